Context: an optimization exercise on an open-source flow, tuned for small area, a short achievable clock period and few clock cycles per item. The choices shown serve that exercise and are no tape-out recipe.
At most, simulation tests tie the RTL to the original design; equivalence was not proved.
Order is by start time. A run may have started before the one above it ended, and the first run may already hold edits.
Not every run is shown, and edits may drop behaviour that the tests do not exercise.
The RTL of runs 3, 7, 8, 11, 12, 16, 17, 20 and 24 was laid out without a check of its function.
Power figures rest on the tool's default switching activity, not on a simulated workload.

--- design/flow/config.mk ---
export PLATFORM = sky130hd
export DESIGN_NAME = yuv_to_rgb_top
export DESIGN_NICKNAME = yuv_to_rgb_top
export VERILOG_FILES = /design/flow/design.v
export SDC_FILE = /design/flow/constraint.sdc
export NUM_CORES = 4
export LEC_CHECK = 0
export CAP_MARGIN = 20
export CORE_MARGIN = 2
export CORE_UTILIZATION = 40
export SLEW_MARGIN = 20
--- design/flow/constraint.sdc ---
create_clock -name core_clock -period 12.0 [get_ports {CLOCK_50_I}]
set_input_delay 2.4000 -clock core_clock [delete_from_list [all_inputs] [get_ports {CLOCK_50_I}]]
set_output_delay 2.4000 -clock core_clock [all_outputs]
set_load 0.01 [all_outputs]
--- design/flow/design.v ---
package yuv_rgb_pkg;
	localparam int LINE_PAIRS      = 160;
	localparam int NUM_LANES       = 3;
	localparam int LANE_FIFO_DEPTH = 4;
	localparam int IN_FIFO_DEPTH   = 4;
	localparam int FIR_TAP_OUTER  = 21;
	localparam int FIR_TAP_MIDDLE = 52;
	localparam int FIR_TAP_INNER  = 159;
	localparam int FIR_ROUND      = 128;
	localparam int FIR_SHIFT      = 8;
	localparam int Y_OFFSET  = 16;
	localparam int C_OFFSET  = 128;
	localparam int K_Y       = 76284;
	localparam int K_RV      = 104595;
	localparam int K_GU      = 25624;
	localparam int K_GV      = 53281;
	localparam int K_BU      = 132251;
	localparam int CSC_SHIFT = 16;
	typedef logic [7:0] pixel_t;
	typedef struct packed {
		pixel_t y_even;
		pixel_t y_odd;
		pixel_t u;
		pixel_t v;
	} yuv422_pair_t;
	typedef struct packed {
		pixel_t y_even;
		pixel_t y_odd;
		pixel_t u_even;
		pixel_t v_even;
		pixel_t u_odd;
		pixel_t v_odd;
	} yuv444_pair_t;
	typedef struct packed {
		pixel_t r;
		pixel_t g;
		pixel_t b;
	} rgb_t;
	typedef struct packed {
		rgb_t pix_even;
		rgb_t pix_odd;
	} rgb_pair_t;
	typedef logic [1:0] lane_idx_t;
	function automatic pixel_t clip_pixel(input int value);
		if (value < 0) begin
			clip_pixel = 8'd0;
		end else if (value > 255) begin
			clip_pixel = 8'd255;
		end else begin
			clip_pixel = value[7:0];
		end
	endfunction
endpackage
`timescale 1ns/10ps
module stream_fifo #(
	parameter int WIDTH = 8,
	parameter int DEPTH = 4
) (
	input logic CLOCK_50_I,
	input logic Resetn,
	input logic [WIDTH-1:0] wr_data,
	input logic wr_valid,
	output logic wr_ready,
	output logic [WIDTH-1:0] rd_data,
	output logic rd_valid,
	input logic rd_ready,
	output logic [$clog2(DEPTH + 1)-1:0] count
);
	localparam int PTR_W = (DEPTH > 1) ? $clog2(DEPTH) : 1;
	localparam int CNT_W = $clog2(DEPTH + 1);
	logic [WIDTH-1:0] mem [DEPTH];
	logic [PTR_W-1:0] wr_ptr, rd_ptr;
	logic [CNT_W-1:0] count_next;
	logic push, pop;
	assign push = wr_valid && wr_ready;
	assign pop = rd_valid && rd_ready;
	assign rd_valid = (count != '0);
	assign rd_data = mem[rd_ptr];
	always_comb begin
		count_next = count;
		if (push && !pop) begin
			count_next = count + 1'b1;
		end else if (pop && !push) begin
			count_next = count - 1'b1;
		end
	end
	always_ff @(posedge CLOCK_50_I or negedge Resetn) begin
		if (!Resetn) begin
			wr_ptr <= '0;
			rd_ptr <= '0;
			count <= '0;
			wr_ready <= 1'b0;
		end else begin
			if (push) begin
				wr_ptr <= (wr_ptr == PTR_W'(DEPTH - 1)) ? '0 : wr_ptr + 1'b1;
			end
			if (pop) begin
				rd_ptr <= (rd_ptr == PTR_W'(DEPTH - 1)) ? '0 : rd_ptr + 1'b1;
			end
			count <= count_next;
			wr_ready <= (count_next != CNT_W'(DEPTH));
		end
	end
	always_ff @(posedge CLOCK_50_I) begin
		if (push) begin
			mem[wr_ptr] <= wr_data;
		end
	end
endmodule
`timescale 1ns/10ps
module chroma_upsampler (
	input logic CLOCK_50_I,
	input logic Resetn,
	input yuv_rgb_pkg::yuv422_pair_t in_pair,
	input logic in_valid,
	output logic in_ready,
	output yuv_rgb_pkg::yuv444_pair_t lane_pair,
	output logic [yuv_rgb_pkg::NUM_LANES-1:0] lane_valid,
	input logic [yuv_rgb_pkg::NUM_LANES-1:0] lane_ready
);
	localparam int CNT_W = $clog2(yuv_rgb_pkg::LINE_PAIRS);
	yuv_rgb_pkg::pixel_t u_win [6];
	yuv_rgb_pkg::pixel_t v_win [6];
	yuv_rgb_pkg::pixel_t u_next [6];
	yuv_rgb_pkg::pixel_t v_next [6];
	logic [15:0] y_q [3];
	logic [CNT_W-1:0] pair_cnt;
	logic [1:0] flush_left;
	yuv_rgb_pkg::lane_idx_t disp_ptr;
	logic out_vld;
	logic flushing, preload;
	logic out_free, dispatched;
	logic accept, flush_step, emit;
	function automatic yuv_rgb_pkg::pixel_t fir6(input yuv_rgb_pkg::pixel_t w0, input yuv_rgb_pkg::pixel_t w1, input yuv_rgb_pkg::pixel_t w2,
			input yuv_rgb_pkg::pixel_t w3, input yuv_rgb_pkg::pixel_t w4, input yuv_rgb_pkg::pixel_t w5);
		int acc;
		acc = yuv_rgb_pkg::FIR_TAP_OUTER * (int'(w0) + int'(w5))
			- yuv_rgb_pkg::FIR_TAP_MIDDLE * (int'(w1) + int'(w4))
			+ yuv_rgb_pkg::FIR_TAP_INNER * (int'(w2) + int'(w3))
			+ yuv_rgb_pkg::FIR_ROUND;
		fir6 = yuv_rgb_pkg::clip_pixel(acc >>> yuv_rgb_pkg::FIR_SHIFT);
	endfunction
	assign flushing = (flush_left != 2'd0);
	assign preload = !flushing && (pair_cnt == '0);
	assign dispatched = out_vld && lane_ready[disp_ptr];
	assign out_free = !out_vld || lane_ready[disp_ptr];
	assign in_ready = out_free && !flushing;
	assign accept = in_valid && in_ready;
	assign flush_step = flushing && out_free;
	assign emit = (accept && (pair_cnt >= CNT_W'(3))) || flush_step;
	always_comb begin
		for (int i = 0; i < yuv_rgb_pkg::NUM_LANES; i++) begin
			lane_valid[i] = out_vld && (disp_ptr == yuv_rgb_pkg::lane_idx_t'(i));
		end
	end
	always_comb begin
		for (int i = 0; i < 5; i++) begin
			u_next[i] = preload ? in_pair.u : u_win[i+1];
			v_next[i] = preload ? in_pair.v : v_win[i+1];
		end
		u_next[5] = flushing ? u_win[5] : in_pair.u;
		v_next[5] = flushing ? v_win[5] : in_pair.v;
	end
	always_ff @(posedge CLOCK_50_I or negedge Resetn) begin
		if (!Resetn) begin
			pair_cnt <= '0;
			flush_left <= 2'd0;
			disp_ptr <= '0;
			out_vld <= 1'b0;
		end else begin
			if (dispatched) begin
				disp_ptr <= (disp_ptr == yuv_rgb_pkg::lane_idx_t'(yuv_rgb_pkg::NUM_LANES - 1)) ? '0 : disp_ptr + 2'd1;
			end
			if (emit) begin
				out_vld <= 1'b1;
			end else if (dispatched) begin
				out_vld <= 1'b0;
			end
			if (accept) begin
				if (pair_cnt == CNT_W'(yuv_rgb_pkg::LINE_PAIRS - 1)) begin
					pair_cnt <= '0;
					flush_left <= 2'd3;
				end else begin
					pair_cnt <= pair_cnt + 1'b1;
				end
			end
			if (flush_step) begin
				flush_left <= flush_left - 2'd1;
			end
		end
	end
	always_ff @(posedge CLOCK_50_I) begin
		if (accept || flush_step) begin
			for (int i = 0; i < 6; i++) begin
				u_win[i] <= u_next[i];
				v_win[i] <= v_next[i];
			end
			y_q[0] <= y_q[1];
			y_q[1] <= y_q[2];
			if (accept) begin
				y_q[2] <= {in_pair.y_even, in_pair.y_odd};
			end
		end
		if (emit) begin
			lane_pair.y_even <= y_q[0][15:8];
			lane_pair.y_odd <= y_q[0][7:0];
			lane_pair.u_even <= u_next[2];
			lane_pair.v_even <= v_next[2];
			lane_pair.u_odd <= fir6(u_next[0], u_next[1], u_next[2], u_next[3], u_next[4], u_next[5]);
			lane_pair.v_odd <= fir6(v_next[0], v_next[1], v_next[2], v_next[3], v_next[4], v_next[5]);
		end
	end
endmodule
`timescale 1ns/10ps
module csc_lane (
	input logic CLOCK_50_I,
	input logic Resetn,
	input yuv_rgb_pkg::yuv444_pair_t pair_in,
	input logic pair_valid,
	output logic pair_ready,
	output logic [47:0] res_pair,
	output logic res_valid,
	input logic res_ready
);
	localparam int CNT_W = $clog2(yuv_rgb_pkg::LANE_FIFO_DEPTH + 1);
	logic signed [8:0] s1_y [2];
	logic signed [8:0] s1_u [2];
	logic signed [8:0] s1_v_s [2];
	logic signed [31:0] s2_y [2];
	logic signed [31:0] s2_rv [2];
	logic signed [31:0] s2_gu [2];
	logic signed [31:0] s2_gv [2];
	logic signed [31:0] s2_bu [2];
	logic [47:0] s3_q;
	logic s1_v, s2_v, s3_v;
	logic [1:0] in_flight;
	logic [CNT_W-1:0] fifo_count;
	logic fifo_wr_ready;
	logic accept;
	logic [7:0] px_y [2];
	logic [7:0] px_u [2];
	logic [7:0] px_v [2];
	assign px_y[0] = pair_in.y_even;
	assign px_u[0] = pair_in.u_even;
	assign px_v[0] = pair_in.v_even;
	assign px_y[1] = pair_in.y_odd;
	assign px_u[1] = pair_in.u_odd;
	assign px_v[1] = pair_in.v_odd;
	function automatic logic signed [8:0] remove_offset(input logic [7:0] x, input int offset);
		remove_offset = 9'($signed({1'b0, x}) - offset);
	endfunction
	function automatic logic [23:0] combine(input logic signed [31:0] py,
			input logic signed [31:0] prv, input logic signed [31:0] pgu,
			input logic signed [31:0] pgv, input logic signed [31:0] pbu);
		combine[23:16] = yuv_rgb_pkg::clip_pixel((py + prv) >>> yuv_rgb_pkg::CSC_SHIFT);
		combine[15:8] = yuv_rgb_pkg::clip_pixel((py - pgu - pgv) >>> yuv_rgb_pkg::CSC_SHIFT);
		combine[7:0] = yuv_rgb_pkg::clip_pixel((py + pbu) >>> yuv_rgb_pkg::CSC_SHIFT);
	endfunction
	assign in_flight = {1'b0, s1_v} + {1'b0, s2_v} + {1'b0, s3_v};
	assign pair_ready = fifo_wr_ready
		&& (int'(fifo_count) + int'(in_flight) < yuv_rgb_pkg::LANE_FIFO_DEPTH);
	assign accept = pair_valid && pair_ready;
	always_ff @(posedge CLOCK_50_I or negedge Resetn) begin
		if (!Resetn) begin
			s1_v <= 1'b0;
			s2_v <= 1'b0;
			s3_v <= 1'b0;
		end else begin
			s1_v <= accept;
			s2_v <= s1_v;
			s3_v <= s2_v;
		end
	end
	always_ff @(posedge CLOCK_50_I) begin
		for (int i = 0; i < 2; i++) begin
			if (accept) begin
				s1_y[i] <= remove_offset(px_y[i], yuv_rgb_pkg::Y_OFFSET);
				s1_u[i] <= remove_offset(px_u[i], yuv_rgb_pkg::C_OFFSET);
				s1_v_s[i] <= remove_offset(px_v[i], yuv_rgb_pkg::C_OFFSET);
			end
			if (s1_v) begin
				s2_y[i] <= s1_y[i] * yuv_rgb_pkg::K_Y;
				s2_rv[i] <= s1_v_s[i] * yuv_rgb_pkg::K_RV;
				s2_gu[i] <= s1_u[i] * yuv_rgb_pkg::K_GU;
				s2_gv[i] <= s1_v_s[i] * yuv_rgb_pkg::K_GV;
				s2_bu[i] <= s1_u[i] * yuv_rgb_pkg::K_BU;
			end
		end
		if (s2_v) begin
			s3_q[47:24] <= combine(s2_y[0], s2_rv[0], s2_gu[0], s2_gv[0], s2_bu[0]);
			s3_q[23:0] <= combine(s2_y[1], s2_rv[1], s2_gu[1], s2_gv[1], s2_bu[1]);
		end
	end
	stream_fifo #(
		.WIDTH(48),
		.DEPTH(yuv_rgb_pkg::LANE_FIFO_DEPTH)
	) u_res_fifo (
		.CLOCK_50_I(CLOCK_50_I),
		.Resetn(Resetn),
		.wr_data(s3_q),
		.wr_valid(s3_v),
		.wr_ready(fifo_wr_ready),
		.rd_data(res_pair),
		.rd_valid(res_valid),
		.rd_ready(res_ready),
		.count(fifo_count)
	);
endmodule
`timescale 1ns/10ps
module rgb_word_packer (
	input logic CLOCK_50_I,
	input logic Resetn,
	input logic [yuv_rgb_pkg::NUM_LANES*48-1:0] res_pair,
	input logic [yuv_rgb_pkg::NUM_LANES-1:0] res_valid,
	output logic [yuv_rgb_pkg::NUM_LANES-1:0] res_ready,
	output logic [15:0] out_word,
	output logic out_valid,
	input logic out_ready
);
	yuv_rgb_pkg::lane_idx_t rd_ptr, nxt_ptr;
	logic [47:0] held_pair;
	logic held;
	logic [1:0] phase;
	logic last_word;
	assign nxt_ptr = (rd_ptr == yuv_rgb_pkg::lane_idx_t'(yuv_rgb_pkg::NUM_LANES - 1)) ? '0 : rd_ptr + 2'd1;
	assign last_word = held && out_ready && (phase == 2'd2);
	assign out_valid = held;
	always_comb begin
		res_ready = '0;
		res_ready[rd_ptr] = last_word;
	end
	always_comb begin
		case (phase)
			2'd0: out_word = held_pair[47:32];
			2'd1: out_word = held_pair[31:16];
			default: out_word = held_pair[15:0];
		endcase
	end
	always_ff @(posedge CLOCK_50_I or negedge Resetn) begin
		if (!Resetn) begin
			rd_ptr <= '0;
			phase <= 2'd0;
			held <= 1'b0;
		end else begin
			if (last_word) begin
				rd_ptr <= nxt_ptr;
				phase <= 2'd0;
				held <= res_valid[nxt_ptr];
			end else if (held && out_ready) begin
				phase <= phase + 2'd1;
			end else if (!held && res_valid[rd_ptr]) begin
				held <= 1'b1;
			end
		end
	end
	always_ff @(posedge CLOCK_50_I) begin
		if (last_word) begin
			held_pair <= res_pair[nxt_ptr*48 +: 48];
		end else if (!held) begin
			held_pair <= res_pair[rd_ptr*48 +: 48];
		end
	end
endmodule
`timescale 1ns/10ps
module yuv_to_rgb_top (
	input logic CLOCK_50_I,
	input logic Resetn,
	input logic [31:0] in_pair,
	input logic in_valid,
	output logic in_ready,
	output logic [15:0] out_word,
	output logic out_valid,
	input logic out_ready
);
	yuv_rgb_pkg::yuv422_pair_t fifo_pair;
	logic fifo_valid, fifo_ready;
	yuv_rgb_pkg::yuv444_pair_t lane_pair;
	logic [yuv_rgb_pkg::NUM_LANES-1:0] lane_valid, lane_ready;
	logic [yuv_rgb_pkg::NUM_LANES*48-1:0] res_pair;
	logic [yuv_rgb_pkg::NUM_LANES-1:0] res_valid, res_ready;
	stream_fifo #(
		.WIDTH(32),
		.DEPTH(yuv_rgb_pkg::IN_FIFO_DEPTH)
	) u_in_fifo (
		.CLOCK_50_I(CLOCK_50_I),
		.Resetn(Resetn),
		.wr_data(in_pair),
		.wr_valid(in_valid),
		.wr_ready(in_ready),
		.rd_data(fifo_pair),
		.rd_valid(fifo_valid),
		.rd_ready(fifo_ready),
		.count()
	);
	chroma_upsampler u_upsampler (
		.CLOCK_50_I(CLOCK_50_I),
		.Resetn(Resetn),
		.in_pair(fifo_pair),
		.in_valid(fifo_valid),
		.in_ready(fifo_ready),
		.lane_pair(lane_pair),
		.lane_valid(lane_valid),
		.lane_ready(lane_ready)
	);
	for (genvar i = 0; i < yuv_rgb_pkg::NUM_LANES; i++) begin : g_lane
		csc_lane u_lane (
			.CLOCK_50_I(CLOCK_50_I),
			.Resetn(Resetn),
			.pair_in(lane_pair),
			.pair_valid(lane_valid[i]),
			.pair_ready(lane_ready[i]),
			.res_pair(res_pair[i*48 +: 48]),
			.res_valid(res_valid[i]),
			.res_ready(res_ready[i])
		);
	end
	rgb_word_packer u_packer (
		.CLOCK_50_I(CLOCK_50_I),
		.Resetn(Resetn),
		.res_pair(res_pair),
		.res_valid(res_valid),
		.res_ready(res_ready),
		.out_word(out_word),
		.out_valid(out_valid),
		.out_ready(out_ready)
	);
endmodule
--- design/flow/run.sh ---
#!/bin/bash
# synth_recipe.tcl (not shown) runs the flow's synth.tcl, then flattens the netlist and writes it again
# the make line also repeats each setting of config.mk as NAME=value (left out here)
make -C /OpenROAD-flow-scripts/flow DESIGN_CONFIG=/design/flow/config.mk WORK_HOME=/design/flow/orfs CLKGATE_MAP_FILE= SYNTH_SCRIPT=/design/flow/synth_recipe.tcl finish
==> results of run 1 <==
-- worst paths after layout --
path                                                startpoint                                                 to  slack (ns)
max                        u_upsampler.pair_cnt[2]$_DFFE_PN0P_            u_upsampler.lane_pair[13]$_SDFFCE_PN0P_        1.08
min                            u_upsampler.y_q[2][4]$_DFFE_PP_                    u_upsampler.y_q[1][4]$_DFFE_PP_        0.41
max reg2reg                u_upsampler.pair_cnt[2]$_DFFE_PN0P_            u_upsampler.lane_pair[13]$_SDFFCE_PN0P_        1.08
min reg2reg                    u_upsampler.y_q[2][4]$_DFFE_PP_                    u_upsampler.y_q[1][4]$_DFFE_PP_        0.41
max in group asynchronous                               Resetn                    u_in_fifo.rd_ptr[0]$_DFFE_PN0P_        9.31
min in group asynchronous                               Resetn  g_lane[1].u_lane.u_res_fifo.wr_ptr[0]$_DFFE_PN0P_        1.31
-- registers in the layout, summed over array words and instances (netlist names), 9 cells and up --
register                        count
u_upsampler.v_win                  40
u_in_fifo.mem                     128
g_lane.u_lane.s2_gu               114
g_lane.u_lane.s1_y                 54
g_lane.u_lane.u_res_fifo.mem      576
g_lane.u_lane.s2_gv               154
g_lane.u_lane.s2_rv               152
u_upsampler.u_win                  40
g_lane.u_lane.s2_y                150
u_upsampler.lane_pair              48
u_packer.held_pair                 48
g_lane.u_lane.s3_q                144
g_lane.u_lane.s1_v_s               48
g_lane.u_lane.s2_bu               168
u_upsampler.y_q                    48
g_lane.u_lane.u_res_fifo.count      9
g_lane.u_lane.s1_u                 48
-- per-layer routing --
metal,up-vias,GRT usage,share of wire
met1,46300,0.269,0.49
met5,-,0,0.000036
met2,1593,0.292,0.45
met4,2,0.0330,0.017
li1,46000,-,-
met3,331,0.0218,0.049
-- final cells by class --
class                   count  area [sq um]
fillers                 35700        218000
multi-input cells        8611         87300
flip-flops and latches   2019         60400
inverters                2066          7750
well taps                5197          6500
clock buffers             264          5800
clock inverters           148          1600
repair buffers            118          1020
diodes                     19          47.5
-- critical path: cells and delay by family, from the launching register on --
kind	cells	cell delay (ns)
adder cells (fa/ha/maj)	10	4.07
XOR/XNOR	1	0.20
buffers and inverters	8	0.72
flip-flops	1	0.42
AO/OA/AOI/OAI	19	4.02
AND/OR/NAND/NOR	5	1.18
-- per-stage QoR --
stage                util  cells  cell area, sq um  hold WS (ns)  setup WS [ns]
floorplan               -  12800            156000         0.400           1.46
global placement    0.420  18000            163000         0.401           1.03
detailed placement  0.420  18000            163000         0.405          0.888
CTS                 0.439  18400            170000         0.404          0.880
global route        0.439  18400            170000         0.422         0.0888
finish              0.439  18400            170000         0.410           1.08
-- synth_stat cells, drive strengths merged, types with 46 or more instances --
cell / n / area (sq um)
mux4: 176 / 3960
fa: 847 / 17000
xnor2: 484 / 4240
or2: 46 / 288
dfrtp: 59 / 1480
o21a: 144 / 1080
nand3: 150 / 751
xor2: 211 / 1850
nor3: 165 / 826
o21bai: 99 / 743
ha: 2960 / 37000
mux2i: 78 / 781
and3: 100 / 626
nand2: 413 / 1550
a21oi: 622 / 3120
nand2b: 90 / 563
a21o: 324 / 2430
a211oi: 57 / 433
nor2: 475 / 1780
o21ai: 377 / 1890
nor2b: 124 / 776
o211ai: 56 / 440
clkbuf: 76 / 285
inv: 2066 / 7750
edfxtp: 1960 / 58900
a31oi: 76 / 488
-- repair_timing --
item	in CTS	in global routing
setup endpoints to repair	0	8
gates resized for setup	0	1
setup buffers	0	0
-- cells by family after synthesis --
kind of cell,synth area share
adder cells (fa/ha/maj),0.347
buffers and inverters,0.0519
flip-flops,0.388
AO/OA/AOI/OAI,0.0871
XOR/XNOR,0.0391
multiplexers,0.0323
AND/OR/NAND/NOR,0.0548
-- placed cells by master (no fill, tap or decap), types with 42 or more instances in the layout --
master / Yosys / final
or2_2: 46 / 45
a211oi_1: 56 / 56
o21ai_0: 364 / 364
nand3_1: 150 / 150
o21a_1: 144 / 144
o211ai_1: 52 / 52
clkinv_1: 0 / 42
a21o_1: 324 / 324
mux4_2: 176 / 176
a21oi_1: 619 / 619
clkdlybuf4s50_1: 0 / 52
nand2_1: 413 / 412
or3_1: 45 / 45
and3_1: 100 / 84
ha_1: 2960 / 2960
nor3_1: 165 / 165
fa_1: 847 / 847
nor2b_1: 124 / 124
nor2_1: 475 / 475
a31oi_1: 74 / 74
buf_4: 0 / 65
o21bai_1: 99 / 98
inv_1: 2066 / 2066
dfrtp_1: 59 / 46
xor2_1: 211 / 211
xnor2_1: 484 / 484
nand2b_1: 90 / 90
clkbuf_16: 0 / 225
mux2i_1: 78 / 77
edfxtp_1: 1960 / 1960
==> results_dict.tcl, run 1 <==
set metrics [dict create \
    status "no timing/DRC/antenna violations" \
    cts_tree "done" \
    min_period_ns 10.92 \
    io_pins 54 \
    synth.net_count 16600 \
    synth_edf_count 1960 \
    design.die.area_sq_mm 0.394 \
    numClockSinks 2019 \
    routed_wl_um 359000 \
    synthToLayoutAreaGrowth_pct 9.48 \
    cp_common_cell "a21oi_1" \
    grt_pass1_vias 94700 \
    ys_types 99 \
    slowest_delay_ns 0.59 \
    track_usage 0.183 \
    avgSynthCellArea_sq_um 12.2 \
    synth_area_sq_mm 0.156 \
    numPortBuffers 53 \
    fmax_mhz 91.6 \
    worst_pin_slew_ns 1.04 \
    clk_pin_slew_worst_paths_ns 0.06 \
    whs_path_depth 0 \
    postCtsHoldBufs 0 \
    ant_nets 0 \
    synthCells 12800 \
    root_buffer "clkbuf_16" \
    setup_viol 0 \
    core_area_sq_mm 0.388 \
    start_util 0.401 \
    hp-class "reg -> reg" \
    seq_area_frac_synth 0.388 \
    slew_viol_final 0 \
    antenna_found_initial 37 \
    place_congestion 0.849 \
    insertion_delay_ns 0.98 \
    r2r_cells 43 \
    grt_pass1_wl_um 556000 \
    critPathMaxFanout 65 \
    timing.setup.tns_ns 0 \
    dr.first_iter.drc_count 6191 \
    worstSetupPathType "reg -> reg" \
    crit_path_end_kind "flip-flop" \
    drive_gt1_frac 0.0566 \
    die_w_um 628 \
    required_ns 12.63 \
    gr-total-overflow 0 \
    cts_max_path_buffers 4 \
    numCtsBuffers 225 \
    drt_first_pass_iters 5 \
    routed_via_density 5.11 \
    fin_crit_sh 0.910 \
    placementRows 229 \
    place.detailed.hpwl_um 284000 \
    setup.worst_path.start_class "flip-flop" \
    synth_top_flop_cell "edfxtp_1" \
    die_h_um 628 \
    fin_nets 16900 \
    fin_skew_ns 0.135 \
    timing.final.hold_violations 0 \
    grt_max_degree 76 \
    maxSlewHeadroom 0.305 \
    crit_slowest_cell "a2111oi_4" \
    htree_levels 4 \
    maxCapViolations 0 \
    async_flop_share 0.0292 \
    drc 0 \
    vias 94300 \
    ys_ff_latch 2019 \
    rsz0062_at_grt "false" \
    yosysWarningCount 21 \
    wire_per_inst_um 19.4 \
    arrival_ns 11.55 \
]
Testbench counts, summed over its fixed seeds: cycles 23,200, items 7,680.
Power of run 1 is left out: the tool's default activity adds up to more than one toggle a clock period on the data nets, which glitch-free logic cannot reach.
==> inputs of run 2 (changes only) <==
==> design/flow/design.v (replaced) <==
package yuv_rgb_pkg;
	localparam int LINE_PAIRS = 160;
	function automatic logic [7:0] clip11(input logic signed [10:0] value);
		if (value[10]) begin
			clip11 = 8'd0;
		end else if (value[9:8] != 2'd0) begin
			clip11 = 8'd255;
		end else begin
			clip11 = value[7:0];
		end
	endfunction
endpackage
`timescale 1ns/10ps
module fir_core (input logic [8:0] p, input logic [8:0] q, input logic [8:0] r, output logic [7:0] o);
	logic n_0;
	logic n_1;
	logic n_2;
	logic n_3;
	logic n_4;
	logic n_5;
	logic n_6;
	logic n_7;
	logic n_8;
	logic n_9;
	logic n_10;
	logic n_11;
	logic n_12;
	logic n_13;
	logic n_14;
	logic n_15;
	logic n_16;
	logic n_17;
	logic n_18;
	logic n_19;
	logic n_20;
	logic n_21;
	logic n_22;
	logic n_23;
	logic n_24;
	logic n_25;
	logic n_26;
	logic n_27;
	logic n_28;
	logic n_29;
	logic n_30;
	logic n_31;
	logic n_32;
	logic n_33;
	logic n_34;
	logic n_35;
	logic n_36;
	logic n_37;
	logic n_38;
	logic n_39;
	logic n_40;
	logic n_41;
	logic n_42;
	logic n_43;
	logic n_44;
	logic n_45;
	logic n_46;
	logic n_47;
	logic n_48;
	logic n_49;
	logic n_50;
	logic n_51;
	logic n_52;
	logic n_53;
	logic n_54;
	logic n_55;
	logic n_56;
	logic n_57;
	logic n_58;
	logic n_59;
	logic n_60;
	logic n_61;
	logic n_62;
	logic n_63;
	logic n_64;
	logic n_65;
	logic n_66;
	logic n_67;
	logic n_68;
	logic n_69;
	logic n_70;
	logic n_71;
	logic n_72;
	logic n_73;
	logic n_74;
	logic n_75;
	logic n_76;
	logic n_77;
	logic n_78;
	logic n_79;
	logic n_80;
	logic n_81;
	logic n_82;
	logic n_83;
	logic n_84;
	logic n_85;
	logic n_86;
	logic n_87;
	logic n_88;
	logic n_89;
	logic n_90;
	logic n_91;
	logic n_92;
	logic n_93;
	logic n_94;
	logic n_95;
	logic n_96;
	logic n_97;
	logic n_98;
	logic n_99;
	logic n_100;
	logic n_101;
	logic n_102;
	logic n_103;
	logic n_104;
	logic n_105;
	logic n_106;
	logic n_107;
	logic n_108;
	logic n_109;
	logic n_110;
	logic n_111;
	logic n_112;
	logic n_113;
	logic n_114;
	logic n_115;
	logic n_116;
	logic n_117;
	logic n_118;
	logic n_119;
	logic n_120;
	logic n_121;
	logic n_122;
	logic n_123;
	logic n_124;
	logic n_125;
	logic n_126;
	logic n_127;
	logic n_128;
	logic n_129;
	logic n_130;
	logic n_131;
	logic n_132;
	logic n_133;
	logic n_134;
	logic n_135;
	logic n_136;
	logic n_137;
	logic n_138;
	logic n_139;
	logic n_140;
	logic n_141;
	logic n_142;
	logic n_143;
	logic n_144;
	logic n_145;
	logic n_146;
	logic n_147;
	logic n_148;
	logic n_149;
	logic n_150;
	logic n_151;
	logic n_152;
	logic n_153;
	logic n_154;
	logic n_155;
	logic n_156;
	logic n_157;
	logic n_158;
	logic n_159;
	logic n_160;
	logic n_161;
	logic n_162;
	logic n_163;
	logic [17:0] ra, rb;
	logic [9:0] h;
	assign n_0 = ~r[0];
	assign n_1 = ~r[1];
	assign n_2 = ~q[0];
	assign n_3 = ~r[2];
	assign n_4 = ~q[1];
	assign n_5 = ~r[3];
	assign n_6 = ~q[2];
	assign n_7 = ~r[4];
	assign n_8 = ~q[3];
	assign n_9 = ~r[5];
	assign n_10 = ~q[4];
	assign n_11 = ~q[0];
	assign n_12 = ~r[6];
	assign n_13 = ~q[5];
	assign n_14 = ~q[1];
	assign n_15 = ~r[7];
	assign n_16 = ~q[6];
	assign n_17 = ~q[2];
	assign n_18 = ~r[8];
	assign n_19 = ~q[7];
	assign n_20 = ~q[3];
	assign n_21 = ~q[8];
	assign n_22 = ~q[4];
	assign n_23 = ~q[5];
	assign n_24 = ~q[6];
	assign n_25 = ~q[7];
	assign n_26 = ~q[8];
	assign n_27 = ~p[7];
	assign n_28 = p[8] ^ p[6];
	assign n_29 = p[8] & p[6];
	assign n_30 = p[5] ^ p[3];
	assign n_31 = p[5] & p[3];
	assign n_32 = ~(p[6] ^ p[4]);
	assign n_33 = p[6] | p[4];
	assign n_34 = p[2] ^ n_10 ^ q[2];
	assign n_35 = (p[2] & n_10) | (p[2] & q[2]) | (n_10 & q[2]);
	assign n_36 = n_27 ^ p[5] ^ p[3];
	assign n_37 = (n_27 & p[5]) | (n_27 & p[3]) | (p[5] & p[3]);
	assign n_38 = n_13 ^ q[3] ^ n_14;
	assign n_39 = (n_13 & q[3]) | (n_13 & n_14) | (q[3] & n_14);
	assign n_40 = n_15 ^ r[2];
	assign n_41 = n_15 & r[2];
	assign n_42 = n_28 ^ p[4] ^ n_16;
	assign n_43 = (n_28 & p[4]) | (n_28 & n_16) | (p[4] & n_16);
	assign n_44 = q[4] ^ n_17 ^ n_18;
	assign n_45 = (q[4] & n_17) | (q[4] & n_18) | (n_17 & n_18);
	assign n_46 = r[3] ^ r[1] ^ p[7];
	assign n_47 = (r[3] & r[1]) | (r[3] & p[7]) | (r[1] & p[7]);
	assign n_48 = ~(p[7] ^ p[5]);
	assign n_49 = p[7] | p[5];
	assign n_50 = n_19 ^ q[5] ^ n_20;
	assign n_51 = (n_19 & q[5]) | (n_19 & n_20) | (q[5] & n_20);
	assign n_52 = r[4] ^ r[2] ^ n_29;
	assign n_53 = (r[4] & r[2]) | (r[4] & n_29) | (r[2] & n_29);
	assign n_54 = ~(p[8] ^ p[6]);
	assign n_55 = p[8] | p[6];
	assign n_56 = n_21 ^ q[6] ^ n_22;
	assign n_57 = (n_21 & q[6]) | (n_21 & n_22) | (q[6] & n_22);
	assign n_58 = r[5] ^ r[3];
	assign n_59 = r[5] & r[3];
	assign n_60 = p[7] ^ q[7] ^ n_23;
	assign n_61 = (p[7] & q[7]) | (p[7] & n_23) | (q[7] & n_23);
	assign n_62 = ~p[8];
	assign n_63 = ~p[2];
	assign n_64 = p[3] ^ p[1];
	assign n_65 = p[3] & p[1];
	assign n_66 = p[4] ^ p[2] ^ p[0];
	assign n_67 = (p[4] & p[2]) | (p[4] & p[0]) | (p[2] & p[0]);
	assign n_68 = n_6 ^ q[0];
	assign n_69 = n_6 & q[0];
	assign n_70 = n_30 ^ p[1] ^ n_8;
	assign n_71 = (n_30 & p[1]) | (n_30 & n_8) | (p[1] & n_8);
	assign n_72 = q[1] ^ n_9 ^ r[0];
	assign n_73 = (q[1] & n_9) | (q[1] & r[0]) | (n_9 & r[0]);
	assign n_74 = n_32 ^ n_34 ^ n_11;
	assign n_75 = (n_32 & n_34) | (n_32 & n_11) | (n_34 & n_11);
	assign n_76 = n_12 ^ r[1] ^ n_31;
	assign n_77 = (n_12 & r[1]) | (n_12 & n_31) | (r[1] & n_31);
	assign n_78 = n_36 ^ n_38 ^ n_40;
	assign n_79 = (n_36 & n_38) | (n_36 & n_40) | (n_38 & n_40);
	assign n_80 = r[0] ^ n_33 ^ n_35;
	assign n_81 = (r[0] & n_33) | (r[0] & n_35) | (n_33 & n_35);
	assign n_82 = n_42 ^ n_44 ^ n_46;
	assign n_83 = (n_42 & n_44) | (n_42 & n_46) | (n_44 & n_46);
	assign n_84 = n_37 ^ n_39 ^ n_41;
	assign n_85 = (n_37 & n_39) | (n_37 & n_41) | (n_39 & n_41);
	assign n_86 = n_48 ^ n_50 ^ n_52;
	assign n_87 = (n_48 & n_50) | (n_48 & n_52) | (n_50 & n_52);
	assign n_88 = n_43 ^ n_45 ^ n_47;
	assign n_89 = (n_43 & n_45) | (n_43 & n_47) | (n_45 & n_47);
	assign n_90 = n_54 ^ n_56 ^ n_58;
	assign n_91 = (n_54 & n_56) | (n_54 & n_58) | (n_56 & n_58);
	assign n_92 = n_49 ^ n_51 ^ n_53;
	assign n_93 = (n_49 & n_51) | (n_49 & n_53) | (n_51 & n_53);
	assign n_94 = n_60 ^ r[6] ^ r[4];
	assign n_95 = (n_60 & r[6]) | (n_60 & r[4]) | (r[6] & r[4]);
	assign n_96 = n_55 ^ n_57 ^ n_59;
	assign n_97 = (n_55 & n_57) | (n_55 & n_59) | (n_57 & n_59);
	assign n_98 = n_62 ^ q[8] ^ n_24;
	assign n_99 = (n_62 & q[8]) | (n_62 & n_24) | (q[8] & n_24);
	assign n_100 = r[7] ^ r[5] ^ n_61;
	assign n_101 = (r[7] & r[5]) | (r[7] & n_61) | (r[5] & n_61);
	assign n_102 = ~(n_25 ^ r[8]);
	assign n_103 = n_25 | r[8];
	assign n_104 = r[6] ^ p[8];
	assign n_105 = r[6] & p[8];
	assign n_106 = ~n_26;
	assign n_107 = n_63 ^ p[0];
	assign n_108 = n_63 & p[0];
	assign n_109 = n_64 ^ n_4 ^ n_5;
	assign n_110 = (n_64 & n_4) | (n_64 & n_5) | (n_4 & n_5);
	assign n_111 = n_66 ^ n_68 ^ n_7;
	assign n_112 = (n_66 & n_68) | (n_66 & n_7) | (n_68 & n_7);
	assign n_113 = n_70 ^ n_72 ^ n_67;
	assign n_114 = (n_70 & n_72) | (n_70 & n_67) | (n_72 & n_67);
	assign n_115 = n_74 ^ n_76 ^ n_71;
	assign n_116 = (n_74 & n_76) | (n_74 & n_71) | (n_76 & n_71);
	assign n_117 = n_78 ^ n_80 ^ n_75;
	assign n_118 = (n_78 & n_80) | (n_78 & n_75) | (n_80 & n_75);
	assign n_119 = n_82 ^ n_84 ^ n_79;
	assign n_120 = (n_82 & n_84) | (n_82 & n_79) | (n_84 & n_79);
	assign n_121 = n_86 ^ n_88 ^ n_83;
	assign n_122 = (n_86 & n_88) | (n_86 & n_83) | (n_88 & n_83);
	assign n_123 = n_90 ^ n_92 ^ n_87;
	assign n_124 = (n_90 & n_92) | (n_90 & n_87) | (n_92 & n_87);
	assign n_125 = n_94 ^ n_96 ^ n_91;
	assign n_126 = (n_94 & n_96) | (n_94 & n_91) | (n_96 & n_91);
	assign n_127 = n_98 ^ n_100 ^ n_95;
	assign n_128 = (n_98 & n_100) | (n_98 & n_95) | (n_100 & n_95);
	assign n_129 = n_102 ^ n_104 ^ n_99;
	assign n_130 = (n_102 & n_104) | (n_102 & n_99) | (n_104 & n_99);
	assign n_131 = n_106 ^ r[7] ^ n_103;
	assign n_132 = (n_106 & r[7]) | (n_106 & n_103) | (r[7] & n_103);
	assign n_133 = ~p[0];
	assign n_134 = p[1] ^ n_1;
	assign n_135 = p[1] & n_1;
	assign n_136 = n_107 ^ n_2 ^ n_3;
	assign n_137 = (n_107 & n_2) | (n_107 & n_3) | (n_2 & n_3);
	assign n_138 = n_109 ^ p[2] ^ n_108;
	assign n_139 = (n_109 & p[2]) | (n_109 & n_108) | (p[2] & n_108);
	assign n_140 = n_111 ^ n_65 ^ n_110;
	assign n_141 = (n_111 & n_65) | (n_111 & n_110) | (n_65 & n_110);
	assign n_142 = n_113 ^ n_69 ^ n_112;
	assign n_143 = (n_113 & n_69) | (n_113 & n_112) | (n_69 & n_112);
	assign n_144 = n_115 ^ n_73 ^ n_114;
	assign n_145 = (n_115 & n_73) | (n_115 & n_114) | (n_73 & n_114);
	assign n_146 = n_117 ^ n_77 ^ n_116;
	assign n_147 = (n_117 & n_77) | (n_117 & n_116) | (n_77 & n_116);
	assign n_148 = n_119 ^ n_81 ^ n_118;
	assign n_149 = (n_119 & n_81) | (n_119 & n_118) | (n_81 & n_118);
	assign n_150 = n_121 ^ n_85 ^ n_120;
	assign n_151 = (n_121 & n_85) | (n_121 & n_120) | (n_85 & n_120);
	assign n_152 = n_123 ^ n_89 ^ n_122;
	assign n_153 = (n_123 & n_89) | (n_123 & n_122) | (n_89 & n_122);
	assign n_154 = n_125 ^ n_93 ^ n_124;
	assign n_155 = (n_125 & n_93) | (n_125 & n_124) | (n_93 & n_124);
	assign n_156 = n_127 ^ n_97 ^ n_126;
	assign n_157 = (n_127 & n_97) | (n_127 & n_126) | (n_97 & n_126);
	assign n_158 = n_129 ^ n_101 ^ n_128;
	assign n_159 = (n_129 & n_101) | (n_129 & n_128) | (n_101 & n_128);
	assign n_160 = n_131 ^ n_105 ^ n_130;
	assign n_161 = (n_131 & n_105) | (n_131 & n_130) | (n_105 & n_130);
	assign n_162 = r[8] ^ n_26 ^ n_132;
	assign n_163 = (r[8] & n_26) | (r[8] & n_132) | (n_26 & n_132);
	assign ra = {1'b0, n_163, n_162, n_160, n_158, n_156, n_154, n_152, n_150, n_148, n_146, n_144, n_142, n_140, n_138, n_136, n_134, n_133};
	assign rb = {1'b0, 1'b0, n_161, n_159, n_157, n_155, n_153, n_151, n_149, n_147, n_145, n_143, n_141, n_139, n_137, n_135, p[0], n_0};
	logic [17:0] sum;
	assign sum = ra + rb;
	assign h = sum[17:8];
	assign o = h[9] ? 8'd255 : (h[8] ? h[7:0] : 8'd0);
endmodule
module chroma_fir (input logic [7:0] c0, input logic [7:0] c1, input logic [7:0] c2,
	input logic [7:0] c3, input logic [7:0] c4, input logic [7:0] c5, output logic [7:0] q);
	fir_core u_core(.p({1'b0, c0} + {1'b0, c5}), .q({1'b0, c1} + {1'b0, c4}), .r({1'b0, c2} + {1'b0, c3}), .o(q));
endmodule
`timescale 1ns/10ps
module csc_lane (
	input logic [7:0] y,
	input logic [7:0] u,
	input logic [7:0] v,
	output logic [7:0] r,
	output logic [7:0] g,
	output logic [7:0] b
);
	csc_r u_r (.y(y), .v(v), .q(r));
	csc_g u_g (.y(y), .u(u), .v(v), .q(g));
	csc_b u_b (.y(y), .u(u), .q(b));
endmodule
module csc_r (input logic [7:0] y, input logic [7:0] v, output logic [7:0] q);
	logic n_0;
	logic n_1;
	logic n_2;
	logic n_3;
	logic n_4;
	logic n_5;
	logic n_6;
	logic n_7;
	logic n_8;
	logic n_9;
	logic n_10;
	logic n_11;
	logic n_12;
	logic n_13;
	logic n_14;
	logic n_15;
	logic n_16;
	logic n_17;
	logic n_18;
	logic n_19;
	logic n_20;
	logic n_21;
	logic n_22;
	logic n_23;
	logic n_24;
	logic n_25;
	logic n_26;
	logic n_27;
	logic n_28;
	logic n_29;
	logic n_30;
	logic n_31;
	logic n_32;
	logic n_33;
	logic n_34;
	logic n_35;
	logic n_36;
	logic n_37;
	logic n_38;
	logic n_39;
	logic n_40;
	logic n_41;
	logic n_42;
	logic n_43;
	logic n_44;
	logic n_45;
	logic n_46;
	logic n_47;
	logic n_48;
	logic n_49;
	logic n_50;
	logic n_51;
	logic n_52;
	logic n_53;
	logic n_54;
	logic n_55;
	logic n_56;
	logic n_57;
	logic n_58;
	logic n_59;
	logic n_60;
	logic n_61;
	logic n_62;
	logic n_63;
	logic n_64;
	logic n_65;
	logic n_66;
	logic n_67;
	logic n_68;
	logic n_69;
	logic n_70;
	logic n_71;
	logic n_72;
	logic n_73;
	logic n_74;
	logic n_75;
	logic n_76;
	logic n_77;
	logic n_78;
	logic n_79;
	logic n_80;
	logic n_81;
	logic n_82;
	logic n_83;
	logic n_84;
	logic n_85;
	logic n_86;
	logic n_87;
	logic n_88;
	logic n_89;
	logic n_90;
	logic n_91;
	logic n_92;
	logic n_93;
	logic n_94;
	logic n_95;
	logic n_96;
	logic n_97;
	logic n_98;
	logic n_99;
	logic n_100;
	logic n_101;
	logic n_102;
	logic n_103;
	logic n_104;
	logic n_105;
	logic n_106;
	logic n_107;
	logic n_108;
	logic n_109;
	logic n_110;
	logic n_111;
	logic n_112;
	logic n_113;
	logic n_114;
	logic n_115;
	logic n_116;
	logic n_117;
	logic n_118;
	logic n_119;
	logic n_120;
	logic n_121;
	logic n_122;
	logic n_123;
	logic n_124;
	logic n_125;
	logic n_126;
	logic n_127;
	logic n_128;
	logic n_129;
	logic n_130;
	logic n_131;
	logic n_132;
	logic n_133;
	logic n_134;
	logic n_135;
	logic n_136;
	logic n_137;
	logic n_138;
	logic n_139;
	logic n_140;
	logic n_141;
	logic n_142;
	logic n_143;
	logic n_144;
	logic n_145;
	logic n_146;
	logic n_147;
	logic n_148;
	logic n_149;
	logic n_150;
	logic n_151;
	logic n_152;
	logic n_153;
	logic n_154;
	logic n_155;
	logic n_156;
	logic n_157;
	logic n_158;
	logic n_159;
	logic n_160;
	logic n_161;
	logic n_162;
	logic n_163;
	logic n_164;
	logic n_165;
	logic n_166;
	logic n_167;
	logic n_168;
	logic n_169;
	logic n_170;
	logic n_171;
	logic n_172;
	logic n_173;
	logic n_174;
	logic n_175;
	logic n_176;
	logic n_177;
	logic n_178;
	logic n_179;
	logic n_180;
	logic n_181;
	logic n_182;
	logic n_183;
	logic n_184;
	logic n_185;
	logic n_186;
	logic n_187;
	logic n_188;
	logic n_189;
	logic n_190;
	logic n_191;
	logic n_192;
	logic [25:0] ra, rb;
	logic [9:0] h;
	assign n_0 = ~v[0];
	assign n_1 = ~v[1];
	assign n_2 = ~y[0];
	assign n_3 = ~v[2];
	assign n_4 = ~y[1];
	assign n_5 = ~v[3];
	assign n_6 = ~y[2];
	assign n_7 = ~v[4];
	assign n_8 = ~y[3];
	assign n_9 = ~v[5];
	assign n_10 = ~y[4];
	assign n_11 = ~v[6];
	assign n_12 = ~y[5];
	assign n_13 = ~v[7];
	assign n_14 = ~y[6];
	assign n_15 = ~y[7];
	assign n_16 = ~v[0];
	assign n_17 = ~v[1];
	assign n_18 = ~v[2];
	assign n_19 = ~v[3];
	assign n_20 = ~v[4];
	assign n_21 = ~v[0];
	assign n_22 = ~v[5];
	assign n_23 = ~v[1];
	assign n_24 = ~v[6];
	assign n_25 = ~v[2];
	assign n_26 = ~v[7];
	assign n_27 = ~v[3];
	assign n_28 = ~v[4];
	assign n_29 = ~v[5];
	assign n_30 = ~v[6];
	assign n_31 = ~v[7];
	assign n_32 = ~y[6];
	assign n_33 = ~(y[7] ^ y[5]);
	assign n_34 = y[7] | y[5];
	assign n_35 = y[3] ^ y[0];
	assign n_36 = y[3] & y[0];
	assign n_37 = y[6] ^ y[4] ^ y[1];
	assign n_38 = (y[6] & y[4]) | (y[6] & y[1]) | (y[4] & y[1]);
	assign n_39 = n_24 ^ v[4];
	assign n_40 = n_24 & v[4];
	assign n_41 = y[7] ^ y[5] ^ y[2];
	assign n_42 = (y[7] & y[5]) | (y[7] & y[2]) | (y[5] & y[2]);
	assign n_43 = n_26 ^ v[5];
	assign n_44 = n_26 & v[5];
	assign n_45 = ~(y[6] ^ y[3]);
	assign n_46 = y[6] | y[3];
	assign n_47 = ~y[7];
	assign n_48 = ~n_10;
	assign n_49 = ~(n_12 ^ n_13);
	assign n_50 = n_12 | n_13;
	assign n_51 = v[5] ^ v[3];
	assign n_52 = v[5] & v[3];
	assign n_53 = ~(n_14 ^ v[6]);
	assign n_54 = n_14 | v[6];
	assign n_55 = v[4] ^ v[1];
	assign n_56 = v[4] & v[1];
	assign n_57 = n_15 ^ y[0] ^ v[7];
	assign n_58 = (n_15 & y[0]) | (n_15 & v[7]) | (y[0] & v[7]);
	assign n_59 = v[5] ^ v[2];
	assign n_60 = v[5] & v[2];
	assign n_61 = y[1] ^ v[6];
	assign n_62 = y[1] & v[6];
	assign n_63 = ~(y[2] ^ y[0]);
	assign n_64 = y[2] | y[0];
	assign n_65 = v[7] ^ v[4];
	assign n_66 = v[7] & v[4];
	assign n_67 = ~(y[3] ^ y[1]);
	assign n_68 = y[3] | y[1];
	assign n_69 = v[5] ^ n_17;
	assign n_70 = v[5] & n_17;
	assign n_71 = y[4] ^ y[2] ^ y[0];
	assign n_72 = (y[4] & y[2]) | (y[4] & y[0]) | (y[2] & y[0]);
	assign n_73 = v[6] ^ n_18 ^ v[0];
	assign n_74 = (v[6] & n_18) | (v[6] & v[0]) | (n_18 & v[0]);
	assign n_75 = y[5] ^ y[3] ^ y[1];
	assign n_76 = (y[5] & y[3]) | (y[5] & y[1]) | (y[3] & y[1]);
	assign n_77 = v[7] ^ n_19 ^ v[1];
	assign n_78 = (v[7] & n_19) | (v[7] & v[1]) | (n_19 & v[1]);
	assign n_79 = n_32 ^ y[4] ^ y[2];
	assign n_80 = (n_32 & y[4]) | (n_32 & y[2]) | (y[4] & y[2]);
	assign n_81 = n_20 ^ v[2] ^ n_21;
	assign n_82 = (n_20 & v[2]) | (n_20 & n_21) | (v[2] & n_21);
	assign n_83 = n_33 ^ n_35 ^ n_22;
	assign n_84 = (n_33 & n_35) | (n_33 & n_22) | (n_35 & n_22);
	assign n_85 = v[3] ^ n_23 ^ y[6];
	assign n_86 = (v[3] & n_23) | (v[3] & y[6]) | (n_23 & y[6]);
	assign n_87 = n_37 ^ n_39 ^ n_25;
	assign n_88 = (n_37 & n_39) | (n_37 & n_25) | (n_39 & n_25);
	assign n_89 = v[0] ^ n_34 ^ n_36;
	assign n_90 = (v[0] & n_34) | (v[0] & n_36) | (n_34 & n_36);
	assign n_91 = n_41 ^ n_43 ^ n_27;
	assign n_92 = (n_41 & n_43) | (n_41 & n_27) | (n_43 & n_27);
	assign n_93 = v[1] ^ n_38 ^ n_40;
	assign n_94 = (v[1] & n_38) | (v[1] & n_40) | (n_38 & n_40);
	assign n_95 = n_45 ^ v[6] ^ n_28;
	assign n_96 = (n_45 & v[6]) | (n_45 & n_28) | (v[6] & n_28);
	assign n_97 = v[2] ^ n_42 ^ n_44;
	assign n_98 = (v[2] & n_42) | (v[2] & n_44) | (n_42 & n_44);
	assign n_99 = n_47 ^ y[4] ^ v[7];
	assign n_100 = (n_47 & y[4]) | (n_47 & v[7]) | (y[4] & v[7]);
	assign n_101 = n_29 ^ v[3] ^ n_46;
	assign n_102 = (n_29 & v[3]) | (n_29 & n_46) | (v[3] & n_46);
	assign n_103 = y[5] ^ n_30 ^ v[4];
	assign n_104 = (y[5] & n_30) | (y[5] & v[4]) | (n_30 & v[4]);
	assign n_105 = ~n_2;
	assign n_106 = n_4 ^ n_5;
	assign n_107 = n_4 & n_5;
	assign n_108 = n_6 ^ n_7 ^ v[2];
	assign n_109 = (n_6 & n_7) | (n_6 & v[2]) | (n_7 & v[2]);
	assign n_110 = n_8 ^ n_9 ^ v[3];
	assign n_111 = (n_8 & n_9) | (n_8 & v[3]) | (n_9 & v[3]);
	assign n_112 = n_48 ^ n_11 ^ v[4];
	assign n_113 = (n_48 & n_11) | (n_48 & v[4]) | (n_11 & v[4]);
	assign n_114 = n_49 ^ n_51 ^ v[0];
	assign n_115 = (n_49 & n_51) | (n_49 & v[0]) | (n_51 & v[0]);
	assign n_116 = n_53 ^ n_55 ^ n_50;
	assign n_117 = (n_53 & n_55) | (n_53 & n_50) | (n_55 & n_50);
	assign n_118 = n_57 ^ n_59 ^ n_54;
	assign n_119 = (n_57 & n_59) | (n_57 & n_54) | (n_59 & n_54);
	assign n_120 = n_61 ^ v[3] ^ n_58;
	assign n_121 = (n_61 & v[3]) | (n_61 & n_58) | (v[3] & n_58);
	assign n_122 = n_63 ^ n_65 ^ n_16;
	assign n_123 = (n_63 & n_65) | (n_63 & n_16) | (n_65 & n_16);
	assign n_124 = n_67 ^ n_69 ^ n_64;
	assign n_125 = (n_67 & n_69) | (n_67 & n_64) | (n_69 & n_64);
	assign n_126 = n_71 ^ n_73 ^ n_68;
	assign n_127 = (n_71 & n_73) | (n_71 & n_68) | (n_73 & n_68);
	assign n_128 = n_75 ^ n_77 ^ n_72;
	assign n_129 = (n_75 & n_77) | (n_75 & n_72) | (n_77 & n_72);
	assign n_130 = n_79 ^ n_81 ^ n_76;
	assign n_131 = (n_79 & n_81) | (n_79 & n_76) | (n_81 & n_76);
	assign n_132 = n_83 ^ n_85 ^ n_80;
	assign n_133 = (n_83 & n_85) | (n_83 & n_80) | (n_85 & n_80);
	assign n_134 = n_87 ^ n_89 ^ n_84;
	assign n_135 = (n_87 & n_89) | (n_87 & n_84) | (n_89 & n_84);
	assign n_136 = n_91 ^ n_93 ^ n_88;
	assign n_137 = (n_91 & n_93) | (n_91 & n_88) | (n_93 & n_88);
	assign n_138 = n_95 ^ n_97 ^ n_92;
	assign n_139 = (n_95 & n_97) | (n_95 & n_92) | (n_97 & n_92);
	assign n_140 = n_99 ^ n_101 ^ n_96;
	assign n_141 = (n_99 & n_101) | (n_99 & n_96) | (n_101 & n_96);
	assign n_142 = n_103 ^ y[7] ^ n_100;
	assign n_143 = (n_103 & y[7]) | (n_103 & n_100) | (y[7] & n_100);
	assign n_144 = y[6] ^ n_31 ^ v[5];
	assign n_145 = (y[6] & n_31) | (y[6] & v[5]) | (n_31 & v[5]);
	assign n_146 = ~y[7];
	assign n_147 = n_105 ^ n_3;
	assign n_148 = n_105 & n_3;
	assign n_149 = n_106 ^ v[1] ^ n_2;
	assign n_150 = (n_106 & v[1]) | (n_106 & n_2) | (v[1] & n_2);
	assign n_151 = n_108 ^ v[0] ^ n_107;
	assign n_152 = (n_108 & v[0]) | (n_108 & n_107) | (v[0] & n_107);
	assign n_153 = n_110 ^ v[1] ^ n_109;
	assign n_154 = (n_110 & v[1]) | (n_110 & n_109) | (v[1] & n_109);
	assign n_155 = n_112 ^ v[2] ^ n_111;
	assign n_156 = (n_112 & v[2]) | (n_112 & n_111) | (v[2] & n_111);
	assign n_157 = n_114 ^ n_10 ^ n_113;
	assign n_158 = (n_114 & n_10) | (n_114 & n_113) | (n_10 & n_113);
	assign n_159 = n_116 ^ n_52 ^ n_115;
	assign n_160 = (n_116 & n_52) | (n_116 & n_115) | (n_52 & n_115);
	assign n_161 = n_118 ^ n_56 ^ n_117;
	assign n_162 = (n_118 & n_56) | (n_118 & n_117) | (n_56 & n_117);
	assign n_163 = n_120 ^ n_60 ^ n_119;
	assign n_164 = (n_120 & n_60) | (n_120 & n_119) | (n_60 & n_119);
	assign n_165 = n_122 ^ n_62 ^ n_121;
	assign n_166 = (n_122 & n_62) | (n_122 & n_121) | (n_62 & n_121);
	assign n_167 = n_124 ^ n_66 ^ n_123;
	assign n_168 = (n_124 & n_66) | (n_124 & n_123) | (n_66 & n_123);
	assign n_169 = n_126 ^ n_70 ^ n_125;
	assign n_170 = (n_126 & n_70) | (n_126 & n_125) | (n_70 & n_125);
	assign n_171 = n_128 ^ n_74 ^ n_127;
	assign n_172 = (n_128 & n_74) | (n_128 & n_127) | (n_74 & n_127);
	assign n_173 = n_130 ^ n_78 ^ n_129;
	assign n_174 = (n_130 & n_78) | (n_130 & n_129) | (n_78 & n_129);
	assign n_175 = n_132 ^ n_82 ^ n_131;
	assign n_176 = (n_132 & n_82) | (n_132 & n_131) | (n_82 & n_131);
	assign n_177 = n_134 ^ n_86 ^ n_133;
	assign n_178 = (n_134 & n_86) | (n_134 & n_133) | (n_86 & n_133);
	assign n_179 = n_136 ^ n_90 ^ n_135;
	assign n_180 = (n_136 & n_90) | (n_136 & n_135) | (n_90 & n_135);
	assign n_181 = n_138 ^ n_94 ^ n_137;
	assign n_182 = (n_138 & n_94) | (n_138 & n_137) | (n_94 & n_137);
	assign n_183 = n_140 ^ n_98 ^ n_139;
	assign n_184 = (n_140 & n_98) | (n_140 & n_139) | (n_98 & n_139);
	assign n_185 = n_142 ^ n_102 ^ n_141;
	assign n_186 = (n_142 & n_102) | (n_142 & n_141) | (n_102 & n_141);
	assign n_187 = n_144 ^ n_104 ^ n_143;
	assign n_188 = (n_144 & n_104) | (n_144 & n_143) | (n_104 & n_143);
	assign n_189 = n_146 ^ v[6] ^ n_145;
	assign n_190 = (n_146 & v[6]) | (n_146 & n_145) | (v[6] & n_145);
	assign n_191 = ~(v[7] ^ y[7]);
	assign n_192 = v[7] | y[7];
	assign ra = {n_192, n_191, n_189, n_187, n_185, n_183, n_181, n_179, n_177, n_175, n_173, n_171, n_169, n_167, n_165, n_163, n_161, n_159, n_157, n_155, n_153, n_151, n_149, n_147, n_1, n_0};
	assign rb = {1'b1, n_190, n_188, n_186, n_184, n_182, n_180, n_178, n_176, n_174, n_172, n_170, n_168, n_166, n_164, n_162, n_160, n_158, n_156, n_154, n_152, n_150, n_148, v[0], 1'b0, 1'b1};
	logic [25:0] sum;
	assign sum = ra + rb;
	assign h = sum[25:16];
	assign q = h[9] ? 8'd255 : (h[8] ? h[7:0] : 8'd0);
endmodule
module csc_g (input logic [7:0] y, input logic [7:0] u, input logic [7:0] v, output logic [7:0] q);
	logic n_0;
	logic n_1;
	logic n_2;
	logic n_3;
	logic n_4;
	logic n_5;
	logic n_6;
	logic n_7;
	logic n_8;
	logic n_9;
	logic n_10;
	logic n_11;
	logic n_12;
	logic n_13;
	logic n_14;
	logic n_15;
	logic n_16;
	logic n_17;
	logic n_18;
	logic n_19;
	logic n_20;
	logic n_21;
	logic n_22;
	logic n_23;
	logic n_24;
	logic n_25;
	logic n_26;
	logic n_27;
	logic n_28;
	logic n_29;
	logic n_30;
	logic n_31;
	logic n_32;
	logic n_33;
	logic n_34;
	logic n_35;
	logic n_36;
	logic n_37;
	logic n_38;
	logic n_39;
	logic n_40;
	logic n_41;
	logic n_42;
	logic n_43;
	logic n_44;
	logic n_45;
	logic n_46;
	logic n_47;
	logic n_48;
	logic n_49;
	logic n_50;
	logic n_51;
	logic n_52;
	logic n_53;
	logic n_54;
	logic n_55;
	logic n_56;
	logic n_57;
	logic n_58;
	logic n_59;
	logic n_60;
	logic n_61;
	logic n_62;
	logic n_63;
	logic n_64;
	logic n_65;
	logic n_66;
	logic n_67;
	logic n_68;
	logic n_69;
	logic n_70;
	logic n_71;
	logic n_72;
	logic n_73;
	logic n_74;
	logic n_75;
	logic n_76;
	logic n_77;
	logic n_78;
	logic n_79;
	logic n_80;
	logic n_81;
	logic n_82;
	logic n_83;
	logic n_84;
	logic n_85;
	logic n_86;
	logic n_87;
	logic n_88;
	logic n_89;
	logic n_90;
	logic n_91;
	logic n_92;
	logic n_93;
	logic n_94;
	logic n_95;
	logic n_96;
	logic n_97;
	logic n_98;
	logic n_99;
	logic n_100;
	logic n_101;
	logic n_102;
	logic n_103;
	logic n_104;
	logic n_105;
	logic n_106;
	logic n_107;
	logic n_108;
	logic n_109;
	logic n_110;
	logic n_111;
	logic n_112;
	logic n_113;
	logic n_114;
	logic n_115;
	logic n_116;
	logic n_117;
	logic n_118;
	logic n_119;
	logic n_120;
	logic n_121;
	logic n_122;
	logic n_123;
	logic n_124;
	logic n_125;
	logic n_126;
	logic n_127;
	logic n_128;
	logic n_129;
	logic n_130;
	logic n_131;
	logic n_132;
	logic n_133;
	logic n_134;
	logic n_135;
	logic n_136;
	logic n_137;
	logic n_138;
	logic n_139;
	logic n_140;
	logic n_141;
	logic n_142;
	logic n_143;
	logic n_144;
	logic n_145;
	logic n_146;
	logic n_147;
	logic n_148;
	logic n_149;
	logic n_150;
	logic n_151;
	logic n_152;
	logic n_153;
	logic n_154;
	logic n_155;
	logic n_156;
	logic n_157;
	logic n_158;
	logic n_159;
	logic n_160;
	logic n_161;
	logic n_162;
	logic n_163;
	logic n_164;
	logic n_165;
	logic n_166;
	logic n_167;
	logic n_168;
	logic n_169;
	logic n_170;
	logic n_171;
	logic n_172;
	logic n_173;
	logic n_174;
	logic n_175;
	logic n_176;
	logic n_177;
	logic n_178;
	logic n_179;
	logic n_180;
	logic n_181;
	logic n_182;
	logic n_183;
	logic n_184;
	logic n_185;
	logic n_186;
	logic n_187;
	logic n_188;
	logic n_189;
	logic n_190;
	logic n_191;
	logic n_192;
	logic n_193;
	logic n_194;
	logic n_195;
	logic n_196;
	logic n_197;
	logic n_198;
	logic n_199;
	logic n_200;
	logic n_201;
	logic n_202;
	logic n_203;
	logic n_204;
	logic n_205;
	logic n_206;
	logic n_207;
	logic n_208;
	logic n_209;
	logic n_210;
	logic n_211;
	logic n_212;
	logic n_213;
	logic n_214;
	logic n_215;
	logic n_216;
	logic n_217;
	logic n_218;
	logic n_219;
	logic n_220;
	logic n_221;
	logic n_222;
	logic n_223;
	logic n_224;
	logic n_225;
	logic n_226;
	logic n_227;
	logic n_228;
	logic n_229;
	logic n_230;
	logic n_231;
	logic n_232;
	logic n_233;
	logic n_234;
	logic n_235;
	logic n_236;
	logic n_237;
	logic n_238;
	logic n_239;
	logic n_240;
	logic n_241;
	logic n_242;
	logic n_243;
	logic n_244;
	logic n_245;
	logic n_246;
	logic n_247;
	logic n_248;
	logic n_249;
	logic [25:0] ra, rb;
	logic [9:0] h;
	assign n_0 = ~v[0];
	assign n_1 = ~v[1];
	assign n_2 = ~y[0];
	assign n_3 = ~v[2];
	assign n_4 = ~y[1];
	assign n_5 = ~v[3];
	assign n_6 = ~y[2];
	assign n_7 = ~v[4];
	assign n_8 = ~y[3];
	assign n_9 = ~u[0];
	assign n_10 = ~v[5];
	assign n_11 = ~v[0];
	assign n_12 = ~y[4];
	assign n_13 = ~u[1];
	assign n_14 = ~v[6];
	assign n_15 = ~v[1];
	assign n_16 = ~y[5];
	assign n_17 = ~u[2];
	assign n_18 = ~v[7];
	assign n_19 = ~v[2];
	assign n_20 = ~y[6];
	assign n_21 = ~u[3];
	assign n_22 = ~v[3];
	assign n_23 = ~y[7];
	assign n_24 = ~u[4];
	assign n_25 = ~v[4];
	assign n_26 = ~u[5];
	assign n_27 = ~u[0];
	assign n_28 = ~v[5];
	assign n_29 = ~u[6];
	assign n_30 = ~u[1];
	assign n_31 = ~v[6];
	assign n_32 = ~u[7];
	assign n_33 = ~u[2];
	assign n_34 = ~v[7];
	assign n_35 = ~v[0];
	assign n_36 = ~u[3];
	assign n_37 = ~v[1];
	assign n_38 = ~u[4];
	assign n_39 = ~v[2];
	assign n_40 = ~u[5];
	assign n_41 = ~u[0];
	assign n_42 = ~v[3];
	assign n_43 = ~u[6];
	assign n_44 = ~u[1];
	assign n_45 = ~v[4];
	assign n_46 = ~v[0];
	assign n_47 = ~u[7];
	assign n_48 = ~u[2];
	assign n_49 = ~v[5];
	assign n_50 = ~v[1];
	assign n_51 = ~u[3];
	assign n_52 = ~v[6];
	assign n_53 = ~v[2];
	assign n_54 = ~u[4];
	assign n_55 = ~v[7];
	assign n_56 = ~v[3];
	assign n_57 = ~u[5];
	assign n_58 = ~v[4];
	assign n_59 = ~u[6];
	assign n_60 = ~v[5];
	assign n_61 = ~u[7];
	assign n_62 = ~v[6];
	assign n_63 = ~v[7];
	assign n_64 = y[7] ^ y[5];
	assign n_65 = y[7] & y[5];
	assign n_66 = y[6] ^ y[4];
	assign n_67 = y[6] & y[4];
	assign n_68 = ~y[7];
	assign n_69 = ~(y[5] ^ y[3]);
	assign n_70 = y[5] | y[3];
	assign n_71 = ~(y[6] ^ y[4]);
	assign n_72 = y[6] | y[4];
	assign n_73 = y[2] ^ n_40 ^ u[2];
	assign n_74 = (y[2] & n_40) | (y[2] & u[2]) | (n_40 & u[2]);
	assign n_75 = n_64 ^ y[3] ^ y[0];
	assign n_76 = (n_64 & y[3]) | (n_64 & y[0]) | (y[3] & y[0]);
	assign n_77 = n_43 ^ u[3] ^ n_44;
	assign n_78 = (n_43 & u[3]) | (n_43 & n_44) | (u[3] & n_44);
	assign n_79 = n_45 ^ v[2];
	assign n_80 = n_45 & v[2];
	assign n_81 = n_66 ^ y[1] ^ n_47;
	assign n_82 = (n_66 & y[1]) | (n_66 & n_47) | (y[1] & n_47);
	assign n_83 = u[4] ^ n_48 ^ n_49;
	assign n_84 = (u[4] & n_48) | (u[4] & n_49) | (n_48 & n_49);
	assign n_85 = v[3] ^ n_50 ^ n_65;
	assign n_86 = (v[3] & n_50) | (v[3] & n_65) | (n_50 & n_65);
	assign n_87 = n_68 ^ y[5] ^ y[2];
	assign n_88 = (n_68 & y[5]) | (n_68 & y[2]) | (y[5] & y[2]);
	assign n_89 = u[5] ^ n_51 ^ n_52;
	assign n_90 = (u[5] & n_51) | (u[5] & n_52) | (n_51 & n_52);
	assign n_91 = v[4] ^ n_53 ^ n_67;
	assign n_92 = (v[4] & n_53) | (v[4] & n_67) | (n_53 & n_67);
	assign n_93 = y[6] ^ y[3] ^ u[6];
	assign n_94 = (y[6] & y[3]) | (y[6] & u[6]) | (y[3] & u[6]);
	assign n_95 = n_54 ^ n_55 ^ v[5];
	assign n_96 = (n_54 & n_55) | (n_54 & v[5]) | (n_55 & v[5]);
	assign n_97 = n_56 ^ y[7];
	assign n_98 = n_56 & y[7];
	assign n_99 = ~(y[7] ^ y[4]);
	assign n_100 = y[7] | y[4];
	assign n_101 = u[7] ^ n_57 ^ v[6];
	assign n_102 = (u[7] & n_57) | (u[7] & v[6]) | (n_57 & v[6]);
	assign n_103 = ~y[5];
	assign n_104 = n_8 ^ u[2];
	assign n_105 = n_8 & u[2];
	assign n_106 = n_12 ^ u[3] ^ n_13;
	assign n_107 = (n_12 & u[3]) | (n_12 & n_13) | (u[3] & n_13);
	assign n_108 = n_16 ^ u[4] ^ n_17;
	assign n_109 = (n_16 & u[4]) | (n_16 & n_17) | (u[4] & n_17);
	assign n_110 = n_20 ^ u[5];
	assign n_111 = n_20 & u[5];
	assign n_112 = n_23 ^ y[0] ^ u[6];
	assign n_113 = (n_23 & y[0]) | (n_23 & u[6]) | (y[0] & u[6]);
	assign n_114 = ~(y[1] ^ u[7]);
	assign n_115 = y[1] | u[7];
	assign n_116 = n_26 ^ n_27;
	assign n_117 = n_26 & n_27;
	assign n_118 = ~(y[2] ^ y[0]);
	assign n_119 = y[2] | y[0];
	assign n_120 = n_29 ^ n_30 ^ n_31;
	assign n_121 = (n_29 & n_30) | (n_29 & n_31) | (n_30 & n_31);
	assign n_122 = y[3] ^ y[1] ^ n_32;
	assign n_123 = (y[3] & y[1]) | (y[3] & n_32) | (y[1] & n_32);
	assign n_124 = n_33 ^ n_34 ^ n_35;
	assign n_125 = (n_33 & n_34) | (n_33 & n_35) | (n_34 & n_35);
	assign n_126 = y[4] ^ y[2] ^ y[0];
	assign n_127 = (y[4] & y[2]) | (y[4] & y[0]) | (y[2] & y[0]);
	assign n_128 = n_36 ^ u[0] ^ n_37;
	assign n_129 = (n_36 & u[0]) | (n_36 & n_37) | (u[0] & n_37);
	assign n_130 = n_69 ^ y[1] ^ n_38;
	assign n_131 = (n_69 & y[1]) | (n_69 & n_38) | (y[1] & n_38);
	assign n_132 = u[1] ^ n_39 ^ v[0];
	assign n_133 = (u[1] & n_39) | (u[1] & v[0]) | (n_39 & v[0]);
	assign n_134 = n_71 ^ n_73 ^ n_41;
	assign n_135 = (n_71 & n_73) | (n_71 & n_41) | (n_73 & n_41);
	assign n_136 = n_42 ^ v[1] ^ n_70;
	assign n_137 = (n_42 & v[1]) | (n_42 & n_70) | (v[1] & n_70);
	assign n_138 = n_75 ^ n_77 ^ n_79;
	assign n_139 = (n_75 & n_77) | (n_75 & n_79) | (n_77 & n_79);
	assign n_140 = n_46 ^ n_72 ^ n_74;
	assign n_141 = (n_46 & n_72) | (n_46 & n_74) | (n_72 & n_74);
	assign n_142 = n_81 ^ n_83 ^ n_85;
	assign n_143 = (n_81 & n_83) | (n_81 & n_85) | (n_83 & n_85);
	assign n_144 = n_76 ^ n_78 ^ n_80;
	assign n_145 = (n_76 & n_78) | (n_76 & n_80) | (n_78 & n_80);
	assign n_146 = n_87 ^ n_89 ^ n_91;
	assign n_147 = (n_87 & n_89) | (n_87 & n_91) | (n_89 & n_91);
	assign n_148 = n_82 ^ n_84 ^ n_86;
	assign n_149 = (n_82 & n_84) | (n_82 & n_86) | (n_84 & n_86);
	assign n_150 = n_93 ^ n_95 ^ n_97;
	assign n_151 = (n_93 & n_95) | (n_93 & n_97) | (n_95 & n_97);
	assign n_152 = n_88 ^ n_90 ^ n_92;
	assign n_153 = (n_88 & n_90) | (n_88 & n_92) | (n_90 & n_92);
	assign n_154 = n_99 ^ n_101 ^ n_58;
	assign n_155 = (n_99 & n_101) | (n_99 & n_58) | (n_101 & n_58);
	assign n_156 = n_94 ^ n_96 ^ n_98;
	assign n_157 = (n_94 & n_96) | (n_94 & n_98) | (n_96 & n_98);
	assign n_158 = n_103 ^ n_59 ^ v[7];
	assign n_159 = (n_103 & n_59) | (n_103 & v[7]) | (n_59 & v[7]);
	assign n_160 = n_60 ^ n_100 ^ n_102;
	assign n_161 = (n_60 & n_100) | (n_60 & n_102) | (n_100 & n_102);
	assign n_162 = ~(y[6] ^ n_61);
	assign n_163 = y[6] | n_61;
	assign n_164 = n_62 ^ y[5];
	assign n_165 = n_62 & y[5];
	assign n_166 = ~y[7];
	assign n_167 = n_104 ^ n_9;
	assign n_168 = n_104 & n_9;
	assign n_169 = n_106 ^ n_14 ^ n_15;
	assign n_170 = (n_106 & n_14) | (n_106 & n_15) | (n_14 & n_15);
	assign n_171 = n_108 ^ n_18 ^ n_19;
	assign n_172 = (n_108 & n_18) | (n_108 & n_19) | (n_18 & n_19);
	assign n_173 = n_110 ^ n_21 ^ n_22;
	assign n_174 = (n_110 & n_21) | (n_110 & n_22) | (n_21 & n_22);
	assign n_175 = n_112 ^ n_24 ^ n_25;
	assign n_176 = (n_112 & n_24) | (n_112 & n_25) | (n_24 & n_25);
	assign n_177 = n_114 ^ n_116 ^ n_28;
	assign n_178 = (n_114 & n_116) | (n_114 & n_28) | (n_116 & n_28);
	assign n_179 = n_118 ^ n_120 ^ n_115;
	assign n_180 = (n_118 & n_120) | (n_118 & n_115) | (n_120 & n_115);
	assign n_181 = n_122 ^ n_124 ^ n_119;
	assign n_182 = (n_122 & n_124) | (n_122 & n_119) | (n_124 & n_119);
	assign n_183 = n_126 ^ n_128 ^ n_123;
	assign n_184 = (n_126 & n_128) | (n_126 & n_123) | (n_128 & n_123);
	assign n_185 = n_130 ^ n_132 ^ n_127;
	assign n_186 = (n_130 & n_132) | (n_130 & n_127) | (n_132 & n_127);
	assign n_187 = n_134 ^ n_136 ^ n_131;
	assign n_188 = (n_134 & n_136) | (n_134 & n_131) | (n_136 & n_131);
	assign n_189 = n_138 ^ n_140 ^ n_135;
	assign n_190 = (n_138 & n_140) | (n_138 & n_135) | (n_140 & n_135);
	assign n_191 = n_142 ^ n_144 ^ n_139;
	assign n_192 = (n_142 & n_144) | (n_142 & n_139) | (n_144 & n_139);
	assign n_193 = n_146 ^ n_148 ^ n_143;
	assign n_194 = (n_146 & n_148) | (n_146 & n_143) | (n_148 & n_143);
	assign n_195 = n_150 ^ n_152 ^ n_147;
	assign n_196 = (n_150 & n_152) | (n_150 & n_147) | (n_152 & n_147);
	assign n_197 = n_154 ^ n_156 ^ n_151;
	assign n_198 = (n_154 & n_156) | (n_154 & n_151) | (n_156 & n_151);
	assign n_199 = n_158 ^ n_160 ^ n_155;
	assign n_200 = (n_158 & n_160) | (n_158 & n_155) | (n_160 & n_155);
	assign n_201 = n_162 ^ n_164 ^ n_159;
	assign n_202 = (n_162 & n_164) | (n_162 & n_159) | (n_164 & n_159);
	assign n_203 = n_166 ^ n_63 ^ n_163;
	assign n_204 = (n_166 & n_63) | (n_166 & n_163) | (n_63 & n_163);
	assign n_205 = ~n_2;
	assign n_206 = n_4 ^ u[0] ^ n_5;
	assign n_207 = (n_4 & u[0]) | (n_4 & n_5) | (u[0] & n_5);
	assign n_208 = n_6 ^ u[1] ^ n_7;
	assign n_209 = (n_6 & u[1]) | (n_6 & n_7) | (u[1] & n_7);
	assign n_210 = n_167 ^ n_10 ^ n_11;
	assign n_211 = (n_167 & n_10) | (n_167 & n_11) | (n_10 & n_11);
	assign n_212 = n_169 ^ n_105 ^ n_168;
	assign n_213 = (n_169 & n_105) | (n_169 & n_168) | (n_105 & n_168);
	assign n_214 = n_171 ^ n_107 ^ n_170;
	assign n_215 = (n_171 & n_107) | (n_171 & n_170) | (n_107 & n_170);
	assign n_216 = n_173 ^ n_109 ^ n_172;
	assign n_217 = (n_173 & n_109) | (n_173 & n_172) | (n_109 & n_172);
	assign n_218 = n_175 ^ n_111 ^ n_174;
	assign n_219 = (n_175 & n_111) | (n_175 & n_174) | (n_111 & n_174);
	assign n_220 = n_177 ^ n_113 ^ n_176;
	assign n_221 = (n_177 & n_113) | (n_177 & n_176) | (n_113 & n_176);
	assign n_222 = n_179 ^ n_117 ^ n_178;
	assign n_223 = (n_179 & n_117) | (n_179 & n_178) | (n_117 & n_178);
	assign n_224 = n_181 ^ n_121 ^ n_180;
	assign n_225 = (n_181 & n_121) | (n_181 & n_180) | (n_121 & n_180);
	assign n_226 = n_183 ^ n_125 ^ n_182;
	assign n_227 = (n_183 & n_125) | (n_183 & n_182) | (n_125 & n_182);
	assign n_228 = n_185 ^ n_129 ^ n_184;
	assign n_229 = (n_185 & n_129) | (n_185 & n_184) | (n_129 & n_184);
	assign n_230 = n_187 ^ n_133 ^ n_186;
	assign n_231 = (n_187 & n_133) | (n_187 & n_186) | (n_133 & n_186);
	assign n_232 = n_189 ^ n_137 ^ n_188;
	assign n_233 = (n_189 & n_137) | (n_189 & n_188) | (n_137 & n_188);
	assign n_234 = n_191 ^ n_141 ^ n_190;
	assign n_235 = (n_191 & n_141) | (n_191 & n_190) | (n_141 & n_190);
	assign n_236 = n_193 ^ n_145 ^ n_192;
	assign n_237 = (n_193 & n_145) | (n_193 & n_192) | (n_145 & n_192);
	assign n_238 = n_195 ^ n_149 ^ n_194;
	assign n_239 = (n_195 & n_149) | (n_195 & n_194) | (n_149 & n_194);
	assign n_240 = n_197 ^ n_153 ^ n_196;
	assign n_241 = (n_197 & n_153) | (n_197 & n_196) | (n_153 & n_196);
	assign n_242 = n_199 ^ n_157 ^ n_198;
	assign n_243 = (n_199 & n_157) | (n_199 & n_198) | (n_157 & n_198);
	assign n_244 = n_201 ^ n_161 ^ n_200;
	assign n_245 = (n_201 & n_161) | (n_201 & n_200) | (n_161 & n_200);
	assign n_246 = n_203 ^ n_165 ^ n_202;
	assign n_247 = (n_203 & n_165) | (n_203 & n_202) | (n_165 & n_202);
	assign n_248 = ~(y[7] ^ n_204);
	assign n_249 = y[7] | n_204;
	assign ra = {n_249, n_248, n_246, n_244, n_242, n_240, n_238, n_236, n_234, n_232, n_230, n_228, n_226, n_224, n_222, n_220, n_218, n_216, n_214, n_212, n_210, n_208, n_206, n_205, n_1, n_0};
	assign rb = {1'b1, n_247, n_245, n_243, n_241, n_239, n_237, n_235, n_233, n_231, n_229, n_227, n_225, n_223, n_221, n_219, n_217, n_215, n_213, n_211, n_209, n_207, n_2, n_3, 1'b0, 1'b1};
	logic [25:0] sum;
	assign sum = ra + rb;
	assign h = sum[25:16];
	assign q = h[9] ? 8'd255 : (h[8] ? h[7:0] : 8'd0);
endmodule
module csc_b (input logic [7:0] y, input logic [7:0] u, output logic [7:0] q);
	logic n_0;
	logic n_1;
	logic n_2;
	logic n_3;
	logic n_4;
	logic n_5;
	logic n_6;
	logic n_7;
	logic n_8;
	logic n_9;
	logic n_10;
	logic n_11;
	logic n_12;
	logic n_13;
	logic n_14;
	logic n_15;
	logic n_16;
	logic n_17;
	logic n_18;
	logic n_19;
	logic n_20;
	logic n_21;
	logic n_22;
	logic n_23;
	logic n_24;
	logic n_25;
	logic n_26;
	logic n_27;
	logic n_28;
	logic n_29;
	logic n_30;
	logic n_31;
	logic n_32;
	logic n_33;
	logic n_34;
	logic n_35;
	logic n_36;
	logic n_37;
	logic n_38;
	logic n_39;
	logic n_40;
	logic n_41;
	logic n_42;
	logic n_43;
	logic n_44;
	logic n_45;
	logic n_46;
	logic n_47;
	logic n_48;
	logic n_49;
	logic n_50;
	logic n_51;
	logic n_52;
	logic n_53;
	logic n_54;
	logic n_55;
	logic n_56;
	logic n_57;
	logic n_58;
	logic n_59;
	logic n_60;
	logic n_61;
	logic n_62;
	logic n_63;
	logic n_64;
	logic n_65;
	logic n_66;
	logic n_67;
	logic n_68;
	logic n_69;
	logic n_70;
	logic n_71;
	logic n_72;
	logic n_73;
	logic n_74;
	logic n_75;
	logic n_76;
	logic n_77;
	logic n_78;
	logic n_79;
	logic n_80;
	logic n_81;
	logic n_82;
	logic n_83;
	logic n_84;
	logic n_85;
	logic n_86;
	logic n_87;
	logic n_88;
	logic n_89;
	logic n_90;
	logic n_91;
	logic n_92;
	logic n_93;
	logic n_94;
	logic n_95;
	logic n_96;
	logic n_97;
	logic n_98;
	logic n_99;
	logic n_100;
	logic n_101;
	logic n_102;
	logic n_103;
	logic n_104;
	logic n_105;
	logic n_106;
	logic n_107;
	logic n_108;
	logic n_109;
	logic n_110;
	logic n_111;
	logic n_112;
	logic n_113;
	logic n_114;
	logic n_115;
	logic n_116;
	logic n_117;
	logic n_118;
	logic n_119;
	logic n_120;
	logic n_121;
	logic n_122;
	logic n_123;
	logic n_124;
	logic n_125;
	logic n_126;
	logic n_127;
	logic n_128;
	logic n_129;
	logic n_130;
	logic n_131;
	logic n_132;
	logic n_133;
	logic n_134;
	logic n_135;
	logic n_136;
	logic n_137;
	logic n_138;
	logic n_139;
	logic n_140;
	logic n_141;
	logic n_142;
	logic n_143;
	logic n_144;
	logic n_145;
	logic n_146;
	logic n_147;
	logic n_148;
	logic n_149;
	logic n_150;
	logic n_151;
	logic [26:0] ra, rb;
	logic [10:0] h;
	assign n_0 = ~u[0];
	assign n_1 = ~u[1];
	assign n_2 = ~y[0];
	assign n_3 = ~u[2];
	assign n_4 = ~u[0];
	assign n_5 = ~y[1];
	assign n_6 = ~u[3];
	assign n_7 = ~u[1];
	assign n_8 = ~y[2];
	assign n_9 = ~u[4];
	assign n_10 = ~u[2];
	assign n_11 = ~y[3];
	assign n_12 = ~u[5];
	assign n_13 = ~u[3];
	assign n_14 = ~y[4];
	assign n_15 = ~u[6];
	assign n_16 = ~u[4];
	assign n_17 = ~y[5];
	assign n_18 = ~u[7];
	assign n_19 = ~u[5];
	assign n_20 = ~y[6];
	assign n_21 = ~u[6];
	assign n_22 = ~y[7];
	assign n_23 = ~u[7];
	assign n_24 = ~n_14;
	assign n_25 = ~(n_17 ^ n_18);
	assign n_26 = n_17 | n_18;
	assign n_27 = n_19 ^ u[2];
	assign n_28 = n_19 & u[2];
	assign n_29 = ~(n_20 ^ n_21);
	assign n_30 = n_20 | n_21;
	assign n_31 = u[3] ^ u[1];
	assign n_32 = u[3] & u[1];
	assign n_33 = n_22 ^ y[0] ^ n_23;
	assign n_34 = (n_22 & y[0]) | (n_22 & n_23) | (y[0] & n_23);
	assign n_35 = u[4] ^ u[2];
	assign n_36 = u[4] & u[2];
	assign n_37 = y[1] ^ u[5] ^ u[3];
	assign n_38 = (y[1] & u[5]) | (y[1] & u[3]) | (u[5] & u[3]);
	assign n_39 = ~(y[2] ^ y[0]);
	assign n_40 = y[2] | y[0];
	assign n_41 = u[6] ^ u[4];
	assign n_42 = u[6] & u[4];
	assign n_43 = y[3] ^ y[1] ^ u[7];
	assign n_44 = (y[3] & y[1]) | (y[3] & u[7]) | (y[1] & u[7]);
	assign n_45 = u[5] ^ u[2];
	assign n_46 = u[5] & u[2];
	assign n_47 = y[4] ^ y[2] ^ y[0];
	assign n_48 = (y[4] & y[2]) | (y[4] & y[0]) | (y[2] & y[0]);
	assign n_49 = u[6] ^ u[3];
	assign n_50 = u[6] & u[3];
	assign n_51 = y[5] ^ y[3] ^ y[1];
	assign n_52 = (y[5] & y[3]) | (y[5] & y[1]) | (y[3] & y[1]);
	assign n_53 = u[7] ^ u[4];
	assign n_54 = u[7] & u[4];
	assign n_55 = y[6] ^ y[4] ^ y[2];
	assign n_56 = (y[6] & y[4]) | (y[6] & y[2]) | (y[4] & y[2]);
	assign n_57 = ~(y[7] ^ y[5]);
	assign n_58 = y[7] | y[5];
	assign n_59 = y[3] ^ y[0];
	assign n_60 = y[3] & y[0];
	assign n_61 = ~(y[6] ^ y[4]);
	assign n_62 = y[6] | y[4];
	assign n_63 = y[1] ^ u[7] ^ u[0];
	assign n_64 = (y[1] & u[7]) | (y[1] & u[0]) | (u[7] & u[0]);
	assign n_65 = y[7] ^ y[5] ^ y[2];
	assign n_66 = (y[7] & y[5]) | (y[7] & y[2]) | (y[5] & y[2]);
	assign n_67 = ~y[6];
	assign n_68 = ~n_5;
	assign n_69 = n_8 ^ n_9;
	assign n_70 = n_8 & n_9;
	assign n_71 = n_11 ^ n_12 ^ n_13;
	assign n_72 = (n_11 & n_12) | (n_11 & n_13) | (n_12 & n_13);
	assign n_73 = n_24 ^ n_15 ^ n_16;
	assign n_74 = (n_24 & n_15) | (n_24 & n_16) | (n_15 & n_16);
	assign n_75 = n_25 ^ n_27 ^ u[0];
	assign n_76 = (n_25 & n_27) | (n_25 & u[0]) | (n_27 & u[0]);
	assign n_77 = n_29 ^ n_31 ^ n_26;
	assign n_78 = (n_29 & n_31) | (n_29 & n_26) | (n_31 & n_26);
	assign n_79 = n_33 ^ n_35 ^ n_30;
	assign n_80 = (n_33 & n_35) | (n_33 & n_30) | (n_35 & n_30);
	assign n_81 = n_37 ^ u[0] ^ n_34;
	assign n_82 = (n_37 & u[0]) | (n_37 & n_34) | (u[0] & n_34);
	assign n_83 = n_39 ^ n_41 ^ u[1];
	assign n_84 = (n_39 & n_41) | (n_39 & u[1]) | (n_41 & u[1]);
	assign n_85 = n_43 ^ n_45 ^ n_40;
	assign n_86 = (n_43 & n_45) | (n_43 & n_40) | (n_45 & n_40);
	assign n_87 = n_47 ^ n_49 ^ n_44;
	assign n_88 = (n_47 & n_49) | (n_47 & n_44) | (n_49 & n_44);
	assign n_89 = n_51 ^ n_53 ^ n_48;
	assign n_90 = (n_51 & n_53) | (n_51 & n_48) | (n_53 & n_48);
	assign n_91 = n_55 ^ u[5] ^ n_52;
	assign n_92 = (n_55 & u[5]) | (n_55 & n_52) | (u[5] & n_52);
	assign n_93 = n_57 ^ n_59 ^ u[6];
	assign n_94 = (n_57 & n_59) | (n_57 & u[6]) | (n_59 & u[6]);
	assign n_95 = n_61 ^ n_63 ^ n_58;
	assign n_96 = (n_61 & n_63) | (n_61 & n_58) | (n_63 & n_58);
	assign n_97 = n_65 ^ u[1] ^ n_62;
	assign n_98 = (n_65 & u[1]) | (n_65 & n_62) | (u[1] & n_62);
	assign n_99 = n_67 ^ y[3] ^ u[2];
	assign n_100 = (n_67 & y[3]) | (n_67 & u[2]) | (y[3] & u[2]);
	assign n_101 = y[7] ^ y[4] ^ u[3];
	assign n_102 = (y[7] & y[4]) | (y[7] & u[3]) | (y[4] & u[3]);
	assign n_103 = ~y[5];
	assign n_104 = ~y[6];
	assign n_105 = ~y[7];
	assign n_106 = n_2 ^ n_3;
	assign n_107 = n_2 & n_3;
	assign n_108 = n_68 ^ n_6 ^ n_7;
	assign n_109 = (n_68 & n_6) | (n_68 & n_7) | (n_6 & n_7);
	assign n_110 = n_69 ^ n_10 ^ n_5;
	assign n_111 = (n_69 & n_10) | (n_69 & n_5) | (n_10 & n_5);
	assign n_112 = n_71 ^ u[0] ^ n_70;
	assign n_113 = (n_71 & u[0]) | (n_71 & n_70) | (u[0] & n_70);
	assign n_114 = n_73 ^ u[1] ^ n_72;
	assign n_115 = (n_73 & u[1]) | (n_73 & n_72) | (u[1] & n_72);
	assign n_116 = n_75 ^ n_14 ^ n_74;
	assign n_117 = (n_75 & n_14) | (n_75 & n_74) | (n_14 & n_74);
	assign n_118 = n_77 ^ n_28 ^ n_76;
	assign n_119 = (n_77 & n_28) | (n_77 & n_76) | (n_28 & n_76);
	assign n_120 = n_79 ^ n_32 ^ n_78;
	assign n_121 = (n_79 & n_32) | (n_79 & n_78) | (n_32 & n_78);
	assign n_122 = n_81 ^ n_36 ^ n_80;
	assign n_123 = (n_81 & n_36) | (n_81 & n_80) | (n_36 & n_80);
	assign n_124 = n_83 ^ n_38 ^ n_82;
	assign n_125 = (n_83 & n_38) | (n_83 & n_82) | (n_38 & n_82);
	assign n_126 = n_85 ^ n_42 ^ n_84;
	assign n_127 = (n_85 & n_42) | (n_85 & n_84) | (n_42 & n_84);
	assign n_128 = n_87 ^ n_46 ^ n_86;
	assign n_129 = (n_87 & n_46) | (n_87 & n_86) | (n_46 & n_86);
	assign n_130 = n_89 ^ n_50 ^ n_88;
	assign n_131 = (n_89 & n_50) | (n_89 & n_88) | (n_50 & n_88);
	assign n_132 = n_91 ^ n_54 ^ n_90;
	assign n_133 = (n_91 & n_54) | (n_91 & n_90) | (n_54 & n_90);
	assign n_134 = n_93 ^ n_56 ^ n_92;
	assign n_135 = (n_93 & n_56) | (n_93 & n_92) | (n_56 & n_92);
	assign n_136 = n_95 ^ n_60 ^ n_94;
	assign n_137 = (n_95 & n_60) | (n_95 & n_94) | (n_60 & n_94);
	assign n_138 = n_97 ^ n_64 ^ n_96;
	assign n_139 = (n_97 & n_64) | (n_97 & n_96) | (n_64 & n_96);
	assign n_140 = n_99 ^ n_66 ^ n_98;
	assign n_141 = (n_99 & n_66) | (n_99 & n_98) | (n_66 & n_98);
	assign n_142 = n_101 ^ y[6] ^ n_100;
	assign n_143 = (n_101 & y[6]) | (n_101 & n_100) | (y[6] & n_100);
	assign n_144 = n_103 ^ u[4] ^ n_102;
	assign n_145 = (n_103 & u[4]) | (n_103 & n_102) | (u[4] & n_102);
	assign n_146 = n_104 ^ u[5] ^ y[5];
	assign n_147 = (n_104 & u[5]) | (n_104 & y[5]) | (u[5] & y[5]);
	assign n_148 = n_105 ^ u[6] ^ y[6];
	assign n_149 = (n_105 & u[6]) | (n_105 & y[6]) | (u[6] & y[6]);
	assign n_150 = u[7] ^ y[7];
	assign n_151 = u[7] & y[7];
	assign ra = {1'b0, n_151, n_150, n_148, n_146, n_144, n_142, n_140, n_138, n_136, n_134, n_132, n_130, n_128, n_126, n_124, n_122, n_120, n_118, n_116, n_114, n_112, n_110, n_108, n_106, n_1, n_0};
	assign rb = {1'b0, 1'b0, n_149, n_147, n_145, n_143, n_141, n_139, n_137, n_135, n_133, n_131, n_129, n_127, n_125, n_123, n_121, n_119, n_117, n_115, n_113, n_111, n_109, n_107, n_4, 1'b0, 1'b1};
	logic [26:0] sum;
	assign sum = ra + rb;
	assign h = sum[26:16];
	assign q = (h >= 11'd768) ? 8'd255 : (h >= 11'd512) ? h[7:0] : 8'd0;
endmodule
`timescale 1ns/10ps
module yuv_to_rgb_top (
	input logic CLOCK_50_I,
	input logic Resetn,
	input logic [31:0] in_pair,
	input logic in_valid,
	output logic in_ready,
	output logic [15:0] out_word,
	output logic out_valid,
	input logic out_ready
);
	localparam logic [1:0] P0 = 2'd0, P1 = 2'd1, P2 = 2'd2, IDLE = 2'd3;
	logic [15:0] win [6];
	logic [15:0] yq [4];
	logic [1:0] ph, ph_n;
	logic wv, wv_n;
	logic [7:0] cnt;
	logic [1:0] fl, pd;
	logic ov;
	logic [7:0] u_o, v_o, y_o, b_e;
	logic [7:0] fir_q;
	logic [7:0] cy, cu, cv, r, g, b;
	logic sp, acc, fstep, pstep, stv, adv;
	logic [7:0] cnt_n;
	logic [1:0] fl_n, pd_n;
	assign out_valid = ov;
	assign sp = (ph == P2 || ph == IDLE) && !wv;
	assign acc = in_valid && in_ready;
	assign fstep = sp && (fl != 2'd0);
	assign pstep = sp && (pd != 2'd0);
	assign stv = fstep || (acc && cnt >= 8'd3);
	assign adv = (ph != IDLE) && (!ov || out_ready);
	always_comb begin
		ph_n = ph;
		wv_n = 1'b0;
		case (ph)
			P0: if (adv) ph_n = P1;
			P1: if (adv) ph_n = P2;
			P2: begin
				if (adv) ph_n = (wv || stv) ? P0 : IDLE;
				else wv_n = wv || stv;
			end
			default: if (stv) ph_n = P0;
		endcase
		cnt_n = cnt;
		fl_n = fl;
		pd_n = pd;
		if (acc) begin
			cnt_n = (cnt == 8'(yuv_rgb_pkg::LINE_PAIRS - 1)) ? 8'd0 : cnt + 8'd1;
			if (cnt == 8'(yuv_rgb_pkg::LINE_PAIRS - 1)) fl_n = 2'd3;
			if (cnt == 8'd0) pd_n = 2'd2;
		end
		if (fstep) fl_n = fl - 2'd1;
		if (pstep) pd_n = pd - 2'd1;
	end
	always_ff @(posedge CLOCK_50_I or negedge Resetn) begin
		if (!Resetn) begin
			ph <= IDLE;
			wv <= 1'b0;
			cnt <= 8'd0;
			fl <= 2'd0;
			pd <= 2'd0;
			ov <= 1'b0;
			in_ready <= 1'b0;
		end else begin
			ph <= ph_n;
			wv <= wv_n;
			cnt <= cnt_n;
			fl <= fl_n;
			pd <= pd_n;
			if (adv) ov <= 1'b1;
			else if (out_ready) ov <= 1'b0;
			in_ready <= (ph_n == P2 || ph_n == IDLE) && !wv_n && fl_n == 2'd0 && pd_n == 2'd0;
		end
	end
	always_ff @(posedge CLOCK_50_I) begin
		if (acc || fstep || pstep) begin
			for (int i = 0; i < 5; i++) win[i] <= win[i + 1];
		end
		if (acc) win[5] <= in_pair[15:0];
		if (acc || fstep) begin
			for (int i = 0; i < 3; i++) yq[i] <= yq[i + 1];
			yq[3] <= in_pair[31:16];
		end
	end
	chroma_fir u_fir (
		.c0(ph[0] ? win[0][15:8] : win[0][7:0]),
		.c1(ph[0] ? win[1][15:8] : win[1][7:0]),
		.c2(ph[0] ? win[2][15:8] : win[2][7:0]),
		.c3(ph[0] ? win[3][15:8] : win[3][7:0]),
		.c4(ph[0] ? win[4][15:8] : win[4][7:0]),
		.c5(ph[0] ? win[5][15:8] : win[5][7:0]),
		.q(fir_q)
	);
	assign cy = (ph == P0) ? yq[0][15:8] : y_o;
	assign cu = (ph == P0) ? win[2][15:8] : u_o;
	assign cv = (ph == P0) ? win[2][7:0] : v_o;
	csc_lane u_csc (
		.y(cy),
		.u(cu),
		.v(cv),
		.r(r),
		.g(g),
		.b(b)
	);
	always_ff @(posedge CLOCK_50_I) begin
		if (ph == P0) begin
			v_o <= fir_q;
			y_o <= yq[0][7:0];
			b_e <= b;
		end
		if (ph == P1) u_o <= fir_q;
		if (adv) begin
			case (ph)
				P0: out_word <= {r, g};
				P1: out_word <= {b_e, r};
				default: out_word <= {g, b};
			endcase
		end
	end
endmodule
==> run 2 against run 1 <==
Still clean. Via count is 87% lower. Non-clock buffer count decreased by 43. Register-to-register slack better by 2.8 ns. Synthesized cell count is 87% lower. Wire length decreased by 87%. First-iteration DRC count shrank 87%. Sequential share of layout area down 4.2 points. Clock skew decreased by 0.12 ns. Critical path type unchanged.
==> results_dict.tcl, run 2 <==
set metrics [dict create \
    seq_area_frac_synth 0.349 \
    io_pins 54 \
    place.detailed.hpwl_um 35700 \
    numPlacedInstances 2280 \
    regMostFlops "win" \
    regArea_sq_mm 0.00667 \
    synth_area_leaders "edfxtp_1, fa_1, ha_1, inv_1, mux2_2" \
    routed_wl_um 45700 \
    synth_fa_ha_area_frac 0.350 \
    root_buffer "clkbuf_16" \
    synthToLayoutAreaGrowth_pct 11.7 \
    ant_nets 0 \
    ys_ff_latch 225 \
    arrival_ns 8.35 \
    cts_tree "done" \
    r2r_cells 24 \
    grt_max_degree 81 \
    fin_nets 2132 \
    fin_skew_ns 0.0199 \
    insertion_delay_ns 0.53 \
    required_ns 12.27 \
    synth-simple-area-share 0.0586 \
    synth.most_common_cell "inv_1" \
    drt_first_pass_iters 5 \
    cts_max_path_buffers 3 \
    worstSetupPathType "reg -> reg" \
    antenna_found_initial 0 \
    numCtsBuffers 24 \
    numPortBuffers 53 \
    timing.setup.tns_ns 0 \
    netlist.area_leader.share 0.327 \
    drive_gt1_frac 0.0854 \
    synth_edf_count 208 \
    top_regs "win x96, yq x64, out_word x16" \
    fin_crit_sh 0.674 \
    slew_viol_final 0 \
    synth_top_flop_cell "edfxtp_1" \
    final_common_cell "inv_1" \
    muxShareOfSynthArea 0.0438 \
    status "no timing/DRC/antenna violations" \
    rsz0062_at_grt "false" \
    routed_via_density 5.23 \
    grt_pass1_vias 12600 \
    r2r_slack_ns 3.92 \
    grt_pass1_wl_um 71500 \
    gr-total-overflow 0 \
    numClockSinks 225 \
    setup_viol 0 \
    largest_register_ffs 96 \
    design.die.area_sq_mm 0.0495 \
    num_antenna_cells 0 \
    synth_area_sq_mm 0.0191 \
    worst_pin_slew_ns 1.05 \
    setup.worst_path.start_class "flip-flop" \
    start_util 0.403 \
    drc 0 \
    synth-xor-area-share 0.0344 \
    vias 12100 \
    placementRows 80 \
    wire_per_inst_um 19.7 \
    postCtsResizedCells 0 \
    clk_pin_slew_worst_paths_ns 0.07 \
    whs_path_depth 0 \
    fill_cells 4404 \
    postCtsSetupRepairBufs 0 \
    synthCells 1607 \
    multi_input_area_sq_mm 0.0112 \
    synth_comb_area_leader "adder cells" \
    async_flop_share 0.0756 \
    crit_path_end_kind "flip-flop" \
    place_congestion 0.923 \
    synthTopCellsByCount "inv_1, fa_1, edfxtp_1, ha_1, a21oi_1" \
    stdcell_count 2324 \
    die_w_um 223 \
    avgSynthCellArea_sq_um 11.9 \
    maxSlewHeadroom 0.277 \
    htree_levels 1 \
    fmax_mhz 124 \
    synth-compound-area-share 0.0984 \
    min_period_ns 8.08 \
    die_h_um 223 \
    post-route-util 0.450 \
    synth.net_count 2048 \
    track_usage 0.188 \
    postCtsHoldBufs 0 \
    timing.final.hold_violations 0 \
    maxCapViolations 0 \
    critPathMaxFanout 53 \
    core_area_sq_mm 0.0474 \
    yosysWarningCount 3 \
    layout_common_cells "inv_1, fa_1, edfxtp_1" \
    hp-class "reg -> reg" \
    dr.first_iter.drc_count 802 \
    ys_types 84 \
    synth_top_area_cell "edfxtp_1" \
]
-- run 2: changes by cell type in the layout (fill, tap and decap cells not counted), sizes merged, moves of 291 or more --
cell    before  now
inv       2074  309
a21oi      622   88
nand2      413   49
nor2       475   51
a21o       324   33
ha        2960  190
edfxtp    1960  208
fa         847  215
xnor2      484   51
o21ai      377   46
-- run 2: layout make-up --
cell class / instances / area share
Tap cell: 615 / 0.0360
Inverter: 309 / 0.0549
Timing Repair Buffer: 75 / 0.0326
Clock inverter: 17 / 0.00985
Clock buffer: 27 / 0.0287
Multi-Input combinational cell: 1056 / 0.525
Sequential cell: 225 / 0.313
-- run 2: worst paths after layout --
kind,from,to
setup / recovery,ph[0]$_DFF_PN1_,v_o[0]$_DFFE_PP_
hold / removal,yq[2][1]$_DFFE_PP_,yq[1][1]$_DFFE_PP_
setup reg to reg,ph[0]$_DFF_PN1_,v_o[0]$_DFFE_PP_
hold reg to reg,yq[2][1]$_DFFE_PP_,yq[1][1]$_DFFE_PP_
max in group asynchronous,Resetn,cnt[6]$_DFFE_PN0P_
min in group asynchronous,Resetn,in_ready$_DFF_PN0_
-- run 2: cells by family (layout without fill, tap and decap cells) --
logic type,count (synthesis),after routing
AO/OA/AOI/OAI,282,282
XOR/XNOR,75,75
adder cells (fa/ha/maj),406,406
buffers and inverters,326,428
flip-flops,225,225
multiplexers,75,75
AND/OR/NAND/NOR,218,218
-- run 2: per-stage QoR --
stage,hold slack [ns],setup slack [ns],instance area [sq um]
after floorplan,0.400,4.49,19100
after CTS,0.412,3.93,21300
after global placement,0.401,4.10,20500
after global routing,0.421,3.39,21400
final,0.416,3.92,21400
after detailed placement,0.405,3.94,20500
-- run 2: layer usage --
| metal | GRT usage | vias to the layer above | wire length [um] |
|---|---|---|---|
| met4 | 0.0708 | 0 | 1660 |
| met1 | 0.262 | 6078 | 20400 |
| met5 | 0 | - | 0 |
| met2 | 0.298 | 316 | 21100 |
| li1 | - | 5660 | - |
| met3 | 0.0280 | 91 | 2600 |
-- run 2: critical path, cell delays in order, from the launching register on --
cell and delay (ns):
dfstp_2 0.66, buf_4 0.61, mux2_2 0.41, ha_1 0.22
fa_1 0.41, a21o_1 0.19, a21oi_1 0.21, o21bai_1 0.11
a21oi_1 0.24, o21bai_1 0.09, a21oi_1 0.47, fa_1 0.52
fa_1 0.52, inv_1 0.06, fa_1 0.53, inv_1 0.05
fa_1 0.42, ha_1 0.35, a21oi_1 0.16, nor2b_1 0.06
a31o_2 0.23, o41a_1 0.38, a211oi_1 0.34, nor2_1 0.19
or2_2 0.34
Testbench counts for the RTL of run 2, summed over its fixed seeds: cycles 23,312, items 7,680.
Power of run 2 is left out for the same reason.
## Run 3: large edit since run 2, in outline
design/flow/design.v: 1709 -> 1573 lines; modules unchanged: 0
  fir_core: edited, 338 -> 316 lines, shown in part
  csc_r_lo: new, 215 lines, not shown
  csc_r_hi: new, 161 lines, not shown
  csc_g_lo: new, 227 lines, not shown
  csc_g_hi: new, 217 lines, not shown
  csc_b_lo: new, 191 lines, not shown
  csc_b_hi: new, 97 lines, not shown
  yuv_to_rgb_top: edited, 120 -> 143 lines, not shown
  removed: chroma_fir, csc_lane, csc_r, csc_g, csc_b
  code outside the modules changed too, not shown
==> module fir_core as of run 3, first 63 of 316 lines <==
module fir_core (input logic [8:0] p, input logic [8:0] q, input logic [8:0] r, output logic [7:0] o);
	logic n_0;
	logic n_1;
	logic n_2;
	logic n_3;
	logic n_4;
	logic n_5;
	logic n_6;
	logic n_7;
	logic n_8;
	logic n_9;
	logic n_10;
	logic n_11;
	logic n_12;
	logic n_13;
	logic n_14;
	logic n_15;
	logic n_16;
	logic n_17;
	logic n_18;
	logic n_19;
	logic n_20;
	logic n_21;
	logic n_22;
	logic n_23;
	logic n_24;
	logic n_25;
	logic n_26;
	logic n_27;
	logic n_28;
	logic n_29;
	logic n_30;
	logic n_31;
	logic n_32;
	logic n_33;
	logic n_34;
	logic n_35;
	logic n_36;
	logic n_37;
	logic n_38;
	logic n_39;
	logic n_40;
	logic n_41;
	logic n_42;
	logic n_43;
	logic n_44;
	logic n_45;
	logic n_46;
	logic n_47;
	logic n_48;
	logic n_49;
	logic n_50;
	logic n_51;
	logic n_52;
	logic n_53;
	logic n_54;
	logic n_55;
	logic n_56;
	logic n_57;
	logic n_58;
	logic n_59;
	logic n_60;
	logic n_61;
==> run 3 against run 2 <==
Clock-buffer cell count rose by 10. First-iteration DRC count fell by 6.7%. Synthesized cell count rose by 13%. Via count rose by 5.4%. Still clean on timing, DRC and antenna. Critical path depth fell by 8.
==> results_dict.tcl, run 3 <==
set metrics [dict create \
    r2r_end "out_word[5]$_DFFE_PP_" \
    crit_cells 16 \
    critPathMaxFanout 8 \
    crit_path_end_kind "flip-flop" \
    synthCells 1814 \
    die_w_um 233 \
    hp-class "reg -> reg" \
    ys_ff_latch 287 \
    r2r_cells 16 \
    drt_first_pass_iters 5 \
    postCtsHoldBufs 0 \
    place_congestion 0.891 \
    synthToLayoutAreaGrowth_pct 11.4 \
    synth_area_sq_mm 0.0210 \
    top_regs "win x96, yq x64, out_word x16" \
    place.detailed.hpwl_um 34800 \
    final_common_cell "inv_1" \
    synthTopCellsByCount "inv_1, edfxtp_1, fa_1, nand2_1, ha_1" \
    p_per_area_mw_per_mm2 115 \
    yosysWarningCount 3 \
    grt_pass1_vias 13400 \
    maxSlewHeadroom 0.324 \
    clk_pin_slew_worst_paths_ns 0.06 \
    drive_gt1_frac 0.0404 \
    synth_edf_count 268 \
    cts_max_path_buffers 3 \
    postCtsResizedCells 0 \
    slew_viol_final 0 \
    postCtsSetupRepairBufs 0 \
    cp_common_cell "fa_1" \
    crit_path_end "out_word[5]$_DFFE_PP_" \
    drc 0 \
    crit_slowest_cell "fa_1" \
    critPathBufInv 4 \
    synth_area_leaders "edfxtp_1, fa_1, ha_1, inv_1, nand2_1" \
    vias 12800 \
    regMostFlops "win" \
    required_ns 12.33 \
    irDropWorstVdd_mv 0.102 \
    root_buffer "clkbuf_16" \
    numCtsBuffers 31 \
    min_period_ns 5.76 \
    numClockSinks 287 \
    die_h_um 233 \
    ys_types 66 \
    seq_area_frac_synth 0.406 \
    timing.setup.tns_ns 0 \
    arrival_ns 6.08 \
    cts_tree "done" \
    start_util 0.407 \
    track_usage 0.170 \
    fill_cells 4708 \
    dr.first_iter.drc_count 748 \
    avgSynthCellArea_sq_um 11.6 \
    insertion_delay_ns 0.60 \
    routed_wl_um 44000 \
    p_leak_nw 10.2 \
    async_flop_share 0.0662 \
    synth.net_count 2266 \
    fin_crit_sh 0.480 \
    synth_top_area_cell "edfxtp_1" \
    status "no timing/DRC/antenna violations" \
    layout_common_cells "inv_1, edfxtp_1, fa_1" \
    wire_per_inst_um 17.0 \
    synth_top_flop_cell "edfxtp_1" \
    path_cells "inv_1, fa_1, fa_1, fa_1, inv_1, fa_1, inv_1, fa_1, inv_1, ha_1, a21oi_1, o2111ai_1, and3_1, or3_1, o21a_1, a221o_1" \
    htree_levels 1 \
    dpl_cell_area_sq_mm 0.0224 \
    num_antenna_cells 0 \
    synth.most_common_cell "inv_1" \
    numPortBuffers 53 \
    ant_nets 0 \
    fin_nets 2331 \
    crit_start "qy[6]$_DFFE_PP_" \
    placementRows 83 \
    largest_register_ffs 96 \
    r2r_slack_ns 6.24 \
    design_area_sq_mm 0.0234 \
    maxCapViolations 0 \
    setup.worst_path.start_class "flip-flop" \
    routed_via_density 4.95 \
    core_area_sq_mm 0.0516 \
    setup_viol 0 \
    netlist.area_leader.share 0.383 \
    grt_pass1_wl_um 72300 \
    fmax_mhz 174 \
    design.die.area_sq_mm 0.0544 \
    rsz0062_at_grt "false" \
    io_pins 54 \
    fin_skew_ns 0.0322 \
    grt_max_degree 81 \
    worstSetupPathType "reg -> reg" \
    slowest_delay_ns 0.59 \
    reg2reg_from "qy[6]$_DFFE_PP_" \
    path_delay_family "adder cells" \
    worst_pin_slew_ns 1.01 \
    antenna_found_initial 0 \
    gr-total-overflow 0 \
    timing.final.hold_violations 0 \
]
==> run 3: through the flow <==
step	hold slack [ns]	std cells	util	worst slack [ns]	power, W
CTS	0.417	2584	0.453	6.26	0.00272
detailed placement	0.405	2526	0.433	6.28	0.00176
floorplan	0.400	1814	-	6.42	0.00163
global route	0.423	2584	0.453	5.97	0.00282
finish	0.414	2584	0.453	6.24	0.00268
global placement	0.404	2526	0.433	6.35	0.00174
==> run 3: worst min-delay path by stage <==
stage / start / endpoint / slack, ns / cells after the start
CTS: yq[1][7]$_DFFE_PP_ / yq[0][7]$_DFFE_PP_ / 0.42 / 0
global placement: yq[2][10]$_DFFE_PP_ / yq[1][10]$_DFFE_PP_ / 0.40 / 0
global route: yq[2][11]$_DFFE_PP_ / yq[1][11]$_DFFE_PP_ / 0.42 / 0
finish: yq[1][7]$_DFFE_PP_ / yq[0][7]$_DFFE_PP_ / 0.41 / 0
detailed placement: yq[1][10]$_DFFE_PP_ / yq[0][10]$_DFFE_PP_ / 0.40 / 0
floorplan: yq[1][0]$_DFFE_PP_ / yq[0][0]$_DFFE_PP_ / 0.40 / 0
==> run 3: final cells by class <==
| class | count | area (sq um) | share of cell area |
|---|---|---|---|
| multi-input combinational | 1123 | 11000 | 0.470 |
| sequential | 287 | 8520 | 0.364 |
| inverter | 374 | 1400 | 0.0600 |
| tap | 680 | 851 | 0.0364 |
| clock buffer | 37 | 798 | 0.0341 |
| timing repair buffer | 62 | 598 | 0.0256 |
| clock inverter | 21 | 225 | 0.00962 |
==> run 3: cell families after synthesis <==
| group | share of synthesized area |
|---|---|
| adder cells (fa/ha/maj) | 0.333 |
| AND/OR/NAND/NOR | 0.0792 |
| AO/OA/AOI/OAI | 0.0826 |
| XOR/XNOR | 0.0208 |
| multiplexers | 0.00649 |
| flip-flops | 0.406 |
| buffers and inverters | 0.0722 |
==> run 3: report_power, final <==
part	switching, W	internal (W)	total (W)
Sequential	0.0000691	0.00130	0.00137
Clock	0.000392	0.000563	0.000955
Combinational	0.000218	0.000143	0.000361
Total	0.000679	0.00200	0.00268
==> run 3: worst register-to-register path: cells and delay by family (launching register included) <==
kind	cells	cell delay, ns
AOI/OAI and AO/OA	4	0.99
DFF	1	0.35
buffers and inverters	4	0.46
and+or+nand+nor	2	0.72
adders and majority gates	6	2.96
==> run 3: metal layers <==
layer	track usage	wire length (um)	share of wire
met1	0.234	20400	0.46
met2	0.285	21300	0.48
met3	0.0220	1450	0.033
met4	0.0414	916	0.021
met5	0	0	0
==> run 4: too many edits to list; what changed since run 3 <==
design/flow/design.v: 1573 -> 1500 lines; modules unchanged: 0
  fir_a: new, 316 lines, shown in part
  fir_b: new, 5 lines
  luma_mul: new, 76 lines, not shown
  csc_r_lo: edited, 215 -> 177 lines, not shown
  csc_r_hi: edited, 161 -> 126 lines, not shown
  csc_g_lo: edited, 227 -> 207 lines, not shown
  csc_g_hi: edited, 217 -> 170 lines, not shown
  csc_b_lo: edited, 191 -> 161 lines, not shown
  csc_b_hi: edited, 97 -> 54 lines, not shown
  yuv_to_rgb_top: edited, 143 -> 190 lines, not shown
  removed: fir_core
  code outside the modules changed too, not shown
==> module fir_a as of run 4, first 39 of 316 lines <==
module fir_a (input logic [8:0] p, input logic [8:0] q, input logic [8:0] r, output logic [9:0] ha, output logic [9:0] hb, output logic hc);
	logic n_0;
	logic n_1;
	logic n_2;
	logic n_3;
	logic n_4;
	logic n_5;
	logic n_6;
	logic n_7;
	logic n_8;
	logic n_9;
	logic n_10;
	logic n_11;
	logic n_12;
	logic n_13;
	logic n_14;
	logic n_15;
	logic n_16;
	logic n_17;
	logic n_18;
	logic n_19;
	logic n_20;
	logic n_21;
	logic n_22;
	logic n_23;
	logic n_24;
	logic n_25;
	logic n_26;
	logic n_27;
	logic n_28;
	logic n_29;
	logic n_30;
	logic n_31;
	logic n_32;
	logic n_33;
	logic n_34;
	logic n_35;
	logic n_36;
	logic n_37;
==> module fir_b as of run 4 <==
module fir_b (input logic [9:0] ha, input logic [9:0] hb, input logic hc, output logic [7:0] q);
	logic [9:0] h;
	assign h = ha + hb + {9'd0, hc};
	assign q = h[9] ? 8'd255 : (h[8] ? h[7:0] : 8'd0);
endmodule
==> run 4 against run 3 <==
Worst setup slack improved by 1.3 ns. Clock skew decreased by 0.0081 ns. Still clean on timing, DRC and antenna. Die area is 11% higher. Via count increased by 2.6%.
==> results_dict.tcl, run 4 <==
set metrics [dict create \
    setup_viol 0 \
    die_h_um 246 \
    routed_wl_um 44700 \
    critPathBufInv 2 \
    design.die.area_sq_mm 0.0605 \
    numPortBuffers 53 \
    cts_tree "done" \
    timing.setup.tns_ns 0 \
    avgSynthCellArea_sq_um 13.1 \
    synth_top_flop_cell "edfxtp_1" \
    wire_per_inst_um 16.9 \
    crit_slowest_cell "fa_1" \
    gr-total-overflow 0 \
    crit_path_end_kind "flip-flop" \
    worst_pin_slew_ns 1.04 \
    fill_cells 5177 \
    numCtsBuffers 39 \
    synth_area_sq_mm 0.0234 \
    required_ns 12.30 \
    core_area_sq_mm 0.0578 \
    htree_levels 2 \
    routed_via_density 4.95 \
    reg2reg_from "qu[4]$_DFFE_PP_" \
    timing.final.hold_violations 0 \
    fin_crit_sh 0.372 \
    fin_nets 2295 \
    rsz0062_at_grt "false" \
    async_flop_share 0.0620 \
    insertion_delay_ns 0.56 \
    start_util 0.405 \
    synth_area_leaders "edfxtp_1, fa_1, ha_1, inv_1, mux2_2" \
    ys_ff_latch 371 \
    postCtsSetupRepairBufs 0 \
    synth_top_area_cell "edfxtp_1" \
    maxCapViolations 0 \
    seq_area_frac_synth 0.471 \
    synthCells 1783 \
    multi_input_area_sq_mm 0.0110 \
    regArea_sq_mm 0.0110 \
    synth.most_common_cell "edfxtp_1" \
    min_period_ns 4.47 \
    io_pins 54 \
    slowest_delay_ns 0.53 \
    path_cells "fa_1, ha_1, inv_1, fa_1, inv_1, fa_1, fa_1, a21o_1, a21oi_1, o21bai_1, a2111oi_0, nor3_1, xor2_1" \
    hp-class "reg -> reg" \
    crit_start "qu[4]$_DFFE_PP_" \
    drive_gt1_frac 0.0806 \
    ant_nets 0 \
    cp_common_cell "fa_1" \
    antenna_found_initial 0 \
    clk_pin_slew_worst_paths_ns 0.06 \
    yosysWarningCount 3 \
    path_delay_family "adder cells" \
    root_buffer "clkbuf_16" \
    place_congestion 0.871 \
    regMostFlops "win" \
    synthTopCellsByCount "edfxtp_1, inv_1, fa_1, ha_1, a21oi_1" \
    min_from "yq[2][2]$_DFFE_PP_" \
    status "no timing/DRC/antenna violations" \
    num_antenna_cells 0 \
    placementRows 88 \
    fmax_mhz 224 \
    setup.worst_path.start_class "flip-flop" \
    drc 0 \
    netlist.area_leader.share 0.446 \
    largest_register_ffs 96 \
    arrival_ns 4.77 \
    critPathMaxFanout 3 \
    fin_skew_ns 0.0241 \
    ys_types 69 \
    die_w_um 246 \
    top_regs "win x96, yq x64, pt x23" \
    cts_max_path_buffers 3 \
    slew_viol_final 0 \
    synthToLayoutAreaGrowth_pct 11.2 \
    place.detailed.hpwl_um 35100 \
    grt_pass1_vias 14000 \
    maxSlewHeadroom 0.308 \
    worstSetupPathType "reg -> reg" \
    postCtsResizedCells 0 \
    vias 13100 \
    grt_pass1_wl_um 73700 \
    grt_max_degree 81 \
    layout_common_cells "edfxtp_1, inv_1, fa_1" \
    numClockSinks 371 \
    drt_first_pass_iters 4 \
    track_usage 0.155 \
    synth_edf_count 348 \
    synth.net_count 2219 \
    postCtsHoldBufs 0 \
    final_common_cell "edfxtp_1" \
    dr.first_iter.drc_count 732 \
]
## run 4: changes by cell type after synthesis, moves of 12 or more
cell	previous run	this run
a21oi_1	60	86
xnor2_1	36	55
nand2_1	221	32
mux2_2	5	77
inv_1	373	339
a211oi_1	20	4
fa_1	229	200
clkbuf_1	29	17
a21o_1	19	46
nor2_1	57	70
ha_1	187	200
edfxtp_1	268	348
a22oi_1	2	18
## run 4: cell type report
| cell class | instances | area share |
|---|---|---|
| Sequential cell | 371 | 0.423 |
| Multi-Input combinational cell | 1044 | 0.423 |
| Inverter | 340 | 0.0490 |
| Clock buffer | 58 | 0.0410 |
| Tap cell | 765 | 0.0368 |
| Timing Repair Buffer | 63 | 0.0231 |
| Clock inverter | 11 | 0.00356 |
## run 4: cell families after synthesis
logic type	Yosys count	share of synthesized area
AO/OA/AOI/OAI	270	0.0771
XOR/XNOR	73	0.0276
adder cells (fa/ha/maj)	400	0.278
buffers and inverters	368	0.0591
flip-flops	371	0.471
multiplexers	85	0.0404
AND/OR/NAND/NOR	216	0.0473
## run 4: final timing paths
kind	to	slack [ns]	depth (start not counted)
setup / recovery	g[8]$_DFFE_PP_	7.53	13
hold / removal	yq[1][2]$_DFFE_PP_	0.41	0
setup reg to reg	g[8]$_DFFE_PP_	7.53	13
hold reg to reg	yq[1][2]$_DFFE_PP_	0.41	0
max in group asynchronous	cnt[2]$_DFFE_PN0P_	9.81	1
min in group asynchronous	t1$_DFFE_PN0P_	1.83	1
## run 4: routing by layer
layer  global-route usage  share of wire
met5                    0              0
met4               0.0408          0.021
met3               0.0256          0.041
met2                0.248           0.46
met1                0.219           0.48
## run 4: stage by stage
| stage | cell area [sq um] | worst slack (ns) | util | instances | hold slack [ns] |
|---|---|---|---|---|---|
| after floorplan | 23400 | 6.95 | - | 1783 | 0.400 |
| after global placement | 24900 | 7.35 | 0.431 | 2583 | 0.400 |
| after detailed placement | 24900 | 7.26 | 0.431 | 2583 | 0.405 |
| after CTS | 26000 | 7.51 | 0.451 | 2652 | 0.408 |
| after global routing | 26000 | 7.24 | 0.451 | 2652 | 0.420 |
| final | 26000 | 7.53 | 0.451 | 2652 | 0.408 |
Testbench counts for the RTL of run 4, summed over its fixed seeds: cycles 23,376, items 7,680.
Power of run 4 is left out: the tool's default activity adds up to more than one toggle a clock period on the data nets, which glitch-free logic cannot reach.
==> inputs of run 5 (changes only) <==
--- a/design/flow/config.mk
+++ b/design/flow/config.mk
@@ -8,4 +8,5 @@
 export CAP_MARGIN = 20
 export CORE_MARGIN = 2
-export CORE_UTILIZATION = 40
+export CORE_UTILIZATION = 65
+export PLACE_DENSITY = 0.75
 export SLEW_MARGIN = 20
==> run 5 against run 4 <==
Maximum frequency shrank 0.82%. Largest cell class unchanged. Utilization increased by 27 points. Hold slack gained 0.0059 ns. Final area down 1.5%. Highest routed layer unchanged. Critical path depth stayed put. Synthesized cell count did not move. Non-clock buffer count shrank 1. Clock skew barely moved.
==> results_dict.tcl, run 5 <==
set metrics [dict create \
    start_util 0.659 \
    place.detailed.hpwl_um 34300 \
    timing.final.hold_violations 0 \
    yosysWarningCount 3 \
    postCtsSetupRepairBufs 0 \
    grt_max_degree 81 \
    cts_tree "done" \
    fin_skew_ns 0.0243 \
    synth.most_common_cell "edfxtp_1" \
    synthCells 1783 \
    seq_area_frac_synth 0.471 \
    rsz0062_at_grt "false" \
    fin_nets 2293 \
    grt_pass1_wl_um 72600 \
    async_flop_share 0.0620 \
    core_area_sq_mm 0.0356 \
    cts_max_path_buffers 3 \
    routed_wl_um 44100 \
    vias 13400 \
    synthTopCellsByCount "edfxtp_1, inv_1, fa_1, ha_1, a21oi_1" \
    synth.net_count 2219 \
    io_pins 54 \
    drc 0 \
    numPortBuffers 53 \
    maxCapViolations 0 \
    die_h_um 194 \
    dr.first_iter.drc_count 732 \
    whs_endpoint "yq[0][7]$_DFFE_PP_" \
    die_w_um 194 \
    place_congestion 0.873 \
    design.die.area_sq_mm 0.0376 \
    fin_crit_sh 0.375 \
    avgSynthCellArea_sq_um 13.1 \
    status "no timing/DRC/antenna violations" \
    cp_common_cell "fa_1" \
    worst_pin_slew_ns 1.02 \
    arrival_ns 4.81 \
    drive_gt1_frac 0.0812 \
    timing.setup.tns_ns 0 \
    netlist.area_leader.share 0.446 \
    design_area_sq_mm 0.0257 \
    numPlacedInstances 2278 \
    crit_path_end_kind "flip-flop" \
    ys_types 69 \
    min_period_ns 4.51 \
    gr-total-overflow 0 \
    synth_top_flop_cell "edfxtp_1" \
    min_from "yq[1][7]$_DFFE_PP_" \
    reg2reg_from "qt[18]$_DFFE_PP_" \
    synthToLayoutAreaGrowth_pct 9.54 \
    synth_area_leaders "edfxtp_1, fa_1, ha_1, inv_1, mux2_2" \
    critPathMaxFanout 3 \
    worstSetupPathType "reg -> reg" \
    r2r_cells 13 \
    ys_ff_latch 371 \
    final_common_cell "edfxtp_1" \
    setup.worst_path.start_class "flip-flop" \
    regMostFlops "win" \
    hp-class "reg -> reg" \
    numClockSinks 371 \
    path_cells "inv_1, fa_1, fa_1, inv_1, fa_1, fa_1, ha_1, a21o_1, a21oi_1, o21bai_1, a2111oi_0, nor3_1, xor2_1" \
    setup_viol 0 \
    num_antenna_cells 0 \
    slew_viol_final 0 \
    synth_top_area_cell "edfxtp_1" \
    postCtsResizedCells 0 \
    whs_path_depth 0 \
    numCtsBuffers 38 \
    wire_per_inst_um 18.8 \
    slowest_delay_ns 0.51 \
    stdcell_count 2346 \
    drt_first_pass_iters 5 \
    clk_pin_slew_worst_paths_ns 0.06 \
    top_regs "win x96, yq x64, pt x23" \
    largest_register_ffs 96 \
    root_buffer "clkbuf_16" \
    synth_area_sq_mm 0.0234 \
    layout_common_cells "edfxtp_1, inv_1, fa_1" \
    maxSlewHeadroom 0.322 \
    antenna_found_initial 0 \
    track_usage 0.247 \
    htree_levels 2 \
    grt_pass1_vias 14200 \
    crit_slowest_cell "fa_1" \
    fmax_mhz 222 \
    synth_edf_count 348 \
    ant_nets 0 \
    postCtsHoldBufs 0 \
    dpl_cell_area_sq_mm 0.0245 \
    r2r_slack_ns 7.49 \
    r2r_end "g[8]$_DFFE_PP_" \
    insertion_delay_ns 0.57 \
    routed_via_density 5.70 \
    required_ns 12.30 \
    placementRows 69 \
]
[run 5: metrics by stage]
step                      utilization  setup WS [ns]  hold WS [ns]
final                           0.721           7.49         0.414
after global routing            0.721           7.27         0.420
after CTS                       0.722           7.47         0.416
after detailed placement        0.689           6.90         0.405
after global placement          0.689           6.96         0.401
after floorplan                     -           6.95         0.400
[run 5: cell type report]
cell class	instances	area (sq um)
sequential	371	11000
multi-input combinational	1044	11000
fill	2389	9910
inverter	340	1280
clock buffer	50	996
timing repair buffer	62	593
tap	461	577
clock inverter	18	166
[run 5: worst max path at each step]
stage	start	end	slack, ns
after floorplan	in_valid	win[0][0]$_DFFE_PP_	6.95
after global placement	in_valid	win[4][0]$_DFFE_PP_	6.96
after detailed placement	in_valid	win[4][8]$_DFFE_PP_	6.90
after CTS	in_valid	win[4][15]$_DFFE_PP_	7.47
after global routing	qt[18]$_DFFE_PP_	g[8]$_DFFE_PP_	7.27
final	qt[18]$_DFFE_PP_	g[8]$_DFFE_PP_	7.49
[run 5: kinds of logic (layout without fill, tap and decap cells)]
| group | count (synthesis) | in the layout | share of synthesized area |
|---|---|---|---|
| adder cells (fa/ha/maj) | 400 | 400 | 0.278 |
| flip-flops | 371 | 371 | 0.471 |
| buffers and inverters | 368 | 470 | 0.0591 |
| AO/OA/AOI/OAI | 270 | 270 | 0.0771 |
| AND/OR/NAND/NOR | 216 | 216 | 0.0473 |
| multiplexers | 85 | 85 | 0.0404 |
| XOR/XNOR | 73 | 73 | 0.0276 |
[run 5: per-layer routing]
metal / part of all wire / vias to the layer above / track usage
li1: - / 6308 / -
met1: 0.45 / 6748 / 0.338
met2: 0.49 / 255 / 0.416
met3: 0.040 / 69 / 0.0362
met4: 0.026 / 0 / 0.0769
met5: 0 / - / 0
[run 5: critical path: cells and delay by family (launching register included)]
family / cells / cell delay, ns
adder cells (fa/ha/maj): 5 / 2.34
buffers and inverters: 2 / 0.20
XOR/XNOR: 1 / 0.17
AND/OR/NAND/NOR: 1 / 0.14
AO/OA/AOI/OAI: 4 / 1.02
flip-flops: 1 / 0.39
Power of run 5 is left out for the same reason.
==> inputs of run 6 (changes only) <==
--- a/design/flow/config.mk
+++ b/design/flow/config.mk
@@ -6,7 +6,6 @@
 export NUM_CORES = 4
 export LEC_CHECK = 0
-export CAP_MARGIN = 20
+export CAP_MARGIN = 50
 export CORE_MARGIN = 2
-export CORE_UTILIZATION = 65
-export PLACE_DENSITY = 0.75
-export SLEW_MARGIN = 20
+export CORE_UTILIZATION = 40
+export SLEW_MARGIN = 70
==> run 6 against run 5 <==
Die area grew 61%. Global-route usage shrank 9.3 points. First-iteration DRC count shrank 4.5%. Hold slack gained 0.0028 ns. Synthesized area is the same. Clock-buffer cell count grew 5. Still clean on timing, DRC and antenna. Non-clock buffer count grew 20. Utilization shrank 26 points. Flip-flop and latch count is the same. Cell count grew 14%. Maximum frequency grew 2.4%. Clock skew shrank 0.013 ns.
==> results_dict.tcl, run 6 <==
set metrics [dict create \
    drive_gt1_frac 0.0975 \
    vias 13200 \
    slew_viol_final 0 \
    maxCapViolations 0 \
    design.die.area_sq_mm 0.0605 \
    routed_via_density 4.94 \
    setup.worst_path.start_class "flip-flop" \
    r2r_slack_ns 7.60 \
    min_period_ns 4.40 \
    fmax_mhz 227 \
    grt_pass1_wl_um 73300 \
    r2r_end "g[8]$_DFFE_PP_" \
    drt_first_pass_iters 7 \
    arrival_ns 4.69 \
    fin_skew_ns 0.0117 \
    track_usage 0.154 \
    start_util 0.405 \
    whs_path_depth 0 \
    worstSetupPathType "reg -> reg" \
    holdWs_ns 0.417 \
    numCtsBuffers 39 \
    maxSlewHeadroom 0.736 \
    regMostFlops "win" \
    layout_common_cells "edfxtp_1, inv_1, fa_1" \
    io_pins 54 \
    critPathMaxFanout 3 \
    root_buffer "clkbuf_16" \
    hp-class "reg -> reg" \
    netlist.area_leader.share 0.446 \
    crit_slowest_cell "fa_1" \
    clk_pin_slew_worst_paths_ns 0.06 \
    dr.first_iter.drc_count 699 \
    worst_pin_slew_ns 0.386 \
    avgSynthCellArea_sq_um 13.1 \
    synthToLayoutAreaGrowth_pct 12.7 \
    async_flop_share 0.0620 \
    setup_viol 0 \
    ys_ff_latch 371 \
    gr-total-overflow 0 \
    fin_nets 2314 \
    postCtsSetupRepairBufs 0 \
    synthCells 1783 \
    grt_pass1_vias 14100 \
    drc 0 \
    postCtsResizedCells 0 \
    core_area_sq_mm 0.0578 \
    numPortBuffers 53 \
    seq_area_frac_synth 0.471 \
    antenna_found_initial 0 \
    slowest_delay_ns 0.53 \
    synth_edf_count 348 \
    die_h_um 246 \
    ant_nets 0 \
    required_ns 12.29 \
    ys_types 69 \
    place_congestion 0.871 \
    cts_tree "done" \
    whs_endpoint "qt[24]$_DFFE_PP_" \
    htree_levels 2 \
    crit_start "qu[4]$_DFFE_PP_" \
    placementRows 88 \
    multi_input_area_sq_mm 0.0111 \
    timing.final.hold_violations 0 \
    numClockSinks 371 \
    synthTopCellsByCount "edfxtp_1, inv_1, fa_1, ha_1, a21oi_1" \
    num_antenna_cells 0 \
    postCtsHoldBufs 0 \
    place.detailed.hpwl_um 36200 \
    synth_area_sq_mm 0.0234 \
    largest_register_ffs 96 \
    synth_area_leaders "edfxtp_1, fa_1, ha_1, inv_1, mux2_2" \
    routed_wl_um 44700 \
    yosysWarningCount 3 \
    insertion_delay_ns 0.55 \
    synth.net_count 2219 \
    synth_top_flop_cell "edfxtp_1" \
    fin_crit_sh 0.367 \
    synth.most_common_cell "edfxtp_1" \
    die_w_um 246 \
    grt_max_degree 55 \
    r2r_cells 13 \
    timing.setup.tns_ns 0 \
    synth_top_area_cell "edfxtp_1" \
    wire_per_inst_um 16.7 \
    cts_max_path_buffers 3 \
    crit_path_end_kind "flip-flop" \
    cp_common_cell "fa_1" \
    reg2reg_from "qu[4]$_DFFE_PP_" \
    path_cells "fa_1, ha_1, inv_1, fa_1, inv_1, fa_1, fa_1, a21o_1, a21oi_1, o21bai_1, a2111oi_2, nor3_1, xor2_1" \
    min_from "pt[24]$_DFFE_PP_" \
    top_regs "win x96, yq x64, pt x23" \
    regArea_sq_mm 0.0110 \
    rsz0062_at_grt "false" \
    status "no timing/DRC/antenna violations" \
    final_common_cell "edfxtp_1" \
    fill_cells 5183 \
]
run 6: cell counts after synthesis:
Identical to the previous run, type by type.
run 6: how the worst max path moves through the flow:
stage	cells after the start	endpoint	slack, ns
3_5_place_dp	8	win[2][0]$_DFFE_PP_	7.27
6_report	13	g[8]$_DFFE_PP_	7.60
4_1_cts	13	g[8]$_DFFE_PP_	7.52
2_1_floorplan	3	win[0][0]$_DFFE_PP_	6.95
5_1_grt	13	g[8]$_DFFE_PP_	7.43
3_3_place_gp	5	win[0][0]$_DFFE_PP_	7.35
run 6: logic make-up after synthesis:
| kind of cell | count (synthesis) | share of synthesized area |
|---|---|---|
| AO/OA/AOI/OAI | 270 | 0.0771 |
| XOR/XNOR | 73 | 0.0276 |
| adder cells (fa/ha/maj) | 400 | 0.278 |
| buffers and inverters | 368 | 0.0591 |
| flip-flops | 371 | 0.471 |
| multiplexers | 85 | 0.0404 |
| AND/OR/NAND/NOR | 216 | 0.0473 |
run 6: critical path: cells and delay by family (launching register included):
family          cells  cell delay, ns
compound gates      4            0.96
xor+xnor            1            0.15
fa+ha+maj           5            2.34
buf+inv             2            0.11
flops               1            0.47
simple gates        1            0.12
run 6: layout make-up:
class,count,share of cell area
Clock inverter,15,0.00441
Clock buffer,55,0.0400
Tap cell,765,0.0362
Inverter,340,0.0483
Multi-Input combinational cell,1044,0.420
Sequential cell,371,0.418
Timing Repair Buffer,82,0.0332
run 6: metal layers:
| layer | global-route usage | up-vias | routed length [um] |
|---|---|---|---|
| met5 | 0 | - | 0 |
| met4 | 0.0417 | 0 | 866 |
| met3 | 0.0285 | 62 | 1960 |
| met2 | 0.250 | 229 | 20600 |
| met1 | 0.214 | 6563 | 21300 |
| li1 | - | 6349 | - |
run 6: metrics by stage:
stage	cell area (sq um)	instances	util	setup slack, ns
after floorplan	23400	1783	-	6.95
after global placement	24900	2583	0.431	7.35
after detailed placement	25200	2600	0.436	7.27
after CTS	26400	2670	0.456	7.52
after global routing	26400	2672	0.457	7.43
final	26400	2672	0.457	7.60
Power of run 6 is left out for the same reason.
## Run 7: large edit since run 6, in outline
design/flow/design.v: 1500 -> 2647 lines; modules unchanged: 4
  luma_mul: edited, 76 -> 440 lines, not shown
  csc_r_lo: edited, 177 -> 437 lines, not shown
  csc_g_lo: edited, 207 -> 575 lines, shown in part
  csc_g_hi: edited, 170 -> 76 lines, not shown
  csc_b_lo: edited, 161 -> 407 lines, not shown
  yuv_to_rgb_top: edited, 190 -> 193 lines, not shown
==> module csc_g_lo, changes in run 7, first 33 of 387 lines <==
@@ -1,3 +1,3 @@
-module csc_g_lo (input logic [24:0] t, input logic [7:0] u, input logic [7:0] v, output logic [2:0] lc);
+module csc_g_lo (input logic [24:0] t, input logic [7:0] u, input logic [7:0] v, output logic [2:0] lc, output logic [9:0] pa, output logic [9:0] pb);
 	logic n_0;
 	logic n_1;
@@ -100,4 +100,57 @@
 	logic n_98;
 	logic n_99;
+	logic n_100;
+	logic n_101;
+	logic n_102;
+	logic n_103;
+	logic n_104;
+	logic n_105;
+	logic n_106;
+	logic n_107;
+	logic n_108;
+	logic n_109;
+	logic n_110;
+	logic n_111;
+	logic n_112;
+	logic n_113;
+	logic n_114;
+	logic n_115;
+	logic n_116;
+	logic n_117;
+	logic n_118;
+	logic n_119;
+	logic n_120;
+	logic n_121;
+	logic n_122;
+	logic n_123;
+	logic n_124;
--- a/design/flow/config.mk
+++ b/design/flow/config.mk
@@ -6,6 +6,6 @@
 export NUM_CORES = 4
 export LEC_CHECK = 0
-export CAP_MARGIN = 50
+export CAP_MARGIN = 20
 export CORE_MARGIN = 2
 export CORE_UTILIZATION = 40
-export SLEW_MARGIN = 70
+export SLEW_MARGIN = 20
==> run 7 against run 6 <==
Still clean on timing, DRC and antenna. First-iteration DRC count grew 20%. Synthesized cell count decreased by 0.17%. Final area increased by 0.81%. Flip-flop and latch count is 16 higher. Clock skew increased by 0.0023 ns. Via count barely moved. Clock-buffer cell count did not move. Critical path depth unchanged. Maximum frequency rose by 0.37%. Cell count is 0.15% lower. Critical path type unchanged.
==> results_dict.tcl, run 7 <==
set metrics [dict create \
    status "no timing/DRC/antenna violations" \
    postCtsResizedCells 0 \
    clk_pin_slew_worst_paths_ns 0.06 \
    seq_area_frac_synth 0.483 \
    grt_max_degree 81 \
    path_cells "inv_1, fa_1, fa_1, inv_1, fa_1, ha_1, a21o_1, a21o_1, a21oi_1, o21ai_0, a21o_1, fa_1, xor2_1" \
    gr-total-overflow 0 \
    vias 13200 \
    die_h_um 248 \
    numClockSinks 387 \
    routed_via_density 4.95 \
    postCtsSetupRepairBufs 0 \
    design_area_sq_mm 0.0266 \
    fmax_mhz 228 \
    async_flop_share 0.0594 \
    cts_max_path_buffers 3 \
    synthToLayoutAreaGrowth_pct 11.8 \
    num_antenna_cells 0 \
    numCtsBuffers 43 \
    crit_path_end_kind "flip-flop" \
    avgSynthCellArea_sq_um 13.4 \
    antenna_found_initial 0 \
    synthTopCellsByCount "edfxtp_1, inv_1, ha_1, fa_1, a21oi_1" \
    dpl_cell_area_sq_mm 0.0253 \
    start_util 0.404 \
    grt_pass1_vias 13900 \
    use_met2 0.243 \
    ant_nets 0 \
    ys_types 69 \
    grt_busiest_layer "met2" \
    io_pins 54 \
    setup_viol 0 \
    synth_area_leaders "edfxtp_1, fa_1, ha_1, inv_1, mux2_2" \
    slew_viol_final 0 \
    wire_per_inst_um 16.8 \
    stdcell_count 2668 \
    worst_pin_slew_ns 1.03 \
    fin_nets 2308 \
    required_ns 12.32 \
    cp_common_cell "fa_1" \
    final_common_cell "edfxtp_1" \
    slowest_delay_ns 0.54 \
    drc 0 \
    regMostFlops "win" \
    synth_top_flop_cell "edfxtp_1" \
    grt_pass1_wl_um 73300 \
    htree_levels 2 \
    timing.final.hold_violations 0 \
    synth_area_sq_mm 0.0238 \
    placementRows 89 \
    fin_skew_ns 0.0140 \
    root_buffer "clkbuf_16" \
    crit_slowest_cell "edfxtp_1" \
    whs_path_depth 0 \
    place_congestion 0.828 \
    drt_first_pass_iters 5 \
    maxSlewHeadroom 0.310 \
    core_area_sq_mm 0.0589 \
    routed_wl_um 44900 \
    drive_gt1_frac 0.0902 \
    synth.most_common_cell "edfxtp_1" \
    timing.setup.tns_ns 0 \
    postCtsHoldBufs 0 \
    design.die.area_sq_mm 0.0615 \
    numPortBuffers 53 \
    critPathMaxFanout 6 \
    track_usage 0.154 \
    layout_common_cells "edfxtp_1, inv_1, ha_1" \
    arrival_ns 4.70 \
    maxCapViolations 0 \
    synthCells 1780 \
    min_period_ns 4.39 \
    fill_cells 5198 \
    place.detailed.hpwl_um 34900 \
    synth_edf_count 364 \
    ys_ff_latch 387 \
    die_w_um 248 \
    insertion_delay_ns 0.57 \
    grt_use_met1 0.218 \
    synth_top_area_cell "edfxtp_1" \
    holdWs_ns 0.418 \
    numPlacedInstances 2591 \
    largest_register_ffs 96 \
    fin_crit_sh 0.365 \
    worstSetupPathType "reg -> reg" \
    netlist.area_leader.share 0.459 \
    yosysWarningCount 3 \
    synth.net_count 2225 \
    rsz0062_at_grt "false" \
    top_regs "win x96, yq x64, pt x23" \
    gr-usage-met3 0.0275 \
    cts_tree "done" \
    r2r_cells 13 \
    setup.worst_path.start_class "flip-flop" \
    hp-class "reg -> reg" \
    dr.first_iter.drc_count 842 \
]
[run 7: cells by family (layout without fill, tap and decap cells)]
logic type                 after synthesis  count (layout)  share of synthesized area
DFF                                    387             387                      0.483
and+or+nand+nor                        201             201                     0.0432
buffers and inverters                  369             484                     0.0586
adders and majority gates              409             409                      0.279
muxes                                   76              76                     0.0358
AOI/OAI and AO/OA                      266             266                     0.0736
xor gates and xnor gates                72              72                     0.0265
[run 7: worst paths after layout]
kind / start / end / slack [ns]
max in group asynchronous: Resetn / cnt[2]$_DFFE_PN0P_ / 9.80
hold reg to reg: yq[2][3]$_DFFE_PP_ / yq[1][3]$_DFFE_PP_ / 0.42
min in group asynchronous: Resetn / sv$_DFFE_PN0P_ / 1.82
hold / removal: yq[2][3]$_DFFE_PP_ / yq[1][3]$_DFFE_PP_ / 0.42
setup reg to reg: pu[0]$_DFFE_PP_ / lg[1]$_DFFE_PP_ / 7.61
setup / recovery: pu[0]$_DFFE_PP_ / lg[1]$_DFFE_PP_ / 7.61
[run 7: worst max-delay path: cells and delay by family (launching register included)]
family          cells  cell delay, ns
compound gates      5            0.79
xor+xnor            1            0.15
buf+inv             2            0.46
fa+ha+maj           5            2.18
flops               1            0.54
[run 7: metrics by stage]
| stage | utilization | setup slack [ns] |
|---|---|---|
| after floorplan | - | 6.91 |
| after global placement | 0.429 | 7.30 |
| after detailed placement | 0.429 | 7.25 |
| after CTS | 0.452 | 7.59 |
| after global routing | 0.452 | 7.31 |
| final | 0.452 | 7.61 |
[run 7: cell type report]
| type | count | area, sq um | area share |
|---|---|---|---|
| flip-flops and latches | 387 | 11500 | 0.432 |
| well taps | 773 | 967 | 0.0363 |
| inverters | 344 | 1290 | 0.0486 |
| clock inverters | 22 | 196 | 0.00738 |
| repair buffers | 63 | 601 | 0.0226 |
| clock buffers | 55 | 1140 | 0.0429 |
| multi-input cells | 1024 | 10900 | 0.410 |
[run 7: metal layers]
metal / up-vias / share of wire
met3: 72 / 0.049
met5: - / 0
met2: 265 / 0.45
met1: 6560 / 0.47
met4: 0 / 0.025
li1: 6298 / -
Power of run 7 is left out for the same reason.
==> inputs of run 8 (changes only) <==
==> design/flow/flow/run.sh (new file) <==
#!/bin/bash
# The standard layout (standard.sh), with ORFS's repair_timing asked for a
# setup margin: the clock period and constraints are unchanged, the resizer
# just works on paths longer than the period less the margin.
set -euo pipefail
MARGIN=${MARGIN:-7.6}
sed "s|^make -C |make SETUP_SLACK_MARGIN=$MARGIN SKIP_GATE_CLONING=1 -C |" standard.sh > flow_margin.sh
grep -q "SETUP_SLACK_MARGIN=$MARGIN" flow_margin.sh
bash flow_margin.sh finish > make.log 2>&1
==> design/flow/standard.sh (new file) <==
#!/bin/bash
# synth_recipe.tcl (not shown) runs the flow's synth.tcl, then flattens the netlist and writes it again
# the make line also repeats each setting of config.mk as NAME=value (left out here)
make -C /OpenROAD-flow-scripts/flow DESIGN_CONFIG=/design/flow/config.mk WORK_HOME=/design/flow/orfs CLKGATE_MAP_FILE= SYNTH_SCRIPT=/design/flow/synth_recipe.tcl "${@:-finish}"
removed: design/flow/run.sh
==> run 8 against run 7 <==
Clock-buffer cell count down 1. Critical path depth shrank 1. Clock skew is 0.015 ns higher. Cell count rose by 0.97%. Sequential share of layout area decreased by 0.44 points. Largest cell class unchanged. Die area unchanged. Non-clock buffer count is 23 higher. Still clean. First-iteration DRC count shrank 8.8%. Wire length shrank 0.70%. Final area up 1.0%.
==> results_dict.tcl, run 8 <==
set metrics [dict create \
    status "no timing/DRC/antenna violations" \
    path_delay_family "adder cells" \
    crit_slowest_cell "edfxtp_1" \
    design.die.area_sq_mm 0.0615 \
    io_pins 54 \
    wire_per_inst_um 16.6 \
    fin_skew_ns 0.0285 \
    start_util 0.404 \
    critPathMaxFanout 7 \
    numCtsBuffers 43 \
    reg2reg_from "pu[3]$_DFFE_PP_" \
    synth_comb_area_leader "adder cells" \
    synth-simple-area-share 0.0432 \
    dr.first_iter.drc_count 768 \
    whs_path_depth 0 \
    arrival_ns 4.51 \
    placementRows 89 \
    setup_viol 0 \
    r2r_slack_ns 7.80 \
    avgSynthCellArea_sq_um 13.4 \
    fin_nets 2331 \
    routed_wl_um 44600 \
    path_cells "fa_1, fa_1, inv_1, fa_1, ha_1, a21o_1, a21o_1, a21oi_1, o21ai_0, a21o_1, fa_1, xor2_1" \
    critPathBufInv 1 \
    maxSlewHeadroom 0.292 \
    timing.setup.tns_ns 0 \
    top_regs "win x96, yq x64, pt x23" \
    vias 13200 \
    final_common_cell "edfxtp_1" \
    netlist.area_leader.share 0.459 \
    place_congestion 0.834 \
    drc 0 \
    ys_types 69 \
    required_ns 12.31 \
    seq_area_frac_synth 0.483 \
    synth_fa_ha_area_frac 0.279 \
    ant_nets 0 \
    min_period_ns 4.20 \
    synth-compound-area-share 0.0736 \
    synthTopCellsByCount "edfxtp_1, inv_1, ha_1, fa_1, a21oi_1" \
    antenna_found_initial 0 \
    drive_gt1_frac 0.102 \
    die_h_um 248 \
    synth_top_area_cell "edfxtp_1" \
    maxCapViolations 0 \
    setup.worst_path.start_class "flip-flop" \
    cts_tree "done" \
    gr-total-overflow 0 \
    hp-class "reg -> reg" \
    place.detailed.hpwl_um 34400 \
    fmax_mhz 238 \
    routed_via_density 4.89 \
    min_from "yq[2][13]$_DFFE_PP_" \
    htree_levels 2 \
    async_flop_share 0.0594 \
    drt_first_pass_iters 5 \
    holdWs_ns 0.410 \
    worstSetupPathType "reg -> reg" \
    worst_pin_slew_ns 1.06 \
    synthCells 1780 \
    layout_common_cells "edfxtp_1, inv_1, ha_1" \
    synth-xor-area-share 0.0265 \
    r2r_cells 12 \
    grt_pass1_vias 13500 \
    ys_ff_latch 387 \
    r2r_end "lg[1]$_DFFE_PP_" \
    rsz0062_at_grt "false" \
    largest_register_ffs 96 \
    numPortBuffers 53 \
    synth_area_leaders "edfxtp_1, fa_1, ha_1, inv_1, mux2_2" \
    synth_top_flop_cell "edfxtp_1" \
    synth_edf_count 364 \
    synth_area_sq_mm 0.0238 \
    timing.final.hold_violations 0 \
    fin_crit_sh 0.350 \
    crit_path_end_kind "flip-flop" \
    slew_viol_final 0 \
    cp_common_cell "fa_1" \
    die_w_um 248 \
    track_usage 0.150 \
    numClockSinks 387 \
    grt_max_degree 87 \
    root_buffer "clkbuf_16" \
    yosysWarningCount 3 \
    num_antenna_cells 0 \
    synthToLayoutAreaGrowth_pct 13.0 \
    whs_endpoint "yq[1][13]$_DFFE_PP_" \
    muxShareOfSynthArea 0.0358 \
    slowest_delay_ns 0.73 \
    core_area_sq_mm 0.0589 \
    insertion_delay_ns 0.57 \
    grt_pass1_wl_um 71100 \
    synth.net_count 2225 \
    clk_pin_slew_worst_paths_ns 0.06 \
    regMostFlops "win" \
    cts_max_path_buffers 3 \
    synth.most_common_cell "edfxtp_1" \
]
-- run 8: cell counts after synthesis --
No cell type changed its count.
-- run 8: through the flow --
| stage | worst slack, ns | instance area, sq um | cells | util |
|---|---|---|---|---|
| floorplan | 7.76 | 23800 | 1780 | - |
| global placement | 7.31 | 25300 | 2591 | 0.429 |
| detailed placement | 7.25 | 25300 | 2591 | 0.429 |
| CTS | 7.62 | 26700 | 2671 | 0.453 |
| global route | 7.60 | 26900 | 2694 | 0.457 |
| finish | 7.80 | 26900 | 2694 | 0.457 |
-- run 8: per-layer routing --
| layer | global-route usage | wire, um | share of wire | up-vias |
|---|---|---|---|---|
| li1 | - | - | - | 6356 |
| met1 | 0.214 | 21100 | 0.47 | 6534 |
| met2 | 0.241 | 20600 | 0.46 | 221 |
| met3 | 0.0249 | 2170 | 0.049 | 51 |
| met4 | 0.0340 | 713 | 0.016 | 0 |
| met5 | 0 | 0 | 0 | - |
-- run 8: cell families after synthesis --
kind of cell	count (synthesis)
and+or+nand+nor	201
muxes	76
adders and majority gates	409
AOI/OAI and AO/OA	266
DFF	387
buffers and inverters	369
xor gates and xnor gates	72
-- run 8: worst reg2reg max path: cells and delay by family, from the launching register on --
kind                       cells  cell delay [ns]
adders and majority gates      5             2.27
AOI/OAI and AO/OA              5             0.77
DFF                            1             0.73
xor gates and xnor gates       1             0.15
buffers and inverters          1             0.06
-- run 8: layout make-up --
cell class                 instances  area, sq um
sequential                       387        11500
timing repair buffer              86          793
clock inverter                    26          273
clock buffer                      54         1140
fill                            5257        32000
multi-input combinational       1024        10900
tap                              773          967
inverter                         344         1300
-- run 8: how the worst max path moves through the flow --
stage	endpoint	from	cells after the start	slack, ns
2_1_floorplan	pt[10]$_DFFE_PP_	ph[0]$_DFF_PN0_	7	7.76
4_1_cts	lg[1]$_DFFE_PP_	pu[0]$_DFFE_PP_	13	7.62
6_report	lg[1]$_DFFE_PP_	pu[3]$_DFFE_PP_	12	7.80
3_3_place_gp	win[0][0]$_DFFE_PP_	in_valid	5	7.31
3_5_place_dp	win[0][0]$_DFFE_PP_	in_valid	5	7.25
5_1_grt	lg[1]$_DFFE_PP_	pv[0]$_DFFE_PP_	14	7.60
-- run 8: what timing repair did --
| action | 4_1_cts | 5_1_grt |
|---|---|---|
| hold buffers | 0 | 0 |
| gates resized for setup | 0 | 4 |
| setup buffers | 0 | 22 |
| endpoints found under the setup margin | 0 | 6 |
Power of run 8 is left out for the same reason.
==> inputs of run 9 (changes only) <==
--- a/design/flow/design.v
+++ b/design/flow/design.v
@@ -951,265 +951,5 @@
 	assign ra = {1'b0, n_84, n_83, n_81, n_79, n_77, n_75, n_72, n_69, n_66, n_64, n_62, n_59, n_56, n_53, n_51, n_48, n_45, ~t[0]};
 	assign rb = {1'b0, 1'b0, n_82, n_80, n_78, n_76, n_73, n_70, n_67, n_65, n_63, n_60, n_57, n_54, n_52, n_49, n_46, t[0], ~v[0]};
-	logic ad_0;
-	logic ad_1;
-	logic ad_2;
-	logic ad_3;
-	logic ad_4;
-	logic ad_5;
-	logic ad_6;
-	logic ad_7;
-	logic ad_8;
-	logic ad_9;
-	logic ad_10;
-	logic ad_11;
-	logic ad_12;
-	logic ad_13;
-	logic ad_14;
-	logic ad_15;
-	logic ad_16;
-	logic ad_17;
-	logic ad_18;
-	logic ad_19;
-	logic ad_20;
-	logic ad_21;
-	logic ad_22;
-	logic ad_23;
-	logic ad_24;
-	logic ad_25;
-	logic ad_26;
-	logic ad_27;
-	logic ad_28;
-	logic ad_29;
-	logic ad_30;
-	logic ad_31;
-	logic ad_32;
-	logic ad_33;
-	logic ad_34;
-	logic ad_35;
-	logic ad_36;
-	logic ad_37;
-	logic ad_38;
-	logic ad_39;
-	logic ad_40;
-	logic ad_41;
-	logic ad_42;
-	logic ad_43;
-	logic ad_44;
-	logic ad_45;
-	logic ad_46;
-	logic ad_47;
-	logic ad_48;
-	logic ad_49;
-	logic ad_50;
-	logic ad_51;
-	logic ad_52;
-	logic ad_53;
-	logic ad_54;
-	logic ad_55;
-	logic ad_56;
-	logic ad_57;
-	logic ad_58;
-	logic ad_59;
-	logic ad_60;
-	logic ad_61;
-	logic ad_62;
-	logic ad_63;
-	logic ad_64;
-	logic ad_65;
-	logic ad_66;
-	logic ad_67;
-	logic ad_68;
-	logic ad_69;
-	logic ad_70;
-	logic ad_71;
-	logic ad_72;
-	logic ad_73;
-	logic ad_74;
-	logic ad_75;
-	logic ad_76;
-	logic ad_77;
-	logic ad_78;
-	logic ad_79;
-	logic ad_80;
-	logic ad_81;
-	logic ad_82;
-	logic ad_83;
-	logic ad_84;
-	logic ad_85;
-	logic ad_86;
-	logic ad_87;
-	logic ad_88;
-	logic ad_89;
-	logic ad_90;
-	logic ad_91;
-	logic ad_92;
-	logic ad_93;
-	logic ad_94;
-	logic ad_95;
-	logic ad_96;
-	logic ad_97;
-	logic ad_98;
-	logic ad_99;
-	logic ad_100;
-	logic ad_101;
-	logic ad_102;
-	logic ad_103;
-	logic ad_104;
-	logic ad_105;
-	logic ad_106;
-	logic ad_107;
-	logic ad_108;
-	logic ad_109;
-	logic ad_110;
-	logic ad_111;
-	logic ad_112;
-	logic ad_113;
-	logic ad_114;
-	logic ad_115;
-	logic ad_116;
-	logic ad_117;
-	logic ad_118;
-	logic ad_119;
-	logic ad_120;
-	logic ad_121;
-	logic ad_122;
-	logic ad_123;
-	logic ad_124;
-	logic ad_125;
-	logic ad_126;
-	logic ad_127;
-	logic ad_128;
-	logic ad_129;
-	assign ad_0 = ra[0] & rb[0];
-	assign ad_1 = ra[1] & rb[1];
-	assign ad_2 = ra[2] & rb[2];
-	assign ad_3 = ra[3] & rb[3];
-	assign ad_4 = ra[4] & rb[4];
-	assign ad_5 = ra[5] & rb[5];
-	assign ad_6 = ra[6] & rb[6];
-	assign ad_7 = ra[7] & rb[7];
-	assign ad_8 = ra[8] & rb[8];
-	assign ad_9 = ra[9] & rb[9];
-	assign ad_10 = ra[10] & rb[10];
-	assign ad_11 = ra[11] & rb[11];
-	assign ad_12 = ra[12] & rb[12];
-	assign ad_13 = ra[13] & rb[13];
-	assign ad_14 = ra[14] & rb[14];
-	assign ad_15 = ra[15] & rb[15];
-	assign ad_16 = ra[16] & rb[16];
-	assign ad_17 = ra[17] & rb[17];
-	assign ad_18 = ra[18] & rb[18];
-	assign ad_19 = ra[0] ^ rb[0];
-	assign ad_20 = ra[1] ^ rb[1];
-	assign ad_21 = ra[2] ^ rb[2];
-	assign ad_22 = ra[3] ^ rb[3];
-	assign ad_23 = ra[4] ^ rb[4];
-	assign ad_24 = ra[5] ^ rb[5];
-	assign ad_25 = ra[6] ^ rb[6];
-	assign ad_26 = ra[7] ^ rb[7];
-	assign ad_27 = ra[8] ^ rb[8];
-	assign ad_28 = ra[9] ^ rb[9];
-	assign ad_29 = ra[10] ^ rb[10];
-	assign ad_30 = ra[11] ^ rb[11];
-	assign ad_31 = ra[12] ^ rb[12];
-	assign ad_32 = ra[13] ^ rb[13];
-	assign ad_33 = ra[14] ^ rb[14];
-	assign ad_34 = ra[15] ^ rb[15];
-	assign ad_35 = ra[16] ^ rb[16];
-	assign ad_36 = ra[17] ^ rb[17];
-	assign ad_37 = ra[18] ^ rb[18];
-	assign ad_38 = ad_1 | (ad_20 & ad_0);
-	assign ad_39 = ad_20 & ad_19;
-	assign ad_40 = ad_3 | (ad_22 & ad_2);
-	assign ad_41 = ad_22 & ad_21;
-	assign ad_42 = ad_5 | (ad_24 & ad_4);
-	assign ad_43 = ad_24 & ad_23;
-	assign ad_44 = ad_7 | (ad_26 & ad_6);
-	assign ad_45 = ad_26 & ad_25;
-	assign ad_46 = ad_9 | (ad_28 & ad_8);
-	assign ad_47 = ad_28 & ad_27;
-	assign ad_48 = ad_11 | (ad_30 & ad_10);
-	assign ad_49 = ad_30 & ad_29;
-	assign ad_50 = ad_13 | (ad_32 & ad_12);
-	assign ad_51 = ad_32 & ad_31;
-	assign ad_52 = ad_15 | (ad_34 & ad_14);
-	assign ad_53 = ad_34 & ad_33;
-	assign ad_54 = ad_17 | (ad_36 & ad_16);
-	assign ad_55 = ad_36 & ad_35;
-	assign ad_56 = ad_2 | (ad_21 & ad_38);
-	assign ad_57 = ad_21 & ad_39;
-	assign ad_58 = ad_40 | (ad_41 & ad_38);
-	assign ad_59 = ad_41 & ad_39;
-	assign ad_60 = ad_6 | (ad_25 & ad_42);
-	assign ad_61 = ad_25 & ad_43;
-	assign ad_62 = ad_44 | (ad_45 & ad_42);
-	assign ad_63 = ad_45 & ad_43;
-	assign ad_64 = ad_10 | (ad_29 & ad_46);
-	assign ad_65 = ad_29 & ad_47;
-	assign ad_66 = ad_48 | (ad_49 & ad_46);
-	assign ad_67 = ad_49 & ad_47;
-	assign ad_68 = ad_14 | (ad_33 & ad_50);
-	assign ad_69 = ad_33 & ad_51;
-	assign ad_70 = ad_52 | (ad_53 & ad_50);
-	assign ad_71 = ad_53 & ad_51;
-	assign ad_72 = ad_18 | (ad_37 & ad_54);
-	assign ad_73 = ad_37 & ad_55;
-	assign ad_74 = ad_4 | (ad_23 & ad_58);
-	assign ad_75 = ad_23 & ad_59;
-	assign ad_76 = ad_42 | (ad_43 & ad_58);
-	assign ad_77 = ad_43 & ad_59;
-	assign ad_78 = ad_60 | (ad_61 & ad_58);
-	assign ad_79 = ad_61 & ad_59;
-	assign ad_80 = ad_62 | (ad_63 & ad_58);
-	assign ad_81 = ad_63 & ad_59;
-	assign ad_82 = ad_12 | (ad_31 & ad_66);
-	assign ad_83 = ad_31 & ad_67;
-	assign ad_84 = ad_50 | (ad_51 & ad_66);
-	assign ad_85 = ad_51 & ad_67;
-	assign ad_86 = ad_68 | (ad_69 & ad_66);
-	assign ad_87 = ad_69 & ad_67;
-	assign ad_88 = ad_70 | (ad_71 & ad_66);
-	assign ad_89 = ad_71 & ad_67;
-	assign ad_90 = ad_8 | (ad_27 & ad_80);
-	assign ad_91 = ad_27 & ad_81;
-	assign ad_92 = ad_46 | (ad_47 & ad_80);
-	assign ad_93 = ad_47 & ad_81;
-	assign ad_94 = ad_64 | (ad_65 & ad_80);
-	assign ad_95 = ad_65 & ad_81;
-	assign ad_96 = ad_66 | (ad_67 & ad_80);
-	assign ad_97 = ad_67 & ad_81;
-	assign ad_98 = ad_82 | (ad_83 & ad_80);
-	assign ad_99 = ad_83 & ad_81;
-	assign ad_100 = ad_84 | (ad_85 & ad_80);
-	assign ad_101 = ad_85 & ad_81;
-	assign ad_102 = ad_86 | (ad_87 & ad_80);
-	assign ad_103 = ad_87 & ad_81;
-	assign ad_104 = ad_88 | (ad_89 & ad_80);
-	assign ad_105 = ad_89 & ad_81;
-	assign ad_106 = ad_16 | (ad_35 & ad_104);
-	assign ad_107 = ad_35 & ad_105;
-	assign ad_108 = ad_54 | (ad_55 & ad_104);
-	assign ad_109 = ad_55 & ad_105;
-	assign ad_110 = ad_72 | (ad_73 & ad_104);
-	assign ad_111 = ad_73 & ad_105;
-	assign ad_112 = ad_20 ^ ad_0;
-	assign ad_113 = ad_21 ^ ad_38;
-	assign ad_114 = ad_22 ^ ad_56;
-	assign ad_115 = ad_23 ^ ad_58;
-	assign ad_116 = ad_24 ^ ad_74;
-	assign ad_117 = ad_25 ^ ad_76;
-	assign ad_118 = ad_26 ^ ad_78;
-	assign ad_119 = ad_27 ^ ad_80;
-	assign ad_120 = ad_28 ^ ad_90;
-	assign ad_121 = ad_29 ^ ad_92;
-	assign ad_122 = ad_30 ^ ad_94;
-	assign ad_123 = ad_31 ^ ad_96;
-	assign ad_124 = ad_32 ^ ad_98;
-	assign ad_125 = ad_33 ^ ad_100;
-	assign ad_126 = ad_34 ^ ad_102;
-	assign ad_127 = ad_35 ^ ad_104;
-	assign ad_128 = ad_36 ^ ad_106;
-	assign ad_129 = ad_37 ^ ad_108;
-	assign sum = {ad_129, ad_128, ad_127, ad_126, ad_125, ad_124, ad_123, ad_122, ad_121, ad_120, ad_119, ad_118, ad_117, ad_116, ad_115, ad_114, ad_113, ad_112, ad_19};
+	assign sum = ra + rb;
 	assign lc = sum[18:16];
 endmodule
@@ -1652,265 +1392,5 @@
 	assign pa = {1'b0, 1'b0, ~v[7], ~n_151, n_148, n_145, n_142, n_139, n_136, n_133};
 	assign pb = {1'b0, 1'b0, ~n_152, n_149, n_146, n_143, n_140, n_137, n_134, n_117};
-	logic ad_0;
-	logic ad_1;
-	logic ad_2;
-	logic ad_3;
-	logic ad_4;
-	logic ad_5;
-	logic ad_6;
-	logic ad_7;
-	logic ad_8;
-	logic ad_9;
-	logic ad_10;
-	logic ad_11;
-	logic ad_12;
-	logic ad_13;
-	logic ad_14;
-	logic ad_15;
-	logic ad_16;
-	logic ad_17;
-	logic ad_18;
-	logic ad_19;
-	logic ad_20;
-	logic ad_21;
-	logic ad_22;
-	logic ad_23;
-	logic ad_24;
-	logic ad_25;
-	logic ad_26;
-	logic ad_27;
-	logic ad_28;
-	logic ad_29;
-	logic ad_30;
-	logic ad_31;
-	logic ad_32;
-	logic ad_33;
-	logic ad_34;
-	logic ad_35;
-	logic ad_36;
-	logic ad_37;
-	logic ad_38;
-	logic ad_39;
-	logic ad_40;
-	logic ad_41;
-	logic ad_42;
-	logic ad_43;
-	logic ad_44;
-	logic ad_45;
-	logic ad_46;
-	logic ad_47;
-	logic ad_48;
-	logic ad_49;
-	logic ad_50;
-	logic ad_51;
-	logic ad_52;
-	logic ad_53;
-	logic ad_54;
-	logic ad_55;
-	logic ad_56;
-	logic ad_57;
-	logic ad_58;
-	logic ad_59;
-	logic ad_60;
-	logic ad_61;
-	logic ad_62;
-	logic ad_63;
-	logic ad_64;
-	logic ad_65;
-	logic ad_66;
-	logic ad_67;
-	logic ad_68;
-	logic ad_69;
-	logic ad_70;
-	logic ad_71;
-	logic ad_72;
-	logic ad_73;
-	logic ad_74;
-	logic ad_75;
-	logic ad_76;
-	logic ad_77;
-	logic ad_78;
-	logic ad_79;
-	logic ad_80;
-	logic ad_81;
-	logic ad_82;
-	logic ad_83;
-	logic ad_84;
-	logic ad_85;
-	logic ad_86;
-	logic ad_87;
-	logic ad_88;
-	logic ad_89;
-	logic ad_90;
-	logic ad_91;
-	logic ad_92;
-	logic ad_93;
-	logic ad_94;
-	logic ad_95;
-	logic ad_96;
-	logic ad_97;
-	logic ad_98;
-	logic ad_99;
-	logic ad_100;
-	logic ad_101;
-	logic ad_102;
-	logic ad_103;
-	logic ad_104;
-	logic ad_105;
-	logic ad_106;
-	logic ad_107;
-	logic ad_108;
-	logic ad_109;
-	logic ad_110;
-	logic ad_111;
-	logic ad_112;
-	logic ad_113;
-	logic ad_114;
-	logic ad_115;
-	logic ad_116;
-	logic ad_117;
-	logic ad_118;
-	logic ad_119;
-	logic ad_120;
-	logic ad_121;
-	logic ad_122;
-	logic ad_123;
-	logic ad_124;
-	logic ad_125;
-	logic ad_126;
-	logic ad_127;
-	logic ad_128;
-	logic ad_129;
-	assign ad_0 = ra[0] & rb[0];
-	assign ad_1 = ra[1] & rb[1];
-	assign ad_2 = ra[2] & rb[2];
-	assign ad_3 = ra[3] & rb[3];
-	assign ad_4 = ra[4] & rb[4];
-	assign ad_5 = ra[5] & rb[5];
-	assign ad_6 = ra[6] & rb[6];
-	assign ad_7 = ra[7] & rb[7];
-	assign ad_8 = ra[8] & rb[8];
-	assign ad_9 = ra[9] & rb[9];
-	assign ad_10 = ra[10] & rb[10];
-	assign ad_11 = ra[11] & rb[11];
-	assign ad_12 = ra[12] & rb[12];
-	assign ad_13 = ra[13] & rb[13];
-	assign ad_14 = ra[14] & rb[14];
-	assign ad_15 = ra[15] & rb[15];
-	assign ad_16 = ra[16] & rb[16];
-	assign ad_17 = ra[17] & rb[17];
-	assign ad_18 = ra[18] & rb[18];
-	assign ad_19 = ra[0] ^ rb[0];
-	assign ad_20 = ra[1] ^ rb[1];
-	assign ad_21 = ra[2] ^ rb[2];
-	assign ad_22 = ra[3] ^ rb[3];
-	assign ad_23 = ra[4] ^ rb[4];
-	assign ad_24 = ra[5] ^ rb[5];
-	assign ad_25 = ra[6] ^ rb[6];
-	assign ad_26 = ra[7] ^ rb[7];
-	assign ad_27 = ra[8] ^ rb[8];
-	assign ad_28 = ra[9] ^ rb[9];
-	assign ad_29 = ra[10] ^ rb[10];
-	assign ad_30 = ra[11] ^ rb[11];
-	assign ad_31 = ra[12] ^ rb[12];
-	assign ad_32 = ra[13] ^ rb[13];
-	assign ad_33 = ra[14] ^ rb[14];
-	assign ad_34 = ra[15] ^ rb[15];
-	assign ad_35 = ra[16] ^ rb[16];
-	assign ad_36 = ra[17] ^ rb[17];
-	assign ad_37 = ra[18] ^ rb[18];
-	assign ad_38 = ad_1 | (ad_20 & ad_0);
-	assign ad_39 = ad_20 & ad_19;
-	assign ad_40 = ad_3 | (ad_22 & ad_2);
-	assign ad_41 = ad_22 & ad_21;
-	assign ad_42 = ad_5 | (ad_24 & ad_4);
-	assign ad_43 = ad_24 & ad_23;
-	assign ad_44 = ad_7 | (ad_26 & ad_6);
-	assign ad_45 = ad_26 & ad_25;
-	assign ad_46 = ad_9 | (ad_28 & ad_8);
-	assign ad_47 = ad_28 & ad_27;
-	assign ad_48 = ad_11 | (ad_30 & ad_10);
-	assign ad_49 = ad_30 & ad_29;
-	assign ad_50 = ad_13 | (ad_32 & ad_12);
-	assign ad_51 = ad_32 & ad_31;
-	assign ad_52 = ad_15 | (ad_34 & ad_14);
-	assign ad_53 = ad_34 & ad_33;
-	assign ad_54 = ad_17 | (ad_36 & ad_16);
-	assign ad_55 = ad_36 & ad_35;
-	assign ad_56 = ad_2 | (ad_21 & ad_38);
-	assign ad_57 = ad_21 & ad_39;
-	assign ad_58 = ad_40 | (ad_41 & ad_38);
-	assign ad_59 = ad_41 & ad_39;
-	assign ad_60 = ad_6 | (ad_25 & ad_42);
-	assign ad_61 = ad_25 & ad_43;
-	assign ad_62 = ad_44 | (ad_45 & ad_42);
-	assign ad_63 = ad_45 & ad_43;
-	assign ad_64 = ad_10 | (ad_29 & ad_46);
-	assign ad_65 = ad_29 & ad_47;
-	assign ad_66 = ad_48 | (ad_49 & ad_46);
-	assign ad_67 = ad_49 & ad_47;
-	assign ad_68 = ad_14 | (ad_33 & ad_50);
-	assign ad_69 = ad_33 & ad_51;
-	assign ad_70 = ad_52 | (ad_53 & ad_50);
-	assign ad_71 = ad_53 & ad_51;
-	assign ad_72 = ad_18 | (ad_37 & ad_54);
-	assign ad_73 = ad_37 & ad_55;
-	assign ad_74 = ad_4 | (ad_23 & ad_58);
-	assign ad_75 = ad_23 & ad_59;
-	assign ad_76 = ad_42 | (ad_43 & ad_58);
-	assign ad_77 = ad_43 & ad_59;
-	assign ad_78 = ad_60 | (ad_61 & ad_58);
-	assign ad_79 = ad_61 & ad_59;
-	assign ad_80 = ad_62 | (ad_63 & ad_58);
-	assign ad_81 = ad_63 & ad_59;
-	assign ad_82 = ad_12 | (ad_31 & ad_66);
-	assign ad_83 = ad_31 & ad_67;
-	assign ad_84 = ad_50 | (ad_51 & ad_66);
-	assign ad_85 = ad_51 & ad_67;
-	assign ad_86 = ad_68 | (ad_69 & ad_66);
-	assign ad_87 = ad_69 & ad_67;
-	assign ad_88 = ad_70 | (ad_71 & ad_66);
-	assign ad_89 = ad_71 & ad_67;
-	assign ad_90 = ad_8 | (ad_27 & ad_80);
-	assign ad_91 = ad_27 & ad_81;
-	assign ad_92 = ad_46 | (ad_47 & ad_80);
-	assign ad_93 = ad_47 & ad_81;
-	assign ad_94 = ad_64 | (ad_65 & ad_80);
-	assign ad_95 = ad_65 & ad_81;
-	assign ad_96 = ad_66 | (ad_67 & ad_80);
-	assign ad_97 = ad_67 & ad_81;
-	assign ad_98 = ad_82 | (ad_83 & ad_80);
-	assign ad_99 = ad_83 & ad_81;
-	assign ad_100 = ad_84 | (ad_85 & ad_80);
-	assign ad_101 = ad_85 & ad_81;
-	assign ad_102 = ad_86 | (ad_87 & ad_80);
-	assign ad_103 = ad_87 & ad_81;
-	assign ad_104 = ad_88 | (ad_89 & ad_80);
-	assign ad_105 = ad_89 & ad_81;
-	assign ad_106 = ad_16 | (ad_35 & ad_104);
-	assign ad_107 = ad_35 & ad_105;
-	assign ad_108 = ad_54 | (ad_55 & ad_104);
-	assign ad_109 = ad_55 & ad_105;
-	assign ad_110 = ad_72 | (ad_73 & ad_104);
-	assign ad_111 = ad_73 & ad_105;
-	assign ad_112 = ad_20 ^ ad_0;
-	assign ad_113 = ad_21 ^ ad_38;
-	assign ad_114 = ad_22 ^ ad_56;
-	assign ad_115 = ad_23 ^ ad_58;
-	assign ad_116 = ad_24 ^ ad_74;
-	assign ad_117 = ad_25 ^ ad_76;
-	assign ad_118 = ad_26 ^ ad_78;
-	assign ad_119 = ad_27 ^ ad_80;
-	assign ad_120 = ad_28 ^ ad_90;
-	assign ad_121 = ad_29 ^ ad_92;
-	assign ad_122 = ad_30 ^ ad_94;
-	assign ad_123 = ad_31 ^ ad_96;
-	assign ad_124 = ad_32 ^ ad_98;
-	assign ad_125 = ad_33 ^ ad_100;
-	assign ad_126 = ad_34 ^ ad_102;
-	assign ad_127 = ad_35 ^ ad_104;
-	assign ad_128 = ad_36 ^ ad_106;
-	assign ad_129 = ad_37 ^ ad_108;
-	assign sum = {ad_129, ad_128, ad_127, ad_126, ad_125, ad_124, ad_123, ad_122, ad_121, ad_120, ad_119, ad_118, ad_117, ad_116, ad_115, ad_114, ad_113, ad_112, ad_19};
+	assign sum = ra + rb;
 	assign lc = sum[18:16];
 endmodule
@@ -2149,251 +1629,5 @@
 	assign ra = {1'b0, n_76, n_75, n_73, n_71, n_69, n_67, n_65, n_63, n_60, ~n_58, n_55, n_52, n_49, n_47, n_44, n_41, ~t[0]};
 	assign rb = {1'b0, 1'b0, n_74, n_72, n_70, n_68, n_66, n_64, n_61, ~n_59, n_56, n_53, n_50, n_48, n_45, n_42, t[0], ~u[0]};
-	logic ad_0;
-	logic ad_1;
-	logic ad_2;
-	logic ad_3;
-	logic ad_4;
-	logic ad_5;
-	logic ad_6;
-	logic ad_7;
-	logic ad_8;
-	logic ad_9;
-	logic ad_10;
-	logic ad_11;
-	logic ad_12;
-	logic ad_13;
-	logic ad_14;
-	logic ad_15;
-	logic ad_16;
-	logic ad_17;
-	logic ad_18;
-	logic ad_19;
-	logic ad_20;
-	logic ad_21;
-	logic ad_22;
-	logic ad_23;
-	logic ad_24;
-	logic ad_25;
-	logic ad_26;
-	logic ad_27;
-	logic ad_28;
-	logic ad_29;
-	logic ad_30;
-	logic ad_31;
-	logic ad_32;
-	logic ad_33;
-	logic ad_34;
-	logic ad_35;
-	logic ad_36;
-	logic ad_37;
-	logic ad_38;
-	logic ad_39;
-	logic ad_40;
-	logic ad_41;
-	logic ad_42;
-	logic ad_43;
-	logic ad_44;
-	logic ad_45;
-	logic ad_46;
-	logic ad_47;
-	logic ad_48;
-	logic ad_49;
-	logic ad_50;
-	logic ad_51;
-	logic ad_52;
-	logic ad_53;
-	logic ad_54;
-	logic ad_55;
-	logic ad_56;
-	logic ad_57;
-	logic ad_58;
-	logic ad_59;
-	logic ad_60;
-	logic ad_61;
-	logic ad_62;
-	logic ad_63;
-	logic ad_64;
-	logic ad_65;
-	logic ad_66;
-	logic ad_67;
-	logic ad_68;
-	logic ad_69;
-	logic ad_70;
-	logic ad_71;
-	logic ad_72;
-	logic ad_73;
-	logic ad_74;
-	logic ad_75;
-	logic ad_76;
-	logic ad_77;
-	logic ad_78;
-	logic ad_79;
-	logic ad_80;
-	logic ad_81;
-	logic ad_82;
-	logic ad_83;
-	logic ad_84;
-	logic ad_85;
-	logic ad_86;
-	logic ad_87;
-	logic ad_88;
-	logic ad_89;
-	logic ad_90;
-	logic ad_91;
-	logic ad_92;
-	logic ad_93;
-	logic ad_94;
-	logic ad_95;
-	logic ad_96;
-	logic ad_97;
-	logic ad_98;
-	logic ad_99;
-	logic ad_100;
-	logic ad_101;
-	logic ad_102;
-	logic ad_103;
-	logic ad_104;
-	logic ad_105;
-	logic ad_106;
-	logic ad_107;
-	logic ad_108;
-	logic ad_109;
-	logic ad_110;
-	logic ad_111;
-	logic ad_112;
-	logic ad_113;
-	logic ad_114;
-	logic ad_115;
-	logic ad_116;
-	logic ad_117;
-	logic ad_118;
-	logic ad_119;
-	logic ad_120;
-	logic ad_121;
-	logic ad_122;
-	assign ad_0 = ra[0] & rb[0];
-	assign ad_1 = ra[1] & rb[1];
-	assign ad_2 = ra[2] & rb[2];
-	assign ad_3 = ra[3] & rb[3];
-	assign ad_4 = ra[4] & rb[4];
-	assign ad_5 = ra[5] & rb[5];
-	assign ad_6 = ra[6] & rb[6];
-	assign ad_7 = ra[7] & rb[7];
-	assign ad_8 = ra[8] & rb[8];
-	assign ad_9 = ra[9] & rb[9];
-	assign ad_10 = ra[10] & rb[10];
-	assign ad_11 = ra[11] & rb[11];
-	assign ad_12 = ra[12] & rb[12];
-	assign ad_13 = ra[13] & rb[13];
-	assign ad_14 = ra[14] & rb[14];
-	assign ad_15 = ra[15] & rb[15];
-	assign ad_16 = ra[16] & rb[16];
-	assign ad_17 = ra[17] & rb[17];
-	assign ad_18 = ra[0] ^ rb[0];
-	assign ad_19 = ra[1] ^ rb[1];
-	assign ad_20 = ra[2] ^ rb[2];
-	assign ad_21 = ra[3] ^ rb[3];
-	assign ad_22 = ra[4] ^ rb[4];
-	assign ad_23 = ra[5] ^ rb[5];
-	assign ad_24 = ra[6] ^ rb[6];
-	assign ad_25 = ra[7] ^ rb[7];
-	assign ad_26 = ra[8] ^ rb[8];
-	assign ad_27 = ra[9] ^ rb[9];
-	assign ad_28 = ra[10] ^ rb[10];
-	assign ad_29 = ra[11] ^ rb[11];
-	assign ad_30 = ra[12] ^ rb[12];
-	assign ad_31 = ra[13] ^ rb[13];
-	assign ad_32 = ra[14] ^ rb[14];
-	assign ad_33 = ra[15] ^ rb[15];
-	assign ad_34 = ra[16] ^ rb[16];
-	assign ad_35 = ra[17] ^ rb[17];
-	assign ad_36 = ad_1 | (ad_19 & ad_0);
-	assign ad_37 = ad_19 & ad_18;
-	assign ad_38 = ad_3 | (ad_21 & ad_2);
-	assign ad_39 = ad_21 & ad_20;
-	assign ad_40 = ad_5 | (ad_23 & ad_4);
-	assign ad_41 = ad_23 & ad_22;
-	assign ad_42 = ad_7 | (ad_25 & ad_6);
-	assign ad_43 = ad_25 & ad_24;
-	assign ad_44 = ad_9 | (ad_27 & ad_8);
-	assign ad_45 = ad_27 & ad_26;
-	assign ad_46 = ad_11 | (ad_29 & ad_10);
-	assign ad_47 = ad_29 & ad_28;
-	assign ad_48 = ad_13 | (ad_31 & ad_12);
-	assign ad_49 = ad_31 & ad_30;
-	assign ad_50 = ad_15 | (ad_33 & ad_14);
-	assign ad_51 = ad_33 & ad_32;
-	assign ad_52 = ad_17 | (ad_35 & ad_16);
-	assign ad_53 = ad_35 & ad_34;
-	assign ad_54 = ad_2 | (ad_20 & ad_36);
-	assign ad_55 = ad_20 & ad_37;
-	assign ad_56 = ad_38 | (ad_39 & ad_36);
-	assign ad_57 = ad_39 & ad_37;
-	assign ad_58 = ad_6 | (ad_24 & ad_40);
-	assign ad_59 = ad_24 & ad_41;
-	assign ad_60 = ad_42 | (ad_43 & ad_40);
-	assign ad_61 = ad_43 & ad_41;
-	assign ad_62 = ad_10 | (ad_28 & ad_44);
-	assign ad_63 = ad_28 & ad_45;
-	assign ad_64 = ad_46 | (ad_47 & ad_44);
-	assign ad_65 = ad_47 & ad_45;
-	assign ad_66 = ad_14 | (ad_32 & ad_48);
-	assign ad_67 = ad_32 & ad_49;
-	assign ad_68 = ad_50 | (ad_51 & ad_48);
-	assign ad_69 = ad_51 & ad_49;
-	assign ad_70 = ad_4 | (ad_22 & ad_56);
-	assign ad_71 = ad_22 & ad_57;
-	assign ad_72 = ad_40 | (ad_41 & ad_56);
-	assign ad_73 = ad_41 & ad_57;
-	assign ad_74 = ad_58 | (ad_59 & ad_56);
-	assign ad_75 = ad_59 & ad_57;
-	assign ad_76 = ad_60 | (ad_61 & ad_56);
-	assign ad_77 = ad_61 & ad_57;
-	assign ad_78 = ad_12 | (ad_30 & ad_64);
-	assign ad_79 = ad_30 & ad_65;
-	assign ad_80 = ad_48 | (ad_49 & ad_64);
-	assign ad_81 = ad_49 & ad_65;
-	assign ad_82 = ad_66 | (ad_67 & ad_64);
-	assign ad_83 = ad_67 & ad_65;
-	assign ad_84 = ad_68 | (ad_69 & ad_64);
-	assign ad_85 = ad_69 & ad_65;
-	assign ad_86 = ad_8 | (ad_26 & ad_76);
-	assign ad_87 = ad_26 & ad_77;
-	assign ad_88 = ad_44 | (ad_45 & ad_76);
-	assign ad_89 = ad_45 & ad_77;
-	assign ad_90 = ad_62 | (ad_63 & ad_76);
-	assign ad_91 = ad_63 & ad_77;
-	assign ad_92 = ad_64 | (ad_65 & ad_76);
-	assign ad_93 = ad_65 & ad_77;
-	assign ad_94 = ad_78 | (ad_79 & ad_76);
-	assign ad_95 = ad_79 & ad_77;
-	assign ad_96 = ad_80 | (ad_81 & ad_76);
-	assign ad_97 = ad_81 & ad_77;
-	assign ad_98 = ad_82 | (ad_83 & ad_76);
-	assign ad_99 = ad_83 & ad_77;
-	assign ad_100 = ad_84 | (ad_85 & ad_76);
-	assign ad_101 = ad_85 & ad_77;
-	assign ad_102 = ad_16 | (ad_34 & ad_100);
-	assign ad_103 = ad_34 & ad_101;
-	assign ad_104 = ad_52 | (ad_53 & ad_100);
-	assign ad_105 = ad_53 & ad_101;
-	assign ad_106 = ad_19 ^ ad_0;
-	assign ad_107 = ad_20 ^ ad_36;
-	assign ad_108 = ad_21 ^ ad_54;
-	assign ad_109 = ad_22 ^ ad_56;
-	assign ad_110 = ad_23 ^ ad_70;
-	assign ad_111 = ad_24 ^ ad_72;
-	assign ad_112 = ad_25 ^ ad_74;
-	assign ad_113 = ad_26 ^ ad_76;
-	assign ad_114 = ad_27 ^ ad_86;
-	assign ad_115 = ad_28 ^ ad_88;
-	assign ad_116 = ad_29 ^ ad_90;
-	assign ad_117 = ad_30 ^ ad_92;
-	assign ad_118 = ad_31 ^ ad_94;
-	assign ad_119 = ad_32 ^ ad_96;
-	assign ad_120 = ad_33 ^ ad_98;
-	assign ad_121 = ad_34 ^ ad_100;
-	assign ad_122 = ad_35 ^ ad_102;
-	assign sum = {ad_122, ad_121, ad_120, ad_119, ad_118, ad_117, ad_116, ad_115, ad_114, ad_113, ad_112, ad_111, ad_110, ad_109, ad_108, ad_107, ad_106, ad_18};
+	assign sum = ra + rb;
 	assign lc = sum[17:16];
 endmodule
==> design/flow/flow/run.sh (replaced) <==
#!/bin/bash
# The standard layout (standard.sh) with two changes to how it is made; the
# clock period and constraints are unchanged:
# - ports get a plain buffer (buf_2) instead of the delay cell buffer_ports
#   picks by default;
# - ORFS's repair_timing is asked for a setup margin, so the resizer works on
#   paths longer than the period less the margin.
set -euo pipefail
MARGIN=8.0
sed "s|^make -C |make SETUP_SLACK_MARGIN=$MARGIN SKIP_GATE_CLONING=1 'BUFFER_PORTS_ARGS=-buffer_cell sky130_fd_sc_hd__buf_2' -C |" standard.sh > flow_margin.sh
grep -q "SETUP_SLACK_MARGIN=$MARGIN" flow_margin.sh
bash flow_margin.sh finish > make.log 2>&1
==> run 9 against run 8 <==
Still clean. Synthesized area decreased by 0.53%. First-iteration DRC count decreased by 7.4%. Final area decreased by 0.48%. Synthesized cell count decreased by 0.11%. Die area decreased by 0.52%.
==> results_dict.tcl, run 9 <==
set metrics [dict create \
    drc 0 \
    dr.first_iter.drc_count 711 \
    fmax_mhz 256 \
    synthToLayoutAreaGrowth_pct 13.0 \
    grt_pass1_wl_um 73600 \
    synth_top_flop_cell "edfxtp_1" \
    io_pins 54 \
    async_flop_share 0.0594 \
    arrival_ns 4.22 \
    htree_levels 2 \
    crit_path_end_kind "flip-flop" \
    slew_viol_final 0 \
    timing.setup.tns_ns 0 \
    grt_pass1_vias 13800 \
    synthTopCellsByCount "inv_1, edfxtp_1, ha_1, fa_1, a21oi_1" \
    synth_fa_ha_area_frac 0.278 \
    worst_pin_slew_ns 1.01 \
    die_w_um 247 \
    synth_top_area_cell "edfxtp_1" \
    ys_ff_latch 387 \
    maxCapViolations 0 \
    maxSlewHeadroom 0.324 \
    largest_register_ffs 96 \
    start_util 0.403 \
    gr-total-overflow 0 \
    rsz0062_at_grt "false" \
    required_ns 12.32 \
    setup_viol 0 \
    cts_tree "done" \
    numClockSinks 387 \
    synth-compound-area-share 0.0715 \
    clk_pin_slew_worst_paths_ns 0.07 \
    min_from "yq[1][4]$_DFFE_PP_" \
    synth.most_common_cell "inv_1" \
    core_area_sq_mm 0.0588 \
    holdWs_ns 0.417 \
    final_common_cell "edfxtp_1" \
    synthCells 1778 \
    synth-simple-area-share 0.0396 \
    numPortBuffers 53 \
    yosysWarningCount 3 \
    synth_area_leaders "edfxtp_1, fa_1, ha_1, inv_1, mux2_2" \
    regMostFlops "win" \
    routed_wl_um 46200 \
    design.die.area_sq_mm 0.0612 \
    hp-class "reg -> reg" \
    routed_via_density 4.89 \
    place.detailed.hpwl_um 35100 \
    numCtsBuffers 44 \
    track_usage 0.156 \
    seq_area_frac_synth 0.486 \
    synth_area_sq_mm 0.0237 \
    crit_start "pv[2]$_DFFE_PP_" \
    vias 13200 \
    place_congestion 0.872 \
    drive_gt1_frac 0.139 \
    layout_common_cells "edfxtp_1, inv_1, ha_1" \
    grt_max_degree 81 \
    root_buffer "clkbuf_16" \
    top_regs "win x96, yq x64, pt x23" \
    antenna_found_initial 0 \
    synth_comb_area_leader "adder cells" \
    synth-xor-area-share 0.0255 \
    fin_skew_ns 0.0213 \
    status "no timing/DRC/antenna violations" \
    cts_max_path_buffers 3 \
    min_period_ns 3.90 \
    setup.worst_path.start_class "flip-flop" \
    netlist.area_leader.share 0.462 \
    drt_first_pass_iters 5 \
    num_antenna_cells 0 \
    muxShareOfSynthArea 0.0370 \
    timing.final.hold_violations 0 \
    synth_edf_count 364 \
    postCtsHoldBufs 0 \
    worstSetupPathType "reg -> reg" \
    synth.net_count 2220 \
    post-route-util 0.455 \
    die_h_um 247 \
    fin_crit_sh 0.325 \
    wire_per_inst_um 17.1 \
    reg2reg_from "pv[2]$_DFFE_PP_" \
    placementRows 89 \
    avgSynthCellArea_sq_um 13.3 \
    fin_nets 2340 \
    ys_types 69 \
    critPathMaxFanout 5 \
    insertion_delay_ns 0.58 \
    ant_nets 0 \
]
run 9: cell types whose count changed after synthesis, moves of 9 or more:
cell     delta
a21o_1      -9
inv_1      +23
mux2i_1     +9
o21ai_0    +16
o22ai_1    -15
xnor2_1    -10
run 9: per-layer routing:
layer  vias up  track usage  share of wire
li1       6325            -              -
met1      6546        0.216           0.46
met2       291        0.244           0.46
met3        74       0.0320          0.054
met4         0       0.0530          0.029
met5         -            0              0
run 9: path summary, 6_finish.rpt:
path	to	slack [ns]	cells after the start
setup / recovery	lg[2]$_DFFE_PP_	8.10	12
hold / removal	yq[0][4]$_DFFE_PP_	0.42	0
setup reg to reg	lg[2]$_DFFE_PP_	8.10	12
hold reg to reg	yq[0][4]$_DFFE_PP_	0.42	0
max in group asynchronous	pd[0]$_DFF_PN0_	9.83	1
min in group asynchronous	areg$_DFF_PN0_	1.81	1
run 9: cell families (layout without fill, tap and decap cells):
| logic type | after synthesis | after routing |
|---|---|---|
| fa+ha+maj | 406 | 406 |
| buf+inv | 392 | 548 |
| flops | 387 | 387 |
| compound gates | 260 | 260 |
| simple gates | 185 | 185 |
| mux | 79 | 79 |
| xor+xnor | 69 | 69 |
run 9: repair_timing:
action                                  in CTS  in global routing
endpoints found under the hold margin        0                  0
endpoints found under the setup margin       4                 11
setup buffers                               11                 27
cloned                                       0                  0
pin swaps                                    0                  7
gates resized for setup                      6                 14
run 9: area by class of cell:
| cell class | count | area (sq um) |
|---|---|---|
| Clock buffer | 53 | 1170 |
| Timing Repair Buffer | 100 | 634 |
| Inverter | 366 | 1400 |
| Multi-Input combinational cell | 999 | 10800 |
| Fill cell | 5256 | 32000 |
| Tap cell | 773 | 967 |
| Sequential cell | 387 | 11500 |
| Clock inverter | 29 | 308 |
run 9: per-stage QoR:
| step | area (sq um) | cells | setup WS [ns] |
|---|---|---|---|
| floorplan | 23700 | 1778 | 8.04 |
| CTS | 26500 | 2679 | 7.98 |
| finish | 26800 | 2707 | 8.10 |
| global route | 26800 | 2707 | 7.98 |
| global placement | 24900 | 2586 | 7.62 |
| detailed placement | 24900 | 2586 | 7.57 |
run 9: worst max-delay path, stage by stage (launching register included):
cell and delay [ns]:
edfxtp_1 0.43, inv_1 0.26, fa_1 0.48, fa_1 0.49
inv_1 0.06, fa_1 0.53, inv_1 0.04, ha_1 0.29
a211oi_1 0.26, a2111oi_2 0.13, or3_1 0.36, a41oi_2 0.23
nand2b_1 0.09
Testbench counts for the RTL of run 9, summed over its fixed seeds: cycles 23,376, items 7,680.
Power of run 9 is left out for the same reason.
==> inputs of run 10 (changes only) <==
--- a/design/flow/flow/run.sh
+++ b/design/flow/flow/run.sh
@@ -7,5 +7,5 @@
 #   paths longer than the period less the margin.
 set -euo pipefail
-MARGIN=8.0
+MARGIN=8.5
 sed "s|^make -C |make SETUP_SLACK_MARGIN=$MARGIN SKIP_GATE_CLONING=1 'BUFFER_PORTS_ARGS=-buffer_cell sky130_fd_sc_hd__buf_2' -C |" standard.sh > flow_margin.sh
 grep -q "SETUP_SLACK_MARGIN=$MARGIN" flow_margin.sh
==> run 10 against run 9 <==
Still clean. Global-route usage grew 0.70 points. Sequential share of layout area fell by 1.2 points. Wire length is 5.0% higher. Critical endpoint is now r[9]$_DFFE_PP_.
==> results_dict.tcl, run 10 <==
set metrics [dict create \
    path_delay_family "adder cells" \
    numPortBuffers 53 \
    worst_pin_slew_ns 1.01 \
    slowest_delay_ns 0.51 \
    avgSynthCellArea_sq_um 13.3 \
    async_flop_share 0.0594 \
    fmax_mhz 271 \
    root_buffer "clkbuf_16" \
    ant_nets 0 \
    drt_first_pass_iters 5 \
    r2r_end "r[9]$_DFFE_PP_" \
    min_period_ns 3.69 \
    crit_start "qt[17]$_DFFE_PP_" \
    largest_register_ffs 96 \
    crit_path_end_kind "flip-flop" \
    vias 13400 \
    dr.first_iter.drc_count 817 \
    top_regs "win x96, yq x64, pt x23" \
    ys_types 69 \
    setup.worst_path.start_class "flip-flop" \
    fin_nets 2398 \
    rsz0062_at_grt "true" \
    critPathBufInv 2 \
    drive_gt1_frac 0.190 \
    crit_slowest_cell "fa_1" \
    worstSetupPathType "reg -> reg" \
    holdWs_ns 0.404 \
    fin_skew_ns 0.0262 \
    netlist.area_leader.share 0.462 \
    synth_top_flop_cell "edfxtp_1" \
    synth.most_common_cell "inv_1" \
    placementRows 89 \
    crit_path_end "r[9]$_DFFE_PP_" \
    timing.final.hold_violations 0 \
    synthTopCellsByCount "inv_1, edfxtp_1, ha_1, fa_1, a21oi_1" \
    critPathMaxFanout 2 \
    final_common_cell "edfxtp_1" \
    numClockSinks 387 \
    path_cells "inv_2, fa_1, fa_1, inv_1, fa_1, ha_1, a21o_1, a21oi_2, o21bai_1, a21oi_2, o21ai_2, or4_1, and3_1" \
    synth_area_sq_mm 0.0237 \
    synth_area_leaders "edfxtp_1, fa_1, ha_1, inv_1, mux2_2" \
    seq_area_frac_synth 0.486 \
    yosysWarningCount 3 \
    synth_top_area_cell "edfxtp_1" \
    hp-class "reg -> reg" \
    track_usage 0.163 \
    cts_max_path_buffers 3 \
    place.detailed.hpwl_um 36100 \
    r2r_slack_ns 8.31 \
    wire_per_inst_um 17.6 \
    timing.setup.tns_ns 0 \
    fin_crit_sh 0.308 \
    design.die.area_sq_mm 0.0612 \
    routed_via_density 4.86 \
    status "no timing/DRC/antenna violations" \
    design_area_sq_mm 0.0275 \
    maxSlewHeadroom 0.329 \
    antenna_found_initial 0 \
    place_congestion 0.901 \
    io_pins 54 \
    cts_tree "done" \
    synth_edf_count 364 \
    synthToLayoutAreaGrowth_pct 16.2 \
    regMostFlops "win" \
    maxCapViolations 0 \
    die_w_um 247 \
    synthCells 1778 \
    synth.net_count 2220 \
    reg2reg_from "qt[17]$_DFFE_PP_" \
    routed_wl_um 48500 \
    slew_viol_final 0 \
    clk_pin_slew_worst_paths_ns 0.06 \
    crit_cells 13 \
    ys_ff_latch 387 \
    drc 0 \
    numCtsBuffers 43 \
    r2r_cells 13 \
    die_h_um 247 \
    start_util 0.403 \
    num_antenna_cells 0 \
    cp_common_cell "fa_1" \
    core_area_sq_mm 0.0588 \
    grt_pass1_wl_um 76100 \
    gr-total-overflow 0 \
    grt_pass1_vias 14200 \
    htree_levels 2 \
    setup_viol 0 \
    insertion_delay_ns 0.57 \
    arrival_ns 4.02 \
    required_ns 12.32 \
    grt_max_degree 83 \
    layout_common_cells "edfxtp_1, inv_1, fa_1" \
    dpl_cell_area_sq_mm 0.0250 \
]
run 10: changes by cell type in the layout (fill, tap and decap cells not counted), sizes merged:
cell	before	now
buf	100	159
clkinvlp	10	9
clkinv	17	20
clkbuf	53	50
inv	364	361
bufinv	4	5
run 10: repair_timing:
item / in CTS / in global routing
hold buffers: 0 / 0
hold endpoints to repair: 0 / 0
resized for setup: 46 / 34
pin swaps: 32 / 23
setup endpoints to repair: 140 / 107
setup buffers: 61 / 39
run 10: layer usage:
metal  vias up  GRT usage  share of wire
li1       6438          -              -
met1      6709      0.228           0.47
met2       213      0.263           0.47
met3        56     0.0275          0.042
met4         0     0.0423          0.020
met5         -          0              0
run 10: cell families (layout without fill, tap and decap cells):
| kind of cell | Yosys count | count (layout) | synth area share |
|---|---|---|---|
| flip-flops | 387 | 387 | 0.486 |
| AND/OR/NAND/NOR | 185 | 185 | 0.0396 |
| adder cells (fa/ha/maj) | 406 | 406 | 0.278 |
| multiplexers | 79 | 79 | 0.0370 |
| buffers and inverters | 392 | 604 | 0.0622 |
| AO/OA/AOI/OAI | 260 | 260 | 0.0715 |
| XOR/XNOR | 69 | 69 | 0.0255 |
run 10: worst min-delay path by stage:
stage	start	to	cells past startpoint
finish	yq[1][1]$_DFFE_PP_	yq[0][1]$_DFFE_PP_	0
global route	yq[1][2]$_DFFE_PP_	yq[0][2]$_DFFE_PP_	0
CTS	yq[1][1]$_DFFE_PP_	yq[0][1]$_DFFE_PP_	0
detailed placement	yq[1][2]$_DFFE_PP_	yq[0][2]$_DFFE_PP_	0
global placement	yq[1][11]$_DFFE_PP_	yq[0][11]$_DFFE_PP_	0
floorplan	pt[16]$_DFFE_PP_	qt[16]$_DFFE_PP_	0
run 10: per-stage QoR:
stage               setup slack, ns  cells  utilization
floorplan                      8.29   1778            -
global placement               8.01   2584        0.425
detailed placement             7.92   2584        0.425
CTS                            8.27   2724        0.461
global route                   8.14   2763        0.468
finish                         8.31   2763        0.468
run 10: worst reg2reg max path: cells and delay by family (launching register included):
kind	cells	cell delay, ns
compound gates	5	0.65
fa+ha+maj	4	1.68
buf+inv	2	0.17
simple gates	2	0.55
flops	1	0.40
run 10: final cells by class:
cell class,count,area (sq um)
Tap cell,773,967
Sequential cell,387,11500
Clock inverter,29,323
Clock buffer,50,1120
Multi-Input combinational cell,999,11000
Inverter,366,1430
Timing Repair Buffer,159,1140
Fill cell,5226,31300
Power of run 10 is left out for the same reason.
==> inputs of run 11 (changes only) <==
--- a/design/flow/design.v
+++ b/design/flow/design.v
@@ -1704,5 +1704,5 @@
 	logic [7:0] cnt, cnt_n;
 	logic [1:0] fl, pd, fl_n, pd_n;
-	logic sv;
+	logic go;
 	logic a0, adv, ld;
 	logic step_ok, acc, fstep, pstep, stv;
@@ -1721,7 +1721,8 @@
 	logic [10:0] b_n, b;
 	logic [7:0] rs, gs, bs;
-	logic [15:0] word, skid;
+	logic [15:0] word;
 	assign a0 = (ph == 2'd0) && wf;
-	assign adv = !sv && (a0 || areg || t1 || t2);
+	assign go = !out_valid || out_ready;
+	assign adv = go && (a0 || areg || t1 || t2);
 	assign ld = adv && ((ph == 2'd0) ? t2 : t1);
 	assign step_ok = !wf && !(ph == 2'd1 && areg);
@@ -1860,22 +1861,11 @@
 		if (!Resetn) begin
 			out_valid <= 1'b0;
-			sv <= 1'b0;
 		end else begin
-			if (out_valid && out_ready) begin
-				out_valid <= sv || ld;
-				sv <= sv && ld;
-			end else if (ld) begin
-				out_valid <= 1'b1;
-				sv <= out_valid;
-			end
+			if (ld) out_valid <= 1'b1;
+			else if (out_ready) out_valid <= 1'b0;
 		end
 	end
 	always_ff @(posedge CLOCK_50_I) begin
-		if (out_valid && out_ready) begin
-			out_word <= sv ? skid : word;
-		end else if (!out_valid) begin
-			out_word <= word;
-		end
-		if (ld) skid <= word;
+		if (ld) out_word <= word;
 	end
 endmodule
==> run 11 against run 10 <==
Flip-flop and latch count shrank 17. Synthesized cell count is 1.5% lower. Hold slack better by 0.012 ns. Critical path type unchanged.
==> results_dict.tcl, run 11 <==
set metrics [dict create \
    numCtsBuffers 43 \
    setup.worst_path.start_class "flip-flop" \
    drc 0 \
    top_regs "win x96, yq x64, pt x23" \
    avgSynthCellArea_sq_um 13.2 \
    fin_skew_ns 0.0167 \
    synth_top_flop_cell "edfxtp_1" \
    numClockSinks 370 \
    grt_pass1_vias 13900 \
    routed_wl_um 46000 \
    hp-class "reg -> reg" \
    routed_via_density 4.83 \
    rsz0062_at_grt "true" \
    synth_top_area_cell "edfxtp_1" \
    clk_pin_slew_worst_paths_ns 0.06 \
    grt_pass1_wl_um 74100 \
    antenna_found_initial 0 \
    grt_max_degree 81 \
    crit_slowest_cell "fa_1" \
    crit_path_end_kind "flip-flop" \
    ys_types 68 \
    place.detailed.hpwl_um 34300 \
    place_congestion 0.884 \
    root_buffer "clkbuf_16" \
    dr.first_iter.drc_count 788 \
    async_flop_share 0.0595 \
    wire_per_inst_um 16.9 \
    design.die.area_sq_mm 0.0596 \
    cp_common_cell "fa_1" \
    regMostFlops "win" \
    slew_viol_final 0 \
    multi_input_area_sq_mm 0.0111 \
    layout_common_cells "edfxtp_1, inv_1, fa_1" \
    numPortBuffers 53 \
    final_common_cell "edfxtp_1" \
    ys_ff_latch 370 \
    worst_pin_slew_ns 1.00 \
    die_w_um 244 \
    ant_nets 0 \
    timing.final.hold_violations 0 \
    gr-total-overflow 0 \
    synth_area_leaders "edfxtp_1, fa_1, ha_1, inv_1, mux2_2" \
    path_cells "inv_2, fa_1, fa_1, inv_2, fa_1, buf_4, ha_4, a21o_1, a21oi_2, o21ai_2, or4_4, and3_4, a211oi_2" \
    core_area_sq_mm 0.0574 \
    synth.net_count 2194 \
    placementRows 88 \
    num_antenna_cells 0 \
    fmax_mhz 265 \
    largest_register_ffs 96 \
    die_h_um 244 \
    required_ns 12.42 \
    maxCapViolations 0 \
    arrival_ns 4.19 \
    postCtsHoldBufs 0 \
    synth_edf_count 348 \
    setup_viol 0 \
    yosysWarningCount 3 \
    fin_crit_sh 0.315 \
    htree_levels 2 \
    min_period_ns 3.78 \
    seq_area_frac_synth 0.477 \
    cts_tree "done" \
    maxSlewHeadroom 0.331 \
    start_util 0.402 \
    insertion_delay_ns 0.57 \
    timing.setup.tns_ns 0 \
    synth.most_common_cell "edfxtp_1" \
    slowest_delay_ns 0.59 \
    worstSetupPathType "reg -> reg" \
    synthTopCellsByCount "edfxtp_1, inv_1, ha_1, fa_1, nor2_1" \
    track_usage 0.159 \
    fill_cells 5021 \
    cts_max_path_buffers 3 \
    status "no timing/DRC/antenna violations" \
    synthToLayoutAreaGrowth_pct 16.8 \
    drive_gt1_frac 0.187 \
    critPathMaxFanout 2 \
    regArea_sq_mm 0.0110 \
    drt_first_pass_iters 4 \
    fin_nets 2360 \
    netlist.area_leader.share 0.453 \
    vias 13100 \
    synthCells 1752 \
    io_pins 54 \
    synth_area_sq_mm 0.0231 \
]
==> run 11: changes by cell type in the layout (fill, tap and decap cells not counted), sizes merged, moves of 11 or more <==
cell    delta
inv       -20
o21ai     -17
a21oi     -11
buf       -15
nor2      +17
nor2b     +13
a21o      +13
edfxtp    -16
nor3      +12
==> run 11: cell type report <==
| type | instances | area share |
|---|---|---|
| clock inverters | 33 | 0.0149 |
| multi-input cells | 1019 | 0.413 |
| clock buffers | 47 | 0.0405 |
| inverters | 340 | 0.0489 |
| flip-flops and latches | 370 | 0.409 |
| repair buffers | 144 | 0.0383 |
| well taps | 765 | 0.0355 |
==> run 11: timing repair <==
item,4_1_cts,5_1_grt
setup buffers,54,32
endpoints found under the setup margin,153,101
gates resized for setup,36,54
pin swaps,20,45
==> run 11: per-stage QoR <==
| stage | std cells | worst slack [ns] | hold slack [ns] | util | area [sq um] |
|---|---|---|---|---|---|
| CTS | 2686 | 8.32 | 0.417 | 0.460 | 26400 |
| finish | 2718 | 8.22 | 0.416 | 0.469 | 26900 |
| global route | 2718 | 8.11 | 0.422 | 0.469 | 26900 |
| detailed placement | 2552 | 7.17 | 0.405 | 0.424 | 24300 |
| global placement | 2552 | 7.23 | 0.401 | 0.424 | 24300 |
| floorplan | 1752 | 7.06 | 0.400 | - | 23200 |
==> run 11: worst max-delay path: cells and delay by family, from the launching register on <==
family / cells / cell delay (ns)
buffers and inverters: 3 / 0.31
adders and majority gates: 4 / 1.73
AOI/OAI and AO/OA: 4 / 0.55
DFF: 1 / 0.43
and+or+nand+nor: 2 / 0.62
==> run 11: cell families after synthesis <==
group / after synthesis / synth area share
fa+ha+maj: 406 / 0.286
flops: 370 / 0.477
xor+xnor: 70 / 0.0266
simple gates: 246 / 0.0548
compound gates: 236 / 0.0668
buf+inv: 363 / 0.0595
mux: 61 / 0.0297
==> run 11: final timing paths <==
check	startpoint	end	slack (ns)	depth (start not counted)
setup / recovery	qt[17]$_DFFE_PP_	r[9]$_DFFE_PP_	8.22	13
hold / removal	yq[1][13]$_DFFE_PP_	yq[0][13]$_DFFE_PP_	0.42	0
setup reg to reg	qt[17]$_DFFE_PP_	r[9]$_DFFE_PP_	8.22	13
hold reg to reg	yq[1][13]$_DFFE_PP_	yq[0][13]$_DFFE_PP_	0.42	0
max in group asynchronous	Resetn	in_ready$_DFF_PN0_	9.82	1
min in group asynchronous	Resetn	cnt[3]$_DFFE_PN0P_	1.80	1
==> run 11: routing by layer <==
| layer | GRT usage | wire, um | up-vias |
|---|---|---|---|
| met3 | 0.0248 | 1930 | 94 |
| met4 | 0.0594 | 1550 | 0 |
| met5 | 0 | 0 | - |
| met1 | 0.213 | 20700 | 6432 |
| li1 | - | - | 6348 |
| met2 | 0.261 | 21800 | 245 |
Power of run 11 is left out for the same reason.
==> inputs of run 12 (changes only) <==
--- a/design/flow/flow/run.sh
+++ b/design/flow/flow/run.sh
@@ -7,5 +7,5 @@
 #   paths longer than the period less the margin.
 set -euo pipefail
-MARGIN=8.5
+MARGIN=9.0
 sed "s|^make -C |make SETUP_SLACK_MARGIN=$MARGIN SKIP_GATE_CLONING=1 'BUFFER_PORTS_ARGS=-buffer_cell sky130_fd_sc_hd__buf_2' -C |" standard.sh > flow_margin.sh
 grep -q "SETUP_SLACK_MARGIN=$MARGIN" flow_margin.sh
==> run 12 against run 11 <==
Non-clock buffer count up 100. Via count up 5.5%. Hold slack worse by 0.0021 ns. Clock skew up 0.014 ns. Synthesized area unchanged. Worst setup slack better by 0.054 ns. Critical endpoint is now lb[0]$_DFFE_PP_. Highest routed layer unchanged. First-iteration DRC count up 26%. Still clean. Maximum frequency up 1.5%. Largest cell class unchanged.
==> results_dict.tcl, run 12 <==
set metrics [dict create \
    status "no timing/DRC/antenna violations" \
    drt_first_pass_iters 7 \
    core_area_sq_mm 0.0574 \
    netlist.area_leader.share 0.453 \
    antenna_found_initial 0 \
    top_regs "win x96, yq x64, pt x23" \
    design.die.area_sq_mm 0.0596 \
    timing.setup.tns_ns 0 \
    synth_edf_count 348 \
    clk_pin_slew_worst_paths_ns 0.06 \
    placementRows 88 \
    htree_levels 2 \
    layout_common_cells "edfxtp_1, inv_1, fa_1" \
    io_pins 54 \
    numClockSinks 370 \
    dr.first_iter.drc_count 991 \
    slowest_delay_ns 0.58 \
    post-route-util 0.498 \
    crit_path_end_kind "flip-flop" \
    regMostFlops "win" \
    drc 0 \
    path_cells "buf_4, buf_4, fa_1, fa_1, fa_1, ha_4, a21o_1, a21o_1, a21o_1, nor3_2, o21ai_2, xor2_1" \
    rsz0062_at_grt "true" \
    grt_pass1_vias 14400 \
    critPathMaxFanout 2 \
    timing.final.hold_violations 0 \
    synth.most_common_cell "edfxtp_1" \
    fin_nets 2459 \
    insertion_delay_ns 0.58 \
    setup_ws_ns 8.28 \
    holdWs_ns 0.414 \
    synth_top_flop_cell "edfxtp_1" \
    die_w_um 244 \
    regArea_sq_mm 0.0110 \
    worstSetupPathType "reg -> reg" \
    postCtsHoldBufs 0 \
    place_congestion 0.918 \
    min_period_ns 3.72 \
    dpl_worst_slack_ns 7.51 \
    maxCapViolations 0 \
    synthCells 1752 \
    fill_cells 4832 \
    cts_tree "done" \
    grt_max_degree 68 \
    required_ns 12.29 \
    arrival_ns 4.01 \
    routed_wl_um 52100 \
    vias 13800 \
    cts_max_path_buffers 3 \
    async_flop_share 0.0595 \
    root_buffer "clkbuf_16" \
    ant_nets 0 \
    r2r_slack_ns 8.28 \
    grt_pass1_wl_um 76800 \
    synth_area_sq_mm 0.0231 \
    place.detailed.hpwl_um 34600 \
    track_usage 0.165 \
    synth_area_leaders "edfxtp_1, fa_1, ha_1, inv_1, mux2_2" \
    synthToLayoutAreaGrowth_pct 23.8 \
    numPortBuffers 53 \
    synth_top_area_cell "edfxtp_1" \
    worst_pin_slew_ns 0.591 \
    numCtsBuffers 42 \
    yosysWarningCount 3 \
    synthTopCellsByCount "edfxtp_1, inv_1, ha_1, fa_1, nor2_1" \
    fmax_mhz 269 \
    drive_gt1_frac 0.260 \
    routed_via_density 4.92 \
    largest_register_ffs 96 \
    fin_crit_sh 0.310 \
    setup.worst_path.start_class "flip-flop" \
    final_common_cell "edfxtp_1" \
    num_antenna_cells 0 \
    start_util 0.402 \
    synth.net_count 2194 \
    multi_input_area_sq_mm 0.0115 \
    wire_per_inst_um 18.5 \
    crit_slowest_cell "fa_1" \
    hp-class "reg -> reg" \
    fin_skew_ns 0.0306 \
    setup_viol 0 \
    ys_ff_latch 370 \
    slew_viol_final 0 \
    die_h_um 244 \
    avgSynthCellArea_sq_um 13.2 \
    ys_types 68 \
    maxSlewHeadroom 0.605 \
    seq_area_frac_synth 0.477 \
    gr-total-overflow 0 \
]
[run 12: changes by cell type in the layout (fill, tap and decap cells not counted), moves of 10 or more]
cell     before  now
buf_4        81  118
buf_12        2   31
a21oi_1      67   53
ha_1        191  179
a21oi_2      10   23
fa_1        197  187
buf_6         9   28
fa_2          4   14
[run 12: worst max-delay path, delay by kind of cell, from the launching register on]
kind	cells	cell delay, ns
flip-flops	1	0.42
XOR/XNOR	1	0.16
AO/OA/AOI/OAI	4	0.61
adder cells (fa/ha/maj)	4	1.79
buffers and inverters	2	0.29
AND/OR/NAND/NOR	1	0.17
[run 12: timing repair]
item / CTS / global route
gates resized for setup: 95 / 152
pin swaps: 63 / 57
hold endpoints to repair: 0 / 0
setup endpoints to repair: 369 / 317
setup buffers: 104 / 82
[run 12: kinds of logic (layout without fill, tap and decap cells)]
family	count (synthesis)	count (layout)	synth area share
adders and majority gates	406	406	0.286
muxes	61	61	0.0297
xor gates and xnor gates	70	70	0.0266
buffers and inverters	363	660	0.0595
and+or+nand+nor	246	246	0.0548
AOI/OAI and AO/OA	236	236	0.0668
DFF	370	370	0.477
[run 12: area by class of cell]
class,count,area share
inverter,340,0.0463
multi-input combinational,1019,0.404
timing repair buffer,244,0.0850
clock inverter,26,0.00815
clock buffer,50,0.0379
sequential,370,0.385
tap,765,0.0335
[run 12: path summary, 6_finish.rpt]
kind                                      endpoint  depth (start not counted)                from
max in group asynchronous       in_ready$_DFF_PN0_                          1              Resetn
worst min-delay path            yq[1][2]$_DFFE_PP_                          0  yq[2][2]$_DFFE_PP_
worst max register to register     lb[0]$_DFFE_PP_                         12     pu[2]$_DFFE_PP_
min in group asynchronous          pd[0]$_DFF_PN0_                          1              Resetn
worst max-delay path               lb[0]$_DFFE_PP_                         12     pu[2]$_DFFE_PP_
worst min register to register  yq[1][2]$_DFFE_PP_                          0  yq[2][2]$_DFFE_PP_
[run 12: per-stage QoR]
step / cell area [sq um] / cells
final: 28500 / 2814
after global routing: 28500 / 2814
after CTS: 27100 / 2732
after detailed placement: 24400 / 2552
after global placement: 24400 / 2552
after floorplan: 23300 / 1752
[run 12: per-layer routing]
metal	share of wire	wire length [um]	global-route usage
met1	0.43	22600	0.217
met2	0.48	25200	0.278
met3	0.042	2210	0.0272
met4	0.040	2100	0.0576
met5	0	0	0
Power of run 12 is left out for the same reason.
==> inputs of run 13 (changes only) <==
--- a/design/flow/design.v
+++ b/design/flow/design.v
@@ -777,5 +777,5 @@
 	assign t = {ad_181, ad_180, ad_179, ad_178, ad_177, ad_176, ad_175, ad_174, ad_173, ad_172, ad_171, ad_170, ad_169, ad_168, ad_167, ad_166, ad_165, ad_164, ad_163, ad_162, ad_161, ad_160, ad_159, ad_158, ad_25};
 endmodule
-module csc_r_lo (input logic [24:0] t, input logic [7:0] v, output logic [2:0] lc);
+module csc_r_lo (input logic [24:0] t, input logic [7:0] v, output logic [2:0] lc, output logic [9:0] pa, output logic [9:0] pb);
 	logic n_0;
 	logic n_1;
@@ -863,4 +863,46 @@
 	logic n_83;
 	logic n_84;
+	logic n_85;
+	logic n_86;
+	logic n_87;
+	logic n_88;
+	logic n_89;
+	logic n_90;
+	logic n_91;
+	logic n_92;
+	logic n_93;
+	logic n_94;
+	logic n_95;
+	logic n_96;
+	logic n_97;
+	logic n_98;
+	logic n_99;
+	logic n_100;
+	logic n_101;
+	logic n_102;
+	logic n_103;
+	logic n_104;
+	logic n_105;
+	logic n_106;
+	logic n_107;
+	logic n_108;
+	logic n_109;
+	logic n_110;
+	logic n_111;
+	logic n_112;
+	logic n_113;
+	logic n_114;
+	logic n_115;
+	logic n_116;
+	logic n_117;
+	logic n_118;
+	logic n_119;
+	logic n_120;
+	logic n_121;
+	logic n_122;
+	logic n_123;
+	logic n_124;
+	logic n_125;
+	logic n_126;
 	logic [18:0] ra, rb, sum;
 	assign n_0 = ~(t[7] ^ v[5]);
@@ -949,10 +991,54 @@
 	assign n_83 = n_17 ^ n_44;
 	assign n_84 = n_17 & n_44;
+	assign n_85 = t[17] ^ v[4] ^ v[0];
+	assign n_86 = (t[17] & v[4]) | (t[17] & v[0]) | (v[4] & v[0]);
+	assign n_87 = t[18] ^ v[5] ^ v[1];
+	assign n_88 = (t[18] & v[5]) | (t[18] & v[1]) | (v[5] & v[1]);
+	assign n_89 = ~(t[19] ^ v[6]);
+	assign n_90 = t[19] | v[6];
+	assign n_91 = ~(t[20] ^ v[7]);
+	assign n_92 = t[20] | v[7];
+	assign n_93 = t[16] ^ v[5];
+	assign n_94 = ~(t[16] | v[5]);
+	assign n_95 = n_85 ^ t[16] ^ n_58;
+	assign n_96 = (n_85 & t[16]) | (n_85 & n_58) | (t[16] & n_58);
+	assign n_97 = n_87 ^ n_86 ^ n_61;
+	assign n_98 = (n_87 & n_86) | (n_87 & n_61) | (n_86 & n_61);
+	assign n_99 = n_89 ^ v[2] ^ n_88;
+	assign n_100 = (n_89 & v[2]) | (n_89 & n_88) | (v[2] & n_88);
+	assign n_101 = n_91 ^ v[3] ^ n_90;
+	assign n_102 = (n_91 & v[3]) | (n_91 & n_90) | (v[3] & n_90);
+	assign n_103 = t[21] ^ v[4] ^ n_92;
+	assign n_104 = (t[21] & v[4]) | (t[21] & n_92) | (v[4] & n_92);
+	assign n_105 = t[22] ^ v[5];
+	assign n_106 = t[22] & v[5];
+	assign n_107 = n_93 ^ v[3];
+	assign n_108 = n_93 & v[3];
+	assign n_109 = n_95 ^ n_94 ^ n_47;
+	assign n_110 = (n_95 & n_94) | (n_95 & n_47) | (n_94 & n_47);
+	assign n_111 = n_97 ^ n_96 ^ n_50;
+	assign n_112 = (n_97 & n_96) | (n_97 & n_50) | (n_96 & n_50);
+	assign n_113 = n_99 ^ n_98 ^ n_42;
+	assign n_114 = (n_99 & n_98) | (n_99 & n_42) | (n_98 & n_42);
+	assign n_115 = n_101 ^ n_100 ^ n_55;
+	assign n_116 = (n_101 & n_100) | (n_101 & n_55) | (n_100 & n_55);
+	assign n_117 = n_103 ^ n_102 ^ n_58;
+	assign n_118 = (n_103 & n_102) | (n_103 & n_58) | (n_102 & n_58);
+	assign n_119 = n_105 ^ n_104 ^ n_61;
+	assign n_120 = (n_105 & n_104) | (n_105 & n_61) | (n_104 & n_61);
+	assign n_121 = ~t[23];
+	assign n_122 = v[6] ^ n_106 ^ n_121;
+	assign n_123 = (v[6] & n_106) | (v[6] & n_121) | (n_106 & n_121);
+	assign n_124 = ~t[24];
+	assign n_125 = v[7] ^ t[23] ^ n_124;
+	assign n_126 = (v[7] & t[23]) | (v[7] & n_124) | (t[23] & n_124);
 	assign ra = {1'b0, n_84, n_83, n_81, n_79, n_77, n_75, n_72, n_69, n_66, n_64, n_62, n_59, n_56, n_53, n_51, n_48, n_45, ~t[0]};
 	assign rb = {1'b0, 1'b0, n_82, n_80, n_78, n_76, n_73, n_70, n_67, n_65, n_63, n_60, n_57, n_54, n_52, n_49, n_46, t[0], ~v[0]};
+	assign pa = {~t[24], n_125, n_122, n_119, n_117, n_115, n_113, n_111, n_109, n_107};
+	assign pb = {n_126, n_123, n_120, n_118, n_116, n_114, n_112, n_110, n_108, ~v[1]};
 	assign sum = ra + rb;
 	assign lc = sum[18:16];
 endmodule
-module csc_r_hi (input logic [24:0] t, input logic [7:0] v, input logic [2:0] lc, output logic [9:0] h);
+module csc_r_hi (input logic [24:0] t, input logic [7:0] v, input logic [2:0] lc, input logic [9:0] pa, input logic [9:0] pb, output logic [9:0] h);
 	logic n_0;
 	logic n_1;
@@ -975,107 +1061,27 @@
 	logic n_18;
 	logic n_19;
-	logic n_20;
-	logic n_21;
-	logic n_22;
-	logic n_23;
-	logic n_24;
-	logic n_25;
-	logic n_26;
-	logic n_27;
-	logic n_28;
-	logic n_29;
-	logic n_30;
-	logic n_31;
-	logic n_32;
-	logic n_33;
-	logic n_34;
-	logic n_35;
-	logic n_36;
-	logic n_37;
-	logic n_38;
-	logic n_39;
-	logic n_40;
-	logic n_41;
-	logic n_42;
-	logic n_43;
-	logic n_44;
-	logic n_45;
-	logic n_46;
-	logic n_47;
-	logic n_48;
-	logic n_49;
-	logic n_50;
-	logic n_51;
-	logic n_52;
-	logic n_53;
-	logic n_54;
-	logic n_55;
-	logic n_56;
-	logic n_57;
-	logic n_58;
-	logic n_59;
 	logic [9:0] ra, rb;
-	assign n_0 = ~(t[16] ^ v[3]);
-	assign n_1 = t[16] | v[3];
-	assign n_2 = t[17] ^ v[4] ^ v[0];
-	assign n_3 = (t[17] & v[4]) | (t[17] & v[0]) | (v[4] & v[0]);
-	assign n_4 = lc[1] ^ ~v[6];
-	assign n_5 = lc[1] & ~v[6];
-	assign n_6 = t[18] ^ v[5] ^ v[1];
-	assign n_7 = (t[18] & v[5]) | (t[18] & v[1]) | (v[5] & v[1]);
-	assign n_8 = ~lc[2];
-	assign n_9 = n_8 ^ v[7] ^ v[3];
-	assign n_10 = (n_8 & v[7]) | (n_8 & v[3]) | (v[7] & v[3]);
-	assign n_11 = ~(t[19] ^ v[6]);
-	assign n_12 = t[19] | v[6];
-	assign n_13 = v[2] ^ ~v[4];
-	assign n_14 = v[2] & ~v[4];
-	assign n_15 = ~(t[20] ^ v[7]);
-	assign n_16 = t[20] | v[7];
-	assign n_17 = v[3] ^ ~v[5];
-	assign n_18 = v[3] & ~v[5];
-	assign n_19 = t[21] ^ v[4];
-	assign n_20 = t[21] & v[4];
-	assign n_21 = n_0 ^ lc[0];
-	assign n_22 = n_0 & lc[0];
-	assign n_23 = n_2 ^ n_4 ^ n_1;
-	assign n_24 = (n_2 & n_4) | (n_2 & n_1) | (n_4 & n_1);
-	assign n_25 = n_6 ^ n_3 ^ n_5;
-	assign n_26 = (n_6 & n_3) | (n_6 & n_5) | (n_3 & n_5);
-	assign n_27 = n_11 ^ n_13 ^ n_7;
-	assign n_28 = (n_11 & n_13) | (n_11 & n_7) | (n_13 & n_7);
-	assign n_29 = n_15 ^ n_17 ^ n_12;
-	assign n_30 = (n_15 & n_17) | (n_15 & n_12) | (n_17 & n_12);
-	assign n_31 = n_19 ^ n_16 ^ n_18;
-	assign n_32 = (n_19 & n_16) | (n_19 & n_18) | (n_16 & n_18);
-	assign n_33 = t[22] ^ v[5] ^ n_20;
-	assign n_34 = (t[22] & v[5]) | (t[22] & n_20) | (v[5] & n_20);
-	assign n_35 = v[5] ^ v[1];
-	assign n_36 = ~(v[5] | v[1]);
-	assign n_37 = ~v[2];
-	assign n_38 = n_23 ^ n_22 ^ n_37;
-	assign n_39 = (n_23 & n_22) | (n_23 & n_37) | (n_22 & n_37);
-	assign n_40 = ~n_9;
-	assign n_41 = n_25 ^ n_24 ^ n_40;
-	assign n_42 = (n_25 & n_24) | (n_25 & n_40) | (n_24 & n_40);
-	assign n_43 = ~n_10;
-	assign n_44 = n_27 ^ n_26 ^ n_43;
-	assign n_45 = (n_27 & n_26) | (n_27 & n_43) | (n_26 & n_43);
-	assign n_46 = n_29 ^ n_14 ^ n_28;
-	assign n_47 = (n_29 & n_14) | (n_29 & n_28) | (n_14 & n_28);
-	assign n_48 = ~v[6];
-	assign n_49 = n_31 ^ n_30 ^ n_48;
-	assign n_50 = (n_31 & n_30) | (n_31 & n_48) | (n_30 & n_48);
-	assign n_51 = ~v[7];
-	assign n_52 = n_33 ^ n_32 ^ n_51;
-	assign n_53 = (n_33 & n_32) | (n_33 & n_51) | (n_32 & n_51);
-	assign n_54 = ~t[23];
-	assign n_55 = v[6] ^ n_34 ^ n_54;
-	assign n_56 = (v[6] & n_34) | (v[6] & n_54) | (n_34 & n_54);
-	assign n_57 = ~t[24];
-	assign n_58 = v[7] ^ t[23] ^ n_57;
-	assign n_59 = (v[7] & t[23]) | (v[7] & n_57) | (t[23] & n_57);
-	assign ra = {~t[24], n_58, n_55, n_52, n_49, n_46, n_44, n_41, n_38, n_35};
-	assign rb = {n_59, n_56, n_53, n_50, n_47, n_45, n_42, n_39, n_36, n_21};
+	assign n_0 = lc[0] ^ pa[0];
+	assign n_1 = lc[0] & pa[0];
+	assign n_2 = lc[1] ^ pa[1] ^ pb[1];
+	assign n_3 = (lc[1] & pa[1]) | (lc[1] & pb[1]) | (pa[1] & pb[1]);
+	assign n_4 = lc[2] ^ pa[2] ^ pb[2];
+	assign n_5 = (lc[2] & pa[2]) | (lc[2] & pb[2]) | (pa[2] & pb[2]);
+	assign n_6 = pa[3] ^ pb[3];
+	assign n_7 = pa[3] & pb[3];
+	assign n_8 = pa[4] ^ pb[4];
+	assign n_9 = pa[4] & pb[4];
+	assign n_10 = pa[5] ^ pb[5];
+	assign n_11 = pa[5] & pb[5];
+	assign n_12 = pa[6] ^ pb[6];
+	assign n_13 = pa[6] & pb[6];
+	assign n_14 = pa[7] ^ pb[7];
+	assign n_15 = pa[7] & pb[7];
+	assign n_16 = pa[8] ^ pb[8];
+	assign n_17 = pa[8] & pb[8];
+	assign n_18 = pa[9] ^ pb[9];
+	assign n_19 = pa[9] & pb[9];
+	assign ra = {n_18, n_16, n_14, n_12, n_10, n_8, n_6, n_4, n_2, n_0};
+	assign rb = {n_17, n_15, n_13, n_11, n_9, n_7, n_5, n_3, n_1, pb[0]};
 	assign h = ra + rb;
 endmodule
@@ -1234,4 +1240,25 @@
 	logic n_151;
 	logic n_152;
+	logic n_153;
+	logic n_154;
+	logic n_155;
+	logic n_156;
+	logic n_157;
+	logic n_158;
+	logic n_159;
+	logic n_160;
+	logic n_161;
+	logic n_162;
+	logic n_163;
+	logic n_164;
+	logic n_165;
+	logic n_166;
+	logic n_167;
+	logic n_168;
+	logic n_169;
+	logic n_170;
+	logic n_171;
+	logic n_172;
+	logic n_173;
 	logic [18:0] ra, rb, sum;
 	assign n_0 = u[0] ^ v[5];
@@ -1335,61 +1362,82 @@
 	assign n_98 = n_55 ^ n_26 ^ n_54;
 	assign n_99 = (n_55 & n_26) | (n_55 & n_54) | (n_26 & n_54);
-	assign n_100 = u[6] ^ u[1] ^ v[4];
-	assign n_101 = (u[6] & u[1]) | (u[6] & v[4]) | (u[1] & v[4]);
+	assign n_100 = u[6] ^ u[1];
+	assign n_101 = ~(u[6] | u[1]);
 	assign n_102 = u[7] ^ u[2] ^ v[5];
 	assign n_103 = (u[7] & u[2]) | (u[7] & v[5]) | (u[2] & v[5]);
-	assign n_104 = ~v[1] ^ u[4];
-	assign n_105 = ~v[1] & u[4];
-	assign n_106 = u[3] ^ v[6] ^ v[2];
-	assign n_107 = (u[3] & v[6]) | (u[3] & v[2]) | (v[6] & v[2]);
-	assign n_108 = u[5] ^ v[4];
-	assign n_109 = u[5] & v[4];
-	assign n_110 = u[4] ^ v[7] ^ v[3];
-	assign n_111 = (u[4] & v[7]) | (u[4] & v[3]) | (v[7] & v[3]);
-	assign n_112 = u[6] ^ v[5];
-	assign n_113 = u[6] & v[5];
-	assign n_114 = ~u[5];
-	assign n_115 = u[7] ^ v[6] ^ n_114;
-	assign n_116 = (u[7] & v[6]) | (u[7] & n_114) | (v[6] & n_114);
-	assign n_117 = u[3] ^ v[2];
-	assign n_118 = u[3] & v[2];
-	assign n_119 = ~n_102;
-	assign n_120 = n_104 ^ v[3] ^ n_119;
-	assign n_121 = (n_104 & v[3]) | (n_104 & n_119) | (v[3] & n_119);
-	assign n_122 = ~n_106;
-	assign n_123 = n_108 ^ n_105 ^ n_122;
-	assign n_124 = (n_108 & n_105) | (n_108 & n_122) | (n_105 & n_122);
-	assign n_125 = ~n_110;
-	assign n_126 = n_112 ^ n_109 ^ n_125;
-	assign n_127 = (n_112 & n_109) | (n_112 & n_125) | (n_109 & n_125);
-	assign n_128 = n_115 ^ n_113 ^ n_64;
-	assign n_129 = (n_115 & n_113) | (n_115 & n_64) | (n_113 & n_64);
-	assign n_130 = ~u[6];
-	assign n_131 = v[7] ^ n_116 ^ n_130;
-	assign n_132 = (v[7] & n_116) | (v[7] & n_130) | (n_116 & n_130);
-	assign n_133 = n_100 ^ v[0];
-	assign n_134 = ~(n_100 | v[0]);
-	assign n_135 = ~n_101;
-	assign n_136 = n_120 ^ n_118 ^ n_135;
-	assign n_137 = (n_120 & n_118) | (n_120 & n_135) | (n_118 & n_135);
-	assign n_138 = ~n_103;
-	assign n_139 = n_123 ^ n_121 ^ n_138;
-	assign n_140 = (n_123 & n_121) | (n_123 & n_138) | (n_121 & n_138);
-	assign n_141 = ~n_107;
-	assign n_142 = n_126 ^ n_124 ^ n_141;
-	assign n_143 = (n_126 & n_124) | (n_126 & n_141) | (n_124 & n_141);
-	assign n_144 = ~n_111;
-	assign n_145 = n_128 ^ n_127 ^ n_144;
-	assign n_146 = (n_128 & n_127) | (n_128 & n_144) | (n_127 & n_144);
-	assign n_147 = ~v[5];
-	assign n_148 = n_131 ^ n_129 ^ n_147;
-	assign n_149 = (n_131 & n_129) | (n_131 & n_147) | (n_129 & n_147);
-	assign n_150 = ~n_132;
-	assign n_151 = u[7] ^ v[6] ^ n_150;
-	assign n_152 = (u[7] & v[6]) | (u[7] & n_150) | (v[6] & n_150);
+	assign n_104 = ~(~u[3] ^ ~v[6]);
+	assign n_105 = ~u[3] | ~v[6];
+	assign n_106 = u[4] ^ v[7];
+	assign n_107 = ~(u[4] | v[7]);
+	assign n_108 = n_100 ^ t[16] ^ u[3];
+	assign n_109 = (n_100 & t[16]) | (n_100 & u[3]) | (t[16] & u[3]);
+	assign n_110 = t[17] ^ u[4] ^ v[3];
+	assign n_111 = (t[17] & u[4]) | (t[17] & v[3]) | (u[4] & v[3]);
+	assign n_112 = n_101 ^ ~n_102;
+	assign n_113 = n_101 & ~n_102;
+	assign n_114 = n_104 ^ t[18] ^ u[5];
+	assign n_115 = (n_104 & t[18]) | (n_104 & u[5]) | (t[18] & u[5]);
+	assign n_116 = n_64 ^ v[2] ^ n_103;
+	assign n_117 = (n_64 & v[2]) | (n_64 & n_103) | (v[2] & n_103);
+	assign n_118 = n_106 ^ t[19] ^ u[6];
+	assign n_119 = (n_106 & t[19]) | (n_106 & u[6]) | (t[19] & u[6]);
+	assign n_120 = v[5] ^ n_105 ^ n_61;
+	assign n_121 = (v[5] & n_105) | (v[5] & n_61) | (n_105 & n_61);
+	assign n_122 = t[20] ^ u[5] ^ v[4];
+	assign n_123 = (t[20] & u[5]) | (t[20] & v[4]) | (u[5] & v[4]);
+	assign n_124 = u[7] ^ v[6] ^ n_107;
+	assign n_125 = (u[7] & v[6]) | (u[7] & n_107) | (v[6] & n_107);
+	assign n_126 = ~(t[21] ^ v[7]);
+	assign n_127 = t[21] | v[7];
+	assign n_128 = ~t[20];
+	assign n_129 = n_128 ^ u[6] ^ v[5];
+	assign n_130 = (n_128 & u[6]) | (n_128 & v[5]) | (u[6] & v[5]);
+	assign n_131 = ~(~u[7] ^ ~v[6]);
+	assign n_132 = ~u[7] | ~v[6];
+	assign n_133 = n_108 ^ v[2];
+	assign n_134 = n_108 & v[2];
+	assign n_135 = n_110 ^ n_112 ^ n_109;
+	assign n_136 = (n_110 & n_112) | (n_110 & n_109) | (n_112 & n_109);
+	assign n_137 = n_114 ^ n_111 ^ n_113;
+	assign n_138 = (n_114 & n_111) | (n_114 & n_113) | (n_111 & n_113);
+	assign n_139 = n_118 ^ n_120 ^ n_115;
+	assign n_140 = (n_118 & n_120) | (n_118 & n_115) | (n_120 & n_115);
+	assign n_141 = n_124 ^ n_119 ^ n_121;
+	assign n_142 = (n_124 & n_119) | (n_124 & n_121) | (n_119 & n_121);
+	assign n_143 = ~n_129;
+	assign n_144 = n_126 ^ n_125 ^ n_143;
+	assign n_145 = (n_126 & n_125) | (n_126 & n_143) | (n_125 & n_143);
+	assign n_146 = n_131 ^ t[22] ^ n_127;
+	assign n_147 = (n_131 & t[22]) | (n_131 & n_127) | (t[22] & n_127);
+	assign n_148 = ~(t[23] ^ n_132);
+	assign n_149 = t[23] | n_132;
+	assign n_150 = v[4] ^ v[0];
+	assign n_151 = ~(v[4] | v[0]);
+	assign n_152 = n_135 ^ n_134 ^ n_27;
+	assign n_153 = (n_135 & n_134) | (n_135 & n_27) | (n_134 & n_27);
+	assign n_154 = ~n_116;
+	assign n_155 = n_137 ^ n_136 ^ n_154;
+	assign n_156 = (n_137 & n_136) | (n_137 & n_154) | (n_136 & n_154);
+	assign n_157 = ~n_117;
+	assign n_158 = n_139 ^ n_138 ^ n_157;
+	assign n_159 = (n_139 & n_138) | (n_139 & n_157) | (n_138 & n_157);
+	assign n_160 = ~n_122;
+	assign n_161 = n_141 ^ n_140 ^ n_160;
+	assign n_162 = (n_141 & n_140) | (n_141 & n_160) | (n_140 & n_160);
+	assign n_163 = ~n_123;
+	assign n_164 = n_144 ^ n_142 ^ n_163;
+	assign n_165 = (n_144 & n_142) | (n_144 & n_163) | (n_142 & n_163);
+	assign n_166 = ~n_130;
+	assign n_167 = n_146 ^ n_145 ^ n_166;
+	assign n_168 = (n_146 & n_145) | (n_146 & n_166) | (n_145 & n_166);
+	assign n_169 = ~v[7];
+	assign n_170 = n_148 ^ n_147 ^ n_169;
+	assign n_171 = (n_148 & n_147) | (n_148 & n_169) | (n_147 & n_169);
+	assign n_172 = ~(t[24] ^ n_149);
+	assign n_173 = t[24] | n_149;
 	assign ra = {1'b0, n_56, n_98, n_96, n_93, n_90, n_88, n_86, n_83, ~n_80, n_77, n_74, n_71, n_68, n_65, n_62, n_59, n_57, ~t[0]};
 	assign rb = {1'b0, n_99, n_97, n_94, n_91, n_89, n_87, n_84, ~n_81, n_78, n_75, n_72, n_69, n_66, n_63, n_60, n_58, t[0], ~v[0]};
-	assign pa = {1'b0, 1'b0, ~v[7], ~n_151, n_148, n_145, n_142, n_139, n_136, n_133};
-	assign pb = {1'b0, 1'b0, ~n_152, n_149, n_146, n_143, n_140, n_137, n_134, n_117};
+	assign pa = {n_173, n_172, n_170, n_167, n_164, n_161, n_158, n_155, n_152, n_150};
+	assign pb = {1'b1, n_171, n_168, n_165, n_162, n_159, n_156, n_153, n_151, n_133};
 	assign sum = ra + rb;
 	assign lc = sum[18:16];
@@ -1416,60 +1464,30 @@
 	logic n_18;
 	logic n_19;
-	logic n_20;
-	logic n_21;
-	logic n_22;
-	logic n_23;
-	logic n_24;
-	logic n_25;
-	logic n_26;
-	logic n_27;
-	logic n_28;
-	logic n_29;
-	logic n_30;
-	logic n_31;
-	logic n_32;
-	logic n_33;
-	logic n_34;
 	logic [9:0] ra, rb;
-	assign n_0 = t[16] ^ lc[0];
-	assign n_1 = t[16] & lc[0];
-	assign n_2 = t[17] ^ lc[1] ^ pa[1];
-	assign n_3 = (t[17] & lc[1]) | (t[17] & pa[1]) | (lc[1] & pa[1]);
+	assign n_0 = lc[0] ^ pa[0];
+	assign n_1 = lc[0] & pa[0];
+	assign n_2 = lc[1] ^ pa[1] ^ pb[1];
+	assign n_3 = (lc[1] & pa[1]) | (lc[1] & pb[1]) | (pa[1] & pb[1]);
 	assign n_4 = lc[2] ^ pa[2] ^ pb[2];
 	assign n_5 = (lc[2] & pa[2]) | (lc[2] & pb[2]) | (pa[2] & pb[2]);
-	assign n_6 = t[19] ^ pa[3] ^ pb[3];
-	assign n_7 = (t[19] & pa[3]) | (t[19] & pb[3]) | (pa[3] & pb[3]);
-	assign n_8 = ~(t[20] ^ pa[4]);
-	assign n_9 = t[20] | pa[4];
-	assign n_10 = ~(t[21] ^ pa[5]);
-	assign n_11 = t[21] | pa[5];
-	assign n_12 = ~(t[22] ^ pa[6]);
-	assign n_13 = t[22] | pa[6];
-	assign n_14 = ~(t[23] ^ pa[7]);
-	assign n_15 = t[23] | pa[7];
-	assign n_16 = n_0 ^ pa[0];
-	assign n_17 = n_0 & pa[0];
-	assign n_18 = n_2 ^ pb[1] ^ n_1;
-	assign n_19 = (n_2 & pb[1]) | (n_2 & n_1) | (pb[1] & n_1);
-	assign n_20 = ~t[18];
-	assign n_21 = n_4 ^ n_3 ^ n_20;
-	assign n_22 = (n_4 & n_3) | (n_4 & n_20) | (n_3 & n_20);
-	assign n_23 = n_6 ^ t[18] ^ n_5;
-	assign n_24 = (n_6 & t[18]) | (n_6 & n_5) | (t[18] & n_5);
-	assign n_25 = n_8 ^ pb[4] ^ n_7;
-	assign n_26 = (n_8 & pb[4]) | (n_8 & n_7) | (pb[4] & n_7);
-	assign n_27 = n_10 ^ pb[5] ^ n_9;
-	assign n_28 = (n_10 & pb[5]) | (n_10 & n_9) | (pb[5] & n_9);
-	assign n_29 = n_12 ^ pb[6] ^ n_11;
-	assign n_30 = (n_12 & pb[6]) | (n_12 & n_11) | (pb[6] & n_11);
-	assign n_31 = n_14 ^ pb[7] ^ n_13;
-	assign n_32 = (n_14 & pb[7]) | (n_14 & n_13) | (pb[7] & n_13);
-	assign n_33 = ~(t[24] ^ n_15);
-	assign n_34 = t[24] | n_15;
-	assign ra = {n_34, n_33, n_31, n_29, n_27, n_25, n_23, n_21, n_18, n_16};
-	assign rb = {1'b1, n_32, n_30, n_28, n_26, n_24, n_22, n_19, n_17, pb[0]};
+	assign n_6 = pa[3] ^ pb[3];
+	assign n_7 = pa[3] & pb[3];
+	assign n_8 = pa[4] ^ pb[4];
+	assign n_9 = pa[4] & pb[4];
+	assign n_10 = pa[5] ^ pb[5];
+	assign n_11 = pa[5] & pb[5];
+	assign n_12 = pa[6] ^ pb[6];
+	assign n_13 = pa[6] & pb[6];
+	assign n_14 = pa[7] ^ pb[7];
+	assign n_15 = pa[7] & pb[7];
+	assign n_16 = pa[8] ^ pb[8];
+	assign n_17 = pa[8] & pb[8];
+	assign n_18 = pa[9] ^ pb[9];
+	assign n_19 = pa[9] & pb[9];
+	assign ra = {n_18, n_16, n_14, n_12, n_10, n_8, n_6, n_4, n_2, n_0};
+	assign rb = {n_17, n_15, n_13, n_11, n_9, n_7, n_5, n_3, n_1, pb[0]};
 	assign h = ra + rb;
 endmodule
-module csc_b_lo (input logic [24:0] t, input logic [7:0] u, output logic [1:0] lc);
+module csc_b_lo (input logic [24:0] t, input logic [7:0] u, output logic [1:0] lc, output logic [10:0] pa, output logic [10:0] pb);
 	logic n_0;
 	logic n_1;
@@ -1549,4 +1567,21 @@
 	logic n_75;
 	logic n_76;
+	logic n_77;
+	logic n_78;
+	logic n_79;
+	logic n_80;
+	logic n_81;
+	logic n_82;
+	logic n_83;
+	logic n_84;
+	logic n_85;
+	logic n_86;
+	logic n_87;
+	logic n_88;
+	logic n_89;
+	logic n_90;
+	logic n_91;
+	logic n_92;
+	logic n_93;
 	logic [17:0] ra, rb, sum;
 	assign n_0 = ~(t[7] ^ u[2]);
@@ -1627,10 +1662,29 @@
 	assign n_75 = t[15] ^ u[5] ^ n_40;
 	assign n_76 = (t[15] & u[5]) | (t[15] & n_40) | (u[5] & n_40);
+	assign n_77 = ~t[17];
+	assign n_78 = u[7] ^ u[0] ^ n_77;
+	assign n_79 = (u[7] & u[0]) | (u[7] & n_77) | (u[0] & n_77);
+	assign n_80 = t[18] ^ u[1] ^ t[17];
+	assign n_81 = (t[18] & u[1]) | (t[18] & t[17]) | (u[1] & t[17]);
+	assign n_82 = ~(t[19] ^ u[2]);
+	assign n_83 = t[19] | u[2];
+	assign n_84 = t[20] ^ u[3];
+	assign n_85 = t[20] & u[3];
+	assign n_86 = ~(t[21] ^ u[4]);
+	assign n_87 = t[21] | u[4];
+	assign n_88 = ~(t[22] ^ u[5]);
+	assign n_89 = t[22] | u[5];
+	assign n_90 = ~(t[23] ^ u[6]);
+	assign n_91 = t[23] | u[6];
+	assign n_92 = t[24] ^ u[7];
+	assign n_93 = t[24] & u[7];
 	assign ra = {1'b0, n_76, n_75, n_73, n_71, n_69, n_67, n_65, n_63, n_60, ~n_58, n_55, n_52, n_49, n_47, n_44, n_41, ~t[0]};
 	assign rb = {1'b0, 1'b0, n_74, n_72, n_70, n_68, n_66, n_64, n_61, ~n_59, n_56, n_53, n_50, n_48, n_45, n_42, t[0], ~u[0]};
+	assign pa = {1'b0, n_93, n_92, n_90, n_88, n_86, n_84, n_82, n_80, n_78, ~t[16]};
+	assign pb = {1'b0, 1'b0, n_91, n_89, n_87, n_85, n_83, n_81, n_79, t[16], u[6]};
 	assign sum = ra + rb;
 	assign lc = sum[17:16];
 endmodule
-module csc_b_hi (input logic [24:0] t, input logic [7:0] u, input logic [1:0] lc, output logic [10:0] h);
+module csc_b_hi (input logic [24:0] t, input logic [7:0] u, input logic [1:0] lc, input logic [10:0] pa, input logic [10:0] pb, output logic [10:0] h);
 	logic n_0;
 	logic n_1;
@@ -1651,37 +1705,25 @@
 	logic n_16;
 	logic n_17;
-	logic n_18;
-	logic n_19;
-	logic n_20;
-	logic n_21;
-	logic n_22;
-	logic n_23;
 	logic [10:0] ra, rb;
-	assign n_0 = u[7] ^ u[0] ^ lc[1];
-	assign n_1 = (u[7] & u[0]) | (u[7] & lc[1]) | (u[0] & lc[1]);
-	assign n_2 = t[18] ^ u[1];
-	assign n_3 = t[18] & u[1];
-	assign n_4 = u[6] ^ lc[0];
-	assign n_5 = u[6] & lc[0];
-	assign n_6 = ~t[17];
-	assign n_7 = n_0 ^ t[16] ^ n_6;
-	assign n_8 = (n_0 & t[16]) | (n_0 & n_6) | (t[16] & n_6);
-	assign n_9 = n_2 ^ t[17] ^ n_1;
-	assign n_10 = (n_2 & t[17]) | (n_2 & n_1) | (t[17] & n_1);
-	assign n_11 = ~t[19];
-	assign n_12 = u[2] ^ n_3 ^ n_11;
-	assign n_13 = (u[2] & n_3) | (u[2] & n_11) | (n_3 & n_11);
-	assign n_14 = t[20] ^ u[3] ^ t[19];
-	assign n_15 = (t[20] & u[3]) | (t[20] & t[19]) | (u[3] & t[19]);
-	assign n_16 = ~(t[21] ^ u[4]);
-	assign n_17 = t[21] | u[4];
-	assign n_18 = ~(t[22] ^ u[5]);
-	assign n_19 = t[22] | u[5];
-	assign n_20 = ~(t[23] ^ u[6]);
-	assign n_21 = t[23] | u[6];
-	assign n_22 = t[24] ^ u[7];
-	assign n_23 = t[24] & u[7];
-	assign ra = {1'b0, n_23, n_22, n_20, n_18, n_16, n_14, n_12, n_9, n_7, n_4};
-	assign rb = {1'b0, 1'b0, n_21, n_19, n_17, n_15, n_13, n_10, n_8, n_5, ~t[16]};
+	assign n_0 = lc[0] ^ pa[0];
+	assign n_1 = lc[0] & pa[0];
+	assign n_2 = lc[1] ^ pa[1] ^ pb[1];
+	assign n_3 = (lc[1] & pa[1]) | (lc[1] & pb[1]) | (pa[1] & pb[1]);
+	assign n_4 = pa[2] ^ pb[2];
+	assign n_5 = pa[2] & pb[2];
+	assign n_6 = pa[3] ^ pb[3];
+	assign n_7 = pa[3] & pb[3];
+	assign n_8 = pa[4] ^ pb[4];
+	assign n_9 = pa[4] & pb[4];
+	assign n_10 = pa[5] ^ pb[5];
+	assign n_11 = pa[5] & pb[5];
+	assign n_12 = pa[6] ^ pb[6];
+	assign n_13 = pa[6] & pb[6];
+	assign n_14 = pa[7] ^ pb[7];
+	assign n_15 = pa[7] & pb[7];
+	assign n_16 = pa[8] ^ pb[8];
+	assign n_17 = pa[8] & pb[8];
+	assign ra = {1'b0, pa[9], n_16, n_14, n_12, n_10, n_8, n_6, n_4, n_2, n_0};
+	assign rb = {1'b0, n_17, n_15, n_13, n_11, n_9, n_7, n_5, n_3, n_1, pb[0]};
 	assign h = ra + rb;
 endmodule
@@ -1700,6 +1742,6 @@
 	logic [15:0] yq [4];
 	logic [1:0] ph, ph_n;
-	logic areg, t1, t2, wf;
-	logic areg_n, t1_n, t2_n, wf_n;
+	logic areg, t1, wf;
+	logic areg_n, t1_n, wf_n;
 	logic [7:0] cnt, cnt_n;
 	logic [1:0] fl, pd, fl_n, pd_n;
@@ -1713,17 +1755,18 @@
 	logic fc_n, fc;
 	logic [7:0] fir_q;
-	logic [7:0] ym, pu, pv, qu, qv;
-	logic [24:0] tm, pt, qt;
+	logic [7:0] ym, pu, pv;
+	logic [24:0] tm, pt;
 	logic [2:0] lr_n, lg_n, lr, lg;
 	logic [1:0] lb_n, lb;
-	logic [9:0] gpa_n, gpb_n, gpa, gpb;
-	logic [9:0] r_n, g_n, r, g;
-	logic [10:0] b_n, b;
-	logic [7:0] rs, gs, bs;
+	logic [9:0] rpa_n, rpb_n, rpa, rpb, gpa_n, gpb_n, gpa, gpb;
+	logic [10:0] bpa_n, bpb_n, bpa, bpb;
+	logic [9:0] r_n, g_n;
+	logic [10:0] b_n;
+	logic [7:0] rs, gs, bs, b_e;
 	logic [15:0] word;
 	assign a0 = (ph == 2'd0) && wf;
 	assign go = !out_valid || out_ready;
-	assign adv = go && (a0 || areg || t1 || t2);
-	assign ld = adv && ((ph == 2'd0) ? t2 : t1);
+	assign adv = go && (a0 || areg || t1);
+	assign ld = adv && t1;
 	assign step_ok = !wf && !(ph == 2'd1 && areg);
 	assign acc = in_valid && in_ready;
@@ -1735,10 +1778,8 @@
 		areg_n = areg;
 		t1_n = t1;
-		t2_n = t2;
 		if (adv) begin
 			areg_n = (ph == 2'd0 && a0) || (ph == 2'd1 && areg);
-			t1_n = (ph == 2'd2 && areg) || (ph != 2'd2 && t1);
-			t2_n = (ph == 2'd2 && t1);
-			if (!areg_n && !t1_n && !t2_n) ph_n = 2'd0;
+			t1_n = (ph == 2'd2) ? areg : t1;
+			if (!areg_n && !t1_n) ph_n = 2'd0;
 			else ph_n = (ph == 2'd2) ? 2'd0 : ph + 2'd1;
 		end
@@ -1760,5 +1801,4 @@
 			areg <= 1'b0;
 			t1 <= 1'b0;
-			t2 <= 1'b0;
 			wf <= 1'b0;
 			cnt <= 8'd0;
@@ -1772,5 +1812,4 @@
 			areg <= areg_n;
 			t1 <= t1_n;
-			t2 <= t2_n;
 			wf <= wf_n;
 			cnt <= cnt_n;
@@ -1811,10 +1850,10 @@
 	end
 	luma_mul u_luma (.y(ym), .t(tm));
-	csc_r_lo u_r_lo (.t(pt), .v(pv), .lc(lr_n));
+	csc_r_lo u_r_lo (.t(pt), .v(pv), .lc(lr_n), .pa(rpa_n), .pb(rpb_n));
 	csc_g_lo u_g_lo (.t(pt), .u(pu), .v(pv), .lc(lg_n), .pa(gpa_n), .pb(gpb_n));
-	csc_b_lo u_b_lo (.t(pt), .u(pu), .lc(lb_n));
-	csc_r_hi u_r_hi (.t(qt), .v(qv), .lc(lr), .h(r_n));
-	csc_g_hi u_g_hi (.t(qt), .u(qu), .v(qv), .lc(lg), .pa(gpa), .pb(gpb), .h(g_n));
-	csc_b_hi u_b_hi (.t(qt), .u(qu), .lc(lb), .h(b_n));
+	csc_b_lo u_b_lo (.t(pt), .u(pu), .lc(lb_n), .pa(bpa_n), .pb(bpb_n));
+	csc_r_hi u_r_hi (.t(25'd0), .v(8'd0), .lc(lr), .pa(rpa), .pb(rpb), .h(r_n));
+	csc_g_hi u_g_hi (.t(25'd0), .u(8'd0), .v(8'd0), .lc(lg), .pa(gpa), .pb(gpb), .h(g_n));
+	csc_b_hi u_b_hi (.t(25'd0), .u(8'd0), .lc(lb), .pa(bpa), .pb(bpb), .h(b_n));
 	always_ff @(posedge CLOCK_50_I) begin
 		if (adv) begin
@@ -1833,26 +1872,23 @@
 				default: pu <= fir_q;
 			endcase
-			qt <= pt;
-			qu <= pu;
-			qv <= pv;
 			lr <= lr_n;
 			lg <= lg_n;
 			lb <= lb_n;
+			rpa <= rpa_n;
+			rpb <= rpb_n;
 			gpa <= gpa_n;
 			gpb <= gpb_n;
-			if (ph != 2'd2) r <= r_n;
-			if (ph != 2'd1) begin
-				g <= g_n;
-				b <= b_n;
-			end
+			bpa <= bpa_n;
+			bpb <= bpb_n;
+			if (ph == 2'd0) b_e <= bs;
 		end
 	end
-	assign rs = yuv_rgb_pkg::sat10(r);
-	assign gs = yuv_rgb_pkg::sat10(g);
-	assign bs = yuv_rgb_pkg::sat11(b);
+	assign rs = yuv_rgb_pkg::sat10(r_n);
+	assign gs = yuv_rgb_pkg::sat10(g_n);
+	assign bs = yuv_rgb_pkg::sat11(b_n);
 	always_comb begin
 		case (ph)
-			2'd1: word = {rs, gs};
-			2'd2: word = {bs, rs};
+			2'd0: word = {rs, gs};
+			2'd1: word = {b_e, rs};
 			default: word = {gs, bs};
 		endcase
--- a/design/flow/flow/run.sh
+++ b/design/flow/flow/run.sh
@@ -7,5 +7,5 @@
 #   paths longer than the period less the margin.
 set -euo pipefail
-MARGIN=9.0
+MARGIN=8.5
 sed "s|^make -C |make SETUP_SLACK_MARGIN=$MARGIN SKIP_GATE_CLONING=1 'BUFFER_PORTS_ARGS=-buffer_cell sky130_fd_sc_hd__buf_2' -C |" standard.sh > flow_margin.sh
 grep -q "SETUP_SLACK_MARGIN=$MARGIN" flow_margin.sh
==> run 13 against run 12 <==
Register-to-register slack improved by 0.05 ns. Cell count is 3.9% lower. Still clean on timing, DRC and antenna. Non-clock buffer count decreased by 110. Synthesized cell count increased by 0.57%. Sequential share of layout area rose by 2.1 points.
==> results_dict.tcl, run 13 <==
set metrics [dict create \
    grt_max_degree 85 \
    hp-class "reg -> reg" \
    worst_pin_slew_ns 0.907 \
    layout_common_cells "edfxtp_1, inv_1, ha_1" \
    root_buffer "clkbuf_16" \
    synth_top_flop_cell "edfxtp_1" \
    path_delay_family "adder cells" \
    numCtsBuffers 40 \
    dr.first_iter.drc_count 742 \
    synthCells 1762 \
    yosysWarningCount 3 \
    ys_ff_latch 363 \
    top_regs "win x96, yq x64, pt x23" \
    grt_use_met1 0.226 \
    fmax_mhz 273 \
    io_pins 54 \
    timing.setup.tns_ns 0 \
    status "no timing/DRC/antenna violations" \
    routed_wl_um 47800 \
    maxSlewHeadroom 0.395 \
    required_ns 12.30 \
    maxCapViolations 0 \
    vias 13400 \
    insertion_delay_ns 0.57 \
    gr-total-overflow 0 \
    crit_path_end_kind "flip-flop" \
    critPathMaxFanout 3 \
    ys_types 75 \
    numClockSinks 363 \
    synth.most_common_cell "edfxtp_1" \
    slew_viol_final 0 \
    async_flop_share 0.0579 \
    place_congestion 0.907 \
    num_antenna_cells 0 \
    largest_register_ffs 96 \
    critPathBufInv 1 \
    synth_top_area_cell "edfxtp_1" \
    drc 0 \
    crit_slowest_cell "fa_1" \
    arrival_ns 3.96 \
    cts_tree "done" \
    synthTopCellsByCount "edfxtp_1, inv_1, ha_1, fa_1, nor2_1" \
    final_common_cell "edfxtp_1" \
    clk_pin_slew_worst_paths_ns 0.06 \
    core_area_sq_mm 0.0566 \
    cts_max_path_buffers 3 \
    timing.final.hold_violations 0 \
    min_period_ns 3.67 \
    synth_area_sq_mm 0.0230 \
    setup_viol 0 \
    grt_pass1_vias 14000 \
    seq_area_frac_synth 0.469 \
    grt_pass1_wl_um 76600 \
    numPortBuffers 53 \
    fin_nets 2372 \
    placementRows 87 \
    design.die.area_sq_mm 0.0595 \
    rsz0062_at_grt "true" \
    die_h_um 244 \
    synth_edf_count 342 \
    gr-usage-met3 0.0235 \
    routed_via_density 4.95 \
    wire_per_inst_um 17.7 \
    grt_busiest_layer "met2" \
    place.detailed.hpwl_um 35800 \
    antenna_found_initial 0 \
    synth_area_leaders "edfxtp_1, fa_1, ha_1, inv_1, mux2_2" \
    avgSynthCellArea_sq_um 13.1 \
    die_w_um 244 \
    drive_gt1_frac 0.171 \
    fin_skew_ns 0.0260 \
    use_met2 0.271 \
    worstSetupPathType "reg -> reg" \
    ant_nets 0 \
    postCtsHoldBufs 0 \
    path_cells "buf_4, fa_1, fa_1, fa_1, ha_1, and4_4, o211a_1, nand3_1, o211a_1, o21bai_1, xor2_1" \
    regMostFlops "win" \
    cp_common_cell "fa_1" \
    synth.net_count 2217 \
    setup.worst_path.start_class "flip-flop" \
    track_usage 0.166 \
    htree_levels 2 \
    netlist.area_leader.share 0.446 \
    slowest_delay_ns 0.56 \
    start_util 0.407 \
    drt_first_pass_iters 8 \
    synthToLayoutAreaGrowth_pct 15.5 \
    fin_crit_sh 0.306 \
]
[run 13: cell types whose count changed after synthesis, sizes merged, moves of 7 or more]
cell   delta
nand2    +16
ha       +16
nor3      -7
o21ai    +33
mux2      -7
a21o     -26
a22oi    -15
a21oi    -15
[run 13: final timing paths]
check | from | end | slack (ns) | cells after the start
worst max-delay path | pv[7]$_DFFE_PP_ | lr[1]$_DFFE_PP_ | 8.33 | 11
worst min-delay path | yq[2][0]$_DFFE_PP_ | yq[1][0]$_DFFE_PP_ | 0.42 | 0
worst max register to register | pv[7]$_DFFE_PP_ | lr[1]$_DFFE_PP_ | 8.33 | 11
worst min register to register | yq[2][0]$_DFFE_PP_ | yq[1][0]$_DFFE_PP_ | 0.42 | 0
max in group asynchronous | Resetn | out_valid$_DFFE_PN0P_ | 9.86 | 1
min in group asynchronous | Resetn | pd[1]$_DFF_PN0_ | 1.79 | 1
[run 13: per-layer routing]
metal | part of all wire | vias up
met5 | 0 | -
met4 | 0.035 | 0
met3 | 0.039 | 89
met2 | 0.47 | 269
met1 | 0.45 | 6672
li1 | - | 6346
[run 13: layout make-up]
cell class / instances / area [sq um]
clock buffer: 41 / 1000
clock inverter: 31 / 317
fill: 5048 / 30000
inverter: 340 / 1330
multi-input combinational: 1038 / 11200
sequential: 363 / 10800
tap: 756 / 946
timing repair buffer: 134 / 982
[run 13: cells by family (layout without fill, tap and decap cells)]
kind of cell | after synthesis | after routing | share of synthesized area
fa+ha+maj | 419 | 419 | 0.292
flops | 363 | 363 | 0.469
buf+inv | 361 | 546 | 0.0590
compound gates | 246 | 246 | 0.0709
simple gates | 241 | 241 | 0.0521
xor+xnor | 73 | 73 | 0.0284
mux | 59 | 59 | 0.0285
[run 13: timing repair]
item | 4_1_cts | 5_1_grt
setup buffers | 61 | 15
gates resized for setup | 39 | 28
endpoints found under the hold margin | 0 | 0
setup endpoints to repair | 114 | 173
pin swaps | 23 | 23
[run 13: per-stage QoR]
| stage | area (sq um) | worst slack (ns) | util | hold WS, ns | cells |
|---|---|---|---|---|---|
| finish | 26600 | 8.33 | 0.470 | 0.417 | 2703 |
| global route | 26600 | 8.21 | 0.470 | 0.425 | 2703 |
| CTS | 26300 | 8.28 | 0.464 | 0.419 | 2688 |
| detailed placement | 24300 | 7.44 | 0.430 | 0.405 | 2555 |
| global placement | 24300 | 7.49 | 0.430 | 0.400 | 2555 |
| floorplan | 23100 | 7.33 | - | 0.400 | 1762 |
[run 13: worst reg2reg max path: cells and delay by family, from the launching register on]
| family | cells | cell delay, ns |
|---|---|---|
| xor gates and xnor gates | 1 | 0.10 |
| and+or+nand+nor | 2 | 0.31 |
| DFF | 1 | 0.43 |
| buffers and inverters | 1 | 0.19 |
| adders and majority gates | 4 | 1.74 |
| AOI/OAI and AO/OA | 3 | 0.64 |
Testbench counts for the RTL of run 13, summed over its fixed seeds: cycles 23,360, items 7,680.
Power of run 13 is left out for the same reason.
--- run 14: outline of the changes from run 13 ---
design/flow/design.v: 1907 -> 1956 lines; modules unchanged: 3
  csc_r_lo: edited, 263 -> 251 lines, not shown
  csc_r_hi: edited, 46 -> 63 lines, not shown
  csc_g_lo: edited, 357 -> 363 lines, shown in part
  csc_g_hi: edited, 46 -> 63 lines, not shown
  csc_b_lo: edited, 197 -> 201 lines, not shown
  csc_b_hi: edited, 42 -> 59 lines, not shown
  yuv_to_rgb_top: edited, 177 -> 177 lines, not shown
==> module csc_g_lo, changes in run 14, first 26 of 353 lines <==
@@ -1,3 +1,3 @@
-module csc_g_lo (input logic [24:0] t, input logic [7:0] u, input logic [7:0] v, output logic [2:0] lc, output logic [9:0] pa, output logic [9:0] pb);
+module csc_g_lo (input logic [24:0] t, input logic [7:0] u, input logic [7:0] v, output logic [2:0] lc, output logic [13:0] pa, output logic [13:0] pb);
 	logic n_0;
 	logic n_1;
@@ -174,5 +174,8 @@
 	logic n_172;
 	logic n_173;
-	logic [18:0] ra, rb, sum;
+	logic n_174;
+	logic n_175;
+	logic n_176;
+	logic [14:0] ra, rb, sum;
 	assign n_0 = u[0] ^ v[5];
 	assign n_1 = ~(u[0] | v[5]);
@@ -189,169 +192,172 @@
 	assign n_12 = u[6] ^ u[1];
 	assign n_13 = ~(u[6] | u[1]);
-	assign n_14 = ~(~u[7] ^ ~u[2]);
-	assign n_15 = ~u[7] | ~u[2];
-	assign n_16 = v[7] ^ v[0];
-	assign n_17 = ~(v[7] | v[0]);
-	assign n_18 = ~u[3];
-	assign n_19 = t[13] ^ u[0] ^ n_18;
-	assign n_20 = (t[13] & u[0]) | (t[13] & n_18) | (u[0] & n_18);
-	assign n_21 = ~(t[14] ^ u[1]);
==> run 14 against run 13 <==
Utilization shrank 0.36 points. Flip-flop and latch count is 25 higher. Die area up 3.1%. Wire length up 1.8%. Final area rose by 3.3%. Maximum frequency rose by 3.9%. Global-route usage fell by 0.25 points. Critical endpoint is now out_valid. Largest cell class is now flip-flops and latches.
==> results_dict.tcl, run 14 <==
set metrics [dict create \
    path_delay_family "flip-flops" \
    setup_ws_ns 8.47 \
    power_frac_seq 0.510 \
    yosysWarningCount 3 \
    track_usage 0.164 \
    synth.net_count 2254 \
    path_cells "buf_2" \
    ant_nets 0 \
    die_w_um 248 \
    p_per_area_mw_per_mm2 119 \
    synth_top_flop_cell "edfxtp_1" \
    routed_via_density 4.87 \
    swShare 0.237 \
    synth.most_common_cell "inv_1" \
    netSwitchingPower_w 0.000778 \
    place.detailed.hpwl_um 36500 \
    seq_area_frac_synth 0.486 \
    root_buffer "clkbuf_16" \
    netlist.area_leader.share 0.464 \
    slew_viol_final 0 \
    insertion_delay_ns 0.59 \
    top_regs "win x96, yq x64, pt x23" \
    status "no timing/DRC/antenna violations" \
    synth_top_area_cell "edfxtp_1" \
    antenna_found_initial 0 \
    worstSetupPathType "reg -> out" \
    whs_path_depth 0 \
    htree_levels 2 \
    synthToLayoutAreaGrowth_pct 15.6 \
    numClockSinks 388 \
    synth_area_leaders "edfxtp_1, fa_1, ha_1, inv_1, mux2_2" \
    io_pins 54 \
    reg2reg_from "pu[2]$_DFFE_PP_" \
    critPathBufInv 1 \
    crit_slowest_cell "dfrtp_1" \
    dr.first_iter.drc_count 672 \
    design.die.area_sq_mm 0.0614 \
    multi_input_area_sq_mm 0.0111 \
    hp-class "reg -> reg" \
    fill_cells 5162 \
    maxSlewHeadroom 0.294 \
    fmax_mhz 283 \
    drc 0 \
    num_antenna_cells 0 \
    clockPowerShare 0.395 \
    rsz0062_at_grt "true" \
    maxCapViolations 0 \
    cts_max_path_buffers 3 \
    r2r_end "lb[1]$_DFFE_PP_" \
    synthCells 1795 \
    min_period_ns 3.53 \
    regMostFlops "win" \
    drive_gt1_frac 0.165 \
    slowest_delay_ns 0.41 \
    grt_pass1_wl_um 76400 \
    start_util 0.403 \
    drt_first_pass_iters 5 \
    setup.worst_path.start_class "flip-flop" \
    largest_register_ffs 96 \
    worst_pin_slew_ns 1.06 \
    routed_wl_um 48700 \
    gr-total-overflow 0 \
    synthTopCellsByCount "inv_1, edfxtp_1, ha_1, fa_1, a21oi_1" \
    numCtsBuffers 43 \
    dpl_worst_slack_ns 7.20 \
    final_common_cell "edfxtp_1" \
    wire_per_inst_um 17.6 \
    fin_skew_ns 0.0305 \
    core_area_sq_mm 0.0589 \
    whs_endpoint "yq[0][10]$_DFFE_PP_" \
    grt_max_degree 81 \
    setup_viol 0 \
    regArea_sq_mm 0.0115 \
    avgSynthCellArea_sq_um 13.2 \
    ys_types 65 \
    p_int_w 0.00250 \
    die_h_um 248 \
    arrival_ns 1.13 \
    async_flop_share 0.0541 \
    fin_nets 2416 \
    irDropWorstVdd_mv 0.106 \
    synth_area_sq_mm 0.0238 \
    ys_ff_latch 388 \
    synth_edf_count 367 \
    critPathMaxFanout 2 \
    vias 13500 \
    timing.final.hold_violations 0 \
    numPortBuffers 53 \
    required_ns 9.60 \
    place_congestion 0.828 \
    min_from "yq[1][10]$_DFFE_PP_" \
    postCtsHoldBufs 0 \
    r2r_cells 11 \
    clk_pin_slew_worst_paths_ns 0.06 \
    cts_tree "done" \
    grt_pass1_vias 14000 \
    layout_common_cells "edfxtp_1, inv_1, ha_1" \
    p_leak_nw 11.5 \
    p_comb_frac 0.094 \
    r2r_slack_ns 8.53 \
    holdWs_ns 0.417 \
    crit_path_end_kind "output pin" \
    fin_crit_sh 0.294 \
    placementRows 89 \
    timing.setup.tns_ns 0 \
]
==> run 14: cell type report <==
class / count / share of cell area
Clock buffer: 66 / 0.0457
Sequential cell: 388 / 0.421
Tap cell: 773 / 0.0352
Multi-Input combinational cell: 1014 / 0.405
Timing Repair Buffer: 131 / 0.0341
Inverter: 379 / 0.0534
Clock inverter: 14 / 0.00574
==> run 14: worst max path at each step <==
| stage | start | cells after the start | slack (ns) | end |
|---|---|---|---|---|
| 5_1_grt | out_valid$_DFFE_PN0P_ | 1 | 8.42 | out_valid |
| 6_report | out_valid$_DFFE_PN0P_ | 1 | 8.47 | out_valid |
| 3_3_place_gp | out_ready | 6 | 7.24 | rpa[9]$_DFFE_PP_ |
| 2_1_floorplan | out_ready | 6 | 6.73 | in_ready$_DFF_PN0_ |
| 4_1_cts | in_ready$_DFF_PN0_ | 1 | 8.38 | in_ready |
| 3_5_place_dp | out_ready | 6 | 7.20 | lr[1]$_DFFE_PP_ |
==> run 14: what timing repair did <==
action / 4_1_cts / 5_1_grt
setup buffers: 44 / 29
pin swaps: 17 / 38
setup endpoints to repair: 118 / 62
gates resized for setup: 39 / 54
==> run 14: logic make-up (layout without fill, tap and decap cells) <==
kind of cell / Yosys count / count (layout) / synth area share
multiplexers: 58 / 58 / 0.0270
flip-flops: 388 / 388 / 0.486
buffers and inverters: 393 / 590 / 0.0621
XOR/XNOR: 78 / 78 / 0.0288
adder cells (fa/ha/maj): 423 / 423 / 0.284
AO/OA/AOI/OAI: 229 / 229 / 0.0652
AND/OR/NAND/NOR: 226 / 226 / 0.0469
==> run 14: metal layers <==
layer / wire [um] / vias to the layer above / GRT usage / part of all wire
met5: 0 / - / 0 / 0
met4: 1580 / 0 / 0.0618 / 0.032
met3: 2320 / 83 / 0.0250 / 0.048
met2: 23400 / 245 / 0.275 / 0.48
met1: 21400 / 6671 / 0.214 / 0.44
li1: - / 6469 / - / -
==> run 14: power by group through the flow <==
stage,clock network (W),logic [W],registers (W)
after floorplan,0,0.000222,0.00168
after global placement,0,0.000297,0.00170
after detailed placement,0,0.000306,0.00170
after CTS,0.00133,0.000310,0.00168
after global routing,0.00138,0.000347,0.00169
final,0.00130,0.000309,0.00167
==> run 14: stage by stage <==
step / power, W / utilization / std cells / cell area (sq um)
2_1_floorplan: 0.00190 / - / 1795 / 23800
3_3_place_gp: 0.00199 / 0.425 / 2612 / 25000
3_5_place_dp: 0.00201 / 0.425 / 2612 / 25000
4_1_cts: 0.00332 / 0.458 / 2736 / 27000
5_1_grt: 0.00341 / 0.466 / 2765 / 27500
6_report: 0.00328 / 0.466 / 2765 / 27500
Testbench counts for the RTL of run 14, summed over its fixed seeds: cycles 23,360, items 7,680.
==> inputs of run 15 (changes only) <==
--- a/design/flow/config.mk
+++ b/design/flow/config.mk
@@ -9,3 +9,6 @@
 export CORE_MARGIN = 2
 export CORE_UTILIZATION = 40
+export CTS_BUF_LIST = sky130_fd_sc_hd__clkbuf_8
+export CTS_CLUSTER_DIAMETER = 60
+export CTS_CLUSTER_SIZE = 15
 export SLEW_MARGIN = 20
==> run 15 against run 14 <==
Utilization fell by 1.1 points. Non-clock buffer count unchanged. First-iteration DRC count up 18%. Maximum frequency shrank 1.1%. Largest power group unchanged. Highest routed layer unchanged.
==> results_dict.tcl, run 15 <==
set metrics [dict create \
    seq_area_frac_synth 0.486 \
    grt_pass1_vias 13900 \
    numCtsBuffers 38 \
    antenna_found_initial 0 \
    cts_tree "done" \
    place_congestion 0.828 \
    routed_via_density 4.86 \
    synth_edf_count 367 \
    start_util 0.403 \
    critPathBufInv 1 \
    timing.setup.tns_ns 0 \
    synth.net_count 2254 \
    synthTopCellsByCount "inv_1, edfxtp_1, ha_1, fa_1, a21oi_1" \
    track_usage 0.162 \
    wire_per_inst_um 17.6 \
    largest_register_ffs 96 \
    netlist.area_leader.share 0.464 \
    setup.worst_path.start_class "flip-flop" \
    dr.first_iter.drc_count 790 \
    hp-class "reg -> reg" \
    synth_area_leaders "edfxtp_1, fa_1, ha_1, inv_1, mux2_2" \
    fin_crit_sh 0.298 \
    irDropWorstVdd_mv 0.100 \
    fmax_mhz 280 \
    worstSetupPathType "reg -> out" \
    slew_viol_final 0 \
    required_ns 9.60 \
    path_cells "buf_2" \
    drive_gt1_frac 0.163 \
    insertion_delay_ns 0.61 \
    numClockSinks 388 \
    synth.most_common_cell "inv_1" \
    synth_area_sq_mm 0.0238 \
    crit_path_end_kind "output pin" \
    core_area_sq_mm 0.0589 \
    maxCapViolations 0 \
    num_antenna_cells 0 \
    fin_nets 2411 \
    io_pins 54 \
    cts_max_path_buffers 3 \
    setup_viol 0 \
    p_per_area_mw_per_mm2 104 \
    status "no timing/DRC/antenna violations" \
    rsz0062_at_grt "true" \
    fin_skew_ns 0.0446 \
    critPathMaxFanout 2 \
    routed_wl_um 48400 \
    htree_levels 2 \
    root_buffer "clkbuf_8" \
    synthToLayoutAreaGrowth_pct 13.0 \
    slowest_delay_ns 0.42 \
    ant_nets 0 \
    placementRows 89 \
    gr-total-overflow 0 \
    arrival_ns 1.17 \
    min_period_ns 3.57 \
    grt_max_degree 81 \
    holdWs_ns 0.422 \
    synthCells 1795 \
    place.detailed.hpwl_um 36500 \
    final_common_cell "inv_1" \
    async_flop_share 0.0541 \
    grt_pass1_wl_um 75600 \
    synth_top_flop_cell "edfxtp_1" \
    ys_ff_latch 388 \
    worst_pin_slew_ns 1.05 \
    numPortBuffers 53 \
    avgSynthCellArea_sq_um 13.2 \
    regMostFlops "win" \
    drt_first_pass_iters 7 \
    die_w_um 248 \
    timing.final.hold_violations 0 \
    crit_slowest_cell "dfrtp_1" \
    path_delay_family "flip-flops" \
    layout_common_cells "inv_1, edfxtp_1, ha_1" \
    maxSlewHeadroom 0.302 \
    clk_pin_slew_worst_paths_ns 0.09 \
    vias 13400 \
    p_leak_nw 11.2 \
    design.die.area_sq_mm 0.0614 \
    fill_cells 5240 \
    top_regs "win x96, yq x64, pt x23" \
    die_h_um 248 \
    yosysWarningCount 3 \
    drc 0 \
    ys_types 65 \
    synth_top_area_cell "edfxtp_1" \
]
==> run 15: path summary, 6_finish.rpt <==
| check | from | to | slack, ns | cells past startpoint |
|---|---|---|---|---|
| worst max-delay path | out_valid$_DFFE_PN0P_ | out_valid | 8.43 | 1 |
| worst min-delay path | yq[2][4]$_DFFE_PP_ | yq[1][4]$_DFFE_PP_ | 0.42 | 0 |
| worst max register to register | pu[6]$_DFFE_PP_ | lb[1]$_DFFE_PP_ | 8.50 | 12 |
| worst min register to register | yq[2][4]$_DFFE_PP_ | yq[1][4]$_DFFE_PP_ | 0.42 | 0 |
| max in group asynchronous | Resetn | in_ready$_DFF_PN0_ | 9.88 | 1 |
| min in group asynchronous | Resetn | ph[1]$_DFF_PN0_ | 1.74 | 1 |
==> run 15: where the power goes <==
group          leakage, nW  internal (W)  total [W]  switching, W
registers             3.57       0.00162    0.00167     0.0000476
clock network        0.424      0.000340   0.000824      0.000484
logic                 7.25      0.000124   0.000309      0.000185
==> run 15: timing repair <==
item | in CTS | in global routing
resized for setup | 37 | 61
setup buffers | 41 | 32
pin swaps | 14 | 34
hold buffers | 0 | 0
setup endpoints to repair | 121 | 127
endpoints found under the hold margin | 0 | 0
==> run 15: cells by family (layout without fill, tap and decap cells) <==
kind of cell               Yosys count  count (layout)  share of synthesized area
AOI/OAI and AO/OA                  229             229                     0.0652
adders and majority gates          423             423                      0.284
and+or+nand+nor                    226             226                     0.0469
xor gates and xnor gates            78              78                     0.0288
buffers and inverters              393             578                     0.0621
muxes                               58              58                     0.0270
DFF                                388             388                      0.486
==> run 15: area by class of cell <==
cell class / instances / area, sq um / area share
inverters: 379 / 1460 / 0.0544
flip-flops and latches: 388 / 11500 / 0.430
repair buffers: 131 / 933 / 0.0348
multi-input cells: 1014 / 11200 / 0.416
well taps: 773 / 967 / 0.0360
clock inverters: 30 / 235 / 0.00877
clock buffers: 38 / 523 / 0.0195
==> run 15: stage by stage <==
stage	area (sq um)	total power, W	util	worst slack [ns]	instances
CTS	26300	0.00284	0.446	8.32	2721
finish	26800	0.00280	0.456	8.43	2753
global placement	25000	0.00199	0.425	7.24	2612
floorplan	23800	0.00190	-	6.73	1795
detailed placement	25000	0.00201	0.425	7.20	2612
global route	26800	0.00294	0.456	8.36	2753
==> run 15: per-layer routing <==
layer  GRT usage  wire length, um
met1       0.212            21500
met2       0.274            23100
met3      0.0249             2170
met4      0.0562             1600
met5           0                0
==> inputs of run 16 (changes only) <==
--- a/design/flow/design.v
+++ b/design/flow/design.v
@@ -1088,5 +1088,171 @@
 	assign ra = {n_26, n_24, n_22, n_20, n_18, n_16, n_14, n_12, n_10, n_8, n_6, n_4, n_2, n_0};
 	assign rb = {n_25, n_23, n_21, n_19, n_17, n_15, n_13, n_11, n_9, n_7, n_5, n_3, n_1, pb[0]};
-	assign s = ra + rb;
+	logic ad_0;
+	logic ad_1;
+	logic ad_2;
+	logic ad_3;
+	logic ad_4;
+	logic ad_5;
+	logic ad_6;
+	logic ad_7;
+	logic ad_8;
+	logic ad_9;
+	logic ad_10;
+	logic ad_11;
+	logic ad_12;
+	logic ad_13;
+	logic ad_14;
+	logic ad_15;
+	logic ad_16;
+	logic ad_17;
+	logic ad_18;
+	logic ad_19;
+	logic ad_20;
+	logic ad_21;
+	logic ad_22;
+	logic ad_23;
+	logic ad_24;
+	logic ad_25;
+	logic ad_26;
+	logic ad_27;
+	logic ad_28;
+	logic ad_29;
+	logic ad_30;
+	logic ad_31;
+	logic ad_32;
+	logic ad_33;
+	logic ad_34;
+	logic ad_35;
+	logic ad_36;
+	logic ad_37;
+	logic ad_38;
+	logic ad_39;
+	logic ad_40;
+	logic ad_41;
+	logic ad_42;
+	logic ad_43;
+	logic ad_44;
+	logic ad_45;
+	logic ad_46;
+	logic ad_47;
+	logic ad_48;
+	logic ad_49;
+	logic ad_50;
+	logic ad_51;
+	logic ad_52;
+	logic ad_53;
+	logic ad_54;
+	logic ad_55;
+	logic ad_56;
+	logic ad_57;
+	logic ad_58;
+	logic ad_59;
+	logic ad_60;
+	logic ad_61;
+	logic ad_62;
+	logic ad_63;
+	logic ad_64;
+	logic ad_65;
+	logic ad_66;
+	logic ad_67;
+	logic ad_68;
+	logic ad_69;
+	logic ad_70;
+	logic ad_71;
+	logic ad_72;
+	logic ad_73;
+	logic ad_74;
+	logic ad_75;
+	logic ad_76;
+	logic ad_77;
+	logic ad_78;
+	logic ad_79;
+	logic ad_80;
+	logic ad_81;
+	logic ad_82;
+	assign ad_0 = ra[0] & rb[0];
+	assign ad_1 = ra[1] & rb[1];
+	assign ad_2 = ra[2] & rb[2];
+	assign ad_3 = ra[3] & rb[3];
+	assign ad_4 = ra[4] & rb[4];
+	assign ad_5 = ra[5] & rb[5];
+	assign ad_6 = ra[6] & rb[6];
+	assign ad_7 = ra[7] & rb[7];
+	assign ad_8 = ra[8] & rb[8];
+	assign ad_9 = ra[9] & rb[9];
+	assign ad_10 = ra[10] & rb[10];
+	assign ad_11 = ra[11] & rb[11];
+	assign ad_12 = ra[12] & rb[12];
+	assign ad_13 = ra[13] & rb[13];
+	assign ad_14 = ra[0] ^ rb[0];
+	assign ad_15 = ra[1] ^ rb[1];
+	assign ad_16 = ra[2] ^ rb[2];
+	assign ad_17 = ra[3] ^ rb[3];
+	assign ad_18 = ra[4] ^ rb[4];
+	assign ad_19 = ra[5] ^ rb[5];
+	assign ad_20 = ra[6] ^ rb[6];
+	assign ad_21 = ra[7] ^ rb[7];
+	assign ad_22 = ra[8] ^ rb[8];
+	assign ad_23 = ra[9] ^ rb[9];
+	assign ad_24 = ra[10] ^ rb[10];
+	assign ad_25 = ra[11] ^ rb[11];
+	assign ad_26 = ra[12] ^ rb[12];
+	assign ad_27 = ra[13] ^ rb[13];
+	assign ad_28 = ad_1 | (ad_15 & ad_0);
+	assign ad_29 = ad_15 & ad_14;
+	assign ad_30 = ad_3 | (ad_17 & ad_2);
+	assign ad_31 = ad_17 & ad_16;
+	assign ad_32 = ad_5 | (ad_19 & ad_4);
+	assign ad_33 = ad_19 & ad_18;
+	assign ad_34 = ad_7 | (ad_21 & ad_6);
+	assign ad_35 = ad_21 & ad_20;
+	assign ad_36 = ad_9 | (ad_23 & ad_8);
+	assign ad_37 = ad_23 & ad_22;
+	assign ad_38 = ad_11 | (ad_25 & ad_10);
+	assign ad_39 = ad_25 & ad_24;
+	assign ad_40 = ad_13 | (ad_27 & ad_12);
+	assign ad_41 = ad_27 & ad_26;
+	assign ad_42 = ad_30 | (ad_31 & ad_28);
+	assign ad_43 = ad_31 & ad_29;
+	assign ad_44 = ad_34 | (ad_35 & ad_32);
+	assign ad_45 = ad_35 & ad_33;
+	assign ad_46 = ad_38 | (ad_39 & ad_36);
+	assign ad_47 = ad_39 & ad_37;
+	assign ad_48 = ad_44 | (ad_45 & ad_42);
+	assign ad_49 = ad_45 & ad_43;
+	assign ad_50 = ad_46 | (ad_47 & ad_48);
+	assign ad_51 = ad_47 & ad_49;
+	assign ad_52 = ad_32 | (ad_33 & ad_42);
+	assign ad_53 = ad_33 & ad_43;
+	assign ad_54 = ad_36 | (ad_37 & ad_48);
+	assign ad_55 = ad_37 & ad_49;
+	assign ad_56 = ad_40 | (ad_41 & ad_50);
+	assign ad_57 = ad_41 & ad_51;
+	assign ad_58 = ad_2 | (ad_16 & ad_28);
+	assign ad_59 = ad_16 & ad_29;
+	assign ad_60 = ad_4 | (ad_18 & ad_42);
+	assign ad_61 = ad_18 & ad_43;
+	assign ad_62 = ad_6 | (ad_20 & ad_52);
+	assign ad_63 = ad_20 & ad_53;
+	assign ad_64 = ad_8 | (ad_22 & ad_48);
+	assign ad_65 = ad_22 & ad_49;
+	assign ad_66 = ad_10 | (ad_24 & ad_54);
+	assign ad_67 = ad_24 & ad_55;
+	assign ad_68 = ad_12 | (ad_26 & ad_50);
+	assign ad_69 = ad_26 & ad_51;
+	assign ad_70 = ad_15 ^ ad_0;
+	assign ad_71 = ad_16 ^ ad_28;
+	assign ad_72 = ad_17 ^ ad_58;
+	assign ad_73 = ad_18 ^ ad_42;
+	assign ad_74 = ad_19 ^ ad_60;
+	assign ad_75 = ad_20 ^ ad_52;
+	assign ad_76 = ad_21 ^ ad_62;
+	assign ad_77 = ad_22 ^ ad_48;
+	assign ad_78 = ad_23 ^ ad_64;
+	assign ad_79 = ad_24 ^ ad_54;
+	assign ad_80 = ad_25 ^ ad_66;
+	assign ad_81 = ad_26 ^ ad_50;
+	assign ad_82 = ad_27 ^ ad_68;
+	assign s = {ad_82, ad_81, ad_80, ad_79, ad_78, ad_77, ad_76, ad_75, ad_74, ad_73, ad_72, ad_71, ad_70, ad_14};
 	assign h = s[13:4];
 endmodule
@@ -1514,5 +1680,171 @@
 	assign ra = {n_26, n_24, n_22, n_20, n_18, n_16, n_14, n_12, n_10, n_8, n_6, n_4, n_2, n_0};
 	assign rb = {n_25, n_23, n_21, n_19, n_17, n_15, n_13, n_11, n_9, n_7, n_5, n_3, n_1, pb[0]};
-	assign s = ra + rb;
+	logic ad_0;
+	logic ad_1;
+	logic ad_2;
+	logic ad_3;
+	logic ad_4;
+	logic ad_5;
+	logic ad_6;
+	logic ad_7;
+	logic ad_8;
+	logic ad_9;
+	logic ad_10;
+	logic ad_11;
+	logic ad_12;
+	logic ad_13;
+	logic ad_14;
+	logic ad_15;
+	logic ad_16;
+	logic ad_17;
+	logic ad_18;
+	logic ad_19;
+	logic ad_20;
+	logic ad_21;
+	logic ad_22;
+	logic ad_23;
+	logic ad_24;
+	logic ad_25;
+	logic ad_26;
+	logic ad_27;
+	logic ad_28;
+	logic ad_29;
+	logic ad_30;
+	logic ad_31;
+	logic ad_32;
+	logic ad_33;
+	logic ad_34;
+	logic ad_35;
+	logic ad_36;
+	logic ad_37;
+	logic ad_38;
+	logic ad_39;
+	logic ad_40;
+	logic ad_41;
+	logic ad_42;
+	logic ad_43;
+	logic ad_44;
+	logic ad_45;
+	logic ad_46;
+	logic ad_47;
+	logic ad_48;
+	logic ad_49;
+	logic ad_50;
+	logic ad_51;
+	logic ad_52;
+	logic ad_53;
+	logic ad_54;
+	logic ad_55;
+	logic ad_56;
+	logic ad_57;
+	logic ad_58;
+	logic ad_59;
+	logic ad_60;
+	logic ad_61;
+	logic ad_62;
+	logic ad_63;
+	logic ad_64;
+	logic ad_65;
+	logic ad_66;
+	logic ad_67;
+	logic ad_68;
+	logic ad_69;
+	logic ad_70;
+	logic ad_71;
+	logic ad_72;
+	logic ad_73;
+	logic ad_74;
+	logic ad_75;
+	logic ad_76;
+	logic ad_77;
+	logic ad_78;
+	logic ad_79;
+	logic ad_80;
+	logic ad_81;
+	logic ad_82;
+	assign ad_0 = ra[0] & rb[0];
+	assign ad_1 = ra[1] & rb[1];
+	assign ad_2 = ra[2] & rb[2];
+	assign ad_3 = ra[3] & rb[3];
+	assign ad_4 = ra[4] & rb[4];
+	assign ad_5 = ra[5] & rb[5];
+	assign ad_6 = ra[6] & rb[6];
+	assign ad_7 = ra[7] & rb[7];
+	assign ad_8 = ra[8] & rb[8];
+	assign ad_9 = ra[9] & rb[9];
+	assign ad_10 = ra[10] & rb[10];
+	assign ad_11 = ra[11] & rb[11];
+	assign ad_12 = ra[12] & rb[12];
+	assign ad_13 = ra[13] & rb[13];
+	assign ad_14 = ra[0] ^ rb[0];
+	assign ad_15 = ra[1] ^ rb[1];
+	assign ad_16 = ra[2] ^ rb[2];
+	assign ad_17 = ra[3] ^ rb[3];
+	assign ad_18 = ra[4] ^ rb[4];
+	assign ad_19 = ra[5] ^ rb[5];
+	assign ad_20 = ra[6] ^ rb[6];
+	assign ad_21 = ra[7] ^ rb[7];
+	assign ad_22 = ra[8] ^ rb[8];
+	assign ad_23 = ra[9] ^ rb[9];
+	assign ad_24 = ra[10] ^ rb[10];
+	assign ad_25 = ra[11] ^ rb[11];
+	assign ad_26 = ra[12] ^ rb[12];
+	assign ad_27 = ra[13] ^ rb[13];
+	assign ad_28 = ad_1 | (ad_15 & ad_0);
+	assign ad_29 = ad_15 & ad_14;
+	assign ad_30 = ad_3 | (ad_17 & ad_2);
+	assign ad_31 = ad_17 & ad_16;
+	assign ad_32 = ad_5 | (ad_19 & ad_4);
+	assign ad_33 = ad_19 & ad_18;
+	assign ad_34 = ad_7 | (ad_21 & ad_6);
+	assign ad_35 = ad_21 & ad_20;
+	assign ad_36 = ad_9 | (ad_23 & ad_8);
+	assign ad_37 = ad_23 & ad_22;
+	assign ad_38 = ad_11 | (ad_25 & ad_10);
+	assign ad_39 = ad_25 & ad_24;
+	assign ad_40 = ad_13 | (ad_27 & ad_12);
+	assign ad_41 = ad_27 & ad_26;
+	assign ad_42 = ad_30 | (ad_31 & ad_28);
+	assign ad_43 = ad_31 & ad_29;
+	assign ad_44 = ad_34 | (ad_35 & ad_32);
+	assign ad_45 = ad_35 & ad_33;
+	assign ad_46 = ad_38 | (ad_39 & ad_36);
+	assign ad_47 = ad_39 & ad_37;
+	assign ad_48 = ad_44 | (ad_45 & ad_42);
+	assign ad_49 = ad_45 & ad_43;
+	assign ad_50 = ad_46 | (ad_47 & ad_48);
+	assign ad_51 = ad_47 & ad_49;
+	assign ad_52 = ad_32 | (ad_33 & ad_42);
+	assign ad_53 = ad_33 & ad_43;
+	assign ad_54 = ad_36 | (ad_37 & ad_48);
+	assign ad_55 = ad_37 & ad_49;
+	assign ad_56 = ad_40 | (ad_41 & ad_50);
+	assign ad_57 = ad_41 & ad_51;
+	assign ad_58 = ad_2 | (ad_16 & ad_28);
+	assign ad_59 = ad_16 & ad_29;
+	assign ad_60 = ad_4 | (ad_18 & ad_42);
+	assign ad_61 = ad_18 & ad_43;
+	assign ad_62 = ad_6 | (ad_20 & ad_52);
+	assign ad_63 = ad_20 & ad_53;
+	assign ad_64 = ad_8 | (ad_22 & ad_48);
+	assign ad_65 = ad_22 & ad_49;
+	assign ad_66 = ad_10 | (ad_24 & ad_54);
+	assign ad_67 = ad_24 & ad_55;
+	assign ad_68 = ad_12 | (ad_26 & ad_50);
+	assign ad_69 = ad_26 & ad_51;
+	assign ad_70 = ad_15 ^ ad_0;
+	assign ad_71 = ad_16 ^ ad_28;
+	assign ad_72 = ad_17 ^ ad_58;
+	assign ad_73 = ad_18 ^ ad_42;
+	assign ad_74 = ad_19 ^ ad_60;
+	assign ad_75 = ad_20 ^ ad_52;
+	assign ad_76 = ad_21 ^ ad_62;
+	assign ad_77 = ad_22 ^ ad_48;
+	assign ad_78 = ad_23 ^ ad_64;
+	assign ad_79 = ad_24 ^ ad_54;
+	assign ad_80 = ad_25 ^ ad_66;
+	assign ad_81 = ad_26 ^ ad_50;
+	assign ad_82 = ad_27 ^ ad_68;
+	assign s = {ad_82, ad_81, ad_80, ad_79, ad_78, ad_77, ad_76, ad_75, ad_74, ad_73, ad_72, ad_71, ad_70, ad_14};
 	assign h = s[13:4];
 endmodule
@@ -1774,5 +2106,181 @@
 	assign ra = {1'b0, pa[13], n_24, n_22, n_20, n_18, n_16, n_14, n_12, n_10, n_8, n_6, n_4, n_2, n_0};
 	assign rb = {1'b0, n_25, n_23, n_21, n_19, n_17, n_15, n_13, n_11, n_9, n_7, n_5, n_3, n_1, pb[0]};
-	assign s = ra + rb;
+	logic ad_0;
+	logic ad_1;
+	logic ad_2;
+	logic ad_3;
+	logic ad_4;
+	logic ad_5;
+	logic ad_6;
+	logic ad_7;
+	logic ad_8;
+	logic ad_9;
+	logic ad_10;
+	logic ad_11;
+	logic ad_12;
+	logic ad_13;
+	logic ad_14;
+	logic ad_15;
+	logic ad_16;
+	logic ad_17;
+	logic ad_18;
+	logic ad_19;
+	logic ad_20;
+	logic ad_21;
+	logic ad_22;
+	logic ad_23;
+	logic ad_24;
+	logic ad_25;
+	logic ad_26;
+	logic ad_27;
+	logic ad_28;
+	logic ad_29;
+	logic ad_30;
+	logic ad_31;
+	logic ad_32;
+	logic ad_33;
+	logic ad_34;
+	logic ad_35;
+	logic ad_36;
+	logic ad_37;
+	logic ad_38;
+	logic ad_39;
+	logic ad_40;
+	logic ad_41;
+	logic ad_42;
+	logic ad_43;
+	logic ad_44;
+	logic ad_45;
+	logic ad_46;
+	logic ad_47;
+	logic ad_48;
+	logic ad_49;
+	logic ad_50;
+	logic ad_51;
+	logic ad_52;
+	logic ad_53;
+	logic ad_54;
+	logic ad_55;
+	logic ad_56;
+	logic ad_57;
+	logic ad_58;
+	logic ad_59;
+	logic ad_60;
+	logic ad_61;
+	logic ad_62;
+	logic ad_63;
+	logic ad_64;
+	logic ad_65;
+	logic ad_66;
+	logic ad_67;
+	logic ad_68;
+	logic ad_69;
+	logic ad_70;
+	logic ad_71;
+	logic ad_72;
+	logic ad_73;
+	logic ad_74;
+	logic ad_75;
+	logic ad_76;
+	logic ad_77;
+	logic ad_78;
+	logic ad_79;
+	logic ad_80;
+	logic ad_81;
+	logic ad_82;
+	logic ad_83;
+	logic ad_84;
+	logic ad_85;
+	logic ad_86;
+	logic ad_87;
+	assign ad_0 = ra[0] & rb[0];
+	assign ad_1 = ra[1] & rb[1];
+	assign ad_2 = ra[2] & rb[2];
+	assign ad_3 = ra[3] & rb[3];
+	assign ad_4 = ra[4] & rb[4];
+	assign ad_5 = ra[5] & rb[5];
+	assign ad_6 = ra[6] & rb[6];
+	assign ad_7 = ra[7] & rb[7];
+	assign ad_8 = ra[8] & rb[8];
+	assign ad_9 = ra[9] & rb[9];
+	assign ad_10 = ra[10] & rb[10];
+	assign ad_11 = ra[11] & rb[11];
+	assign ad_12 = ra[12] & rb[12];
+	assign ad_13 = ra[13] & rb[13];
+	assign ad_14 = ra[14] & rb[14];
+	assign ad_15 = ra[0] ^ rb[0];
+	assign ad_16 = ra[1] ^ rb[1];
+	assign ad_17 = ra[2] ^ rb[2];
+	assign ad_18 = ra[3] ^ rb[3];
+	assign ad_19 = ra[4] ^ rb[4];
+	assign ad_20 = ra[5] ^ rb[5];
+	assign ad_21 = ra[6] ^ rb[6];
+	assign ad_22 = ra[7] ^ rb[7];
+	assign ad_23 = ra[8] ^ rb[8];
+	assign ad_24 = ra[9] ^ rb[9];
+	assign ad_25 = ra[10] ^ rb[10];
+	assign ad_26 = ra[11] ^ rb[11];
+	assign ad_27 = ra[12] ^ rb[12];
+	assign ad_28 = ra[13] ^ rb[13];
+	assign ad_29 = ra[14] ^ rb[14];
+	assign ad_30 = ad_1 | (ad_16 & ad_0);
+	assign ad_31 = ad_16 & ad_15;
+	assign ad_32 = ad_3 | (ad_18 & ad_2);
+	assign ad_33 = ad_18 & ad_17;
+	assign ad_34 = ad_5 | (ad_20 & ad_4);
+	assign ad_35 = ad_20 & ad_19;
+	assign ad_36 = ad_7 | (ad_22 & ad_6);
+	assign ad_37 = ad_22 & ad_21;
+	assign ad_38 = ad_9 | (ad_24 & ad_8);
+	assign ad_39 = ad_24 & ad_23;
+	assign ad_40 = ad_11 | (ad_26 & ad_10);
+	assign ad_41 = ad_26 & ad_25;
+	assign ad_42 = ad_13 | (ad_28 & ad_12);
+	assign ad_43 = ad_28 & ad_27;
+	assign ad_44 = ad_32 | (ad_33 & ad_30);
+	assign ad_45 = ad_33 & ad_31;
+	assign ad_46 = ad_36 | (ad_37 & ad_34);
+	assign ad_47 = ad_37 & ad_35;
+	assign ad_48 = ad_40 | (ad_41 & ad_38);
+	assign ad_49 = ad_41 & ad_39;
+	assign ad_50 = ad_46 | (ad_47 & ad_44);
+	assign ad_51 = ad_47 & ad_45;
+	assign ad_52 = ad_48 | (ad_49 & ad_50);
+	assign ad_53 = ad_49 & ad_51;
+	assign ad_54 = ad_34 | (ad_35 & ad_44);
+	assign ad_55 = ad_35 & ad_45;
+	assign ad_56 = ad_38 | (ad_39 & ad_50);
+	assign ad_57 = ad_39 & ad_51;
+	assign ad_58 = ad_42 | (ad_43 & ad_52);
+	assign ad_59 = ad_43 & ad_53;
+	assign ad_60 = ad_2 | (ad_17 & ad_30);
+	assign ad_61 = ad_17 & ad_31;
+	assign ad_62 = ad_4 | (ad_19 & ad_44);
+	assign ad_63 = ad_19 & ad_45;
+	assign ad_64 = ad_6 | (ad_21 & ad_54);
+	assign ad_65 = ad_21 & ad_55;
+	assign ad_66 = ad_8 | (ad_23 & ad_50);
+	assign ad_67 = ad_23 & ad_51;
+	assign ad_68 = ad_10 | (ad_25 & ad_56);
+	assign ad_69 = ad_25 & ad_57;
+	assign ad_70 = ad_12 | (ad_27 & ad_52);
+	assign ad_71 = ad_27 & ad_53;
+	assign ad_72 = ad_14 | (ad_29 & ad_58);
+	assign ad_73 = ad_29 & ad_59;
+	assign ad_74 = ad_16 ^ ad_0;
+	assign ad_75 = ad_17 ^ ad_30;
+	assign ad_76 = ad_18 ^ ad_60;
+	assign ad_77 = ad_19 ^ ad_44;
+	assign ad_78 = ad_20 ^ ad_62;
+	assign ad_79 = ad_21 ^ ad_54;
+	assign ad_80 = ad_22 ^ ad_64;
+	assign ad_81 = ad_23 ^ ad_50;
+	assign ad_82 = ad_24 ^ ad_66;
+	assign ad_83 = ad_25 ^ ad_56;
+	assign ad_84 = ad_26 ^ ad_68;
+	assign ad_85 = ad_27 ^ ad_52;
+	assign ad_86 = ad_28 ^ ad_70;
+	assign ad_87 = ad_29 ^ ad_58;
+	assign s = {ad_87, ad_86, ad_85, ad_84, ad_83, ad_82, ad_81, ad_80, ad_79, ad_78, ad_77, ad_76, ad_75, ad_74, ad_15};
 	assign h = s[14:4];
 endmodule
--- a/design/flow/flow/run.sh
+++ b/design/flow/flow/run.sh
@@ -7,5 +7,5 @@
 #   paths longer than the period less the margin.
 set -euo pipefail
-MARGIN=8.5
+MARGIN=8.3
 sed "s|^make -C |make SETUP_SLACK_MARGIN=$MARGIN SKIP_GATE_CLONING=1 'BUFFER_PORTS_ARGS=-buffer_cell sky130_fd_sc_hd__buf_2' -C |" standard.sh > flow_margin.sh
 grep -q "SETUP_SLACK_MARGIN=$MARGIN" flow_margin.sh
--- a/design/flow/config.mk
+++ b/design/flow/config.mk
@@ -9,6 +9,6 @@
 export CORE_MARGIN = 2
 export CORE_UTILIZATION = 40
-export CTS_BUF_LIST = sky130_fd_sc_hd__clkbuf_8
-export CTS_CLUSTER_DIAMETER = 60
-export CTS_CLUSTER_SIZE = 15
+export CTS_BUF_LIST = sky130_fd_sc_hd__clkbuf_16
+export CTS_CLUSTER_DIAMETER = 100
+export CTS_CLUSTER_SIZE = 25
 export SLEW_MARGIN = 20
==> run 16 against run 15 <==
Hold slack worse by 0.0095 ns. Global-route usage is 0.40 points higher. Die area decreased by 0.62%. Register-to-register slack worse by 0.45 ns. Non-clock buffer count is 8 lower. Final area fell by 2.0%. First-iteration DRC count increased by 2.0%. Critical endpoint is now out_word[7]$_DFFE_PP_. Highest routed layer unchanged.
==> results_dict.tcl, run 16 <==
set metrics [dict create \
    numClockSinks 388 \
    insertion_delay_ns 0.57 \
    netlist.area_leader.share 0.467 \
    drt_first_pass_iters 5 \
    numCtsBuffers 20 \
    setup.worst_path.start_class "flip-flop" \
    slew_viol_final 0 \
    start_util 0.402 \
    regMostFlops "win" \
    grt_max_degree 89 \
    crit_path_end_kind "flip-flop" \
    synthCells 1761 \
    critPathMaxFanout 7 \
    fin_nets 2361 \
    rsz0062_at_grt "true" \
    antenna_found_initial 0 \
    final_common_cell "inv_1" \
    slowest_delay_ns 0.55 \
    required_ns 12.31 \
    layout_common_cells "inv_1, edfxtp_1, ha_1" \
    ys_ff_latch 388 \
    synth_top_area_cell "edfxtp_1" \
    maxCapViolations 0 \
    maxSlewHeadroom 0.313 \
    synth.net_count 2233 \
    arrival_ns 4.25 \
    die_w_um 247 \
    seq_area_frac_synth 0.489 \
    fmax_mhz 253 \
    placementRows 89 \
    cts_tree "done" \
    dr.first_iter.drc_count 806 \
    core_area_sq_mm 0.0587 \
    routed_wl_um 48800 \
    fin_crit_sh 0.329 \
    status "no timing/DRC/antenna violations" \
    drive_gt1_frac 0.146 \
    top_regs "win x96, yq x64, pt x23" \
    wire_per_inst_um 18.3 \
    yosysWarningCount 3 \
    hp-class "reg -> reg" \
    grt_pass1_wl_um 77700 \
    ant_nets 0 \
    synth_edf_count 367 \
    design.die.area_sq_mm 0.0610 \
    path_cells "inv_2, fa_1, inv_2, ha_4, nor3_4, a22oi_2, buf_6, a221o_1, nand2_1, nand2_2, a21oi_2, fa_2, xor2_4, o21ai_2, a2111o_1, a21o_1, nand2_4, buf_6, o21ai_4, a21o_1" \
    synth.most_common_cell "inv_1" \
    worst_pin_slew_ns 1.03 \
    synthTopCellsByCount "inv_1, edfxtp_1, ha_1, fa_1, a21oi_1" \
    fin_skew_ns 0.0332 \
    largest_register_ffs 96 \
    track_usage 0.166 \
    synthToLayoutAreaGrowth_pct 11.4 \
    synth_top_flop_cell "edfxtp_1" \
    synth_area_sq_mm 0.0236 \
    place_congestion 0.868 \
    grt_pass1_vias 14000 \
    postCtsHoldBufs 0 \
    async_flop_share 0.0541 \
    worstSetupPathType "reg -> reg" \
    vias 13100 \
    timing.setup.tns_ns 0 \
    setup_viol 0 \
    gr-total-overflow 0 \
    place.detailed.hpwl_um 36100 \
    die_h_um 247 \
    synth_area_leaders "edfxtp_1, fa_1, ha_1, inv_1, mux2_2" \
    routed_via_density 4.90 \
    cts_max_path_buffers 3 \
    crit_slowest_cell "fa_1" \
    htree_levels 1 \
    ys_types 52 \
    drc 0 \
    min_period_ns 3.95 \
    timing.final.hold_violations 0 \
    clk_pin_slew_worst_paths_ns 0.10 \
    num_antenna_cells 0 \
    avgSynthCellArea_sq_um 13.4 \
    numPortBuffers 53 \
    io_pins 54 \
    root_buffer "clkbuf_16" \
]
-- run 16: cell count changes after synthesis, moves of 8 or more --
cell      change
fa_1         +15
nor2_1       -13
o21a_1       -12
xnor2_1       -8
o21ai_0      +24
nand3_1      -15
o21bai_1      -8
nor3_1        -9
a21o_1       +16
-- run 16: kinds of logic (layout without fill, tap and decap cells) --
family,after synthesis,in the layout,synth area share
DFF,388,388,0.489
AOI/OAI and AO/OA,231,231,0.0604
buffers and inverters,398,535,0.0633
xor gates and xnor gates,70,70,0.0263
and+or+nand+nor,179,179,0.0357
adders and majority gates,436,436,0.298
muxes,59,59,0.0277
-- run 16: layout make-up --
type	count	area [sq um]
sequential	388	11500
fill	5257	32400
clock inverter	10	67.6
timing repair buffer	123	861
multi-input combinational	975	10900
clock buffer	21	526
tap	773	967
inverter	381	1460
-- run 16: final timing paths --
check	startpoint	to	slack, ns	cells after the start
setup / recovery	bpa[2]$_DFFE_PP_	out_word[7]$_DFFE_PP_	8.05	20
hold / removal	yq[1][5]$_DFFE_PP_	yq[0][5]$_DFFE_PP_	0.41	0
setup reg to reg	bpa[2]$_DFFE_PP_	out_word[7]$_DFFE_PP_	8.05	20
hold reg to reg	yq[1][5]$_DFFE_PP_	yq[0][5]$_DFFE_PP_	0.41	0
max in group asynchronous	Resetn	cnt[2]$_DFFE_PN0P_	9.87	1
min in group asynchronous	Resetn	out_valid$_DFFE_PN0P_	1.80	1
-- run 16: stage by stage --
stage | util | hold WS, ns | cells | setup WS (ns) | area, sq um
floorplan | - | 0.400 | 1761 | 6.95 | 23700
global placement | 0.426 | 0.401 | 2582 | 7.24 | 25000
detailed placement | 0.426 | 0.405 | 2582 | 7.13 | 25000
CTS | 0.443 | 0.414 | 2653 | 8.00 | 26000
global route | 0.448 | 0.419 | 2671 | 7.85 | 26300
finish | 0.448 | 0.413 | 2671 | 8.05 | 26300
-- run 16: critical path: cells and delay by family, from the launching register on --
family | cells | cell delay, ns
buffers and inverters | 4 | 0.36
XOR/XNOR | 1 | 0.17
AND/OR/NAND/NOR | 4 | 0.43
flip-flops | 1 | 0.36
adder cells (fa/ha/maj) | 3 | 1.00
AO/OA/AOI/OAI | 8 | 1.38
-- run 16: routing by layer --
metal / routed length [um] / track usage
met1: 22900 / 0.238
met2: 22800 / 0.267
met3: 1910 / 0.0206
met4: 1240 / 0.0438
met5: 0 / 0
-- run 16: what timing repair did --
item	CTS	global route
pin swaps	38	30
resized for setup	60	41
endpoints found under the setup margin	94	89
setup buffers	40	18
Power of run 16 is left out: the tool's default activity adds up to more than one toggle a clock period on the data nets, which glitch-free logic cannot reach.
==> inputs of run 17 (changes only) <==
--- a/design/flow/flow/run.sh
+++ b/design/flow/flow/run.sh
@@ -7,5 +7,5 @@
 #   paths longer than the period less the margin.
 set -euo pipefail
-MARGIN=8.3
+MARGIN=8.5
 sed "s|^make -C |make SETUP_SLACK_MARGIN=$MARGIN SKIP_GATE_CLONING=1 'BUFFER_PORTS_ARGS=-buffer_cell sky130_fd_sc_hd__buf_2' -C |" standard.sh > flow_margin.sh
 grep -q "SETUP_SLACK_MARGIN=$MARGIN" flow_margin.sh
==> run 17 against run 16 <==
Wire length up 2.8%. Worst setup slack better by 0.055 ns. Via count up 1.7%. First-iteration DRC count up 23%. Clock skew up 0.00086 ns. Synthesized cell count unchanged. Final area up 1.3%. Die area unchanged. Critical endpoint is now out_word[3]$_DFFE_PP_.
==> results_dict.tcl, run 17 <==
set metrics [dict create \
    status "no timing/DRC/antenna violations" \
    placementRows 89 \
    start_util 0.402 \
    timing.setup.tns_ns 0 \
    crit_start "bpb[1]$_DFFE_PP_" \
    numPortBuffers 53 \
    fin_skew_ns 0.0341 \
    hp-class "reg -> reg" \
    insertion_delay_ns 0.54 \
    ys_types 52 \
    async_flop_share 0.0541 \
    drc 0 \
    cts_max_path_buffers 3 \
    synth_edf_count 367 \
    avgSynthCellArea_sq_um 13.4 \
    synth_top_flop_cell "edfxtp_1" \
    crit_cells 19 \
    stdcell_count 2696 \
    routed_wl_um 50200 \
    numPlacedInstances 2576 \
    track_usage 0.168 \
    min_from "yq[1][8]$_DFFE_PP_" \
    cts_tree "done" \
    layout_common_cells "inv_1, edfxtp_1, ha_1" \
    maxSlewHeadroom 0.281 \
    top_regs "win x96, yq x64, pt x23" \
    num_antenna_cells 0 \
    r2r_slack_ns 8.11 \
    core_area_sq_mm 0.0587 \
    required_ns 12.29 \
    grt_pass1_vias 13900 \
    numCtsBuffers 19 \
    synth_top_area_cell "edfxtp_1" \
    critPathMaxFanout 6 \
    regMostFlops "win" \
    setup_viol 0 \
    synthToLayoutAreaGrowth_pct 12.9 \
    synth.most_common_cell "inv_1" \
    crit_path_end "out_word[3]$_DFFE_PP_" \
    synth_area_sq_mm 0.0236 \
    die_w_um 247 \
    r2r_cells 19 \
    setup_ws_ns 8.11 \
    vias 13300 \
    routed_via_density 4.93 \
    synthTopCellsByCount "inv_1, edfxtp_1, ha_1, fa_1, a21oi_1" \
    place.detailed.hpwl_um 37100 \
    slew_viol_final 0 \
    netlist.area_leader.share 0.467 \
    synthCells 1761 \
    synth_area_leaders "edfxtp_1, fa_1, ha_1, inv_1, mux2_2" \
    io_pins 54 \
    grt_pass1_wl_um 78000 \
    path_cells "inv_2, fa_1, inv_2, ha_4, nand3_2, a22oi_2, a221o_1, nand2_1, nand2_1, a21oi_2, fa_2, xor2_4, o21ai_2, a2111o_1, a21o_1, nand2_4, buf_6, o21ai_4, a21o_1" \
    fin_crit_sh 0.324 \
    wire_per_inst_um 18.6 \
    clk_pin_slew_worst_paths_ns 0.11 \
    post-route-util 0.454 \
    numClockSinks 388 \
    gr-total-overflow 0 \
    place_congestion 0.836 \
    r2r_end "out_word[3]$_DFFE_PP_" \
    ys_ff_latch 388 \
    final_common_cell "inv_1" \
    setup.worst_path.start_class "flip-flop" \
    htree_levels 1 \
    antenna_found_initial 0 \
    worst_pin_slew_ns 1.08 \
    drt_first_pass_iters 5 \
    critPathBufInv 3 \
    die_h_um 247 \
    grt_max_degree 85 \
    path_delay_family "compound AO/OA/AOI/OAI gates" \
    seq_area_frac_synth 0.489 \
    slowest_delay_ns 0.54 \
    crit_path_end_kind "flip-flop" \
    fmax_mhz 257 \
    crit_slowest_cell "fa_1" \
    yosysWarningCount 3 \
    root_buffer "clkbuf_16" \
    drive_gt1_frac 0.167 \
    dpl_worst_slack_ns 7.62 \
    synth.net_count 2233 \
    fin_nets 2383 \
    design.die.area_sq_mm 0.0610 \
    postCtsHoldBufs 0 \
    maxCapViolations 0 \
    worstSetupPathType "reg -> reg" \
    largest_register_ffs 96 \
    dr.first_iter.drc_count 995 \
    ant_nets 0 \
    min_period_ns 3.89 \
    rsz0062_at_grt "true" \
    arrival_ns 4.18 \
    timing.final.hold_violations 0 \
    reg2reg_from "bpb[1]$_DFFE_PP_" \
]
## run 17: changes by cell type in the layout (fill, tap and decap cells not counted), sizes merged
cell / before / now
buf: 123 / 145
clkinvlp: 7 / 5
clkbuf: 21 / 20
inv: 382 / 388
## run 17: cell type report
| class | instances | area (sq um) |
|---|---|---|
| sequential | 388 | 11500 |
| clock buffer | 19 | 475 |
| timing repair buffer | 146 | 1070 |
| inverter | 381 | 1470 |
| multi-input combinational | 975 | 11100 |
| clock inverter | 14 | 60.1 |
| fill | 5187 | 32000 |
| tap | 773 | 967 |
## run 17: how the worst min path moves through the flow
stage / depth (start not counted) / slack [ns] / endpoint
after detailed placement: 0 / 0.40 / yq[0][11]$_DFFE_PP_
after global placement: 0 / 0.40 / yq[0][5]$_DFFE_PP_
final: 0 / 0.42 / yq[0][8]$_DFFE_PP_
after CTS: 0 / 0.42 / yq[1][1]$_DFFE_PP_
after global routing: 0 / 0.42 / yq[0][8]$_DFFE_PP_
after floorplan: 0 / 0.40 / yq[0][0]$_DFFE_PP_
## run 17: layer usage
| metal | wire length [um] | GRT usage |
|---|---|---|
| met3 | 2200 | 0.0213 |
| met5 | 0 | 0 |
| met4 | 1040 | 0.0395 |
| met2 | 22800 | 0.262 |
| met1 | 24200 | 0.250 |
## run 17: kinds of logic after synthesis
group           Yosys count  synth area share
simple gates            179            0.0357
xor+xnor                 70            0.0263
buf+inv                 398            0.0633
mux                      59            0.0277
fa+ha+maj               436             0.298
compound gates          231            0.0604
flops                   388             0.489
## run 17: stage by stage
step	hold WS (ns)	cell area [sq um]
6_report	0.419	26600
5_1_grt	0.420	26600
4_1_cts	0.421	26200
3_5_place_dp	0.405	25000
3_3_place_gp	0.400	25000
2_1_floorplan	0.400	23800
## run 17: what timing repair did
| item | 4_1_cts | 5_1_grt |
|---|---|---|
| gates resized for setup | 74 | 42 |
| setup endpoints to repair | 147 | 200 |
| setup buffers | 63 | 24 |
| pin swaps | 67 | 35 |
Power of run 17 is left out for the same reason.
==> inputs of run 18 (changes only) <==
==> design/flow/design.v: back to that of run 14 <==
--- a/design/flow/flow/run.sh
+++ b/design/flow/flow/run.sh
@@ -7,5 +7,5 @@
 #   paths longer than the period less the margin.
 set -euo pipefail
-MARGIN=8.5
+MARGIN=8.7
 sed "s|^make -C |make SETUP_SLACK_MARGIN=$MARGIN SKIP_GATE_CLONING=1 'BUFFER_PORTS_ARGS=-buffer_cell sky130_fd_sc_hd__buf_2' -C |" standard.sh > flow_margin.sh
 grep -q "SETUP_SLACK_MARGIN=$MARGIN" flow_margin.sh
==> run 18 against run 17 <==
Clock-buffer cell count grew 2. Clock skew grew 0.010 ns. Utilization is 1.1 points higher. Global-route usage shrank 0.24 points. Hold slack improved by 0.0032 ns. Non-clock buffer count grew 6. Highest routed layer unchanged. Wire length decreased by 0.43%. Still clean on timing, DRC and antenna. Maximum frequency grew 10%. Critical path depth down 18. First-iteration DRC count fell by 31%. Final area grew 2.8%.
==> results_dict.tcl, run 18 <==
set metrics [dict create \
    design.die.area_sq_mm 0.0614 \
    yosysWarningCount 3 \
    drc 0 \
    status "no timing/DRC/antenna violations" \
    numCtsBuffers 20 \
    maxSlewHeadroom 0.466 \
    root_buffer "clkbuf_16" \
    dpl_worst_slack_ns 7.21 \
    ys_ff_latch 388 \
    post-route-util 0.465 \
    path_delay_family "flip-flops" \
    p_comb_frac 0.121 \
    routed_via_density 4.95 \
    p_per_area_mw_per_mm2 101 \
    reg2reg_from "fp[5]$_DFFE_PP_" \
    clockPowerShare 0.276 \
    critPathMaxFanout 2 \
    numPlacedInstances 2611 \
    antenna_found_initial 0 \
    synth_edf_count 367 \
    setup_ws_ns 8.46 \
    final_common_cell "edfxtp_1" \
    synth.most_common_cell "inv_1" \
    numPortBuffers 53 \
    fin_skew_ns 0.0442 \
    setup_viol 0 \
    place.detailed.hpwl_um 36200 \
    crit_path_end_kind "output pin" \
    maxCapViolations 0 \
    crit_path_end "in_ready" \
    fmax_mhz 283 \
    async_flop_share 0.0541 \
    timing.final.hold_violations 0 \
    ant_nets 0 \
    numClockSinks 388 \
    grt_pass1_wl_um 78400 \
    gr-total-overflow 0 \
    power_frac_seq 0.604 \
    crit_slowest_cell "dfrtp_2" \
    die_w_um 248 \
    worst_pin_slew_ns 0.801 \
    netlist.area_leader.share 0.464 \
    worstSetupPathType "reg -> out" \
    crit_start "in_ready$_DFF_PN0_" \
    irDropWorstVdd_mv 0.113 \
    top_regs "win x96, yq x64, pt x23" \
    synthToLayoutAreaGrowth_pct 15.4 \
    fin_nets 2414 \
    place_congestion 0.831 \
    num_antenna_cells 0 \
    dr.first_iter.drc_count 691 \
    htree_levels 1 \
    vias 13600 \
    synthCells 1795 \
    r2r_cells 12 \
    arrival_ns 1.14 \
    crit_cells 1 \
    clk_pin_slew_worst_paths_ns 0.10 \
    p_int_w 0.00209 \
    io_pins 54 \
    hp-class "reg -> reg" \
    synth_area_sq_mm 0.0238 \
    synth.net_count 2254 \
    dpl_cell_area_sq_mm 0.0251 \
    synth_top_area_cell "edfxtp_1" \
    r2r_end "fc$_DFFE_PP_" \
    timing.setup.tns_ns 0 \
    required_ns 9.60 \
    insertion_delay_ns 0.58 \
    drt_first_pass_iters 7 \
    stdcell_count 2740 \
    fin_crit_sh 0.295 \
    placementRows 89 \
    ys_types 65 \
    rsz0062_at_grt "true" \
    setup.worst_path.start_class "flip-flop" \
    grt_pass1_vias 14100 \
    avgSynthCellArea_sq_um 13.2 \
    swShare 0.244 \
    wire_per_inst_um 18.2 \
    largest_register_ffs 96 \
    postCtsHoldBufs 0 \
    cts_tree "done" \
    cts_max_path_buffers 3 \
    layout_common_cells "edfxtp_1, inv_1, ha_1" \
    start_util 0.403 \
    regMostFlops "win" \
    synthTopCellsByCount "inv_1, edfxtp_1, ha_1, fa_1, a21oi_1" \
    drive_gt1_frac 0.193 \
    design_area_sq_mm 0.0274 \
    slowest_delay_ns 0.44 \
    netSwitchingPower_w 0.000674 \
    synth_area_leaders "edfxtp_1, fa_1, ha_1, inv_1, mux2_2" \
    track_usage 0.166 \
    slew_viol_final 0 \
    min_period_ns 3.54 \
    die_h_um 248 \
    seq_area_frac_synth 0.486 \
    r2r_slack_ns 8.54 \
    p_leak_nw 11.4 \
    synth_top_flop_cell "edfxtp_1" \
    path_cells "buf_6" \
    core_area_sq_mm 0.0589 \
    routed_wl_um 50000 \
    grt_max_degree 65 \
    critPathBufInv 1 \
]
==> run 18: changes by cell type in the layout (fill, tap and decap cells not counted), moves of 7 or more <==
cell     delta
o21ai_2     -8
a21o_1     -16
nor2_1     +10
a21oi_1    -11
o21ai_1     -7
fa_1       -16
nand3_1    +13
inv_1      -14
nand2_1     -9
inv_2       +8
o21a_1     +12
==> run 18: worst min path at each step <==
stage,from,endpoint,slack (ns),cells after the start
floorplan,yq[1][0]$_DFFE_PP_,yq[0][0]$_DFFE_PP_,0.40,0
global placement,yq[1][12]$_DFFE_PP_,yq[0][12]$_DFFE_PP_,0.40,0
detailed placement,yq[2][14]$_DFFE_PP_,yq[1][14]$_DFFE_PP_,0.40,0
CTS,yq[2][0]$_DFFE_PP_,yq[1][0]$_DFFE_PP_,0.42,0
global route,yq[1][12]$_DFFE_PP_,yq[0][12]$_DFFE_PP_,0.43,0
finish,yq[1][15]$_DFFE_PP_,yq[0][15]$_DFFE_PP_,0.42,0
==> run 18: what timing repair did <==
| action | in CTS | in global routing |
|---|---|---|
| pin swaps | 14 | 74 |
| endpoints found under the setup margin | 235 | 86 |
| gates resized for setup | 61 | 108 |
| setup buffers | 64 | 31 |
==> run 18: through the flow <==
step	total power [W]	hold WS (ns)
3_3_place_gp	0.00200	0.401
3_5_place_dp	0.00201	0.405
2_1_floorplan	0.00190	0.400
4_1_cts	0.00279	0.424
6_report	0.00276	0.422
5_1_grt	0.00289	0.432
==> run 18: kinds of logic after synthesis <==
kind of cell | synth area share
adders and majority gates | 0.284
buffers and inverters | 0.0621
DFF | 0.486
AOI/OAI and AO/OA | 0.0652
and+or+nand+nor | 0.0469
xor gates and xnor gates | 0.0288
muxes | 0.0270
==> run 18: area by class of cell <==
class / instances / area (sq um)
multi-input combinational: 1014 / 11600
sequential: 388 / 11500
timing repair buffer: 152 / 1260
clock inverter: 13 / 95.1
clock buffer: 21 / 526
tap: 773 / 967
fill: 5174 / 31500
inverter: 379 / 1460
==> run 18: layer usage <==
layer / part of all wire / global-route usage / vias to the layer above / wire length, um
met5: 0 / 0 / - / 0
met4: 0.026 / 0.0444 / 0 / 1290
met3: 0.036 / 0.0191 / 63 / 1780
met2: 0.49 / 0.280 / 235 / 24400
li1: - / - / 6440 / -
met1: 0.45 / 0.227 / 6831 / 22500
==> run 18: power by group through the flow <==
stage / Sequential (W) / Combinational (W) / Clock (W)
finish: 0.00167 / 0.000333 / 0.000762
global route: 0.00168 / 0.000375 / 0.000833
CTS: 0.00167 / 0.000330 / 0.000789
detailed placement: 0.00170 / 0.000309 / 0
global placement: 0.00170 / 0.000300 / 0
floorplan: 0.00168 / 0.000222 / 0
Testbench counts for the RTL of run 18, summed over its fixed seeds: cycles 23,360, items 7,680.
==> inputs of run 19 (changes only) <==
--- a/design/flow/flow/run.sh
+++ b/design/flow/flow/run.sh
@@ -7,5 +7,5 @@
 #   paths longer than the period less the margin.
 set -euo pipefail
-MARGIN=8.7
+MARGIN=8.3
 sed "s|^make -C |make SETUP_SLACK_MARGIN=$MARGIN SKIP_GATE_CLONING=1 'BUFFER_PORTS_ARGS=-buffer_cell sky130_fd_sc_hd__buf_2' -C |" standard.sh > flow_margin.sh
 grep -q "SETUP_SLACK_MARGIN=$MARGIN" flow_margin.sh
==> run 19 against run 18 <==
Utilization down 2.3 points. Final area is 4.9% lower. Flip-flop and latch count unchanged. Cell count decreased by 2.1%. Non-clock buffer count fell by 56. Highest routed layer unchanged. Wire length fell by 4.6%. Largest cell class is now flip-flops and latches. Hold slack got worse by 0.0027 ns. Register-to-register slack worse by 0.14 ns. Maximum frequency is 1.6% lower. Total power fell by 0.98%. Via count shrank 2.8%. Combinational power down 9.6%. Still clean on timing, DRC and antenna.
==> results_dict.tcl, run 19 <==
set metrics [dict create \
    htree_levels 1 \
    avgSynthCellArea_sq_um 13.2 \
    yosysWarningCount 3 \
    crit_path_end_kind "flip-flop" \
    synth_area_sq_mm 0.0238 \
    vias 13200 \
    synth_top_flop_cell "edfxtp_1" \
    setup_ws_ns 8.40 \
    grt_pass1_vias 13700 \
    synthCells 1795 \
    rsz0062_at_grt "true" \
    synth_edf_count 367 \
    die_h_um 248 \
    wl_met2_um 22900 \
    synth.most_common_cell "inv_1" \
    gr-total-overflow 0 \
    p_per_area_mw_per_mm2 105 \
    synthToLayoutAreaGrowth_pct 9.66 \
    timing.final.hold_violations 0 \
    insertion_delay_ns 0.58 \
    dr.first_iter.drc_count 773 \
    synth_area_leaders "edfxtp_1, fa_1, ha_1, inv_1, mux2_2" \
    critPathMaxFanout 2 \
    ys_ff_latch 388 \
    synth.net_count 2254 \
    arrival_ns 3.89 \
    fin_nets 2358 \
    min_period_ns 3.60 \
    drc 0 \
    whs_path_depth 0 \
    numClockSinks 388 \
    seq_area_frac_synth 0.486 \
    ys_types 65 \
    path_cells "clkinvlp_4, fa_1, fa_1, inv_1, fa_1, inv_1, ha_1, a2111oi_2, nand2_1, o22ai_2, o21bai_1, xor2_1" \
    setup_viol 0 \
    cts_max_path_buffers 3 \
    largest_register_ffs 96 \
    min_from "yq[3][11]$_DFFE_PP_" \
    wl_met3_um 1750 \
    async_flop_share 0.0541 \
    fmax_mhz 278 \
    slowest_delay_ns 0.54 \
    numPortBuffers 53 \
    crit_slowest_cell "fa_1" \
    track_usage 0.160 \
    io_pins 54 \
    cts_tree "done" \
    numPlacedInstances 2614 \
    synthTopCellsByCount "inv_1, edfxtp_1, ha_1, fa_1, a21oi_1" \
    irDropWorstVdd_mv 0.105 \
    top_regs "win x96, yq x64, pt x23" \
    fin_skew_ns 0.0332 \
    synth_top_area_cell "edfxtp_1" \
    die_w_um 248 \
    layout_common_cells "inv_1, edfxtp_1, ha_1" \
    start_util 0.403 \
    drive_gt1_frac 0.112 \
    critPathBufInv 3 \
    routed_wl_um 47700 \
    worst_pin_slew_ns 1.02 \
    r2r_slack_ns 8.40 \
    netlist.area_leader.share 0.464 \
    root_buffer "clkbuf_16" \
    grt_pass1_wl_um 75400 \
    worstSetupPathType "reg -> reg" \
    design.die.area_sq_mm 0.0614 \
    grt_max_degree 81 \
    num_antenna_cells 0 \
    antenna_found_initial 0 \
    post-route-util 0.442 \
    maxCapViolations 0 \
    place.detailed.hpwl_um 36700 \
    p_leak_nw 10.9 \
    top_layer_used "met4" \
    dpl_worst_slack_ns 7.22 \
    required_ns 12.30 \
    holdWs_ns 0.420 \
    placementRows 89 \
    met1_length_um 21600 \
    drt_first_pass_iters 5 \
    clk_pin_slew_worst_paths_ns 0.10 \
    cp_common_cell "fa_1" \
    slew_viol_final 0 \
    reg2reg_from "pv[2]$_DFFE_PP_" \
    routed_via_density 4.92 \
    final_common_cell "inv_1" \
    hp-class "reg -> reg" \
    ant_nets 0 \
    place_congestion 0.852 \
    whs_endpoint "yq[2][11]$_DFFE_PP_" \
    setup.worst_path.start_class "flip-flop" \
    path_delay_family "adder cells" \
    regMostFlops "win" \
    maxSlewHeadroom 0.321 \
    r2r_cells 12 \
    status "no timing/DRC/antenna violations" \
    r2r_end "lg[1]$_DFFE_PP_" \
    numCtsBuffers 20 \
    core_area_sq_mm 0.0589 \
    timing.setup.tns_ns 0 \
    fin_crit_sh 0.300 \
    wire_per_inst_um 17.8 \
    stdcell_count 2683 \
]
==> run 19: cell counts after synthesis <==
No cell type changed its count.
==> run 19: worst max path at each step <==
stage,cells after the start,start,endpoint,slack (ns)
global route,13,ym[6]$_DFFE_PP_,pt[23]$_DFFE_PP_,8.20
CTS,6,out_ready,lr[1]$_DFFE_PP_,8.32
floorplan,6,out_ready,in_ready$_DFF_PN0_,6.73
global placement,6,out_ready,rpb[1]$_DFFE_PP_,7.28
detailed placement,6,out_ready,rpb[1]$_DFFE_PP_,7.22
finish,12,pv[2]$_DFFE_PP_,lg[1]$_DFFE_PP_,8.40
==> run 19: power breakdown <==
part	switching (W)	total, W	internal, W
logic	0.000180	0.000301	0.000120
clock network	0.000438	0.000767	0.000329
registers	0.0000460	0.00167	0.00162
total	0.000664	0.00274	0.00207
==> run 19: metrics by stage <==
step	power, W	area [sq um]
floorplan	0.00190	23800
global placement	0.00199	25000
detailed placement	0.00200	25000
CTS	0.00277	25800
global route	0.00286	26100
finish	0.00274	26100
==> run 19: cell type report <==
cell class | count | area, sq um
fillers | 5369 | 32900
flip-flops and latches | 388 | 11500
multi-input cells | 1014 | 10900
inverters | 379 | 1440
well taps | 773 | 967
repair buffers | 96 | 612
clock buffers | 21 | 526
clock inverters | 12 | 96.3
==> run 19: what timing repair did <==
item | 4_1_cts | 5_1_grt
endpoints found under the setup margin | 82 | 94
pin swaps | 0 | 3
setup buffers | 17 | 19
hold buffers | 0 | 0
gates resized for setup | 6 | 20
==> run 19: per-layer routing <==
metal | vias up | track usage
met5 | - | 0
met4 | 0 | 0.0461
met3 | 55 | 0.0202
met2 | 240 | 0.267
met1 | 6585 | 0.219
li1 | 6312 | -
==> run 19: cells by family (layout without fill, tap and decap cells) <==
group / count (synthesis) / count (layout) / share of synthesized area
compound gates: 229 / 229 / 0.0652
xor+xnor: 78 / 78 / 0.0288
simple gates: 226 / 226 / 0.0469
mux: 58 / 58 / 0.0270
flops: 388 / 388 / 0.486
buf+inv: 393 / 508 / 0.0621
fa+ha+maj: 423 / 423 / 0.284
## Run 20: large edit since run 19, in outline
design/flow/design.v: 1956 -> 1934 lines; modules unchanged: 3
  csc_r_lo: edited, 251 -> 263 lines, not shown
  csc_r_hi: edited, 63 -> 55 lines, not shown
  csc_g_lo: edited, 363 -> 357 lines, shown in part
  csc_g_hi: edited, 63 -> 55 lines, not shown
  csc_b_lo: edited, 201 -> 197 lines, not shown
  csc_b_hi: edited, 59 -> 51 lines, not shown
  yuv_to_rgb_top: edited, 177 -> 177 lines, not shown
==> module csc_g_lo as of run 20, first 34 of 357 lines <==
module csc_g_lo (input logic [24:0] t, input logic [7:0] u, input logic [7:0] v, output logic [2:0] lc, output logic [11:0] pa, output logic [11:0] pb);
	logic n_0;
	logic n_1;
	logic n_2;
	logic n_3;
	logic n_4;
	logic n_5;
	logic n_6;
	logic n_7;
	logic n_8;
	logic n_9;
	logic n_10;
	logic n_11;
	logic n_12;
	logic n_13;
	logic n_14;
	logic n_15;
	logic n_16;
	logic n_17;
	logic n_18;
	logic n_19;
	logic n_20;
	logic n_21;
	logic n_22;
	logic n_23;
	logic n_24;
	logic n_25;
	logic n_26;
	logic n_27;
	logic n_28;
	logic n_29;
	logic n_30;
	logic n_31;
	logic n_32;
--- a/design/flow/flow/run.sh
+++ b/design/flow/flow/run.sh
@@ -7,5 +7,5 @@
 #   paths longer than the period less the margin.
 set -euo pipefail
-MARGIN=8.3
+MARGIN=8.5
 sed "s|^make -C |make SETUP_SLACK_MARGIN=$MARGIN SKIP_GATE_CLONING=1 'BUFFER_PORTS_ARGS=-buffer_cell sky130_fd_sc_hd__buf_2' -C |" standard.sh > flow_margin.sh
 grep -q "SETUP_SLACK_MARGIN=$MARGIN" flow_margin.sh
==> run 20 against run 19 <==
Worst setup slack got worse by 0.016 ns. Utilization increased by 1.1 points. Clock-buffer cell count decreased by 2. Register-to-register slack got worse by 0.02 ns. Wire length about the same. Largest power group unchanged. Synthesized area decreased by 2.0%. Flip-flop and latch count decreased by 13. Largest cell class unchanged. Via count increased by 1.0%. First-iteration DRC count increased by 3.6%. Final area increased by 0.28%. Maximum frequency decreased by 0.45%. Clock power decreased by 8.5%.
==> results_dict.tcl, run 20 <==
set metrics [dict create \
    routed_wl_um 47700 \
    postCtsHoldBufs 0 \
    top_regs "win x96, yq x64, pt x23" \
    fin_nets 2344 \
    seq_area_frac_synth 0.479 \
    yosysWarningCount 3 \
    routed_via_density 5.00 \
    timing.final.hold_violations 0 \
    numPortBuffers 53 \
    synthTopCellsByCount "inv_1, edfxtp_1, ha_1, fa_1, a21oi_1" \
    synthToLayoutAreaGrowth_pct 12.2 \
    status "no timing/DRC/antenna violations" \
    synth-xor-area-share 0.0256 \
    whs_path_depth 0 \
    place_congestion 0.832 \
    p_comb_frac 0.117 \
    grt_pass1_vias 13900 \
    synth_area_leaders "edfxtp_1, fa_1, ha_1, inv_1, mux2_2" \
    synth_comb_area_leader "adder cells" \
    clockPowerShare 0.267 \
    cts_tree "done" \
    htree_levels 1 \
    antenna_found_initial 0 \
    path_cells "fa_1, fa_1, fa_1, ha_4, a21o_1, a21oi_2, nor2b_1, o21ai_1, nand2b_1, a211oi_2, o21bai_1, xor2_1" \
    finalPower_w 0.00263 \
    fmax_mhz 277 \
    power_frac_seq 0.616 \
    synth_top_area_cell "edfxtp_1" \
    critPathMaxFanout 3 \
    maxSlewHeadroom 0.432 \
    slew_viol_final 0 \
    cp_common_cell "fa_1" \
    vias 13300 \
    root_buffer "clkbuf_16" \
    slowest_delay_ns 0.60 \
    ys_types 79 \
    wire_per_inst_um 17.9 \
    netlist.area_leader.share 0.457 \
    design.die.area_sq_mm 0.0602 \
    fill_cells 5093 \
    min_from "yq[1][12]$_DFFE_PP_" \
    muxShareOfSynthArea 0.0276 \
    synth.net_count 2211 \
    whs_endpoint "yq[0][12]$_DFFE_PP_" \
    layout_common_cells "edfxtp_1, inv_1, ha_1" \
    num_antenna_cells 0 \
    maxCapViolations 0 \
    irDropWorstVdd_mv 0.117 \
    timing.setup.tns_ns 0 \
    grt_pass1_wl_um 75300 \
    numClockSinks 375 \
    crit_path_end_kind "flip-flop" \
    synth-compound-area-share 0.0735 \
    stdcell_count 2667 \
    hp-class "reg -> reg" \
    synth_fa_ha_area_frac 0.287 \
    critPathBufInv 0 \
    largest_register_ffs 96 \
    cts_max_path_buffers 3 \
    setup.worst_path.start_class "flip-flop" \
    regMostFlops "win" \
    synthCells 1757 \
    die_w_um 245 \
    track_usage 0.161 \
    rsz0062_at_grt "true" \
    netSwitchingPower_w 0.000635 \
    worstSetupPathType "reg -> reg" \
    r2r_cells 12 \
    die_h_um 245 \
    drive_gt1_frac 0.157 \
    required_ns 12.28 \
    p_leak_nw 10.8 \
    ys_ff_latch 375 \
    numPlacedInstances 2562 \
    r2r_slack_ns 8.39 \
    holdWs_ns 0.423 \
    p_int_w 0.00200 \
    setup_ws_ns 8.39 \
    fin_skew_ns 0.0173 \
    dpl_worst_slack_ns 6.88 \
    path_delay_family "adder cells" \
    synth_edf_count 354 \
    drc 0 \
    synth_area_sq_mm 0.0233 \
    drt_first_pass_iters 5 \
    r2r_end "lr[1]$_DFFE_PP_" \
    dr.first_iter.drc_count 801 \
    async_flop_share 0.0560 \
    synth-simple-area-share 0.0464 \
    placementRows 88 \
    numCtsBuffers 19 \
    swShare 0.241 \
    p_per_area_mw_per_mm2 101 \
    reg2reg_from "pt[9]$_DFFE_PP_" \
    fin_crit_sh 0.301 \
    gr-total-overflow 0 \
    synth.most_common_cell "inv_1" \
    arrival_ns 3.89 \
    setup_viol 0 \
    place.detailed.hpwl_um 35100 \
    avgSynthCellArea_sq_um 13.3 \
    insertion_delay_ns 0.54 \
    min_period_ns 3.61 \
    ant_nets 0 \
    grt_max_degree 81 \
    io_pins 54 \
    core_area_sq_mm 0.0576 \
    synth_top_flop_cell "edfxtp_1" \
    start_util 0.404 \
    clk_pin_slew_worst_paths_ns 0.10 \
    crit_slowest_cell "fa_1" \
    final_common_cell "edfxtp_1" \
    worst_pin_slew_ns 0.852 \
]
==> run 20: layout make-up <==
type,instances,area [sq um],share of cell area
sequential,375,11200,0.427
multi-input combinational,1008,11100,0.426
inverter,358,1390,0.0530
tap,765,957,0.0366
timing repair buffer,128,941,0.0360
clock buffer,19,475,0.0182
clock inverter,14,71.3,0.00273
==> run 20: worst register-to-register path: cells and delay by family (launching register included) <==
| family | cells | cell delay (ns) |
|---|---|---|
| adders and majority gates | 4 | 1.82 |
| DFF | 1 | 0.55 |
| xor gates and xnor gates | 1 | 0.15 |
| and+or+nand+nor | 2 | 0.13 |
| AOI/OAI and AO/OA | 5 | 0.71 |
==> run 20: how the worst max path moves through the flow <==
stage / startpoint / endpoint / slack, ns / depth (start not counted)
2_1_floorplan: out_ready / in_ready$_DFF_PN0_ / 6.91 / 6
3_3_place_gp: out_ready / t1$_DFFE_PN0P_ / 6.95 / 7
3_5_place_dp: out_ready / t1$_DFFE_PN0P_ / 6.88 / 7
4_1_cts: pv[7]$_DFFE_PP_ / lg[0]$_DFFE_PP_ / 8.38 / 13
5_1_grt: pt[9]$_DFFE_PP_ / lr[1]$_DFFE_PP_ / 8.20 / 12
6_report: pt[9]$_DFFE_PP_ / lr[1]$_DFFE_PP_ / 8.39 / 12
==> run 20: kinds of logic (layout without fill, tap and decap cells) <==
kind of cell | Yosys count | count (layout)
adders and majority gates | 418 | 418
DFF | 375 | 375
buffers and inverters | 374 | 519
AOI/OAI and AO/OA | 247 | 247
and+or+nand+nor | 217 | 217
xor gates and xnor gates | 68 | 68
muxes | 58 | 58
==> run 20: metal layers <==
layer | up-vias | wire [um] | track usage
met3 | 65 | 2250 | 0.0206
met5 | - | 0 | 0
li1 | 6287 | - | -
met1 | 6717 | 21800 | 0.226
met2 | 258 | 22400 | 0.263
met4 | 0 | 1290 | 0.0448
==> run 20: power by group through the flow <==
stage	Sequential (W)	Clock, W	Combinational, W
after floorplan	0.00163	0	0.000222
after global placement	0.00165	0	0.000290
after detailed placement	0.00165	0	0.000299
after CTS	0.00162	0.000727	0.000303
after global routing	0.00163	0.000764	0.000345
final	0.00162	0.000702	0.000308
==> run 20: timing repair <==
item                                    CTS  global route
gates resized for setup                  30            50
endpoints found under the hold margin     0             0
endpoints found under the setup margin  167           128
setup buffers                            52            20
pin swaps                                17            29
==> run 20: per-stage QoR <==
step                      instance area (sq um)  utilization
after global routing                      26100        0.454
final                                     26100        0.454
after floorplan                           23400            -
after global placement                    24500        0.426
after CTS                                 25600        0.445
after detailed placement                  24500        0.426
==> inputs of run 21 (changes only) <==
==> design/flow/design.v: back to that of run 14 <==
==> run 21 against run 20 <==
Still clean on timing, DRC and antenna. Die area up 2.0%. Hold slack worse by 0.0044 ns. Clock-buffer cell count up 2. Sequential power up 3%. Utilization up 0.14 points. Final area up 2.6%. Cell count up 2.4%. Non-clock buffer count up 11. Clock power up 11%. Wire length up 1.7%. Critical path depth down 11. Combinational power up 4%.
==> results_dict.tcl, run 21 <==
set metrics [dict create \
    status "no timing/DRC/antenna violations" \
    arrival_ns 1.13 \
    largest_register_ffs 96 \
    placementRows 89 \
    top_regs "win x96, yq x64, pt x23" \
    synthCells 1795 \
    synthToLayoutAreaGrowth_pct 12.8 \
    crit_path_end_kind "output pin" \
    vias 13400 \
    place.detailed.hpwl_um 36500 \
    design.die.area_sq_mm 0.0614 \
    track_usage 0.160 \
    min_period_ns 3.53 \
    reg2reg_from "fp[5]$_DFFE_PP_" \
    ys_ff_latch 388 \
    synth.net_count 2254 \
    ys_types 65 \
    synth_top_area_cell "edfxtp_1" \
    die_h_um 248 \
    fmax_mhz 283 \
    setup_ws_ns 8.47 \
    min_from "yq[3][14]$_DFFE_PP_" \
    irDropWorstVdd_mv 0.104 \
    synth_top_flop_cell "edfxtp_1" \
    insertion_delay_ns 0.56 \
    grt_pass1_vias 13700 \
    core_area_sq_mm 0.0589 \
    io_pins 54 \
    synth_area_sq_mm 0.0238 \
    slew_viol_final 0 \
    timing.final.hold_violations 0 \
    hp-class "reg -> reg" \
    drt_first_pass_iters 5 \
    fill_cells 5232 \
    die_w_um 248 \
    rsz0062_at_grt "true" \
    finalPower_w 0.00277 \
    gr-total-overflow 0 \
    setup_viol 0 \
    p_per_area_mw_per_mm2 103 \
    postCtsHoldBufs 0 \
    place_congestion 0.828 \
    synthTopCellsByCount "inv_1, edfxtp_1, ha_1, fa_1, a21oi_1" \
    r2r_slack_ns 8.55 \
    synth_edf_count 367 \
    holdWs_ns 0.418 \
    r2r_end "fc$_DFFE_PP_" \
    htree_levels 1 \
    fin_skew_ns 0.0254 \
    critPathBufInv 1 \
    ant_nets 0 \
    slowest_delay_ns 0.42 \
    root_buffer "clkbuf_16" \
    maxCapViolations 0 \
    numClockSinks 388 \
    synth.most_common_cell "inv_1" \
    path_cells "buf_2" \
    wire_per_inst_um 17.8 \
    drive_gt1_frac 0.154 \
    worst_pin_slew_ns 0.945 \
    fin_crit_sh 0.294 \
    worstSetupPathType "reg -> out" \
    routed_wl_um 48500 \
    seq_area_frac_synth 0.486 \
    netlist.area_leader.share 0.464 \
    r2r_cells 11 \
    drc 0 \
    yosysWarningCount 3 \
    whs_endpoint "yq[2][14]$_DFFE_PP_" \
    dpl_worst_slack_ns 7.20 \
    avgSynthCellArea_sq_um 13.2 \
    dr.first_iter.drc_count 823 \
    routed_via_density 4.89 \
    crit_slowest_cell "dfrtp_1" \
    cts_max_path_buffers 3 \
    p_leak_nw 11.2 \
    grt_pass1_wl_um 75400 \
    synth_area_leaders "edfxtp_1, fa_1, ha_1, inv_1, mux2_2" \
    path_delay_family "flip-flops" \
    fin_nets 2402 \
    whs_path_depth 0 \
    grt_max_degree 81 \
    antenna_found_initial 0 \
    required_ns 9.60 \
    final_common_cell "inv_1" \
    start_util 0.403 \
    async_flop_share 0.0541 \
    critPathMaxFanout 2 \
    setup.worst_path.start_class "flip-flop" \
    numPortBuffers 53 \
    numCtsBuffers 21 \
    regMostFlops "win" \
    maxSlewHeadroom 0.370 \
    layout_common_cells "inv_1, edfxtp_1, ha_1" \
    cts_tree "done" \
    clk_pin_slew_worst_paths_ns 0.09 \
    timing.setup.tns_ns 0 \
]
run 21: cell types whose count changed in the layout (fill, tap and decap cells not counted), sizes merged, moves of 5 or more:
| cell | delta |
|---|---|
| xnor2 | +12 |
| a22oi | +5 |
| edfxtp | +13 |
| nand3 | +12 |
| buf | +11 |
| inv | +25 |
| a21oi | -5 |
| a21o | -11 |
| ha | +5 |
| nor2b | -6 |
| nand2 | +5 |
| a211o | -5 |
run 21: layout make-up:
class | instances | area [sq um] | share of cell area
antenna | 1 | 2.50 | 0.0000933
clock buffer | 21 | 526 | 0.0196
timing repair buffer | 139 | 1030 | 0.0384
inverter | 379 | 1460 | 0.0545
multi-input combinational | 1014 | 11200 | 0.416
clock inverter | 17 | 121 | 0.00453
sequential | 388 | 11500 | 0.431
tap | 773 | 967 | 0.0361
run 21: how the worst max path moves through the flow:
stage | from | depth (start not counted) | slack [ns] | end
3_3_place_gp | out_ready | 6 | 7.24 | rpa[9]$_DFFE_PP_
3_5_place_dp | out_ready | 6 | 7.20 | lr[1]$_DFFE_PP_
2_1_floorplan | out_ready | 6 | 6.73 | in_ready$_DFF_PN0_
5_1_grt | out_valid$_DFFE_PN0P_ | 1 | 8.42 | out_valid
6_report | out_valid$_DFFE_PN0P_ | 1 | 8.47 | out_valid
4_1_cts | in_ready$_DFF_PN0_ | 1 | 8.40 | in_ready
run 21: per-layer routing:
metal	GRT usage	up-vias	wire, um
met4	0.0451	0	1470
met1	0.216	6662	22000
li1	-	6413	-
met2	0.275	221	23400
met5	0	-	0
met3	0.0159	69	1660
run 21: where the power goes:
part           total [W]  internal (W)  leakage, nW  switching, W
clock network   0.000781      0.000335        0.353      0.000446
logic           0.000319      0.000129         7.28      0.000189
registers        0.00167       0.00162         3.57     0.0000474
total            0.00277       0.00208         11.2      0.000683
run 21: logic make-up (layout without fill, tap and decap cells):
family          count (synthesis)  in the layout  synth area share
xor+xnor                       78             78            0.0288
buf+inv                       393            556            0.0621
other cells                     0              1                 0
compound gates                229            229            0.0652
fa+ha+maj                     423            423             0.284
simple gates                  226            226            0.0469
flops                         388            388             0.486
mux                            58             58            0.0270
run 21: metrics by stage:
stage | area, sq um | instances | util
global placement | 25000 | 2612 | 0.425
finish | 26800 | 2732 | 0.455
floorplan | 23800 | 1795 | -
global route | 26800 | 2731 | 0.455
detailed placement | 25000 | 2612 | 0.425
CTS | 26100 | 2687 | 0.444
run 21: repair_timing:
| item | in CTS | in global routing |
|---|---|---|
| endpoints found under the setup margin | 112 | 96 |
| resized for setup | 37 | 60 |
| pin swaps | 17 | 38 |
| setup buffers | 37 | 44 |
Testbench counts for the RTL of run 21, summed over its fixed seeds: cycles 23,360, items 7,680.
==> inputs of run 22 (changes only) <==
--- a/design/flow/config.mk
+++ b/design/flow/config.mk
@@ -10,5 +10,5 @@
 export CORE_UTILIZATION = 40
 export CTS_BUF_LIST = sky130_fd_sc_hd__clkbuf_16
-export CTS_CLUSTER_DIAMETER = 100
-export CTS_CLUSTER_SIZE = 25
+export CTS_CLUSTER_DIAMETER = 120
+export CTS_CLUSTER_SIZE = 32
 export SLEW_MARGIN = 20
==> run 22 against run 21 <==
Still clean. Critical endpoint unchanged. Die area stayed put. Utilization is 0.32 points lower. Hold slack better by 0.0017 ns. Wire length is 0.50% lower.
==> results_dict.tcl, run 22 <==
set metrics [dict create \
    seq_area_frac_synth 0.486 \
    placementRows 89 \
    grt_max_degree 81 \
    grt_pass1_vias 13700 \
    synth_top_area_cell "edfxtp_1" \
    maxCapViolations 0 \
    ys_ff_latch 388 \
    routed_via_density 4.89 \
    fin_skew_ns 0.0320 \
    synth_area_leaders "edfxtp_1, fa_1, ha_1, inv_1, mux2_2" \
    die_h_um 248 \
    wl_met3_um 1860 \
    worstSetupPathType "reg -> out" \
    fmax_mhz 282 \
    final_common_cell "edfxtp_1" \
    place_congestion 0.828 \
    numClockSinks 388 \
    cts_tree "done" \
    avgSynthCellArea_sq_um 13.2 \
    timing.setup.tns_ns 0 \
    antenna_found_initial 0 \
    vias 13300 \
    design.die.area_sq_mm 0.0614 \
    path_cells "buf_2" \
    synthCells 1795 \
    netlist.area_leader.share 0.464 \
    cts_max_path_buffers 3 \
    drive_gt1_frac 0.149 \
    rsz0062_at_grt "true" \
    synth_top_flop_cell "edfxtp_1" \
    top_layer_used "met4" \
    crit_path_end_kind "output pin" \
    gr-total-overflow 0 \
    insertion_delay_ns 0.56 \
    min_period_ns 3.54 \
    postCtsHoldBufs 0 \
    timing.final.hold_violations 0 \
    worst_pin_slew_ns 0.908 \
    setup_viol 0 \
    clk_pin_slew_worst_paths_ns 0.12 \
    holdWs_ns 0.420 \
    drt_first_pass_iters 6 \
    die_w_um 248 \
    track_usage 0.160 \
    ys_types 65 \
    slew_viol_final 0 \
    crit_slowest_cell "dfrtp_1" \
    place.detailed.hpwl_um 36500 \
    hp-class "reg -> reg" \
    top_regs "win x96, yq x64, pt x23" \
    routed_wl_um 48300 \
    slowest_delay_ns 0.43 \
    synth.most_common_cell "inv_1" \
    layout_common_cells "edfxtp_1, inv_1, ha_1" \
    fill_cells 5245 \
    htree_levels 1 \
    synth_area_sq_mm 0.0238 \
    grt_pass1_wl_um 75200 \
    dr.first_iter.drc_count 832 \
    core_area_sq_mm 0.0589 \
    synthTopCellsByCount "inv_1, edfxtp_1, ha_1, fa_1, a21oi_1" \
    wire_per_inst_um 17.8 \
    numCtsBuffers 17 \
    critPathMaxFanout 2 \
    critPathBufInv 1 \
    path_delay_family "flip-flops" \
    p_per_area_mw_per_mm2 101 \
    async_flop_share 0.0541 \
    status "no timing/DRC/antenna violations" \
    synthToLayoutAreaGrowth_pct 12.0 \
    irDropWorstVdd_mv 0.103 \
    synth.net_count 2254 \
    start_util 0.403 \
    synth_edf_count 367 \
    maxSlewHeadroom 0.395 \
    wl_met2_um 23200 \
    met1_length_um 21800 \
    drc 0 \
    io_pins 54 \
    regMostFlops "win" \
    arrival_ns 1.14 \
    ant_nets 0 \
    fin_crit_sh 0.295 \
    setup.worst_path.start_class "flip-flop" \
    fin_nets 2392 \
    num_antenna_cells 0 \
    largest_register_ffs 96 \
    numPortBuffers 53 \
    required_ns 9.60 \
    root_buffer "clkbuf_16" \
    p_leak_nw 11.1 \
    yosysWarningCount 3 \
]
==> run 22: layout make-up <==
| class | instances | area, sq um | area share |
|---|---|---|---|
| repair buffers | 133 | 977 | 0.0367 |
| inverters | 379 | 1460 | 0.0549 |
| well taps | 773 | 967 | 0.0363 |
| clock inverters | 11 | 101 | 0.00381 |
| flip-flops and latches | 388 | 11500 | 0.434 |
| clock buffers | 17 | 425 | 0.0160 |
| multi-input cells | 1014 | 11100 | 0.418 |
==> run 22: cell families after synthesis <==
kind of cell	share of synthesized area
and+or+nand+nor	0.0469
buffers and inverters	0.0621
adders and majority gates	0.284
AOI/OAI and AO/OA	0.0652
DFF	0.486
xor gates and xnor gates	0.0288
muxes	0.0270
==> run 22: final timing paths <==
kind / from / endpoint / slack, ns / cells past startpoint
hold reg to reg: win[1][2]$_DFFE_PP_ / win[0][2]$_DFFE_PP_ / 0.42 / 0
min in group asynchronous: Resetn / cnt[7]$_DFFE_PN0P_ / 1.80 / 1
setup reg to reg: fp[5]$_DFFE_PP_ / fc$_DFFE_PP_ / 8.54 / 11
hold / removal: win[1][2]$_DFFE_PP_ / win[0][2]$_DFFE_PP_ / 0.42 / 0
setup / recovery: out_valid$_DFFE_PN0P_ / out_valid / 8.46 / 1
max in group asynchronous: Resetn / in_ready$_DFF_PN0_ / 9.83 / 1
==> run 22: per-stage QoR <==
step | total power (W) | cell area (sq um) | setup WS (ns) | utilization | cells
4_1_cts | 0.00272 | 26000 | 8.39 | 0.442 | 2677
3_5_place_dp | 0.00201 | 25000 | 7.20 | 0.425 | 2612
6_report | 0.00269 | 26600 | 8.46 | 0.452 | 2715
3_3_place_gp | 0.00199 | 25000 | 7.24 | 0.425 | 2612
5_1_grt | 0.00281 | 26600 | 8.42 | 0.452 | 2715
2_1_floorplan | 0.00190 | 23800 | 6.73 | - | 1795
==> run 22: timing repair <==
| item | 4_1_cts | 5_1_grt |
|---|---|---|
| setup endpoints to repair | 116 | 71 |
| setup buffers | 37 | 38 |
| pin swaps | 18 | 35 |
| resized for setup | 41 | 53 |
| hold endpoints to repair | 0 | 0 |
==> run 22: routing by layer <==
| layer | global-route usage | vias up |
|---|---|---|
| li1 | - | 6386 |
| met1 | 0.215 | 6622 |
| met2 | 0.275 | 201 |
| met3 | 0.0177 | 67 |
| met4 | 0.0442 | 0 |
| met5 | 0 | - |
==> run 22: where the power goes <==
part | internal [W] | leakage, nW | switching [W]
Clock | 0.000276 | 0.278 | 0.000430
Sequential | 0.00162 | 3.57 | 0.0000473
Combinational | 0.000129 | 7.26 | 0.000186
Total | 0.00203 | 11.1 | 0.000663
==> inputs of run 23 (changes only) <==
--- a/design/flow/config.mk
+++ b/design/flow/config.mk
@@ -8,7 +8,8 @@
 export CAP_MARGIN = 20
 export CORE_MARGIN = 2
-export CORE_UTILIZATION = 40
+export CORE_UTILIZATION = 55
 export CTS_BUF_LIST = sky130_fd_sc_hd__clkbuf_16
-export CTS_CLUSTER_DIAMETER = 120
-export CTS_CLUSTER_SIZE = 32
+export CTS_CLUSTER_DIAMETER = 100
+export CTS_CLUSTER_SIZE = 25
+export PLACE_DENSITY = 0.7
 export SLEW_MARGIN = 20
==> run 23 against run 22 <==
Still clean. Die area is 27% lower. Synthesized cell count stayed put. Final area is 0.75% lower. Flip-flop and latch count stayed put. Via count is 1.5% higher. Combinational power is 1% lower. Sequential power hardly changed. Register-to-register slack better by 0.04 ns. Non-clock buffer count is 3 lower. Clock-buffer cell count is 3 higher. Critical path depth stayed put. Critical path type unchanged. Largest power group unchanged. Highest routed layer unchanged.
==> results_dict.tcl, run 23 <==
set metrics [dict create \
    status "no timing/DRC/antenna violations" \
    synthToLayoutAreaGrowth_pct 11.2 \
    p_per_area_mw_per_mm2 104 \
    drive_gt1_frac 0.154 \
    synth_top_flop_cell "edfxtp_1" \
    grt_pass1_wl_um 73900 \
    ant_nets 0 \
    cts_tree "done" \
    maxCapViolations 0 \
    timing.final.hold_violations 0 \
    regMostFlops "win" \
    gr-usage-met3 0.0266 \
    crit_slowest_cell "dfrtp_2" \
    netlist.area_leader.share 0.464 \
    place_congestion 0.939 \
    async_flop_share 0.0541 \
    yosysWarningCount 3 \
    gr-total-overflow 0 \
    setup_viol 0 \
    required_ns 9.60 \
    setup.worst_path.start_class "flip-flop" \
    numClockSinks 388 \
    path_delay_family "flip-flops" \
    dpl_worst_slack_ns 7.07 \
    seq_area_frac_synth 0.486 \
    numPortBuffers 53 \
    avgSynthCellArea_sq_um 13.2 \
    wire_per_inst_um 18.3 \
    antenna_found_initial 0 \
    worst_pin_slew_ns 1.01 \
    fill_cells 3197 \
    setup_ws_ns 8.45 \
    track_usage 0.216 \
    root_buffer "clkbuf_16" \
    grt_busiest_layer "met2" \
    vias 13500 \
    placementRows 76 \
    synth.most_common_cell "inv_1" \
    fin_crit_sh 0.296 \
    rsz0062_at_grt "true" \
    hp-class "reg -> reg" \
    use_met2 0.368 \
    top_regs "win x96, yq x64, pt x23" \
    grt_use_met1 0.288 \
    synth_edf_count 367 \
    r2r_slack_ns 8.58 \
    numCtsBuffers 20 \
    die_w_um 212 \
    crit_path_end_kind "output pin" \
    p_leak_nw 11.1 \
    synth_area_sq_mm 0.0238 \
    core_area_sq_mm 0.0429 \
    fin_nets 2392 \
    post-route-util 0.616 \
    synth_area_leaders "edfxtp_1, fa_1, ha_1, inv_1, mux2_2" \
    slew_viol_final 0 \
    path_cells "buf_6" \
    drt_first_pass_iters 5 \
    min_period_ns 3.55 \
    routed_via_density 5.33 \
    muxShareOfSynthArea 0.0270 \
    synth.net_count 2254 \
    clk_pin_slew_worst_paths_ns 0.10 \
    synth-compound-area-share 0.0652 \
    synth_top_area_cell "edfxtp_1" \
    fmax_mhz 281 \
    largest_register_ffs 96 \
    start_util 0.554 \
    maxSlewHeadroom 0.324 \
    worstSetupPathType "reg -> out" \
    synth_comb_area_leader "adder cells" \
    slowest_delay_ns 0.46 \
    final_common_cell "edfxtp_1" \
    htree_levels 1 \
    ys_types 65 \
    dr.first_iter.drc_count 719 \
    layout_common_cells "edfxtp_1, inv_1, ha_1" \
    design.die.area_sq_mm 0.0449 \
    drc 0 \
    fin_skew_ns 0.0273 \
    synthTopCellsByCount "inv_1, edfxtp_1, ha_1, fa_1, a21oi_1" \
    synth-simple-area-share 0.0469 \
    finalPower_w 0.00274 \
    die_h_um 212 \
    synthCells 1795 \
    routed_wl_um 46300 \
    irDropWorstVdd_mv 0.113 \
    synth-xor-area-share 0.0288 \
    critPathMaxFanout 2 \
    insertion_delay_ns 0.56 \
    arrival_ns 1.15 \
    cts_max_path_buffers 3 \
    synth_fa_ha_area_frac 0.284 \
    place.detailed.hpwl_um 34800 \
    timing.setup.tns_ns 0 \
    ys_ff_latch 388 \
    num_antenna_cells 0 \
    critPathBufInv 1 \
    io_pins 54 \
    grt_pass1_vias 14000 \
    grt_max_degree 92 \
]
## run 23: report_power, final
part           switching, W  internal [W]
registers         0.0000480       0.00162
clock network      0.000424      0.000335
logic              0.000187      0.000124
total              0.000660       0.00208
## run 23: timing repair
item,CTS,global route
setup endpoints to repair,186,52
resized for setup,28,65
pin swaps,3,42
hold endpoints to repair,0,0
hold buffers,0,0
setup buffers,50,24
## run 23: worst paths after layout
path                                  startpoint  depth (start not counted)                  to
min reg2reg                   yq[1][2]$_DFFE_PP_                          0  yq[0][2]$_DFFE_PP_
max reg2reg                      pu[2]$_DFFE_PP_                         13     lb[2]$_DFFE_PP_
min                           yq[1][2]$_DFFE_PP_                          0  yq[0][2]$_DFFE_PP_
min in group asynchronous                 Resetn                          1  cnt[0]$_DFFE_PN0P_
max in group asynchronous                 Resetn                          1  in_ready$_DFF_PN0_
max                        out_valid$_DFFE_PN0P_                          1           out_valid
## run 23: cells by family (layout without fill, tap and decap cells)
family / Yosys count / after routing
buf+inv: 393 / 543
mux: 58 / 58
xor+xnor: 78 / 78
simple gates: 226 / 226
flops: 388 / 388
compound gates: 229 / 229
fa+ha+maj: 423 / 423
## run 23: final cells by class
cell class | instances | area [sq um] | share of cell area
Clock buffer | 20 | 500 | 0.0189
Inverter | 379 | 1460 | 0.0554
Clock inverter | 14 | 120 | 0.00455
Multi-Input combinational cell | 1014 | 11100 | 0.420
Sequential cell | 388 | 11500 | 0.437
Tap cell | 585 | 732 | 0.0277
Timing Repair Buffer | 130 | 947 | 0.0358
## run 23: through the flow
| step | instances | instance area [sq um] | hold WS (ns) |
|---|---|---|---|
| after floorplan | 1795 | 23800 | 0.400 |
| after global placement | 2422 | 24800 | 0.401 |
| after detailed placement | 2422 | 24800 | 0.405 |
| after CTS | 2506 | 26000 | 0.422 |
| after global routing | 2530 | 26400 | 0.433 |
| final | 2530 | 26400 | 0.419 |
## run 23: metal layers
layer	up-vias	part of all wire
met2	310	0.48
met4	0	0.038
met5	-	0
met1	6696	0.44
met3	92	0.041
li1	6379	-
==> inputs of run 24 (changes only) <==
--- a/design/flow/design.v
+++ b/design/flow/design.v
@@ -777,5 +777,5 @@
 	assign t = {ad_181, ad_180, ad_179, ad_178, ad_177, ad_176, ad_175, ad_174, ad_173, ad_172, ad_171, ad_170, ad_169, ad_168, ad_167, ad_166, ad_165, ad_164, ad_163, ad_162, ad_161, ad_160, ad_159, ad_158, ad_25};
 endmodule
-module csc_r_lo (input logic [24:0] t, input logic [7:0] v, output logic [2:0] lc, output logic [13:0] pa, output logic [13:0] pb);
+module csc_r_lo (input logic [24:0] t, input logic [7:0] v, output logic [2:0] lc, output logic [12:0] pa, output logic [12:0] pb);
 	logic n_0;
 	logic n_1;
@@ -899,5 +899,9 @@
 	logic n_119;
 	logic n_120;
-	logic [14:0] ra, rb, sum;
+	logic n_121;
+	logic n_122;
+	logic n_123;
+	logic n_124;
+	logic [15:0] ra, rb, sum;
 	assign n_0 = ~(t[7] ^ v[5]);
 	assign n_1 = t[7] | v[5];
@@ -929,104 +933,108 @@
 	assign n_27 = n_10 ^ v[4] ^ t[10];
 	assign n_28 = (n_10 & v[4]) | (n_10 & t[10]) | (v[4] & t[10]);
-	assign n_29 = t[1] ^ ~v[1];
-	assign n_30 = t[1] & ~v[1];
-	assign n_31 = ~v[2];
-	assign n_32 = t[2] ^ v[0] ^ n_31;
-	assign n_33 = (t[2] & v[0]) | (t[2] & n_31) | (v[0] & n_31);
-	assign n_34 = ~v[3];
-	assign n_35 = t[3] ^ v[1] ^ n_34;
-	assign n_36 = (t[3] & v[1]) | (t[3] & n_34) | (v[1] & n_34);
-	assign n_37 = ~v[4];
-	assign n_38 = n_12 ^ v[0] ^ n_37;
-	assign n_39 = (n_12 & v[0]) | (n_12 & n_37) | (v[0] & n_37);
-	assign n_40 = ~v[5];
-	assign n_41 = n_14 ^ n_13 ^ n_40;
-	assign n_42 = (n_14 & n_13) | (n_14 & n_40) | (n_13 & n_40);
-	assign n_43 = ~v[6];
-	assign n_44 = n_17 ^ n_15 ^ n_43;
-	assign n_45 = (n_17 & n_15) | (n_17 & n_43) | (n_15 & n_43);
-	assign n_46 = ~v[7];
-	assign n_47 = n_19 ^ n_18 ^ n_46;
-	assign n_48 = (n_19 & n_18) | (n_19 & n_46) | (n_18 & n_46);
-	assign n_49 = n_21 ^ n_3 ^ n_20;
-	assign n_50 = (n_21 & n_3) | (n_21 & n_20) | (n_3 & n_20);
-	assign n_51 = n_23 ^ n_7 ^ n_22;
-	assign n_52 = (n_23 & n_7) | (n_23 & n_22) | (n_7 & n_22);
-	assign n_53 = ~t[10];
-	assign n_54 = n_25 ^ n_24 ^ n_53;
-	assign n_55 = (n_25 & n_24) | (n_25 & n_53) | (n_24 & n_53);
-	assign n_56 = ~v[0];
-	assign n_57 = n_27 ^ n_26 ^ n_56;
-	assign n_58 = (n_27 & n_26) | (n_27 & n_56) | (n_26 & n_56);
-	assign n_59 = n_11 ^ n_28;
-	assign n_60 = n_11 & n_28;
-	assign n_61 = ~(t[16] ^ v[3]);
-	assign n_62 = t[16] | v[3];
-	assign n_63 = t[17] ^ v[4] ^ v[0];
-	assign n_64 = (t[17] & v[4]) | (t[17] & v[0]) | (v[4] & v[0]);
-	assign n_65 = t[18] ^ v[5] ^ v[1];
-	assign n_66 = (t[18] & v[5]) | (t[18] & v[1]) | (v[5] & v[1]);
-	assign n_67 = ~(t[19] ^ v[6]);
-	assign n_68 = t[19] | v[6];
-	assign n_69 = ~(t[20] ^ v[7]);
-	assign n_70 = t[20] | v[7];
-	assign n_71 = t[13] ^ v[6] ^ v[0];
-	assign n_72 = (t[13] & v[6]) | (t[13] & v[0]) | (v[6] & v[0]);
-	assign n_73 = t[14] ^ v[7] ^ v[1];
-	assign n_74 = (t[14] & v[7]) | (t[14] & v[1]) | (v[7] & v[1]);
-	assign n_75 = t[15] ^ v[4] ^ v[0];
-	assign n_76 = (t[15] & v[4]) | (t[15] & v[0]) | (v[4] & v[0]);
-	assign n_77 = n_61 ^ t[15] ^ n_40;
-	assign n_78 = (n_61 & t[15]) | (n_61 & n_40) | (t[15] & n_40);
-	assign n_79 = n_63 ^ n_62 ^ n_43;
-	assign n_80 = (n_63 & n_62) | (n_63 & n_43) | (n_62 & n_43);
-	assign n_81 = n_65 ^ n_64 ^ n_46;
-	assign n_82 = (n_65 & n_64) | (n_65 & n_46) | (n_64 & n_46);
-	assign n_83 = n_67 ^ v[2] ^ n_66;
-	assign n_84 = (n_67 & v[2]) | (n_67 & n_66) | (v[2] & n_66);
-	assign n_85 = n_69 ^ v[3] ^ n_68;
-	assign n_86 = (n_69 & v[3]) | (n_69 & n_68) | (v[3] & n_68);
-	assign n_87 = t[21] ^ v[4] ^ n_70;
-	assign n_88 = (t[21] & v[4]) | (t[21] & n_70) | (v[4] & n_70);
-	assign n_89 = t[22] ^ v[5];
-	assign n_90 = t[22] & v[5];
-	assign n_91 = t[12] ^ v[1];
-	assign n_92 = ~(t[12] | v[1]);
-	assign n_93 = n_71 ^ t[12] ^ n_31;
-	assign n_94 = (n_71 & t[12]) | (n_71 & n_31) | (t[12] & n_31);
-	assign n_95 = n_73 ^ n_72 ^ n_34;
-	assign n_96 = (n_73 & n_72) | (n_73 & n_34) | (n_72 & n_34);
-	assign n_97 = ~n_75;
-	assign n_98 = v[2] ^ n_74 ^ n_97;
-	assign n_99 = (v[2] & n_74) | (v[2] & n_97) | (n_74 & n_97);
-	assign n_100 = ~n_77;
-	assign n_101 = v[1] ^ n_76 ^ n_100;
-	assign n_102 = (v[1] & n_76) | (v[1] & n_100) | (n_76 & n_100);
-	assign n_103 = n_79 ^ n_78 ^ n_31;
-	assign n_104 = (n_79 & n_78) | (n_79 & n_31) | (n_78 & n_31);
-	assign n_105 = n_81 ^ n_80 ^ n_34;
-	assign n_106 = (n_81 & n_80) | (n_81 & n_34) | (n_80 & n_34);
-	assign n_107 = n_83 ^ n_82 ^ n_37;
-	assign n_108 = (n_83 & n_82) | (n_83 & n_37) | (n_82 & n_37);
-	assign n_109 = n_85 ^ n_84 ^ n_40;
-	assign n_110 = (n_85 & n_84) | (n_85 & n_40) | (n_84 & n_40);
-	assign n_111 = n_87 ^ n_86 ^ n_43;
-	assign n_112 = (n_87 & n_86) | (n_87 & n_43) | (n_86 & n_43);
-	assign n_113 = n_89 ^ n_88 ^ n_46;
-	assign n_114 = (n_89 & n_88) | (n_89 & n_46) | (n_88 & n_46);
-	assign n_115 = ~t[23];
-	assign n_116 = v[6] ^ n_90 ^ n_115;
-	assign n_117 = (v[6] & n_90) | (v[6] & n_115) | (n_90 & n_115);
-	assign n_118 = ~t[24];
-	assign n_119 = v[7] ^ t[23] ^ n_118;
-	assign n_120 = (v[7] & t[23]) | (v[7] & n_118) | (t[23] & n_118);
-	assign ra = {1'b0, n_60, n_59, n_57, n_54, n_51, n_49, n_47, n_44, n_41, n_38, n_35, n_32, n_29, ~t[0]};
-	assign rb = {1'b0, 1'b0, n_58, n_55, n_52, n_50, n_48, n_45, n_42, n_39, n_36, n_33, n_30, t[0], ~v[0]};
-	assign pa = {~t[24], n_119, n_116, n_113, n_111, n_109, n_107, n_105, n_103, ~n_101, n_98, n_95, n_93, n_91};
-	assign pb = {n_120, n_117, n_114, n_112, n_110, n_108, n_106, n_104, ~n_102, n_99, n_96, n_94, n_92, v[5]};
+	assign n_29 = ~t[12];
+	assign n_30 = v[5] ^ n_11 ^ n_29;
+	assign n_31 = (v[5] & n_11) | (v[5] & n_29) | (n_11 & n_29);
+	assign n_32 = t[1] ^ ~v[1];
+	assign n_33 = t[1] & ~v[1];
+	assign n_34 = ~v[2];
+	assign n_35 = t[2] ^ v[0] ^ n_34;
+	assign n_36 = (t[2] & v[0]) | (t[2] & n_34) | (v[0] & n_34);
+	assign n_37 = ~v[3];
+	assign n_38 = t[3] ^ v[1] ^ n_37;
+	assign n_39 = (t[3] & v[1]) | (t[3] & n_37) | (v[1] & n_37);
+	assign n_40 = ~v[4];
+	assign n_41 = n_12 ^ v[0] ^ n_40;
+	assign n_42 = (n_12 & v[0]) | (n_12 & n_40) | (v[0] & n_40);
+	assign n_43 = ~v[5];
+	assign n_44 = n_14 ^ n_13 ^ n_43;
+	assign n_45 = (n_14 & n_13) | (n_14 & n_43) | (n_13 & n_43);
+	assign n_46 = ~v[6];
+	assign n_47 = n_17 ^ n_15 ^ n_46;
+	assign n_48 = (n_17 & n_15) | (n_17 & n_46) | (n_15 & n_46);
+	assign n_49 = ~v[7];
+	assign n_50 = n_19 ^ n_18 ^ n_49;
+	assign n_51 = (n_19 & n_18) | (n_19 & n_49) | (n_18 & n_49);
+	assign n_52 = n_21 ^ n_3 ^ n_20;
+	assign n_53 = (n_21 & n_3) | (n_21 & n_20) | (n_3 & n_20);
+	assign n_54 = n_23 ^ n_7 ^ n_22;
+	assign n_55 = (n_23 & n_7) | (n_23 & n_22) | (n_7 & n_22);
+	assign n_56 = ~t[10];
+	assign n_57 = n_25 ^ n_24 ^ n_56;
+	assign n_58 = (n_25 & n_24) | (n_25 & n_56) | (n_24 & n_56);
+	assign n_59 = ~v[0];
+	assign n_60 = n_27 ^ n_26 ^ n_59;
+	assign n_61 = (n_27 & n_26) | (n_27 & n_59) | (n_26 & n_59);
+	assign n_62 = ~v[1];
+	assign n_63 = n_30 ^ n_28 ^ n_62;
+	assign n_64 = (n_30 & n_28) | (n_30 & n_62) | (n_28 & n_62);
+	assign n_65 = t[12] ^ n_31;
+	assign n_66 = t[12] & n_31;
+	assign n_67 = ~(t[16] ^ v[3]);
+	assign n_68 = t[16] | v[3];
+	assign n_69 = t[17] ^ v[4] ^ v[0];
+	assign n_70 = (t[17] & v[4]) | (t[17] & v[0]) | (v[4] & v[0]);
+	assign n_71 = t[18] ^ v[5] ^ v[1];
+	assign n_72 = (t[18] & v[5]) | (t[18] & v[1]) | (v[5] & v[1]);
+	assign n_73 = ~(t[19] ^ v[6]);
+	assign n_74 = t[19] | v[6];
+	assign n_75 = ~(t[20] ^ v[7]);
+	assign n_76 = t[20] | v[7];
+	assign n_77 = t[13] ^ v[6];
+	assign n_78 = t[13] & v[6];
+	assign n_79 = t[14] ^ v[7] ^ v[1];
+	assign n_80 = (t[14] & v[7]) | (t[14] & v[1]) | (v[7] & v[1]);
+	assign n_81 = t[15] ^ v[4] ^ v[0];
+	assign n_82 = (t[15] & v[4]) | (t[15] & v[0]) | (v[4] & v[0]);
+	assign n_83 = n_67 ^ t[15] ^ n_43;
+	assign n_84 = (n_67 & t[15]) | (n_67 & n_43) | (t[15] & n_43);
+	assign n_85 = n_69 ^ n_68 ^ n_46;
+	assign n_86 = (n_69 & n_68) | (n_69 & n_46) | (n_68 & n_46);
+	assign n_87 = n_71 ^ n_70 ^ n_49;
+	assign n_88 = (n_71 & n_70) | (n_71 & n_49) | (n_70 & n_49);
+	assign n_89 = n_73 ^ v[2] ^ n_72;
+	assign n_90 = (n_73 & v[2]) | (n_73 & n_72) | (v[2] & n_72);
+	assign n_91 = n_75 ^ v[3] ^ n_74;
+	assign n_92 = (n_75 & v[3]) | (n_75 & n_74) | (v[3] & n_74);
+	assign n_93 = t[21] ^ v[4] ^ n_76;
+	assign n_94 = (t[21] & v[4]) | (t[21] & n_76) | (v[4] & n_76);
+	assign n_95 = t[22] ^ v[5];
+	assign n_96 = t[22] & v[5];
+	assign n_97 = n_77 ^ v[0];
+	assign n_98 = n_77 & v[0];
+	assign n_99 = n_79 ^ n_78 ^ n_37;
+	assign n_100 = (n_79 & n_78) | (n_79 & n_37) | (n_78 & n_37);
+	assign n_101 = ~n_81;
+	assign n_102 = v[2] ^ n_80 ^ n_101;
+	assign n_103 = (v[2] & n_80) | (v[2] & n_101) | (n_80 & n_101);
+	assign n_104 = ~n_83;
+	assign n_105 = v[1] ^ n_82 ^ n_104;
+	assign n_106 = (v[1] & n_82) | (v[1] & n_104) | (n_82 & n_104);
+	assign n_107 = n_85 ^ n_84 ^ n_34;
+	assign n_108 = (n_85 & n_84) | (n_85 & n_34) | (n_84 & n_34);
+	assign n_109 = n_87 ^ n_86 ^ n_37;
+	assign n_110 = (n_87 & n_86) | (n_87 & n_37) | (n_86 & n_37);
+	assign n_111 = n_89 ^ n_88 ^ n_40;
+	assign n_112 = (n_89 & n_88) | (n_89 & n_40) | (n_88 & n_40);
+	assign n_113 = n_91 ^ n_90 ^ n_43;
+	assign n_114 = (n_91 & n_90) | (n_91 & n_43) | (n_90 & n_43);
+	assign n_115 = n_93 ^ n_92 ^ n_46;
+	assign n_116 = (n_93 & n_92) | (n_93 & n_46) | (n_92 & n_46);
+	assign n_117 = n_95 ^ n_94 ^ n_49;
+	assign n_118 = (n_95 & n_94) | (n_95 & n_49) | (n_94 & n_49);
+	assign n_119 = ~t[23];
+	assign n_120 = v[6] ^ n_96 ^ n_119;
+	assign n_121 = (v[6] & n_96) | (v[6] & n_119) | (n_96 & n_119);
+	assign n_122 = ~t[24];
+	assign n_123 = v[7] ^ t[23] ^ n_122;
+	assign n_124 = (v[7] & t[23]) | (v[7] & n_122) | (t[23] & n_122);
+	assign ra = {1'b0, n_66, n_65, n_63, n_60, n_57, n_54, n_52, n_50, n_47, n_44, n_41, n_38, n_35, n_32, ~t[0]};
+	assign rb = {1'b0, 1'b0, n_64, n_61, n_58, n_55, n_53, n_51, n_48, n_45, n_42, n_39, n_36, n_33, t[0], ~v[0]};
+	assign pa = {~t[24], n_123, n_120, n_117, n_115, n_113, n_111, n_109, n_107, ~n_105, n_102, n_99, n_97};
+	assign pb = {n_124, n_121, n_118, n_116, n_114, n_112, n_110, n_108, ~n_106, n_103, n_100, n_98, ~v[2]};
 	assign sum = ra + rb;
-	assign lc = sum[14:12];
+	assign lc = sum[15:13];
 endmodule
-module csc_r_hi (input logic [2:0] lc, input logic [13:0] pa, input logic [13:0] pb, output logic [9:0] h);
+module csc_r_hi (input logic [2:0] lc, input logic [12:0] pa, input logic [12:0] pb, output logic [9:0] h);
 	logic n_0;
 	logic n_1;
@@ -1055,7 +1063,5 @@
 	logic n_24;
 	logic n_25;
-	logic n_26;
-	logic n_27;
-	logic [13:0] ra, rb, s;
+	logic [12:0] ra, rb, s;
 	assign n_0 = lc[0] ^ pa[0];
 	assign n_1 = lc[0] & pa[0];
@@ -1084,12 +1090,10 @@
 	assign n_24 = pa[12] ^ pb[12];
 	assign n_25 = pa[12] & pb[12];
-	assign n_26 = pa[13] ^ pb[13];
-	assign n_27 = pa[13] & pb[13];
-	assign ra = {n_26, n_24, n_22, n_20, n_18, n_16, n_14, n_12, n_10, n_8, n_6, n_4, n_2, n_0};
-	assign rb = {n_25, n_23, n_21, n_19, n_17, n_15, n_13, n_11, n_9, n_7, n_5, n_3, n_1, pb[0]};
+	assign ra = {n_24, n_22, n_20, n_18, n_16, n_14, n_12, n_10, n_8, n_6, n_4, n_2, n_0};
+	assign rb = {n_23, n_21, n_19, n_17, n_15, n_13, n_11, n_9, n_7, n_5, n_3, n_1, pb[0]};
 	assign s = ra + rb;
-	assign h = s[13:4];
+	assign h = s[12:3];
 endmodule
-module csc_g_lo (input logic [24:0] t, input logic [7:0] u, input logic [7:0] v, output logic [2:0] lc, output logic [13:0] pa, output logic [13:0] pb);
+module csc_g_lo (input logic [24:0] t, input logic [7:0] u, input logic [7:0] v, output logic [2:0] lc, output logic [12:0] pa, output logic [12:0] pb);
 	logic n_0;
 	logic n_1;
@@ -1263,11 +1267,5 @@
 	logic n_169;
 	logic n_170;
-	logic n_171;
-	logic n_172;
-	logic n_173;
-	logic n_174;
-	logic n_175;
-	logic n_176;
-	logic [14:0] ra, rb, sum;
+	logic [15:0] ra, rb, sum;
 	assign n_0 = u[0] ^ v[5];
 	assign n_1 = ~(u[0] | v[5]);
@@ -1284,175 +1282,169 @@
 	assign n_12 = u[6] ^ u[1];
 	assign n_13 = ~(u[6] | u[1]);
-	assign n_14 = n_0 ^ t[5];
-	assign n_15 = n_0 & t[5];
-	assign n_16 = t[6] ^ u[3] ^ n_1;
-	assign n_17 = (t[6] & u[3]) | (t[6] & n_1) | (u[3] & n_1);
-	assign n_18 = ~n_4;
-	assign n_19 = t[7] ^ u[4] ^ n_18;
-	assign n_20 = (t[7] & u[4]) | (t[7] & n_18) | (u[4] & n_18);
-	assign n_21 = u[3] ^ v[3] ^ n_5;
-	assign n_22 = (u[3] & v[3]) | (u[3] & n_5) | (v[3] & n_5);
-	assign n_23 = ~u[4];
-	assign n_24 = n_8 ^ n_7 ^ n_23;
-	assign n_25 = (n_8 & n_7) | (n_8 & n_23) | (n_7 & n_23);
-	assign n_26 = t[10] ^ u[7] ^ n_9;
-	assign n_27 = (t[10] & u[7]) | (t[10] & n_9) | (u[7] & n_9);
-	assign n_28 = ~v[6];
-	assign n_29 = n_12 ^ t[11] ^ n_28;
-	assign n_30 = (n_12 & t[11]) | (n_12 & n_28) | (t[11] & n_28);
-	assign n_31 = t[1] ^ ~v[1];
-	assign n_32 = t[1] & ~v[1];
-	assign n_33 = t[2] ^ ~v[2];
-	assign n_34 = t[2] & ~v[2];
-	assign n_35 = ~v[3];
-	assign n_36 = t[3] ^ u[0] ^ n_35;
-	assign n_37 = (t[3] & u[0]) | (t[3] & n_35) | (u[0] & n_35);
-	assign n_38 = ~v[4];
-	assign n_39 = t[4] ^ u[1] ^ n_38;
-	assign n_40 = (t[4] & u[1]) | (t[4] & n_38) | (u[1] & n_38);
-	assign n_41 = ~v[0];
-	assign n_42 = n_14 ^ u[2] ^ n_41;
-	assign n_43 = (n_14 & u[2]) | (n_14 & n_41) | (u[2] & n_41);
-	assign n_44 = ~n_2;
-	assign n_45 = n_16 ^ n_15 ^ n_44;
-	assign n_46 = (n_16 & n_15) | (n_16 & n_44) | (n_15 & n_44);
-	assign n_47 = ~n_3;
-	assign n_48 = n_19 ^ n_17 ^ n_47;
-	assign n_49 = (n_19 & n_17) | (n_19 & n_47) | (n_17 & n_47);
-	assign n_50 = ~n_21;
-	assign n_51 = n_6 ^ n_20 ^ n_50;
-	assign n_52 = (n_6 & n_20) | (n_6 & n_50) | (n_20 & n_50);
-	assign n_53 = ~n_24;
-	assign n_54 = v[4] ^ n_22 ^ n_53;
-	assign n_55 = (v[4] & n_22) | (v[4] & n_53) | (n_22 & n_53);
-	assign n_56 = ~n_10;
-	assign n_57 = n_26 ^ n_25 ^ n_56;
-	assign n_58 = (n_26 & n_25) | (n_26 & n_56) | (n_25 & n_56);
-	assign n_59 = ~n_11;
-	assign n_60 = n_29 ^ n_27 ^ n_59;
-	assign n_61 = (n_29 & n_27) | (n_29 & n_59) | (n_27 & n_59);
-	assign n_62 = n_13 ^ n_30;
-	assign n_63 = n_13 & n_30;
-	assign n_64 = u[6] ^ u[1] ^ v[4];
-	assign n_65 = (u[6] & u[1]) | (u[6] & v[4]) | (u[1] & v[4]);
-	assign n_66 = u[7] ^ u[2] ^ v[5];
-	assign n_67 = (u[7] & u[2]) | (u[7] & v[5]) | (u[2] & v[5]);
-	assign n_68 = ~(~u[3] ^ ~v[6]);
-	assign n_69 = ~u[3] | ~v[6];
-	assign n_70 = u[4] ^ v[7];
-	assign n_71 = ~(u[4] | v[7]);
-	assign n_72 = ~(~u[7] ^ ~u[2]);
-	assign n_73 = ~u[7] | ~u[2];
-	assign n_74 = t[13] ^ u[0];
-	assign n_75 = t[13] & u[0];
-	assign n_76 = ~(t[14] ^ u[1]);
-	assign n_77 = t[14] | u[1];
-	assign n_78 = v[0] ^ ~u[4];
-	assign n_79 = v[0] & ~u[4];
-	assign n_80 = u[5] ^ t[15] ^ u[2];
-	assign n_81 = (u[5] & t[15]) | (u[5] & u[2]) | (t[15] & u[2]);
-	assign n_82 = ~v[1];
-	assign n_83 = n_82 ^ u[0] ^ v[3];
-	assign n_84 = (n_82 & u[0]) | (n_82 & v[3]) | (u[0] & v[3]);
-	assign n_85 = n_64 ^ v[0] ^ u[5];
-	assign n_86 = (n_64 & v[0]) | (n_64 & u[5]) | (v[0] & u[5]);
-	assign n_87 = t[16] ^ u[3] ^ v[2];
-	assign n_88 = (t[16] & u[3]) | (t[16] & v[2]) | (u[3] & v[2]);
-	assign n_89 = n_66 ^ v[1] ^ n_65;
-	assign n_90 = (n_66 & v[1]) | (n_66 & n_65) | (v[1] & n_65);
-	assign n_91 = t[17] ^ u[4] ^ v[3];
-	assign n_92 = (t[17] & u[4]) | (t[17] & v[3]) | (u[4] & v[3]);
-	assign n_93 = n_68 ^ t[18] ^ u[5];
-	assign n_94 = (n_68 & t[18]) | (n_68 & u[5]) | (t[18] & u[5]);
-	assign n_95 = n_38 ^ v[2] ^ n_67;
-	assign n_96 = (n_38 & v[2]) | (n_38 & n_67) | (v[2] & n_67);
-	assign n_97 = n_70 ^ t[19] ^ u[6];
-	assign n_98 = (n_70 & t[19]) | (n_70 & u[6]) | (t[19] & u[6]);
-	assign n_99 = v[5] ^ n_69 ^ n_35;
-	assign n_100 = (v[5] & n_69) | (v[5] & n_35) | (n_69 & n_35);
-	assign n_101 = t[20] ^ u[5] ^ v[4];
-	assign n_102 = (t[20] & u[5]) | (t[20] & v[4]) | (u[5] & v[4]);
-	assign n_103 = u[7] ^ v[6] ^ n_71;
-	assign n_104 = (u[7] & v[6]) | (u[7] & n_71) | (v[6] & n_71);
-	assign n_105 = ~(t[21] ^ v[7]);
-	assign n_106 = t[21] | v[7];
-	assign n_107 = ~t[20];
-	assign n_108 = n_107 ^ u[6] ^ v[5];
-	assign n_109 = (n_107 & u[6]) | (n_107 & v[5]) | (u[6] & v[5]);
-	assign n_110 = ~(~u[7] ^ ~v[6]);
-	assign n_111 = ~u[7] | ~v[6];
-	assign n_112 = n_72 ^ t[12];
-	assign n_113 = n_72 & t[12];
-	assign n_114 = ~u[3];
-	assign n_115 = n_74 ^ n_73 ^ n_114;
-	assign n_116 = (n_74 & n_73) | (n_74 & n_114) | (n_73 & n_114);
-	assign n_117 = n_76 ^ n_78 ^ n_75;
-	assign n_118 = (n_76 & n_78) | (n_76 & n_75) | (n_78 & n_75);
-	assign n_119 = n_80 ^ n_77 ^ n_79;
-	assign n_120 = (n_80 & n_77) | (n_80 & n_79) | (n_77 & n_79);
-	assign n_121 = ~n_85;
-	assign n_122 = n_87 ^ n_81 ^ n_121;
-	assign n_123 = (n_87 & n_81) | (n_87 & n_121) | (n_81 & n_121);
-	assign n_124 = ~n_89;
-	assign n_125 = n_91 ^ n_88 ^ n_124;
-	assign n_126 = (n_91 & n_88) | (n_91 & n_124) | (n_88 & n_124);
-	assign n_127 = ~n_95;
-	assign n_128 = n_93 ^ n_92 ^ n_127;
-	assign n_129 = (n_93 & n_92) | (n_93 & n_127) | (n_92 & n_127);
-	assign n_130 = n_97 ^ n_99 ^ n_94;
-	assign n_131 = (n_97 & n_99) | (n_97 & n_94) | (n_99 & n_94);
-	assign n_132 = n_103 ^ n_98 ^ n_100;
-	assign n_133 = (n_103 & n_98) | (n_103 & n_100) | (n_98 & n_100);
-	assign n_134 = ~n_108;
-	assign n_135 = n_105 ^ n_104 ^ n_134;
-	assign n_136 = (n_105 & n_104) | (n_105 & n_134) | (n_104 & n_134);
-	assign n_137 = n_110 ^ t[22] ^ n_106;
-	assign n_138 = (n_110 & t[22]) | (n_110 & n_106) | (t[22] & n_106);
-	assign n_139 = ~(t[23] ^ n_111);
-	assign n_140 = t[23] | n_111;
-	assign n_141 = v[7] ^ v[0];
-	assign n_142 = ~(v[7] | v[0]);
-	assign n_143 = n_115 ^ n_113 ^ n_82;
-	assign n_144 = (n_115 & n_113) | (n_115 & n_82) | (n_113 & n_82);
-	assign n_145 = ~v[2];
-	assign n_146 = n_117 ^ n_116 ^ n_145;
-	assign n_147 = (n_117 & n_116) | (n_117 & n_145) | (n_116 & n_145);
-	assign n_148 = ~n_83;
-	assign n_149 = n_119 ^ n_118 ^ n_148;
-	assign n_150 = (n_119 & n_118) | (n_119 & n_148) | (n_118 & n_148);
-	assign n_151 = ~n_84;
-	assign n_152 = n_122 ^ n_120 ^ n_151;
-	assign n_153 = (n_122 & n_120) | (n_122 & n_151) | (n_120 & n_151);
-	assign n_154 = ~n_86;
-	assign n_155 = n_125 ^ n_123 ^ n_154;
-	assign n_156 = (n_125 & n_123) | (n_125 & n_154) | (n_123 & n_154);
-	assign n_157 = ~n_90;
-	assign n_158 = n_128 ^ n_126 ^ n_157;
-	assign n_159 = (n_128 & n_126) | (n_128 & n_157) | (n_126 & n_157);
-	assign n_160 = ~n_96;
-	assign n_161 = n_130 ^ n_129 ^ n_160;
-	assign n_162 = (n_130 & n_129) | (n_130 & n_160) | (n_129 & n_160);
-	assign n_163 = ~n_101;
-	assign n_164 = n_132 ^ n_131 ^ n_163;
-	assign n_165 = (n_132 & n_131) | (n_132 & n_163) | (n_131 & n_163);
-	assign n_166 = ~n_102;
-	assign n_167 = n_135 ^ n_133 ^ n_166;
-	assign n_168 = (n_135 & n_133) | (n_135 & n_166) | (n_133 & n_166);
-	assign n_169 = ~n_109;
-	assign n_170 = n_137 ^ n_136 ^ n_169;
-	assign n_171 = (n_137 & n_136) | (n_137 & n_169) | (n_136 & n_169);
-	assign n_172 = ~v[7];
-	assign n_173 = n_139 ^ n_138 ^ n_172;
-	assign n_174 = (n_139 & n_138) | (n_139 & n_172) | (n_138 & n_172);
-	assign n_175 = ~(t[24] ^ n_140);
-	assign n_176 = t[24] | n_140;
-	assign ra = {1'b0, n_63, n_62, n_60, n_57, ~n_54, n_51, n_48, n_45, n_42, n_39, n_36, n_33, n_31, ~t[0]};
-	assign rb = {1'b0, 1'b0, n_61, n_58, ~n_55, n_52, n_49, n_46, n_43, n_40, n_37, n_34, n_32, t[0], ~v[0]};
-	assign pa = {n_176, n_175, n_173, n_170, n_167, n_164, n_161, n_158, n_155, n_152, n_149, n_146, n_143, n_141};
-	assign pb = {1'b1, n_174, n_171, n_168, n_165, n_162, n_159, n_156, n_153, n_150, n_147, n_144, n_142, n_112};
+	assign n_14 = ~(~u[7] ^ ~u[2]);
+	assign n_15 = ~u[7] | ~u[2];
+	assign n_16 = v[7] ^ v[0];
+	assign n_17 = ~(v[7] | v[0]);
+	assign n_18 = n_0 ^ t[5];
+	assign n_19 = n_0 & t[5];
+	assign n_20 = t[6] ^ u[3] ^ n_1;
+	assign n_21 = (t[6] & u[3]) | (t[6] & n_1) | (u[3] & n_1);
+	assign n_22 = ~n_4;
+	assign n_23 = t[7] ^ u[4] ^ n_22;
+	assign n_24 = (t[7] & u[4]) | (t[7] & n_22) | (u[4] & n_22);
+	assign n_25 = u[3] ^ v[3] ^ n_5;
+	assign n_26 = (u[3] & v[3]) | (u[3] & n_5) | (v[3] & n_5);
+	assign n_27 = ~u[4];
+	assign n_28 = n_8 ^ n_7 ^ n_27;
+	assign n_29 = (n_8 & n_7) | (n_8 & n_27) | (n_7 & n_27);
+	assign n_30 = t[10] ^ u[7] ^ n_9;
+	assign n_31 = (t[10] & u[7]) | (t[10] & n_9) | (u[7] & n_9);
+	assign n_32 = ~v[6];
+	assign n_33 = n_12 ^ t[11] ^ n_32;
+	assign n_34 = (n_12 & t[11]) | (n_12 & n_32) | (t[11] & n_32);
+	assign n_35 = n_14 ^ n_16 ^ t[12];
+	assign n_36 = (n_14 & n_16) | (n_14 & t[12]) | (n_16 & t[12]);
+	assign n_37 = t[1] ^ ~v[1];
+	assign n_38 = t[1] & ~v[1];
+	assign n_39 = t[2] ^ ~v[2];
+	assign n_40 = t[2] & ~v[2];
+	assign n_41 = ~v[3];
+	assign n_42 = t[3] ^ u[0] ^ n_41;
+	assign n_43 = (t[3] & u[0]) | (t[3] & n_41) | (u[0] & n_41);
+	assign n_44 = ~v[4];
+	assign n_45 = t[4] ^ u[1] ^ n_44;
+	assign n_46 = (t[4] & u[1]) | (t[4] & n_44) | (u[1] & n_44);
+	assign n_47 = ~v[0];
+	assign n_48 = n_18 ^ u[2] ^ n_47;
+	assign n_49 = (n_18 & u[2]) | (n_18 & n_47) | (u[2] & n_47);
+	assign n_50 = ~n_2;
+	assign n_51 = n_20 ^ n_19 ^ n_50;
+	assign n_52 = (n_20 & n_19) | (n_20 & n_50) | (n_19 & n_50);
+	assign n_53 = ~n_3;
+	assign n_54 = n_23 ^ n_21 ^ n_53;
+	assign n_55 = (n_23 & n_21) | (n_23 & n_53) | (n_21 & n_53);
+	assign n_56 = ~n_25;
+	assign n_57 = n_6 ^ n_24 ^ n_56;
+	assign n_58 = (n_6 & n_24) | (n_6 & n_56) | (n_24 & n_56);
+	assign n_59 = ~n_28;
+	assign n_60 = v[4] ^ n_26 ^ n_59;
+	assign n_61 = (v[4] & n_26) | (v[4] & n_59) | (n_26 & n_59);
+	assign n_62 = ~n_10;
+	assign n_63 = n_30 ^ n_29 ^ n_62;
+	assign n_64 = (n_30 & n_29) | (n_30 & n_62) | (n_29 & n_62);
+	assign n_65 = ~n_11;
+	assign n_66 = n_33 ^ n_31 ^ n_65;
+	assign n_67 = (n_33 & n_31) | (n_33 & n_65) | (n_31 & n_65);
+	assign n_68 = n_35 ^ n_13 ^ n_34;
+	assign n_69 = (n_35 & n_13) | (n_35 & n_34) | (n_13 & n_34);
+	assign n_70 = n_15 ^ n_17 ^ n_36;
+	assign n_71 = (n_15 & n_17) | (n_15 & n_36) | (n_17 & n_36);
+	assign n_72 = u[6] ^ u[1] ^ v[4];
+	assign n_73 = (u[6] & u[1]) | (u[6] & v[4]) | (u[1] & v[4]);
+	assign n_74 = u[7] ^ u[2] ^ v[5];
+	assign n_75 = (u[7] & u[2]) | (u[7] & v[5]) | (u[2] & v[5]);
+	assign n_76 = ~(~u[3] ^ ~v[6]);
+	assign n_77 = ~u[3] | ~v[6];
+	assign n_78 = u[4] ^ v[7];
+	assign n_79 = ~(u[4] | v[7]);
+	assign n_80 = ~(t[14] ^ u[1]);
+	assign n_81 = t[14] | u[1];
+	assign n_82 = u[5] ^ t[15] ^ u[2];
+	assign n_83 = (u[5] & t[15]) | (u[5] & u[2]) | (t[15] & u[2]);
+	assign n_84 = v[1] ^ ~u[0];
+	assign n_85 = v[1] & ~u[0];
+	assign n_86 = n_72 ^ v[0] ^ u[5];
+	assign n_87 = (n_72 & v[0]) | (n_72 & u[5]) | (v[0] & u[5]);
+	assign n_88 = t[16] ^ u[3] ^ v[2];
+	assign n_89 = (t[16] & u[3]) | (t[16] & v[2]) | (u[3] & v[2]);
+	assign n_90 = n_74 ^ v[1] ^ n_73;
+	assign n_91 = (n_74 & v[1]) | (n_74 & n_73) | (v[1] & n_73);
+	assign n_92 = t[17] ^ u[4] ^ v[3];
+	assign n_93 = (t[17] & u[4]) | (t[17] & v[3]) | (u[4] & v[3]);
+	assign n_94 = n_76 ^ t[18] ^ u[5];
+	assign n_95 = (n_76 & t[18]) | (n_76 & u[5]) | (t[18] & u[5]);
+	assign n_96 = n_44 ^ v[2] ^ n_75;
+	assign n_97 = (n_44 & v[2]) | (n_44 & n_75) | (v[2] & n_75);
+	assign n_98 = n_78 ^ t[19] ^ u[6];
+	assign n_99 = (n_78 & t[19]) | (n_78 & u[6]) | (t[19] & u[6]);
+	assign n_100 = v[5] ^ n_77 ^ n_41;
+	assign n_101 = (v[5] & n_77) | (v[5] & n_41) | (n_77 & n_41);
+	assign n_102 = t[20] ^ u[5] ^ v[4];
+	assign n_103 = (t[20] & u[5]) | (t[20] & v[4]) | (u[5] & v[4]);
+	assign n_104 = u[7] ^ v[6] ^ n_79;
+	assign n_105 = (u[7] & v[6]) | (u[7] & n_79) | (v[6] & n_79);
+	assign n_106 = ~(t[21] ^ v[7]);
+	assign n_107 = t[21] | v[7];
+	assign n_108 = ~t[20];
+	assign n_109 = n_108 ^ u[6] ^ v[5];
+	assign n_110 = (n_108 & u[6]) | (n_108 & v[5]) | (u[6] & v[5]);
+	assign n_111 = ~(~u[7] ^ ~v[6]);
+	assign n_112 = ~u[7] | ~v[6];
+	assign n_113 = t[13] ^ u[0];
+	assign n_114 = t[13] & u[0];
+	assign n_115 = n_80 ^ v[0] ^ n_27;
+	assign n_116 = (n_80 & v[0]) | (n_80 & n_27) | (v[0] & n_27);
+	assign n_117 = n_82 ^ n_84 ^ n_81;
+	assign n_118 = (n_82 & n_84) | (n_82 & n_81) | (n_84 & n_81);
+	assign n_119 = n_88 ^ n_83 ^ n_85;
+	assign n_120 = (n_88 & n_83) | (n_88 & n_85) | (n_83 & n_85);
+	assign n_121 = ~n_90;
+	assign n_122 = n_92 ^ n_89 ^ n_121;
+	assign n_123 = (n_92 & n_89) | (n_92 & n_121) | (n_89 & n_121);
+	assign n_124 = ~n_96;
+	assign n_125 = n_94 ^ n_93 ^ n_124;
+	assign n_126 = (n_94 & n_93) | (n_94 & n_124) | (n_93 & n_124);
+	assign n_127 = n_98 ^ n_100 ^ n_95;
+	assign n_128 = (n_98 & n_100) | (n_98 & n_95) | (n_100 & n_95);
+	assign n_129 = n_104 ^ n_99 ^ n_101;
+	assign n_130 = (n_104 & n_99) | (n_104 & n_101) | (n_99 & n_101);
+	assign n_131 = ~n_109;
+	assign n_132 = n_106 ^ n_105 ^ n_131;
+	assign n_133 = (n_106 & n_105) | (n_106 & n_131) | (n_105 & n_131);
+	assign n_134 = n_111 ^ t[22] ^ n_107;
+	assign n_135 = (n_111 & t[22]) | (n_111 & n_107) | (t[22] & n_107);
+	assign n_136 = ~(t[23] ^ n_112);
+	assign n_137 = t[23] | n_112;
+	assign n_138 = u[3] ^ v[1];
+	assign n_139 = ~(u[3] | v[1]);
+	assign n_140 = ~v[2];
+	assign n_141 = n_115 ^ n_114 ^ n_140;
+	assign n_142 = (n_115 & n_114) | (n_115 & n_140) | (n_114 & n_140);
+	assign n_143 = n_117 ^ n_116 ^ n_41;
+	assign n_144 = (n_117 & n_116) | (n_117 & n_41) | (n_116 & n_41);
+	assign n_145 = ~n_86;
+	assign n_146 = n_119 ^ n_118 ^ n_145;
+	assign n_147 = (n_119 & n_118) | (n_119 & n_145) | (n_118 & n_145);
+	assign n_148 = ~n_87;
+	assign n_149 = n_122 ^ n_120 ^ n_148;
+	assign n_150 = (n_122 & n_120) | (n_122 & n_148) | (n_120 & n_148);
+	assign n_151 = ~n_91;
+	assign n_152 = n_125 ^ n_123 ^ n_151;
+	assign n_153 = (n_125 & n_123) | (n_125 & n_151) | (n_123 & n_151);
+	assign n_154 = ~n_97;
+	assign n_155 = n_127 ^ n_126 ^ n_154;
+	assign n_156 = (n_127 & n_126) | (n_127 & n_154) | (n_126 & n_154);
+	assign n_157 = ~n_102;
+	assign n_158 = n_129 ^ n_128 ^ n_157;
+	assign n_159 = (n_129 & n_128) | (n_129 & n_157) | (n_128 & n_157);
+	assign n_160 = ~n_103;
+	assign n_161 = n_132 ^ n_130 ^ n_160;
+	assign n_162 = (n_132 & n_130) | (n_132 & n_160) | (n_130 & n_160);
+	assign n_163 = ~n_110;
+	assign n_164 = n_134 ^ n_133 ^ n_163;
+	assign n_165 = (n_134 & n_133) | (n_134 & n_163) | (n_133 & n_163);
+	assign n_166 = ~v[7];
+	assign n_167 = n_136 ^ n_135 ^ n_166;
+	assign n_168 = (n_136 & n_135) | (n_136 & n_166) | (n_135 & n_166);
+	assign n_169 = ~(t[24] ^ n_137);
+	assign n_170 = t[24] | n_137;
+	assign ra = {1'b0, n_71, n_70, n_68, n_66, n_63, ~n_60, n_57, n_54, n_51, n_48, n_45, n_42, n_39, n_37, ~t[0]};
+	assign rb = {1'b0, 1'b0, n_69, n_67, n_64, ~n_61, n_58, n_55, n_52, n_49, n_46, n_43, n_40, n_38, t[0], ~v[0]};
+	assign pa = {n_170, n_169, n_167, n_164, n_161, n_158, n_155, n_152, n_149, n_146, n_143, n_141, n_138};
+	assign pb = {1'b1, n_168, n_165, n_162, n_159, n_156, n_153, n_150, n_147, n_144, n_142, n_139, n_113};
 	assign sum = ra + rb;
-	assign lc = sum[14:12];
+	assign lc = sum[15:13];
 endmodule
-module csc_g_hi (input logic [2:0] lc, input logic [13:0] pa, input logic [13:0] pb, output logic [9:0] h);
+module csc_g_hi (input logic [2:0] lc, input logic [12:0] pa, input logic [12:0] pb, output logic [9:0] h);
 	logic n_0;
 	logic n_1;
@@ -1481,7 +1473,5 @@
 	logic n_24;
 	logic n_25;
-	logic n_26;
-	logic n_27;
-	logic [13:0] ra, rb, s;
+	logic [12:0] ra, rb, s;
 	assign n_0 = lc[0] ^ pa[0];
 	assign n_1 = lc[0] & pa[0];
@@ -1510,12 +1500,10 @@
 	assign n_24 = pa[12] ^ pb[12];
 	assign n_25 = pa[12] & pb[12];
-	assign n_26 = pa[13] ^ pb[13];
-	assign n_27 = pa[13] & pb[13];
-	assign ra = {n_26, n_24, n_22, n_20, n_18, n_16, n_14, n_12, n_10, n_8, n_6, n_4, n_2, n_0};
-	assign rb = {n_25, n_23, n_21, n_19, n_17, n_15, n_13, n_11, n_9, n_7, n_5, n_3, n_1, pb[0]};
+	assign ra = {n_24, n_22, n_20, n_18, n_16, n_14, n_12, n_10, n_8, n_6, n_4, n_2, n_0};
+	assign rb = {n_23, n_21, n_19, n_17, n_15, n_13, n_11, n_9, n_7, n_5, n_3, n_1, pb[0]};
 	assign s = ra + rb;
-	assign h = s[13:4];
+	assign h = s[12:3];
 endmodule
-module csc_b_lo (input logic [24:0] t, input logic [7:0] u, output logic [2:0] lc, output logic [14:0] pa, output logic [14:0] pb);
+module csc_b_lo (input logic [24:0] t, input logic [7:0] u, output logic [2:0] lc, output logic [13:0] pa, output logic [13:0] pb);
 	logic n_0;
 	logic n_1;
@@ -1612,7 +1600,5 @@
 	logic n_92;
 	logic n_93;
-	logic n_94;
-	logic n_95;
-	logic [14:0] ra, rb, sum;
+	logic [15:0] ra, rb, sum;
 	assign n_0 = ~(t[7] ^ u[2]);
 	assign n_1 = t[7] | u[2];
@@ -1629,94 +1615,92 @@
 	assign n_12 = ~(t[11] ^ u[6]);
 	assign n_13 = t[11] | u[6];
-	assign n_14 = u[3] ^ u[1];
-	assign n_15 = ~(u[3] | u[1]);
-	assign n_16 = u[4] ^ u[2];
-	assign n_17 = ~(u[4] | u[2]);
-	assign n_18 = ~u[5];
-	assign n_19 = t[5] ^ u[0] ^ n_18;
-	assign n_20 = (t[5] & u[0]) | (t[5] & n_18) | (u[0] & n_18);
-	assign n_21 = t[6] ^ u[6] ^ u[4];
-	assign n_22 = (t[6] & u[6]) | (t[6] & u[4]) | (u[6] & u[4]);
-	assign n_23 = n_0 ^ n_2 ^ t[6];
-	assign n_24 = (n_0 & n_2) | (n_0 & t[6]) | (n_2 & t[6]);
-	assign n_25 = n_4 ^ n_6 ^ n_1;
-	assign n_26 = (n_4 & n_6) | (n_4 & n_1) | (n_6 & n_1);
-	assign n_27 = n_8 ^ n_5 ^ n_7;
-	assign n_28 = (n_8 & n_5) | (n_8 & n_7) | (n_5 & n_7);
-	assign n_29 = n_10 ^ u[3] ^ u[0];
-	assign n_30 = (n_10 & u[3]) | (n_10 & u[0]) | (u[3] & u[0]);
-	assign n_31 = n_12 ^ u[4] ^ u[1];
-	assign n_32 = (n_12 & u[4]) | (n_12 & u[1]) | (u[4] & u[1]);
-	assign n_33 = t[1] ^ ~u[1];
-	assign n_34 = t[1] & ~u[1];
-	assign n_35 = ~u[0];
-	assign n_36 = u[2] ^ t[2] ^ n_35;
-	assign n_37 = (u[2] & t[2]) | (u[2] & n_35) | (t[2] & n_35);
-	assign n_38 = ~u[2];
-	assign n_39 = n_14 ^ t[3] ^ n_38;
-	assign n_40 = (n_14 & t[3]) | (n_14 & n_38) | (t[3] & n_38);
-	assign n_41 = n_16 ^ t[4] ^ n_15;
-	assign n_42 = (n_16 & t[4]) | (n_16 & n_15) | (t[4] & n_15);
-	assign n_43 = ~u[3];
-	assign n_44 = n_19 ^ n_17 ^ n_43;
-	assign n_45 = (n_19 & n_17) | (n_19 & n_43) | (n_17 & n_43);
-	assign n_46 = ~n_21;
-	assign n_47 = u[1] ^ n_20 ^ n_46;
-	assign n_48 = (u[1] & n_20) | (u[1] & n_46) | (n_20 & n_46);
-	assign n_49 = ~n_23;
-	assign n_50 = u[5] ^ n_22 ^ n_49;
-	assign n_51 = (u[5] & n_22) | (u[5] & n_49) | (n_22 & n_49);
-	assign n_52 = n_25 ^ n_3 ^ n_24;
-	assign n_53 = (n_25 & n_3) | (n_25 & n_24) | (n_3 & n_24);
-	assign n_54 = ~u[7];
-	assign n_55 = n_27 ^ n_26 ^ n_54;
-	assign n_56 = (n_27 & n_26) | (n_27 & n_54) | (n_26 & n_54);
-	assign n_57 = n_29 ^ n_9 ^ n_28;
-	assign n_58 = (n_29 & n_9) | (n_29 & n_28) | (n_9 & n_28);
-	assign n_59 = n_31 ^ n_11 ^ n_30;
-	assign n_60 = (n_31 & n_11) | (n_31 & n_30) | (n_11 & n_30);
-	assign n_61 = n_13 ^ n_32;
-	assign n_62 = n_13 & n_32;
-	assign n_63 = t[12] ^ u[7];
-	assign n_64 = t[12] & u[7];
-	assign n_65 = t[13] ^ u[6];
-	assign n_66 = t[13] & u[6];
-	assign n_67 = t[14] ^ u[7];
-	assign n_68 = t[14] & u[7];
-	assign n_69 = n_63 ^ u[5];
-	assign n_70 = n_63 & u[5];
-	assign n_71 = n_65 ^ u[3] ^ n_64;
-	assign n_72 = (n_65 & u[3]) | (n_65 & n_64) | (u[3] & n_64);
-	assign n_73 = n_67 ^ u[4] ^ n_66;
-	assign n_74 = (n_67 & u[4]) | (n_67 & n_66) | (u[4] & n_66);
-	assign n_75 = t[15] ^ u[5] ^ n_68;
-	assign n_76 = (t[15] & u[5]) | (t[15] & n_68) | (u[5] & n_68);
-	assign n_77 = ~(t[16] ^ u[6]);
-	assign n_78 = t[16] | u[6];
-	assign n_79 = ~t[17];
-	assign n_80 = u[7] ^ u[0] ^ n_79;
-	assign n_81 = (u[7] & u[0]) | (u[7] & n_79) | (u[0] & n_79);
-	assign n_82 = t[18] ^ u[1] ^ t[17];
-	assign n_83 = (t[18] & u[1]) | (t[18] & t[17]) | (u[1] & t[17]);
-	assign n_84 = ~(t[19] ^ u[2]);
-	assign n_85 = t[19] | u[2];
-	assign n_86 = t[20] ^ u[3];
-	assign n_87 = t[20] & u[3];
-	assign n_88 = ~(t[21] ^ u[4]);
-	assign n_89 = t[21] | u[4];
-	assign n_90 = ~(t[22] ^ u[5]);
-	assign n_91 = t[22] | u[5];
-	assign n_92 = ~(t[23] ^ u[6]);
-	assign n_93 = t[23] | u[6];
-	assign n_94 = t[24] ^ u[7];
-	assign n_95 = t[24] & u[7];
-	assign ra = {1'b0, n_62, n_61, n_59, n_57, n_55, n_52, ~n_50, n_47, n_44, n_41, n_39, n_36, n_33, ~t[0]};
-	assign rb = {1'b0, 1'b0, n_60, n_58, n_56, n_53, ~n_51, n_48, n_45, n_42, n_40, n_37, n_34, t[0], ~u[0]};
-	assign pa = {1'b0, n_95, n_94, n_92, n_90, n_88, n_86, n_84, n_82, n_80, n_77, n_75, n_73, n_71, n_69};
-	assign pb = {1'b0, 1'b0, n_93, n_91, n_89, n_87, n_85, n_83, n_81, n_78, n_76, n_74, n_72, n_70, u[2]};
+	assign n_14 = t[12] ^ u[7];
+	assign n_15 = t[12] & u[7];
+	assign n_16 = u[3] ^ u[1];
+	assign n_17 = ~(u[3] | u[1]);
+	assign n_18 = u[4] ^ u[2];
+	assign n_19 = ~(u[4] | u[2]);
+	assign n_20 = ~u[5];
+	assign n_21 = t[5] ^ u[0] ^ n_20;
+	assign n_22 = (t[5] & u[0]) | (t[5] & n_20) | (u[0] & n_20);
+	assign n_23 = t[6] ^ u[6] ^ u[4];
+	assign n_24 = (t[6] & u[6]) | (t[6] & u[4]) | (u[6] & u[4]);
+	assign n_25 = n_0 ^ n_2 ^ t[6];
+	assign n_26 = (n_0 & n_2) | (n_0 & t[6]) | (n_2 & t[6]);
+	assign n_27 = n_4 ^ n_6 ^ n_1;
+	assign n_28 = (n_4 & n_6) | (n_4 & n_1) | (n_6 & n_1);
+	assign n_29 = n_8 ^ n_5 ^ n_7;
+	assign n_30 = (n_8 & n_5) | (n_8 & n_7) | (n_5 & n_7);
+	assign n_31 = n_10 ^ u[3] ^ u[0];
+	assign n_32 = (n_10 & u[3]) | (n_10 & u[0]) | (u[3] & u[0]);
+	assign n_33 = n_12 ^ u[4] ^ u[1];
+	assign n_34 = (n_12 & u[4]) | (n_12 & u[1]) | (u[4] & u[1]);
+	assign n_35 = n_14 ^ u[5] ^ u[2];
+	assign n_36 = (n_14 & u[5]) | (n_14 & u[2]) | (u[5] & u[2]);
+	assign n_37 = t[1] ^ ~u[1];
+	assign n_38 = t[1] & ~u[1];
+	assign n_39 = ~u[0];
+	assign n_40 = u[2] ^ t[2] ^ n_39;
+	assign n_41 = (u[2] & t[2]) | (u[2] & n_39) | (t[2] & n_39);
+	assign n_42 = ~u[2];
+	assign n_43 = n_16 ^ t[3] ^ n_42;
+	assign n_44 = (n_16 & t[3]) | (n_16 & n_42) | (t[3] & n_42);
+	assign n_45 = n_18 ^ t[4] ^ n_17;
+	assign n_46 = (n_18 & t[4]) | (n_18 & n_17) | (t[4] & n_17);
+	assign n_47 = ~u[3];
+	assign n_48 = n_21 ^ n_19 ^ n_47;
+	assign n_49 = (n_21 & n_19) | (n_21 & n_47) | (n_19 & n_47);
+	assign n_50 = ~n_23;
+	assign n_51 = u[1] ^ n_22 ^ n_50;
+	assign n_52 = (u[1] & n_22) | (u[1] & n_50) | (n_22 & n_50);
+	assign n_53 = ~n_25;
+	assign n_54 = u[5] ^ n_24 ^ n_53;
+	assign n_55 = (u[5] & n_24) | (u[5] & n_53) | (n_24 & n_53);
+	assign n_56 = n_27 ^ n_3 ^ n_26;
+	assign n_57 = (n_27 & n_3) | (n_27 & n_26) | (n_3 & n_26);
+	assign n_58 = ~u[7];
+	assign n_59 = n_29 ^ n_28 ^ n_58;
+	assign n_60 = (n_29 & n_28) | (n_29 & n_58) | (n_28 & n_58);
+	assign n_61 = n_31 ^ n_9 ^ n_30;
+	assign n_62 = (n_31 & n_9) | (n_31 & n_30) | (n_9 & n_30);
+	assign n_63 = n_33 ^ n_11 ^ n_32;
+	assign n_64 = (n_33 & n_11) | (n_33 & n_32) | (n_11 & n_32);
+	assign n_65 = n_35 ^ n_13 ^ n_34;
+	assign n_66 = (n_35 & n_13) | (n_35 & n_34) | (n_13 & n_34);
+	assign n_67 = n_15 ^ n_36;
+	assign n_68 = n_15 & n_36;
+	assign n_69 = t[13] ^ u[6];
+	assign n_70 = t[13] & u[6];
+	assign n_71 = t[14] ^ u[7] ^ u[4];
+	assign n_72 = (t[14] & u[7]) | (t[14] & u[4]) | (u[7] & u[4]);
+	assign n_73 = t[15] ^ u[5];
+	assign n_74 = t[15] & u[5];
+	assign n_75 = ~(t[16] ^ u[6]);
+	assign n_76 = t[16] | u[6];
+	assign n_77 = ~t[17];
+	assign n_78 = u[7] ^ u[0] ^ n_77;
+	assign n_79 = (u[7] & u[0]) | (u[7] & n_77) | (u[0] & n_77);
+	assign n_80 = t[18] ^ u[1] ^ t[17];
+	assign n_81 = (t[18] & u[1]) | (t[18] & t[17]) | (u[1] & t[17]);
+	assign n_82 = ~(t[19] ^ u[2]);
+	assign n_83 = t[19] | u[2];
+	assign n_84 = t[20] ^ u[3];
+	assign n_85 = t[20] & u[3];
+	assign n_86 = ~(t[21] ^ u[4]);
+	assign n_87 = t[21] | u[4];
+	assign n_88 = ~(t[22] ^ u[5]);
+	assign n_89 = t[22] | u[5];
+	assign n_90 = ~(t[23] ^ u[6]);
+	assign n_91 = t[23] | u[6];
+	assign n_92 = t[24] ^ u[7];
+	assign n_93 = t[24] & u[7];
+	assign ra = {1'b0, n_68, n_67, n_65, n_63, n_61, n_59, n_56, ~n_54, n_51, n_48, n_45, n_43, n_40, n_37, ~t[0]};
+	assign rb = {1'b0, 1'b0, n_66, n_64, n_62, n_60, n_57, ~n_55, n_52, n_49, n_46, n_44, n_41, n_38, t[0], ~u[0]};
+	assign pa = {1'b0, n_93, n_92, n_90, n_88, n_86, n_84, n_82, n_80, n_78, n_75, n_73, n_71, n_69};
+	assign pb = {1'b0, 1'b0, n_91, n_89, n_87, n_85, n_83, n_81, n_79, n_76, n_74, n_72, n_70, u[3]};
 	assign sum = ra + rb;
-	assign lc = sum[14:12];
+	assign lc = sum[15:13];
 endmodule
-module csc_b_hi (input logic [2:0] lc, input logic [14:0] pa, input logic [14:0] pb, output logic [10:0] h);
+module csc_b_hi (input logic [2:0] lc, input logic [13:0] pa, input logic [13:0] pb, output logic [10:0] h);
 	logic n_0;
 	logic n_1;
@@ -1743,7 +1727,5 @@
 	logic n_22;
 	logic n_23;
-	logic n_24;
-	logic n_25;
-	logic [14:0] ra, rb, s;
+	logic [13:0] ra, rb, s;
 	assign n_0 = lc[0] ^ pa[0];
 	assign n_1 = lc[0] & pa[0];
@@ -1770,10 +1752,8 @@
 	assign n_22 = pa[11] ^ pb[11];
 	assign n_23 = pa[11] & pb[11];
-	assign n_24 = pa[12] ^ pb[12];
-	assign n_25 = pa[12] & pb[12];
-	assign ra = {1'b0, pa[13], n_24, n_22, n_20, n_18, n_16, n_14, n_12, n_10, n_8, n_6, n_4, n_2, n_0};
-	assign rb = {1'b0, n_25, n_23, n_21, n_19, n_17, n_15, n_13, n_11, n_9, n_7, n_5, n_3, n_1, pb[0]};
+	assign ra = {1'b0, pa[12], n_22, n_20, n_18, n_16, n_14, n_12, n_10, n_8, n_6, n_4, n_2, n_0};
+	assign rb = {1'b0, n_23, n_21, n_19, n_17, n_15, n_13, n_11, n_9, n_7, n_5, n_3, n_1, pb[0]};
 	assign s = ra + rb;
-	assign h = s[14:4];
+	assign h = s[13:3];
 endmodule
 `timescale 1ns/10ps
@@ -1808,6 +1788,6 @@
 	logic [2:0] lr_n, lg_n, lr, lg;
 	logic [2:0] lb_n, lb;
-	logic [13:0] rpa_n, rpb_n, rpa, rpb, gpa_n, gpb_n, gpa, gpb;
-	logic [14:0] bpa_n, bpb_n, bpa, bpb;
+	logic [12:0] rpa_n, rpb_n, rpa, rpb, gpa_n, gpb_n, gpa, gpb;
+	logic [13:0] bpa_n, bpb_n, bpa, bpb;
 	logic [9:0] r_n, g_n;
 	logic [10:0] b_n;
--- a/design/flow/config.mk
+++ b/design/flow/config.mk
@@ -8,8 +8,7 @@
 export CAP_MARGIN = 20
 export CORE_MARGIN = 2
-export CORE_UTILIZATION = 55
+export CORE_UTILIZATION = 40
 export CTS_BUF_LIST = sky130_fd_sc_hd__clkbuf_16
 export CTS_CLUSTER_DIAMETER = 100
 export CTS_CLUSTER_SIZE = 25
-export PLACE_DENSITY = 0.7
 export SLEW_MARGIN = 20
==> run 24 against run 23 <==
Die area is 35% higher. Combinational power is about 10% higher. Global-route usage is 5.1 points lower. Wire length is 6.7% higher. Critical path depth is 9 higher. Sequential share of layout area is 1.1 points lower. Synthesized area is 1.2% lower. Clock power is 6.1% higher. Clock-buffer cell count is 1 higher. Synthesized cell count is 2.2% lower. Total power is 2.8% higher. First-iteration DRC count is 11% lower. Critical endpoint is now lr[2]$_DFFE_PP_.
==> results_dict.tcl, run 24 <==
set metrics [dict create \
    layout_common_cells "edfxtp_1, inv_1, ha_1" \
    p_per_area_mw_per_mm2 106 \
    fill_cells 5139 \
    hp-class "reg -> reg" \
    slew_viol_final 0 \
    regMostFlops "win" \
    async_flop_share 0.0550 \
    clk_pin_slew_worst_paths_ns 0.10 \
    yosysWarningCount 3 \
    maxSlewHeadroom 0.212 \
    seq_area_frac_synth 0.484 \
    core_area_sq_mm 0.0578 \
    setup.worst_path.start_class "flip-flop" \
    dr.first_iter.drc_count 642 \
    dpl_worst_slack_ns 7.03 \
    place.detailed.hpwl_um 36300 \
    timing.setup.tns_ns 0 \
    arrival_ns 3.90 \
    antenna_found_initial 0 \
    worstSetupPathType "reg -> reg" \
    p_comb_frac 0.122 \
    design_area_sq_mm 0.0267 \
    die_w_um 246 \
    crit_path_end_kind "flip-flop" \
    cts_max_path_buffers 3 \
    synth_top_area_cell "edfxtp_1" \
    holdWs_ns 0.422 \
    num_antenna_cells 0 \
    status "no timing/DRC/antenna violations" \
    placementRows 88 \
    grt_max_degree 68 \
    grt_pass1_wl_um 76700 \
    drt_first_pass_iters 4 \
    wire_per_inst_um 18.5 \
    numPortBuffers 53 \
    io_pins 54 \
    place_congestion 0.889 \
    htree_levels 1 \
    synth.net_count 2210 \
    synthTopCellsByCount "edfxtp_1, inv_1, ha_1, fa_1, a21oi_1" \
    fin_skew_ns 0.0205 \
    synth_area_leaders "edfxtp_1, fa_1, ha_1, inv_1, mux2_2" \
    numClockSinks 382 \
    multi_input_area_sq_mm 0.0113 \
    synth_top_flop_cell "edfxtp_1" \
    maxCapViolations 0 \
    synthCells 1755 \
    routed_wl_um 49400 \
    drive_gt1_frac 0.181 \
    p_leak_nw 11.0 \
    p_int_w 0.00212 \
    clockPowerShare 0.286 \
    irDropWorstVdd_mv 0.0978 \
    synth.most_common_cell "edfxtp_1" \
    die_h_um 246 \
    numCtsBuffers 21 \
    postCtsHoldBufs 0 \
    drc 0 \
    synth_area_sq_mm 0.0235 \
    routed_via_density 4.92 \
    avgSynthCellArea_sq_um 13.4 \
    start_util 0.406 \
    fin_crit_sh 0.297 \
    post-route-util 0.461 \
    dpl_cell_area_sq_mm 0.0247 \
    setup_viol 0 \
    largest_register_ffs 96 \
    ys_ff_latch 382 \
    netSwitchingPower_w 0.000700 \
    cts_tree "done" \
    setup_ws_ns 8.43 \
    timing.final.hold_violations 0 \
    track_usage 0.164 \
    design.die.area_sq_mm 0.0606 \
    ys_types 71 \
    synthToLayoutAreaGrowth_pct 13.7 \
    swShare 0.248 \
    netlist.area_leader.share 0.462 \
    rsz0062_at_grt "true" \
    vias 13200 \
    gr-total-overflow 0 \
    worst_pin_slew_ns 1.18 \
    min_period_ns 3.57 \
    regArea_sq_mm 0.0114 \
    synth_edf_count 361 \
    required_ns 12.33 \
    final_common_cell "edfxtp_1" \
    grt_pass1_vias 13900 \
    insertion_delay_ns 0.56 \
    critPathMaxFanout 2 \
    ant_nets 0 \
    fin_nets 2353 \
    top_regs "win x96, yq x64, pt x23" \
    power_frac_seq 0.592 \
    root_buffer "clkbuf_16" \
    fmax_mhz 280 \
]
==> run 24: path summary, 6_finish.rpt <==
kind / from / slack [ns] / to / cells past startpoint
setup reg to reg: pv[5]$_DFFE_PP_ / 8.43 / lr[2]$_DFFE_PP_ / 10
hold reg to reg: yq[2][9]$_DFFE_PP_ / 0.42 / yq[1][9]$_DFFE_PP_ / 0
min in group asynchronous: Resetn / 1.79 / cnt[1]$_DFFE_PN0P_ / 1
max in group asynchronous: Resetn / 9.87 / t1$_DFFE_PN0P_ / 1
hold / removal: yq[2][9]$_DFFE_PP_ / 0.42 / yq[1][9]$_DFFE_PP_ / 0
setup / recovery: pv[5]$_DFFE_PP_ / 8.43 / lr[2]$_DFFE_PP_ / 10
==> run 24: per-stage QoR <==
stage          total power (W)  std cells
2_1_floorplan          0.00192       1755
3_3_place_gp           0.00201       2564
3_5_place_dp           0.00203       2564
4_1_cts                0.00284       2650
5_1_grt                0.00295       2677
6_report               0.00282       2677
==> run 24: what timing repair did <==
item	4_1_cts	5_1_grt
resized for setup	53	77
pin swaps	33	57
setup buffers	49	27
endpoints found under the hold margin	0	0
setup endpoints to repair	203	152
==> run 24: cells by family after synthesis <==
group	Yosys count	synth area share
and+or+nand+nor	216	0.0455
muxes	58	0.0278
buffers and inverters	363	0.0587
xor gates and xnor gates	76	0.0287
AOI/OAI and AO/OA	241	0.0696
adders and majority gates	419	0.285
DFF	382	0.484
==> run 24: layer usage <==
metal  up-vias  share of wire  global-route usage  wire length, um
li1       6313              -                   -                -
met1      6546           0.46               0.225            22500
met2       226           0.48               0.277            23700
met3        73          0.036              0.0218             1790
met4         0          0.028              0.0412             1400
met5         -              0                   0                0
==> run 24: worst max-delay path: stages, from the launching register on <==
cell and delay, ns:
edfxtp_1 0.43, buf_6 0.15, fa_1 0.47, fa_1 0.56, fa_1 0.44, ha_1 0.29, nor2b_1 0.13, o31a_1 0.28
o41ai_2 0.28, o21bai_1 0.14, and2_1 0.17
==> run 24: power by group through the flow <==
stage / sequential, W / clock, W / combinational [W]
2_1_floorplan: 0.00168 / 0 / 0.000242
3_3_place_gp: 0.00170 / 0 / 0.000316
3_5_place_dp: 0.00170 / 0 / 0.000324
4_1_cts: 0.00167 / 0.000839 / 0.000333
5_1_grt: 0.00168 / 0.000882 / 0.000386
6_report: 0.00167 / 0.000806 / 0.000343
==> run 24: layout make-up <==
cell class                      instances  share of cell area
Multi-Input combinational cell       1010               0.423
Timing Repair Buffer                  135              0.0395
Inverter                              348              0.0506
Clock buffer                           21              0.0197
Tap cell                              765              0.0359
Clock inverter                         16             0.00544
Sequential cell                       382               0.426
## Run 25: large edit since run 24, in outline
design/flow/design.v: 1936 -> 1957 lines; modules unchanged: 3
  csc_r_lo: edited, 259 -> 251 lines, not shown
  csc_r_hi: edited, 59 -> 63 lines, not shown
  csc_g_lo: edited, 351 -> 363 lines, shown in part
  csc_g_hi: edited, 59 -> 63 lines, not shown
  csc_b_lo: edited, 197 -> 201 lines, not shown
  csc_b_hi: edited, 55 -> 59 lines, not shown
  yuv_to_rgb_top: edited, 177 -> 178 lines, not shown
==> module csc_g_lo, changes in run 25, first 28 of 353 lines <==
@@ -1,3 +1,3 @@
-module csc_g_lo (input logic [24:0] t, input logic [7:0] u, input logic [7:0] v, output logic [2:0] lc, output logic [12:0] pa, output logic [12:0] pb);
+module csc_g_lo (input logic [24:0] t, input logic [7:0] u, input logic [7:0] v, output logic [2:0] lc, output logic [13:0] pa, output logic [13:0] pb);
 	logic n_0;
 	logic n_1;
@@ -171,5 +171,11 @@
 	logic n_169;
 	logic n_170;
-	logic [15:0] ra, rb, sum;
+	logic n_171;
+	logic n_172;
+	logic n_173;
+	logic n_174;
+	logic n_175;
+	logic n_176;
+	logic [14:0] ra, rb, sum;
 	assign n_0 = u[0] ^ v[5];
 	assign n_1 = ~(u[0] | v[5]);
@@ -186,166 +192,172 @@
 	assign n_12 = u[6] ^ u[1];
 	assign n_13 = ~(u[6] | u[1]);
-	assign n_14 = ~(~u[7] ^ ~u[2]);
-	assign n_15 = ~u[7] | ~u[2];
-	assign n_16 = v[7] ^ v[0];
-	assign n_17 = ~(v[7] | v[0]);
-	assign n_18 = n_0 ^ t[5];
-	assign n_19 = n_0 & t[5];
-	assign n_20 = t[6] ^ u[3] ^ n_1;
==> run 25 against run 24 <==
Via count increased by 0.97%. Critical path type is now reg -> out. Still clean. Synthesized area increased by 0.59%. Non-clock buffer count up 1.
==> results_dict.tcl, run 25 <==
set metrics [dict create \
    dpl_worst_slack_ns 7.46 \
    drive_gt1_frac 0.165 \
    path_cells "buf_6" \
    drt_first_pass_iters 5 \
    fin_skew_ns 0.0137 \
    dr.first_iter.drc_count 707 \
    r2r_cells 11 \
    avgSynthCellArea_sq_um 13.4 \
    seq_area_frac_synth 0.479 \
    largest_register_ffs 96 \
    reg2reg_from "pu[2]$_DFFE_PP_" \
    setup_ws_ns 8.49 \
    fill_cells 5256 \
    clk_pin_slew_worst_paths_ns 0.10 \
    worstSetupPathType "reg -> out" \
    routed_via_density 4.94 \
    r2r_slack_ns 8.53 \
    synth_top_area_cell "edfxtp_1" \
    worst_pin_slew_ns 1.04 \
    critPathMaxFanout 2 \
    synth.most_common_cell "inv_1" \
    top_regs "win x96, yq x64, pt x23" \
    ys_types 82 \
    slew_viol_final 0 \
    ys_ff_latch 380 \
    synth.net_count 2223 \
    die_h_um 247 \
    grt_pass1_vias 14000 \
    regMostFlops "win" \
    synth-simple-area-share 0.0442 \
    grt_pass1_wl_um 75000 \
    track_usage 0.159 \
    fin_crit_sh 0.292 \
    insertion_delay_ns 0.55 \
    setup.worst_path.start_class "flip-flop" \
    slowest_delay_ns 0.44 \
    htree_levels 1 \
    gr-total-overflow 0 \
    netlist.area_leader.share 0.457 \
    whs_path_depth 0 \
    fin_nets 2368 \
    required_ns 9.60 \
    cts_tree "done" \
    min_period_ns 3.51 \
    synthTopCellsByCount "inv_1, edfxtp_1, ha_1, fa_1, mux2_2" \
    crit_start "in_ready$_DFF_PN0_" \
    synth-xor-area-share 0.0281 \
    rsz0062_at_grt "true" \
    yosysWarningCount 3 \
    ant_nets 0 \
    place.detailed.hpwl_um 35900 \
    numClockSinks 380 \
    synth-compound-area-share 0.0682 \
    crit_path_end "in_ready" \
    async_flop_share 0.0553 \
    root_buffer "clkbuf_16" \
    critPathBufInv 1 \
    core_area_sq_mm 0.0587 \
    synth_top_flop_cell "edfxtp_1" \
    synth_comb_area_leader "adder cells" \
    postCtsHoldBufs 0 \
    synth_fa_ha_area_frac 0.286 \
    place_congestion 0.885 \
    timing.setup.tns_ns 0 \
    cts_max_path_buffers 3 \
    grt_max_degree 81 \
    placementRows 89 \
    crit_path_end_kind "output pin" \
    synth_area_sq_mm 0.0236 \
    numCtsBuffers 19 \
    die_w_um 247 \
    setup_viol 0 \
    design.die.area_sq_mm 0.0610 \
    io_pins 54 \
    hp-class "reg -> reg" \
    wire_per_inst_um 17.8 \
    maxSlewHeadroom 0.308 \
    r2r_end "lb[1]$_DFFE_PP_" \
    synth_area_leaders "edfxtp_1, fa_1, ha_1, inv_1, mux2_2" \
    crit_slowest_cell "dfrtp_2" \
    synthToLayoutAreaGrowth_pct 11.7 \
    maxCapViolations 0 \
    vias 13300 \
    drc 0 \
    timing.final.hold_violations 0 \
    path_delay_family "flip-flops" \
    start_util 0.402 \
    numPortBuffers 53 \
    arrival_ns 1.11 \
    final_common_cell "edfxtp_1" \
    synth_edf_count 359 \
    routed_wl_um 47900 \
    fmax_mhz 285 \
    antenna_found_initial 0 \
    status "no timing/DRC/antenna violations" \
    layout_common_cells "edfxtp_1, inv_1, ha_1" \
    num_antenna_cells 0 \
    synthCells 1764 \
    crit_cells 1 \
    muxShareOfSynthArea 0.0340 \
]
run 25: routing by layer:
layer,global-route usage,up-vias,part of all wire
met3,0.0225,64,0.047
met1,0.218,6660,0.45
met5,0,-,0
met2,0.266,265,0.48
li1,-,6297,-
met4,0.0439,0,0.025
run 25: what timing repair did:
| item | in CTS | in global routing |
|---|---|---|
| resized for setup | 26 | 39 |
| setup buffers | 46 | 32 |
| pin swaps | 3 | 21 |
| endpoints found under the setup margin | 130 | 183 |
run 25: worst register-to-register path, delay by kind of cell, from the launching register on:
family	cells	cell delay, ns
adder cells (fa/ha/maj)	4	1.60
AO/OA/AOI/OAI	3	0.79
flip-flops	1	0.50
buffers and inverters	3	0.27
XOR/XNOR	1	0.08
run 25: stage by stage:
stage | hold slack [ns] | cell area, sq um | cells | util
final | 0.415 | 26400 | 2689 | 0.449
after global routing | 0.427 | 26400 | 2689 | 0.449
after CTS | 0.422 | 25900 | 2657 | 0.441
after detailed placement | 0.405 | 24900 | 2583 | 0.424
after global placement | 0.400 | 24900 | 2583 | 0.424
after floorplan | 0.400 | 23700 | 1764 | -
run 25: worst min path at each step:
| stage | start | to |
|---|---|---|
| global route | yq[1][12]$_DFFE_PP_ | yq[0][12]$_DFFE_PP_ |
| detailed placement | yq[1][3]$_DFFE_PP_ | yq[0][3]$_DFFE_PP_ |
| finish | yq[2][6]$_DFFE_PP_ | yq[1][6]$_DFFE_PP_ |
| global placement | yq[1][11]$_DFFE_PP_ | yq[0][11]$_DFFE_PP_ |
| floorplan | yq[1][0]$_DFFE_PP_ | yq[0][0]$_DFFE_PP_ |
| CTS | yq[2][6]$_DFFE_PP_ | yq[1][6]$_DFFE_PP_ |
run 25: cells by family (layout without fill, tap and decap cells):
| kind of cell | after synthesis | after routing |
|---|---|---|
| DFF | 380 | 380 |
| buffers and inverters | 378 | 530 |
| adders and majority gates | 423 | 423 |
| and+or+nand+nor | 204 | 204 |
| AOI/OAI and AO/OA | 233 | 233 |
| muxes | 71 | 71 |
| xor gates and xnor gates | 75 | 75 |
run 25: layout make-up:
| type | count | area, sq um | share of cell area |
|---|---|---|---|
| flip-flops and latches | 380 | 11300 | 0.429 |
| multi-input cells | 1006 | 11200 | 0.424 |
| inverters | 366 | 1420 | 0.0539 |
| repair buffers | 136 | 967 | 0.0367 |
| well taps | 773 | 967 | 0.0367 |
| clock buffers | 19 | 475 | 0.0180 |
| clock inverters | 9 | 57.6 | 0.00218 |
Testbench counts for the RTL of run 25, summed over its fixed seeds: cycles 23,360, items 7,680.
Power of run 25 is not shown: default switching activity piles up to over one toggle a cycle in this logic, so the estimate is an artifact.
==> run 26: too many edits to list; what changed since run 25 <==
design/flow/design.v: 1957 -> 1809 lines; modules unchanged: 5
  fir_a: edited, 316 -> 274 lines, not shown
  luma_mul: edited, 440 -> 434 lines, not shown
  csc_r_lo: edited, 251 -> 225 lines, not shown
  csc_g_lo: edited, 363 -> 305 lines, not shown
  csc_b_lo: edited, 201 -> 185 lines, not shown
==> run 26 against run 25 <==
Critical endpoint is now out_word[1]. Final area is 0.91% lower. Global-route usage is 0.12 points lower. Sequential share of layout area is 0.40 points higher. Clock skew is 0.0081 ns higher. Utilization is 0.36 points higher. Die area is 1.1% lower. Non-clock buffer count stayed put. Worst setup slack worse by 0.015 ns. Hold slack better by 0.0034 ns. Flip-flop and latch count stayed put. Clock-buffer cell count is 1 higher. Synthesized cell count is 0.85% lower.
==> results_dict.tcl, run 26 <==
set metrics [dict create \
    status "no timing/DRC/antenna violations" \
    drive_gt1_frac 0.150 \
    fmax_mhz 284 \
    postCtsHoldBufs 0 \
    final_common_cell "edfxtp_1" \
    async_flop_share 0.0553 \
    largest_register_ffs 96 \
    slew_viol_final 0 \
    timing.setup.tns_ns 0 \
    setup.worst_path.start_class "flip-flop" \
    critPathBufInv 1 \
    ys_types 64 \
    avgSynthCellArea_sq_um 13.3 \
    crit_path_end_kind "output pin" \
    ant_nets 0 \
    routed_via_density 4.99 \
    drt_first_pass_iters 5 \
    crit_slowest_cell "edfxtp_1" \
    insertion_delay_ns 0.54 \
    core_area_sq_mm 0.0577 \
    numCtsBuffers 19 \
    netlist.area_leader.share 0.462 \
    wire_per_inst_um 17.6 \
    synthCells 1749 \
    numClockSinks 380 \
    start_util 0.404 \
    fill_cells 5178 \
    die_w_um 246 \
    worst_pin_slew_ns 1.03 \
    grt_pass1_wl_um 74500 \
    synth_edf_count 359 \
    top_regs "win x96, yq x64, pt x23" \
    place.detailed.hpwl_um 35100 \
    place_congestion 0.839 \
    drc 0 \
    synth_top_flop_cell "edfxtp_1" \
    required_ns 9.60 \
    regMostFlops "win" \
    ys_ff_latch 380 \
    root_buffer "clkbuf_16" \
    rsz0062_at_grt "true" \
    path_delay_family "flip-flops" \
    synthToLayoutAreaGrowth_pct 12.0 \
    track_usage 0.158 \
    grt_max_degree 81 \
    fin_skew_ns 0.0218 \
    maxSlewHeadroom 0.314 \
    synthTopCellsByCount "edfxtp_1, inv_1, ha_1, fa_1" \
    critPathMaxFanout 1 \
    fin_nets 2350 \
    synth.most_common_cell "edfxtp_1" \
    seq_area_frac_synth 0.485 \
    crit_start "out_word[1]$_DFFE_PP_" \
    min_from "yq[2][3]$_DFFE_PP_" \
    vias 13300 \
    reg2reg_from "pv[5]$_DFFE_PP_" \
    synth.net_count 2209 \
    routed_wl_um 46900 \
    multi_input_area_sq_mm 0.0110 \
    slowest_delay_ns 0.43 \
    antenna_found_initial 1 \
    yosysWarningCount 3 \
    setup_viol 0 \
    gr-total-overflow 0 \
    hp-class "reg -> reg" \
    fin_crit_sh 0.294 \
    synth_area_sq_mm 0.0233 \
    worstSetupPathType "reg -> out" \
    dr.first_iter.drc_count 936 \
    synth_top_area_cell "edfxtp_1" \
    arrival_ns 1.12 \
    path_cells "buf_6" \
    num_antenna_cells 0 \
    placementRows 88 \
    min_period_ns 3.52 \
    layout_common_cells "edfxtp_1, inv_1, ha_1" \
    timing.final.hold_violations 0 \
    die_h_um 246 \
    cts_tree "done" \
    cts_max_path_buffers 3 \
    maxCapViolations 0 \
    numPortBuffers 53 \
    regArea_sq_mm 0.0113 \
    grt_pass1_vias 13700 \
    htree_levels 1 \
    clk_pin_slew_worst_paths_ns 0.10 \
    synth_area_leaders "edfxtp_1, fa_1, ha_1, inv_1, mux2_2" \
    design.die.area_sq_mm 0.0603 \
    io_pins 54 \
]
-- run 26: changes by cell type in the layout (fill, tap and decap cells not counted), moves of 6 or more --
cell and delta:
nor2_1 +13, inv_1 -39, mux2_2 -13, a21oi_1 +24, nor3_1 +6, ha_1 +8, a221o_1 -6, nand2_1 +6
o21a_1 +8, o21ai_0 -22
-- run 26: final timing paths --
check	endpoint	slack, ns	cells after the start
setup / recovery	out_word[1]	8.48	1
hold / removal	yq[1][3]$_DFFE_PP_	0.42	0
setup reg to reg	lg[1]$_DFFE_PP_	8.52	12
hold reg to reg	yq[1][3]$_DFFE_PP_	0.42	0
max in group asynchronous	out_valid$_DFFE_PN0P_	9.85	1
min in group asynchronous	fs$_DFF_PN0_	1.80	1
-- run 26: cell type report --
cell class	instances	share of cell area
sequential	380	0.433
clock inverter	8	0.00182
tap	765	0.0366
timing repair buffer	136	0.0394
inverter	328	0.0489
clock buffer	20	0.0191
multi-input combinational	1025	0.421
-- run 26: logic make-up (layout without fill, tap and decap cells) --
group                    Yosys count  in the layout  synth area share
flip-flops                       380            380             0.485
AO/OA/AOI/OAI                    237            237            0.0667
buffers and inverters            344            492            0.0554
AND/OR/NAND/NOR                  234            234            0.0487
XOR/XNOR                          72             72            0.0270
adder cells (fa/ha/maj)          424            424             0.290
multiplexers                      58             58            0.0279
-- run 26: through the flow --
step	utilization	instance area [sq um]	hold WS, ns	setup slack (ns)	instances
after global placement	0.427	24600	0.401	7.33	2558
after global routing	0.453	26100	0.426	8.39	2662
after CTS	0.444	25600	0.422	8.41	2626
after detailed placement	0.427	24600	0.405	7.22	2558
after floorplan	-	23400	0.400	7.05	1749
final	0.453	26100	0.419	8.48	2662
-- run 26: layer usage --
metal | wire (um) | share of wire | GRT usage
met5 | 11 | 0.00023 | 0
met2 | 22400 | 0.48 | 0.263
met4 | 851 | 0.018 | 0.0330
met3 | 1780 | 0.038 | 0.0155
met1 | 21900 | 0.47 | 0.226
-- run 26: timing repair --
action,4_1_cts,5_1_grt
setup buffers,40,36
pin swaps,3,18
gates resized for setup,19,55
endpoints found under the setup margin,147,118
gates cloned,0,0
Testbench counts for the RTL of run 26, summed over its fixed seeds: cycles 23,360, items 7,680.
Power of run 26 is left out for the same reason.
==> inputs of run 27 (changes only) <==
--- a/design/flow/config.mk
+++ b/design/flow/config.mk
@@ -13,2 +13,3 @@
 export CTS_CLUSTER_SIZE = 25
 export SLEW_MARGIN = 20
+export TNS_END_PERCENT = 0
==> run 27 against run 26 <==
Global-route usage hardly changed. Wire length is 0.83% lower. Non-clock buffer count is 35 lower. Flip-flop and latch count stayed put. Register-to-register slack worse by 0.15 ns. Final area is 1.8% lower. First-iteration DRC count is 20% lower. Hold slack better by 0.0022 ns. Highest routed layer unchanged. Still clean. Worst setup slack worse by 0.10 ns. Synthesized cell count stayed put.
==> results_dict.tcl, run 27 <==
set metrics [dict create \
    numCtsBuffers 21 \
    netlist.area_leader.share 0.462 \
    seq_area_frac_synth 0.485 \
    regMostFlops "win" \
    root_buffer "clkbuf_16" \
    clk_pin_slew_worst_paths_ns 0.10 \
    async_flop_share 0.0553 \
    dpl_worst_slack_ns 7.25 \
    ant_nets 0 \
    ys_ff_latch 380 \
    vias 13100 \
    largest_register_ffs 96 \
    final_common_cell "edfxtp_1" \
    gr-total-overflow 0 \
    yosysWarningCount 3 \
    worstSetupPathType "reg -> reg" \
    synthTopCellsByCount "edfxtp_1, inv_1, ha_1, fa_1" \
    rsz0062_at_grt "true" \
    grt_max_degree 80 \
    fin_nets 2317 \
    synth_top_flop_cell "edfxtp_1" \
    place_congestion 0.875 \
    drc 0 \
    reg2reg_from "pu[6]$_DFFE_PP_" \
    cts_max_path_buffers 3 \
    cp_common_cell "o21a_1" \
    slew_viol_final 0 \
    synth.most_common_cell "edfxtp_1" \
    arrival_ns 3.93 \
    wire_per_inst_um 17.6 \
    synthToLayoutAreaGrowth_pct 10.0 \
    critPathBufInv 3 \
    synth_area_sq_mm 0.0233 \
    numClockSinks 380 \
    top_regs "win x96, yq x64, pt x23" \
    core_area_sq_mm 0.0577 \
    io_pins 54 \
    regArea_sq_mm 0.0113 \
    multi_input_area_sq_mm 0.0108 \
    synth_top_area_cell "edfxtp_1" \
    synth_edf_count 359 \
    routed_via_density 4.96 \
    synth.net_count 2209 \
    path_delay_family "adder cells" \
    maxSlewHeadroom 0.317 \
    timing.setup.tns_ns 0 \
    critPathMaxFanout 3 \
    fin_skew_ns 0.0386 \
    die_w_um 246 \
    worst_pin_slew_ns 1.02 \
    ys_types 64 \
    numPortBuffers 53 \
    drt_first_pass_iters 7 \
    grt_pass1_wl_um 74200 \
    grt_pass1_vias 13800 \
    num_antenna_cells 0 \
    slowest_delay_ns 0.54 \
    design.die.area_sq_mm 0.0603 \
    insertion_delay_ns 0.56 \
    crit_path_end_kind "flip-flop" \
    setup_ws_ns 8.37 \
    layout_common_cells "edfxtp_1, inv_1, ha_1" \
    placementRows 88 \
    status "no timing/DRC/antenna violations" \
    fin_crit_sh 0.302 \
    cts_tree "done" \
    crit_start "pu[6]$_DFFE_PP_" \
    dr.first_iter.drc_count 747 \
    track_usage 0.158 \
    avgSynthCellArea_sq_um 13.3 \
    hp-class "reg -> reg" \
    antenna_found_initial 2 \
    htree_levels 1 \
    min_from "yq[1][2]$_DFFE_PP_" \
    synth_area_leaders "edfxtp_1, fa_1, ha_1, inv_1, mux2_2" \
    synthCells 1749 \
    min_period_ns 3.63 \
    crit_slowest_cell "edfxtp_1" \
    required_ns 12.31 \
    fill_cells 5240 \
    routed_wl_um 46500 \
    timing.final.hold_violations 0 \
    place.detailed.hpwl_um 35300 \
    path_cells "buf_4, ha_1, fa_1, inv_1, fa_1, inv_1, ha_1, o21a_1, o21a_1, o21ai_0, a31oi_2, o21a_1" \
    maxCapViolations 0 \
    setup.worst_path.start_class "flip-flop" \
    setup_viol 0 \
    fmax_mhz 276 \
    die_h_um 246 \
    start_util 0.404 \
    drive_gt1_frac 0.116 \
    postCtsHoldBufs 0 \
]
-- run 27: cell counts after synthesis --
No cell type changed its count.
-- run 27: cells by family after synthesis --
kind of cell,Yosys count,synth area share
flip-flops,380,0.485
XOR/XNOR,72,0.0270
AO/OA/AOI/OAI,237,0.0667
adder cells (fa/ha/maj),424,0.290
AND/OR/NAND/NOR,234,0.0487
multiplexers,58,0.0279
buffers and inverters,344,0.0554
-- run 27: cell type report --
class,instances,share of cell area
timing repair buffer,101,0.0267
sequential,380,0.440
tap,765,0.0373
clock buffer,21,0.0205
inverter,328,0.0488
clock inverter,17,0.00517
multi-input combinational,1025,0.421
-- run 27: layer usage --
layer / GRT usage / part of all wire
met1: 0.217 / 0.46
met2: 0.261 / 0.47
met3: 0.0219 / 0.040
met4: 0.0471 / 0.028
met5: 0 / 0.00069
-- run 27: worst register-to-register path, delay by kind of cell, from the launching register on --
kind            cells  cell delay [ns]
buf+inv             3             0.33
fa+ha+maj           4             1.62
flops               1             0.54
compound gates      5             0.88
-- run 27: path summary, 6_finish.rpt --
kind                       slack [ns]            endpoint  cells after the start
min                              0.42  yq[0][2]$_DFFE_PP_                      0
min reg2reg                      0.42  yq[0][2]$_DFFE_PP_                      0
min in group asynchronous        1.78  cnt[5]$_DFFE_PN0P_                      1
max in group asynchronous        9.87  cnt[2]$_DFFE_PN0P_                      1
max reg2reg                      8.37     lg[2]$_DFFE_PP_                     12
max                              8.37     lg[2]$_DFFE_PP_                     12
-- run 27: what timing repair did --
item,CTS,global route
setup endpoints to repair,221,206
resized for setup,7,13
cloned,0,0
setup buffers,25,15
pin swaps,1,2
-- run 27: metrics by stage --
| step | util | area, sq um | hold slack (ns) | std cells |
|---|---|---|---|---|
| CTS | 0.442 | 25500 | 0.423 | 2622 |
| finish | 0.445 | 25700 | 0.421 | 2637 |
| detailed placement | 0.426 | 24600 | 0.405 | 2559 |
| floorplan | - | 23400 | 0.400 | 1749 |
| global placement | 0.426 | 24600 | 0.402 | 2559 |
| global route | 0.445 | 25700 | 0.429 | 2637 |
Power of run 27 is left out for the same reason.
==> inputs of run 28 (changes only) <==
--- a/design/flow/config.mk
+++ b/design/flow/config.mk
@@ -13,3 +13,3 @@
 export CTS_CLUSTER_SIZE = 25
 export SLEW_MARGIN = 20
-export TNS_END_PERCENT = 0
+export TNS_END_PERCENT = 30
==> run 28 against run 27 <==
Highest routed layer is now met4. Final area grew 2.5%. Hold slack worse by 0.00076 ns. First-iteration DRC count rose by 5.9%. Synthesized cell count did not move. Wire length increased by 2.4%. Global-route usage increased by 0.083 points. Non-clock buffer count rose by 53. Die area did not move. Utilization grew 1.1 points. Still clean on timing, DRC and antenna. Via count rose by 1.8%. Synthesized area is the same.
==> results_dict.tcl, run 28 <==
set metrics [dict create \
    grt_pass1_vias 14000 \
    top_regs "win x96, yq x64, pt x23" \
    setup_ws_ns 8.45 \
    numPortBuffers 53 \
    fin_skew_ns 0.0237 \
    synthCells 1749 \
    worstSetupPathType "reg -> out" \
    final_common_cell "edfxtp_1" \
    async_flop_share 0.0553 \
    wire_per_inst_um 17.7 \
    regMostFlops "win" \
    ys_ff_latch 380 \
    synth_top_flop_cell "edfxtp_1" \
    fin_nets 2368 \
    design_area_sq_mm 0.0263 \
    worst_pin_slew_ns 0.996 \
    postCtsHoldBufs 0 \
    maxCapViolations 0 \
    r2r_slack_ns 8.47 \
    synth.net_count 2209 \
    gr-usage-met3 0.0219 \
    grt_max_degree 80 \
    seq_area_frac_synth 0.485 \
    place.detailed.hpwl_um 35200 \
    start_util 0.404 \
    numCtsBuffers 19 \
    die_w_um 246 \
    crit_slowest_cell "dfrtp_1" \
    required_ns 9.60 \
    ys_types 64 \
    timing.final.hold_violations 0 \
    slew_viol_final 0 \
    rsz0062_at_grt "true" \
    htree_levels 1 \
    synth_edf_count 359 \
    synth_top_area_cell "edfxtp_1" \
    gr-total-overflow 0 \
    path_delay_family "flip-flops" \
    synth.most_common_cell "edfxtp_1" \
    cts_max_path_buffers 3 \
    io_pins 54 \
    maxSlewHeadroom 0.336 \
    cts_tree "done" \
    crit_path_end_kind "output pin" \
    clk_pin_slew_worst_paths_ns 0.10 \
    grt_use_met1 0.216 \
    synthTopCellsByCount "edfxtp_1, inv_1, ha_1, fa_1" \
    drc 0 \
    setup.worst_path.start_class "flip-flop" \
    core_area_sq_mm 0.0577 \
    synth_area_sq_mm 0.0233 \
    insertion_delay_ns 0.55 \
    path_cells "buf_2" \
    min_period_ns 3.55 \
    timing.setup.tns_ns 0 \
    avgSynthCellArea_sq_um 13.3 \
    grt_busiest_layer "met2" \
    layout_common_cells "edfxtp_1, inv_1, ha_1" \
    routed_wl_um 47600 \
    drive_gt1_frac 0.160 \
    hp-class "reg -> reg" \
    root_buffer "clkbuf_16" \
    grt_pass1_wl_um 74900 \
    slowest_delay_ns 0.45 \
    design.die.area_sq_mm 0.0603 \
    netlist.area_leader.share 0.462 \
    fmax_mhz 282 \
    dr.first_iter.drc_count 791 \
    ant_nets 0 \
    dpl_worst_slack_ns 7.23 \
    status "no timing/DRC/antenna violations" \
    antenna_found_initial 1 \
    synthToLayoutAreaGrowth_pct 12.8 \
    vias 13300 \
    place_congestion 0.876 \
    fin_crit_sh 0.296 \
    placementRows 88 \
    routed_via_density 4.95 \
    dpl_cell_area_sq_mm 0.0246 \
    largest_register_ffs 96 \
    setup_viol 0 \
    yosysWarningCount 3 \
    critPathBufInv 1 \
    use_met2 0.267 \
    numClockSinks 380 \
    num_antenna_cells 0 \
    holdWs_ns 0.420 \
    drt_first_pass_iters 5 \
    critPathMaxFanout 3 \
    die_h_um 246 \
    synth_area_leaders "edfxtp_1, fa_1, ha_1, inv_1, mux2_2" \
    arrival_ns 1.15 \
    track_usage 0.159 \
]
run 28: cell counts after synthesis:
Identical to the previous run, type by type.
run 28: metrics by stage:
| step | cells | util |
|---|---|---|
| 2_1_floorplan | 1749 | - |
| 3_3_place_gp | 2559 | 0.426 |
| 3_5_place_dp | 2559 | 0.426 |
| 4_1_cts | 2627 | 0.441 |
| 5_1_grt | 2685 | 0.456 |
| 6_report | 2685 | 0.456 |
run 28: worst reg2reg max path: cells and delay by family, from the launching register on:
| kind | cells | cell delay (ns) |
|---|---|---|
| simple gates | 1 | 0.13 |
| fa+ha+maj | 4 | 1.72 |
| buf+inv | 2 | 0.24 |
| compound gates | 5 | 0.79 |
| flops | 1 | 0.54 |
run 28: cell type report:
type / instances / area, sq um
clock inverter: 14 / 68.8
inverter: 328 / 1260
clock buffer: 19 / 475
tap: 765 / 957
fill: 5206 / 31400
sequential: 380 / 11300
timing repair buffer: 154 / 1150
multi-input combinational: 1025 / 11100
run 28: worst paths after layout:
path,startpoint,to,cells past startpoint
worst max-delay path,out_valid$_DFFE_PN0P_,out_valid,1
worst min-delay path,yq[1][14]$_DFFE_PP_,yq[0][14]$_DFFE_PP_,0
worst max register to register,pu[0]$_DFFE_PP_,lg[1]$_DFFE_PP_,12
worst min register to register,yq[1][14]$_DFFE_PP_,yq[0][14]$_DFFE_PP_,0
max in group asynchronous,Resetn,pd[0]$_DFF_PN0_,1
min in group asynchronous,Resetn,cnt[6]$_DFFE_PN0P_,1
run 28: cells by family after synthesis:
kind of cell,synth area share
AO/OA/AOI/OAI,0.0667
XOR/XNOR,0.0270
AND/OR/NAND/NOR,0.0487
adder cells (fa/ha/maj),0.290
flip-flops,0.485
buffers and inverters,0.0554
multiplexers,0.0279
run 28: what timing repair did:
| action | 4_1_cts | 5_1_grt |
|---|---|---|
| gates resized for setup | 11 | 86 |
| pin swaps | 3 | 37 |
| setup buffers | 35 | 58 |
| endpoints found under the hold margin | 0 | 0 |
| endpoints found under the setup margin | 210 | 188 |
run 28: per-layer routing:
metal  share of wire  wire length (um)  vias to the layer above
met1            0.45             21400                     6600
met3           0.042              2010                       91
met5               0                 0                        -
met2            0.47             22600                      269
met4           0.032              1520                        0
li1                -                 -                     6340
Power of run 28 is left out for the same reason.
==> inputs of run 29 (changes only) <==
==> design/flow/run.sh (new file) <==
#!/bin/bash
# synth_recipe.tcl (not shown) runs the flow's synth.tcl, then flattens the netlist and writes it again
# the make line also repeats each setting of config.mk as NAME=value (left out here)
make -C /OpenROAD-flow-scripts/flow DESIGN_CONFIG=/design/flow/config.mk WORK_HOME=/design/flow/orfs CLKGATE_MAP_FILE= SYNTH_SCRIPT=/design/flow/synth_recipe.tcl finish
--- a/design/flow/config.mk
+++ b/design/flow/config.mk
@@ -13,3 +13,2 @@
 export CTS_CLUSTER_SIZE = 25
 export SLEW_MARGIN = 20
-export TNS_END_PERCENT = 30
removed: design/flow/flow/run.sh
removed: design/flow/standard.sh
==> run 29 against run 28 <==
Die area stayed put. Synthesized cell count did not move. Critical path type is now in -> reg. Critical path depth up 3. Wire length down 4.9%. Synthesized area did not move. Utilization decreased by 1.5 points. Hold slack got worse by 0.0044 ns. Via count is 3.2% lower.
==> results_dict.tcl, run 29 <==
set metrics [dict create \
    status "no timing/DRC/antenna violations" \
    drc 0 \
    slew_viol_final 0 \
    grt_max_degree 81 \
    postCtsHoldBufs 0 \
    antenna_found_initial 1 \
    r2r_end "lr[1]$_DFFE_PP_" \
    maxSlewHeadroom 0.277 \
    insertion_delay_ns 0.57 \
    synthTopCellsByCount "edfxtp_1, inv_1, ha_1, fa_1" \
    grt_pass1_wl_um 73200 \
    path_cells "clkdlybuf4s50_1, nand2_1, clkinv_1, or3_4" \
    fin_crit_sh 0.374 \
    critPathMaxFanout 80 \
    regMostFlops "win" \
    die_w_um 246 \
    synth_area_sq_mm 0.0233 \
    hp-class "reg -> reg" \
    r2r_slack_ns 7.82 \
    htree_levels 1 \
    whs_path_depth 0 \
    gr-total-overflow 0 \
    top_regs "win x96, yq x64, pt x23" \
    met1_length_um 21100 \
    whs_endpoint "yq[2][6]$_DFFE_PP_" \
    avgSynthCellArea_sq_um 13.3 \
    setup_viol 0 \
    yosysWarningCount 3 \
    path_delay_family "simple AND/OR/NAND/NOR gates" \
    dr.first_iter.drc_count 897 \
    reg2reg_from "pv[5]$_DFFE_PP_" \
    ys_ff_latch 380 \
    synth.most_common_cell "edfxtp_1" \
    drt_first_pass_iters 7 \
    synth_top_flop_cell "edfxtp_1" \
    numPortBuffers 53 \
    setup.worst_path.start_class "input port" \
    synthToLayoutAreaGrowth_pct 9.18 \
    crit_path_end_kind "flip-flop" \
    wl_met2_um 21400 \
    fin_nets 2275 \
    postCtsSetupRepairBufs 0 \
    root_buffer "clkbuf_16" \
    seq_area_frac_synth 0.485 \
    cts_max_path_buffers 3 \
    crit_slowest_cell "or3_4" \
    routed_via_density 4.96 \
    fmax_mhz 223 \
    wl_met3_um 1770 \
    die_h_um 246 \
    grt_pass1_vias 13600 \
    slowest_delay_ns 0.97 \
    cts_tree "done" \
    wire_per_inst_um 17.4 \
    io_pins 54 \
    numClockSinks 380 \
    required_ns 12.16 \
    top_layer_used "met4" \
    drive_gt1_frac 0.0580 \
    synth.net_count 2209 \
    postCtsResizedCells 0 \
    ant_nets 0 \
    arrival_ns 4.64 \
    design.die.area_sq_mm 0.0603 \
    core_area_sq_mm 0.0577 \
    synth_top_area_cell "edfxtp_1" \
    worst_pin_slew_ns 1.08 \
    ys_types 64 \
    place.detailed.hpwl_um 35200 \
    place_congestion 0.832 \
    r2r_cells 14 \
    timing.final.hold_violations 0 \
    final_common_cell "edfxtp_1" \
    layout_common_cells "edfxtp_1, inv_1, ha_1" \
    maxCapViolations 0 \
    min_from "yq[3][6]$_DFFE_PP_" \
    vias 12900 \
    synth_area_leaders "edfxtp_1, fa_1, ha_1, inv_1, mux2_2" \
    worstSetupPathType "in -> reg" \
    rsz0062_at_grt "false" \
    clk_pin_slew_worst_paths_ns 0.10 \
    async_flop_share 0.0553 \
    synthCells 1749 \
    min_period_ns 4.48 \
    timing.setup.tns_ns 0 \
    netlist.area_leader.share 0.462 \
    largest_register_ffs 96 \
    placementRows 88 \
    critPathBufInv 2 \
    routed_wl_um 45300 \
    numCtsBuffers 20 \
    synth_edf_count 359 \
    track_usage 0.155 \
    fin_skew_ns 0.0409 \
    start_util 0.404 \
]
[run 29: changes by cell type in the layout (fill, tap and decap cells not counted), moves of 7 or more]
cell / previous run / this run
buf_4: 86 / 7
buf_2: 53 / 0
clkdlybuf4s50_1: 0 / 53
inv_1: 326 / 337
buf_6: 9 / 0
ha_1: 221 / 229
ha_4: 8 / 0
o21ai_0: 30 / 38
a21oi_1: 73 / 80
[run 29: cell type report]
cell class	count	area [sq um]
Clock buffer	21	526
Clock inverter	15	120
Multi-Input combinational cell	1025	10700
Sequential cell	380	11300
Timing Repair Buffer	60	583
Inverter	328	1230
Antenna cell	1	2.50
Tap cell	765	957
Fill cell	5219	32200
[run 29: worst max-delay path by stage]
stage	from	end	slack, ns	cells past startpoint
4_1_cts	in_valid	win[0][1]$_DFFE_PP_	7.50	4
6_report	in_valid	win[0][1]$_DFFE_PP_	7.52	4
3_5_place_dp	in_valid	win[0][8]$_DFFE_PP_	6.90	4
2_1_floorplan	out_ready	in_ready$_DFF_PN0_	6.23	7
5_1_grt	in_valid	win[4][8]$_DFFE_PP_	7.36	4
3_3_place_gp	in_valid	win[0][0]$_DFFE_PP_	7.00	4
[run 29: stage by stage]
| stage | cells | cell area (sq um) | utilization | hold slack [ns] | setup slack (ns) |
|---|---|---|---|---|---|
| after floorplan | 1749 | 23300 | - | 0.400 | 6.23 |
| after global placement | 2558 | 24800 | 0.430 | 0.400 | 7.00 |
| after detailed placement | 2558 | 24800 | 0.430 | 0.405 | 6.90 |
| after CTS | 2594 | 25500 | 0.442 | 0.420 | 7.50 |
| after global routing | 2594 | 25500 | 0.442 | 0.424 | 7.36 |
| final | 2595 | 25500 | 0.442 | 0.416 | 7.52 |
[run 29: cell families after synthesis]
group	after synthesis	synth area share
flip-flops	380	0.485
AND/OR/NAND/NOR	234	0.0487
buffers and inverters	344	0.0554
multiplexers	58	0.0279
adder cells (fa/ha/maj)	424	0.290
AO/OA/AOI/OAI	237	0.0667
XOR/XNOR	72	0.0270
[run 29: per-layer routing]
layer / vias up / global-route usage
li1: 6144 / -
met1: 6453 / 0.217
met2: 223 / 0.260
met3: 52 / 0.0155
met4: 0 / 0.0387
met5: - / 0
Power of run 29 is left out for the same reason.
==> inputs of run 30 (changes only) <==
==> design/flow/flow/run.sh (new file) <==
#!/bin/bash
# The standard layout (standard.sh) with two changes to how it is made; the
# clock period and constraints are unchanged:
# - ports get a plain buffer (buf_2) instead of the delay cell buffer_ports
#   picks by default;
# - ORFS's repair_timing is asked for a setup margin, so the resizer works on
#   paths longer than the period less the margin.
set -euo pipefail
MARGIN=8.4
sed "s|^make -C |make SETUP_SLACK_MARGIN=$MARGIN SKIP_GATE_CLONING=1 'BUFFER_PORTS_ARGS=-buffer_cell sky130_fd_sc_hd__buf_2' -C |" standard.sh > flow_margin.sh
grep -q "SETUP_SLACK_MARGIN=$MARGIN" flow_margin.sh
bash flow_margin.sh finish > make.log 2>&1
==> design/flow/standard.sh (new file) <==
#!/bin/bash
# synth_recipe.tcl (not shown) runs the flow's synth.tcl, then flattens the netlist and writes it again
# the make line also repeats each setting of config.mk as NAME=value (left out here)
make -C /OpenROAD-flow-scripts/flow DESIGN_CONFIG=/design/flow/config.mk WORK_HOME=/design/flow/orfs CLKGATE_MAP_FILE= SYNTH_SCRIPT=/design/flow/synth_recipe.tcl "${@:-finish}"
removed: design/flow/run.sh
==> run 30 against run 29 <==
Critical endpoint is now out_valid. Die area did not move. Still clean on timing, DRC and antenna. Critical path depth shrank 3. Synthesized cell count stayed put. Synthesized area is the same. Maximum frequency is 26% higher. Worst setup slack improved by 0.94 ns. Sequential share of layout area fell by 0.61 points. Highest routed layer is now met5. First-iteration DRC count decreased by 14%. Largest cell class unchanged.
==> results_dict.tcl, run 30 <==
set metrics [dict create \
    drt_first_pass_iters 8 \
    grt_pass1_wl_um 73400 \
    netlist.area_leader.share 0.462 \
    die_w_um 246 \
    crit_path_end "out_valid" \
    met1_length_um 21000 \
    setup.worst_path.start_class "flip-flop" \
    post-route-util 0.448 \
    ant_nets 0 \
    routed_wl_um 46500 \
    min_from "yq[1][5]$_DFFE_PP_" \
    wire_per_inst_um 17.5 \
    reg2reg_from "pu[2]$_DFFE_PP_" \
    largest_register_ffs 96 \
    die_h_um 246 \
    async_flop_share 0.0553 \
    critPathBufInv 1 \
    numPortBuffers 53 \
    final_common_cell "edfxtp_1" \
    r2r_slack_ns 8.48 \
    layout_common_cells "edfxtp_1, inv_1, ha_1" \
    htree_levels 1 \
    vias 13100 \
    synth_top_flop_cell "edfxtp_1" \
    crit_start "out_valid$_DFFE_PN0P_" \
    fill_cells 5233 \
    maxCapViolations 0 \
    ys_types 64 \
    arrival_ns 1.15 \
    stdcell_count 2654 \
    setup_viol 0 \
    numCtsBuffers 19 \
    gr-total-overflow 0 \
    design.die.area_sq_mm 0.0603 \
    slew_viol_final 0 \
    seq_area_frac_synth 0.485 \
    setup_ws_ns 8.45 \
    crit_path_end_kind "output pin" \
    top_layer_used "met5" \
    fin_crit_sh 0.296 \
    grt_pass1_vias 13600 \
    insertion_delay_ns 0.55 \
    ys_ff_latch 380 \
    place.detailed.hpwl_um 35000 \
    fin_nets 2337 \
    root_buffer "clkbuf_16" \
    fin_skew_ns 0.0168 \
    core_area_sq_mm 0.0577 \
    synthCells 1749 \
    drc 0 \
    crit_cells 1 \
    synth.most_common_cell "edfxtp_1" \
    worst_pin_slew_ns 1.02 \
    top_regs "win x96, yq x64, pt x23" \
    synth_edf_count 359 \
    synth.net_count 2209 \
    synth_area_sq_mm 0.0233 \
    place_congestion 0.856 \
    antenna_found_initial 1 \
    avgSynthCellArea_sq_um 13.3 \
    maxSlewHeadroom 0.317 \
    postCtsHoldBufs 0 \
    min_period_ns 3.55 \
    required_ns 9.60 \
    track_usage 0.157 \
    numPlacedInstances 2557 \
    path_delay_family "flip-flops" \
    numClockSinks 380 \
    rsz0062_at_grt "true" \
    wl_met2_um 21300 \
    start_util 0.404 \
    drive_gt1_frac 0.137 \
    hp-class "reg -> reg" \
    synth_area_leaders "edfxtp_1, fa_1, ha_1, inv_1, mux2_2" \
    cts_max_path_buffers 3 \
    routed_via_density 4.95 \
    path_cells "buf_2" \
    placementRows 88 \
    r2r_cells 12 \
    slowest_delay_ns 0.44 \
    timing.final.hold_violations 0 \
    worstSetupPathType "reg -> out" \
    timing.setup.tns_ns 0 \
    yosysWarningCount 3 \
    fmax_mhz 282 \
    synthToLayoutAreaGrowth_pct 10.7 \
    r2r_end "lb[1]$_DFFE_PP_" \
    synth_top_area_cell "edfxtp_1" \
    dr.first_iter.drc_count 770 \
    clk_pin_slew_worst_paths_ns 0.10 \
    dpl_worst_slack_ns 7.47 \
    wl_met3_um 2520 \
    status "no timing/DRC/antenna violations" \
    critPathMaxFanout 3 \
    regMostFlops "win" \
    grt_max_degree 81 \
    synthTopCellsByCount "edfxtp_1, inv_1, ha_1, fa_1" \
    crit_slowest_cell "dfrtp_2" \
    cts_tree "done" \
    io_pins 54 \
]
-- run 30: cell types whose count changed in the layout (fill, tap and decap cells not counted), sizes merged --
cell	delta
buf	+116
clkbuf	-2
clkdlybuf4s50	-53
clkinv	+3
clkinvlp	+6
inv	-11
-- run 30: logic make-up (layout without fill, tap and decap cells) --
group,count (synthesis),after routing,synth area share
buf+inv,344,483,0.0554
fa+ha+maj,424,424,0.290
xor+xnor,72,72,0.0270
simple gates,234,234,0.0487
other cells,0,1,0
mux,58,58,0.0279
compound gates,237,237,0.0667
flops,380,380,0.485
-- run 30: repair_timing --
| item | CTS | global route |
|---|---|---|
| setup buffers | 25 | 39 |
| setup endpoints to repair | 105 | 36 |
| pin swaps | 0 | 9 |
| resized for setup | 8 | 37 |
-- run 30: worst min-delay path by stage --
stage | cells past startpoint | end
6_report | 0 | yq[0][5]$_DFFE_PP_
5_1_grt | 0 | yq[1][3]$_DFFE_PP_
4_1_cts | 0 | yq[0][5]$_DFFE_PP_
3_5_place_dp | 0 | yq[0][10]$_DFFE_PP_
3_3_place_gp | 0 | yq[0][11]$_DFFE_PP_
2_1_floorplan | 0 | yq[0][0]$_DFFE_PP_
-- run 30: per-layer routing --
metal / GRT usage / vias to the layer above
li1: - / 6271
met1: 0.216 / 6466
met2: 0.253 / 296
met3: 0.0235 / 95
met4: 0.0520 / 2
met5: 0 / -
-- run 30: through the flow --
| stage | hold WS [ns] | area [sq um] |
|---|---|---|
| final | 0.421 | 25800 |
| after detailed placement | 0.405 | 24600 |
| after CTS | 0.426 | 25400 |
| after global placement | 0.401 | 24600 |
| after floorplan | 0.400 | 23400 |
| after global routing | 0.431 | 25800 |
-- run 30: layout make-up --
cell class              count  area (sq um)  area share
flip-flops and latches    380         11300       0.438
multi-input cells        1025         10900       0.422
inverters                 328          1270      0.0490
well taps                 765           957      0.0370
repair buffers            123           830      0.0321
clock buffers              19           475      0.0184
clock inverters            13          90.1     0.00349
diodes                      1          2.50   0.0000968
Power of run 30 is left out for the same reason.
==> inputs of run 31 (changes only) <==
--- a/design/flow/flow/run.sh
+++ b/design/flow/flow/run.sh
@@ -7,5 +7,5 @@
 #   paths longer than the period less the margin.
 set -euo pipefail
-MARGIN=8.4
+MARGIN=8.45
 sed "s|^make -C |make SETUP_SLACK_MARGIN=$MARGIN SKIP_GATE_CLONING=1 'BUFFER_PORTS_ARGS=-buffer_cell sky130_fd_sc_hd__buf_2' -C |" standard.sh > flow_margin.sh
 grep -q "SETUP_SLACK_MARGIN=$MARGIN" flow_margin.sh
==> run 31 against run 30 <==
Hold slack better by 0.0023 ns. Synthesized cell count stayed put. Cell count hardly changed. First-iteration DRC count shrank 2.5%. Clock-buffer cell count grew 2. Sequential share of layout area decreased by 0.29 points. Die area is the same. Critical path depth up 12. Register-to-register slack got worse by 0.09 ns. Final area is 0.66% higher. Clock skew up 0.0017 ns.
==> results_dict.tcl, run 31 <==
set metrics [dict create \
    status "no timing/DRC/antenna violations" \
    fmax_mhz 277 \
    synth_top_area_cell "edfxtp_1" \
    io_pins 54 \
    synthToLayoutAreaGrowth_pct 11.5 \
    insertion_delay_ns 0.56 \
    netlist.area_leader.share 0.462 \
    worstSetupPathType "reg -> reg" \
    critPathMaxFanout 3 \
    num_antenna_cells 0 \
    seq_area_frac_synth 0.485 \
    maxCapViolations 0 \
    ys_ff_latch 380 \
    yosysWarningCount 3 \
    ys_types 64 \
    die_w_um 246 \
    layout_common_cells "edfxtp_1, inv_1, ha_1" \
    vias 13100 \
    required_ns 12.30 \
    place.detailed.hpwl_um 35100 \
    ant_nets 0 \
    placementRows 88 \
    die_h_um 246 \
    postCtsHoldBufs 0 \
    antenna_found_initial 0 \
    root_buffer "clkbuf_16" \
    cts_max_path_buffers 3 \
    drc 0 \
    min_period_ns 3.61 \
    drive_gt1_frac 0.144 \
    slowest_delay_ns 0.53 \
    crit_slowest_cell "fa_1" \
    synth_edf_count 359 \
    final_common_cell "edfxtp_1" \
    synth.net_count 2209 \
    routed_wl_um 46100 \
    async_flop_share 0.0553 \
    setup.worst_path.start_class "flip-flop" \
    fin_nets 2334 \
    path_cells "buf_6, buf_6, fa_1, fa_1, inv_2, fa_1, ha_1, o21a_1, o21a_1, o21ai_2, a31oi_4, o21a_1, nor2_1" \
    rsz0062_at_grt "true" \
    slew_viol_final 0 \
    setup_viol 0 \
    cts_tree "done" \
    fin_skew_ns 0.0185 \
    place_congestion 0.864 \
    timing.final.hold_violations 0 \
    synthTopCellsByCount "edfxtp_1, inv_1, ha_1, fa_1" \
    top_regs "win x96, yq x64, pt x23" \
    design.die.area_sq_mm 0.0603 \
    worst_pin_slew_ns 1.03 \
    wire_per_inst_um 17.4 \
    synthCells 1749 \
    crit_path_end_kind "flip-flop" \
    grt_max_degree 81 \
    dr.first_iter.drc_count 751 \
    drt_first_pass_iters 5 \
    numClockSinks 380 \
    clk_pin_slew_worst_paths_ns 0.10 \
    numPortBuffers 53 \
    arrival_ns 3.91 \
    routed_via_density 4.92 \
    synth_top_flop_cell "edfxtp_1" \
    timing.setup.tns_ns 0 \
    hp-class "reg -> reg" \
    synth.most_common_cell "edfxtp_1" \
    regMostFlops "win" \
    synth_area_leaders "edfxtp_1, fa_1, ha_1, inv_1, mux2_2" \
    track_usage 0.157 \
    synth_area_sq_mm 0.0233 \
    htree_levels 1 \
    largest_register_ffs 96 \
    grt_pass1_vias 13600 \
    avgSynthCellArea_sq_um 13.3 \
    r2r_slack_ns 8.39 \
    start_util 0.404 \
    maxSlewHeadroom 0.313 \
    core_area_sq_mm 0.0577 \
    numCtsBuffers 21 \
    grt_pass1_wl_um 74000 \
    fin_crit_sh 0.301 \
    gr-total-overflow 0 \
]
-- run 31: cell count changes in the layout (fill, tap and decap cells not counted), sizes merged --
cell and delta:
buf -5, clkbuf +2, diode -1, bufinv -1, clkinv -3, inv +6
-- run 31: logic make-up after synthesis --
family          share of synthesized area
flops                               0.485
compound gates                     0.0667
fa+ha+maj                           0.290
simple gates                       0.0487
buf+inv                            0.0554
mux                                0.0279
xor+xnor                           0.0270
-- run 31: cell type report --
class                   count  area (sq um)
fillers                  5185         31700
flip-flops and latches    380         11300
clock inverters            15           116
clock buffers              21           526
repair buffers            118           831
inverters                 328          1260
multi-input cells        1025         11000
well taps                 765           957
-- run 31: per-layer routing --
metal | vias to the layer above | track usage | routed length [um]
met2 | 230 | 0.262 | 21900
met4 | 0 | 0.0308 | 899
met3 | 54 | 0.0164 | 1680
met5 | - | 0 | 0
li1 | 6262 | - | -
met1 | 6508 | 0.223 | 21600
-- run 31: timing repair --
action	4_1_cts	5_1_grt
resized for setup	23	51
setup endpoints to repair	109	100
setup buffers	38	21
pin swaps	7	26
-- run 31: final timing paths --
| kind | startpoint | end | cells past startpoint |
|---|---|---|---|
| setup / recovery | pv[5]$_DFFE_PP_ | lg[1]$_DFFE_PP_ | 13 |
| hold / removal | yq[1][12]$_DFFE_PP_ | yq[0][12]$_DFFE_PP_ | 0 |
| setup reg to reg | pv[5]$_DFFE_PP_ | lg[1]$_DFFE_PP_ | 13 |
| hold reg to reg | yq[1][12]$_DFFE_PP_ | yq[0][12]$_DFFE_PP_ | 0 |
| max in group asynchronous | Resetn | in_ready$_DFF_PN0_ | 1 |
| min in group asynchronous | Resetn | ph[1]$_DFF_PN0_ | 1 |
-- run 31: worst max-delay path, delay by kind of cell (launching register included) --
| kind | cells | cell delay, ns |
|---|---|---|
| fa+ha+maj | 4 | 1.69 |
| compound gates | 5 | 0.75 |
| flops | 1 | 0.52 |
| buf+inv | 3 | 0.32 |
| simple gates | 1 | 0.06 |
-- run 31: per-stage QoR --
| stage | setup slack [ns] | cells | hold WS [ns] | util | area, sq um |
|---|---|---|---|---|---|
| finish | 8.39 | 2652 | 0.423 | 0.451 | 26000 |
| global route | 8.31 | 2652 | 0.432 | 0.451 | 26000 |
| CTS | 8.37 | 2631 | 0.427 | 0.444 | 25600 |
| detailed placement | 7.49 | 2557 | 0.405 | 0.427 | 24600 |
| global placement | 7.56 | 2557 | 0.401 | 0.427 | 24600 |
| floorplan | 7.05 | 1749 | 0.400 | - | 23400 |
Power of run 31 is left out for the same reason.

## port drivers added, routing unchanged
The results above use ideal ports. As a check the final layouts listed here were re-extracted and re-timed, cells and wires unchanged.
Step 1: set_driving_cell puts a clkbuf_16 on CLOCK_50_I and a buf_2 on each other input, an assumption about the parent block.
Step 2 times the ports against the registers' clock, not the clock port: input delays grow and output delays shrink by t, the midpoint of the rising clock arrivals with the driver on.
a / b / c = ideal ports / drivers / drivers and shift; a / b = the first two.
run	t (ns)	setup slack, ns	worst hold slack (ns)	worst slew at a driven data input, ns
run 1	1.035	1.081 / 1.081 / 1.081	0.410 / 0.410 / 0.410	0.17
run 2	0.572	3.916 / 3.916 / 3.916	0.416 / 0.416 / 0.416	0.04
run 3	0.641	6.245 / 6.245 / 6.245	0.414 / 0.414 / 0.414	0.03
run 4	0.609	7.532 / 7.532 / 7.291	0.408 / 0.408 / 0.408	0.04
run 5	0.605	7.495 / 7.495 / 6.927	0.414 / 0.414 / 0.414	0.04
run 6	0.601	7.598 / 7.598 / 7.298	0.417 / 0.417 / 0.417	0.04
run 7	0.626	7.615 / 7.615 / 7.281	0.418 / 0.418 / 0.418	0.04
run 8	0.618	7.802 / 7.802 / 7.291	0.410 / 0.410 / 0.410	0.04
run 9	0.625	8.098 / 8.098 / 7.626	0.417 / 0.417 / 0.417	0.03
run 10	0.621	8.307 / 8.307 / 8.028	0.404 / 0.404 / 0.404	0.04
run 11	0.621	8.225 / 8.225 / 8.044	0.416 / 0.416 / 0.416	0.04
run 12	0.623	8.279 / 8.279 / 8.060	0.414 / 0.414 / 0.414	0.06
run 13	0.615	8.331 / 8.331 / 8.034	0.417 / 0.417 / 0.417	0.03
run 14	0.631	8.468 / 8.415 / 7.981	0.417 / 0.417 / 0.417	0.03
run 15	0.645	8.428 / 8.379 / 7.977	0.422 / 0.422 / 0.422	0.03
run 16	0.603	8.053 / 8.053 / 7.874	0.413 / 0.413 / 0.413	0.05
run 17	0.592	8.108 / 8.108 / 8.009	0.419 / 0.419 / 0.419	0.05
run 18	0.611	8.461 / 8.405 / 8.108	0.422 / 0.422 / 0.422	0.04
run 19	0.614	8.404 / 8.363 / 7.881	0.420 / 0.420 / 0.420	0.03
run 20	0.583	8.387 / 8.387 / 8.072	0.423 / 0.423 / 0.423	0.04
run 21	0.605	8.467 / 8.414 / 8.075	0.418 / 0.418 / 0.418	0.03
run 22	0.592	8.457 / 8.405 / 8.086	0.420 / 0.420 / 0.420	0.03
run 23	0.604	8.447 / 8.394 / 8.038	0.419 / 0.419 / 0.419	0.03
run 24	0.605	8.432 / 8.414 / 8.031	0.422 / 0.422 / 0.422	0.04
run 25	0.591	8.491 / 8.440 / 8.056	0.415 / 0.415 / 0.415	0.04
run 26	0.590	8.476 / 8.423 / 8.044	0.419 / 0.419 / 0.419	0.05
run 27	0.601	8.375 / 8.364 / 7.908	0.421 / 0.421 / 0.421	0.04
run 28	0.594	8.451 / 8.395 / 7.939	0.420 / 0.420 / 0.420	0.04
run 29	0.601	7.518 / 7.551 / 6.950	0.416 / 0.416 / 0.416	0.04
run 30	0.598	8.453 / 8.400 / 8.004	0.421 / 0.421 / 0.421	0.06
run 31	0.603	8.391 / 8.391 / 8.011	0.423 / 0.423 / 0.423	0.04
After both steps setup and hold are still met in every run listed.
